This is an optimization exercise on Yosys and OpenROAD, whose aim is small area, a short achievable clock period and few clock cycles, not a production implementation. In this exercise RTL edits were held to simulation tests only and were not proved equivalent to the original. Runs are listed by start time; runs that overlapped did not see each other's results, and the first one shown may already differ from the original design. Not every run is shown, and edits may drop behaviour that the tests do not exercise.

--- design.v ---
module muldiv_unit_mq #(
  parameter int XLEN       = 32,
  parameter int HART_ID_W  = 1,
  parameter int REG_ADDR_W = 5,
  parameter int QDEPTH     = 4,
  parameter int MUL_LAT    = 2
) (
  input  logic                  clk,
  input  logic                  rst_n,
  input  logic                  muldiv_start,
  input  logic [2:0]            muldiv_op,
  input  logic [XLEN-1:0]       muldiv_a,
  input  logic [XLEN-1:0]       muldiv_b,
  input  logic [HART_ID_W-1:0]  muldiv_hart_id,
  input  logic [REG_ADDR_W-1:0] muldiv_rd,
  input  logic                  muldiv_kill,
  input  logic [HART_ID_W-1:0]  muldiv_kill_hart_id,
  output logic                  muldiv_busy,
  output logic                  muldiv_done,
  output logic [XLEN-1:0]       muldiv_result,
  output logic [HART_ID_W-1:0]  muldiv_done_hart_id,
  output logic [REG_ADDR_W-1:0] muldiv_done_rd
);
  localparam int PTR_W   = $clog2(QDEPTH);
  localparam int CNT_MAX = (XLEN > MUL_LAT) ? XLEN : MUL_LAT;
  localparam int CNT_W   = $clog2(CNT_MAX + 1);
  localparam logic [1:0] ST_IDLE = 2'd0;
  localparam logic [1:0] ST_MUL  = 2'd1;
  localparam logic [1:0] ST_DIV  = 2'd2;
  localparam logic [1:0] ST_DONE = 2'd3;
  localparam logic [XLEN-1:0] MIN_NEG = {1'b1, {(XLEN-1){1'b0}}};
  localparam logic [XLEN-1:0] ALL_ONE = {XLEN{1'b1}};
  logic [2:0]            fifo_op_q   [QDEPTH];
  logic [XLEN-1:0]       fifo_a_q    [QDEPTH];
  logic [XLEN-1:0]       fifo_b_q    [QDEPTH];
  logic [HART_ID_W-1:0]  fifo_hart_q [QDEPTH];
  logic [REG_ADDR_W-1:0] fifo_rd_q   [QDEPTH];
  logic                  fifo_vld_q  [QDEPTH];
  logic [PTR_W-1:0]      wr_ptr_q, rd_ptr_q;
  logic [PTR_W:0]        count_q;
  logic push, pop, fifo_empty;
  assign muldiv_busy = (count_q == (PTR_W+1)'(QDEPTH));
  assign push        = muldiv_start && !muldiv_busy;
  assign fifo_empty  = (count_q == '0);
  always_ff @(posedge clk or negedge rst_n) begin
    if (!rst_n) begin
      wr_ptr_q <= '0;
      rd_ptr_q <= '0;
      count_q  <= '0;
      for (int i = 0; i < QDEPTH; i++) begin
        fifo_op_q[i]   <= '0;
        fifo_a_q[i]    <= '0;
        fifo_b_q[i]    <= '0;
        fifo_hart_q[i] <= '0;
        fifo_rd_q[i]   <= '0;
        fifo_vld_q[i]  <= 1'b0;
      end
    end else begin
      if (muldiv_kill) begin
        for (int i = 0; i < QDEPTH; i++) begin
          if (fifo_hart_q[i] == muldiv_kill_hart_id) fifo_vld_q[i] <= 1'b0;
        end
      end
      if (push) begin
        fifo_op_q[wr_ptr_q]   <= muldiv_op;
        fifo_a_q[wr_ptr_q]    <= muldiv_a;
        fifo_b_q[wr_ptr_q]    <= muldiv_b;
        fifo_hart_q[wr_ptr_q] <= muldiv_hart_id;
        fifo_rd_q[wr_ptr_q]   <= muldiv_rd;
        fifo_vld_q[wr_ptr_q]  <= 1'b1;
        wr_ptr_q              <= wr_ptr_q + PTR_W'(1);
      end
      if (pop) rd_ptr_q <= rd_ptr_q + PTR_W'(1);
      case ({push, pop})
        2'b10:   count_q <= count_q + (PTR_W+1)'(1);
        2'b01:   count_q <= count_q - (PTR_W+1)'(1);
        default: count_q <= count_q;
      endcase
    end
  end
  logic [2:0]            h_op;
  logic [XLEN-1:0]       h_a, h_b, h_a_abs, h_b_abs, h_spec_res;
  logic [HART_ID_W-1:0]  h_hart;
  logic [REG_ADDR_W-1:0] h_rd;
  logic                  h_ok, h_signed_div, h_special;
  assign h_op   = fifo_op_q[rd_ptr_q];
  assign h_a    = fifo_a_q[rd_ptr_q];
  assign h_b    = fifo_b_q[rd_ptr_q];
  assign h_hart = fifo_hart_q[rd_ptr_q];
  assign h_rd   = fifo_rd_q[rd_ptr_q];
  assign h_ok   = fifo_vld_q[rd_ptr_q] &&
                  !(muldiv_kill && (h_hart == muldiv_kill_hart_id));
  assign h_signed_div = !h_op[0];
  assign h_special    = h_op[2] &&
                        ((h_b == '0) || (h_signed_div && (h_a == MIN_NEG) && (h_b == ALL_ONE)));
  assign h_spec_res   = (h_b == '0) ? (h_op[1] ? h_a : ALL_ONE)
                                    : (h_op[1] ? '0  : MIN_NEG);
  assign h_a_abs      = (h_signed_div && h_a[XLEN-1]) ? (XLEN'(0) - h_a) : h_a;
  assign h_b_abs      = (h_signed_div && h_b[XLEN-1]) ? (XLEN'(0) - h_b) : h_b;
  logic [1:0]            state_q, state_d;
  logic [CNT_W-1:0]      cnt_q;
  logic [2:0]            cur_op_q;
  logic [HART_ID_W-1:0]  cur_hart_q;
  logic [REG_ADDR_W-1:0] cur_rd_q;
  logic                  latch, kill_cur, mul_last, div_last;
  assign kill_cur = muldiv_kill && (cur_hart_q == muldiv_kill_hart_id);
  assign mul_last = (state_q == ST_MUL) && (cnt_q == CNT_W'(MUL_LAT - 1));
  assign div_last = (state_q == ST_DIV) && (cnt_q == CNT_W'(XLEN - 1));
  always_comb begin
    state_d = state_q;
    pop     = 1'b0;
    latch   = 1'b0;
    case (state_q)
      ST_IDLE: begin
        if (!fifo_empty) begin
          pop = 1'b1;
          if (h_ok) begin
            latch = 1'b1;
            if (!h_op[2])       state_d = ST_MUL;
            else if (h_special) state_d = ST_DONE;
            else                state_d = ST_DIV;
          end
        end
      end
      ST_MUL: begin
        if (kill_cur)      state_d = ST_IDLE;
        else if (mul_last) state_d = ST_DONE;
      end
      ST_DIV: begin
        if (kill_cur)      state_d = ST_IDLE;
        else if (div_last) state_d = ST_DONE;
      end
      ST_DONE: state_d = ST_IDLE;
      default: state_d = ST_IDLE;
    endcase
  end
  always_ff @(posedge clk or negedge rst_n) begin
    if (!rst_n) state_q <= ST_IDLE;
    else        state_q <= state_d;
  end
  logic [XLEN-1:0]   opa_q, opb_q, res_q;
  logic [XLEN-1:0]   div_quo_q, div_rem_q, div_dvs_q;
  logic              neg_q_q, neg_r_q;
  logic              mul_sa, mul_sb;
  logic [2*XLEN-1:0] mul_a_ext, mul_b_ext, mul_prod;
  logic [XLEN-1:0]   mul_res;
  assign mul_sa    = !cur_op_q[2] && ((cur_op_q[1:0] == 2'd1) || (cur_op_q[1:0] == 2'd2));
  assign mul_sb    = !cur_op_q[2] && (cur_op_q[1:0] == 2'd1);
  assign mul_a_ext = {{XLEN{mul_sa & opa_q[XLEN-1]}}, opa_q};
  assign mul_b_ext = {{XLEN{mul_sb & opb_q[XLEN-1]}}, opb_q};
  assign mul_prod  = mul_a_ext * mul_b_ext;
  assign mul_res   = (cur_op_q[1:0] == 2'd0) ? mul_prod[XLEN-1:0] : mul_prod[2*XLEN-1:XLEN];
  logic [XLEN:0]     rem_sh, rem_diff;
  logic              rem_ge;
  logic [XLEN-1:0]   rem_n, quo_n, q_out, r_out, div_res;
  assign rem_sh   = {div_rem_q, div_quo_q[XLEN-1]};
  assign rem_diff = rem_sh - {1'b0, div_dvs_q};
  assign rem_ge   = !rem_diff[XLEN];
  assign rem_n    = rem_ge ? rem_diff[XLEN-1:0] : rem_sh[XLEN-1:0];
  assign quo_n    = {div_quo_q[XLEN-2:0], rem_ge};
  assign q_out    = neg_q_q ? (XLEN'(0) - quo_n) : quo_n;
  assign r_out    = neg_r_q ? (XLEN'(0) - rem_n) : rem_n;
  assign div_res  = cur_op_q[1] ? r_out : q_out;
  always_ff @(posedge clk or negedge rst_n) begin
    if (!rst_n) begin
      cur_op_q   <= '0;
      cur_hart_q <= '0;
      cur_rd_q   <= '0;
      cnt_q      <= '0;
      opa_q      <= '0;
      opb_q      <= '0;
      div_quo_q  <= '0;
      div_rem_q  <= '0;
      div_dvs_q  <= '0;
      neg_q_q    <= 1'b0;
      neg_r_q    <= 1'b0;
      res_q      <= '0;
    end else if (latch) begin
      cur_op_q   <= h_op;
      cur_hart_q <= h_hart;
      cur_rd_q   <= h_rd;
      cnt_q      <= '0;
      opa_q      <= h_a;
      opb_q      <= h_b;
      div_quo_q  <= h_a_abs;
      div_rem_q  <= '0;
      div_dvs_q  <= h_b_abs;
      neg_q_q    <= h_signed_div && (h_a[XLEN-1] ^ h_b[XLEN-1]);
      neg_r_q    <= h_signed_div && h_a[XLEN-1];
      if (h_special) res_q <= h_spec_res;
    end else begin
      if ((state_q == ST_MUL) || (state_q == ST_DIV)) cnt_q <= cnt_q + CNT_W'(1);
      if (state_q == ST_DIV) begin
        div_quo_q <= quo_n;
        div_rem_q <= rem_n;
      end
      if (mul_last && !kill_cur) res_q <= mul_res;
      if (div_last && !kill_cur) res_q <= div_res;
    end
  end
  assign muldiv_done         = (state_q == ST_DONE) && !kill_cur;
  assign muldiv_result       = res_q;
  assign muldiv_done_hart_id = cur_hart_q;
  assign muldiv_done_rd      = cur_rd_q;
endmodule
--- config.mk ---
export PLATFORM = sky130hd
export DESIGN_NAME = muldiv_unit_mq
export DESIGN_NICKNAME = muldiv_unit_mq
export VERILOG_FILES = /design/flow/design.v
export SDC_FILE = /design/flow/constraint.sdc
export NUM_CORES = 4
export LEC_CHECK = 0
export CAP_MARGIN = 20
export CORE_MARGIN = 2
export CORE_UTILIZATION = 40
export SLEW_MARGIN = 20
--- constraint.sdc ---
create_clock -name core_clock -period 10.0 [get_ports {clk}]
set_input_delay 2.0000 -clock core_clock [delete_from_list [all_inputs] [get_ports {clk}]]
set_output_delay 2.0000 -clock core_clock [all_outputs]
set_load 0.01 [all_outputs]
--- run.sh ---
#!/bin/bash
# synth_recipe.tcl (not shown) runs the flow's synth.tcl, then flattens the netlist and writes it again
# the make line also repeats each setting of config.mk as NAME=value (left out here)
make -C /OpenROAD-flow-scripts/flow DESIGN_CONFIG=/design/flow/config.mk WORK_HOME=/design/flow/orfs CLKGATE_MAP_FILE= SYNTH_SCRIPT=/design/flow/synth_recipe.tcl finish
==> results.json, run 1 <==
{
  "ant_nets": 0,
  "start_util": 0.404,
  "clk_path_buf_depth": 3,
  "htreeDepth": 2,
  "crit_path_start_kind": "flop",
  "insertion_delay_ns": 0.64,
  "fin_crit_ns": 9.63,
  "crit_arrival_ns": 10.18,
  "dp_hpwl_mm": 161,
  "crit_type": "reg -> reg",
  "die_x_um": 410,
  "cap_violations": 0,
  "drcViolationCount": 0,
  "io_pins": 118,
  "finalHoldViolations": 0,
  "syn_nets": 8478,
  "r2r-end": "res_q[9]$_DFFE_PN0P_",
  "rsz0062_at_grt": "no",
  "finalCritPeriodShare": 0.963,
  "cts_tree": "done",
  "r2r_cells": 28,
  "worst_pin_slew_ns": 1.21,
  "place_ws_ns": 0.301,
  "cts_resized": 0,
  "die_h_um": 410,
  "tns_ns": 0,
  "route.detailed.wl_per_inst_um": 22.1,
  "syn_area_um2": 65900,
  "grt_pass1_wl_mm": 317,
  "first_iter_violations": 3836,
  "path_clk_slew_ns": 0.06,
  "cts_buffers": 58,
  "status": "finished clean",
  "synth.avg_cell_area_um2": 9.41,
  "grt_start_max_net_pins": 110,
  "syn_inst": 7006,
  "synthArstFlopShare": 1.00,
  "hp-class": "reg -> reg",
  "port_buffers": 117,
  "globalRouteOverflowTotal": 0,
  "seq_area_frac_synth": 0.195,
  "fmax_mhz": 104,
  "synth_cell_types": 86,
  "rrSetupSlack_ns": 0.37,
  "num_rows": 148,
  "crit-reg2reg-launch": "opa_q[25]$_DFFE_PN0P_",
  "gp_congestion": 0.974,
  "cts-root-buf": "clkbuf_16",
  "crit_path_max_incr_delay_ns": 0.69,
  "cts.sinks": 513,
  "grt_use_total": 0.243,
  "core_um2": 163000,
  "vias": 49580,
  "cts_setup_buffers": 0,
  "fin_ws_ns": 0.368,
  "dr.pass1.iters": 7,
  "slowest_stage": "dfrtp_1",
  "grt_pass1_vias": 52091,
  "instances_no_fill": 9154,
  "fp.dieArea_um2": 168000,
  "finalSetupViolations": 0,
  "ys_ff_latch": 513,
  "drive_gt1_frac": 0.0906,
  "grt_antenna_before_repair": 18,
  "drv_slew": 0,
  "hold_path_end": "fifo_vld_q[3]$_DFF_PN0_",
  "wirelength_mm": 202,
  "synth_ff_type": "dfrtp_1",
  "end_kind": "flop",
  "crit_path_max_fanout": 14,
  "hold_buffers": 0,
  "viasPerCell": 5.42,
  "min-delay-start": "fifo_vld_q[3]$_DFF_PN0_",
  "yosys_warnings": 7,
  "finalNetCount": 8400,
  "synth_edf_count": 0,
  "placed_cells": 9043,
  "slew_headroom": 0.188,
  "hold_depth": 2,
  "syn_to_final_growth_pct": 8.66,
  "crit_required_ns": 10.55,
  "path_common_cell": "fa_1",
  "finClkSkew_ns": 0.0567
}
## sequential cells by signal, summed over array words and instances, names as in the netlist, 20 cells and up
name	count
opb_q	32
div_rem_q	32
fifo_rd_q	20
div_quo_q	32
fifo_b_q	128
fifo_a_q	128
res_q	32
div_dvs_q	31
opa_q	32
## kinds of logic (layout without fill, tap and decap cells)
| family | Yosys count | after routing | synth area share |
|---|---|---|---|
| AND/OR/NAND/NOR | 1967 | 1967 | 0.137 |
| buffers and inverters | 1635 | 1604 | 0.0938 |
| adder cells (fa/ha/maj) | 1394 | 1394 | 0.393 |
| AO/OA/AOI/OAI | 913 | 913 | 0.0915 |
| flip-flops | 513 | 513 | 0.195 |
| multiplexers | 366 | 366 | 0.0613 |
| XOR/XNOR | 218 | 218 | 0.0290 |
| other | 0 | 4 | 0 |
## layout by cell type, fill, tap and decap left out, types with 57 or more instances in the layout
| cell | instances |
|---|---|
| buf_4 | 161 |
| clkdlybuf4s50_1 | 116 |
| a21oi_1 | 186 |
| mux2_2 | 301 |
| and2_1 | 341 |
| a211oi_1 | 64 |
| xnor2_1 | 130 |
| xor2_1 | 88 |
| mux2i_1 | 65 |
| inv_1 | 1214 |
| clkbuf_16 | 58 |
| a222oi_1 | 57 |
| o21ai_0 | 244 |
| nor2_1 | 201 |
| ha_1 | 262 |
| dfrtp_1 | 502 |
| fa_1 | 1127 |
| nand2_1 | 1103 |
## synth_stat cells (51+ instances only)
library cell  instances  area [um^2]
nor2_1              202          758
nor3_1               51          255
inv_1              1215         4560
clkbuf_1            364         1370
fa_1               1127        22600
ha_1                267         3340
mux2i_1              65          651
a211oi_1             64          480
dfrtp_1             513        12800
xnor2_1             130         1140
o21ai_0             249         1250
xor2_1               88          771
nand2_1            1108         4160
a21oi_1             187          936
mux2_2              301         3390
a222oi_1             57          571
and2_1              342         2140
## worst max-delay path: cells and delay by family (launching register included)
| kind | cells | cell delay [ns] |
|---|---|---|
| xor gates and xnor gates | 1 | 0.44 |
| DFF | 1 | 0.69 |
| AOI/OAI and AO/OA | 6 | 1.52 |
| buffers and inverters | 6 | 0.32 |
| adders and majority gates | 9 | 4.63 |
| and+or+nand+nor | 6 | 1.95 |
## worst max-delay path by stage
stage | startpoint | to | slack, ns
6_report | opa_q[25]$_DFFE_PN0P_ | res_q[9]$_DFFE_PN0P_ | 0.37
3_5_place_dp | cur_op_q[0]$_DFFE_PN0P_ | res_q[9]$_DFFE_PN0P_ | 0.30
2_1_floorplan | cur_op_q[1]$_DFFE_PN0P_ | res_q[31]$_DFFE_PN0P_ | 1.14
5_1_grt | cur_op_q[0]$_DFFE_PN0P_ | res_q[28]$_DFFE_PN0P_ | 0.05
4_1_cts | cur_op_q[0]$_DFFE_PN0P_ | res_q[9]$_DFFE_PN0P_ | 0.29
3_3_place_gp | cur_op_q[0]$_DFFE_PN0P_ | res_q[9]$_DFFE_PN0P_ | 0.31
## area by class of cell
class,count,area [um^2]
flip-flops and latches,513,12900
fillers,15793,91500
clock inverters,24,300
clock buffers,83,1740
well taps,2175,2720
diodes,4,10.0
inverters,1216,4570
multi-input cells,4858,47000
repair buffers,281,2440
## stage by stage
step                      hold slack [ns]  cell area [um^2]   util
after floorplan                     0.445             65900      -
after global placement              0.459             69500  0.426
after detailed placement            0.465             69500  0.426
after CTS                           0.480             71600  0.439
after global routing                0.494             71600  0.439
final                               0.475             71600  0.439
## metal layers
metal  global-route usage  wire, um  vias to the layer above  share of wire
met5                    0        88                        -        0.00044
met4               0.0634      5900                       14          0.029
met3               0.0350     14000                      271          0.069
met2                0.394     93800                     1639           0.46
met1                0.342     88000                    25790           0.44
li1                     -         -                    21866              -
Testbench counts, summed over its fixed seeds: cycles 31,192.
Power of run 1 is not shown: default switching activity piles up to over one toggle a cycle in this logic, so the estimate is an artifact.
==> inputs of run 2 (changes only) <==
==> design.v (replaced) <==
module muldiv_unit_mq #(
  parameter int XLEN       = 32,
  parameter int HART_ID_W  = 1,
  parameter int REG_ADDR_W = 5,
  parameter int K          = 11
) (
  input  logic                  clk,
  input  logic                  rst_n,
  input  logic                  muldiv_start,
  input  logic [2:0]            muldiv_op,
  input  logic [XLEN-1:0]       muldiv_a,
  input  logic [XLEN-1:0]       muldiv_b,
  input  logic [HART_ID_W-1:0]  muldiv_hart_id,
  input  logic [REG_ADDR_W-1:0] muldiv_rd,
  input  logic                  muldiv_kill,
  input  logic [HART_ID_W-1:0]  muldiv_kill_hart_id,
  output logic                  muldiv_busy,
  output logic                  muldiv_done,
  output logic [XLEN-1:0]       muldiv_result,
  output logic [HART_ID_W-1:0]  muldiv_done_hart_id,
  output logic [REG_ADDR_W-1:0] muldiv_done_rd
);
  localparam int NCH  = (XLEN + K - 1) / K;         
  localparam int LAST = XLEN - K * (NCH - 1);       
  localparam int SW   = XLEN + K + 3;               
  localparam logic [1:0] ST_IDLE = 2'd0;
  localparam logic [1:0] ST_MUL  = 2'd1;
  localparam logic [1:0] ST_NORM = 2'd2;
  localparam logic [1:0] ST_DIV  = 2'd3;
  logic [1:0]            st_q;
  logic [4:0]            cnt_q;
  logic [2:0]            op_q;
  logic [HART_ID_W-1:0]  hart_q, dhart_q;
  logic [REG_ADDR_W-1:0] rd_q, drd_q;
  logic                  done_q;
  logic [XLEN-1:0]       res_q;
  logic [XLEN:0]         a_q;      
  logic [XLEN-1:0]       b_q;      
  logic [XLEN:0]         h_q;      
  logic                  bs_q;     
  logic                  zero_q;   
  logic                  neg_q;    
  logic kill_cur, last, accept;
  assign kill_cur = muldiv_kill && (hart_q == muldiv_kill_hart_id);
  assign muldiv_busy = (st_q != ST_IDLE) && !last;
  assign accept      = muldiv_start && !muldiv_busy;
  logic in_div, in_sgn, sa, sb;
  logic [XLEN-1:0] a_abs, b_abs;
  assign in_div = muldiv_op[2];
  assign in_sgn = !muldiv_op[0];                                
  assign sa     = (muldiv_op == 3'd1) || (muldiv_op == 3'd2);   
  assign sb     = (muldiv_op == 3'd1);                          
  assign a_abs  = (in_sgn && muldiv_a[XLEN-1]) ? (XLEN'(0) - muldiv_a) : muldiv_a;
  assign b_abs  = (in_sgn && muldiv_b[XLEN-1]) ? (XLEN'(0) - muldiv_b) : muldiv_b;
  logic mlast;
  logic signed [K:0]    dig;
  logic signed [XLEN:0] ha_s, aa_s;
  logic signed [SW-1:0] msum;
  assign mlast = (cnt_q == 5'(NCH - 1));
  always_comb begin
    dig = {1'b0, b_q[K-1:0]};
    if (mlast) dig = {{(K-LAST){bs_q}}, bs_q, b_q[LAST-1:0]};
  end
  assign ha_s = h_q;
  assign aa_s = a_q;
  assign msum = ha_s + aa_s * dig;
  logic [XLEN-1:0] mul_res;
  assign mul_res = (op_q[1:0] == 2'd0) ? {msum[LAST-1:0], b_q[XLEN-1:LAST]}
                                       : msum[LAST+XLEN-1:LAST];
  function automatic logic [5:0] bitlen(input logic [XLEN-1:0] v);
    bitlen = '0;
    for (int i = 0; i < XLEN; i++) if (v[i]) bitlen = 6'(i + 1);
  endfunction
  logic [5:0] la, lb;
  logic [6:0] sh;
  logic       early;
  assign la    = bitlen(b_q);             
  assign lb    = bitlen(a_q[XLEN-1:0]);   
  assign sh    = {1'b0, la} - {1'b0, lb};
  assign early = zero_q || sh[6];
  logic [XLEN:0]   ddiff;
  logic            dge;
  logic [XLEN-1:0] rem_n, quo_n;
  assign ddiff = {1'b0, h_q[XLEN-1:0]} - {1'b0, a_q[XLEN-1:0]};
  assign dge   = !ddiff[XLEN];
  assign rem_n = dge ? ddiff[XLEN-1:0] : h_q[XLEN-1:0];
  assign quo_n = {b_q[XLEN-2:0], dge};
  logic [XLEN-1:0] dq, dr, dsel, div_res;
  always_comb begin
    if (st_q == ST_NORM) begin
      dq = zero_q ? '1 : '0;
      dr = b_q;
    end else begin
      dq = quo_n;
      dr = rem_n;
    end
    dsel    = op_q[1] ? dr : dq;
    div_res = neg_q ? (XLEN'(0) - dsel) : dsel;
  end
  always_comb begin
    case (st_q)
      ST_MUL:  last = mlast;
      ST_NORM: last = early;
      ST_DIV:  last = (cnt_q == '0);
      default: last = 1'b0;
    endcase
  end
  always_ff @(posedge clk or negedge rst_n) begin
    if (!rst_n) begin
      st_q   <= ST_IDLE;
      done_q <= 1'b0;
    end else begin
      done_q <= (st_q != ST_IDLE) && last && !kill_cur;
      if (accept)                                  st_q <= in_div ? ST_NORM : ST_MUL;
      else if (last || kill_cur)                   st_q <= ST_IDLE;
      else if (st_q == ST_NORM)                    st_q <= ST_DIV;
    end
  end
  always_ff @(posedge clk) begin
    if ((st_q != ST_IDLE) && last) begin
      res_q   <= op_q[2] ? div_res : mul_res;
      dhart_q <= hart_q;
      drd_q   <= rd_q;
    end
    if (accept) begin
      op_q   <= muldiv_op;
      hart_q <= muldiv_hart_id;
      rd_q   <= muldiv_rd;
      cnt_q  <= '0;
      h_q    <= '0;
      bs_q   <= sb && muldiv_b[XLEN-1];
      zero_q <= (muldiv_b == '0);
      if (in_div) begin
        neg_q <= in_sgn && (muldiv_op[1] ? muldiv_a[XLEN-1]
                                         : ((muldiv_a[XLEN-1] ^ muldiv_b[XLEN-1]) && (muldiv_b != '0)));
        a_q   <= {1'b0, b_abs};
        b_q   <= a_abs;
      end else begin
        neg_q <= 1'b0;
        a_q   <= {sa && muldiv_a[XLEN-1], muldiv_a};
        b_q   <= muldiv_b;
      end
    end else begin
      case (st_q)
        ST_MUL: begin
          cnt_q <= cnt_q + 5'd1;
          h_q   <= (XLEN+1)'(msum >>> K);
          b_q   <= {msum[K-1:0], b_q[XLEN-1:K]};
        end
        ST_NORM: begin
          cnt_q <= sh[4:0];
          a_q   <= {1'b0, a_q[XLEN-1:0] << sh[4:0]};
          h_q   <= {1'b0, b_q};
          b_q   <= '0;
        end
        ST_DIV: begin
          cnt_q <= cnt_q - 5'd1;
          a_q   <= {1'b0, a_q[XLEN:1]};
          h_q   <= {1'b0, rem_n};
          b_q   <= quo_n;
        end
        default: ;
      endcase
    end
  end
  assign muldiv_done         = done_q && !(muldiv_kill && (dhart_q == muldiv_kill_hart_id));
  assign muldiv_result       = res_q;
  assign muldiv_done_hart_id = dhart_q;
  assign muldiv_done_rd      = drd_q;
endmodule
==> run 2 against run 1 <==
Effect of this change: cell area is 55% lower; clock-buffer cell count is 64 lower; synthesized cell count is 50% lower; routed wire length is 46% lower; global-route usage is 4.3 points higher; worst hold slack worse by 0.056 ns; largest cell class unchanged.
==> results.json, run 2 <==
{
  "end_kind": "output port",
  "grt_pass1_wl_mm": 167,
  "syn_to_final_growth_pct": 8.45,
  "worst_pin_slew_ns": 1.20,
  "seq_area_frac_synth": 0.144,
  "core_um2": 74200,
  "instances_no_fill": 4450,
  "cts.sinks": 156,
  "drive_gt1_frac": 0.0629,
  "crit_path_max_incr_delay_ns": 1.10,
  "path_clk_slew_ns": 0.07,
  "fin_crit_ns": 8.70,
  "cts_setup_buffers": 0,
  "status": "finished clean",
  "synth_edf_count": 115,
  "grt_pass1_vias": 26826,
  "syn_nets": 4141,
  "htreeDepth": 4,
  "cts_tree": "done",
  "placed_cells": 4417,
  "ys_ff_latch": 156,
  "drcViolationCount": 0,
  "synth.avg_cell_area_um2": 8.45,
  "synth_common_cells": "nand2_1 (503), inv_1 (403), fa_1 (381)",
  "insertion_delay_ns": 0.45,
  "syn_inst": 3534,
  "hold_buffers": 0,
  "io_pins": 118,
  "synth_cell_types": 105,
  "ys_top_cells_by_area": "fa_1 (26%), edfxtp_1 (12%), nand2_1 (6.3%)",
  "start_util": 0.402,
  "largestRegisters": "a_q x33, h_q x33",
  "finalCritPeriodShare": 0.870,
  "yosys.area.top_type": "fa_1",
  "dp_hpwl_mm": 85.9,
  "ant_nets": 0,
  "yosys_warnings": 1,
  "cts_buffers": 17,
  "path_cells": "inv_1 -> a21oi_1 -> o21bai_1 -> a21oi_1 -> o21bai_1 -> a21oi_1 -> o21ai_0 -> a211oi_1 -> nor2_1 -> o41ai_1 -> ha_1 -> fa_2 -> nor2b_1 -> o21ai_0 -> nand2b_1 -> a21o_1 -> a21oi_1 -> nor2_1 -> nor2_1 -> a211o_1 -> inv_1 -> clkdlybuf4s50_1",
  "cts_resized": 0,
  "route.detailed.wl_per_inst_um": 24.7,
  "synthArstFlopShare": 0.0192,
  "drv_slew": 0,
  "rsz0062_at_grt": "no",
  "vias": 26897,
  "hp-class": "reg -> reg",
  "gp_congestion": 0.986,
  "synth_most_common_cell": "nand2_1",
  "viasPerCell": 6.04,
  "slowest_stage": "edfxtp_1",
  "port_buffers": 117,
  "die_h_um": 277,
  "cts-root-buf": "clkbuf_16",
  "finClkSkew_ns": 0.0150,
  "grt_antenna_before_repair": 1,
  "path_common_cell": "a21oi_1",
  "finalCoreUtilization": 0.436,
  "crit_path_start_kind": "flop",
  "crit_arrival_ns": 6.70,
  "crit_path_max_fanout": 20,
  "wirelength_mm": 110,
  "clk_path_buf_depth": 2,
  "finalSetupViolations": 0,
  "worst-path-buf-inv": 3,
  "finalNetCount": 4075,
  "crit_family": "compound AO/OA/AOI/OAI gates",
  "tns_ns": 0,
  "layout_commonest_cell": "nand2_1",
  "n_antenna_cell": 0,
  "layout_common_cells": "nand2_1 (502), inv_1 (403), fa_1 (380)",
  "crit_type": "reg -> out",
  "dr.pass1.iters": 8,
  "fp.dieArea_um2": 76800,
  "globalRouteOverflowTotal": 0,
  "num_rows": 100,
  "die_x_um": 277,
  "yosys.area.top_type_share": 0.256,
  "grt_use_total": 0.287,
  "cap_violations": 0,
  "slew_headroom": 0.202,
  "synth_ff_type": "edfxtp_1",
  "stdcell_area_um2": 32400,
  "finalHoldViolations": 0,
  "grt_start_max_net_pins": 123,
  "fmax_mhz": 115,
  "first_iter_violations": 2748,
  "placed_cell_area_um2": 31700,
  "syn_area_um2": 29800,
  "crit_required_ns": 8.00
}
-- run 2: changes by cell type in the layout (fill, tap and decap cells not counted), moves of 57 or more --
cell and change:
ha_1 -114, dfrtp_1 -501, edfxtp_1 +115, nand2_1 -601, inv_1 -811, and2_1 -201, a222oi_1 -57, mux2_2 -287
fa_1 -747, buf_4 -92
-- run 2: path summary, 6_finish.rpt --
check | depth (start not counted) | startpoint | slack (ns) | end
worst max register to register | 30 | cnt_q[3]$_SDFFE_PN0N_ | 1.76 | res_q[31]$_DFFE_PP_
min in group asynchronous | 1 | rst_n | 1.73 | st_q[1]$_DFFE_PN0P_
worst max-delay path | 22 | b_q[5]$_DFFE_PP_ | 1.30 | muldiv_busy
worst min-delay path | 0 | rd_q[1]$_DFFE_PN_ | 0.42 | drd_q[1]$_DFFE_PP_
max in group asynchronous | 1 | rst_n | 8.09 | st_q[0]$_DFFE_PN0P_
worst min register to register | 0 | rd_q[1]$_DFFE_PN_ | 0.42 | drd_q[1]$_DFFE_PP_
-- run 2: cell families (layout without fill, tap and decap cells) --
group / count (synthesis) / count (layout) / synth area share
XOR/XNOR: 157 / 157 / 0.0461
multiplexers: 105 / 105 / 0.0533
buffers and inverters: 677 / 624 / 0.0871
AND/OR/NAND/NOR: 1104 / 1104 / 0.175
AO/OA/AOI/OAI: 806 / 806 / 0.178
flip-flops: 156 / 156 / 0.144
adder cells (fa/ha/maj): 529 / 529 / 0.318
-- run 2: metrics by stage --
stage               hold slack, ns  worst slack (ns)
global route                 0.423              1.20
CTS                          0.420              1.58
detailed placement           0.405              1.80
global placement             0.401              1.91
finish                       0.419              1.30
floorplan                    0.400              2.27
-- run 2: metal layers --
layer / vias to the layer above / track usage / wire length (um)
li1: 11874 / - / -
met1: 13442 / 0.371 / 43400
met2: 1312 / 0.471 / 51300
met3: 269 / 0.0522 / 9710
met4: 0 / 0.123 / 5420
met5: - / 0 / 0
-- run 2: final cells by class --
class                      count  area (um^2)
inverter                     406         1530
clock inverter                13          210
clock buffer                  19          433
sequential                   156         4290
tap                          969         1210
multi-input combinational   2701        23000
timing repair buffer         186         1690
fill                        7408        41800
-- run 2: worst register-to-register path, delay by kind of cell (launching register included) --
family | cells | cell delay (ns)
adder cells (fa/ha/maj) | 7 | 2.90
AO/OA/AOI/OAI | 9 | 2.46
AND/OR/NAND/NOR | 6 | 1.36
buffers and inverters | 8 | 1.05
flip-flops | 1 | 0.33
Testbench counts for the RTL of run 2, summed over its fixed seeds: cycles 9,363.
Power of run 2 is left out for the same reason.
==> inputs of run 3 (changes only) <==
==> design.v (replaced) <==
module muldiv_unit_mq #(
  parameter int XLEN       = 32,
  parameter int HART_ID_W  = 1,
  parameter int REG_ADDR_W = 5
) (
  input  logic                  clk,
  input  logic                  rst_n,
  input  logic                  muldiv_start,
  input  logic [2:0]            muldiv_op,
  input  logic [XLEN-1:0]       muldiv_a,
  input  logic [XLEN-1:0]       muldiv_b,
  input  logic [HART_ID_W-1:0]  muldiv_hart_id,
  input  logic [REG_ADDR_W-1:0] muldiv_rd,
  input  logic                  muldiv_kill,
  input  logic [HART_ID_W-1:0]  muldiv_kill_hart_id,
  output logic                  muldiv_busy,
  output logic                  muldiv_done,
  output logic [XLEN-1:0]       muldiv_result,
  output logic [HART_ID_W-1:0]  muldiv_done_hart_id,
  output logic [REG_ADDR_W-1:0] muldiv_done_rd
);
  localparam logic [2:0] ST_IDLE = 3'd0;
  localparam logic [2:0] ST_M0   = 3'd1;
  localparam logic [2:0] ST_M1   = 3'd2;
  localparam logic [2:0] ST_NORM = 3'd3;
  localparam logic [2:0] ST_DIV  = 3'd4;
  logic [2:0]            st_q;
  logic [3:0]            cnt_q;
  logic [2:0]            op_q;
  logic [HART_ID_W-1:0]  hart_q, fhart_q, dhart_q;
  logic [REG_ADDR_W-1:0] rd_q, frd_q, drd_q;
  logic                  fin_q, fhi_q, done_q;
  logic [31:0]           res_q;
  logic [32:0]           a_q;      
  logic [31:0]           b_q;      
  logic                  bs_q;     
  logic [63:0]           s_q;      
  logic [63:0]           c_q;      
  logic                  zero_q;   
  logic                  neg_q;    
  logic kill_cur, last, accept;
  assign kill_cur    = muldiv_kill && (hart_q == muldiv_kill_hart_id);
  assign muldiv_busy = (st_q != ST_IDLE) && !last;
  assign accept      = muldiv_start && !muldiv_busy;
  logic in_div, in_sgn, sa, sb;
  logic [31:0] a_abs, b_abs;
  assign in_div = muldiv_op[2];
  assign in_sgn = !muldiv_op[0];                                
  assign sa     = (muldiv_op == 3'd1) || (muldiv_op == 3'd2);   
  assign sb     = (muldiv_op == 3'd1);                          
  assign a_abs  = (in_sgn && muldiv_a[31]) ? (32'd0 - muldiv_a) : muldiv_a;
  assign b_abs  = (in_sgn && muldiv_b[31]) ? (32'd0 - muldiv_b) : muldiv_b;
  logic [34:0] bx;
  logic [18:0] bsel;
  logic [8:0]  bneg, bone, btwo;
  logic [33:0] pp0, pp1, pp2, pp3, pp4, pp5, pp6, pp7, pp8;
  logic [33:0] ppa [9];
  logic [63:0] acc_s, acc_c, tree_s, tree_c;
  assign bx   = {bs_q, bs_q, b_q, 1'b0};
  assign bsel = (st_q == ST_M1) ? {bx[16], bx[16], bx[16:0]} : bx[34:16];
  always_comb begin
    for (int j = 0; j < 9; j++) begin
      bneg[j] = bsel[2*j+2];
      bone[j] = bsel[2*j+1] ^ bsel[2*j];
      btwo[j] = (bsel[2*j+2] & !bsel[2*j+1] & !bsel[2*j]) | (!bsel[2*j+2] & bsel[2*j+1] & bsel[2*j]);
      for (int i = 0; i < 34; i++) begin
        ppa[j][i] = ((bone[j] & a_q[(i > 32) ? 32 : i]) | (btwo[j] & ((i > 0) ? a_q[i-1] : 1'b0))) ^ bneg[j];
      end
    end
  end
  assign pp0 = ppa[0];
  assign pp1 = ppa[1];
  assign pp2 = ppa[2];
  assign pp3 = ppa[3];
  assign pp4 = ppa[4];
  assign pp5 = ppa[5];
  assign pp6 = ppa[6];
  assign pp7 = ppa[7];
  assign pp8 = ppa[8];
  assign acc_s = (st_q == ST_M1) ? {s_q[47:0], 16'd0} : 64'd0;
  assign acc_c = (st_q == ST_M1) ? {c_q[47:0], 16'd0} : 64'd0;
  logic fs1, fc2, hs3, hc4, fs5, fc6, fs7, fc8, fs9, fc10, fs11, fc12, fs13, fc14, fs15, fc16, fs17, fc18, fs19, fc20, fs21, fc22, fs23, fc24, fs25, fc26, fs27, fc28, fs29, fc30, fs31, fc32, fs33, fc34, fs35, fc36, fs37, fc38, fs39, fc40, fs41, fc42, fs43, fc44, fs45, fc46, fs47, fc48, fs49, fc50, fs51, fc52, fs53, fc54, fs55, fc56, fs57, fc58, fs59, fc60, fs61, fc62, fs63, fc64, fs65, fc66, fs67, fc68, fs69, fc70, fs71, fc72, hs73, hc74, fs75, fc76, fs77, fc78, hs79, hc80, fs81, fc82, fs83, fc84, fs85, fc86, hs87, hc88, fs89, fc90, hs91, hc92, hs93, hc94, hs95, hc96, fs97, fc98, hs99, hc100, fs101, fc102, hs103, hc104, fs105, fc106, fs107, fc108, hs109, hc110, fs111, fc112, fs113, fc114, hs115, hc116, fs117, fc118, fs119, fc120, fs121, fc122, fs123, fc124, fs125, fc126, fs127, fc128, fs129, fc130, fs131, fc132, fs133, fc134, fs135, fc136, fs137, fc138, fs139, fc140, fs141, fc142, fs143, fc144, fs145, fc146, fs147, fc148, fs149, fc150, fs151, fc152, fs153, fc154, fs155, fc156, fs157, fc158, fs159, fc160, fs161, fc162, fs163, fc164, fs165, fc166, fs167, fc168, fs169, fc170, fs171, fc172, fs173, fc174, fs175, fc176, fs177, fc178, fs179, fc180, fs181, fc182, fs183, fc184, fs185, fc186, fs187, fc188, fs189, fc190, fs191, fc192, fs193, fc194, fs195, fc196, fs197, fc198, fs199, fc200, fs201, fc202, fs203, fc204, fs205, fc206, fs207, fc208, fs209, fc210, fs211, fc212, fs213, fc214, fs215, fc216, fs217, fc218, fs219, fc220, fs221, fc222, fs223, fc224, fs225, fc226, fs227, fc228, fs229, fc230, fs231, fc232, fs233, fc234, fs235, fc236, fs237, fc238, fs239, fc240, fs241, fc242, fs243, fc244, fs245, fc246, fs247, fc248, fs249, fc250, fs251, fc252, fs253, fc254, fs255, fc256, fs257, fc258, fs259, fc260, fs261, fc262, fs263, fc264, hs265, hc266, fs267, fc268, fs269, fc270, fs271, fc272, hs273, hc274, fs275, fc276, hs277, hc278, hs279, hc280, hs281, hc282, fs283, fc284, hs285, hc286, fs287, fc288, hs289, hc290, fs291, fc292, fs293, fc294, fs295, fc296, fs297, fc298, fs299, fc300, fs301, fc302, fs303, fc304, fs305, fc306, fs307, fc308, fs309, fc310, fs311, fc312, fs313, fc314, fs315, fc316, fs317, fc318, fs319, fc320, fs321, fc322, fs323, fc324, fs325, fc326, fs327, fc328, fs329, fc330, fs331, fc332, fs333, fc334, fs335, fc336, fs337, fc338, fs339, fc340, fs341, fc342, fs343, fc344, fs345, fc346, fs347, fc348, fs349, fc350, fs351, fc352, fs353, fc354, fs355, fc356, fs357, fc358, fs359, fc360, fs361, fc362, fs363, fc364, fs365, fc366, fs367, fc368, fs369, fc370, fs371, fc372, fs373, fc374, fs375, fc376, fs377, fc378, fs379, fc380, fs381, fc382, fs383, fc384, fs385, fc386, fs387, fc388, fs389, fc390, fs391, fc392, fs393, fc394, fs395, fc396, fs397, fc398, fs399, fc400, fs401, fc402, fs403, fc404, fs405, fc406, fs407, fc408, fs409, fc410, fs411, fc412, fs413, fc414, fs415, fc416, fs417, fc418, fs419, fc420, fs421, fc422, fs423, fc424, fs425, fc426, fs427, fc428, fs429, fc430, fs431, fc432, fs433, fc434, fs435, fc436, hs437, hc438, fs439, fc440, hs441, hc442, hs443, hc444, hs445, hc446, fs447, fc448, fs449, fc450, fs451, fc452, fs453, fc454, fs455, fc456, fs457, fc458, fs459, fc460, fs461, fc462, fs463, fc464, fs465, fc466, fs467, fc468, fs469, fc470, fs471, fc472, fs473, fc474, fs475, fc476, fs477, fc478, fs479, fc480, fs481, fc482, fs483, fc484, fs485, fc486, fs487, fc488, fs489, fc490, fs491, fc492, fs493, fc494, fs495, fc496, fs497, fc498, fs499, fc500, fs501, fc502, fs503, fc504, fs505, fc506, fs507, fc508, fs509, fc510, fs511, fc512, fs513, fc514, fs515, fc516, fs517, fc518, fs519, fc520, fs521, fc522, fs523, fc524, fs525, fc526, fs527, fc528, fs529, fc530, fs531, fc532, fs533, fc534, hs535, hc536, hs537, hc538, hs539, hc540, hs541, hc542, hs543, hc544, hs545, hc546, hs547, hc548, hs549, hc550, hs551, hc552, hs553, hc554, hs555, hc556, hs557, hc558, hs559, hc560, hs561, hc562, hs563, hc564, hs565, hc566, fs567, fc568, fs569, fc570, fs571, fc572, fs573, fc574, fs575, fc576, fs577, fc578, fs579, fc580, fs581, fc582, fs583, fc584, fs585, fc586, fs587, fc588, fs589, fc590, fs591, fc592, fs593, fc594, fs595, fc596, fs597, fc598, fs599, fc600, fs601, fc602, fs603, fc604, fs605, fc606, fs607, fc608, fs609, fc610, fs611, fc612, fs613, fc614, fs615, fc616, fs617, fc618, fs619, fc620, fs621, fc622, fs623, fc624, fs625, fc626, fs627, fc628, fs629, fc630, fs631, fc632, fs633, fc634, fs635, fc636, fs637, fc638, fs639, fc640, fs641, fc642, fs643, fc644, fs645, fc646, fs647, fc648, fs649, fc650, fs651, fc652, fs653, fc654, fs655, fc656, fs657, fc658, fs659, fc660, fs661, fc662, fs663, fc664, fs665, fc666, fs667, fc668, fs669, fc670, fs671, fc672, fs673, fc674, fs675, fc676, fs677, fc678, fs679, fc680, fs681, fc682, fs683, fc684, fs685, fc686;
  assign fs1 = acc_s[16] ^ acc_c[16] ^ pp0[16];
  assign fc2 = (acc_s[16] & acc_c[16]) | (acc_s[16] & pp0[16]) | (acc_c[16] & pp0[16]);
  assign hs3 = pp1[14] ^ pp2[12];
  assign hc4 = pp1[14] & pp2[12];
  assign fs5 = acc_s[17] ^ acc_c[17] ^ pp0[17];
  assign fc6 = (acc_s[17] & acc_c[17]) | (acc_s[17] & pp0[17]) | (acc_c[17] & pp0[17]);
  assign fs7 = pp1[15] ^ pp2[13] ^ pp3[11];
  assign fc8 = (pp1[15] & pp2[13]) | (pp1[15] & pp3[11]) | (pp2[13] & pp3[11]);
  assign fs9 = acc_s[18] ^ acc_c[18] ^ pp0[18];
  assign fc10 = (acc_s[18] & acc_c[18]) | (acc_s[18] & pp0[18]) | (acc_c[18] & pp0[18]);
  assign fs11 = pp1[16] ^ pp2[14] ^ pp3[12];
  assign fc12 = (pp1[16] & pp2[14]) | (pp1[16] & pp3[12]) | (pp2[14] & pp3[12]);
  assign fs13 = acc_s[19] ^ acc_c[19] ^ pp0[19];
  assign fc14 = (acc_s[19] & acc_c[19]) | (acc_s[19] & pp0[19]) | (acc_c[19] & pp0[19]);
  assign fs15 = pp1[17] ^ pp2[15] ^ pp3[13];
  assign fc16 = (pp1[17] & pp2[15]) | (pp1[17] & pp3[13]) | (pp2[15] & pp3[13]);
  assign fs17 = acc_s[20] ^ acc_c[20] ^ pp0[20];
  assign fc18 = (acc_s[20] & acc_c[20]) | (acc_s[20] & pp0[20]) | (acc_c[20] & pp0[20]);
  assign fs19 = pp1[18] ^ pp2[16] ^ pp3[14];
  assign fc20 = (pp1[18] & pp2[16]) | (pp1[18] & pp3[14]) | (pp2[16] & pp3[14]);
  assign fs21 = acc_s[21] ^ acc_c[21] ^ pp0[21];
  assign fc22 = (acc_s[21] & acc_c[21]) | (acc_s[21] & pp0[21]) | (acc_c[21] & pp0[21]);
  assign fs23 = pp1[19] ^ pp2[17] ^ pp3[15];
  assign fc24 = (pp1[19] & pp2[17]) | (pp1[19] & pp3[15]) | (pp2[17] & pp3[15]);
  assign fs25 = acc_s[22] ^ acc_c[22] ^ pp0[22];
  assign fc26 = (acc_s[22] & acc_c[22]) | (acc_s[22] & pp0[22]) | (acc_c[22] & pp0[22]);
  assign fs27 = pp1[20] ^ pp2[18] ^ pp3[16];
  assign fc28 = (pp1[20] & pp2[18]) | (pp1[20] & pp3[16]) | (pp2[18] & pp3[16]);
  assign fs29 = acc_s[23] ^ acc_c[23] ^ pp0[23];
  assign fc30 = (acc_s[23] & acc_c[23]) | (acc_s[23] & pp0[23]) | (acc_c[23] & pp0[23]);
  assign fs31 = pp1[21] ^ pp2[19] ^ pp3[17];
  assign fc32 = (pp1[21] & pp2[19]) | (pp1[21] & pp3[17]) | (pp2[19] & pp3[17]);
  assign fs33 = acc_s[24] ^ acc_c[24] ^ pp0[24];
  assign fc34 = (acc_s[24] & acc_c[24]) | (acc_s[24] & pp0[24]) | (acc_c[24] & pp0[24]);
  assign fs35 = pp1[22] ^ pp2[20] ^ pp3[18];
  assign fc36 = (pp1[22] & pp2[20]) | (pp1[22] & pp3[18]) | (pp2[20] & pp3[18]);
  assign fs37 = acc_s[25] ^ acc_c[25] ^ pp0[25];
  assign fc38 = (acc_s[25] & acc_c[25]) | (acc_s[25] & pp0[25]) | (acc_c[25] & pp0[25]);
  assign fs39 = pp1[23] ^ pp2[21] ^ pp3[19];
  assign fc40 = (pp1[23] & pp2[21]) | (pp1[23] & pp3[19]) | (pp2[21] & pp3[19]);
  assign fs41 = acc_s[26] ^ acc_c[26] ^ pp0[26];
  assign fc42 = (acc_s[26] & acc_c[26]) | (acc_s[26] & pp0[26]) | (acc_c[26] & pp0[26]);
  assign fs43 = pp1[24] ^ pp2[22] ^ pp3[20];
  assign fc44 = (pp1[24] & pp2[22]) | (pp1[24] & pp3[20]) | (pp2[22] & pp3[20]);
  assign fs45 = acc_s[27] ^ acc_c[27] ^ pp0[27];
  assign fc46 = (acc_s[27] & acc_c[27]) | (acc_s[27] & pp0[27]) | (acc_c[27] & pp0[27]);
  assign fs47 = pp1[25] ^ pp2[23] ^ pp3[21];
  assign fc48 = (pp1[25] & pp2[23]) | (pp1[25] & pp3[21]) | (pp2[23] & pp3[21]);
  assign fs49 = acc_s[28] ^ acc_c[28] ^ pp0[28];
  assign fc50 = (acc_s[28] & acc_c[28]) | (acc_s[28] & pp0[28]) | (acc_c[28] & pp0[28]);
  assign fs51 = pp1[26] ^ pp2[24] ^ pp3[22];
  assign fc52 = (pp1[26] & pp2[24]) | (pp1[26] & pp3[22]) | (pp2[24] & pp3[22]);
  assign fs53 = acc_s[29] ^ acc_c[29] ^ pp0[29];
  assign fc54 = (acc_s[29] & acc_c[29]) | (acc_s[29] & pp0[29]) | (acc_c[29] & pp0[29]);
  assign fs55 = pp1[27] ^ pp2[25] ^ pp3[23];
  assign fc56 = (pp1[27] & pp2[25]) | (pp1[27] & pp3[23]) | (pp2[25] & pp3[23]);
  assign fs57 = acc_s[30] ^ acc_c[30] ^ pp0[30];
  assign fc58 = (acc_s[30] & acc_c[30]) | (acc_s[30] & pp0[30]) | (acc_c[30] & pp0[30]);
  assign fs59 = pp1[28] ^ pp2[26] ^ pp3[24];
  assign fc60 = (pp1[28] & pp2[26]) | (pp1[28] & pp3[24]) | (pp2[26] & pp3[24]);
  assign fs61 = acc_s[31] ^ acc_c[31] ^ pp0[31];
  assign fc62 = (acc_s[31] & acc_c[31]) | (acc_s[31] & pp0[31]) | (acc_c[31] & pp0[31]);
  assign fs63 = pp1[29] ^ pp2[27] ^ pp3[25];
  assign fc64 = (pp1[29] & pp2[27]) | (pp1[29] & pp3[25]) | (pp2[27] & pp3[25]);
  assign fs65 = acc_s[32] ^ acc_c[32] ^ pp0[32];
  assign fc66 = (acc_s[32] & acc_c[32]) | (acc_s[32] & pp0[32]) | (acc_c[32] & pp0[32]);
  assign fs67 = pp1[30] ^ pp2[28] ^ pp3[26];
  assign fc68 = (pp1[30] & pp2[28]) | (pp1[30] & pp3[26]) | (pp2[28] & pp3[26]);
  assign fs69 = acc_s[33] ^ acc_c[33] ^ 1'b1;
  assign fc70 = (acc_s[33] & acc_c[33]) | (acc_s[33] & 1'b1) | (acc_c[33] & 1'b1);
  assign fs71 = ~pp0[33] ^ pp1[31] ^ pp2[29];
  assign fc72 = (~pp0[33] & pp1[31]) | (~pp0[33] & pp2[29]) | (pp1[31] & pp2[29]);
  assign hs73 = pp3[27] ^ pp4[25];
  assign hc74 = pp3[27] & pp4[25];
  assign fs75 = acc_s[34] ^ acc_c[34] ^ 1'b1;
  assign fc76 = (acc_s[34] & acc_c[34]) | (acc_s[34] & 1'b1) | (acc_c[34] & 1'b1);
  assign fs77 = pp1[32] ^ pp2[30] ^ pp3[28];
  assign fc78 = (pp1[32] & pp2[30]) | (pp1[32] & pp3[28]) | (pp2[30] & pp3[28]);
  assign hs79 = pp4[26] ^ pp5[24];
  assign hc80 = pp4[26] & pp5[24];
  assign fs81 = acc_s[35] ^ acc_c[35] ^ ~pp1[33];
  assign fc82 = (acc_s[35] & acc_c[35]) | (acc_s[35] & ~pp1[33]) | (acc_c[35] & ~pp1[33]);
  assign fs83 = pp2[31] ^ pp3[29] ^ pp4[27];
  assign fc84 = (pp2[31] & pp3[29]) | (pp2[31] & pp4[27]) | (pp3[29] & pp4[27]);
  assign fs85 = acc_s[36] ^ acc_c[36] ^ 1'b1;
  assign fc86 = (acc_s[36] & acc_c[36]) | (acc_s[36] & 1'b1) | (acc_c[36] & 1'b1);
  assign hs87 = pp2[32] ^ pp3[30];
  assign hc88 = pp2[32] & pp3[30];
  assign fs89 = acc_s[37] ^ acc_c[37] ^ ~pp2[33];
  assign fc90 = (acc_s[37] & acc_c[37]) | (acc_s[37] & ~pp2[33]) | (acc_c[37] & ~pp2[33]);
  assign hs91 = acc_s[38] ^ acc_c[38];
  assign hc92 = acc_s[38] & acc_c[38];
  assign hs93 = pp0[10] ^ pp1[8];
  assign hc94 = pp0[10] & pp1[8];
  assign hs95 = pp0[11] ^ pp1[9];
  assign hc96 = pp0[11] & pp1[9];
  assign fs97 = pp0[12] ^ pp1[10] ^ pp2[8];
  assign fc98 = (pp0[12] & pp1[10]) | (pp0[12] & pp2[8]) | (pp1[10] & pp2[8]);
  assign hs99 = pp3[6] ^ pp4[4];
  assign hc100 = pp3[6] & pp4[4];
  assign fs101 = pp0[13] ^ pp1[11] ^ pp2[9];
  assign fc102 = (pp0[13] & pp1[11]) | (pp0[13] & pp2[9]) | (pp1[11] & pp2[9]);
  assign hs103 = pp3[7] ^ pp4[5];
  assign hc104 = pp3[7] & pp4[5];
  assign fs105 = pp0[14] ^ pp1[12] ^ pp2[10];
  assign fc106 = (pp0[14] & pp1[12]) | (pp0[14] & pp2[10]) | (pp1[12] & pp2[10]);
  assign fs107 = pp3[8] ^ pp4[6] ^ pp5[4];
  assign fc108 = (pp3[8] & pp4[6]) | (pp3[8] & pp5[4]) | (pp4[6] & pp5[4]);
  assign hs109 = pp6[2] ^ pp7[0];
  assign hc110 = pp6[2] & pp7[0];
  assign fs111 = pp0[15] ^ pp1[13] ^ pp2[11];
  assign fc112 = (pp0[15] & pp1[13]) | (pp0[15] & pp2[11]) | (pp1[13] & pp2[11]);
  assign fs113 = pp3[9] ^ pp4[7] ^ pp5[5];
  assign fc114 = (pp3[9] & pp4[7]) | (pp3[9] & pp5[5]) | (pp4[7] & pp5[5]);
  assign hs115 = pp6[3] ^ pp7[1];
  assign hc116 = pp6[3] & pp7[1];
  assign fs117 = pp3[10] ^ pp4[8] ^ pp5[6];
  assign fc118 = (pp3[10] & pp4[8]) | (pp3[10] & pp5[6]) | (pp4[8] & pp5[6]);
  assign fs119 = pp6[4] ^ pp7[2] ^ pp8[0];
  assign fc120 = (pp6[4] & pp7[2]) | (pp6[4] & pp8[0]) | (pp7[2] & pp8[0]);
  assign fs121 = bneg[8] ^ hs3 ^ fs1;
  assign fc122 = (bneg[8] & hs3) | (bneg[8] & fs1) | (hs3 & fs1);
  assign fs123 = pp4[9] ^ pp5[7] ^ pp6[5];
  assign fc124 = (pp4[9] & pp5[7]) | (pp4[9] & pp6[5]) | (pp5[7] & pp6[5]);
  assign fs125 = pp7[3] ^ pp8[1] ^ hc4;
  assign fc126 = (pp7[3] & pp8[1]) | (pp7[3] & hc4) | (pp8[1] & hc4);
  assign fs127 = fs5 ^ fs7 ^ fc2;
  assign fc128 = (fs5 & fs7) | (fs5 & fc2) | (fs7 & fc2);
  assign fs129 = pp4[10] ^ pp5[8] ^ pp6[6];
  assign fc130 = (pp4[10] & pp5[8]) | (pp4[10] & pp6[6]) | (pp5[8] & pp6[6]);
  assign fs131 = pp7[4] ^ pp8[2] ^ fs9;
  assign fc132 = (pp7[4] & pp8[2]) | (pp7[4] & fs9) | (pp8[2] & fs9);
  assign fs133 = fs11 ^ fc6 ^ fc8;
  assign fc134 = (fs11 & fc6) | (fs11 & fc8) | (fc6 & fc8);
  assign fs135 = pp4[11] ^ pp5[9] ^ pp6[7];
  assign fc136 = (pp4[11] & pp5[9]) | (pp4[11] & pp6[7]) | (pp5[9] & pp6[7]);
  assign fs137 = pp7[5] ^ pp8[3] ^ fs13;
  assign fc138 = (pp7[5] & pp8[3]) | (pp7[5] & fs13) | (pp8[3] & fs13);
  assign fs139 = fs15 ^ fc10 ^ fc12;
  assign fc140 = (fs15 & fc10) | (fs15 & fc12) | (fc10 & fc12);
  assign fs141 = pp4[12] ^ pp5[10] ^ pp6[8];
  assign fc142 = (pp4[12] & pp5[10]) | (pp4[12] & pp6[8]) | (pp5[10] & pp6[8]);
  assign fs143 = pp7[6] ^ pp8[4] ^ fs17;
  assign fc144 = (pp7[6] & pp8[4]) | (pp7[6] & fs17) | (pp8[4] & fs17);
  assign fs145 = fs19 ^ fc14 ^ fc16;
  assign fc146 = (fs19 & fc14) | (fs19 & fc16) | (fc14 & fc16);
  assign fs147 = pp4[13] ^ pp5[11] ^ pp6[9];
  assign fc148 = (pp4[13] & pp5[11]) | (pp4[13] & pp6[9]) | (pp5[11] & pp6[9]);
  assign fs149 = pp7[7] ^ pp8[5] ^ fs21;
  assign fc150 = (pp7[7] & pp8[5]) | (pp7[7] & fs21) | (pp8[5] & fs21);
  assign fs151 = fs23 ^ fc18 ^ fc20;
  assign fc152 = (fs23 & fc18) | (fs23 & fc20) | (fc18 & fc20);
  assign fs153 = pp4[14] ^ pp5[12] ^ pp6[10];
  assign fc154 = (pp4[14] & pp5[12]) | (pp4[14] & pp6[10]) | (pp5[12] & pp6[10]);
  assign fs155 = pp7[8] ^ pp8[6] ^ fs25;
  assign fc156 = (pp7[8] & pp8[6]) | (pp7[8] & fs25) | (pp8[6] & fs25);
  assign fs157 = fs27 ^ fc22 ^ fc24;
  assign fc158 = (fs27 & fc22) | (fs27 & fc24) | (fc22 & fc24);
  assign fs159 = pp4[15] ^ pp5[13] ^ pp6[11];
  assign fc160 = (pp4[15] & pp5[13]) | (pp4[15] & pp6[11]) | (pp5[13] & pp6[11]);
  assign fs161 = pp7[9] ^ pp8[7] ^ fs29;
  assign fc162 = (pp7[9] & pp8[7]) | (pp7[9] & fs29) | (pp8[7] & fs29);
  assign fs163 = fs31 ^ fc26 ^ fc28;
  assign fc164 = (fs31 & fc26) | (fs31 & fc28) | (fc26 & fc28);
  assign fs165 = pp4[16] ^ pp5[14] ^ pp6[12];
  assign fc166 = (pp4[16] & pp5[14]) | (pp4[16] & pp6[12]) | (pp5[14] & pp6[12]);
  assign fs167 = pp7[10] ^ pp8[8] ^ fs33;
  assign fc168 = (pp7[10] & pp8[8]) | (pp7[10] & fs33) | (pp8[8] & fs33);
  assign fs169 = fs35 ^ fc30 ^ fc32;
  assign fc170 = (fs35 & fc30) | (fs35 & fc32) | (fc30 & fc32);
  assign fs171 = pp4[17] ^ pp5[15] ^ pp6[13];
  assign fc172 = (pp4[17] & pp5[15]) | (pp4[17] & pp6[13]) | (pp5[15] & pp6[13]);
  assign fs173 = pp7[11] ^ pp8[9] ^ fs37;
  assign fc174 = (pp7[11] & pp8[9]) | (pp7[11] & fs37) | (pp8[9] & fs37);
  assign fs175 = fs39 ^ fc34 ^ fc36;
  assign fc176 = (fs39 & fc34) | (fs39 & fc36) | (fc34 & fc36);
  assign fs177 = pp4[18] ^ pp5[16] ^ pp6[14];
  assign fc178 = (pp4[18] & pp5[16]) | (pp4[18] & pp6[14]) | (pp5[16] & pp6[14]);
  assign fs179 = pp7[12] ^ pp8[10] ^ fs41;
  assign fc180 = (pp7[12] & pp8[10]) | (pp7[12] & fs41) | (pp8[10] & fs41);
  assign fs181 = fs43 ^ fc38 ^ fc40;
  assign fc182 = (fs43 & fc38) | (fs43 & fc40) | (fc38 & fc40);
  assign fs183 = pp4[19] ^ pp5[17] ^ pp6[15];
  assign fc184 = (pp4[19] & pp5[17]) | (pp4[19] & pp6[15]) | (pp5[17] & pp6[15]);
  assign fs185 = pp7[13] ^ pp8[11] ^ fs45;
  assign fc186 = (pp7[13] & pp8[11]) | (pp7[13] & fs45) | (pp8[11] & fs45);
  assign fs187 = fs47 ^ fc42 ^ fc44;
  assign fc188 = (fs47 & fc42) | (fs47 & fc44) | (fc42 & fc44);
  assign fs189 = pp4[20] ^ pp5[18] ^ pp6[16];
  assign fc190 = (pp4[20] & pp5[18]) | (pp4[20] & pp6[16]) | (pp5[18] & pp6[16]);
  assign fs191 = pp7[14] ^ pp8[12] ^ fs49;
  assign fc192 = (pp7[14] & pp8[12]) | (pp7[14] & fs49) | (pp8[12] & fs49);
  assign fs193 = fs51 ^ fc46 ^ fc48;
  assign fc194 = (fs51 & fc46) | (fs51 & fc48) | (fc46 & fc48);
  assign fs195 = pp4[21] ^ pp5[19] ^ pp6[17];
  assign fc196 = (pp4[21] & pp5[19]) | (pp4[21] & pp6[17]) | (pp5[19] & pp6[17]);
  assign fs197 = pp7[15] ^ pp8[13] ^ fs53;
  assign fc198 = (pp7[15] & pp8[13]) | (pp7[15] & fs53) | (pp8[13] & fs53);
  assign fs199 = fs55 ^ fc50 ^ fc52;
  assign fc200 = (fs55 & fc50) | (fs55 & fc52) | (fc50 & fc52);
  assign fs201 = pp4[22] ^ pp5[20] ^ pp6[18];
  assign fc202 = (pp4[22] & pp5[20]) | (pp4[22] & pp6[18]) | (pp5[20] & pp6[18]);
  assign fs203 = pp7[16] ^ pp8[14] ^ fs57;
  assign fc204 = (pp7[16] & pp8[14]) | (pp7[16] & fs57) | (pp8[14] & fs57);
  assign fs205 = fs59 ^ fc54 ^ fc56;
  assign fc206 = (fs59 & fc54) | (fs59 & fc56) | (fc54 & fc56);
  assign fs207 = pp4[23] ^ pp5[21] ^ pp6[19];
  assign fc208 = (pp4[23] & pp5[21]) | (pp4[23] & pp6[19]) | (pp5[21] & pp6[19]);
  assign fs209 = pp7[17] ^ pp8[15] ^ fs61;
  assign fc210 = (pp7[17] & pp8[15]) | (pp7[17] & fs61) | (pp8[15] & fs61);
  assign fs211 = fs63 ^ fc58 ^ fc60;
  assign fc212 = (fs63 & fc58) | (fs63 & fc60) | (fc58 & fc60);
  assign fs213 = pp4[24] ^ pp5[22] ^ pp6[20];
  assign fc214 = (pp4[24] & pp5[22]) | (pp4[24] & pp6[20]) | (pp5[22] & pp6[20]);
  assign fs215 = pp7[18] ^ pp8[16] ^ fs65;
  assign fc216 = (pp7[18] & pp8[16]) | (pp7[18] & fs65) | (pp8[16] & fs65);
  assign fs217 = fs67 ^ fc62 ^ fc64;
  assign fc218 = (fs67 & fc62) | (fs67 & fc64) | (fc62 & fc64);
  assign fs219 = pp5[23] ^ pp6[21] ^ pp7[19];
  assign fc220 = (pp5[23] & pp6[21]) | (pp5[23] & pp7[19]) | (pp6[21] & pp7[19]);
  assign fs221 = pp8[17] ^ fs69 ^ hs73;
  assign fc222 = (pp8[17] & fs69) | (pp8[17] & hs73) | (fs69 & hs73);
  assign fs223 = fs71 ^ fc66 ^ fc68;
  assign fc224 = (fs71 & fc66) | (fs71 & fc68) | (fc66 & fc68);
  assign fs225 = pp6[22] ^ pp7[20] ^ pp8[18];
  assign fc226 = (pp6[22] & pp7[20]) | (pp6[22] & pp8[18]) | (pp7[20] & pp8[18]);
  assign fs227 = fs75 ^ hs79 ^ fc70;
  assign fc228 = (fs75 & hs79) | (fs75 & fc70) | (hs79 & fc70);
  assign fs229 = hc74 ^ fs77 ^ fc72;
  assign fc230 = (hc74 & fs77) | (hc74 & fc72) | (fs77 & fc72);
  assign fs231 = pp5[25] ^ pp6[23] ^ pp7[21];
  assign fc232 = (pp5[25] & pp6[23]) | (pp5[25] & pp7[21]) | (pp6[23] & pp7[21]);
  assign fs233 = pp8[19] ^ fc76 ^ hc80;
  assign fc234 = (pp8[19] & fc76) | (pp8[19] & hc80) | (fc76 & hc80);
  assign fs235 = fs81 ^ fs83 ^ fc78;
  assign fc236 = (fs81 & fs83) | (fs81 & fc78) | (fs83 & fc78);
  assign fs237 = pp4[28] ^ pp5[26] ^ pp6[24];
  assign fc238 = (pp4[28] & pp5[26]) | (pp4[28] & pp6[24]) | (pp5[26] & pp6[24]);
  assign fs239 = pp7[22] ^ pp8[20] ^ fs85;
  assign fc240 = (pp7[22] & pp8[20]) | (pp7[22] & fs85) | (pp8[20] & fs85);
  assign fs241 = hs87 ^ fc82 ^ fc84;
  assign fc242 = (hs87 & fc82) | (hs87 & fc84) | (fc82 & fc84);
  assign fs243 = pp3[31] ^ pp4[29] ^ pp5[27];
  assign fc244 = (pp3[31] & pp4[29]) | (pp3[31] & pp5[27]) | (pp4[29] & pp5[27]);
  assign fs245 = pp6[25] ^ pp7[23] ^ pp8[21];
  assign fc246 = (pp6[25] & pp7[23]) | (pp6[25] & pp8[21]) | (pp7[23] & pp8[21]);
  assign fs247 = fc86 ^ hc88 ^ fs89;
  assign fc248 = (fc86 & hc88) | (fc86 & fs89) | (hc88 & fs89);
  assign fs249 = 1'b1 ^ hs91 ^ pp3[32];
  assign fc250 = (1'b1 & hs91) | (1'b1 & pp3[32]) | (hs91 & pp3[32]);
  assign fs251 = pp4[30] ^ pp5[28] ^ pp6[26];
  assign fc252 = (pp4[30] & pp5[28]) | (pp4[30] & pp6[26]) | (pp5[28] & pp6[26]);
  assign fs253 = pp7[24] ^ pp8[22] ^ fc90;
  assign fc254 = (pp7[24] & pp8[22]) | (pp7[24] & fc90) | (pp8[22] & fc90);
  assign fs255 = acc_s[39] ^ acc_c[39] ^ ~pp3[33];
  assign fc256 = (acc_s[39] & acc_c[39]) | (acc_s[39] & ~pp3[33]) | (acc_c[39] & ~pp3[33]);
  assign fs257 = pp4[31] ^ pp5[29] ^ pp6[27];
  assign fc258 = (pp4[31] & pp5[29]) | (pp4[31] & pp6[27]) | (pp5[29] & pp6[27]);
  assign fs259 = pp7[25] ^ pp8[23] ^ hc92;
  assign fc260 = (pp7[25] & pp8[23]) | (pp7[25] & hc92) | (pp8[23] & hc92);
  assign fs261 = acc_s[40] ^ acc_c[40] ^ 1'b1;
  assign fc262 = (acc_s[40] & acc_c[40]) | (acc_s[40] & 1'b1) | (acc_c[40] & 1'b1);
  assign fs263 = pp4[32] ^ pp5[30] ^ pp6[28];
  assign fc264 = (pp4[32] & pp5[30]) | (pp4[32] & pp6[28]) | (pp5[30] & pp6[28]);
  assign hs265 = pp7[26] ^ pp8[24];
  assign hc266 = pp7[26] & pp8[24];
  assign fs267 = acc_s[41] ^ acc_c[41] ^ ~pp4[33];
  assign fc268 = (acc_s[41] & acc_c[41]) | (acc_s[41] & ~pp4[33]) | (acc_c[41] & ~pp4[33]);
  assign fs269 = pp5[31] ^ pp6[29] ^ pp7[27];
  assign fc270 = (pp5[31] & pp6[29]) | (pp5[31] & pp7[27]) | (pp6[29] & pp7[27]);
  assign fs271 = acc_s[42] ^ acc_c[42] ^ 1'b1;
  assign fc272 = (acc_s[42] & acc_c[42]) | (acc_s[42] & 1'b1) | (acc_c[42] & 1'b1);
  assign hs273 = pp5[32] ^ pp6[30];
  assign hc274 = pp5[32] & pp6[30];
  assign fs275 = acc_s[43] ^ acc_c[43] ^ ~pp5[33];
  assign fc276 = (acc_s[43] & acc_c[43]) | (acc_s[43] & ~pp5[33]) | (acc_c[43] & ~pp5[33]);
  assign hs277 = acc_s[44] ^ acc_c[44];
  assign hc278 = acc_s[44] & acc_c[44];
  assign hs279 = pp0[6] ^ pp1[4];
  assign hc280 = pp0[6] & pp1[4];
  assign hs281 = pp0[7] ^ pp1[5];
  assign hc282 = pp0[7] & pp1[5];
  assign fs283 = pp0[8] ^ pp1[6] ^ pp2[4];
  assign fc284 = (pp0[8] & pp1[6]) | (pp0[8] & pp2[4]) | (pp1[6] & pp2[4]);
  assign hs285 = pp3[2] ^ pp4[0];
  assign hc286 = pp3[2] & pp4[0];
  assign fs287 = pp0[9] ^ pp1[7] ^ pp2[5];
  assign fc288 = (pp0[9] & pp1[7]) | (pp0[9] & pp2[5]) | (pp1[7] & pp2[5]);
  assign hs289 = pp3[3] ^ pp4[1];
  assign hc290 = pp3[3] & pp4[1];
  assign fs291 = pp2[6] ^ pp3[4] ^ pp4[2];
  assign fc292 = (pp2[6] & pp3[4]) | (pp2[6] & pp4[2]) | (pp3[4] & pp4[2]);
  assign fs293 = pp5[0] ^ bneg[5] ^ hs93;
  assign fc294 = (pp5[0] & bneg[5]) | (pp5[0] & hs93) | (bneg[5] & hs93);
  assign fs295 = pp2[7] ^ pp3[5] ^ pp4[3];
  assign fc296 = (pp2[7] & pp3[5]) | (pp2[7] & pp4[3]) | (pp3[5] & pp4[3]);
  assign fs297 = pp5[1] ^ hs95 ^ hc94;
  assign fc298 = (pp5[1] & hs95) | (pp5[1] & hc94) | (hs95 & hc94);
  assign fs299 = pp5[2] ^ pp6[0] ^ bneg[6];
  assign fc300 = (pp5[2] & pp6[0]) | (pp5[2] & bneg[6]) | (pp6[0] & bneg[6]);
  assign fs301 = hs99 ^ hc96 ^ fs97;
  assign fc302 = (hs99 & hc96) | (hs99 & fs97) | (hc96 & fs97);
  assign fs303 = pp5[3] ^ pp6[1] ^ hs103;
  assign fc304 = (pp5[3] & pp6[1]) | (pp5[3] & hs103) | (pp6[1] & hs103);
  assign fs305 = hc100 ^ fs101 ^ fc98;
  assign fc306 = (hc100 & fs101) | (hc100 & fc98) | (fs101 & fc98);
  assign fs307 = bneg[7] ^ hs109 ^ hc104;
  assign fc308 = (bneg[7] & hs109) | (bneg[7] & hc104) | (hs109 & hc104);
  assign fs309 = fs105 ^ fs107 ^ fc102;
  assign fc310 = (fs105 & fs107) | (fs105 & fc102) | (fs107 & fc102);
  assign fs311 = hs115 ^ hc110 ^ fs111;
  assign fc312 = (hs115 & hc110) | (hs115 & fs111) | (hc110 & fs111);
  assign fs313 = fs113 ^ fc106 ^ fc108;
  assign fc314 = (fs113 & fc106) | (fs113 & fc108) | (fc106 & fc108);
  assign fs315 = hc116 ^ fs117 ^ fs119;
  assign fc316 = (hc116 & fs117) | (hc116 & fs119) | (fs117 & fs119);
  assign fs317 = fc112 ^ fc114 ^ fs121;
  assign fc318 = (fc112 & fc114) | (fc112 & fs121) | (fc114 & fs121);
  assign fs319 = fs123 ^ fc118 ^ fc120;
  assign fc320 = (fs123 & fc118) | (fs123 & fc120) | (fc118 & fc120);
  assign fs321 = fs125 ^ fs127 ^ fc122;
  assign fc322 = (fs125 & fs127) | (fs125 & fc122) | (fs127 & fc122);
  assign fs323 = fs129 ^ fc124 ^ fc126;
  assign fc324 = (fs129 & fc124) | (fs129 & fc126) | (fc124 & fc126);
  assign fs325 = fs131 ^ fs133 ^ fc128;
  assign fc326 = (fs131 & fs133) | (fs131 & fc128) | (fs133 & fc128);
  assign fs327 = fs135 ^ fc130 ^ fs137;
  assign fc328 = (fs135 & fc130) | (fs135 & fs137) | (fc130 & fs137);
  assign fs329 = fs139 ^ fc132 ^ fc134;
  assign fc330 = (fs139 & fc132) | (fs139 & fc134) | (fc132 & fc134);
  assign fs331 = fs141 ^ fc136 ^ fs143;
  assign fc332 = (fs141 & fc136) | (fs141 & fs143) | (fc136 & fs143);
  assign fs333 = fs145 ^ fc138 ^ fc140;
  assign fc334 = (fs145 & fc138) | (fs145 & fc140) | (fc138 & fc140);
  assign fs335 = fs147 ^ fc142 ^ fs149;
  assign fc336 = (fs147 & fc142) | (fs147 & fs149) | (fc142 & fs149);
  assign fs337 = fs151 ^ fc144 ^ fc146;
  assign fc338 = (fs151 & fc144) | (fs151 & fc146) | (fc144 & fc146);
  assign fs339 = fs153 ^ fc148 ^ fs155;
  assign fc340 = (fs153 & fc148) | (fs153 & fs155) | (fc148 & fs155);
  assign fs341 = fs157 ^ fc150 ^ fc152;
  assign fc342 = (fs157 & fc150) | (fs157 & fc152) | (fc150 & fc152);
  assign fs343 = fs159 ^ fc154 ^ fs161;
  assign fc344 = (fs159 & fc154) | (fs159 & fs161) | (fc154 & fs161);
  assign fs345 = fs163 ^ fc156 ^ fc158;
  assign fc346 = (fs163 & fc156) | (fs163 & fc158) | (fc156 & fc158);
  assign fs347 = fs165 ^ fc160 ^ fs167;
  assign fc348 = (fs165 & fc160) | (fs165 & fs167) | (fc160 & fs167);
  assign fs349 = fs169 ^ fc162 ^ fc164;
  assign fc350 = (fs169 & fc162) | (fs169 & fc164) | (fc162 & fc164);
  assign fs351 = fs171 ^ fc166 ^ fs173;
  assign fc352 = (fs171 & fc166) | (fs171 & fs173) | (fc166 & fs173);
  assign fs353 = fs175 ^ fc168 ^ fc170;
  assign fc354 = (fs175 & fc168) | (fs175 & fc170) | (fc168 & fc170);
  assign fs355 = fs177 ^ fc172 ^ fs179;
  assign fc356 = (fs177 & fc172) | (fs177 & fs179) | (fc172 & fs179);
  assign fs357 = fs181 ^ fc174 ^ fc176;
  assign fc358 = (fs181 & fc174) | (fs181 & fc176) | (fc174 & fc176);
  assign fs359 = fs183 ^ fc178 ^ fs185;
  assign fc360 = (fs183 & fc178) | (fs183 & fs185) | (fc178 & fs185);
  assign fs361 = fs187 ^ fc180 ^ fc182;
  assign fc362 = (fs187 & fc180) | (fs187 & fc182) | (fc180 & fc182);
  assign fs363 = fs189 ^ fc184 ^ fs191;
  assign fc364 = (fs189 & fc184) | (fs189 & fs191) | (fc184 & fs191);
  assign fs365 = fs193 ^ fc186 ^ fc188;
  assign fc366 = (fs193 & fc186) | (fs193 & fc188) | (fc186 & fc188);
  assign fs367 = fs195 ^ fc190 ^ fs197;
  assign fc368 = (fs195 & fc190) | (fs195 & fs197) | (fc190 & fs197);
  assign fs369 = fs199 ^ fc192 ^ fc194;
  assign fc370 = (fs199 & fc192) | (fs199 & fc194) | (fc192 & fc194);
  assign fs371 = fs201 ^ fc196 ^ fs203;
  assign fc372 = (fs201 & fc196) | (fs201 & fs203) | (fc196 & fs203);
  assign fs373 = fs205 ^ fc198 ^ fc200;
  assign fc374 = (fs205 & fc198) | (fs205 & fc200) | (fc198 & fc200);
  assign fs375 = fs207 ^ fc202 ^ fs209;
  assign fc376 = (fs207 & fc202) | (fs207 & fs209) | (fc202 & fs209);
  assign fs377 = fs211 ^ fc204 ^ fc206;
  assign fc378 = (fs211 & fc204) | (fs211 & fc206) | (fc204 & fc206);
  assign fs379 = fs213 ^ fc208 ^ fs215;
  assign fc380 = (fs213 & fc208) | (fs213 & fs215) | (fc208 & fs215);
  assign fs381 = fs217 ^ fc210 ^ fc212;
  assign fc382 = (fs217 & fc210) | (fs217 & fc212) | (fc210 & fc212);
  assign fs383 = fs219 ^ fc214 ^ fs221;
  assign fc384 = (fs219 & fc214) | (fs219 & fs221) | (fc214 & fs221);
  assign fs385 = fs223 ^ fc216 ^ fc218;
  assign fc386 = (fs223 & fc216) | (fs223 & fc218) | (fc216 & fc218);
  assign fs387 = fs225 ^ fc220 ^ fs227;
  assign fc388 = (fs225 & fc220) | (fs225 & fs227) | (fc220 & fs227);
  assign fs389 = fc222 ^ fs229 ^ fc224;
  assign fc390 = (fc222 & fs229) | (fc222 & fc224) | (fs229 & fc224);
  assign fs391 = fs231 ^ fc226 ^ fs233;
  assign fc392 = (fs231 & fc226) | (fs231 & fs233) | (fc226 & fs233);
  assign fs393 = fc228 ^ fs235 ^ fc230;
  assign fc394 = (fc228 & fs235) | (fc228 & fc230) | (fs235 & fc230);
  assign fs395 = fs237 ^ fc232 ^ fs239;
  assign fc396 = (fs237 & fc232) | (fs237 & fs239) | (fc232 & fs239);
  assign fs397 = fc234 ^ fs241 ^ fc236;
  assign fc398 = (fc234 & fs241) | (fc234 & fc236) | (fs241 & fc236);
  assign fs399 = fs243 ^ fs245 ^ fc238;
  assign fc400 = (fs243 & fs245) | (fs243 & fc238) | (fs245 & fc238);
  assign fs401 = fc240 ^ fs247 ^ fc242;
  assign fc402 = (fc240 & fs247) | (fc240 & fc242) | (fs247 & fc242);
  assign fs403 = fs249 ^ fs251 ^ fc244;
  assign fc404 = (fs249 & fs251) | (fs249 & fc244) | (fs251 & fc244);
  assign fs405 = fc246 ^ fs253 ^ fc248;
  assign fc406 = (fc246 & fs253) | (fc246 & fc248) | (fs253 & fc248);
  assign fs407 = fs255 ^ fs257 ^ fs259;
  assign fc408 = (fs255 & fs257) | (fs255 & fs259) | (fs257 & fs259);
  assign fs409 = fc250 ^ fc252 ^ fc254;
  assign fc410 = (fc250 & fc252) | (fc250 & fc254) | (fc252 & fc254);
  assign fs411 = fs261 ^ hs265 ^ fs263;
  assign fc412 = (fs261 & hs265) | (fs261 & fs263) | (hs265 & fs263);
  assign fs413 = fc256 ^ fc258 ^ fc260;
  assign fc414 = (fc256 & fc258) | (fc256 & fc260) | (fc258 & fc260);
  assign fs415 = pp8[25] ^ fc262 ^ hc266;
  assign fc416 = (pp8[25] & fc262) | (pp8[25] & hc266) | (fc262 & hc266);
  assign fs417 = fs267 ^ fs269 ^ fc264;
  assign fc418 = (fs267 & fs269) | (fs267 & fc264) | (fs269 & fc264);
  assign fs419 = pp7[28] ^ pp8[26] ^ fs271;
  assign fc420 = (pp7[28] & pp8[26]) | (pp7[28] & fs271) | (pp8[26] & fs271);
  assign fs421 = hs273 ^ fc268 ^ fc270;
  assign fc422 = (hs273 & fc268) | (hs273 & fc270) | (fc268 & fc270);
  assign fs423 = pp6[31] ^ pp7[29] ^ pp8[27];
  assign fc424 = (pp6[31] & pp7[29]) | (pp6[31] & pp8[27]) | (pp7[29] & pp8[27]);
  assign fs425 = fc272 ^ hc274 ^ fs275;
  assign fc426 = (fc272 & hc274) | (fc272 & fs275) | (hc274 & fs275);
  assign fs427 = 1'b1 ^ hs277 ^ pp6[32];
  assign fc428 = (1'b1 & hs277) | (1'b1 & pp6[32]) | (hs277 & pp6[32]);
  assign fs429 = pp7[30] ^ pp8[28] ^ fc276;
  assign fc430 = (pp7[30] & pp8[28]) | (pp7[30] & fc276) | (pp8[28] & fc276);
  assign fs431 = acc_s[45] ^ acc_c[45] ^ ~pp6[33];
  assign fc432 = (acc_s[45] & acc_c[45]) | (acc_s[45] & ~pp6[33]) | (acc_c[45] & ~pp6[33]);
  assign fs433 = pp7[31] ^ pp8[29] ^ hc278;
  assign fc434 = (pp7[31] & pp8[29]) | (pp7[31] & hc278) | (pp8[29] & hc278);
  assign fs435 = acc_s[46] ^ acc_c[46] ^ 1'b1;
  assign fc436 = (acc_s[46] & acc_c[46]) | (acc_s[46] & 1'b1) | (acc_c[46] & 1'b1);
  assign hs437 = pp7[32] ^ pp8[30];
  assign hc438 = pp7[32] & pp8[30];
  assign fs439 = acc_s[47] ^ acc_c[47] ^ ~pp7[33];
  assign fc440 = (acc_s[47] & acc_c[47]) | (acc_s[47] & ~pp7[33]) | (acc_c[47] & ~pp7[33]);
  assign hs441 = acc_s[48] ^ acc_c[48];
  assign hc442 = acc_s[48] & acc_c[48];
  assign hs443 = pp0[4] ^ pp1[2];
  assign hc444 = pp0[4] & pp1[2];
  assign hs445 = pp0[5] ^ pp1[3];
  assign hc446 = pp0[5] & pp1[3];
  assign fs447 = pp2[2] ^ pp3[0] ^ bneg[3];
  assign fc448 = (pp2[2] & pp3[0]) | (pp2[2] & bneg[3]) | (pp3[0] & bneg[3]);
  assign fs449 = pp2[3] ^ pp3[1] ^ hs281;
  assign fc450 = (pp2[3] & pp3[1]) | (pp2[3] & hs281) | (pp3[1] & hs281);
  assign fs451 = bneg[4] ^ hs285 ^ hc282;
  assign fc452 = (bneg[4] & hs285) | (bneg[4] & hc282) | (hs285 & hc282);
  assign fs453 = hs289 ^ hc286 ^ fs287;
  assign fc454 = (hs289 & hc286) | (hs289 & fs287) | (hc286 & fs287);
  assign fs455 = hc290 ^ fs291 ^ fc288;
  assign fc456 = (hc290 & fs291) | (hc290 & fc288) | (fs291 & fc288);
  assign fs457 = fs295 ^ fc292 ^ fs297;
  assign fc458 = (fs295 & fc292) | (fs295 & fs297) | (fc292 & fs297);
  assign fs459 = fs299 ^ fc296 ^ fc298;
  assign fc460 = (fs299 & fc296) | (fs299 & fc298) | (fc296 & fc298);
  assign fs461 = fc300 ^ fs303 ^ fs305;
  assign fc462 = (fc300 & fs303) | (fc300 & fs305) | (fs303 & fs305);
  assign fs463 = fs307 ^ fc304 ^ fs309;
  assign fc464 = (fs307 & fc304) | (fs307 & fs309) | (fc304 & fs309);
  assign fs465 = fc308 ^ fs311 ^ fs313;
  assign fc466 = (fc308 & fs311) | (fc308 & fs313) | (fs311 & fs313);
  assign fs467 = fs315 ^ fc312 ^ fc314;
  assign fc468 = (fs315 & fc312) | (fs315 & fc314) | (fc312 & fc314);
  assign fs469 = fs319 ^ fc316 ^ fs321;
  assign fc470 = (fs319 & fc316) | (fs319 & fs321) | (fc316 & fs321);
  assign fs471 = fc320 ^ fs323 ^ fs325;
  assign fc472 = (fc320 & fs323) | (fc320 & fs325) | (fs323 & fs325);
  assign fs473 = fc324 ^ fs327 ^ fs329;
  assign fc474 = (fc324 & fs327) | (fc324 & fs329) | (fs327 & fs329);
  assign fs475 = fs331 ^ fs333 ^ fc328;
  assign fc476 = (fs331 & fs333) | (fs331 & fc328) | (fs333 & fc328);
  assign fs477 = fs335 ^ fs337 ^ fc332;
  assign fc478 = (fs335 & fs337) | (fs335 & fc332) | (fs337 & fc332);
  assign fs479 = fs339 ^ fs341 ^ fc336;
  assign fc480 = (fs339 & fs341) | (fs339 & fc336) | (fs341 & fc336);
  assign fs481 = fs343 ^ fs345 ^ fc340;
  assign fc482 = (fs343 & fs345) | (fs343 & fc340) | (fs345 & fc340);
  assign fs483 = fs347 ^ fs349 ^ fc344;
  assign fc484 = (fs347 & fs349) | (fs347 & fc344) | (fs349 & fc344);
  assign fs485 = fs351 ^ fs353 ^ fc348;
  assign fc486 = (fs351 & fs353) | (fs351 & fc348) | (fs353 & fc348);
  assign fs487 = fs355 ^ fs357 ^ fc352;
  assign fc488 = (fs355 & fs357) | (fs355 & fc352) | (fs357 & fc352);
  assign fs489 = fs359 ^ fs361 ^ fc356;
  assign fc490 = (fs359 & fs361) | (fs359 & fc356) | (fs361 & fc356);
  assign fs491 = fs363 ^ fs365 ^ fc360;
  assign fc492 = (fs363 & fs365) | (fs363 & fc360) | (fs365 & fc360);
  assign fs493 = fs367 ^ fs369 ^ fc364;
  assign fc494 = (fs367 & fs369) | (fs367 & fc364) | (fs369 & fc364);
  assign fs495 = fs371 ^ fs373 ^ fc368;
  assign fc496 = (fs371 & fs373) | (fs371 & fc368) | (fs373 & fc368);
  assign fs497 = fs375 ^ fs377 ^ fc372;
  assign fc498 = (fs375 & fs377) | (fs375 & fc372) | (fs377 & fc372);
  assign fs499 = fs379 ^ fs381 ^ fc376;
  assign fc500 = (fs379 & fs381) | (fs379 & fc376) | (fs381 & fc376);
  assign fs501 = fs383 ^ fs385 ^ fc380;
  assign fc502 = (fs383 & fs385) | (fs383 & fc380) | (fs385 & fc380);
  assign fs503 = fs387 ^ fc384 ^ fs389;
  assign fc504 = (fs387 & fc384) | (fs387 & fs389) | (fc384 & fs389);
  assign fs505 = fs391 ^ fc388 ^ fs393;
  assign fc506 = (fs391 & fc388) | (fs391 & fs393) | (fc388 & fs393);
  assign fs507 = fs395 ^ fc392 ^ fs397;
  assign fc508 = (fs395 & fc392) | (fs395 & fs397) | (fc392 & fs397);
  assign fs509 = fs399 ^ fc396 ^ fs401;
  assign fc510 = (fs399 & fc396) | (fs399 & fs401) | (fc396 & fs401);
  assign fs511 = fs403 ^ fc400 ^ fs405;
  assign fc512 = (fs403 & fc400) | (fs403 & fs405) | (fc400 & fs405);
  assign fs513 = fs407 ^ fc404 ^ fs409;
  assign fc514 = (fs407 & fc404) | (fs407 & fs409) | (fc404 & fs409);
  assign fs515 = fs411 ^ fs413 ^ fc408;
  assign fc516 = (fs411 & fs413) | (fs411 & fc408) | (fs413 & fc408);
  assign fs517 = fs415 ^ fs417 ^ fc412;
  assign fc518 = (fs415 & fs417) | (fs415 & fc412) | (fs417 & fc412);
  assign fs519 = fs419 ^ fc416 ^ fs421;
  assign fc520 = (fs419 & fc416) | (fs419 & fs421) | (fc416 & fs421);
  assign fs521 = fs423 ^ fc420 ^ fs425;
  assign fc522 = (fs423 & fc420) | (fs423 & fs425) | (fc420 & fs425);
  assign fs523 = fs427 ^ fc424 ^ fs429;
  assign fc524 = (fs427 & fc424) | (fs427 & fs429) | (fc424 & fs429);
  assign fs525 = fs431 ^ fs433 ^ fc428;
  assign fc526 = (fs431 & fs433) | (fs431 & fc428) | (fs433 & fc428);
  assign fs527 = fs435 ^ hs437 ^ fc432;
  assign fc528 = (fs435 & hs437) | (fs435 & fc432) | (hs437 & fc432);
  assign fs529 = pp8[31] ^ fc436 ^ hc438;
  assign fc530 = (pp8[31] & fc436) | (pp8[31] & hc438) | (fc436 & hc438);
  assign fs531 = 1'b1 ^ hs441 ^ pp8[32];
  assign fc532 = (1'b1 & hs441) | (1'b1 & pp8[32]) | (hs441 & pp8[32]);
  assign fs533 = acc_s[49] ^ acc_c[49] ^ ~pp8[33];
  assign fc534 = (acc_s[49] & acc_c[49]) | (acc_s[49] & ~pp8[33]) | (acc_c[49] & ~pp8[33]);
  assign hs535 = acc_s[50] ^ acc_c[50];
  assign hc536 = acc_s[50] & acc_c[50];
  assign hs537 = acc_s[51] ^ acc_c[51];
  assign hc538 = acc_s[51] & acc_c[51];
  assign hs539 = acc_s[52] ^ acc_c[52];
  assign hc540 = acc_s[52] & acc_c[52];
  assign hs541 = acc_s[53] ^ acc_c[53];
  assign hc542 = acc_s[53] & acc_c[53];
  assign hs543 = acc_s[54] ^ acc_c[54];
  assign hc544 = acc_s[54] & acc_c[54];
  assign hs545 = acc_s[55] ^ acc_c[55];
  assign hc546 = acc_s[55] & acc_c[55];
  assign hs547 = acc_s[56] ^ acc_c[56];
  assign hc548 = acc_s[56] & acc_c[56];
  assign hs549 = acc_s[57] ^ acc_c[57];
  assign hc550 = acc_s[57] & acc_c[57];
  assign hs551 = acc_s[58] ^ acc_c[58];
  assign hc552 = acc_s[58] & acc_c[58];
  assign hs553 = acc_s[59] ^ acc_c[59];
  assign hc554 = acc_s[59] & acc_c[59];
  assign hs555 = acc_s[60] ^ acc_c[60];
  assign hc556 = acc_s[60] & acc_c[60];
  assign hs557 = acc_s[61] ^ acc_c[61];
  assign hc558 = acc_s[61] & acc_c[61];
  assign hs559 = acc_s[62] ^ acc_c[62];
  assign hc560 = acc_s[62] & acc_c[62];
  assign hs561 = acc_s[63] ^ acc_c[63];
  assign hc562 = acc_s[63] & acc_c[63];
  assign hs563 = pp0[2] ^ pp1[0];
  assign hc564 = pp0[2] & pp1[0];
  assign hs565 = pp0[3] ^ pp1[1];
  assign hc566 = pp0[3] & pp1[1];
  assign fs567 = pp2[0] ^ bneg[2] ^ hs443;
  assign fc568 = (pp2[0] & bneg[2]) | (pp2[0] & hs443) | (bneg[2] & hs443);
  assign fs569 = pp2[1] ^ hs445 ^ hc444;
  assign fc570 = (pp2[1] & hs445) | (pp2[1] & hc444) | (hs445 & hc444);
  assign fs571 = hs279 ^ hc446 ^ fs447;
  assign fc572 = (hs279 & hc446) | (hs279 & fs447) | (hc446 & fs447);
  assign fs573 = hc280 ^ fc448 ^ fs449;
  assign fc574 = (hc280 & fc448) | (hc280 & fs449) | (fc448 & fs449);
  assign fs575 = fs283 ^ fs451 ^ fc450;
  assign fc576 = (fs283 & fs451) | (fs283 & fc450) | (fs451 & fc450);
  assign fs577 = fc284 ^ fc452 ^ fs453;
  assign fc578 = (fc284 & fc452) | (fc284 & fs453) | (fc452 & fs453);
  assign fs579 = fs293 ^ fs455 ^ fc454;
  assign fc580 = (fs293 & fs455) | (fs293 & fc454) | (fs455 & fc454);
  assign fs581 = fc294 ^ fc456 ^ fs457;
  assign fc582 = (fc294 & fc456) | (fc294 & fs457) | (fc456 & fs457);
  assign fs583 = fs301 ^ fs459 ^ fc458;
  assign fc584 = (fs301 & fs459) | (fs301 & fc458) | (fs459 & fc458);
  assign fs585 = fc302 ^ fc460 ^ fs461;
  assign fc586 = (fc302 & fc460) | (fc302 & fs461) | (fc460 & fs461);
  assign fs587 = fc306 ^ fs463 ^ fc462;
  assign fc588 = (fc306 & fs463) | (fc306 & fc462) | (fs463 & fc462);
  assign fs589 = fc310 ^ fs465 ^ fc464;
  assign fc590 = (fc310 & fs465) | (fc310 & fc464) | (fs465 & fc464);
  assign fs591 = fs467 ^ fs317 ^ fc466;
  assign fc592 = (fs467 & fs317) | (fs467 & fc466) | (fs317 & fc466);
  assign fs593 = fc318 ^ fc468 ^ fs469;
  assign fc594 = (fc318 & fc468) | (fc318 & fs469) | (fc468 & fs469);
  assign fs595 = fc322 ^ fs471 ^ fc470;
  assign fc596 = (fc322 & fs471) | (fc322 & fc470) | (fs471 & fc470);
  assign fs597 = fc326 ^ fs473 ^ fc472;
  assign fc598 = (fc326 & fs473) | (fc326 & fc472) | (fs473 & fc472);
  assign fs599 = fc330 ^ fs475 ^ fc474;
  assign fc600 = (fc330 & fs475) | (fc330 & fc474) | (fs475 & fc474);
  assign fs601 = fc334 ^ fs477 ^ fc476;
  assign fc602 = (fc334 & fs477) | (fc334 & fc476) | (fs477 & fc476);
  assign fs603 = fc338 ^ fs479 ^ fc478;
  assign fc604 = (fc338 & fs479) | (fc338 & fc478) | (fs479 & fc478);
  assign fs605 = fc342 ^ fs481 ^ fc480;
  assign fc606 = (fc342 & fs481) | (fc342 & fc480) | (fs481 & fc480);
  assign fs607 = fc346 ^ fs483 ^ fc482;
  assign fc608 = (fc346 & fs483) | (fc346 & fc482) | (fs483 & fc482);
  assign fs609 = fc350 ^ fs485 ^ fc484;
  assign fc610 = (fc350 & fs485) | (fc350 & fc484) | (fs485 & fc484);
  assign fs611 = fc354 ^ fs487 ^ fc486;
  assign fc612 = (fc354 & fs487) | (fc354 & fc486) | (fs487 & fc486);
  assign fs613 = fc358 ^ fs489 ^ fc488;
  assign fc614 = (fc358 & fs489) | (fc358 & fc488) | (fs489 & fc488);
  assign fs615 = fc362 ^ fs491 ^ fc490;
  assign fc616 = (fc362 & fs491) | (fc362 & fc490) | (fs491 & fc490);
  assign fs617 = fc366 ^ fs493 ^ fc492;
  assign fc618 = (fc366 & fs493) | (fc366 & fc492) | (fs493 & fc492);
  assign fs619 = fc370 ^ fs495 ^ fc494;
  assign fc620 = (fc370 & fs495) | (fc370 & fc494) | (fs495 & fc494);
  assign fs621 = fc374 ^ fs497 ^ fc496;
  assign fc622 = (fc374 & fs497) | (fc374 & fc496) | (fs497 & fc496);
  assign fs623 = fc378 ^ fs499 ^ fc498;
  assign fc624 = (fc378 & fs499) | (fc378 & fc498) | (fs499 & fc498);
  assign fs625 = fc382 ^ fs501 ^ fc500;
  assign fc626 = (fc382 & fs501) | (fc382 & fc500) | (fs501 & fc500);
  assign fs627 = fc386 ^ fs503 ^ fc502;
  assign fc628 = (fc386 & fs503) | (fc386 & fc502) | (fs503 & fc502);
  assign fs629 = fc390 ^ fs505 ^ fc504;
  assign fc630 = (fc390 & fs505) | (fc390 & fc504) | (fs505 & fc504);
  assign fs631 = fc394 ^ fs507 ^ fc506;
  assign fc632 = (fc394 & fs507) | (fc394 & fc506) | (fs507 & fc506);
  assign fs633 = fc398 ^ fs509 ^ fc508;
  assign fc634 = (fc398 & fs509) | (fc398 & fc508) | (fs509 & fc508);
  assign fs635 = fc402 ^ fs511 ^ fc510;
  assign fc636 = (fc402 & fs511) | (fc402 & fc510) | (fs511 & fc510);
  assign fs637 = fc406 ^ fs513 ^ fc512;
  assign fc638 = (fc406 & fs513) | (fc406 & fc512) | (fs513 & fc512);
  assign fs639 = fs515 ^ fc410 ^ fc514;
  assign fc640 = (fs515 & fc410) | (fs515 & fc514) | (fc410 & fc514);
  assign fs641 = fc414 ^ fs517 ^ fc516;
  assign fc642 = (fc414 & fs517) | (fc414 & fc516) | (fs517 & fc516);
  assign fs643 = fc418 ^ fs519 ^ fc518;
  assign fc644 = (fc418 & fs519) | (fc418 & fc518) | (fs519 & fc518);
  assign fs645 = fc422 ^ fs521 ^ fc520;
  assign fc646 = (fc422 & fs521) | (fc422 & fc520) | (fs521 & fc520);
  assign fs647 = fc426 ^ fs523 ^ fc522;
  assign fc648 = (fc426 & fs523) | (fc426 & fc522) | (fs523 & fc522);
  assign fs649 = fs525 ^ fc430 ^ fc524;
  assign fc650 = (fs525 & fc430) | (fs525 & fc524) | (fc430 & fc524);
  assign fs651 = fc434 ^ fs527 ^ fc526;
  assign fc652 = (fc434 & fs527) | (fc434 & fc526) | (fs527 & fc526);
  assign fs653 = fs439 ^ fs529 ^ fc528;
  assign fc654 = (fs439 & fs529) | (fs439 & fc528) | (fs529 & fc528);
  assign fs655 = fs531 ^ fc440 ^ fc530;
  assign fc656 = (fs531 & fc440) | (fs531 & fc530) | (fc440 & fc530);
  assign fs657 = hc442 ^ fs533 ^ fc532;
  assign fc658 = (hc442 & fs533) | (hc442 & fc532) | (fs533 & fc532);
  assign fs659 = 1'b1 ^ hs535 ^ fc534;
  assign fc660 = (1'b1 & hs535) | (1'b1 & fc534) | (hs535 & fc534);
  assign fs661 = 1'b1 ^ hs537 ^ hc536;
  assign fc662 = (1'b1 & hs537) | (1'b1 & hc536) | (hs537 & hc536);
  assign fs663 = 1'b1 ^ hs539 ^ hc538;
  assign fc664 = (1'b1 & hs539) | (1'b1 & hc538) | (hs539 & hc538);
  assign fs665 = 1'b1 ^ hs541 ^ hc540;
  assign fc666 = (1'b1 & hs541) | (1'b1 & hc540) | (hs541 & hc540);
  assign fs667 = 1'b1 ^ hs543 ^ hc542;
  assign fc668 = (1'b1 & hs543) | (1'b1 & hc542) | (hs543 & hc542);
  assign fs669 = 1'b1 ^ hs545 ^ hc544;
  assign fc670 = (1'b1 & hs545) | (1'b1 & hc544) | (hs545 & hc544);
  assign fs671 = 1'b1 ^ hs547 ^ hc546;
  assign fc672 = (1'b1 & hs547) | (1'b1 & hc546) | (hs547 & hc546);
  assign fs673 = 1'b1 ^ hs549 ^ hc548;
  assign fc674 = (1'b1 & hs549) | (1'b1 & hc548) | (hs549 & hc548);
  assign fs675 = 1'b1 ^ hs551 ^ hc550;
  assign fc676 = (1'b1 & hs551) | (1'b1 & hc550) | (hs551 & hc550);
  assign fs677 = 1'b1 ^ hs553 ^ hc552;
  assign fc678 = (1'b1 & hs553) | (1'b1 & hc552) | (hs553 & hc552);
  assign fs679 = 1'b1 ^ hs555 ^ hc554;
  assign fc680 = (1'b1 & hs555) | (1'b1 & hc554) | (hs555 & hc554);
  assign fs681 = 1'b1 ^ hs557 ^ hc556;
  assign fc682 = (1'b1 & hs557) | (1'b1 & hc556) | (hs557 & hc556);
  assign fs683 = 1'b1 ^ hs559 ^ hc558;
  assign fc684 = (1'b1 & hs559) | (1'b1 & hc558) | (hs559 & hc558);
  assign fs685 = 1'b1 ^ hs561 ^ hc560;
  assign fc686 = (1'b1 & hs561) | (1'b1 & hc560) | (hs561 & hc560);
  assign tree_s[0] = pp0[0];
  assign tree_c[0] = bneg[0];
  assign tree_s[1] = pp0[1];
  assign tree_c[1] = 1'b0;
  assign tree_s[2] = hs563;
  assign tree_c[2] = bneg[1];
  assign tree_s[3] = hs565;
  assign tree_c[3] = hc564;
  assign tree_s[4] = fs567;
  assign tree_c[4] = hc566;
  assign tree_s[5] = fs569;
  assign tree_c[5] = fc568;
  assign tree_s[6] = fs571;
  assign tree_c[6] = fc570;
  assign tree_s[7] = fs573;
  assign tree_c[7] = fc572;
  assign tree_s[8] = fs575;
  assign tree_c[8] = fc574;
  assign tree_s[9] = fs577;
  assign tree_c[9] = fc576;
  assign tree_s[10] = fs579;
  assign tree_c[10] = fc578;
  assign tree_s[11] = fs581;
  assign tree_c[11] = fc580;
  assign tree_s[12] = fs583;
  assign tree_c[12] = fc582;
  assign tree_s[13] = fs585;
  assign tree_c[13] = fc584;
  assign tree_s[14] = fs587;
  assign tree_c[14] = fc586;
  assign tree_s[15] = fs589;
  assign tree_c[15] = fc588;
  assign tree_s[16] = fs591;
  assign tree_c[16] = fc590;
  assign tree_s[17] = fs593;
  assign tree_c[17] = fc592;
  assign tree_s[18] = fs595;
  assign tree_c[18] = fc594;
  assign tree_s[19] = fs597;
  assign tree_c[19] = fc596;
  assign tree_s[20] = fs599;
  assign tree_c[20] = fc598;
  assign tree_s[21] = fs601;
  assign tree_c[21] = fc600;
  assign tree_s[22] = fs603;
  assign tree_c[22] = fc602;
  assign tree_s[23] = fs605;
  assign tree_c[23] = fc604;
  assign tree_s[24] = fs607;
  assign tree_c[24] = fc606;
  assign tree_s[25] = fs609;
  assign tree_c[25] = fc608;
  assign tree_s[26] = fs611;
  assign tree_c[26] = fc610;
  assign tree_s[27] = fs613;
  assign tree_c[27] = fc612;
  assign tree_s[28] = fs615;
  assign tree_c[28] = fc614;
  assign tree_s[29] = fs617;
  assign tree_c[29] = fc616;
  assign tree_s[30] = fs619;
  assign tree_c[30] = fc618;
  assign tree_s[31] = fs621;
  assign tree_c[31] = fc620;
  assign tree_s[32] = fs623;
  assign tree_c[32] = fc622;
  assign tree_s[33] = fs625;
  assign tree_c[33] = fc624;
  assign tree_s[34] = fs627;
  assign tree_c[34] = fc626;
  assign tree_s[35] = fs629;
  assign tree_c[35] = fc628;
  assign tree_s[36] = fs631;
  assign tree_c[36] = fc630;
  assign tree_s[37] = fs633;
  assign tree_c[37] = fc632;
  assign tree_s[38] = fs635;
  assign tree_c[38] = fc634;
  assign tree_s[39] = fs637;
  assign tree_c[39] = fc636;
  assign tree_s[40] = fs639;
  assign tree_c[40] = fc638;
  assign tree_s[41] = fs641;
  assign tree_c[41] = fc640;
  assign tree_s[42] = fs643;
  assign tree_c[42] = fc642;
  assign tree_s[43] = fs645;
  assign tree_c[43] = fc644;
  assign tree_s[44] = fs647;
  assign tree_c[44] = fc646;
  assign tree_s[45] = fs649;
  assign tree_c[45] = fc648;
  assign tree_s[46] = fs651;
  assign tree_c[46] = fc650;
  assign tree_s[47] = fs653;
  assign tree_c[47] = fc652;
  assign tree_s[48] = fs655;
  assign tree_c[48] = fc654;
  assign tree_s[49] = fs657;
  assign tree_c[49] = fc656;
  assign tree_s[50] = fs659;
  assign tree_c[50] = fc658;
  assign tree_s[51] = fs661;
  assign tree_c[51] = fc660;
  assign tree_s[52] = fs663;
  assign tree_c[52] = fc662;
  assign tree_s[53] = fs665;
  assign tree_c[53] = fc664;
  assign tree_s[54] = fs667;
  assign tree_c[54] = fc666;
  assign tree_s[55] = fs669;
  assign tree_c[55] = fc668;
  assign tree_s[56] = fs671;
  assign tree_c[56] = fc670;
  assign tree_s[57] = fs673;
  assign tree_c[57] = fc672;
  assign tree_s[58] = fs675;
  assign tree_c[58] = fc674;
  assign tree_s[59] = fs677;
  assign tree_c[59] = fc676;
  assign tree_s[60] = fs679;
  assign tree_c[60] = fc678;
  assign tree_s[61] = fs681;
  assign tree_c[61] = fc680;
  assign tree_s[62] = fs683;
  assign tree_c[62] = fc682;
  assign tree_s[63] = fs685;
  assign tree_c[63] = fc684;
  function automatic logic [5:0] bitlen(input logic [31:0] v);
    bitlen = '0;
    for (int i = 0; i < 32; i++) if (v[i]) bitlen = 6'(i + 1);
  endfunction
  logic [5:0] la, lb;
  logic [6:0] sh;
  logic [5:0] sh2;
  logic       early;
  assign la    = bitlen(b_q);           
  assign lb    = bitlen(a_q[31:0]);     
  assign sh    = {1'b0, la} - {1'b0, lb};
  assign early = zero_q || sh[6];
  assign sh2   = sh[5:0] + {5'd0, !sh[0]};
  logic [33:0] d1, d2;
  logic        q1, q0;
  logic [32:0] r1, r2;
  assign d1 = {1'b0, s_q[32:0]} - {1'b0, a_q};
  assign q1 = !d1[33];
  assign r1 = q1 ? d1[32:0] : s_q[32:0];
  assign d2 = {1'b0, r1} - {2'b0, a_q[32:1]};
  assign q0 = !d2[33];
  assign r2 = q0 ? d2[32:0] : r1;
  logic [31:0] dq, dr, dsel;
  always_comb begin
    if (st_q == ST_NORM) begin
      dq = zero_q ? '1 : '0;
      dr = b_q;
    end else begin
      dq = {b_q[29:0], q1, q0};
      dr = r2[31:0];
    end
    dsel = op_q[1] ? dr : dq;
  end
  always_comb begin
    case (st_q)
      ST_M1:   last = 1'b1;
      ST_NORM: last = early;
      ST_DIV:  last = (cnt_q == '0);
      default: last = 1'b0;
    endcase
  end
  always_ff @(posedge clk or negedge rst_n) begin
    if (!rst_n) begin
      st_q   <= ST_IDLE;
      fin_q  <= 1'b0;
      done_q <= 1'b0;
    end else begin
      fin_q  <= (st_q != ST_IDLE) && last && !kill_cur;
      done_q <= fin_q && !(muldiv_kill && (fhart_q == muldiv_kill_hart_id));
      if (accept)                 st_q <= in_div ? ST_NORM : ST_M0;
      else if (last || kill_cur)  st_q <= ST_IDLE;
      else if (st_q == ST_M0)     st_q <= ST_M1;
      else if (st_q == ST_NORM)   st_q <= ST_DIV;
    end
  end
  logic [63:0] psum;
  assign psum = s_q + c_q;
  always_ff @(posedge clk) begin
    res_q   <= fhi_q ? psum[63:32] : psum[31:0];
    dhart_q <= fhart_q;
    drd_q   <= frd_q;
    if ((st_q != ST_IDLE) && last) begin
      fhart_q <= hart_q;
      frd_q   <= rd_q;
      fhi_q   <= (op_q != 3'd0);
    end
    case (st_q)
      ST_M0, ST_M1: begin
        s_q <= tree_s;
        c_q <= tree_c;
      end
      ST_NORM: begin
        cnt_q <= sh2[4:1];
        a_q   <= {1'b0, a_q[31:0]} << sh2[4:0];
        s_q   <= {31'd0, b_q};
        b_q   <= '0;
        if (early) begin
          s_q <= {neg_q ? ~dsel : dsel, 32'hFFFF_FFFF};
          c_q <= {63'd0, neg_q};
        end
      end
      ST_DIV: begin
        cnt_q <= cnt_q - 4'd1;
        a_q   <= {2'b0, a_q[32:2]};
        s_q   <= {31'd0, r2};
        b_q   <= {b_q[29:0], q1, q0};
        if (cnt_q == '0) begin
          s_q <= {neg_q ? ~dsel : dsel, 32'hFFFF_FFFF};
          c_q <= {63'd0, neg_q};
        end
      end
      default: ;
    endcase
    if (accept) begin
      op_q   <= muldiv_op;
      hart_q <= muldiv_hart_id;
      rd_q   <= muldiv_rd;
      bs_q   <= sb && muldiv_b[31];
      zero_q <= (muldiv_b == '0);
      if (in_div) begin
        neg_q <= in_sgn && (muldiv_op[1] ? muldiv_a[31]
                                         : ((muldiv_a[31] ^ muldiv_b[31]) && (muldiv_b != '0)));
        a_q   <= {1'b0, b_abs};
        b_q   <= a_abs;
      end else begin
        a_q   <= {sa && muldiv_a[31], muldiv_a};
        b_q   <= muldiv_b;
      end
    end
  end
  assign muldiv_done         = done_q && !(muldiv_kill && (dhart_q == muldiv_kill_hart_id));
  assign muldiv_result       = res_q;
  assign muldiv_done_hart_id = dhart_q;
  assign muldiv_done_rd      = drd_q;
endmodule
--- a/config.mk
+++ b/config.mk
@@ -10,2 +10,3 @@
 export CORE_UTILIZATION = 40
+export SETUP_SLACK_MARGIN = 5
 export SLEW_MARGIN = 20
==> run 3 against run 2 <==
Effect of this change: synthesized area is 32% higher; non-clock buffer count increased by 455; highest routed layer is now met5; clock-buffer cell count up 28; cell area grew 60%; die area grew 31%; sequential share of layout area grew 0.95 points; routed wire length is 110% higher; worst hold slack got worse by 0.14 ns.
==> results.json, run 3 <==
{
  "status": "finished clean",
  "finalSetupViolations": 0,
  "fin_ws_ns": 3.11,
  "num_rows": 114,
  "fmax_mhz": 145,
  "grt_pass1_wl_mm": 314,
  "synth_cell_types": 101,
  "port_buffers": 117,
  "synth.avg_cell_area_um2": 7.86,
  "insertion_delay_ns": 0.67,
  "gp_congestion": 1.04,
  "globalRouteOverflowTotal": 0,
  "place_ws_ns": 2.38,
  "syn_inst": 4995,
  "slew_headroom": 0.179,
  "finClkSkew_ns": 0.0855,
  "largest_reg_flops": 64,
  "fin_crit_ns": 6.89,
  "drcViolationCount": 0,
  "io_pins": 118,
  "wirelength_mm": 234,
  "finalNetCount": 5776,
  "crit_path_max_fanout": 26,
  "cts.sinks": 258,
  "yosys.area.top_type_share": 0.164,
  "cap_violations": 0,
  "syn_area_um2": 39300,
  "finalHoldViolations": 0,
  "crit_arrival_ns": 4.89,
  "layout_common_cells": "nand2_1 (420), a21oi_1 (407), nor2_1 (383)",
  "cts-root-buf": "clkbuf_16",
  "rsz0062_at_grt": "yes",
  "crit_path_start_kind": "flop",
  "dr.pass1.iters": 13,
  "dp_hpwl_mm": 151,
  "grt_use_total": 0.440,
  "hold_buffers": 0,
  "fp.dieArea_um2": 101000,
  "viasPerCell": 7.04,
  "syn_nets": 5549,
  "grt_antenna_before_repair": 29,
  "finalCritPeriodShare": 0.689,
  "hp-class": "reg -> reg",
  "largestRegisters": "s_q x64, c_q x63, a_q x33",
  "route.detailed.wl_per_inst_um": 35.7,
  "top_register": "s_q",
  "cts_buffers": 39,
  "crit_required_ns": 8.00,
  "worst_pin_slew_ns": 1.22,
  "ys_ff_latch": 258,
  "synth_ff_type": "edfxtp_1",
  "first_iter_violations": 7740,
  "path_clk_slew_ns": 0.06,
  "grt_start_max_net_pins": 98,
  "grt_pass1_vias": 41271,
  "syn_to_final_growth_pct": 31.7,
  "seq_area_frac_synth": 0.187,
  "ys_top_cells_by_area": "edfxtp_1 (16%), fa_1 (14%), ha_1 (6.2%)",
  "fillers": 8877,
  "die_x_um": 317,
  "ant_nets": 0,
  "synthArstFlopShare": 0.0194,
  "synth_common_cells": "a21oi_1 (460), clkbuf_1 (443), nand2_1 (437)",
  "end_kind": "output port",
  "crit_type": "reg -> out",
  "drive_gt1_frac": 0.234,
  "layout_commonest_cell": "nand2_1",
  "core_um2": 97000,
  "vias": 46134,
  "die_h_um": 317,
  "start_util": 0.405,
  "htreeDepth": 2,
  "cts_tree": "done",
  "tns_ns": 0,
  "yosys.area.top_type": "edfxtp_1",
  "drv_slew": 0,
  "synth_edf_count": 215,
  "yosys_warnings": 2,
  "clk_path_buf_depth": 3,
  "synth_most_common_cell": "a21oi_1"
}
## run 3: cell families after synthesis
| group | count (synthesis) | synth area share |
|---|---|---|
| AOI/OAI and AO/OA | 1709 | 0.286 |
| and+or+nand+nor | 1350 | 0.158 |
| buffers and inverters | 867 | 0.0837 |
| adders and majority gates | 476 | 0.205 |
| DFF | 258 | 0.187 |
| xor gates and xnor gates | 225 | 0.0502 |
| muxes | 110 | 0.0304 |
## run 3: critical path, stage by stage, from the launching register on
cell and delay [ns]:
edfxtp_1 0.56, buf_4 0.37, nor2_1 0.40, nand3_2 0.27, or2_2 0.37, o21ai_0 0.93, ha_1 0.40, a21boi_2 0.17
o21ai_2 0.16, a21oi_4 0.12, o21ai_4 0.21, buf_12 0.14, nor2_4 0.04, buf_6 0.11
## run 3: repair_timing
action / CTS / global route
setup endpoints to repair: 323 / 291
setup buffers: 191 / 143
gates resized for setup: 473 / 463
pin swaps: 112 / 183
cloned: 51 / 28
## run 3: routing by layer
metal | part of all wire | track usage | wire length, um | vias up
li1 | - | - | - | 18573
met1 | 0.33 | 0.496 | 78000 | 21706
met2 | 0.39 | 0.618 | 92300 | 4218
met3 | 0.15 | 0.221 | 36000 | 1599
met4 | 0.12 | 0.362 | 27200 | 38
met5 | 0.0028 | 0.0204 | 645 | -
## run 3: metrics by stage
| stage | util | cell area (um^2) | hold WS [ns] | std cells |
|---|---|---|---|---|
| CTS | 0.494 | 47900 | 0.331 | 6357 |
| global placement | 0.432 | 41900 | 0.328 | 6044 |
| finish | 0.533 | 51700 | 0.279 | 6553 |
| global route | 0.533 | 51700 | 0.316 | 6532 |
| floorplan | - | 40200 | 0.323 | 4995 |
| detailed placement | 0.432 | 41900 | 0.330 | 6044 |
## run 3: final cells by class
class | count | area [um^2] | area share
multi-input combinational | 3902 | 32600 | 0.630
clock buffer | 47 | 1090 | 0.0211
sequential | 258 | 7350 | 0.142
timing repair buffer | 641 | 7310 | 0.141
clock inverter | 24 | 251 | 0.00486
inverter | 380 | 1490 | 0.0289
antenna | 25 | 62.6 | 0.00121
tap | 1276 | 1600 | 0.0309
## run 3: final timing paths
path / from / endpoint / slack, ns / cells past startpoint
max: a_q[22]$_DFFE_PP_ / muldiv_busy / 3.11 / 13
min: frd_q[4]$_DFFE_PP_ / drd_q[4]$_DFF_P_ / 0.28 / 0
max reg2reg: a_q[22]$_DFFE_PP_ / s_q[39]$_DFFE_PP_ / 3.80 / 18
min reg2reg: frd_q[4]$_DFFE_PP_ / drd_q[4]$_DFF_P_ / 0.28 / 0
max in group asynchronous: rst_n / st_q[1]$_DFFE_PN0P_ / 8.15 / 1
min in group asynchronous: rst_n / st_q[0]$_DFFE_PN0P_ / 1.62 / 1
Testbench counts for the RTL of run 3, summed over its fixed seeds: cycles 6,036.
Power of run 3 is left out for the same reason.
==> inputs of run 4 (changes only) <==
--- a/config.mk
+++ b/config.mk
@@ -10,3 +10,3 @@
 export CORE_UTILIZATION = 40
-export SETUP_SLACK_MARGIN = 5
+export SETUP_SLACK_MARGIN = 4
 export SLEW_MARGIN = 20
==> run 4 against run 3 <==
Effect of this change: sequential share of layout area is 1.1 points higher; worst hold slack improved by 0.058 ns; worst setup slack better by 0.28 ns; fmax is 4.2% higher; non-clock buffer count down 92.
==> results.json, run 4 <==
{
  "status": "finished clean",
  "end_kind": "output port",
  "first_iter_violations": 8188,
  "dr.pass1.iters": 13,
  "tns_ns": 0,
  "yosys_warnings": 2,
  "worst-path-buf-inv": 4,
  "wirelength_mm": 215,
  "grt_use_total": 0.397,
  "hp-class": "reg -> reg",
  "ant_nets": 0,
  "largestRegisters": "s_q x64, c_q x63, a_q x33",
  "crit_path_max_fanout": 3,
  "fillers": 9276,
  "finalNetCount": 5665,
  "synth.avg_cell_area_um2": 7.86,
  "start_util": 0.405,
  "core_um2": 97000,
  "r2r-end": "s_q[23]$_DFFE_PP_",
  "grt_pass1_wl_mm": 289,
  "layout_common_cells": "a21oi_1 (443), nand2_1 (427), nor2_1 (395)",
  "port_buffers": 117,
  "gp_congestion": 1.08,
  "syn_area_um2": 39300,
  "layout_commonest_cell": "a21oi_1",
  "crit_type": "reg -> out",
  "synth_ff_type": "edfxtp_1",
  "synthArstFlopShare": 0.0194,
  "syn_inst": 4995,
  "ys_top_cells_by_area": "edfxtp_1 (16%), fa_1 (14%), ha_1 (6.2%)",
  "slowest_stage": "edfxtp_1",
  "die_h_um": 317,
  "drive_gt1_frac": 0.168,
  "ys_ff_latch": 258,
  "vias": 44431,
  "finalCritPeriodShare": 0.661,
  "route.detailed.wl_per_inst_um": 33.4,
  "seq_area_frac_synth": 0.187,
  "synth_most_common_cell": "a21oi_1",
  "slew_headroom": 0.236,
  "drcViolationCount": 0,
  "die_x_um": 317,
  "cts.sinks": 258,
  "grt_antenna_before_repair": 11,
  "num_rows": 114,
  "hold_path_end": "drd_q[2]$_DFF_P_",
  "crit_path_max_incr_delay_ns": 0.40,
  "io_pins": 118,
  "synth_common_cells": "a21oi_1 (460), clkbuf_1 (443), nand2_1 (437)",
  "grt_pass1_vias": 39630,
  "synth_cell_types": 101,
  "dp_hpwl_mm": 146,
  "r2r_cells": 15,
  "globalRouteOverflowTotal": 0,
  "rrSetupSlack_ns": 3.79,
  "crit_required_ns": 8.00,
  "regArea_um2": 7340,
  "finalCoreUtilization": 0.495,
  "worst_pin_slew_ns": 1.14,
  "crit_family": "compound AO/OA/AOI/OAI gates",
  "grt_start_max_net_pins": 96,
  "insertion_delay_ns": 0.63,
  "cap_violations": 0,
  "min-delay-start": "frd_q[2]$_DFFE_PP_",
  "fmax_mhz": 151,
  "top_register": "s_q",
  "syn_nets": 5549,
  "yosys.area.top_type": "edfxtp_1",
  "finalSetupViolations": 0,
  "finalHoldViolations": 0,
  "rsz0062_at_grt": "yes",
  "cts_tree": "done",
  "cts-root-buf": "clkbuf_16",
  "htreeDepth": 2,
  "largest_reg_flops": 64,
  "finClkSkew_ns": 0.0278,
  "viasPerCell": 6.92,
  "crit_arrival_ns": 4.61,
  "path_clk_slew_ns": 0.06,
  "fin_crit_ns": 6.61,
  "clk_path_buf_depth": 3,
  "fp.dieArea_um2": 101000,
  "multiInputGateArea_um2": 30900,
  "cts_buffers": 38,
  "crit-reg2reg-launch": "b_q[18]$_DFFE_PP_",
  "synth_edf_count": 215,
  "drv_slew": 0,
  "path_common_cell": "nor3_1",
  "yosys.area.top_type_share": 0.164,
  "crit_path_start_kind": "flop",
  "path_cells": "inv_2 -> buf_12 -> a211oi_2 -> nor3_1 -> o311ai_1 -> a311oi_1 -> nor3_1 -> nor3_1 -> o31ai_2 -> a311oi_1 -> o311ai_2 -> and2_4 -> fa_2 -> nor2b_2 -> o21ai_2 -> a21boi_2 -> o21ai_2 -> a21oi_4 -> buf_12 -> o21ai_4 -> nor2_1 -> buf_2",
  "syn_to_final_growth_pct": 22.2,
  "hold_depth": 0
}
==> run 4: cell counts after synthesis <==
Identical to the previous run, type by type.
==> run 4: cell families after synthesis <==
kind of cell             Yosys count  share of synthesized area
AO/OA/AOI/OAI                   1709                      0.286
XOR/XNOR                         225                     0.0502
adder cells (fa/ha/maj)          476                      0.205
buffers and inverters            867                     0.0837
flip-flops                       258                      0.187
multiplexers                     110                     0.0304
AND/OR/NAND/NOR                 1350                      0.158
==> run 4: worst max-delay path by stage <==
stage	startpoint	depth (start not counted)	to	slack, ns
finish	a_q[1]$_DFFE_PP_	22	muldiv_busy	3.39
floorplan	st_q[0]$_DFFE_PN0P_	22	s_q[34]$_DFFE_PP_	4.05
global placement	s_q[10]$_DFFE_PP_	21	s_q[33]$_DFFE_PP_	1.86
CTS	a_q[2]$_DFFE_PP_	22	muldiv_busy	3.59
detailed placement	a_q[28]$_DFFE_PP_	23	s_q[33]$_DFFE_PP_	1.93
global route	a_q[2]$_DFFE_PP_	22	muldiv_busy	3.25
==> run 4: routing by layer <==
| layer | GRT usage | up-vias | wire length, um |
|---|---|---|---|
| met2 | 0.556 | 4058 | 83300 |
| met3 | 0.148 | 1157 | 34300 |
| met4 | 0.260 | 12 | 20500 |
| met1 | 0.510 | 20921 | 76300 |
| li1 | - | 18283 | - |
| met5 | 0 | - | 85 |
==> run 4: area by class of cell <==
class                   instances  area share
flip-flops and latches        258       0.153
well taps                    1276      0.0333
multi-input cells            3884       0.643
repair buffers                549       0.113
inverters                     380      0.0303
diodes                          6    0.000313
clock buffers                  51      0.0224
clock inverters                19     0.00477
==> run 4: per-stage QoR <==
step	std cells	cell area (um^2)	hold WS, ns	setup slack [ns]
after floorplan	4995	39300	0.323	4.05
after global placement	6063	41600	0.325	1.86
after detailed placement	6063	41600	0.327	1.93
after CTS	6209	44500	0.336	3.59
after global routing	6417	48000	0.345	3.25
final	6423	48000	0.337	3.39
==> run 4: repair_timing <==
action	in CTS	in global routing
hold buffers	0	0
resized for setup	224	319
setup buffers	69	181
endpoints found under the setup margin	251	163
gates cloned	7	27
pin swaps	21	104
Power of run 4 is left out for the same reason.
==> inputs of run 5 (changes only) <==
--- a/design.v
+++ b/design.v
@@ -35,3 +35,2 @@
   logic [31:0]           b_q;      
-  logic                  bs_q;     
   logic [63:0]           s_q;      
@@ -40,2 +39,3 @@
   logic                  neg_q;    
+  logic                  skip_q;   
   logic kill_cur, last, accept;
@@ -44,3 +44,3 @@
   assign accept      = muldiv_start && !muldiv_busy;
-  logic in_div, in_sgn, sa, sb;
+  logic in_div, in_sgn, sa, sb, sym, a_short, b_short, swap, skip_in;
   logic [31:0] a_abs, b_abs;
@@ -48,8 +48,23 @@
   assign in_sgn = !muldiv_op[0];                                
-  assign sa     = (muldiv_op == 3'd1) || (muldiv_op == 3'd2);   
-  assign sb     = (muldiv_op == 3'd1);                          
+  assign sa     = (muldiv_op[1:0] != 2'd3);                     
+  assign sb     = !muldiv_op[1];                                
+  assign sym    = (sa == sb);                                   
+  assign a_short = (muldiv_a[31:15] == '0) || (sa && (muldiv_a[31:15] == '1));
+  assign b_short = (muldiv_b[31:15] == '0) || (sb && (muldiv_b[31:15] == '1));
+  assign swap    = sym && a_short && !b_short;
+  assign skip_in = b_short || (sym && a_short);
   assign a_abs  = (in_sgn && muldiv_a[31]) ? (32'd0 - muldiv_a) : muldiv_a;
   assign b_abs  = (in_sgn && muldiv_b[31]) ? (32'd0 - muldiv_b) : muldiv_b;
-  logic [34:0] bx;
+  function automatic logic [26:0] booth(input logic [18:0] bs);
+    for (int j = 0; j < 9; j++) begin
+      booth[3*j+2] = bs[2*j+2];
+      booth[3*j+1] = bs[2*j+1] ^ bs[2*j];
+      booth[3*j]   = (bs[2*j+2] & !bs[2*j+1] & !bs[2*j]) | (!bs[2*j+2] & bs[2*j+1] & bs[2*j]);
+    end
+  endfunction
+  logic [31:0] in_b;
+  logic        in_bs;
+  logic [34:0] in_x;
   logic [18:0] bsel;
+  logic [26:0] bctl_q;
   logic [8:0]  bneg, bone, btwo;
@@ -58,9 +73,16 @@
   logic [63:0] acc_s, acc_c, tree_s, tree_c;
-  assign bx   = {bs_q, bs_q, b_q, 1'b0};
-  assign bsel = (st_q == ST_M1) ? {bx[16], bx[16], bx[16:0]} : bx[34:16];
+  assign in_b  = swap ? muldiv_a : muldiv_b;
+  assign in_bs = swap ? (sa && muldiv_a[31]) : (sb && muldiv_b[31]);
+  assign in_x  = {in_bs, in_bs, in_b, 1'b0};
+  always_comb begin
+    if (!accept)      bsel = {b_q[15], b_q[15], b_q[15:0], 1'b0};
+    else if (skip_in) bsel = {in_x[16], in_x[16], in_x[16:0]};
+    else              bsel = in_x[34:16];
+  end
+  always_ff @(posedge clk) bctl_q <= booth(bsel);
   always_comb begin
     for (int j = 0; j < 9; j++) begin
-      bneg[j] = bsel[2*j+2];
-      bone[j] = bsel[2*j+1] ^ bsel[2*j];
-      btwo[j] = (bsel[2*j+2] & !bsel[2*j+1] & !bsel[2*j]) | (!bsel[2*j+2] & bsel[2*j+1] & bsel[2*j]);
+      bneg[j] = bctl_q[3*j+2];
+      bone[j] = bctl_q[3*j+1];
+      btwo[j] = bctl_q[3*j];
       for (int i = 0; i < 34; i++) begin
@@ -79,4 +101,4 @@
   assign pp8 = ppa[8];
-  assign acc_s = (st_q == ST_M1) ? {s_q[47:0], 16'd0} : 64'd0;
-  assign acc_c = (st_q == ST_M1) ? {c_q[47:0], 16'd0} : 64'd0;
+  assign acc_s = ((st_q == ST_M1) && !skip_q) ? {s_q[47:0], 16'd0} : 64'd0;
+  assign acc_c = ((st_q == ST_M1) && !skip_q) ? {c_q[47:0], 16'd0} : 64'd0;
   logic fs1, fc2, hs3, hc4, fs5, fc6, fs7, fc8, fs9, fc10, fs11, fc12, fs13, fc14, fs15, fc16, fs17, fc18, fs19, fc20, fs21, fc22, fs23, fc24, fs25, fc26, fs27, fc28, fs29, fc30, fs31, fc32, fs33, fc34, fs35, fc36, fs37, fc38, fs39, fc40, fs41, fc42, fs43, fc44, fs45, fc46, fs47, fc48, fs49, fc50, fs51, fc52, fs53, fc54, fs55, fc56, fs57, fc58, fs59, fc60, fs61, fc62, fs63, fc64, fs65, fc66, fs67, fc68, fs69, fc70, fs71, fc72, hs73, hc74, fs75, fc76, fs77, fc78, hs79, hc80, fs81, fc82, fs83, fc84, fs85, fc86, hs87, hc88, fs89, fc90, hs91, hc92, hs93, hc94, hs95, hc96, fs97, fc98, hs99, hc100, fs101, fc102, hs103, hc104, fs105, fc106, fs107, fc108, hs109, hc110, fs111, fc112, fs113, fc114, hs115, hc116, fs117, fc118, fs119, fc120, fs121, fc122, fs123, fc124, fs125, fc126, fs127, fc128, fs129, fc130, fs131, fc132, fs133, fc134, fs135, fc136, fs137, fc138, fs139, fc140, fs141, fc142, fs143, fc144, fs145, fc146, fs147, fc148, fs149, fc150, fs151, fc152, fs153, fc154, fs155, fc156, fs157, fc158, fs159, fc160, fs161, fc162, fs163, fc164, fs165, fc166, fs167, fc168, fs169, fc170, fs171, fc172, fs173, fc174, fs175, fc176, fs177, fc178, fs179, fc180, fs181, fc182, fs183, fc184, fs185, fc186, fs187, fc188, fs189, fc190, fs191, fc192, fs193, fc194, fs195, fc196, fs197, fc198, fs199, fc200, fs201, fc202, fs203, fc204, fs205, fc206, fs207, fc208, fs209, fc210, fs211, fc212, fs213, fc214, fs215, fc216, fs217, fc218, fs219, fc220, fs221, fc222, fs223, fc224, fs225, fc226, fs227, fc228, fs229, fc230, fs231, fc232, fs233, fc234, fs235, fc236, fs237, fc238, fs239, fc240, fs241, fc242, fs243, fc244, fs245, fc246, fs247, fc248, fs249, fc250, fs251, fc252, fs253, fc254, fs255, fc256, fs257, fc258, fs259, fc260, fs261, fc262, fs263, fc264, hs265, hc266, fs267, fc268, fs269, fc270, fs271, fc272, hs273, hc274, fs275, fc276, hs277, hc278, hs279, hc280, hs281, hc282, fs283, fc284, hs285, hc286, fs287, fc288, hs289, hc290, fs291, fc292, fs293, fc294, fs295, fc296, fs297, fc298, fs299, fc300, fs301, fc302, fs303, fc304, fs305, fc306, fs307, fc308, fs309, fc310, fs311, fc312, fs313, fc314, fs315, fc316, fs317, fc318, fs319, fc320, fs321, fc322, fs323, fc324, fs325, fc326, fs327, fc328, fs329, fc330, fs331, fc332, fs333, fc334, fs335, fc336, fs337, fc338, fs339, fc340, fs341, fc342, fs343, fc344, fs345, fc346, fs347, fc348, fs349, fc350, fs351, fc352, fs353, fc354, fs355, fc356, fs357, fc358, fs359, fc360, fs361, fc362, fs363, fc364, fs365, fc366, fs367, fc368, fs369, fc370, fs371, fc372, fs373, fc374, fs375, fc376, fs377, fc378, fs379, fc380, fs381, fc382, fs383, fc384, fs385, fc386, fs387, fc388, fs389, fc390, fs391, fc392, fs393, fc394, fs395, fc396, fs397, fc398, fs399, fc400, fs401, fc402, fs403, fc404, fs405, fc406, fs407, fc408, fs409, fc410, fs411, fc412, fs413, fc414, fs415, fc416, fs417, fc418, fs419, fc420, fs421, fc422, fs423, fc424, fs425, fc426, fs427, fc428, fs429, fc430, fs431, fc432, fs433, fc434, fs435, fc436, hs437, hc438, fs439, fc440, hs441, hc442, hs443, hc444, hs445, hc446, fs447, fc448, fs449, fc450, fs451, fc452, fs453, fc454, fs455, fc456, fs457, fc458, fs459, fc460, fs461, fc462, fs463, fc464, fs465, fc466, fs467, fc468, fs469, fc470, fs471, fc472, fs473, fc474, fs475, fc476, fs477, fc478, fs479, fc480, fs481, fc482, fs483, fc484, fs485, fc486, fs487, fc488, fs489, fc490, fs491, fc492, fs493, fc494, fs495, fc496, fs497, fc498, fs499, fc500, fs501, fc502, fs503, fc504, fs505, fc506, fs507, fc508, fs509, fc510, fs511, fc512, fs513, fc514, fs515, fc516, fs517, fc518, fs519, fc520, fs521, fc522, fs523, fc524, fs525, fc526, fs527, fc528, fs529, fc530, fs531, fc532, fs533, fc534, hs535, hc536, hs537, hc538, hs539, hc540, hs541, hc542, hs543, hc544, hs545, hc546, hs547, hc548, hs549, hc550, hs551, hc552, hs553, hc554, hs555, hc556, hs557, hc558, hs559, hc560, hs561, hc562, hs563, hc564, hs565, hc566, fs567, fc568, fs569, fc570, fs571, fc572, fs573, fc574, fs575, fc576, fs577, fc578, fs579, fc580, fs581, fc582, fs583, fc584, fs585, fc586, fs587, fc588, fs589, fc590, fs591, fc592, fs593, fc594, fs595, fc596, fs597, fc598, fs599, fc600, fs601, fc602, fs603, fc604, fs605, fc606, fs607, fc608, fs609, fc610, fs611, fc612, fs613, fc614, fs615, fc616, fs617, fc618, fs619, fc620, fs621, fc622, fs623, fc624, fs625, fc626, fs627, fc628, fs629, fc630, fs631, fc632, fs633, fc634, fs635, fc636, fs637, fc638, fs639, fc640, fs641, fc642, fs643, fc644, fs645, fc646, fs647, fc648, fs649, fc650, fs651, fc652, fs653, fc654, fs655, fc656, fs657, fc658, fs659, fc660, fs661, fc662, fs663, fc664, fs665, fc666, fs667, fc668, fs669, fc670, fs671, fc672, fs673, fc674, fs675, fc676, fs677, fc678, fs679, fc680, fs681, fc682, fs683, fc684, fs685, fc686;
@@ -896,15 +918,26 @@
   assign tree_c[63] = fc684;
-  function automatic logic [5:0] bitlen(input logic [31:0] v);
-    bitlen = '0;
-    for (int i = 0; i < 32; i++) if (v[i]) bitlen = 6'(i + 1);
+  function automatic logic [4:0] clz(input logic [31:0] v);
+    logic [15:0] v16;
+    logic [7:0]  v8;
+    logic [3:0]  v4;
+    logic [1:0]  v2;
+    clz[4] = (v[31:16] == '0);
+    v16    = clz[4] ? v[15:0] : v[31:16];
+    clz[3] = (v16[15:8] == '0);
+    v8     = clz[3] ? v16[7:0] : v16[15:8];
+    clz[2] = (v8[7:4] == '0);
+    v4     = clz[2] ? v8[3:0] : v8[7:4];
+    clz[1] = (v4[3:2] == '0);
+    v2     = clz[1] ? v4[1:0] : v4[3:2];
+    clz[0] = !v2[1];
   endfunction
-  logic [5:0] la, lb;
-  logic [6:0] sh;
-  logic [5:0] sh2;
+  logic [4:0] za, zb;
+  logic [5:0] sh;
+  logic [4:0] sh2;
   logic       early;
-  assign la    = bitlen(b_q);           
-  assign lb    = bitlen(a_q[31:0]);     
-  assign sh    = {1'b0, la} - {1'b0, lb};
-  assign early = zero_q || sh[6];
-  assign sh2   = sh[5:0] + {5'd0, !sh[0]};
+  assign za    = clz(b_q);              
+  assign zb    = clz(a_q[31:0]);        
+  assign sh    = {1'b0, zb} - {1'b0, za};
+  assign early = zero_q || sh[5];
+  assign sh2   = sh[4:0] | 5'd1;
   logic [33:0] d1, d2;
@@ -929,2 +962,10 @@
   end
+  logic        div_mode;
+  logic [63:0] s_div;
+  assign div_mode = (st_q == ST_NORM) || (st_q == ST_DIV);
+  always_comb begin
+    if (last)                 s_div = {neg_q ? ~dsel : dsel, 32'hFFFF_FFFF};
+    else if (st_q == ST_NORM) s_div = {31'd0, 1'b0, b_q};
+    else                      s_div = {31'd0, r2};
+  end
   always_comb begin
@@ -945,3 +986,4 @@
       done_q <= fin_q && !(muldiv_kill && (fhart_q == muldiv_kill_hart_id));
-      if (accept)                 st_q <= in_div ? ST_NORM : ST_M0;
+      if (accept)                 st_q <= in_div ? ST_NORM :
+                                         skip_in ? ST_M1 : ST_M0;
       else if (last || kill_cur)  st_q <= ST_IDLE;
@@ -957,12 +999,9 @@
     drd_q   <= frd_q;
-    if ((st_q != ST_IDLE) && last) begin
-      fhart_q <= hart_q;
-      frd_q   <= rd_q;
-      fhi_q   <= (op_q != 3'd0);
-    end
+    fhart_q <= hart_q;
+    frd_q   <= rd_q;
+    fhi_q   <= (op_q != 3'd0);
+    cnt_q   <= cnt_q - 4'd1;
+    s_q     <= div_mode ? s_div : tree_s;
+    c_q     <= div_mode ? {63'd0, neg_q} : tree_c;
     case (st_q)
-      ST_M0, ST_M1: begin
-        s_q <= tree_s;
-        c_q <= tree_c;
-      end
       ST_NORM: begin
@@ -970,18 +1009,7 @@
         a_q   <= {1'b0, a_q[31:0]} << sh2[4:0];
-        s_q   <= {31'd0, b_q};
         b_q   <= '0;
-        if (early) begin
-          s_q <= {neg_q ? ~dsel : dsel, 32'hFFFF_FFFF};
-          c_q <= {63'd0, neg_q};
-        end
       end
       ST_DIV: begin
-        cnt_q <= cnt_q - 4'd1;
         a_q   <= {2'b0, a_q[32:2]};
-        s_q   <= {31'd0, r2};
         b_q   <= {b_q[29:0], q1, q0};
-        if (cnt_q == '0) begin
-          s_q <= {neg_q ? ~dsel : dsel, 32'hFFFF_FFFF};
-          c_q <= {63'd0, neg_q};
-        end
       end
@@ -993,3 +1021,3 @@
       rd_q   <= muldiv_rd;
-      bs_q   <= sb && muldiv_b[31];
+      skip_q <= skip_in;
       zero_q <= (muldiv_b == '0);
@@ -1001,4 +1029,4 @@
       end else begin
-        a_q   <= {sa && muldiv_a[31], muldiv_a};
-        b_q   <= muldiv_b;
+        a_q   <= swap ? {sb && muldiv_b[31], muldiv_b} : {sa && muldiv_a[31], muldiv_a};
+        b_q   <= swap ? muldiv_a : muldiv_b;
       end
--- a/config.mk
+++ b/config.mk
@@ -10,3 +10,3 @@
 export CORE_UTILIZATION = 40
-export SETUP_SLACK_MARGIN = 4
+export SETUP_SLACK_MARGIN = 5
 export SLEW_MARGIN = 20
==> run 5 against run 4 <==
Effect of this change: worst hold slack got worse by 0.011 ns; sequential share of layout area decreased by 1.2 points; routed wire length fell by 20%; non-clock buffer count is 91 lower; die area decreased by 5.7%; via count shrank 16%; clock skew grew 0.0076 ns; still clean on timing, DRC and antenna; highest routed layer unchanged; critical path type is now reg -> reg; global-route usage is 5.6 points lower; worst setup slack better by 0.51 ns.
==> results.json, run 5 <==
{
  "grt_use_total": 0.342,
  "cts_tree": "done",
  "port_buffers": 117,
  "hold_depth": 0,
  "finalSetupViolations": 0,
  "drive_gt1_frac": 0.191,
  "hold_path_end": "drd_q[0]$_DFF_P_",
  "rsz0062_at_grt": "yes",
  "viasPerCell": 6.34,
  "synth.avg_cell_area_um2": 8.11,
  "grt_pass1_wl_mm": 241,
  "layout_commonest_cell": "nand2_1",
  "seq_area_frac_synth": 0.175,
  "yosys.area.top_type": "fa_1",
  "largestRegisters": "s_q x64, c_q x63, a_q x33",
  "synth_most_common_cell": "nand2_1",
  "crit_arrival_ns": 6.52,
  "r2r-end": "s_q[52]$_DFF_P_",
  "synth_common_cells": "nand2_1 (398), inv_1 (383), a21oi_1 (374)",
  "end_kind": "flop",
  "yosys_warnings": 2,
  "cts.sinks": 284,
  "crit_required_ns": 10.42,
  "dr.pass1.iters": 6,
  "insertion_delay_ns": 0.61,
  "yosys.area.top_type_share": 0.152,
  "placed_cell_area_um2": 39400,
  "start_util": 0.403,
  "fp.dieArea_um2": 94900,
  "fillers": 8596,
  "synth_cell_types": 92,
  "worst_pin_slew_ns": 1.03,
  "globalRouteOverflowTotal": 0,
  "min-delay-start": "frd_q[0]$_DFF_P_",
  "ys_ff_latch": 284,
  "core_um2": 91700,
  "tns_ns": 0,
  "syn_nets": 5116,
  "fin_crit_ns": 6.10,
  "layout_common_cells": "nand2_1 (385), inv_1 (353), xnor2_1 (331)",
  "synth_ff_type": "dfxtp_1",
  "status": "finished clean",
  "finalNetCount": 5243,
  "top_register": "s_q",
  "crit_path_max_incr_delay_ns": 0.51,
  "num_rows": 111,
  "io_pins": 118,
  "path_common_cell": "inv_1",
  "dp_hpwl_mm": 115,
  "clk_path_buf_depth": 3,
  "grt_pass1_vias": 35349,
  "ant_nets": 0,
  "hp-class": "reg -> reg",
  "htreeDepth": 2,
  "synth_edf_count": 77,
  "crit_type": "reg -> reg",
  "rrSetupSlack_ns": 3.90,
  "slowest_stage": "edfxtp_1",
  "grt_antenna_before_repair": 8,
  "r2r_cells": 27,
  "crit_path_max_fanout": 5,
  "fmax_mhz": 164,
  "ys_top_cells_by_area": "fa_1 (15%), dfxtp_1 (11%), xnor2_1 (8.1%)",
  "synthArstFlopShare": 0.0176,
  "wirelength_mm": 171,
  "cap_violations": 0,
  "finalHoldViolations": 0,
  "finalCritPeriodShare": 0.610,
  "crit_path_start_kind": "flop",
  "die_h_um": 308,
  "slew_headroom": 0.310,
  "placed_cells": 5584,
  "drcViolationCount": 0,
  "syn_inst": 4562,
  "syn_area_um2": 37000,
  "crit-reg2reg-launch": "a_q[9]$_DFFE_PP_",
  "instances_no_fill": 5906,
  "gp_congestion": 1.01,
  "syn_to_final_growth_pct": 24.6,
  "finClkSkew_ns": 0.0354,
  "path_clk_slew_ns": 0.06,
  "drv_slew": 0,
  "cts-root-buf": "clkbuf_16",
  "first_iter_violations": 5260,
  "grt_start_max_net_pins": 95,
  "cts_buffers": 39,
  "stdcell_area_um2": 46100,
  "die_x_um": 308,
  "vias": 37457,
  "route.detailed.wl_per_inst_um": 29.0,
  "largest_reg_flops": 64
}
## run 5: what timing repair did
item	in CTS	in global routing
setup buffers	117	97
endpoints found under the setup margin	224	207
pin swaps	48	144
hold endpoints to repair	0	0
resized for setup	275	342
cloned	25	11
hold buffers	0	0
## run 5: stage by stage
step | hold slack (ns) | setup WS (ns) | util
2_1_floorplan | 0.310 | 4.65 | -
3_3_place_gp | 0.311 | 2.17 | 0.429
3_5_place_dp | 0.316 | 2.13 | 0.429
4_1_cts | 0.329 | 4.11 | 0.476
5_1_grt | 0.331 | 3.79 | 0.503
6_report | 0.326 | 3.90 | 0.503
## run 5: cells by family (layout without fill, tap and decap cells)
logic type	count (synthesis)	after routing	share of synthesized area
compound gates	1323	1324	0.233
simple gates	1103	1105	0.143
buf+inv	764	918	0.0798
xor+xnor	521	521	0.124
fa+ha+maj	476	476	0.218
flops	284	284	0.175
mux	91	91	0.0281
other cells	0	1	0
## run 5: per-layer routing
metal	track usage	wire length (um)	part of all wire	vias up
li1	-	-	-	16134
met5	0	84	0.00049	-
met3	0.0880	21200	0.12	723
met2	0.517	71300	0.42	2618
met1	0.436	64100	0.37	17968
met4	0.210	14400	0.084	14
## run 5: worst max path at each step
stage                      startpoint              end  slack, ns  depth (start not counted)
floorplan            a_q[1]$_DFFE_PP_  s_q[58]$_DFF_P_       4.65                         27
global placement    a_q[22]$_DFFE_PP_  s_q[54]$_DFF_P_       2.17                         25
detailed placement  a_q[22]$_DFFE_PP_  s_q[40]$_DFF_P_       2.13                         25
CTS                 a_q[20]$_DFFE_PP_  s_q[56]$_DFF_P_       4.11                         27
global route        a_q[11]$_DFFE_PP_  s_q[52]$_DFF_P_       3.79                         28
finish               a_q[9]$_DFFE_PP_  s_q[52]$_DFF_P_       3.90                         27
## run 5: area by class of cell
class	count	area (um^2)	area share
multi-input cells	3517	30100	0.654
flip-flops and latches	284	6510	0.141
repair buffers	458	5030	0.109
inverters	388	1540	0.0333
well taps	1186	1480	0.0322
clock buffers	52	1110	0.0240
clock inverters	19	285	0.00619
repair inverters	1	7.51	0.000163
diodes	1	2.50	0.0000543
## run 5: critical path: cells and delay by family, from the launching register on
| kind | cells | cell delay [ns] |
|---|---|---|
| flip-flops | 1 | 0.51 |
| adder cells (fa/ha/maj) | 2 | 0.48 |
| AND/OR/NAND/NOR | 2 | 0.27 |
| XOR/XNOR | 1 | 0.19 |
| multiplexers | 3 | 0.88 |
| AO/OA/AOI/OAI | 14 | 2.85 |
| buffers and inverters | 5 | 0.75 |
Testbench counts for the RTL of run 5, summed over its fixed seeds: cycles 5,402.
Power of run 5 is left out for the same reason.
==> inputs of run 6 (changes only) <==
--- a/config.mk
+++ b/config.mk
@@ -7,2 +7,3 @@
 export LEC_CHECK = 0
+export ABC_AREA = 1
 export CAP_MARGIN = 20
==> run 6 against run 5 <==
Effect of this change: global-route usage increased by 4.9 points; worst setup slack better by 0.31 ns; die area up 0.74%; critical path type is now reg -> out; critical path depth down 1; via count grew 9.7%; fmax grew 5.3%; largest cell class unchanged; flip-flop and latch count stayed put; register-to-register slack gained 0.68 ns; synthesized cell count increased by 19%; worst hold slack got worse by 0.0024 ns.
==> results.json, run 6 <==
{
  "cts-root-buf": "clkbuf_16",
  "layout_commonest_cell": "nand2_1",
  "status": "finished clean",
  "layout_common_cells": "nand2_1 (1016), inv_1 (783), o21ai_0 (386)",
  "hold_path_end": "drd_q[4]$_DFF_P_",
  "rrSetupSlack_ns": 4.58,
  "synth_common_cells": "nand2_1 (1091), inv_1 (804), o21ai_0 (465)",
  "crit_path_start_kind": "flop",
  "largest_reg_flops": 64,
  "start_util": 0.405,
  "finClkSkew_ns": 0.0315,
  "dp_hpwl_mm": 140,
  "tns_ns": 0,
  "syn_inst": 5448,
  "first_iter_violations": 5501,
  "cap_violations": 0,
  "path_clk_slew_ns": 0.06,
  "syn_to_final_growth_pct": 20.9,
  "r2r_cells": 35,
  "crit_family": "simple AND/OR/NAND/NOR gates",
  "grt_pass1_vias": 38897,
  "syn_area_um2": 37300,
  "largestRegisters": "s_q x64, c_q x63, a_q x33",
  "num_rows": 111,
  "seq_area_frac_synth": 0.174,
  "slew_headroom": 0.354,
  "fmax_mhz": 173,
  "finalCoreUtilization": 0.490,
  "hold_buffers": 0,
  "grt_pass1_wl_mm": 271,
  "gp_congestion": 1.06,
  "synth.avg_cell_area_um2": 6.84,
  "yosys_warnings": 2,
  "cts_buffers": 39,
  "fillers": 9507,
  "grt_start_max_net_pins": 77,
  "yosys.area.top_type": "fa_1",
  "die_x_um": 309,
  "wirelength_mm": 190,
  "synth_cell_types": 61,
  "io_pins": 118,
  "r2r-end": "s_q[47]$_DFF_P_",
  "route.detailed.wl_per_inst_um": 27.6,
  "crit_type": "reg -> out",
  "clk_path_buf_depth": 3,
  "drcViolationCount": 0,
  "core_um2": 91900,
  "worst_pin_slew_ns": 0.967,
  "fp.dieArea_um2": 95600,
  "synth_most_common_cell": "nand2_1",
  "drive_gt1_frac": 0.141,
  "fin_crit_ns": 5.79,
  "drv_slew": 0,
  "htreeDepth": 2,
  "finalNetCount": 6168,
  "top_register": "s_q",
  "worst-path-buf-inv": 7,
  "globalRouteOverflowTotal": 0,
  "min-delay-start": "frd_q[4]$_DFF_P_",
  "finalSetupViolations": 0,
  "ant_nets": 0,
  "die_h_um": 309,
  "cts_tree": "done",
  "hold_ws_ns": 0.324,
  "synth_ff_type": "dfxtp_1",
  "rsz0062_at_grt": "yes",
  "crit_path_max_incr_delay_ns": 0.43,
  "grt_use_total": 0.391,
  "cts.sinks": 284,
  "port_buffers": 117,
  "hold_depth": 0,
  "vias": 41083,
  "ys_top_cells_by_area": "fa_1 (15%), nand2_1 (11%), dfxtp_1 (11%)",
  "crit_path_max_fanout": 5,
  "dr.pass1.iters": 7,
  "placed_cell_area_um2": 39600,
  "insertion_delay_ns": 0.61,
  "syn_nets": 6002,
  "synthArstFlopShare": 0.0176,
  "crit_required_ns": 8.00,
  "viasPerCell": 5.96,
  "ys_ff_latch": 284,
  "crit-reg2reg-launch": "a_q[25]$_DFFE_PP_",
  "grt_antenna_before_repair": 10,
  "end_kind": "output port",
  "crit_arrival_ns": 3.79,
  "finalCritPeriodShare": 0.579,
  "slowest_stage": "edfxtp_1",
  "yosys.area.top_type_share": 0.150,
  "stdcell_area_um2": 45100,
  "synth_edf_count": 77,
  "finalHoldViolations": 0,
  "hp-class": "reg -> reg"
}
-- run 6: cell count changes in the layout (fill, tap and decap cells not counted), sizes merged, moves of 251 or more --
cell,before,now
inv,374,816
xnor2,343,35
o22ai,38,289
nand2,398,1109
o21ai,217,488
a22oi,283,0
-- run 6: worst max-delay path by stage --
stage | from | endpoint | slack, ns | depth (start not counted)
after floorplan | a_q[28]$_DFFE_PP_ | s_q[34]$_DFF_P_ | 5.00 | 34
after global placement | a_q[17]$_DFFE_PP_ | s_q[57]$_DFF_P_ | 2.65 | 30
after detailed placement | a_q[32]$_DFFE_PP_ | s_q[57]$_DFF_P_ | 2.67 | 30
after CTS | b_q[22]$_DFFE_PP_ | muldiv_busy | 4.13 | 24
after global routing | b_q[19]$_DFFE_PP_ | muldiv_busy | 4.04 | 26
final | b_q[19]$_DFFE_PP_ | muldiv_busy | 4.21 | 26
-- run 6: area by class of cell --
cell class / instances / area [um^2] / area share
clock buffer: 56 / 1090 / 0.0242
clock inverter: 14 / 198 / 0.00439
tap: 1243 / 1560 / 0.0345
antenna: 6 / 15.0 / 0.000333
timing repair inverter: 3 / 23.8 / 0.000528
sequential: 284 / 6490 / 0.144
timing repair buffer: 398 / 3780 / 0.0840
multi-input combinational: 4047 / 28600 / 0.636
inverter: 841 / 3250 / 0.0721
-- run 6: metrics by stage --
| stage | worst slack [ns] | instances |
|---|---|---|
| after floorplan | 5.00 | 5448 |
| after global placement | 2.65 | 6625 |
| after detailed placement | 2.67 | 6625 |
| after CTS | 4.13 | 6830 |
| after global routing | 4.04 | 6890 |
| final | 4.21 | 6892 |
-- run 6: metal layers --
metal	wire, um	up-vias	part of all wire	track usage
li1	-	18140	-	-
met1	74000	19712	0.39	0.506
met2	77000	2621	0.41	0.561
met3	22600	602	0.12	0.110
met4	16500	8	0.087	0.275
met5	48	-	0.00025	0
-- run 6: timing repair --
action	4_1_cts	5_1_grt
resized for setup	431	224
pin swaps	94	94
setup endpoints to repair	222	225
setup buffers	126	51
gates cloned	9	5
-- run 6: kinds of logic after synthesis --
| family | share of synthesized area |
|---|---|
| flops | 0.174 |
| fa+ha+maj | 0.216 |
| buf+inv | 0.116 |
| mux | 0.000604 |
| simple gates | 0.218 |
| compound gates | 0.185 |
| xor+xnor | 0.0900 |
Power of run 6 is left out for the same reason.
==> inputs of run 7 (changes only) <==
--- a/design.v
+++ b/design.v
@@ -919,15 +919,28 @@
   function automatic logic [4:0] clz(input logic [31:0] v);
-    logic [15:0] v16;
-    logic [7:0]  v8;
-    logic [3:0]  v4;
-    logic [1:0]  v2;
-    clz[4] = (v[31:16] == '0);
-    v16    = clz[4] ? v[15:0] : v[31:16];
-    clz[3] = (v16[15:8] == '0);
-    v8     = clz[3] ? v16[7:0] : v16[15:8];
-    clz[2] = (v8[7:4] == '0);
-    v4     = clz[2] ? v8[3:0] : v8[7:4];
-    clz[1] = (v4[3:2] == '0);
-    v2     = clz[1] ? v4[1:0] : v4[3:2];
-    clz[0] = !v2[1];
+    logic [31:0] p, f;
+    p = v;
+    for (int d = 1; d < 32; d = d * 2)
+      for (int i = 0; i < 32; i++)
+        if (i + d < 32) p[i] = p[i] | p[i+d];
+    for (int i = 0; i < 32; i++) f[i] = v[i] & ((i == 31) ? 1'b1 : !p[i+1]);
+    clz = {5{!p[0]}};    
+    for (int i = 0; i < 32; i++) clz = clz | ({5{f[i]}} & 5'(31 - i));
+  endfunction
+  function automatic logic [33:0] ksub33(input logic [32:0] x, input logic [32:0] y);
+    logic [32:0] g, p, t, c;
+    logic [32:0] gg, pp;
+    t  = ~y;
+    g  = x & t;
+    p  = x ^ t;
+    gg = g;
+    pp = p;
+    gg[0] = g[0] | p[0];
+    for (int d = 1; d < 33; d = d * 2)
+      for (int i = 32; i >= 0; i--)
+        if (i >= d) begin
+          gg[i] = gg[i] | (pp[i] & gg[i-d]);
+          pp[i] = pp[i] & pp[i-d];
+        end
+    c = {gg[31:0], 1'b1};
+    ksub33 = {gg[32], p ^ c};
   endfunction
@@ -945,7 +958,7 @@
   logic [32:0] r1, r2;
-  assign d1 = {1'b0, s_q[32:0]} - {1'b0, a_q};
-  assign q1 = !d1[33];
+  assign d1 = ksub33(s_q[32:0], a_q);
+  assign q1 = d1[33];
   assign r1 = q1 ? d1[32:0] : s_q[32:0];
-  assign d2 = {1'b0, r1} - {2'b0, a_q[32:1]};
-  assign q0 = !d2[33];
+  assign d2 = ksub33(r1, {1'b0, a_q[32:1]});
+  assign q0 = d2[33];
   assign r2 = q0 ? d2[32:0] : r1;
==> run 7 against run 6 <==
Effect of this change: die area grew 4.7%; non-clock buffer count shrank 15; clock skew grew 0.022 ns; utilization shrank 1.9 points; synthesized area grew 4.8%; fmax is essentially flat; via count grew 5.8%; still clean; first-iteration DRC count grew 1.6%.
==> results.json, run 7 <==
{
  "ys_ff_latch": 284,
  "placed_cell_area_um2": 41200,
  "ant_nets": 0,
  "ys_top_cells_by_area": "fa_1 (14%), dfxtp_1 (10%), nand2_1 (9.7%)",
  "largestRegisters": "s_q x64, c_q x63, a_q x33",
  "crit_path_start_kind": "flop",
  "slew_headroom": 0.267,
  "core_um2": 96700,
  "path_cells": "buf_4 -> inv_1 -> buf_4 -> nor4_4 -> buf_4 -> a41oi_1 -> nand4_1 -> ha_2 -> a21oi_4 -> nor2_2 -> a211oi_2 -> nand2_1 -> nand2_2 -> nand2_4 -> nand3_4 -> inv_2 -> buf_6",
  "synth_most_common_cell": "nand2_1",
  "fillers": 9954,
  "crit_arrival_ns": 3.79,
  "clk_path_buf_depth": 3,
  "syn_to_final_growth_pct": 16.5,
  "gp_congestion": 1.05,
  "finalCoreUtilization": 0.471,
  "cts.sinks": 284,
  "dr.pass1.iters": 10,
  "syn_inst": 5756,
  "finalNetCount": 6444,
  "hp-class": "reg -> reg",
  "vias": 43451,
  "hold_buffers": 0,
  "yosys.area.top_type_share": 0.144,
  "htreeDepth": 2,
  "grt_use_total": 0.403,
  "grt_start_max_net_pins": 76,
  "insertion_delay_ns": 0.66,
  "dp_hpwl_mm": 150,
  "num_rows": 114,
  "first_iter_violations": 5587,
  "drcViolationCount": 0,
  "hold_ws_ns": 0.325,
  "end_kind": "output port",
  "stdcell_area_um2": 45500,
  "syn_nets": 6310,
  "grt_antenna_before_repair": 14,
  "top_register": "s_q",
  "crit_required_ns": 8.00,
  "drv_slew": 0,
  "finalCritPeriodShare": 0.579,
  "route.detailed.wl_per_inst_um": 28.6,
  "crit_family": "buffers and inverters",
  "cts-root-buf": "clkbuf_16",
  "fmax_mhz": 173,
  "globalRouteOverflowTotal": 0,
  "synth_edf_count": 77,
  "crit_path_max_fanout": 20,
  "start_util": 0.404,
  "crit_path_max_incr_delay_ns": 0.42,
  "layout_common_cells": "nand2_1 (984), inv_1 (856), nor2_1 (522)",
  "die_h_um": 316,
  "slowest_stage": "buf_4",
  "rsz0062_at_grt": "yes",
  "yosys.area.top_type": "fa_1",
  "path_clk_slew_ns": 0.06,
  "grt_pass1_wl_mm": 290,
  "cap_violations": 0,
  "status": "finished clean",
  "synth.avg_cell_area_um2": 6.78,
  "port_buffers": 117,
  "finalHoldViolations": 0,
  "layout_commonest_cell": "nand2_1",
  "path_common_cell": "buf_4",
  "finClkSkew_ns": 0.0535,
  "regArea_um2": 6490,
  "die_x_um": 316,
  "synth_ff_type": "dfxtp_1",
  "io_pins": 118,
  "finalSetupViolations": 0,
  "grt_pass1_vias": 40642,
  "worst-path-buf-inv": 6,
  "wirelength_mm": 206,
  "drive_gt1_frac": 0.110,
  "largest_reg_flops": 64,
  "fin_crit_ns": 5.79,
  "multiInputGateArea_um2": 29000,
  "yosys_warnings": 2,
  "tns_ns": 0,
  "cts_tree": "done",
  "seq_area_frac_synth": 0.166,
  "crit_type": "reg -> out",
  "cts_buffers": 39,
  "synthArstFlopShare": 0.0176,
  "worst_pin_slew_ns": 1.10,
  "synth_cell_types": 65,
  "synth_common_cells": "nand2_1 (1011), inv_1 (870), nor2_1 (562)",
  "viasPerCell": 6.03,
  "syn_area_um2": 39100,
  "fp.dieArea_um2": 100000
}
-- run 7: worst reg2reg max path, delay by kind of cell, from the launching register on --
| kind | cells | cell delay, ns |
|---|---|---|
| buf+inv | 9 | 1.29 |
| fa+ha+maj | 2 | 0.64 |
| compound gates | 6 | 0.94 |
| simple gates | 15 | 1.93 |
| flops | 1 | 0.49 |
-- run 7: cell type report --
type                    instances  share of cell area
inverters                     898              0.0766
repair buffers                383              0.0786
flip-flops and latches        284               0.143
clock inverters                20             0.00643
diodes                         10            0.000550
multi-input cells            4282               0.637
well taps                    1276              0.0351
repair inverters                2            0.000385
clock buffers                  51              0.0231
-- run 7: final timing paths --
| kind | start | end | slack, ns | cells past startpoint |
|---|---|---|---|---|
| setup / recovery | a_q[9]$_DFFE_PP_ | muldiv_busy | 4.21 | 17 |
| hold / removal | frd_q[0]$_DFF_P_ | drd_q[0]$_DFF_P_ | 0.33 | 0 |
| setup reg to reg | a_q[31]$_DFFE_PP_ | s_q[45]$_DFF_P_ | 4.63 | 32 |
| hold reg to reg | frd_q[0]$_DFF_P_ | drd_q[0]$_DFF_P_ | 0.33 | 0 |
| max in group asynchronous | rst_n | st_q[1]$_DFFE_PN0P_ | 8.20 | 1 |
| min in group asynchronous | rst_n | done_q$_DFF_PN0_ | 1.59 | 1 |
-- run 7: metrics by stage --
stage,instances,worst slack (ns)
2_1_floorplan,5756,5.09
3_3_place_gp,6938,2.70
3_5_place_dp,6938,2.50
4_1_cts,7139,4.22
5_1_grt,7196,4.14
6_report,7206,4.21
-- run 7: cells by family (layout without fill, tap and decap cells) --
| group | after synthesis | count (layout) | share of synthesized area |
|---|---|---|---|
| XOR/XNOR | 382 | 382 | 0.0857 |
| AND/OR/NAND/NOR | 2179 | 2187 | 0.239 |
| multiplexers | 7 | 7 | 0.00186 |
| buffers and inverters | 1198 | 1354 | 0.120 |
| other | 0 | 10 | 0 |
| AO/OA/AOI/OAI | 1230 | 1230 | 0.181 |
| flip-flops | 284 | 284 | 0.166 |
| adder cells (fa/ha/maj) | 476 | 476 | 0.206 |
-- run 7: timing repair --
item / in CTS / in global routing
cloned: 13 / 2
pin swaps: 35 / 35
resized for setup: 163 / 195
endpoints found under the setup margin: 236 / 189
setup buffers: 117 / 55
-- run 7: layer usage --
| layer | routed length, um | vias to the layer above | track usage | part of all wire |
|---|---|---|---|---|
| li1 | - | 19131 | - | - |
| met5 | 62 | - | 0 | 0.00030 |
| met4 | 17100 | 10 | 0.270 | 0.083 |
| met1 | 78200 | 20489 | 0.511 | 0.38 |
| met2 | 84000 | 3095 | 0.583 | 0.41 |
| met3 | 26800 | 726 | 0.130 | 0.13 |
Testbench counts for the RTL of run 7, summed over its fixed seeds: cycles 5,402.
Power of run 7 is left out for the same reason.
==> inputs of run 8 (changes only) <==
--- a/config.mk
+++ b/config.mk
@@ -10,3 +10,3 @@
 export CORE_MARGIN = 2
-export CORE_UTILIZATION = 40
+export CORE_UTILIZATION = 55
 export SETUP_SLACK_MARGIN = 5
==> run 8 against run 7 <==
Effect of this change: clock skew fell by 0.013 ns; sequential share of layout area fell by 0.36 points; flip-flop and latch count did not move; largest cell class unchanged; worst hold slack got worse by 0.00092 ns.
==> results.json, run 8 <==
{
  "grt_pass1_wl_mm": 280,
  "slew_headroom": 0.284,
  "ys_ff_latch": 284,
  "ys_top_cells_by_area": "fa_1 (14%), dfxtp_1 (10%), nand2_1 (9.7%)",
  "vias": 45274,
  "fillers": 6268,
  "path_cells": "nor2_2 -> buf_4 -> nand2_2 -> nor2_4 -> nand2_2 -> inv_4 -> nand2_2 -> inv_2 -> a31oi_4 -> nand3b_1 -> a21oi_4 -> ha_4 -> a21oi_4 -> nor2_2 -> a211oi_2 -> nand2_1 -> nand2_1 -> nand2_2 -> nand3_4 -> inv_2 -> buf_6",
  "largestRegisters": "s_q x64, c_q x63, a_q x33",
  "yosys.area.top_type_share": 0.144,
  "worst-path-buf-inv": 5,
  "yosys.area.top_type": "fa_1",
  "top_register": "s_q",
  "path_clk_slew_ns": 0.06,
  "globalRouteOverflowTotal": 0,
  "crit_required_ns": 8.00,
  "finalNetCount": 6485,
  "synth_ff_type": "dfxtp_1",
  "r2r-end": "s_q[32]$_DFF_P_",
  "finalSetupViolations": 0,
  "synthXorXnorAreaFrac": 0.0857,
  "tns_ns": 0,
  "synth.avg_cell_area_um2": 6.78,
  "fp.dieArea_um2": 73100,
  "crit_family": "simple AND/OR/NAND/NOR gates",
  "end_kind": "output port",
  "layout_common_cells": "nand2_1 (960), inv_1 (835), nor2_1 (500)",
  "wirelength_mm": 198,
  "port_buffers": 117,
  "synth_common_cells": "nand2_1 (1011), inv_1 (870), nor2_1 (562)",
  "syn_to_final_growth_pct": 19.5,
  "slowest_stage": "edfxtp_1",
  "synth_edf_count": 77,
  "grt_use_total": 0.520,
  "num_rows": 97,
  "cap_violations": 0,
  "synth_compound_area_frac": 0.181,
  "seq_area_frac_synth": 0.166,
  "clk_path_buf_depth": 3,
  "rsz0062_at_grt": "yes",
  "crit_path_start_kind": "flop",
  "grt_antenna_before_repair": 18,
  "fmax_mhz": 175,
  "synthAdderAreaFrac": 0.206,
  "cts.sinks": 284,
  "dp_hpwl_mm": 141,
  "status": "finished clean",
  "core_um2": 70100,
  "dr.pass1.iters": 10,
  "yosys.area_share.simple": 0.239,
  "hold_depth": 0,
  "gp_congestion": 1.10,
  "worst_pin_slew_ns": 1.07,
  "synth_comb_area_leader": "simple AND/OR/NAND/NOR gates",
  "cts-root-buf": "clkbuf_16",
  "die_x_um": 270,
  "synthArstFlopShare": 0.0176,
  "path_common_cell": "nand2_2",
  "fin_crit_ns": 5.72,
  "r2r_cells": 35,
  "finalCritPeriodShare": 0.572,
  "route.detailed.wl_per_inst_um": 28.7,
  "htreeDepth": 2,
  "first_iter_violations": 7484,
  "crit_type": "reg -> out",
  "synth_mux_area_frac": 0.00186,
  "syn_area_um2": 39100,
  "cts_buffers": 38,
  "largest_reg_flops": 64,
  "syn_nets": 6310,
  "syn_inst": 5756,
  "hp-class": "reg -> reg",
  "viasPerCell": 6.55,
  "finalHoldViolations": 0,
  "drv_slew": 0,
  "finClkSkew_ns": 0.0408,
  "die_h_um": 270,
  "drcViolationCount": 0,
  "min-delay-start": "frd_q[3]$_DFF_P_",
  "grt_start_max_net_pins": 76,
  "ant_nets": 0,
  "cts_tree": "done",
  "insertion_delay_ns": 0.61,
  "synth_cell_types": 65,
  "crit_arrival_ns": 3.72,
  "drive_gt1_frac": 0.144,
  "io_pins": 118,
  "grt_pass1_vias": 41487,
  "crit_path_max_incr_delay_ns": 0.59,
  "layout_commonest_cell": "nand2_1",
  "crit_path_max_fanout": 4,
  "start_util": 0.557,
  "synth_most_common_cell": "nand2_1",
  "crit-reg2reg-launch": "a_q[23]$_DFFE_PP_",
  "rrSetupSlack_ns": 4.61,
  "hold_path_end": "drd_q[3]$_DFF_P_",
  "yosys_warnings": 2
}
[run 8: cell counts after synthesis]
No cell type changed its count.
[run 8: kinds of logic after synthesis]
group	after synthesis
mux	7
flops	284
fa+ha+maj	476
buf+inv	1198
simple gates	2179
xor+xnor	382
compound gates	1230
[run 8: cell type report]
cell class / instances / area [um^2] / area share
flip-flops and latches: 284 / 6490 / 0.139
repair inverters: 2 / 17.5 / 0.000375
clock buffers: 57 / 1170 / 0.0252
well taps: 940 / 1180 / 0.0252
inverters: 898 / 3500 / 0.0750
multi-input cells: 4279 / 29900 / 0.640
clock inverters: 12 / 194 / 0.00416
repair buffers: 428 / 4200 / 0.0899
diodes: 13 / 32.5 / 0.000697
[run 8: metrics by stage]
stage          hold WS, ns  cell area (um^2)  utilization  cells  setup slack, ns
2_1_floorplan        0.310             39100            -   5756             5.09
3_3_place_gp         0.310             40800        0.581   6598             2.89
3_5_place_dp         0.312             40800        0.581   6598             2.54
4_1_cts              0.324             45000        0.641   6823             4.42
5_1_grt              0.328             46600        0.665   6904             4.25
6_report             0.325             46700        0.665   6913             4.28
[run 8: worst max-delay path by stage]
| stage | to | start | depth (start not counted) |
|---|---|---|---|
| global route | muldiv_busy | b_q[10]$_DFFE_PP_ | 18 |
| global placement | s_q[35]$_DFF_P_ | a_q[13]$_DFFE_PP_ | 32 |
| detailed placement | s_q[50]$_DFF_P_ | a_q[13]$_DFFE_PP_ | 31 |
| CTS | muldiv_busy | b_q[29]$_DFFE_PP_ | 21 |
| floorplan | muldiv_busy | a_q[20]$_DFFE_PP_ | 20 |
| finish | muldiv_busy | b_q[26]$_DFFE_PP_ | 21 |
[run 8: worst reg2reg max path: cells and delay by family, from the launching register on]
| family | cells | cell delay, ns |
|---|---|---|
| buffers and inverters | 13 | 1.60 |
| DFF | 1 | 0.49 |
| AOI/OAI and AO/OA | 2 | 0.22 |
| adders and majority gates | 2 | 0.58 |
| and+or+nand+nor | 18 | 2.40 |
[run 8: layer usage]
| layer | GRT usage | up-vias | routed length [um] |
|---|---|---|---|
| li1 | - | 19206 | - |
| met1 | 0.630 | 20879 | 68700 |
| met2 | 0.727 | 4012 | 77300 |
| met3 | 0.224 | 1161 | 32500 |
| met4 | 0.387 | 16 | 19400 |
| met5 | 0.0237 | - | 408 |
[run 8: what timing repair did]
action,CTS,global route
resized for setup,368,237
hold buffers,0,0
pin swaps,65,89
endpoints found under the setup margin,231,214
cloned,15,4
setup buffers,141,73
Power of run 8 is left out for the same reason.
==> inputs of run 9 (changes only) <==
--- a/design.v
+++ b/design.v
@@ -31,3 +31,3 @@
   logic [REG_ADDR_W-1:0] rd_q, frd_q, drd_q;
-  logic                  fin_q, fhi_q, done_q;
+  logic                  fin_q, fhi_q, fneg_q, done_q;
   logic [31:0]           res_q;
@@ -953,3 +953,11 @@
   assign sh    = {1'b0, zb} - {1'b0, za};
-  assign early = zero_q || sh[5];
+  logic [31:0] dpfx, dmask;
+  always_comb begin
+    dpfx = a_q[31:0];
+    for (int d = 1; d < 32; d = d * 2)
+      for (int i = 0; i < 32; i++)
+        if (i + d < 32) dpfx[i] = dpfx[i] | dpfx[i+d];
+    dmask = ~{1'b0, dpfx[31:1]};
+  end
+  assign early = zero_q || ((b_q & dmask) == '0);
   assign sh2   = sh[4:0] | 5'd1;
@@ -964,13 +972,2 @@
   assign r2 = q0 ? d2[32:0] : r1;
-  logic [31:0] dq, dr, dsel;
-  always_comb begin
-    if (st_q == ST_NORM) begin
-      dq = zero_q ? '1 : '0;
-      dr = b_q;
-    end else begin
-      dq = {b_q[29:0], q1, q0};
-      dr = r2[31:0];
-    end
-    dsel = op_q[1] ? dr : dq;
-  end
   logic        div_mode;
@@ -979,5 +976,10 @@
   always_comb begin
-    if (last)                 s_div = {neg_q ? ~dsel : dsel, 32'hFFFF_FFFF};
-    else if (st_q == ST_NORM) s_div = {31'd0, 1'b0, b_q};
-    else                      s_div = {31'd0, r2};
+    if (st_q == ST_DIV)
+      s_div = (last && !op_q[1]) ? {32'd0, b_q[29:0], q1, q0} : {31'd0, r2};
+    else if (!early)
+      s_div = {32'd0, b_q};
+    else if (op_q[1])
+      s_div = {32'd0, b_q};                        
+    else
+      s_div = {32'd0, zero_q ? 32'hFFFF_FFFF : 32'd0};
   end
@@ -1007,3 +1009,3 @@
   logic [63:0] psum;
-  assign psum = s_q + c_q;
+  assign psum = (s_q ^ {32'd0, {32{fneg_q}}}) + c_q;
   always_ff @(posedge clk) begin
@@ -1014,3 +1016,4 @@
     frd_q   <= rd_q;
-    fhi_q   <= (op_q != 3'd0);
+    fhi_q   <= (op_q[1:0] != 2'd0) && !op_q[2];
+    fneg_q  <= neg_q && op_q[2];
     cnt_q   <= cnt_q - 4'd1;
--- a/config.mk
+++ b/config.mk
@@ -10,3 +10,3 @@
 export CORE_MARGIN = 2
-export CORE_UTILIZATION = 55
+export CORE_UTILIZATION = 40
 export SETUP_SLACK_MARGIN = 5
==> run 9 against run 8 <==
Effect of this change: first-iteration DRC count shrank 30%; sequential share of layout area grew 0.61 points; critical path depth shrank 7; cell area shrank 3.9%; non-clock buffer count shrank 107; worst hold slack gained 0.0018 ns; clock-buffer cell count shrank 10; routed wire length shrank 4.1%; synthesized area shrank 0.74%; worst setup slack gained 0.62 ns; global-route usage shrank 15 points.
==> results.json, run 9 <==
{
  "hold_ws_ns": 0.326,
  "syn_area_um2": 38800,
  "yosys_warnings": 2,
  "viasPerCell": 5.87,
  "gp_congestion": 1.03,
  "start_util": 0.402,
  "drv_slew": 0,
  "crit_path_start_kind": "flop",
  "crit_type": "reg -> reg",
  "min-delay-start": "frd_q[4]$_DFF_P_",
  "grt_use_total": 0.372,
  "crit_arrival_ns": 5.58,
  "slew_headroom": 0.310,
  "seq_area_frac_synth": 0.168,
  "tns_ns": 0,
  "crit_required_ns": 10.48,
  "grt_antenna_before_repair": 9,
  "synth_edf_count": 77,
  "crit-reg2reg-launch": "a_q[18]$_DFFE_PP_",
  "grt_pass1_vias": 40112,
  "layout_commonest_cell": "nand2_1",
  "dr.pass1.iters": 7,
  "wirelength_mm": 190,
  "finalHoldViolations": 0,
  "setup.worst_path.start": "a_q[18]$_DFFE_PP_",
  "fin_crit_ns": 5.10,
  "cap_violations": 0,
  "clk_path_buf_depth": 3,
  "synth_ff_type": "dfxtp_1",
  "worst_pin_slew_ns": 1.03,
  "synth.avg_cell_area_um2": 6.69,
  "fp.dieArea_um2": 99400,
  "io_pins": 118,
  "route.detailed.wl_per_inst_um": 26.5,
  "finalCritPeriodShare": 0.510,
  "dp_hpwl_mm": 143,
  "die_x_um": 315,
  "htreeDepth": 2,
  "finalSetupViolations": 0,
  "drive_gt1_frac": 0.0880,
  "syn_inst": 5796,
  "cts_tree": "done",
  "synth_common_cells": "nand2_1 (1102), inv_1 (918), nor2_1 (576)",
  "synthArstFlopShare": 0.0175,
  "status": "finished clean",
  "cts_buffers": 39,
  "crit_path_max_fanout": 14,
  "insertion_delay_ns": 0.65,
  "die_h_um": 315,
  "path_clk_slew_ns": 0.07,
  "synth_most_common_cell": "nand2_1",
  "syn_to_final_growth_pct": 15.6,
  "ys_ff_latch": 285,
  "grt_pass1_wl_mm": 272,
  "core_um2": 96400,
  "grt_start_max_net_pins": 73,
  "num_rows": 114,
  "end_kind": "flop",
  "cts-root-buf": "clkbuf_16",
  "cts.sinks": 285,
  "syn_nets": 6349,
  "largestRegisters": "s_q x64, c_q x63, a_q x33",
  "first_iter_violations": 5224,
  "vias": 42235,
  "fmax_mhz": 196,
  "ys_top_cells_by_area": "fa_1 (14%), nand2_1 (11%), dfxtp_1 (10%)",
  "top_register": "s_q",
  "ant_nets": 0,
  "port_buffers": 117,
  "hp-class": "reg -> reg",
  "synth_cell_types": 57,
  "largest_reg_flops": 64,
  "yosys.area.top_type": "fa_1",
  "fillers": 10108,
  "yosys.area.top_type_share": 0.145,
  "finalNetCount": 6434,
  "globalRouteOverflowTotal": 0,
  "finClkSkew_ns": 0.0560,
  "drcViolationCount": 0,
  "rsz0062_at_grt": "yes",
  "layout_common_cells": "nand2_1 (1075), inv_1 (902), nor2_1 (537)"
}
run 9: worst max-delay path, cell delays in order (launching register included):
cell and delay (ns):
edfxtp_1 0.54, inv_4 0.20, buf_12 0.15, buf_4 0.33, o22ai_1 0.16, xor2_1 0.19
fa_1 0.54, inv_1 0.05, fa_1 0.51, fa_1 0.45, fa_1 0.53, inv_1 0.06
fa_1 0.52, o21ai_0 0.63, a21oi_1 0.07
run 9: layout make-up:
class	instances	area, um^2	area share
timing repair buffer	321	3270	0.0729
timing repair inverter	1	3.75	0.0000837
tap	1276	1600	0.0356
clock inverter	25	324	0.00723
antenna	2	5.00	0.000112
clock buffer	47	1050	0.0234
inverter	954	3670	0.0818
multi-input combinational	4279	28400	0.634
sequential	285	6510	0.145
run 9: timing repair:
item | in CTS | in global routing
setup buffers | 64 | 38
endpoints found under the setup margin | 70 | 99
pin swaps | 17 | 39
hold buffers | 0 | 0
cloned | 5 | 3
gates resized for setup | 170 | 215
run 9: through the flow:
| stage | setup WS (ns) | util | area, um^2 | instances |
|---|---|---|---|---|
| final | 4.90 | 0.465 | 44800 | 7190 |
| after global routing | 4.83 | 0.465 | 44800 | 7189 |
| after CTS | 4.78 | 0.453 | 43700 | 7147 |
| after detailed placement | 3.99 | 0.427 | 41100 | 7006 |
| after global placement | 4.05 | 0.427 | 41100 | 7006 |
| after floorplan | 5.19 | - | 38800 | 5796 |
run 9: metal layers:
layer | vias up | share of wire | global-route usage
met2 | 2662 | 0.43 | 0.574
met3 | 646 | 0.10 | 0.0689
met1 | 19941 | 0.38 | 0.470
li1 | 18980 | - | -
met5 | - | 0.00019 | 0
met4 | 6 | 0.085 | 0.263
run 9: final timing paths:
check,endpoint,slack [ns],depth (start not counted)
min in group asynchronous,fin_q$_DFF_PN0_,1.60,1
setup / recovery,s_q[23]$_DFF_P_,4.90,14
hold / removal,drd_q[4]$_DFF_P_,0.33,0
hold reg to reg,drd_q[4]$_DFF_P_,0.33,0
setup reg to reg,s_q[23]$_DFF_P_,4.90,14
max in group asynchronous,done_q$_DFF_PN0_,8.18,1
run 9: logic make-up (layout without fill, tap and decap cells):
| kind of cell | count (synthesis) | in the layout | share of synthesized area |
|---|---|---|---|
| muxes | 3 | 3 | 0.000807 |
| buffers and inverters | 1232 | 1348 | 0.122 |
| other | 0 | 2 | 0 |
| adders and majority gates | 475 | 475 | 0.208 |
| and+or+nand+nor | 2183 | 2183 | 0.234 |
| AOI/OAI and AO/OA | 1203 | 1203 | 0.175 |
| xor gates and xnor gates | 415 | 415 | 0.0938 |
| DFF | 285 | 285 | 0.168 |
Testbench counts for the RTL of run 9, summed over its fixed seeds: cycles 5,401.
Power of run 9 is left out for the same reason.
==> inputs of run 10 (changes only) <==
--- a/config.mk
+++ b/config.mk
@@ -11,2 +11,3 @@
 export CORE_UTILIZATION = 40
+export CTS_BUF_LIST = sky130_fd_sc_hd__clkbuf_8
 export SETUP_SLACK_MARGIN = 5
==> run 10 against run 9 <==
Effect of this change: synthesized area unchanged; sequential share of layout area down 0.13 points; first-iteration DRC count up 1.1%; fmax down 0.58%; non-clock buffer count up 25; synthesized cell count unchanged; register-to-register slack better by 0.06 ns; clock skew up 0.010 ns; clock-buffer cell count up 24.
==> results.json, run 10 <==
{
  "status": "finished clean",
  "start_util": 0.402,
  "grt_antenna_before_repair": 9,
  "worst_pin_slew_ns": 1.04,
  "io_pins": 118,
  "fin_crit_ns": 5.13,
  "fillers": 10110,
  "slowest_stage": "edfxtp_1",
  "finalNetCount": 6478,
  "drive_gt1_frac": 0.0971,
  "viasPerCell": 5.88,
  "tns_ns": 0,
  "synth_common_cells": "nand2_1 (1102), inv_1 (918), nor2_1 (576)",
  "hp-class": "reg -> reg",
  "synth_ff_type": "dfxtp_1",
  "globalRouteOverflowTotal": 0,
  "crit_family": "simple AND/OR/NAND/NOR gates",
  "grt_pass1_vias": 40570,
  "ys_top_cells_by_area": "fa_1 (14%), nand2_1 (11%), dfxtp_1 (10%)",
  "clk_path_buf_depth": 3,
  "crit-reg2reg-launch": "a_q[21]$_DFFE_PP_",
  "placed_cell_area_um2": 41100,
  "seq_area_frac_synth": 0.168,
  "htreeDepth": 2,
  "largest_reg_flops": 64,
  "layout_common_cells": "nand2_1 (1073), inv_1 (911), nor2_1 (533)",
  "grt_pass1_wl_mm": 274,
  "gp_congestion": 1.03,
  "vias": 42634,
  "fin_ws_ns": 4.87,
  "syn_inst": 5796,
  "hold_depth": 0,
  "hold_ws_ns": 0.327,
  "drcViolationCount": 0,
  "finalHoldViolations": 0,
  "wirelength_mm": 191,
  "core_um2": 96400,
  "path_clk_slew_ns": 0.06,
  "fmax_mhz": 195,
  "synthArstFlopShare": 0.0175,
  "crit_type": "reg -> out",
  "ys_ff_latch": 285,
  "synthAdderAreaFrac": 0.208,
  "cts_buffers": 57,
  "finalSetupViolations": 0,
  "insertion_delay_ns": 0.81,
  "r2r_cells": 16,
  "crit_path_start_kind": "flop",
  "die_x_um": 315,
  "synthXorXnorAreaFrac": 0.0938,
  "crit_arrival_ns": 3.13,
  "ant_nets": 0,
  "crit_path_max_fanout": 18,
  "yosys.area.top_type": "fa_1",
  "route.detailed.wl_per_inst_um": 26.4,
  "yosys.area.top_type_share": 0.145,
  "cts-root-buf": "clkbuf_8",
  "synth_mux_area_frac": 0.000807,
  "crit_path_max_incr_delay_ns": 0.53,
  "worst-path-buf-inv": 5,
  "rrSetupSlack_ns": 4.96,
  "finClkSkew_ns": 0.0660,
  "syn_area_um2": 38800,
  "dr.pass1.iters": 7,
  "yosys_warnings": 2,
  "synth_most_common_cell": "nand2_1",
  "fp.dieArea_um2": 99400,
  "crit_required_ns": 8.00,
  "rsz0062_at_grt": "yes",
  "first_iter_violations": 5281,
  "hold_path_end": "drd_q[4]$_DFF_P_",
  "cts_tree": "done",
  "drv_slew": 0,
  "top_register": "s_q",
  "grt_use_total": 0.375,
  "slew_headroom": 0.302,
  "die_h_um": 315,
  "synth_compound_area_frac": 0.175,
  "cap_violations": 0,
  "layout_commonest_cell": "nand2_1",
  "num_rows": 114,
  "stdcell_area_um2": 45300,
  "place_ws_ns": 3.99,
  "synth_edf_count": 77,
  "dp_hpwl_mm": 143,
  "grt_start_max_net_pins": 73,
  "largestRegisters": "s_q x64, c_q x63, a_q x33",
  "yosys.area_share.simple": 0.234,
  "syn_nets": 6349,
  "cts.sinks": 285,
  "end_kind": "output port",
  "finalCritPeriodShare": 0.513,
  "port_buffers": 117,
  "syn_to_final_growth_pct": 16.8,
  "path_cells": "inv_4 -> buf_12 -> nand3_1 -> nor2_1 -> nand4_1 -> nand2_1 -> clkinv_1 -> nand2_1 -> nor2_4 -> nand3_2 -> nand2_4 -> nand2_4 -> nand3_4 -> inv_2 -> buf_6",
  "r2r-end": "s_q[23]$_DFF_P_",
  "min-delay-start": "frd_q[4]$_DFF_P_",
  "synth.avg_cell_area_um2": 6.69,
  "synth_comb_area_leader": "simple AND/OR/NAND/NOR gates",
  "synth_cell_types": 57
}
-- run 10: cell counts after synthesis --
No cell type changed its count.
-- run 10: worst reg2reg max path, cell delays in order (launching register included) --
cell and delay, ns:
edfxtp_1 0.45, buf_4 0.17, buf_4 0.16, clkinvlp_4 0.10, buf_4 0.12, buf_8 0.27
o22ai_1 0.18, xor2_1 0.19, fa_1 0.52, inv_1 0.05, fa_1 0.51, fa_1 0.44
fa_1 0.53, inv_1 0.06, fa_1 0.52, o21ai_0 0.60, a21oi_1 0.08
-- run 10: cells by family after synthesis --
| family | after synthesis |
|---|---|
| AO/OA/AOI/OAI | 1203 |
| buffers and inverters | 1232 |
| flip-flops | 285 |
| multiplexers | 3 |
| adder cells (fa/ha/maj) | 475 |
| AND/OR/NAND/NOR | 2183 |
| XOR/XNOR | 415 |
-- run 10: area by class of cell --
class / count / area [um^2] / share of cell area
repair buffers: 346 / 3500 / 0.0773
diodes: 4 / 10.0 / 0.000221
repair inverters: 2 / 17.5 / 0.000387
inverters: 954 / 3670 / 0.0810
clock inverters: 36 / 573 / 0.0127
multi-input cells: 4279 / 28400 / 0.628
flip-flops and latches: 285 / 6510 / 0.144
clock buffers: 71 / 977 / 0.0216
well taps: 1276 / 1600 / 0.0353
-- run 10: timing repair --
| item | CTS | global route |
|---|---|---|
| setup endpoints to repair | 68 | 96 |
| cloned | 3 | 7 |
| pin swaps | 21 | 40 |
| setup buffers | 85 | 41 |
| hold buffers | 0 | 0 |
| resized for setup | 164 | 219 |
-- run 10: how the worst max path moves through the flow --
stage	cells after the start	slack (ns)	end	start
CTS	17	4.78	muldiv_busy	a_q[10]$_DFFE_PP_
global placement	29	4.05	s_q[17]$_DFF_P_	a_q[7]$_DFFE_PP_
floorplan	25	5.19	b_q[0]$_DFFE_PP_	a_q[10]$_DFFE_PP_
global route	17	4.81	muldiv_busy	a_q[29]$_DFFE_PP_
detailed placement	28	3.99	s_q[30]$_DFF_P_	a_q[7]$_DFFE_PP_
finish	15	4.87	muldiv_busy	a_q[18]$_DFFE_PP_
-- run 10: metrics by stage --
step | utilization | instances
2_1_floorplan | - | 5796
3_3_place_gp | 0.427 | 7006
3_5_place_dp | 0.427 | 7006
4_1_cts | 0.456 | 7201
5_1_grt | 0.469 | 7250
6_report | 0.469 | 7253
-- run 10: routing by layer --
metal  vias to the layer above  GRT usage  part of all wire
met2                      2726      0.575              0.43
met4                         6      0.265             0.088
li1                      19072          -                 -
met1                     20113      0.468              0.37
met3                       717     0.0792              0.11
met5                         -          0           0.00019
Power of run 10 is left out for the same reason.
==> inputs of run 11 (changes only) <==
--- a/config.mk
+++ b/config.mk
@@ -11,4 +11,3 @@
 export CORE_UTILIZATION = 40
-export CTS_BUF_LIST = sky130_fd_sc_hd__clkbuf_8
-export SETUP_SLACK_MARGIN = 5
+export SETUP_SLACK_MARGIN = 4.6
 export SLEW_MARGIN = 20
==> run 11 against run 10 <==
Effect of this change: non-clock buffer count shrank 70; worst setup slack lost 0.24 ns; die area is the same; largest cell class unchanged.
==> results.json, run 11 <==
{
  "status": "finished clean",
  "crit_required_ns": 10.57,
  "synth_common_cells": "nand2_1 (1102), inv_1 (918), nor2_1 (576)",
  "cts_buffers": 39,
  "drive_gt1_frac": 0.0576,
  "crit_type": "reg -> reg",
  "path_common_cell": "fa_1",
  "grt_pass1_wl_mm": 269,
  "largestRegisters": "s_q x64, c_q x63, a_q x33",
  "finalCoreUtilization": 0.450,
  "ys_ff_latch": 285,
  "syn_nets": 6349,
  "viasPerCell": 5.87,
  "crit_path_max_incr_delay_ns": 0.68,
  "place_ws_ns": 3.99,
  "fp.dieArea_um2": 99400,
  "crit_path_start_kind": "flop",
  "hold_ws_ns": 0.326,
  "port_buffers": 117,
  "ys_top_cells_by_area": "fa_1 (14%), nand2_1 (11%), dfxtp_1 (10%)",
  "rsz0062_at_grt": "yes",
  "path_clk_slew_ns": 0.07,
  "fin_ws_ns": 4.63,
  "yosys.area.top_type": "fa_1",
  "vias": 41939,
  "grt_use_total": 0.368,
  "gp_congestion": 1.03,
  "synth.avg_cell_area_um2": 6.69,
  "yosys.area.top_type_share": 0.145,
  "r2r_cells": 13,
  "synth_most_common_cell": "nand2_1",
  "io_pins": 118,
  "synthArstFlopShare": 0.0175,
  "wirelength_mm": 187,
  "finalCritPeriodShare": 0.537,
  "num_rows": 114,
  "route.detailed.wl_per_inst_um": 26.2,
  "first_iter_violations": 5226,
  "tns_ns": 0,
  "finClkSkew_ns": 0.0556,
  "clk_path_buf_depth": 3,
  "syn_area_um2": 38800,
  "insertion_delay_ns": 0.65,
  "yosys_warnings": 2,
  "layout_common_cells": "nand2_1 (1094), inv_1 (914), nor2_1 (562)",
  "drcViolationCount": 0,
  "synth_edf_count": 77,
  "fmax_mhz": 186,
  "cts-root-buf": "clkbuf_16",
  "grt_pass1_vias": 39882,
  "drv_slew": 0,
  "cap_violations": 0,
  "slowest_stage": "a21oi_1",
  "core_um2": 96400,
  "finalSetupViolations": 0,
  "layout_commonest_cell": "nand2_1",
  "dp_hpwl_mm": 143,
  "worst_pin_slew_ns": 1.03,
  "synth_cell_types": 57,
  "syn_to_final_growth_pct": 12.0,
  "grt_antenna_before_repair": 11,
  "path_cells": "buf_4 -> inv_1 -> xor2_1 -> fa_1 -> fa_1 -> fa_1 -> fa_1 -> inv_1 -> fa_1 -> nor2_1 -> a21oi_1 -> nand2_1 -> inv_1",
  "crit_arrival_ns": 5.94,
  "hp-class": "reg -> reg",
  "cts_tree": "done",
  "top_register": "s_q",
  "ant_nets": 0,
  "end_kind": "flop",
  "cts.sinks": 285,
  "seq_area_frac_synth": 0.168,
  "hold_buffers": 0,
  "syn_inst": 5796,
  "htreeDepth": 2,
  "slew_headroom": 0.314,
  "start_util": 0.402,
  "fin_crit_ns": 5.37,
  "finalHoldViolations": 0,
  "hold_depth": 0,
  "globalRouteOverflowTotal": 0,
  "crit_path_max_fanout": 26,
  "largest_reg_flops": 64,
  "die_h_um": 315,
  "finalNetCount": 6390,
  "dr.pass1.iters": 9,
  "die_x_um": 315,
  "synth_ff_type": "dfxtp_1",
  "fillers": 10240,
  "grt_start_max_net_pins": 73
}
## run 11: cell counts after synthesis
Identical to the previous run, type by type.
## run 11: cells by family (layout without fill, tap and decap cells)
kind of cell    Yosys count  count (layout)  synth area share
buf+inv                1232            1304             0.122
simple gates           2183            2183             0.234
xor+xnor                415             415            0.0938
flops                   285             285             0.168
mux                       3               3          0.000807
fa+ha+maj               475             475             0.208
compound gates         1203            1203             0.175
other cells               0               3                 0
## run 11: per-stage QoR
step                      instance area (um^2)  cells
after floorplan                          38800   5796
after global placement                   41100   7006
after detailed placement                 41100   7006
after CTS                                43000   7114
after global routing                     43400   7144
final                                    43400   7147
## run 11: worst paths after layout
check	startpoint	to	slack (ns)
worst min-delay path	frd_q[4]$_DFF_P_	drd_q[4]$_DFF_P_	0.33
min in group asynchronous	rst_n	fin_q$_DFF_PN0_	1.60
worst max register to register	bctl_q[5]$_DFF_P_	s_q[17]$_DFF_P_	4.63
max in group asynchronous	rst_n	done_q$_DFF_PN0_	8.19
worst min register to register	frd_q[4]$_DFF_P_	drd_q[4]$_DFF_P_	0.33
worst max-delay path	bctl_q[5]$_DFF_P_	s_q[17]$_DFF_P_	4.63
## run 11: per-layer routing
layer | track usage | wire length [um]
met1 | 0.462 | 70400
met2 | 0.569 | 80600
met3 | 0.0720 | 20100
met4 | 0.257 | 16100
met5 | 0 | 60
## run 11: repair_timing
item / in CTS / in global routing
pin swaps: 9 / 7
gates cloned: 0 / 3
setup buffers: 36 / 27
gates resized for setup: 64 / 58
hold endpoints to repair: 0 / 0
setup endpoints to repair: 52 / 68
## run 11: final cells by class
| type | instances | area (um^2) | share of cell area |
|---|---|---|---|
| timing repair inverter | 2 | 13.8 | 0.000317 |
| sequential | 285 | 6500 | 0.150 |
| clock inverter | 25 | 324 | 0.00746 |
| multi-input combinational | 4279 | 27800 | 0.640 |
| inverter | 954 | 3620 | 0.0834 |
| timing repair buffer | 276 | 2530 | 0.0583 |
| tap | 1276 | 1600 | 0.0368 |
| clock buffer | 47 | 1050 | 0.0241 |
| antenna | 3 | 7.51 | 0.000173 |
## run 11: worst max-delay path, delay by kind of cell (launching register included)
kind,cells,cell delay (ns)
xor gates and xnor gates,1,0.31
DFF,1,0.31
AOI/OAI and AO/OA,1,0.68
buffers and inverters,4,1.11
adders and majority gates,5,2.61
and+or+nand+nor,2,0.26
Power of run 11 is left out for the same reason.
==> inputs of run 12 (changes only) <==
==> design.v (replaced) <==
module muldiv_unit_mq #(
  parameter int XLEN       = 32,
  parameter int HART_ID_W  = 1,
  parameter int REG_ADDR_W = 5
) (
  input  logic                  clk,
  input  logic                  rst_n,
  input  logic                  muldiv_start,
  input  logic [2:0]            muldiv_op,
  input  logic [XLEN-1:0]       muldiv_a,
  input  logic [XLEN-1:0]       muldiv_b,
  input  logic [HART_ID_W-1:0]  muldiv_hart_id,
  input  logic [REG_ADDR_W-1:0] muldiv_rd,
  input  logic                  muldiv_kill,
  input  logic [HART_ID_W-1:0]  muldiv_kill_hart_id,
  output logic                  muldiv_busy,
  output logic                  muldiv_done,
  output logic [XLEN-1:0]       muldiv_result,
  output logic [HART_ID_W-1:0]  muldiv_done_hart_id,
  output logic [REG_ADDR_W-1:0] muldiv_done_rd
);
  localparam logic [2:0] ST_IDLE = 3'd0;
  localparam logic [2:0] ST_M0   = 3'd1;
  localparam logic [2:0] ST_M1   = 3'd2;
  localparam logic [2:0] ST_NORM = 3'd3;
  localparam logic [2:0] ST_DIV  = 3'd4;
  logic [2:0]            st_q;
  logic [3:0]            cnt_q;
  logic [2:0]            op_q;
  logic [HART_ID_W-1:0]  hart_q, fhart_q, dhart_q;
  logic [REG_ADDR_W-1:0] rd_q, frd_q, drd_q;
  logic                  fin_q, fhi_q, fneg_q, done_q;
  logic [31:0]           res_q;
  logic [32:0]           a_q;      
  logic [31:0]           b_q;      
  logic [63:0]           s_q;      
  logic [63:0]           c_q;      
  logic                  zero_q;   
  logic                  neg_q;    
  logic                  skip_q;   
  logic kill_cur, last, accept;
  assign kill_cur    = muldiv_kill && (hart_q == muldiv_kill_hart_id);
  assign muldiv_busy = (st_q != ST_IDLE) && !last;
  assign accept      = muldiv_start && !muldiv_busy;
  logic in_div, in_sgn, sa, sb, sym, a_short, b_short, swap, skip_in;
  logic [31:0] a_abs, b_abs;
  assign in_div = muldiv_op[2];
  assign in_sgn = !muldiv_op[0];                                
  assign sa     = (muldiv_op[1:0] != 2'd3);                     
  assign sb     = !muldiv_op[1];                                
  assign sym    = (sa == sb);                                   
  assign a_short = (muldiv_a[31:15] == '0) || (sa && (muldiv_a[31:15] == '1));
  assign b_short = (muldiv_b[31:15] == '0) || (sb && (muldiv_b[31:15] == '1));
  assign swap    = sym && a_short && !b_short;
  assign skip_in = b_short || (sym && a_short);
  assign a_abs  = (in_sgn && muldiv_a[31]) ? (32'd0 - muldiv_a) : muldiv_a;
  assign b_abs  = (in_sgn && muldiv_b[31]) ? (32'd0 - muldiv_b) : muldiv_b;
  function automatic logic [23:0] booth(input logic [16:0] bs);
    for (int j = 0; j < 8; j++) begin
      booth[3*j+2] = bs[2*j+2];
      booth[3*j+1] = bs[2*j+1] ^ bs[2*j];
      booth[3*j]   = (bs[2*j+2] & !bs[2*j+1] & !bs[2*j]) | (!bs[2*j+2] & bs[2*j+1] & bs[2*j]);
    end
  endfunction
  logic [31:0] in_b;
  logic        in_bs;
  logic [34:0] in_x;
  logic [18:0] bsel;
  logic [23:0] bctl_q;
  logic [7:0]  bneg, bone, btwo;
  logic [33:0] pp0, pp1, pp2, pp3, pp4, pp5, pp6, pp7;
  logic [33:0] ppa [8];
  logic [32:0] row8;
  logic        u8, u8_q;
  logic [63:0] acc_s, acc_c, tree_s, tree_c;
  assign in_b  = swap ? muldiv_a : muldiv_b;
  assign in_bs = swap ? (sa && muldiv_a[31]) : (sb && muldiv_b[31]);
  assign in_x  = {in_bs, in_bs, in_b, 1'b0};
  always_comb begin
    if (!accept)      bsel = {b_q[15], b_q[15], b_q[15:0], 1'b0};
    else if (skip_in) bsel = {in_x[16], in_x[16], in_x[16:0]};
    else              bsel = in_x[34:16];
  end
  assign u8 = accept && !skip_in && !in_bs && in_b[31];
  always_ff @(posedge clk) begin
    bctl_q <= booth(bsel[16:0]);
    u8_q   <= u8;
  end
  always_comb begin
    for (int j = 0; j < 8; j++) begin
      bneg[j] = bctl_q[3*j+2];
      bone[j] = bctl_q[3*j+1];
      btwo[j] = bctl_q[3*j];
      for (int i = 0; i < 34; i++) begin
        ppa[j][i] = ((bone[j] & a_q[(i > 32) ? 32 : i]) | (btwo[j] & ((i > 0) ? a_q[i-1] : 1'b0))) ^ bneg[j];
      end
    end
  end
  assign pp0 = ppa[0];
  assign pp1 = ppa[1];
  assign pp2 = ppa[2];
  assign pp3 = ppa[3];
  assign pp4 = ppa[4];
  assign pp5 = ppa[5];
  assign pp6 = ppa[6];
  assign pp7 = ppa[7];
  assign row8 = {33{u8_q}} & a_q;
  assign acc_s = ((st_q == ST_M1) && !skip_q) ? {s_q[47:0], 16'd0} : 64'd0;
  assign acc_c = ((st_q == ST_M1) && !skip_q) ? {c_q[47:0], 16'd0} : 64'd0;
  logic fs1, fc2, fs3, fc4, hs5, hc6, fs7, fc8, fs9, fc10, fs11, fc12, fs13, fc14, fs15, fc16, fs17, fc18, fs19, fc20, fs21, fc22, fs23, fc24, fs25, fc26, fs27, fc28, fs29, fc30, fs31, fc32, fs33, fc34, fs35, fc36, fs37, fc38, fs39, fc40, fs41, fc42, fs43, fc44, fs45, fc46, fs47, fc48, fs49, fc50, fs51, fc52, fs53, fc54, fs55, fc56, fs57, fc58, fs59, fc60, fs61, fc62, fs63, fc64, fs65, fc66, fs67, fc68, fs69, fc70, hs71, hc72, fs73, fc74, fs75, fc76, hs77, hc78, fs79, fc80, fs81, fc82, fs83, fc84, hs85, hc86, fs87, fc88, hs89, hc90, hs91, hc92, hs93, hc94, fs95, fc96, hs97, hc98, fs99, fc100, hs101, hc102, fs103, fc104, fs105, fc106, hs107, hc108, fs109, fc110, fs111, fc112, hs113, hc114, fs115, fc116, fs117, fc118, fs119, fc120, fs121, fc122, fs123, fc124, fs125, fc126, fs127, fc128, fs129, fc130, fs131, fc132, fs133, fc134, fs135, fc136, fs137, fc138, fs139, fc140, fs141, fc142, fs143, fc144, fs145, fc146, fs147, fc148, fs149, fc150, fs151, fc152, fs153, fc154, fs155, fc156, fs157, fc158, fs159, fc160, fs161, fc162, fs163, fc164, fs165, fc166, fs167, fc168, fs169, fc170, fs171, fc172, fs173, fc174, fs175, fc176, fs177, fc178, fs179, fc180, fs181, fc182, fs183, fc184, fs185, fc186, fs187, fc188, fs189, fc190, fs191, fc192, fs193, fc194, fs195, fc196, fs197, fc198, fs199, fc200, fs201, fc202, fs203, fc204, fs205, fc206, fs207, fc208, fs209, fc210, fs211, fc212, fs213, fc214, fs215, fc216, fs217, fc218, fs219, fc220, fs221, fc222, fs223, fc224, fs225, fc226, fs227, fc228, fs229, fc230, fs231, fc232, fs233, fc234, fs235, fc236, fs237, fc238, fs239, fc240, fs241, fc242, fs243, fc244, fs245, fc246, fs247, fc248, fs249, fc250, fs251, fc252, fs253, fc254, fs255, fc256, fs257, fc258, fs259, fc260, fs261, fc262, hs263, hc264, fs265, fc266, fs267, fc268, fs269, fc270, hs271, hc272, fs273, fc274, hs275, hc276, hs277, hc278, hs279, hc280, fs281, fc282, hs283, hc284, fs285, fc286, hs287, hc288, fs289, fc290, fs291, fc292, fs293, fc294, fs295, fc296, fs297, fc298, fs299, fc300, fs301, fc302, fs303, fc304, fs305, fc306, fs307, fc308, fs309, fc310, fs311, fc312, fs313, fc314, fs315, fc316, fs317, fc318, fs319, fc320, fs321, fc322, fs323, fc324, fs325, fc326, fs327, fc328, fs329, fc330, fs331, fc332, fs333, fc334, fs335, fc336, fs337, fc338, fs339, fc340, fs341, fc342, fs343, fc344, fs345, fc346, fs347, fc348, fs349, fc350, fs351, fc352, fs353, fc354, fs355, fc356, fs357, fc358, fs359, fc360, fs361, fc362, fs363, fc364, fs365, fc366, fs367, fc368, fs369, fc370, fs371, fc372, fs373, fc374, fs375, fc376, fs377, fc378, fs379, fc380, fs381, fc382, fs383, fc384, fs385, fc386, fs387, fc388, fs389, fc390, fs391, fc392, fs393, fc394, fs395, fc396, fs397, fc398, fs399, fc400, fs401, fc402, fs403, fc404, fs405, fc406, fs407, fc408, fs409, fc410, fs411, fc412, fs413, fc414, fs415, fc416, fs417, fc418, fs419, fc420, fs421, fc422, fs423, fc424, fs425, fc426, fs427, fc428, fs429, fc430, fs431, fc432, fs433, fc434, hs435, hc436, fs437, fc438, hs439, hc440, hs441, hc442, fs443, fc444, fs445, fc446, fs447, fc448, fs449, fc450, fs451, fc452, fs453, fc454, fs455, fc456, fs457, fc458, fs459, fc460, fs461, fc462, fs463, fc464, fs465, fc466, fs467, fc468, fs469, fc470, fs471, fc472, fs473, fc474, fs475, fc476, fs477, fc478, fs479, fc480, fs481, fc482, fs483, fc484, fs485, fc486, fs487, fc488, fs489, fc490, fs491, fc492, fs493, fc494, fs495, fc496, fs497, fc498, fs499, fc500, fs501, fc502, fs503, fc504, fs505, fc506, fs507, fc508, fs509, fc510, fs511, fc512, fs513, fc514, fs515, fc516, fs517, fc518, fs519, fc520, fs521, fc522, fs523, fc524, fs525, fc526, fs527, fc528, hs529, hc530, hs531, hc532, hs533, hc534, hs535, hc536, hs537, hc538, hs539, hc540, hs541, hc542, hs543, hc544, hs545, hc546, hs547, hc548, hs549, hc550, hs551, hc552, hs553, hc554, hs555, hc556, hs557, hc558, hs559, hc560, hs561, hc562, fs563, fc564, fs565, fc566, fs567, fc568, fs569, fc570, fs571, fc572, fs573, fc574, fs575, fc576, fs577, fc578, fs579, fc580, fs581, fc582, fs583, fc584, fs585, fc586, fs587, fc588, fs589, fc590, fs591, fc592, fs593, fc594, fs595, fc596, fs597, fc598, fs599, fc600, fs601, fc602, fs603, fc604, fs605, fc606, fs607, fc608, fs609, fc610, fs611, fc612, fs613, fc614, fs615, fc616, fs617, fc618, fs619, fc620, fs621, fc622, fs623, fc624, fs625, fc626, fs627, fc628, fs629, fc630, fs631, fc632, fs633, fc634, fs635, fc636, fs637, fc638, fs639, fc640, fs641, fc642, fs643, fc644, fs645, fc646, fs647, fc648, fs649, fc650, fs651, fc652, fs653, fc654, fs655, fc656, fs657, fc658, fs659, fc660, fs661, fc662, fs663, fc664, fs665, fc666, fs667, fc668, fs669, fc670, fs671, fc672, fs673, fc674, fs675, fc676, fs677, fc678, fs679, fc680, fs681, fc682;
  assign fs1 = acc_s[16] ^ acc_c[16] ^ pp0[16];
  assign fc2 = (acc_s[16] & acc_c[16]) | (acc_s[16] & pp0[16]) | (acc_c[16] & pp0[16]);
  assign fs3 = acc_s[17] ^ acc_c[17] ^ pp0[17];
  assign fc4 = (acc_s[17] & acc_c[17]) | (acc_s[17] & pp0[17]) | (acc_c[17] & pp0[17]);
  assign hs5 = pp1[15] ^ pp2[13];
  assign hc6 = pp1[15] & pp2[13];
  assign fs7 = acc_s[18] ^ acc_c[18] ^ pp0[18];
  assign fc8 = (acc_s[18] & acc_c[18]) | (acc_s[18] & pp0[18]) | (acc_c[18] & pp0[18]);
  assign fs9 = pp1[16] ^ pp2[14] ^ pp3[12];
  assign fc10 = (pp1[16] & pp2[14]) | (pp1[16] & pp3[12]) | (pp2[14] & pp3[12]);
  assign fs11 = acc_s[19] ^ acc_c[19] ^ pp0[19];
  assign fc12 = (acc_s[19] & acc_c[19]) | (acc_s[19] & pp0[19]) | (acc_c[19] & pp0[19]);
  assign fs13 = pp1[17] ^ pp2[15] ^ pp3[13];
  assign fc14 = (pp1[17] & pp2[15]) | (pp1[17] & pp3[13]) | (pp2[15] & pp3[13]);
  assign fs15 = acc_s[20] ^ acc_c[20] ^ pp0[20];
  assign fc16 = (acc_s[20] & acc_c[20]) | (acc_s[20] & pp0[20]) | (acc_c[20] & pp0[20]);
  assign fs17 = pp1[18] ^ pp2[16] ^ pp3[14];
  assign fc18 = (pp1[18] & pp2[16]) | (pp1[18] & pp3[14]) | (pp2[16] & pp3[14]);
  assign fs19 = acc_s[21] ^ acc_c[21] ^ pp0[21];
  assign fc20 = (acc_s[21] & acc_c[21]) | (acc_s[21] & pp0[21]) | (acc_c[21] & pp0[21]);
  assign fs21 = pp1[19] ^ pp2[17] ^ pp3[15];
  assign fc22 = (pp1[19] & pp2[17]) | (pp1[19] & pp3[15]) | (pp2[17] & pp3[15]);
  assign fs23 = acc_s[22] ^ acc_c[22] ^ pp0[22];
  assign fc24 = (acc_s[22] & acc_c[22]) | (acc_s[22] & pp0[22]) | (acc_c[22] & pp0[22]);
  assign fs25 = pp1[20] ^ pp2[18] ^ pp3[16];
  assign fc26 = (pp1[20] & pp2[18]) | (pp1[20] & pp3[16]) | (pp2[18] & pp3[16]);
  assign fs27 = acc_s[23] ^ acc_c[23] ^ pp0[23];
  assign fc28 = (acc_s[23] & acc_c[23]) | (acc_s[23] & pp0[23]) | (acc_c[23] & pp0[23]);
  assign fs29 = pp1[21] ^ pp2[19] ^ pp3[17];
  assign fc30 = (pp1[21] & pp2[19]) | (pp1[21] & pp3[17]) | (pp2[19] & pp3[17]);
  assign fs31 = acc_s[24] ^ acc_c[24] ^ pp0[24];
  assign fc32 = (acc_s[24] & acc_c[24]) | (acc_s[24] & pp0[24]) | (acc_c[24] & pp0[24]);
  assign fs33 = pp1[22] ^ pp2[20] ^ pp3[18];
  assign fc34 = (pp1[22] & pp2[20]) | (pp1[22] & pp3[18]) | (pp2[20] & pp3[18]);
  assign fs35 = acc_s[25] ^ acc_c[25] ^ pp0[25];
  assign fc36 = (acc_s[25] & acc_c[25]) | (acc_s[25] & pp0[25]) | (acc_c[25] & pp0[25]);
  assign fs37 = pp1[23] ^ pp2[21] ^ pp3[19];
  assign fc38 = (pp1[23] & pp2[21]) | (pp1[23] & pp3[19]) | (pp2[21] & pp3[19]);
  assign fs39 = acc_s[26] ^ acc_c[26] ^ pp0[26];
  assign fc40 = (acc_s[26] & acc_c[26]) | (acc_s[26] & pp0[26]) | (acc_c[26] & pp0[26]);
  assign fs41 = pp1[24] ^ pp2[22] ^ pp3[20];
  assign fc42 = (pp1[24] & pp2[22]) | (pp1[24] & pp3[20]) | (pp2[22] & pp3[20]);
  assign fs43 = acc_s[27] ^ acc_c[27] ^ pp0[27];
  assign fc44 = (acc_s[27] & acc_c[27]) | (acc_s[27] & pp0[27]) | (acc_c[27] & pp0[27]);
  assign fs45 = pp1[25] ^ pp2[23] ^ pp3[21];
  assign fc46 = (pp1[25] & pp2[23]) | (pp1[25] & pp3[21]) | (pp2[23] & pp3[21]);
  assign fs47 = acc_s[28] ^ acc_c[28] ^ pp0[28];
  assign fc48 = (acc_s[28] & acc_c[28]) | (acc_s[28] & pp0[28]) | (acc_c[28] & pp0[28]);
  assign fs49 = pp1[26] ^ pp2[24] ^ pp3[22];
  assign fc50 = (pp1[26] & pp2[24]) | (pp1[26] & pp3[22]) | (pp2[24] & pp3[22]);
  assign fs51 = acc_s[29] ^ acc_c[29] ^ pp0[29];
  assign fc52 = (acc_s[29] & acc_c[29]) | (acc_s[29] & pp0[29]) | (acc_c[29] & pp0[29]);
  assign fs53 = pp1[27] ^ pp2[25] ^ pp3[23];
  assign fc54 = (pp1[27] & pp2[25]) | (pp1[27] & pp3[23]) | (pp2[25] & pp3[23]);
  assign fs55 = acc_s[30] ^ acc_c[30] ^ pp0[30];
  assign fc56 = (acc_s[30] & acc_c[30]) | (acc_s[30] & pp0[30]) | (acc_c[30] & pp0[30]);
  assign fs57 = pp1[28] ^ pp2[26] ^ pp3[24];
  assign fc58 = (pp1[28] & pp2[26]) | (pp1[28] & pp3[24]) | (pp2[26] & pp3[24]);
  assign fs59 = acc_s[31] ^ acc_c[31] ^ pp0[31];
  assign fc60 = (acc_s[31] & acc_c[31]) | (acc_s[31] & pp0[31]) | (acc_c[31] & pp0[31]);
  assign fs61 = pp1[29] ^ pp2[27] ^ pp3[25];
  assign fc62 = (pp1[29] & pp2[27]) | (pp1[29] & pp3[25]) | (pp2[27] & pp3[25]);
  assign fs63 = acc_s[32] ^ acc_c[32] ^ pp0[32];
  assign fc64 = (acc_s[32] & acc_c[32]) | (acc_s[32] & pp0[32]) | (acc_c[32] & pp0[32]);
  assign fs65 = pp1[30] ^ pp2[28] ^ pp3[26];
  assign fc66 = (pp1[30] & pp2[28]) | (pp1[30] & pp3[26]) | (pp2[28] & pp3[26]);
  assign fs67 = acc_s[33] ^ acc_c[33] ^ 1'b1;
  assign fc68 = (acc_s[33] & acc_c[33]) | (acc_s[33] & 1'b1) | (acc_c[33] & 1'b1);
  assign fs69 = ~pp0[33] ^ pp1[31] ^ pp2[29];
  assign fc70 = (~pp0[33] & pp1[31]) | (~pp0[33] & pp2[29]) | (pp1[31] & pp2[29]);
  assign hs71 = pp3[27] ^ pp4[25];
  assign hc72 = pp3[27] & pp4[25];
  assign fs73 = acc_s[34] ^ acc_c[34] ^ 1'b1;
  assign fc74 = (acc_s[34] & acc_c[34]) | (acc_s[34] & 1'b1) | (acc_c[34] & 1'b1);
  assign fs75 = pp1[32] ^ pp2[30] ^ pp3[28];
  assign fc76 = (pp1[32] & pp2[30]) | (pp1[32] & pp3[28]) | (pp2[30] & pp3[28]);
  assign hs77 = pp4[26] ^ pp5[24];
  assign hc78 = pp4[26] & pp5[24];
  assign fs79 = acc_s[35] ^ acc_c[35] ^ ~pp1[33];
  assign fc80 = (acc_s[35] & acc_c[35]) | (acc_s[35] & ~pp1[33]) | (acc_c[35] & ~pp1[33]);
  assign fs81 = pp2[31] ^ pp3[29] ^ pp4[27];
  assign fc82 = (pp2[31] & pp3[29]) | (pp2[31] & pp4[27]) | (pp3[29] & pp4[27]);
  assign fs83 = acc_s[36] ^ acc_c[36] ^ 1'b1;
  assign fc84 = (acc_s[36] & acc_c[36]) | (acc_s[36] & 1'b1) | (acc_c[36] & 1'b1);
  assign hs85 = pp2[32] ^ pp3[30];
  assign hc86 = pp2[32] & pp3[30];
  assign fs87 = acc_s[37] ^ acc_c[37] ^ ~pp2[33];
  assign fc88 = (acc_s[37] & acc_c[37]) | (acc_s[37] & ~pp2[33]) | (acc_c[37] & ~pp2[33]);
  assign hs89 = acc_s[38] ^ acc_c[38];
  assign hc90 = acc_s[38] & acc_c[38];
  assign hs91 = pp0[10] ^ pp1[8];
  assign hc92 = pp0[10] & pp1[8];
  assign hs93 = pp0[11] ^ pp1[9];
  assign hc94 = pp0[11] & pp1[9];
  assign fs95 = pp0[12] ^ pp1[10] ^ pp2[8];
  assign fc96 = (pp0[12] & pp1[10]) | (pp0[12] & pp2[8]) | (pp1[10] & pp2[8]);
  assign hs97 = pp3[6] ^ pp4[4];
  assign hc98 = pp3[6] & pp4[4];
  assign fs99 = pp0[13] ^ pp1[11] ^ pp2[9];
  assign fc100 = (pp0[13] & pp1[11]) | (pp0[13] & pp2[9]) | (pp1[11] & pp2[9]);
  assign hs101 = pp3[7] ^ pp4[5];
  assign hc102 = pp3[7] & pp4[5];
  assign fs103 = pp0[14] ^ pp1[12] ^ pp2[10];
  assign fc104 = (pp0[14] & pp1[12]) | (pp0[14] & pp2[10]) | (pp1[12] & pp2[10]);
  assign fs105 = pp3[8] ^ pp4[6] ^ pp5[4];
  assign fc106 = (pp3[8] & pp4[6]) | (pp3[8] & pp5[4]) | (pp4[6] & pp5[4]);
  assign hs107 = pp6[2] ^ pp7[0];
  assign hc108 = pp6[2] & pp7[0];
  assign fs109 = pp0[15] ^ pp1[13] ^ pp2[11];
  assign fc110 = (pp0[15] & pp1[13]) | (pp0[15] & pp2[11]) | (pp1[13] & pp2[11]);
  assign fs111 = pp3[9] ^ pp4[7] ^ pp5[5];
  assign fc112 = (pp3[9] & pp4[7]) | (pp3[9] & pp5[5]) | (pp4[7] & pp5[5]);
  assign hs113 = pp6[3] ^ pp7[1];
  assign hc114 = pp6[3] & pp7[1];
  assign fs115 = pp1[14] ^ pp2[12] ^ pp3[10];
  assign fc116 = (pp1[14] & pp2[12]) | (pp1[14] & pp3[10]) | (pp2[12] & pp3[10]);
  assign fs117 = pp4[8] ^ pp5[6] ^ pp6[4];
  assign fc118 = (pp4[8] & pp5[6]) | (pp4[8] & pp6[4]) | (pp5[6] & pp6[4]);
  assign fs119 = pp7[2] ^ row8[0] ^ fs1;
  assign fc120 = (pp7[2] & row8[0]) | (pp7[2] & fs1) | (row8[0] & fs1);
  assign fs121 = pp3[11] ^ pp4[9] ^ pp5[7];
  assign fc122 = (pp3[11] & pp4[9]) | (pp3[11] & pp5[7]) | (pp4[9] & pp5[7]);
  assign fs123 = pp6[5] ^ pp7[3] ^ row8[1];
  assign fc124 = (pp6[5] & pp7[3]) | (pp6[5] & row8[1]) | (pp7[3] & row8[1]);
  assign fs125 = hs5 ^ fs3 ^ fc2;
  assign fc126 = (hs5 & fs3) | (hs5 & fc2) | (fs3 & fc2);
  assign fs127 = pp4[10] ^ pp5[8] ^ pp6[6];
  assign fc128 = (pp4[10] & pp5[8]) | (pp4[10] & pp6[6]) | (pp5[8] & pp6[6]);
  assign fs129 = pp7[4] ^ row8[2] ^ hc6;
  assign fc130 = (pp7[4] & row8[2]) | (pp7[4] & hc6) | (row8[2] & hc6);
  assign fs131 = fs7 ^ fs9 ^ fc4;
  assign fc132 = (fs7 & fs9) | (fs7 & fc4) | (fs9 & fc4);
  assign fs133 = pp4[11] ^ pp5[9] ^ pp6[7];
  assign fc134 = (pp4[11] & pp5[9]) | (pp4[11] & pp6[7]) | (pp5[9] & pp6[7]);
  assign fs135 = pp7[5] ^ row8[3] ^ fs11;
  assign fc136 = (pp7[5] & row8[3]) | (pp7[5] & fs11) | (row8[3] & fs11);
  assign fs137 = fs13 ^ fc8 ^ fc10;
  assign fc138 = (fs13 & fc8) | (fs13 & fc10) | (fc8 & fc10);
  assign fs139 = pp4[12] ^ pp5[10] ^ pp6[8];
  assign fc140 = (pp4[12] & pp5[10]) | (pp4[12] & pp6[8]) | (pp5[10] & pp6[8]);
  assign fs141 = pp7[6] ^ row8[4] ^ fs15;
  assign fc142 = (pp7[6] & row8[4]) | (pp7[6] & fs15) | (row8[4] & fs15);
  assign fs143 = fs17 ^ fc12 ^ fc14;
  assign fc144 = (fs17 & fc12) | (fs17 & fc14) | (fc12 & fc14);
  assign fs145 = pp4[13] ^ pp5[11] ^ pp6[9];
  assign fc146 = (pp4[13] & pp5[11]) | (pp4[13] & pp6[9]) | (pp5[11] & pp6[9]);
  assign fs147 = pp7[7] ^ row8[5] ^ fs19;
  assign fc148 = (pp7[7] & row8[5]) | (pp7[7] & fs19) | (row8[5] & fs19);
  assign fs149 = fs21 ^ fc16 ^ fc18;
  assign fc150 = (fs21 & fc16) | (fs21 & fc18) | (fc16 & fc18);
  assign fs151 = pp4[14] ^ pp5[12] ^ pp6[10];
  assign fc152 = (pp4[14] & pp5[12]) | (pp4[14] & pp6[10]) | (pp5[12] & pp6[10]);
  assign fs153 = pp7[8] ^ row8[6] ^ fs23;
  assign fc154 = (pp7[8] & row8[6]) | (pp7[8] & fs23) | (row8[6] & fs23);
  assign fs155 = fs25 ^ fc20 ^ fc22;
  assign fc156 = (fs25 & fc20) | (fs25 & fc22) | (fc20 & fc22);
  assign fs157 = pp4[15] ^ pp5[13] ^ pp6[11];
  assign fc158 = (pp4[15] & pp5[13]) | (pp4[15] & pp6[11]) | (pp5[13] & pp6[11]);
  assign fs159 = pp7[9] ^ row8[7] ^ fs27;
  assign fc160 = (pp7[9] & row8[7]) | (pp7[9] & fs27) | (row8[7] & fs27);
  assign fs161 = fs29 ^ fc24 ^ fc26;
  assign fc162 = (fs29 & fc24) | (fs29 & fc26) | (fc24 & fc26);
  assign fs163 = pp4[16] ^ pp5[14] ^ pp6[12];
  assign fc164 = (pp4[16] & pp5[14]) | (pp4[16] & pp6[12]) | (pp5[14] & pp6[12]);
  assign fs165 = pp7[10] ^ row8[8] ^ fs31;
  assign fc166 = (pp7[10] & row8[8]) | (pp7[10] & fs31) | (row8[8] & fs31);
  assign fs167 = fs33 ^ fc28 ^ fc30;
  assign fc168 = (fs33 & fc28) | (fs33 & fc30) | (fc28 & fc30);
  assign fs169 = pp4[17] ^ pp5[15] ^ pp6[13];
  assign fc170 = (pp4[17] & pp5[15]) | (pp4[17] & pp6[13]) | (pp5[15] & pp6[13]);
  assign fs171 = pp7[11] ^ row8[9] ^ fs35;
  assign fc172 = (pp7[11] & row8[9]) | (pp7[11] & fs35) | (row8[9] & fs35);
  assign fs173 = fs37 ^ fc32 ^ fc34;
  assign fc174 = (fs37 & fc32) | (fs37 & fc34) | (fc32 & fc34);
  assign fs175 = pp4[18] ^ pp5[16] ^ pp6[14];
  assign fc176 = (pp4[18] & pp5[16]) | (pp4[18] & pp6[14]) | (pp5[16] & pp6[14]);
  assign fs177 = pp7[12] ^ row8[10] ^ fs39;
  assign fc178 = (pp7[12] & row8[10]) | (pp7[12] & fs39) | (row8[10] & fs39);
  assign fs179 = fs41 ^ fc36 ^ fc38;
  assign fc180 = (fs41 & fc36) | (fs41 & fc38) | (fc36 & fc38);
  assign fs181 = pp4[19] ^ pp5[17] ^ pp6[15];
  assign fc182 = (pp4[19] & pp5[17]) | (pp4[19] & pp6[15]) | (pp5[17] & pp6[15]);
  assign fs183 = pp7[13] ^ row8[11] ^ fs43;
  assign fc184 = (pp7[13] & row8[11]) | (pp7[13] & fs43) | (row8[11] & fs43);
  assign fs185 = fs45 ^ fc40 ^ fc42;
  assign fc186 = (fs45 & fc40) | (fs45 & fc42) | (fc40 & fc42);
  assign fs187 = pp4[20] ^ pp5[18] ^ pp6[16];
  assign fc188 = (pp4[20] & pp5[18]) | (pp4[20] & pp6[16]) | (pp5[18] & pp6[16]);
  assign fs189 = pp7[14] ^ row8[12] ^ fs47;
  assign fc190 = (pp7[14] & row8[12]) | (pp7[14] & fs47) | (row8[12] & fs47);
  assign fs191 = fs49 ^ fc44 ^ fc46;
  assign fc192 = (fs49 & fc44) | (fs49 & fc46) | (fc44 & fc46);
  assign fs193 = pp4[21] ^ pp5[19] ^ pp6[17];
  assign fc194 = (pp4[21] & pp5[19]) | (pp4[21] & pp6[17]) | (pp5[19] & pp6[17]);
  assign fs195 = pp7[15] ^ row8[13] ^ fs51;
  assign fc196 = (pp7[15] & row8[13]) | (pp7[15] & fs51) | (row8[13] & fs51);
  assign fs197 = fs53 ^ fc48 ^ fc50;
  assign fc198 = (fs53 & fc48) | (fs53 & fc50) | (fc48 & fc50);
  assign fs199 = pp4[22] ^ pp5[20] ^ pp6[18];
  assign fc200 = (pp4[22] & pp5[20]) | (pp4[22] & pp6[18]) | (pp5[20] & pp6[18]);
  assign fs201 = pp7[16] ^ row8[14] ^ fs55;
  assign fc202 = (pp7[16] & row8[14]) | (pp7[16] & fs55) | (row8[14] & fs55);
  assign fs203 = fs57 ^ fc52 ^ fc54;
  assign fc204 = (fs57 & fc52) | (fs57 & fc54) | (fc52 & fc54);
  assign fs205 = pp4[23] ^ pp5[21] ^ pp6[19];
  assign fc206 = (pp4[23] & pp5[21]) | (pp4[23] & pp6[19]) | (pp5[21] & pp6[19]);
  assign fs207 = pp7[17] ^ row8[15] ^ fs59;
  assign fc208 = (pp7[17] & row8[15]) | (pp7[17] & fs59) | (row8[15] & fs59);
  assign fs209 = fs61 ^ fc56 ^ fc58;
  assign fc210 = (fs61 & fc56) | (fs61 & fc58) | (fc56 & fc58);
  assign fs211 = pp4[24] ^ pp5[22] ^ pp6[20];
  assign fc212 = (pp4[24] & pp5[22]) | (pp4[24] & pp6[20]) | (pp5[22] & pp6[20]);
  assign fs213 = pp7[18] ^ row8[16] ^ fs63;
  assign fc214 = (pp7[18] & row8[16]) | (pp7[18] & fs63) | (row8[16] & fs63);
  assign fs215 = fs65 ^ fc60 ^ fc62;
  assign fc216 = (fs65 & fc60) | (fs65 & fc62) | (fc60 & fc62);
  assign fs217 = pp5[23] ^ pp6[21] ^ pp7[19];
  assign fc218 = (pp5[23] & pp6[21]) | (pp5[23] & pp7[19]) | (pp6[21] & pp7[19]);
  assign fs219 = row8[17] ^ fs67 ^ hs71;
  assign fc220 = (row8[17] & fs67) | (row8[17] & hs71) | (fs67 & hs71);
  assign fs221 = fs69 ^ fc64 ^ fc66;
  assign fc222 = (fs69 & fc64) | (fs69 & fc66) | (fc64 & fc66);
  assign fs223 = pp6[22] ^ pp7[20] ^ row8[18];
  assign fc224 = (pp6[22] & pp7[20]) | (pp6[22] & row8[18]) | (pp7[20] & row8[18]);
  assign fs225 = fs73 ^ hs77 ^ fc68;
  assign fc226 = (fs73 & hs77) | (fs73 & fc68) | (hs77 & fc68);
  assign fs227 = hc72 ^ fs75 ^ fc70;
  assign fc228 = (hc72 & fs75) | (hc72 & fc70) | (fs75 & fc70);
  assign fs229 = pp5[25] ^ pp6[23] ^ pp7[21];
  assign fc230 = (pp5[25] & pp6[23]) | (pp5[25] & pp7[21]) | (pp6[23] & pp7[21]);
  assign fs231 = row8[19] ^ fc74 ^ hc78;
  assign fc232 = (row8[19] & fc74) | (row8[19] & hc78) | (fc74 & hc78);
  assign fs233 = fs79 ^ fs81 ^ fc76;
  assign fc234 = (fs79 & fs81) | (fs79 & fc76) | (fs81 & fc76);
  assign fs235 = pp4[28] ^ pp5[26] ^ pp6[24];
  assign fc236 = (pp4[28] & pp5[26]) | (pp4[28] & pp6[24]) | (pp5[26] & pp6[24]);
  assign fs237 = pp7[22] ^ row8[20] ^ fs83;
  assign fc238 = (pp7[22] & row8[20]) | (pp7[22] & fs83) | (row8[20] & fs83);
  assign fs239 = hs85 ^ fc80 ^ fc82;
  assign fc240 = (hs85 & fc80) | (hs85 & fc82) | (fc80 & fc82);
  assign fs241 = pp3[31] ^ pp4[29] ^ pp5[27];
  assign fc242 = (pp3[31] & pp4[29]) | (pp3[31] & pp5[27]) | (pp4[29] & pp5[27]);
  assign fs243 = pp6[25] ^ pp7[23] ^ row8[21];
  assign fc244 = (pp6[25] & pp7[23]) | (pp6[25] & row8[21]) | (pp7[23] & row8[21]);
  assign fs245 = fc84 ^ hc86 ^ fs87;
  assign fc246 = (fc84 & hc86) | (fc84 & fs87) | (hc86 & fs87);
  assign fs247 = 1'b1 ^ hs89 ^ pp3[32];
  assign fc248 = (1'b1 & hs89) | (1'b1 & pp3[32]) | (hs89 & pp3[32]);
  assign fs249 = pp4[30] ^ pp5[28] ^ pp6[26];
  assign fc250 = (pp4[30] & pp5[28]) | (pp4[30] & pp6[26]) | (pp5[28] & pp6[26]);
  assign fs251 = pp7[24] ^ row8[22] ^ fc88;
  assign fc252 = (pp7[24] & row8[22]) | (pp7[24] & fc88) | (row8[22] & fc88);
  assign fs253 = acc_s[39] ^ acc_c[39] ^ ~pp3[33];
  assign fc254 = (acc_s[39] & acc_c[39]) | (acc_s[39] & ~pp3[33]) | (acc_c[39] & ~pp3[33]);
  assign fs255 = pp4[31] ^ pp5[29] ^ pp6[27];
  assign fc256 = (pp4[31] & pp5[29]) | (pp4[31] & pp6[27]) | (pp5[29] & pp6[27]);
  assign fs257 = pp7[25] ^ row8[23] ^ hc90;
  assign fc258 = (pp7[25] & row8[23]) | (pp7[25] & hc90) | (row8[23] & hc90);
  assign fs259 = acc_s[40] ^ acc_c[40] ^ 1'b1;
  assign fc260 = (acc_s[40] & acc_c[40]) | (acc_s[40] & 1'b1) | (acc_c[40] & 1'b1);
  assign fs261 = pp4[32] ^ pp5[30] ^ pp6[28];
  assign fc262 = (pp4[32] & pp5[30]) | (pp4[32] & pp6[28]) | (pp5[30] & pp6[28]);
  assign hs263 = pp7[26] ^ row8[24];
  assign hc264 = pp7[26] & row8[24];
  assign fs265 = acc_s[41] ^ acc_c[41] ^ ~pp4[33];
  assign fc266 = (acc_s[41] & acc_c[41]) | (acc_s[41] & ~pp4[33]) | (acc_c[41] & ~pp4[33]);
  assign fs267 = pp5[31] ^ pp6[29] ^ pp7[27];
  assign fc268 = (pp5[31] & pp6[29]) | (pp5[31] & pp7[27]) | (pp6[29] & pp7[27]);
  assign fs269 = acc_s[42] ^ acc_c[42] ^ 1'b1;
  assign fc270 = (acc_s[42] & acc_c[42]) | (acc_s[42] & 1'b1) | (acc_c[42] & 1'b1);
  assign hs271 = pp5[32] ^ pp6[30];
  assign hc272 = pp5[32] & pp6[30];
  assign fs273 = acc_s[43] ^ acc_c[43] ^ ~pp5[33];
  assign fc274 = (acc_s[43] & acc_c[43]) | (acc_s[43] & ~pp5[33]) | (acc_c[43] & ~pp5[33]);
  assign hs275 = acc_s[44] ^ acc_c[44];
  assign hc276 = acc_s[44] & acc_c[44];
  assign hs277 = pp0[6] ^ pp1[4];
  assign hc278 = pp0[6] & pp1[4];
  assign hs279 = pp0[7] ^ pp1[5];
  assign hc280 = pp0[7] & pp1[5];
  assign fs281 = pp0[8] ^ pp1[6] ^ pp2[4];
  assign fc282 = (pp0[8] & pp1[6]) | (pp0[8] & pp2[4]) | (pp1[6] & pp2[4]);
  assign hs283 = pp3[2] ^ pp4[0];
  assign hc284 = pp3[2] & pp4[0];
  assign fs285 = pp0[9] ^ pp1[7] ^ pp2[5];
  assign fc286 = (pp0[9] & pp1[7]) | (pp0[9] & pp2[5]) | (pp1[7] & pp2[5]);
  assign hs287 = pp3[3] ^ pp4[1];
  assign hc288 = pp3[3] & pp4[1];
  assign fs289 = pp2[6] ^ pp3[4] ^ pp4[2];
  assign fc290 = (pp2[6] & pp3[4]) | (pp2[6] & pp4[2]) | (pp3[4] & pp4[2]);
  assign fs291 = pp5[0] ^ bneg[5] ^ hs91;
  assign fc292 = (pp5[0] & bneg[5]) | (pp5[0] & hs91) | (bneg[5] & hs91);
  assign fs293 = pp2[7] ^ pp3[5] ^ pp4[3];
  assign fc294 = (pp2[7] & pp3[5]) | (pp2[7] & pp4[3]) | (pp3[5] & pp4[3]);
  assign fs295 = pp5[1] ^ hs93 ^ hc92;
  assign fc296 = (pp5[1] & hs93) | (pp5[1] & hc92) | (hs93 & hc92);
  assign fs297 = pp5[2] ^ pp6[0] ^ bneg[6];
  assign fc298 = (pp5[2] & pp6[0]) | (pp5[2] & bneg[6]) | (pp6[0] & bneg[6]);
  assign fs299 = hs97 ^ hc94 ^ fs95;
  assign fc300 = (hs97 & hc94) | (hs97 & fs95) | (hc94 & fs95);
  assign fs301 = pp5[3] ^ pp6[1] ^ hs101;
  assign fc302 = (pp5[3] & pp6[1]) | (pp5[3] & hs101) | (pp6[1] & hs101);
  assign fs303 = hc98 ^ fs99 ^ fc96;
  assign fc304 = (hc98 & fs99) | (hc98 & fc96) | (fs99 & fc96);
  assign fs305 = bneg[7] ^ hs107 ^ hc102;
  assign fc306 = (bneg[7] & hs107) | (bneg[7] & hc102) | (hs107 & hc102);
  assign fs307 = fs103 ^ fs105 ^ fc100;
  assign fc308 = (fs103 & fs105) | (fs103 & fc100) | (fs105 & fc100);
  assign fs309 = hs113 ^ hc108 ^ fs109;
  assign fc310 = (hs113 & hc108) | (hs113 & fs109) | (hc108 & fs109);
  assign fs311 = fs111 ^ fc104 ^ fc106;
  assign fc312 = (fs111 & fc104) | (fs111 & fc106) | (fc104 & fc106);
  assign fs313 = hc114 ^ fs115 ^ fs117;
  assign fc314 = (hc114 & fs115) | (hc114 & fs117) | (fs115 & fs117);
  assign fs315 = fc110 ^ fc112 ^ fs119;
  assign fc316 = (fc110 & fc112) | (fc110 & fs119) | (fc112 & fs119);
  assign fs317 = fs121 ^ fs123 ^ fc116;
  assign fc318 = (fs121 & fs123) | (fs121 & fc116) | (fs123 & fc116);
  assign fs319 = fc118 ^ fs125 ^ fc120;
  assign fc320 = (fc118 & fs125) | (fc118 & fc120) | (fs125 & fc120);
  assign fs321 = fs127 ^ fc122 ^ fc124;
  assign fc322 = (fs127 & fc122) | (fs127 & fc124) | (fc122 & fc124);
  assign fs323 = fs129 ^ fs131 ^ fc126;
  assign fc324 = (fs129 & fs131) | (fs129 & fc126) | (fs131 & fc126);
  assign fs325 = fs133 ^ fc128 ^ fc130;
  assign fc326 = (fs133 & fc128) | (fs133 & fc130) | (fc128 & fc130);
  assign fs327 = fs135 ^ fs137 ^ fc132;
  assign fc328 = (fs135 & fs137) | (fs135 & fc132) | (fs137 & fc132);
  assign fs329 = fs139 ^ fc134 ^ fs141;
  assign fc330 = (fs139 & fc134) | (fs139 & fs141) | (fc134 & fs141);
  assign fs331 = fs143 ^ fc136 ^ fc138;
  assign fc332 = (fs143 & fc136) | (fs143 & fc138) | (fc136 & fc138);
  assign fs333 = fs145 ^ fc140 ^ fs147;
  assign fc334 = (fs145 & fc140) | (fs145 & fs147) | (fc140 & fs147);
  assign fs335 = fs149 ^ fc142 ^ fc144;
  assign fc336 = (fs149 & fc142) | (fs149 & fc144) | (fc142 & fc144);
  assign fs337 = fs151 ^ fc146 ^ fs153;
  assign fc338 = (fs151 & fc146) | (fs151 & fs153) | (fc146 & fs153);
  assign fs339 = fs155 ^ fc148 ^ fc150;
  assign fc340 = (fs155 & fc148) | (fs155 & fc150) | (fc148 & fc150);
  assign fs341 = fs157 ^ fc152 ^ fs159;
  assign fc342 = (fs157 & fc152) | (fs157 & fs159) | (fc152 & fs159);
  assign fs343 = fs161 ^ fc154 ^ fc156;
  assign fc344 = (fs161 & fc154) | (fs161 & fc156) | (fc154 & fc156);
  assign fs345 = fs163 ^ fc158 ^ fs165;
  assign fc346 = (fs163 & fc158) | (fs163 & fs165) | (fc158 & fs165);
  assign fs347 = fs167 ^ fc160 ^ fc162;
  assign fc348 = (fs167 & fc160) | (fs167 & fc162) | (fc160 & fc162);
  assign fs349 = fs169 ^ fc164 ^ fs171;
  assign fc350 = (fs169 & fc164) | (fs169 & fs171) | (fc164 & fs171);
  assign fs351 = fs173 ^ fc166 ^ fc168;
  assign fc352 = (fs173 & fc166) | (fs173 & fc168) | (fc166 & fc168);
  assign fs353 = fs175 ^ fc170 ^ fs177;
  assign fc354 = (fs175 & fc170) | (fs175 & fs177) | (fc170 & fs177);
  assign fs355 = fs179 ^ fc172 ^ fc174;
  assign fc356 = (fs179 & fc172) | (fs179 & fc174) | (fc172 & fc174);
  assign fs357 = fs181 ^ fc176 ^ fs183;
  assign fc358 = (fs181 & fc176) | (fs181 & fs183) | (fc176 & fs183);
  assign fs359 = fs185 ^ fc178 ^ fc180;
  assign fc360 = (fs185 & fc178) | (fs185 & fc180) | (fc178 & fc180);
  assign fs361 = fs187 ^ fc182 ^ fs189;
  assign fc362 = (fs187 & fc182) | (fs187 & fs189) | (fc182 & fs189);
  assign fs363 = fs191 ^ fc184 ^ fc186;
  assign fc364 = (fs191 & fc184) | (fs191 & fc186) | (fc184 & fc186);
  assign fs365 = fs193 ^ fc188 ^ fs195;
  assign fc366 = (fs193 & fc188) | (fs193 & fs195) | (fc188 & fs195);
  assign fs367 = fs197 ^ fc190 ^ fc192;
  assign fc368 = (fs197 & fc190) | (fs197 & fc192) | (fc190 & fc192);
  assign fs369 = fs199 ^ fc194 ^ fs201;
  assign fc370 = (fs199 & fc194) | (fs199 & fs201) | (fc194 & fs201);
  assign fs371 = fs203 ^ fc196 ^ fc198;
  assign fc372 = (fs203 & fc196) | (fs203 & fc198) | (fc196 & fc198);
  assign fs373 = fs205 ^ fc200 ^ fs207;
  assign fc374 = (fs205 & fc200) | (fs205 & fs207) | (fc200 & fs207);
  assign fs375 = fs209 ^ fc202 ^ fc204;
  assign fc376 = (fs209 & fc202) | (fs209 & fc204) | (fc202 & fc204);
  assign fs377 = fs211 ^ fc206 ^ fs213;
  assign fc378 = (fs211 & fc206) | (fs211 & fs213) | (fc206 & fs213);
  assign fs379 = fs215 ^ fc208 ^ fc210;
  assign fc380 = (fs215 & fc208) | (fs215 & fc210) | (fc208 & fc210);
  assign fs381 = fs217 ^ fc212 ^ fs219;
  assign fc382 = (fs217 & fc212) | (fs217 & fs219) | (fc212 & fs219);
  assign fs383 = fs221 ^ fc214 ^ fc216;
  assign fc384 = (fs221 & fc214) | (fs221 & fc216) | (fc214 & fc216);
  assign fs385 = fs223 ^ fc218 ^ fs225;
  assign fc386 = (fs223 & fc218) | (fs223 & fs225) | (fc218 & fs225);
  assign fs387 = fc220 ^ fs227 ^ fc222;
  assign fc388 = (fc220 & fs227) | (fc220 & fc222) | (fs227 & fc222);
  assign fs389 = fs229 ^ fc224 ^ fs231;
  assign fc390 = (fs229 & fc224) | (fs229 & fs231) | (fc224 & fs231);
  assign fs391 = fc226 ^ fs233 ^ fc228;
  assign fc392 = (fc226 & fs233) | (fc226 & fc228) | (fs233 & fc228);
  assign fs393 = fs235 ^ fc230 ^ fs237;
  assign fc394 = (fs235 & fc230) | (fs235 & fs237) | (fc230 & fs237);
  assign fs395 = fc232 ^ fs239 ^ fc234;
  assign fc396 = (fc232 & fs239) | (fc232 & fc234) | (fs239 & fc234);
  assign fs397 = fs241 ^ fs243 ^ fc236;
  assign fc398 = (fs241 & fs243) | (fs241 & fc236) | (fs243 & fc236);
  assign fs399 = fc238 ^ fs245 ^ fc240;
  assign fc400 = (fc238 & fs245) | (fc238 & fc240) | (fs245 & fc240);
  assign fs401 = fs247 ^ fs249 ^ fc242;
  assign fc402 = (fs247 & fs249) | (fs247 & fc242) | (fs249 & fc242);
  assign fs403 = fc244 ^ fs251 ^ fc246;
  assign fc404 = (fc244 & fs251) | (fc244 & fc246) | (fs251 & fc246);
  assign fs405 = fs253 ^ fs255 ^ fs257;
  assign fc406 = (fs253 & fs255) | (fs253 & fs257) | (fs255 & fs257);
  assign fs407 = fc248 ^ fc250 ^ fc252;
  assign fc408 = (fc248 & fc250) | (fc248 & fc252) | (fc250 & fc252);
  assign fs409 = fs259 ^ hs263 ^ fs261;
  assign fc410 = (fs259 & hs263) | (fs259 & fs261) | (hs263 & fs261);
  assign fs411 = fc254 ^ fc256 ^ fc258;
  assign fc412 = (fc254 & fc256) | (fc254 & fc258) | (fc256 & fc258);
  assign fs413 = row8[25] ^ fc260 ^ hc264;
  assign fc414 = (row8[25] & fc260) | (row8[25] & hc264) | (fc260 & hc264);
  assign fs415 = fs265 ^ fs267 ^ fc262;
  assign fc416 = (fs265 & fs267) | (fs265 & fc262) | (fs267 & fc262);
  assign fs417 = pp7[28] ^ row8[26] ^ fs269;
  assign fc418 = (pp7[28] & row8[26]) | (pp7[28] & fs269) | (row8[26] & fs269);
  assign fs419 = hs271 ^ fc266 ^ fc268;
  assign fc420 = (hs271 & fc266) | (hs271 & fc268) | (fc266 & fc268);
  assign fs421 = pp6[31] ^ pp7[29] ^ row8[27];
  assign fc422 = (pp6[31] & pp7[29]) | (pp6[31] & row8[27]) | (pp7[29] & row8[27]);
  assign fs423 = fc270 ^ hc272 ^ fs273;
  assign fc424 = (fc270 & hc272) | (fc270 & fs273) | (hc272 & fs273);
  assign fs425 = 1'b1 ^ hs275 ^ pp6[32];
  assign fc426 = (1'b1 & hs275) | (1'b1 & pp6[32]) | (hs275 & pp6[32]);
  assign fs427 = pp7[30] ^ row8[28] ^ fc274;
  assign fc428 = (pp7[30] & row8[28]) | (pp7[30] & fc274) | (row8[28] & fc274);
  assign fs429 = acc_s[45] ^ acc_c[45] ^ ~pp6[33];
  assign fc430 = (acc_s[45] & acc_c[45]) | (acc_s[45] & ~pp6[33]) | (acc_c[45] & ~pp6[33]);
  assign fs431 = pp7[31] ^ row8[29] ^ hc276;
  assign fc432 = (pp7[31] & row8[29]) | (pp7[31] & hc276) | (row8[29] & hc276);
  assign fs433 = acc_s[46] ^ acc_c[46] ^ 1'b1;
  assign fc434 = (acc_s[46] & acc_c[46]) | (acc_s[46] & 1'b1) | (acc_c[46] & 1'b1);
  assign hs435 = pp7[32] ^ row8[30];
  assign hc436 = pp7[32] & row8[30];
  assign fs437 = acc_s[47] ^ acc_c[47] ^ ~pp7[33];
  assign fc438 = (acc_s[47] & acc_c[47]) | (acc_s[47] & ~pp7[33]) | (acc_c[47] & ~pp7[33]);
  assign hs439 = pp0[4] ^ pp1[2];
  assign hc440 = pp0[4] & pp1[2];
  assign hs441 = pp0[5] ^ pp1[3];
  assign hc442 = pp0[5] & pp1[3];
  assign fs443 = pp2[2] ^ pp3[0] ^ bneg[3];
  assign fc444 = (pp2[2] & pp3[0]) | (pp2[2] & bneg[3]) | (pp3[0] & bneg[3]);
  assign fs445 = pp2[3] ^ pp3[1] ^ hs279;
  assign fc446 = (pp2[3] & pp3[1]) | (pp2[3] & hs279) | (pp3[1] & hs279);
  assign fs447 = bneg[4] ^ hs283 ^ hc280;
  assign fc448 = (bneg[4] & hs283) | (bneg[4] & hc280) | (hs283 & hc280);
  assign fs449 = hs287 ^ hc284 ^ fs285;
  assign fc450 = (hs287 & hc284) | (hs287 & fs285) | (hc284 & fs285);
  assign fs451 = hc288 ^ fs289 ^ fc286;
  assign fc452 = (hc288 & fs289) | (hc288 & fc286) | (fs289 & fc286);
  assign fs453 = fs293 ^ fc290 ^ fs295;
  assign fc454 = (fs293 & fc290) | (fs293 & fs295) | (fc290 & fs295);
  assign fs455 = fs297 ^ fc294 ^ fc296;
  assign fc456 = (fs297 & fc294) | (fs297 & fc296) | (fc294 & fc296);
  assign fs457 = fc298 ^ fs301 ^ fs303;
  assign fc458 = (fc298 & fs301) | (fc298 & fs303) | (fs301 & fs303);
  assign fs459 = fs305 ^ fc302 ^ fs307;
  assign fc460 = (fs305 & fc302) | (fs305 & fs307) | (fc302 & fs307);
  assign fs461 = fc306 ^ fs309 ^ fs311;
  assign fc462 = (fc306 & fs309) | (fc306 & fs311) | (fs309 & fs311);
  assign fs463 = fs313 ^ fc310 ^ fc312;
  assign fc464 = (fs313 & fc310) | (fs313 & fc312) | (fc310 & fc312);
  assign fs465 = fs317 ^ fc314 ^ fs319;
  assign fc466 = (fs317 & fc314) | (fs317 & fs319) | (fc314 & fs319);
  assign fs467 = fs321 ^ fc318 ^ fs323;
  assign fc468 = (fs321 & fc318) | (fs321 & fs323) | (fc318 & fs323);
  assign fs469 = fc322 ^ fs325 ^ fs327;
  assign fc470 = (fc322 & fs325) | (fc322 & fs327) | (fs325 & fs327);
  assign fs471 = fc326 ^ fs329 ^ fs331;
  assign fc472 = (fc326 & fs329) | (fc326 & fs331) | (fs329 & fs331);
  assign fs473 = fs333 ^ fs335 ^ fc330;
  assign fc474 = (fs333 & fs335) | (fs333 & fc330) | (fs335 & fc330);
  assign fs475 = fs337 ^ fs339 ^ fc334;
  assign fc476 = (fs337 & fs339) | (fs337 & fc334) | (fs339 & fc334);
  assign fs477 = fs341 ^ fs343 ^ fc338;
  assign fc478 = (fs341 & fs343) | (fs341 & fc338) | (fs343 & fc338);
  assign fs479 = fs345 ^ fs347 ^ fc342;
  assign fc480 = (fs345 & fs347) | (fs345 & fc342) | (fs347 & fc342);
  assign fs481 = fs349 ^ fs351 ^ fc346;
  assign fc482 = (fs349 & fs351) | (fs349 & fc346) | (fs351 & fc346);
  assign fs483 = fs353 ^ fs355 ^ fc350;
  assign fc484 = (fs353 & fs355) | (fs353 & fc350) | (fs355 & fc350);
  assign fs485 = fs357 ^ fs359 ^ fc354;
  assign fc486 = (fs357 & fs359) | (fs357 & fc354) | (fs359 & fc354);
  assign fs487 = fs361 ^ fs363 ^ fc358;
  assign fc488 = (fs361 & fs363) | (fs361 & fc358) | (fs363 & fc358);
  assign fs489 = fs365 ^ fs367 ^ fc362;
  assign fc490 = (fs365 & fs367) | (fs365 & fc362) | (fs367 & fc362);
  assign fs491 = fs369 ^ fs371 ^ fc366;
  assign fc492 = (fs369 & fs371) | (fs369 & fc366) | (fs371 & fc366);
  assign fs493 = fs373 ^ fs375 ^ fc370;
  assign fc494 = (fs373 & fs375) | (fs373 & fc370) | (fs375 & fc370);
  assign fs495 = fs377 ^ fs379 ^ fc374;
  assign fc496 = (fs377 & fs379) | (fs377 & fc374) | (fs379 & fc374);
  assign fs497 = fs381 ^ fs383 ^ fc378;
  assign fc498 = (fs381 & fs383) | (fs381 & fc378) | (fs383 & fc378);
  assign fs499 = fs385 ^ fc382 ^ fs387;
  assign fc500 = (fs385 & fc382) | (fs385 & fs387) | (fc382 & fs387);
  assign fs501 = fs389 ^ fc386 ^ fs391;
  assign fc502 = (fs389 & fc386) | (fs389 & fs391) | (fc386 & fs391);
  assign fs503 = fs393 ^ fc390 ^ fs395;
  assign fc504 = (fs393 & fc390) | (fs393 & fs395) | (fc390 & fs395);
  assign fs505 = fs397 ^ fc394 ^ fs399;
  assign fc506 = (fs397 & fc394) | (fs397 & fs399) | (fc394 & fs399);
  assign fs507 = fs401 ^ fc398 ^ fs403;
  assign fc508 = (fs401 & fc398) | (fs401 & fs403) | (fc398 & fs403);
  assign fs509 = fs405 ^ fc402 ^ fs407;
  assign fc510 = (fs405 & fc402) | (fs405 & fs407) | (fc402 & fs407);
  assign fs511 = fs409 ^ fs411 ^ fc406;
  assign fc512 = (fs409 & fs411) | (fs409 & fc406) | (fs411 & fc406);
  assign fs513 = fs413 ^ fs415 ^ fc410;
  assign fc514 = (fs413 & fs415) | (fs413 & fc410) | (fs415 & fc410);
  assign fs515 = fs417 ^ fc414 ^ fs419;
  assign fc516 = (fs417 & fc414) | (fs417 & fs419) | (fc414 & fs419);
  assign fs517 = fs421 ^ fc418 ^ fs423;
  assign fc518 = (fs421 & fc418) | (fs421 & fs423) | (fc418 & fs423);
  assign fs519 = fs425 ^ fc422 ^ fs427;
  assign fc520 = (fs425 & fc422) | (fs425 & fs427) | (fc422 & fs427);
  assign fs521 = fs429 ^ fs431 ^ fc426;
  assign fc522 = (fs429 & fs431) | (fs429 & fc426) | (fs431 & fc426);
  assign fs523 = fs433 ^ hs435 ^ fc430;
  assign fc524 = (fs433 & hs435) | (fs433 & fc430) | (hs435 & fc430);
  assign fs525 = row8[31] ^ fc434 ^ hc436;
  assign fc526 = (row8[31] & fc434) | (row8[31] & hc436) | (fc434 & hc436);
  assign fs527 = acc_s[48] ^ acc_c[48] ^ ~row8[32];
  assign fc528 = (acc_s[48] & acc_c[48]) | (acc_s[48] & ~row8[32]) | (acc_c[48] & ~row8[32]);
  assign hs529 = acc_s[49] ^ acc_c[49];
  assign hc530 = acc_s[49] & acc_c[49];
  assign hs531 = acc_s[50] ^ acc_c[50];
  assign hc532 = acc_s[50] & acc_c[50];
  assign hs533 = acc_s[51] ^ acc_c[51];
  assign hc534 = acc_s[51] & acc_c[51];
  assign hs535 = acc_s[52] ^ acc_c[52];
  assign hc536 = acc_s[52] & acc_c[52];
  assign hs537 = acc_s[53] ^ acc_c[53];
  assign hc538 = acc_s[53] & acc_c[53];
  assign hs539 = acc_s[54] ^ acc_c[54];
  assign hc540 = acc_s[54] & acc_c[54];
  assign hs541 = acc_s[55] ^ acc_c[55];
  assign hc542 = acc_s[55] & acc_c[55];
  assign hs543 = acc_s[56] ^ acc_c[56];
  assign hc544 = acc_s[56] & acc_c[56];
  assign hs545 = acc_s[57] ^ acc_c[57];
  assign hc546 = acc_s[57] & acc_c[57];
  assign hs547 = acc_s[58] ^ acc_c[58];
  assign hc548 = acc_s[58] & acc_c[58];
  assign hs549 = acc_s[59] ^ acc_c[59];
  assign hc550 = acc_s[59] & acc_c[59];
  assign hs551 = acc_s[60] ^ acc_c[60];
  assign hc552 = acc_s[60] & acc_c[60];
  assign hs553 = acc_s[61] ^ acc_c[61];
  assign hc554 = acc_s[61] & acc_c[61];
  assign hs555 = acc_s[62] ^ acc_c[62];
  assign hc556 = acc_s[62] & acc_c[62];
  assign hs557 = acc_s[63] ^ acc_c[63];
  assign hc558 = acc_s[63] & acc_c[63];
  assign hs559 = pp0[2] ^ pp1[0];
  assign hc560 = pp0[2] & pp1[0];
  assign hs561 = pp0[3] ^ pp1[1];
  assign hc562 = pp0[3] & pp1[1];
  assign fs563 = pp2[0] ^ bneg[2] ^ hs439;
  assign fc564 = (pp2[0] & bneg[2]) | (pp2[0] & hs439) | (bneg[2] & hs439);
  assign fs565 = pp2[1] ^ hs441 ^ hc440;
  assign fc566 = (pp2[1] & hs441) | (pp2[1] & hc440) | (hs441 & hc440);
  assign fs567 = hs277 ^ hc442 ^ fs443;
  assign fc568 = (hs277 & hc442) | (hs277 & fs443) | (hc442 & fs443);
  assign fs569 = hc278 ^ fc444 ^ fs445;
  assign fc570 = (hc278 & fc444) | (hc278 & fs445) | (fc444 & fs445);
  assign fs571 = fs281 ^ fs447 ^ fc446;
  assign fc572 = (fs281 & fs447) | (fs281 & fc446) | (fs447 & fc446);
  assign fs573 = fc282 ^ fc448 ^ fs449;
  assign fc574 = (fc282 & fc448) | (fc282 & fs449) | (fc448 & fs449);
  assign fs575 = fs291 ^ fs451 ^ fc450;
  assign fc576 = (fs291 & fs451) | (fs291 & fc450) | (fs451 & fc450);
  assign fs577 = fc292 ^ fc452 ^ fs453;
  assign fc578 = (fc292 & fc452) | (fc292 & fs453) | (fc452 & fs453);
  assign fs579 = fs299 ^ fs455 ^ fc454;
  assign fc580 = (fs299 & fs455) | (fs299 & fc454) | (fs455 & fc454);
  assign fs581 = fc300 ^ fc456 ^ fs457;
  assign fc582 = (fc300 & fc456) | (fc300 & fs457) | (fc456 & fs457);
  assign fs583 = fc304 ^ fs459 ^ fc458;
  assign fc584 = (fc304 & fs459) | (fc304 & fc458) | (fs459 & fc458);
  assign fs585 = fc308 ^ fs461 ^ fc460;
  assign fc586 = (fc308 & fs461) | (fc308 & fc460) | (fs461 & fc460);
  assign fs587 = fs463 ^ fs315 ^ fc462;
  assign fc588 = (fs463 & fs315) | (fs463 & fc462) | (fs315 & fc462);
  assign fs589 = fc316 ^ fc464 ^ fs465;
  assign fc590 = (fc316 & fc464) | (fc316 & fs465) | (fc464 & fs465);
  assign fs591 = fc320 ^ fs467 ^ fc466;
  assign fc592 = (fc320 & fs467) | (fc320 & fc466) | (fs467 & fc466);
  assign fs593 = fc324 ^ fs469 ^ fc468;
  assign fc594 = (fc324 & fs469) | (fc324 & fc468) | (fs469 & fc468);
  assign fs595 = fc328 ^ fs471 ^ fc470;
  assign fc596 = (fc328 & fs471) | (fc328 & fc470) | (fs471 & fc470);
  assign fs597 = fc332 ^ fs473 ^ fc472;
  assign fc598 = (fc332 & fs473) | (fc332 & fc472) | (fs473 & fc472);
  assign fs599 = fc336 ^ fs475 ^ fc474;
  assign fc600 = (fc336 & fs475) | (fc336 & fc474) | (fs475 & fc474);
  assign fs601 = fc340 ^ fs477 ^ fc476;
  assign fc602 = (fc340 & fs477) | (fc340 & fc476) | (fs477 & fc476);
  assign fs603 = fc344 ^ fs479 ^ fc478;
  assign fc604 = (fc344 & fs479) | (fc344 & fc478) | (fs479 & fc478);
  assign fs605 = fc348 ^ fs481 ^ fc480;
  assign fc606 = (fc348 & fs481) | (fc348 & fc480) | (fs481 & fc480);
  assign fs607 = fc352 ^ fs483 ^ fc482;
  assign fc608 = (fc352 & fs483) | (fc352 & fc482) | (fs483 & fc482);
  assign fs609 = fc356 ^ fs485 ^ fc484;
  assign fc610 = (fc356 & fs485) | (fc356 & fc484) | (fs485 & fc484);
  assign fs611 = fc360 ^ fs487 ^ fc486;
  assign fc612 = (fc360 & fs487) | (fc360 & fc486) | (fs487 & fc486);
  assign fs613 = fc364 ^ fs489 ^ fc488;
  assign fc614 = (fc364 & fs489) | (fc364 & fc488) | (fs489 & fc488);
  assign fs615 = fc368 ^ fs491 ^ fc490;
  assign fc616 = (fc368 & fs491) | (fc368 & fc490) | (fs491 & fc490);
  assign fs617 = fc372 ^ fs493 ^ fc492;
  assign fc618 = (fc372 & fs493) | (fc372 & fc492) | (fs493 & fc492);
  assign fs619 = fc376 ^ fs495 ^ fc494;
  assign fc620 = (fc376 & fs495) | (fc376 & fc494) | (fs495 & fc494);
  assign fs621 = fc380 ^ fs497 ^ fc496;
  assign fc622 = (fc380 & fs497) | (fc380 & fc496) | (fs497 & fc496);
  assign fs623 = fc384 ^ fs499 ^ fc498;
  assign fc624 = (fc384 & fs499) | (fc384 & fc498) | (fs499 & fc498);
  assign fs625 = fc388 ^ fs501 ^ fc500;
  assign fc626 = (fc388 & fs501) | (fc388 & fc500) | (fs501 & fc500);
  assign fs627 = fc392 ^ fs503 ^ fc502;
  assign fc628 = (fc392 & fs503) | (fc392 & fc502) | (fs503 & fc502);
  assign fs629 = fc396 ^ fs505 ^ fc504;
  assign fc630 = (fc396 & fs505) | (fc396 & fc504) | (fs505 & fc504);
  assign fs631 = fc400 ^ fs507 ^ fc506;
  assign fc632 = (fc400 & fs507) | (fc400 & fc506) | (fs507 & fc506);
  assign fs633 = fc404 ^ fs509 ^ fc508;
  assign fc634 = (fc404 & fs509) | (fc404 & fc508) | (fs509 & fc508);
  assign fs635 = fs511 ^ fc408 ^ fc510;
  assign fc636 = (fs511 & fc408) | (fs511 & fc510) | (fc408 & fc510);
  assign fs637 = fc412 ^ fs513 ^ fc512;
  assign fc638 = (fc412 & fs513) | (fc412 & fc512) | (fs513 & fc512);
  assign fs639 = fc416 ^ fs515 ^ fc514;
  assign fc640 = (fc416 & fs515) | (fc416 & fc514) | (fs515 & fc514);
  assign fs641 = fc420 ^ fs517 ^ fc516;
  assign fc642 = (fc420 & fs517) | (fc420 & fc516) | (fs517 & fc516);
  assign fs643 = fc424 ^ fs519 ^ fc518;
  assign fc644 = (fc424 & fs519) | (fc424 & fc518) | (fs519 & fc518);
  assign fs645 = fs521 ^ fc428 ^ fc520;
  assign fc646 = (fs521 & fc428) | (fs521 & fc520) | (fc428 & fc520);
  assign fs647 = fc432 ^ fs523 ^ fc522;
  assign fc648 = (fc432 & fs523) | (fc432 & fc522) | (fs523 & fc522);
  assign fs649 = fs437 ^ fs525 ^ fc524;
  assign fc650 = (fs437 & fs525) | (fs437 & fc524) | (fs525 & fc524);
  assign fs651 = fs527 ^ fc438 ^ fc526;
  assign fc652 = (fs527 & fc438) | (fs527 & fc526) | (fc438 & fc526);
  assign fs653 = 1'b1 ^ hs529 ^ fc528;
  assign fc654 = (1'b1 & hs529) | (1'b1 & fc528) | (hs529 & fc528);
  assign fs655 = 1'b1 ^ hs531 ^ hc530;
  assign fc656 = (1'b1 & hs531) | (1'b1 & hc530) | (hs531 & hc530);
  assign fs657 = 1'b1 ^ hs533 ^ hc532;
  assign fc658 = (1'b1 & hs533) | (1'b1 & hc532) | (hs533 & hc532);
  assign fs659 = 1'b1 ^ hs535 ^ hc534;
  assign fc660 = (1'b1 & hs535) | (1'b1 & hc534) | (hs535 & hc534);
  assign fs661 = 1'b1 ^ hs537 ^ hc536;
  assign fc662 = (1'b1 & hs537) | (1'b1 & hc536) | (hs537 & hc536);
  assign fs663 = 1'b1 ^ hs539 ^ hc538;
  assign fc664 = (1'b1 & hs539) | (1'b1 & hc538) | (hs539 & hc538);
  assign fs665 = 1'b1 ^ hs541 ^ hc540;
  assign fc666 = (1'b1 & hs541) | (1'b1 & hc540) | (hs541 & hc540);
  assign fs667 = 1'b1 ^ hs543 ^ hc542;
  assign fc668 = (1'b1 & hs543) | (1'b1 & hc542) | (hs543 & hc542);
  assign fs669 = 1'b1 ^ hs545 ^ hc544;
  assign fc670 = (1'b1 & hs545) | (1'b1 & hc544) | (hs545 & hc544);
  assign fs671 = 1'b1 ^ hs547 ^ hc546;
  assign fc672 = (1'b1 & hs547) | (1'b1 & hc546) | (hs547 & hc546);
  assign fs673 = 1'b1 ^ hs549 ^ hc548;
  assign fc674 = (1'b1 & hs549) | (1'b1 & hc548) | (hs549 & hc548);
  assign fs675 = 1'b1 ^ hs551 ^ hc550;
  assign fc676 = (1'b1 & hs551) | (1'b1 & hc550) | (hs551 & hc550);
  assign fs677 = 1'b1 ^ hs553 ^ hc552;
  assign fc678 = (1'b1 & hs553) | (1'b1 & hc552) | (hs553 & hc552);
  assign fs679 = 1'b1 ^ hs555 ^ hc554;
  assign fc680 = (1'b1 & hs555) | (1'b1 & hc554) | (hs555 & hc554);
  assign fs681 = 1'b1 ^ hs557 ^ hc556;
  assign fc682 = (1'b1 & hs557) | (1'b1 & hc556) | (hs557 & hc556);
  assign tree_s[0] = pp0[0];
  assign tree_c[0] = bneg[0];
  assign tree_s[1] = pp0[1];
  assign tree_c[1] = 1'b0;
  assign tree_s[2] = hs559;
  assign tree_c[2] = bneg[1];
  assign tree_s[3] = hs561;
  assign tree_c[3] = hc560;
  assign tree_s[4] = fs563;
  assign tree_c[4] = hc562;
  assign tree_s[5] = fs565;
  assign tree_c[5] = fc564;
  assign tree_s[6] = fs567;
  assign tree_c[6] = fc566;
  assign tree_s[7] = fs569;
  assign tree_c[7] = fc568;
  assign tree_s[8] = fs571;
  assign tree_c[8] = fc570;
  assign tree_s[9] = fs573;
  assign tree_c[9] = fc572;
  assign tree_s[10] = fs575;
  assign tree_c[10] = fc574;
  assign tree_s[11] = fs577;
  assign tree_c[11] = fc576;
  assign tree_s[12] = fs579;
  assign tree_c[12] = fc578;
  assign tree_s[13] = fs581;
  assign tree_c[13] = fc580;
  assign tree_s[14] = fs583;
  assign tree_c[14] = fc582;
  assign tree_s[15] = fs585;
  assign tree_c[15] = fc584;
  assign tree_s[16] = fs587;
  assign tree_c[16] = fc586;
  assign tree_s[17] = fs589;
  assign tree_c[17] = fc588;
  assign tree_s[18] = fs591;
  assign tree_c[18] = fc590;
  assign tree_s[19] = fs593;
  assign tree_c[19] = fc592;
  assign tree_s[20] = fs595;
  assign tree_c[20] = fc594;
  assign tree_s[21] = fs597;
  assign tree_c[21] = fc596;
  assign tree_s[22] = fs599;
  assign tree_c[22] = fc598;
  assign tree_s[23] = fs601;
  assign tree_c[23] = fc600;
  assign tree_s[24] = fs603;
  assign tree_c[24] = fc602;
  assign tree_s[25] = fs605;
  assign tree_c[25] = fc604;
  assign tree_s[26] = fs607;
  assign tree_c[26] = fc606;
  assign tree_s[27] = fs609;
  assign tree_c[27] = fc608;
  assign tree_s[28] = fs611;
  assign tree_c[28] = fc610;
  assign tree_s[29] = fs613;
  assign tree_c[29] = fc612;
  assign tree_s[30] = fs615;
  assign tree_c[30] = fc614;
  assign tree_s[31] = fs617;
  assign tree_c[31] = fc616;
  assign tree_s[32] = fs619;
  assign tree_c[32] = fc618;
  assign tree_s[33] = fs621;
  assign tree_c[33] = fc620;
  assign tree_s[34] = fs623;
  assign tree_c[34] = fc622;
  assign tree_s[35] = fs625;
  assign tree_c[35] = fc624;
  assign tree_s[36] = fs627;
  assign tree_c[36] = fc626;
  assign tree_s[37] = fs629;
  assign tree_c[37] = fc628;
  assign tree_s[38] = fs631;
  assign tree_c[38] = fc630;
  assign tree_s[39] = fs633;
  assign tree_c[39] = fc632;
  assign tree_s[40] = fs635;
  assign tree_c[40] = fc634;
  assign tree_s[41] = fs637;
  assign tree_c[41] = fc636;
  assign tree_s[42] = fs639;
  assign tree_c[42] = fc638;
  assign tree_s[43] = fs641;
  assign tree_c[43] = fc640;
  assign tree_s[44] = fs643;
  assign tree_c[44] = fc642;
  assign tree_s[45] = fs645;
  assign tree_c[45] = fc644;
  assign tree_s[46] = fs647;
  assign tree_c[46] = fc646;
  assign tree_s[47] = fs649;
  assign tree_c[47] = fc648;
  assign tree_s[48] = fs651;
  assign tree_c[48] = fc650;
  assign tree_s[49] = fs653;
  assign tree_c[49] = fc652;
  assign tree_s[50] = fs655;
  assign tree_c[50] = fc654;
  assign tree_s[51] = fs657;
  assign tree_c[51] = fc656;
  assign tree_s[52] = fs659;
  assign tree_c[52] = fc658;
  assign tree_s[53] = fs661;
  assign tree_c[53] = fc660;
  assign tree_s[54] = fs663;
  assign tree_c[54] = fc662;
  assign tree_s[55] = fs665;
  assign tree_c[55] = fc664;
  assign tree_s[56] = fs667;
  assign tree_c[56] = fc666;
  assign tree_s[57] = fs669;
  assign tree_c[57] = fc668;
  assign tree_s[58] = fs671;
  assign tree_c[58] = fc670;
  assign tree_s[59] = fs673;
  assign tree_c[59] = fc672;
  assign tree_s[60] = fs675;
  assign tree_c[60] = fc674;
  assign tree_s[61] = fs677;
  assign tree_c[61] = fc676;
  assign tree_s[62] = fs679;
  assign tree_c[62] = fc678;
  assign tree_s[63] = fs681;
  assign tree_c[63] = fc680;
  function automatic logic [4:0] clz(input logic [31:0] v);
    logic [31:0] p, f;
    p = v;
    for (int d = 1; d < 32; d = d * 2)
      for (int i = 0; i < 32; i++)
        if (i + d < 32) p[i] = p[i] | p[i+d];
    for (int i = 0; i < 32; i++) f[i] = v[i] & ((i == 31) ? 1'b1 : !p[i+1]);
    clz = {5{!p[0]}};    
    for (int i = 0; i < 32; i++) clz = clz | ({5{f[i]}} & 5'(31 - i));
  endfunction
  function automatic logic [33:0] ksub33(input logic [32:0] x, input logic [32:0] y);
    logic [32:0] g, p, t, c;
    logic [32:0] gg, pp;
    t  = ~y;
    g  = x & t;
    p  = x ^ t;
    gg = g;
    pp = p;
    gg[0] = g[0] | p[0];
    for (int d = 1; d < 33; d = d * 2)
      for (int i = 32; i >= 0; i--)
        if ((i & d) != 0) begin
          gg[i] = gg[i] | (pp[i] & gg[(i & ~(2*d-1)) + d - 1]);
          pp[i] = pp[i] & pp[(i & ~(2*d-1)) + d - 1];
        end
    c = {gg[31:0], 1'b1};
    ksub33 = {gg[32], p ^ c};
  endfunction
  logic [4:0] za, zb;
  logic [5:0] sh;
  logic [4:0] sh2;
  logic       early;
  assign za    = clz(b_q);              
  assign zb    = clz(a_q[31:0]);        
  assign sh    = {1'b0, zb} - {1'b0, za};
  logic [31:0] dpfx, dmask;
  always_comb begin
    dpfx = a_q[31:0];
    for (int d = 1; d < 32; d = d * 2)
      for (int i = 0; i < 32; i++)
        if (i + d < 32) dpfx[i] = dpfx[i] | dpfx[i+d];
    dmask = ~{1'b0, dpfx[31:1]};
  end
  assign early = zero_q || ((b_q & dmask) == '0);
  assign sh2   = sh[4:0] | 5'd1;
  logic [33:0] d1, d2;
  logic        q1, q0;
  logic [32:0] r1, r2;
  assign d1 = ksub33(s_q[32:0], a_q);
  assign q1 = d1[33];
  assign r1 = q1 ? d1[32:0] : s_q[32:0];
  assign d2 = ksub33(r1, {1'b0, a_q[32:1]});
  assign q0 = d2[33];
  assign r2 = q0 ? d2[32:0] : r1;
  logic        div_mode;
  logic [63:0] s_div;
  assign div_mode = (st_q == ST_NORM) || (st_q == ST_DIV);
  always_comb begin
    if (st_q == ST_DIV)
      s_div = (last && !op_q[1]) ? {32'd0, b_q[29:0], q1, q0} : {31'd0, r2};
    else if (!early)
      s_div = {32'd0, b_q};
    else if (op_q[1])
      s_div = {32'd0, b_q};                        
    else
      s_div = {32'd0, zero_q ? 32'hFFFF_FFFF : 32'd0};
  end
  always_comb begin
    case (st_q)
      ST_M1:   last = 1'b1;
      ST_NORM: last = early;
      ST_DIV:  last = (cnt_q == '0);
      default: last = 1'b0;
    endcase
  end
  always_ff @(posedge clk or negedge rst_n) begin
    if (!rst_n) begin
      st_q   <= ST_IDLE;
      fin_q  <= 1'b0;
      done_q <= 1'b0;
    end else begin
      fin_q  <= (st_q != ST_IDLE) && last && !kill_cur;
      done_q <= fin_q && !(muldiv_kill && (fhart_q == muldiv_kill_hart_id));
      if (accept)                 st_q <= in_div ? ST_NORM :
                                         skip_in ? ST_M1 : ST_M0;
      else if (last || kill_cur)  st_q <= ST_IDLE;
      else if (st_q == ST_M0)     st_q <= ST_M1;
      else if (st_q == ST_NORM)   st_q <= ST_DIV;
    end
  end
  logic [63:0] psum;
  assign psum = (s_q ^ {32'd0, {32{fneg_q}}}) + c_q;
  always_ff @(posedge clk) begin
    res_q   <= fhi_q ? psum[63:32] : psum[31:0];
    dhart_q <= fhart_q;
    drd_q   <= frd_q;
    fhart_q <= hart_q;
    frd_q   <= rd_q;
    fhi_q   <= (op_q[1:0] != 2'd0) && !op_q[2];
    fneg_q  <= neg_q && op_q[2];
    cnt_q   <= cnt_q - 4'd1;
    s_q     <= div_mode ? s_div : tree_s;
    c_q     <= div_mode ? {63'd0, neg_q} : tree_c;
    case (st_q)
      ST_NORM: begin
        cnt_q <= sh2[4:1];
        a_q   <= {1'b0, a_q[31:0]} << sh2[4:0];
        b_q   <= '0;
      end
      ST_DIV: begin
        a_q   <= {2'b0, a_q[32:2]};
        b_q   <= {b_q[29:0], q1, q0};
      end
      default: ;
    endcase
    if (accept) begin
      op_q   <= muldiv_op;
      hart_q <= muldiv_hart_id;
      rd_q   <= muldiv_rd;
      skip_q <= skip_in;
      zero_q <= (muldiv_b == '0);
      if (in_div) begin
        neg_q <= in_sgn && (muldiv_op[1] ? muldiv_a[31]
                                         : ((muldiv_a[31] ^ muldiv_b[31]) && (muldiv_b != '0)));
        a_q   <= {1'b0, b_abs};
        b_q   <= a_abs;
      end else begin
        a_q   <= swap ? {sb && muldiv_b[31], muldiv_b} : {sa && muldiv_a[31], muldiv_a};
        b_q   <= swap ? muldiv_a : muldiv_b;
      end
    end
  end
  assign muldiv_done         = done_q && !(muldiv_kill && (dhart_q == muldiv_kill_hart_id));
  assign muldiv_result       = res_q;
  assign muldiv_done_hart_id = dhart_q;
  assign muldiv_done_rd      = drd_q;
endmodule
--- a/config.mk
+++ b/config.mk
@@ -11,3 +11,3 @@
 export CORE_UTILIZATION = 40
-export SETUP_SLACK_MARGIN = 4.6
+export SETUP_SLACK_MARGIN = 5
 export SLEW_MARGIN = 20
==> run 12 against run 11 <==
Effect of this change: still clean; sequential share of layout area decreased by 0.90 points; worst hold slack got worse by 0.0073 ns; global-route usage increased by 2.3 points; register-to-register slack improved by 0.22 ns; via count increased by 2.6%; synthesized area decreased by 2.4%; first-iteration DRC count increased by 31%; synthesized cell count decreased by 3.0%; cell area increased by 6.1%; flip-flop and latch count decreased by 1; clock skew decreased by 0.014 ns; routed wire length increased by 6.5%; largest cell class unchanged; highest routed layer unchanged.
==> results.json, run 12 <==
{
  "hp-class": "reg -> reg",
  "grt_pass1_wl_mm": 280,
  "path_common_cell": "buf_12",
  "crit_path_max_incr_delay_ns": 0.44,
  "io_pins": 118,
  "htreeDepth": 2,
  "finalCritPeriodShare": 0.515,
  "crit_path_max_fanout": 18,
  "worst_pin_slew_ns": 1.04,
  "syn_nets": 6177,
  "syn_inst": 5621,
  "fmax_mhz": 194,
  "crit_arrival_ns": 5.71,
  "yosys_warnings": 2,
  "worst-path-buf-inv": 12,
  "crit_required_ns": 10.56,
  "synthArstFlopShare": 0.0176,
  "die_h_um": 312,
  "dp_hpwl_mm": 141,
  "top_register": "s_q",
  "cts-root-buf": "clkbuf_16",
  "largestRegisters": "s_q x64, c_q x63, a_q x33",
  "first_iter_violations": 6851,
  "core_um2": 93600,
  "finClkSkew_ns": 0.0420,
  "port_buffers": 117,
  "drive_gt1_frac": 0.142,
  "status": "finished clean",
  "wirelength_mm": 199,
  "ant_nets": 0,
  "slowest_stage": "edfxtp_1",
  "rsz0062_at_grt": "yes",
  "cap_violations": 0,
  "slew_headroom": 0.307,
  "drcViolationCount": 0,
  "end_kind": "flop",
  "path_depth": 36,
  "synthXorXnorAreaFrac": 0.0810,
  "tns_ns": 0,
  "placed_cell_area_um2": 40200,
  "grt_use_total": 0.391,
  "synth.avg_cell_area_um2": 6.73,
  "cts_buffers": 40,
  "fin_crit_ns": 5.15,
  "synth_most_common_cell": "nand2_1",
  "clk_path_buf_depth": 3,
  "crit_type": "reg -> reg",
  "synth_edf_count": 77,
  "dr.pass1.iters": 7,
  "hold_depth": 0,
  "fp.dieArea_um2": 97100,
  "largest_reg_flops": 64,
  "globalRouteOverflowTotal": 0,
  "finalNetCount": 6390,
  "route.detailed.wl_per_inst_um": 28.0,
  "synth_compound_area_frac": 0.163,
  "cts.sinks": 284,
  "gp_congestion": 1.02,
  "drv_slew": 0,
  "cts_tree": "done",
  "vias": 43031,
  "yosys.area.top_type": "fa_1",
  "synth_ff_type": "dfxtp_1",
  "grt_start_max_net_pins": 79,
  "grt_pass1_vias": 39897,
  "grt_antenna_before_repair": 14,
  "ys_ff_latch": 284,
  "die_x_um": 312,
  "syn_to_final_growth_pct": 21.8,
  "crit_path_start_kind": "flop",
  "synth_mux_area_frac": 0.000595,
  "finalSetupViolations": 0,
  "yosys.area.top_type_share": 0.152,
  "synth_common_cells": "nand2_1 (1083), inv_1 (899), nor2_1 (556)",
  "syn_area_um2": 37800,
  "num_rows": 112,
  "finalHoldViolations": 0,
  "layout_common_cells": "nand2_1 (994), inv_1 (866), nor2_1 (517)",
  "path_clk_slew_ns": 0.07,
  "synth_comb_area_leader": "simple AND/OR/NAND/NOR gates",
  "finalCoreUtilization": 0.492,
  "viasPerCell": 6.04,
  "start_util": 0.404,
  "seq_area_frac_synth": 0.171,
  "yosys.area_share.simple": 0.245,
  "synthAdderAreaFrac": 0.215,
  "hold_buffers": 0,
  "insertion_delay_ns": 0.63,
  "crit_family": "buffers and inverters",
  "stdcell_area_um2": 46100,
  "ys_top_cells_by_area": "fa_1 (15%), nand2_1 (11%), dfxtp_1 (11%)",
  "r2r_cells": 36,
  "synth_cell_types": 65,
  "layout_commonest_cell": "nand2_1"
}
[run 12: cell types whose count changed in the layout (fill, tap and decap cells not counted), moves of 33 or more]
cell,change
o21ai_0,-77
a21oi_1,-53
ha_1,-38
inv_1,-48
nor2_1,-45
xor2_1,-57
nand2_2,+57
buf_4,+100
ha_4,+33
nand3_2,+45
nand2_4,+33
nand2_1,-100
[run 12: metal layers]
metal,routed length [um],track usage,vias to the layer above
met1,78300,0.535,20440
met2,77000,0.536,3309
met5,236,0.0109,-
met3,30400,0.139,664
li1,-,-,18601
met4,13300,0.202,17
[run 12: layout make-up]
type / count / area [um^2]
antenna: 4 / 10.0
clock buffer: 46 / 1070
clock inverter: 28 / 263
fill: 9472 / 47500
inverter: 936 / 3640
multi-input combinational: 4124 / 28600
sequential: 284 / 6490
tap: 1254 / 1570
timing repair buffer: 439 / 4380
timing repair inverter: 9 / 78.8
[run 12: cell families (layout without fill, tap and decap cells)]
logic type               Yosys count  count (layout)
buffers and inverters           1214            1458
XOR/XNOR                         350             350
flip-flops                       284             284
adder cells (fa/ha/maj)          478             478
other                              0               4
AO/OA/AOI/OAI                   1091            1091
multiplexers                       2               2
AND/OR/NAND/NOR                 2202            2203
[run 12: through the flow]
step	hold WS, ns	worst slack (ns)	cells
2_1_floorplan	0.310	4.98	5621
3_3_place_gp	0.310	2.75	6797
3_5_place_dp	0.313	2.76	6798
4_1_cts	0.317	4.89	7043
5_1_grt	0.317	4.62	7120
6_report	0.318	4.85	7124
[run 12: path summary, 6_finish.rpt]
check                                   from                   to  slack (ns)
setup reg to reg           a_q[18]$_DFFE_PP_       s_q[7]$_DFF_P_        4.85
max in group asynchronous              rst_n  st_q[0]$_DFFE_PN0P_        8.13
hold / removal              frd_q[0]$_DFF_P_     drd_q[0]$_DFF_P_        0.32
min in group asynchronous              rst_n     done_q$_DFF_PN0_        1.63
hold reg to reg             frd_q[0]$_DFF_P_     drd_q[0]$_DFF_P_        0.32
setup / recovery           a_q[18]$_DFFE_PP_       s_q[7]$_DFF_P_        4.85
[run 12: what timing repair did]
item	CTS	global route
setup buffers	148	74
setup endpoints to repair	75	82
pin swaps	75	157
gates resized for setup	288	312
gates cloned	23	3
Testbench counts for the RTL of run 12, summed over its fixed seeds: cycles 5,401.
Power of run 12 is left out for the same reason.
==> inputs of run 13 (changes only) <==
--- a/design.v
+++ b/design.v
@@ -948,3 +948,3 @@
   endfunction
-  logic [4:0] za, zb;
+  logic [4:0] za_q, zb_q;
   logic [5:0] sh;
@@ -952,14 +952,4 @@
   logic       early;
-  assign za    = clz(b_q);              
-  assign zb    = clz(a_q[31:0]);        
-  assign sh    = {1'b0, zb} - {1'b0, za};
-  logic [31:0] dpfx, dmask;
-  always_comb begin
-    dpfx = a_q[31:0];
-    for (int d = 1; d < 32; d = d * 2)
-      for (int i = 0; i < 32; i++)
-        if (i + d < 32) dpfx[i] = dpfx[i] | dpfx[i+d];
-    dmask = ~{1'b0, dpfx[31:1]};
-  end
-  assign early = zero_q || ((b_q & dmask) == '0);
+  assign sh    = {1'b0, zb_q} - {1'b0, za_q};
+  assign early = zero_q || sh[5];
   assign sh2   = sh[4:0] | 5'd1;
@@ -1046,2 +1036,4 @@
         b_q   <= a_abs;
+        za_q  <= clz(a_abs);
+        zb_q  <= clz(b_abs);
       end else begin
==> run 13 against run 12 <==
Effect of this change: synthesized area rose by 0.76%; synthesized cell count is 0.78% lower; via count decreased by 7.4%; non-clock buffer count fell by 147; die area grew 0.76%; fmax increased by 0.85%; clock-buffer cell count increased by 2; utilization down 2.7 points; clock skew down 0.020 ns; critical endpoint is now s_q[5]$_DFF_P_; largest cell class unchanged.
==> results.json, run 13 <==
{
  "port_buffers": 117,
  "cts_tree": "done",
  "hp-class": "reg -> reg",
  "grt_pass1_vias": 38069,
  "die_h_um": 313,
  "crit_type": "reg -> reg",
  "crit_path_start_kind": "flop",
  "largestRegisters": "s_q x64, c_q x63, a_q x33",
  "top_register": "s_q",
  "fmax_mhz": 196,
  "synth_cell_types": 60,
  "synthArstFlopShare": 0.0170,
  "dp_hpwl_mm": 139,
  "synth_most_common_cell": "nand2_1",
  "syn_to_final_growth_pct": 15.5,
  "drv_slew": 0,
  "status": "finished clean",
  "grt_pass1_wl_mm": 258,
  "cts.sinks": 294,
  "ant_nets": 0,
  "route.detailed.wl_per_inst_um": 26.1,
  "yosys.area.top_type": "fa_1",
  "vias": 39852,
  "grt_antenna_before_repair": 7,
  "clk_path_buf_depth": 3,
  "min-delay-start": "frd_q[3]$_DFF_P_",
  "ys_top_cells_by_area": "fa_1 (15%), dfxtp_1 (11%), nand2_1 (10%)",
  "first_iter_violations": 4430,
  "seq_area_frac_synth": 0.178,
  "worst_pin_slew_ns": 1.14,
  "dr.pass1.iters": 6,
  "yosys.area.top_type_share": 0.151,
  "fp.dieArea_um2": 97800,
  "ys_ff_latch": 294,
  "synth_common_cells": "nand2_1 (1049), inv_1 (865), nor2_1 (551)",
  "num_rows": 113,
  "hold_buffers": 0,
  "yosys_warnings": 2,
  "finClkSkew_ns": 0.0219,
  "syn_area_um2": 38100,
  "io_pins": 118,
  "layout_commonest_cell": "nand2_1",
  "n_antenna_cell": 0,
  "globalRouteOverflowTotal": 0,
  "setup.worst_path.start": "a_q[0]$_DFFE_PP_",
  "cts-root-buf": "clkbuf_16",
  "finalSetupViolations": 0,
  "crit_arrival_ns": 5.59,
  "grt_use_total": 0.358,
  "cts_buffers": 38,
  "drcViolationCount": 0,
  "wirelength_mm": 181,
  "syn_inst": 5577,
  "rsz0062_at_grt": "yes",
  "finalCritPeriodShare": 0.511,
  "grt_start_max_net_pins": 76,
  "syn_nets": 6137,
  "layout_common_cells": "nand2_1 (1004), inv_1 (857), nor2_1 (534)",
  "finalNetCount": 6217,
  "end_kind": "flop",
  "synth_edf_count": 87,
  "htreeDepth": 2,
  "synth_ff_type": "dfxtp_1",
  "tns_ns": 0,
  "viasPerCell": 5.73,
  "fin_crit_ns": 5.11,
  "gp_congestion": 1.03,
  "crit-reg2reg-launch": "a_q[0]$_DFFE_PP_",
  "die_x_um": 313,
  "start_util": 0.403,
  "cap_violations": 0,
  "crit_path_max_incr_delay_ns": 0.40,
  "path_clk_slew_ns": 0.07,
  "core_um2": 94700,
  "largest_reg_flops": 64,
  "slew_headroom": 0.239,
  "crit_required_ns": 10.48,
  "crit_path_max_fanout": 17,
  "insertion_delay_ns": 0.62,
  "synth.avg_cell_area_um2": 6.84,
  "finalHoldViolations": 0,
  "drive_gt1_frac": 0.0999,
  "slowest_stage": "edfxtp_1"
}
run 13: cell types whose count changed after synthesis, sizes merged, moves of 15 or more:
| cell | delta |
|---|---|
| o221ai | +15 |
| o211ai | +35 |
| clkinv | +15 |
| inv | -20 |
| a21oi | -36 |
| nor3 | -35 |
| nand3 | -34 |
| o21ai | +25 |
| o22ai | +19 |
| clkbuf | -16 |
| nand2 | -32 |
| xor2 | +16 |
run 13: cell families (layout without fill, tap and decap cells):
group / count (synthesis) / count (layout) / share of synthesized area
buffers and inverters: 1190 / 1298 / 0.120
and+or+nand+nor: 2114 / 2115 / 0.232
xor gates and xnor gates: 366 / 366 / 0.0845
adders and majority gates: 482 / 482 / 0.215
AOI/OAI and AO/OA: 1127 / 1127 / 0.170
muxes: 4 / 4 / 0.00108
DFF: 294 / 294 / 0.178
run 13: per-layer routing:
metal,GRT usage,up-vias,part of all wire
li1,-,18224,-
met1,0.414,18798,0.36
met2,0.585,2211,0.45
met3,0.0687,607,0.086
met4,0.275,12,0.098
met5,0,-,0.00044
run 13: final timing paths:
| check | endpoint | slack [ns] | cells past startpoint |
|---|---|---|---|
| min in group asynchronous | done_q$_DFF_PN0_ | 1.63 | 1 |
| min | drd_q[3]$_DFF_P_ | 0.32 | 0 |
| min reg2reg | drd_q[3]$_DFF_P_ | 0.32 | 0 |
| max | s_q[5]$_DFF_P_ | 4.89 | 32 |
| max in group asynchronous | st_q[2]$_DFFE_PN0P_ | 8.16 | 1 |
| max reg2reg | s_q[5]$_DFF_P_ | 4.89 | 32 |
run 13: final cells by class:
class | instances | area, um^2
Timing Repair Buffer | 292 | 2860
Fill cell | 9951 | 50700
Tap cell | 1265 | 1580
Sequential cell | 294 | 6790
Timing Repair inverter | 6 | 30.0
Multi-Input combinational cell | 4094 | 27800
Inverter | 931 | 3590
Clock inverter | 21 | 332
Clock buffer | 48 | 1090
run 13: timing repair:
action                                  in CTS  in global routing
endpoints found under the setup margin      87                 62
gates resized for setup                    105                205
setup buffers                               36                 52
cloned                                      10                  5
pin swaps                                   19                107
run 13: critical path, delay by kind of cell (launching register included):
family / cells / cell delay, ns
adders and majority gates: 4 / 1.25
DFF: 1 / 0.40
AOI/OAI and AO/OA: 8 / 1.14
buffers and inverters: 7 / 0.96
and+or+nand+nor: 13 / 1.23
run 13: per-stage QoR:
step | util | cells | hold WS (ns) | setup slack, ns | cell area (um^2)
CTS | 0.451 | 6894 | 0.326 | 4.92 | 42700
global route | 0.465 | 6951 | 0.334 | 4.73 | 44100
detailed placement | 0.428 | 6779 | 0.316 | 2.32 | 40500
floorplan | - | 5577 | 0.310 | 5.00 | 38200
finish | 0.465 | 6951 | 0.321 | 4.89 | 44100
global placement | 0.428 | 6779 | 0.310 | 2.41 | 40500
Testbench counts for the RTL of run 13, summed over its fixed seeds: cycles 5,402.
Power of run 13 is left out for the same reason.
==> inputs of run 14 (changes only) <==
--- a/design.v
+++ b/design.v
@@ -921,10 +921,14 @@
   function automatic logic [4:0] clz(input logic [31:0] v);
-    logic [31:0] p, f;
-    p = v;
-    for (int d = 1; d < 32; d = d * 2)
-      for (int i = 0; i < 32; i++)
-        if (i + d < 32) p[i] = p[i] | p[i+d];
-    for (int i = 0; i < 32; i++) f[i] = v[i] & ((i == 31) ? 1'b1 : !p[i+1]);
-    clz = {5{!p[0]}};    
-    for (int i = 0; i < 32; i++) clz = clz | ({5{f[i]}} & 5'(31 - i));
+    logic [7:0] any;
+    logic [1:0] lz [8];
+    logic [2:0] hz;
+    logic [3:0] nb;
+    for (int k = 0; k < 8; k++) begin
+      nb     = v[4*k +: 4];
+      any[k] = (nb != 4'd0);
+      lz[k]  = nb[3] ? 2'd0 : nb[2] ? 2'd1 : nb[1] ? 2'd2 : 2'd3;
+    end
+    hz = 3'd7;
+    for (int k = 0; k < 8; k++) if (any[k]) hz = 3'(7 - k);
+    clz = {hz, lz[7 - hz]};
   endfunction
@@ -949,8 +953,11 @@
   logic [4:0] za_q, zb_q;
-  logic [5:0] sh;
-  logic [4:0] sh2;
-  logic       early;
-  assign sh    = {1'b0, zb_q} - {1'b0, za_q};
-  assign early = zero_q || sh[5];
-  assign sh2   = sh[4:0] | 5'd1;
+  logic [5:0]  sh;
+  logic        early, ev, is_norm, is_div;
+  logic [32:0] dn;
+  assign sh      = {1'b0, zb_q} - {1'b0, za_q};
+  assign early   = zero_q || sh[5];
+  assign dn      = {1'b0, a_q[31:0]} << sh[4:0];
+  assign ev      = !sh[0];
+  assign is_norm = (st_q == ST_NORM);
+  assign is_div  = (st_q == ST_DIV);
   logic [33:0] d1, d2;
@@ -958,8 +965,10 @@
   logic [32:0] r1, r2;
-  assign d1 = ksub33(s_q[32:0], a_q);
-  assign q1 = d1[33];
-  assign r1 = q1 ? d1[32:0] : s_q[32:0];
-  assign d2 = ksub33(r1, {1'b0, a_q[32:1]});
+  logic [31:0] qn;
+  assign d1 = ksub33({1'b0, b_q}, a_q);
+  assign q1 = d1[33] && is_div;
+  assign r1 = q1 ? d1[32:0] : {1'b0, b_q};
+  assign d2 = ksub33(r1, is_norm ? dn : {1'b0, a_q[32:1]});
   assign q0 = d2[33];
   assign r2 = q0 ? d2[32:0] : r1;
+  assign qn = {s_q[29:0] & {30{is_div}}, q1, q0 && (is_div || ev)};
   logic        div_mode;
@@ -968,10 +977,9 @@
   always_comb begin
-    if (st_q == ST_DIV)
-      s_div = (last && !op_q[1]) ? {32'd0, b_q[29:0], q1, q0} : {31'd0, r2};
-    else if (!early)
-      s_div = {32'd0, b_q};
-    else if (op_q[1])
-      s_div = {32'd0, b_q};                        
+    if (is_norm && early)
+      s_div = {32'd0, op_q[1] ? b_q                 
+                              : (zero_q ? 32'hFFFF_FFFF : 32'd0)};
+    else if (last && op_q[1])
+      s_div = {32'd0, r2[31:0]};
     else
-      s_div = {32'd0, zero_q ? 32'hFFFF_FFFF : 32'd0};
+      s_div = {32'd0, qn};
   end
@@ -980,3 +988,3 @@
       ST_M1:   last = 1'b1;
-      ST_NORM: last = early;
+      ST_NORM: last = early || (ev && (sh[4:0] == '0));
       ST_DIV:  last = (cnt_q == '0);
@@ -1015,5 +1023,5 @@
       ST_NORM: begin
-        cnt_q <= sh2[4:1];
-        a_q   <= {1'b0, a_q[31:0]} << sh2[4:0];
-        b_q   <= '0;
+        cnt_q <= sh[4:1] - {3'd0, ev};
+        a_q   <= ev ? {1'b0, dn[32:1]} : dn;
+        if (ev) b_q <= r2[31:0];
       end
@@ -1021,3 +1029,3 @@
         a_q   <= {2'b0, a_q[32:2]};
-        b_q   <= {b_q[29:0], q1, q0};
+        b_q   <= r2[31:0];
       end
==> run 14 against run 13 <==
Effect of this change: still clean; register-to-register slack hardly changed; worst hold slack better by 0.0050 ns; flip-flop and latch count stayed put; routed wire length is 3.6% higher; global-route usage is 1.4 points higher; via count is 3.8% higher; utilization is 0.37 points higher; die area is 2.2% higher; clock skew is 0.021 ns higher; worst setup slack worse by 0.010 ns; critical endpoint is now b_q[31]$_DFFE_PP_; highest routed layer unchanged.
==> results.json, run 14 <==
{
  "status": "finished clean",
  "yosys_warnings": 4,
  "vias": 41357,
  "layout_common_cells": "nand2_1 (1121), inv_1 (831), nor2_1 (522)",
  "synth_edf_count": 87,
  "dr.pass1.iters": 6,
  "fp.dieArea_um2": 99900,
  "largest_reg_flops": 64,
  "ys_ff_latch": 294,
  "finClkSkew_ns": 0.0430,
  "die_x_um": 316,
  "synth_common_cells": "nand2_1 (1165), inv_1 (849), nor2_1 (532)",
  "finalSetupViolations": 0,
  "die_h_um": 316,
  "ant_nets": 0,
  "syn_nets": 6268,
  "cp-endpoint": "b_q[31]$_DFFE_PP_",
  "crit_path_max_incr_delay_ns": 0.81,
  "dp_hpwl_mm": 143,
  "drcViolationCount": 0,
  "top_register": "s_q",
  "largestRegisters": "s_q x64, c_q x63, a_q x33",
  "rsz0062_at_grt": "yes",
  "crit_arrival_ns": 5.46,
  "cts.sinks": 294,
  "r2r-end": "s_q[9]$_DFF_P_",
  "crit_path_max_fanout": 81,
  "drive_gt1_frac": 0.110,
  "synth_most_common_cell": "nand2_1",
  "finalHoldViolations": 0,
  "crit_type": "in -> reg",
  "seq_area_frac_synth": 0.174,
  "syn_inst": 5706,
  "gp_congestion": 1.02,
  "grt_antenna_before_repair": 14,
  "grt_pass1_vias": 39409,
  "first_iter_violations": 4864,
  "cts_buffers": 41,
  "grt_use_total": 0.372,
  "slowest_stage": "clkdlybuf4s50_1",
  "setup.worst_path.start": "muldiv_b[27]",
  "slew_headroom": 0.230,
  "tns_ns": 0,
  "htreeDepth": 2,
  "synthArstFlopShare": 0.0170,
  "synth.avg_cell_area_um2": 6.83,
  "yosys.area.top_type_share": 0.147,
  "worst_pin_slew_ns": 1.14,
  "syn_to_final_growth_pct": 16.1,
  "ys_top_cells_by_area": "fa_1 (15%), nand2_1 (11%), dfxtp_1 (10%)",
  "cap_violations": 0,
  "route.detailed.wl_per_inst_um": 26.5,
  "fmax_mhz": 195,
  "synth_cell_types": 65,
  "path_clk_slew_ns": 0.06,
  "grt_start_max_net_pins": 86,
  "io_pins": 118,
  "crit_required_ns": 10.34,
  "crit_path_start_kind": "input pin",
  "synth_ff_type": "dfxtp_1",
  "layout_commonest_cell": "nand2_1",
  "globalRouteOverflowTotal": 0,
  "r2r_cells": 26,
  "cts-root-buf": "clkbuf_16",
  "yosys.area.top_type": "fa_1",
  "crit-reg2reg-launch": "za_q[0]$_DFFE_PP_",
  "syn_area_um2": 39000,
  "start_util": 0.404,
  "viasPerCell": 5.82,
  "end_kind": "flop",
  "port_buffers": 117,
  "finalCritPeriodShare": 0.512,
  "hp-class": "reg -> reg",
  "path_cells": "clkdlybuf4s50_1 -> inv_1 -> nor4_1 -> nand4_1 -> nand2_1 -> nor2_4 -> clkbuf_8 -> o21ai_0 -> mux2i_1 -> nor2_1 -> a31oi_1",
  "cts_tree": "done",
  "core_um2": 96600,
  "insertion_delay_ns": 0.63,
  "clk_path_buf_depth": 3,
  "wirelength_mm": 188,
  "rrSetupSlack_ns": 4.90,
  "fin_crit_ns": 5.12,
  "drv_slew": 0,
  "grt_pass1_wl_mm": 270,
  "finalNetCount": 6355,
  "num_rows": 114,
  "fillers": 9981
}
## run 14: changes by cell type after synthesis, sizes merged, moves of 25 or more
cell    delta
nand3     -50
a21oi     +48
inv       -26
nand2    +133
o211ai    -40
mux2i     +25
## run 14: cell type report
| cell class | instances | area [um^2] | area share |
|---|---|---|---|
| multi-input combinational | 4234 | 28800 | 0.636 |
| sequential | 294 | 6780 | 0.150 |
| inverter | 894 | 3490 | 0.0770 |
| timing repair buffer | 320 | 3100 | 0.0686 |
| tap | 1276 | 1600 | 0.0353 |
| clock buffer | 46 | 1090 | 0.0240 |
| clock inverter | 26 | 334 | 0.00738 |
| timing repair inverter | 8 | 65.1 | 0.00144 |
| antenna | 5 | 12.5 | 0.000276 |
## run 14: through the flow
stage | hold slack, ns | util | worst slack [ns] | cell area (um^2) | std cells
final | 0.326 | 0.469 | 4.88 | 45300 | 7103
after global routing | 0.335 | 0.469 | 4.78 | 45300 | 7098
after CTS | 0.326 | 0.458 | 4.90 | 44200 | 7056
after detailed placement | 0.314 | 0.426 | 2.73 | 41100 | 6879
after global placement | 0.311 | 0.426 | 2.85 | 41100 | 6878
after floorplan | 0.310 | - | 5.00 | 39100 | 5706
## run 14: critical path, delay by kind of cell
kind	cells	cell delay, ns
AOI/OAI and AO/OA	2	0.81
buffers and inverters	3	1.33
muxes	1	0.21
and+or+nand+nor	5	1.08
## run 14: worst min path at each step
| stage | startpoint | end | slack [ns] | cells after the start |
|---|---|---|---|---|
| 3_3_place_gp | frd_q[4]$_DFF_P_ | drd_q[4]$_DFF_P_ | 0.31 | 0 |
| 5_1_grt | frd_q[4]$_DFF_P_ | drd_q[4]$_DFF_P_ | 0.33 | 0 |
| 4_1_cts | frd_q[3]$_DFF_P_ | drd_q[3]$_DFF_P_ | 0.33 | 0 |
| 6_report | frd_q[3]$_DFF_P_ | drd_q[3]$_DFF_P_ | 0.33 | 0 |
| 3_5_place_dp | frd_q[4]$_DFF_P_ | drd_q[4]$_DFF_P_ | 0.31 | 0 |
| 2_1_floorplan | frd_q[0]$_DFF_P_ | drd_q[0]$_DFF_P_ | 0.31 | 0 |
## run 14: kinds of logic (layout without fill, tap and decap cells)
logic type	Yosys count	count (layout)	synth area share
flip-flops	294	294	0.174
AO/OA/AOI/OAI	1176	1177	0.172
adder cells (fa/ha/maj)	484	484	0.210
AND/OR/NAND/NOR	2172	2180	0.235
XOR/XNOR	364	364	0.0820
other	0	5	0
multiplexers	29	29	0.00748
buffers and inverters	1187	1294	0.118
## run 14: timing repair
action / CTS / global route
cloned: 21 / 2
endpoints found under the setup margin: 73 / 91
pin swaps: 43 / 67
hold buffers: 0 / 0
resized for setup: 198 / 184
setup buffers: 84 / 40
## run 14: layer usage
metal	GRT usage	part of all wire
met3	0.0726	0.094
met4	0.304	0.10
met2	0.569	0.43
met1	0.455	0.37
met5	0	0.00050
Testbench counts for the RTL of run 14, summed over its fixed seeds: cycles 5,124.
Power of run 14 is left out for the same reason.
==> inputs of run 15 (changes only) <==
--- a/design.v
+++ b/design.v
@@ -44,3 +44,3 @@
   assign accept      = muldiv_start && !muldiv_busy;
-  logic in_div, in_sgn, sa, sb, sym, a_short, b_short, swap, skip_in;
+  logic in_div, in_sgn, sa, sb, a_short, b_short, swap, skip_in;
   logic [31:0] a_abs, b_abs;
@@ -50,7 +50,6 @@
   assign sb     = !muldiv_op[1];                                
-  assign sym    = (sa == sb);                                   
   assign a_short = (muldiv_a[31:15] == '0) || (sa && (muldiv_a[31:15] == '1));
   assign b_short = (muldiv_b[31:15] == '0) || (sb && (muldiv_b[31:15] == '1));
-  assign swap    = sym && a_short && !b_short;
-  assign skip_in = b_short || (sym && a_short);
+  assign swap    = a_short && !b_short;
+  assign skip_in = b_short || a_short;
   assign a_abs  = (in_sgn && muldiv_a[31]) ? (32'd0 - muldiv_a) : muldiv_a;
==> run 15 against run 14 <==
Effect of this change: synthesized cell count shrank 0.16%; cell area decreased by 0.15%; utilization about the same; critical path type is now reg -> reg; highest routed layer unchanged.
==> results.json, run 15 <==
{
  "status": "finished clean",
  "layout_commonest_cell": "nand2_1",
  "multiInputGateArea_um2": 28400,
  "largestRegisters": "s_q x64, c_q x63, a_q x33",
  "cts-root-buf": "clkbuf_16",
  "rsz0062_at_grt": "yes",
  "die_x_um": 315,
  "finClkSkew_ns": 0.0322,
  "hp-class": "reg -> reg",
  "crit_path_max_fanout": 6,
  "placed_cells": 6876,
  "fp.dieArea_um2": 99500,
  "crit_required_ns": 10.49,
  "ys_ff_latch": 294,
  "route.detailed.wl_per_inst_um": 26.5,
  "globalRouteOverflowTotal": 0,
  "yosys_warnings": 4,
  "crit_arrival_ns": 5.70,
  "start_util": 0.402,
  "ant_nets": 0,
  "crit_type": "reg -> reg",
  "path_common_cell": "nand2_2",
  "slowest_stage": "edfxtp_1",
  "viasPerCell": 5.83,
  "synth_edf_count": 87,
  "die_h_um": 315,
  "worst_pin_slew_ns": 1.26,
  "path_clk_slew_ns": 0.07,
  "dp_hpwl_mm": 143,
  "syn_area_um2": 38800,
  "finalHoldViolations": 0,
  "ys_top_cells_by_area": "fa_1 (15%), nand2_1 (11%), dfxtp_1 (10%)",
  "synthArstFlopShare": 0.0170,
  "synth_common_cells": "nand2_1 (1174), inv_1 (864), nor2_1 (540)",
  "yosys.area.top_type": "fa_1",
  "finalCritPeriodShare": 0.521,
  "finalSetupViolations": 0,
  "first_iter_violations": 4807,
  "end_kind": "flop",
  "layout_common_cells": "nand2_1 (1123), inv_1 (849), nor2_1 (526)",
  "grt_antenna_before_repair": 13,
  "io_pins": 118,
  "cts_buffers": 41,
  "fin_crit_ns": 5.21,
  "tns_ns": 0,
  "syn_nets": 6259,
  "cap_violations": 0,
  "fillers": 10032,
  "gp_congestion": 1.02,
  "drcViolationCount": 0,
  "synth_most_common_cell": "nand2_1",
  "grt_pass1_vias": 39343,
  "num_rows": 114,
  "syn_inst": 5697,
  "htreeDepth": 2,
  "top_register": "s_q",
  "synth.avg_cell_area_um2": 6.81,
  "regArea_um2": 6780,
  "largest_reg_flops": 64,
  "hold_buffers": 0,
  "finalNetCount": 6337,
  "clk_path_buf_depth": 3,
  "drive_gt1_frac": 0.103,
  "port_buffers": 117,
  "dr.pass1.iters": 6,
  "place_ws_ns": 3.22,
  "fin_ws_ns": 4.79,
  "seq_area_frac_synth": 0.175,
  "fmax_mhz": 192,
  "vias": 41299,
  "synth_cell_types": 62,
  "grt_use_total": 0.369,
  "instances_no_fill": 7087,
  "wirelength_mm": 188,
  "grt_pass1_wl_mm": 269,
  "cts_tree": "done",
  "crit_path_max_incr_delay_ns": 0.42,
  "yosys.area.top_type_share": 0.148,
  "slew_headroom": 0.160,
  "drv_slew": 0,
  "core_um2": 96400,
  "grt_start_max_net_pins": 95,
  "insertion_delay_ns": 0.62,
  "synth_ff_type": "dfxtp_1",
  "cts.sinks": 294,
  "syn_to_final_growth_pct": 16.5,
  "crit_path_start_kind": "flop"
}
-- run 15: cell types whose count changed after synthesis, moves of 18 or more --
| cell | change |
|---|---|
| o21ai_1 | -24 |
| a21oi_1 | -31 |
| o21ai_0 | +24 |
| a31oi_1 | +19 |
| nand2_2 | -18 |
-- run 15: final timing paths --
check / depth (start not counted) / from / slack, ns / end
setup / recovery: 42 / b_q[0]$_DFFE_PP_ / 4.79 / s_q[31]$_DFF_P_
hold / removal: 0 / frd_q[0]$_DFF_P_ / 0.32 / drd_q[0]$_DFF_P_
setup reg to reg: 42 / b_q[0]$_DFFE_PP_ / 4.79 / s_q[31]$_DFF_P_
hold reg to reg: 0 / frd_q[0]$_DFF_P_ / 0.32 / drd_q[0]$_DFF_P_
max in group asynchronous: 1 / rst_n / 8.18 / st_q[1]$_DFFE_PN0P_
min in group asynchronous: 1 / rst_n / 1.62 / done_q$_DFF_PN0_
-- run 15: cell families (layout without fill, tap and decap cells) --
group	Yosys count	after routing	synth area share
buf+inv	1205	1315	0.119
compound gates	1178	1178	0.175
mux	25	25	0.00652
other cells	0	3	0
simple gates	2148	2149	0.231
xor+xnor	363	363	0.0822
flops	294	294	0.175
fa+ha+maj	484	484	0.211
-- run 15: layout make-up --
type	count	share of cell area
diodes	3	0.000166
clock buffers	54	0.0268
clock inverters	22	0.00725
inverters	907	0.0777
multi-input cells	4199	0.629
flip-flops and latches	294	0.150
well taps	1276	0.0353
repair buffers	327	0.0731
repair inverters	5	0.000609
-- run 15: per-layer routing --
layer / routed length [um] / GRT usage
met3: 17100 / 0.0670
met4: 16800 / 0.270
met2: 82200 / 0.576
met1: 71800 / 0.458
met5: 128 / 0
-- run 15: critical path, delay by kind of cell (launching register included) --
| family | cells | cell delay [ns] |
|---|---|---|
| buf+inv | 9 | 1.21 |
| fa+ha+maj | 5 | 1.23 |
| flops | 1 | 0.42 |
| compound gates | 3 | 0.34 |
| simple gates | 25 | 1.83 |
-- run 15: repair_timing --
item,in CTS,in global routing
pin swaps,32,69
setup buffers,62,49
cloned,13,6
gates resized for setup,211,196
endpoints found under the setup margin,75,83
endpoints found under the hold margin,0,0
-- run 15: through the flow --
| step | utilization | area (um^2) | hold slack, ns |
|---|---|---|---|
| 3_3_place_gp | 0.425 | 41000 | 0.309 |
| 5_1_grt | 0.469 | 45200 | 0.334 |
| 2_1_floorplan | - | 38800 | 0.310 |
| 6_report | 0.469 | 45200 | 0.321 |
| 4_1_cts | 0.456 | 44000 | 0.326 |
| 3_5_place_dp | 0.425 | 41000 | 0.312 |
Testbench counts for the RTL of run 15, summed over its fixed seeds: cycles 5,066.
Power of run 15 is left out for the same reason.
==> inputs of run 16 (changes only) <==
==> flow/run.sh (new file) <==
#!/bin/bash
set -euo pipefail
bash standard.sh SETUP_SLACK_MARGIN=5.4 "BUFFER_PORTS_ARGS=-buffer_cell sky130_fd_sc_hd__buf_2" finish > flow.log 2>&1
==> standard.sh (new file) <==
#!/bin/bash
# synth_recipe.tcl (not shown) runs the flow's synth.tcl, then flattens the netlist and writes it again
# the make line also repeats each setting of config.mk as NAME=value (left out here)
make -C /OpenROAD-flow-scripts/flow DESIGN_CONFIG=/design/flow/config.mk WORK_HOME=/design/flow/orfs CLKGATE_MAP_FILE= SYNTH_SCRIPT=/design/flow/synth_recipe.tcl "${@:-finish}"
removed: run.sh
==> run 16 against run 15 <==
Effect of this change: still clean; register-to-register slack better by 0.13 ns; non-clock buffer count increased by 40; critical path depth fell by 6; global-route usage shrank 0.055 points.
==> results.json, run 16 <==
{
  "status": "finished clean",
  "cts_tree": "done",
  "syn_inst": 5697,
  "cap_violations": 0,
  "start_util": 0.402,
  "use_met2": 0.572,
  "yosys.area.top_type_share": 0.148,
  "viasPerCell": 5.77,
  "cts.sinks": 294,
  "ys_ff_latch": 294,
  "crit_path_start_kind": "flop",
  "grt_use_total": 0.368,
  "finClkSkew_ns": 0.0191,
  "gp_congestion": 1.03,
  "setup.worst_path.start": "b_q[0]$_DFFE_PP_",
  "largestRegisters": "s_q x64, c_q x63, a_q x33",
  "insertion_delay_ns": 0.64,
  "globalRouteOverflowTotal": 0,
  "grt_antenna_before_repair": 9,
  "crit_path_max_incr_delay_ns": 0.56,
  "rsz0062_at_grt": "yes",
  "crit_type": "reg -> reg",
  "die_h_um": 315,
  "yosys_warnings": 4,
  "synth_cell_types": 62,
  "use_met1": 0.444,
  "dr.pass1.iters": 6,
  "hp-class": "reg -> reg",
  "die_x_um": 315,
  "yosys.area.top_type": "fa_1",
  "hold_buffers": 0,
  "fin_crit_ns": 5.07,
  "first_iter_violations": 4813,
  "vias": 41206,
  "ant_nets": 0,
  "syn_nets": 6259,
  "seq_area_frac_synth": 0.175,
  "end_kind": "flop",
  "drive_gt1_frac": 0.137,
  "grt_use_met3": 0.0765,
  "clk_path_buf_depth": 3,
  "finalHoldViolations": 0,
  "route.detailed.wl_per_inst_um": 26.2,
  "drv_slew": 0,
  "htreeDepth": 2,
  "cts_buffers": 42,
  "slowest_stage": "fa_2",
  "tns_ns": 0,
  "io_pins": 118,
  "finalCritPeriodShare": 0.507,
  "synth.avg_cell_area_um2": 6.81,
  "cp-endpoint": "s_q[16]$_DFF_P_",
  "r2r-end": "s_q[16]$_DFF_P_",
  "synth_edf_count": 87,
  "top_usage_layer": "met2",
  "fmax_mhz": 197,
  "synth_ff_type": "dfxtp_1",
  "top_register": "s_q",
  "finalSetupViolations": 0,
  "ys_top_cells_by_area": "fa_1 (15%), nand2_1 (11%), dfxtp_1 (10%)",
  "slew_headroom": 0.341,
  "grt_pass1_vias": 39416,
  "crit_arrival_ns": 5.64,
  "syn_area_um2": 38800,
  "synthArstFlopShare": 0.0170,
  "layout_commonest_cell": "nand2_1",
  "synth_common_cells": "nand2_1 (1174), inv_1 (864), nor2_1 (540)",
  "port_buffers": 117,
  "largest_reg_flops": 64,
  "fp.dieArea_um2": 99500,
  "path_clk_slew_ns": 0.07,
  "crit-reg2reg-launch": "b_q[0]$_DFFE_PP_",
  "syn_to_final_growth_pct": 16.6,
  "worst_pin_slew_ns": 0.988,
  "finalNetCount": 6384,
  "core_um2": 96400,
  "drcViolationCount": 0,
  "cts-root-buf": "clkbuf_16",
  "crit_path_max_fanout": 15,
  "grt_start_max_net_pins": 79,
  "r2r_cells": 36,
  "grt_pass1_wl_mm": 268,
  "dp_hpwl_mm": 139,
  "layout_common_cells": "nand2_1 (1119), inv_1 (842), nor2_1 (527)",
  "wirelength_mm": 187,
  "num_rows": 114,
  "synth_most_common_cell": "nand2_1",
  "crit_required_ns": 10.57,
  "rrSetupSlack_ns": 4.93,
  "path_common_cell": "nand2_2"
}
run 16: cell counts after synthesis:
Identical to the previous run, type by type.
run 16: through the flow:
step	setup slack [ns]	hold slack, ns	utilization	cell area (um^2)	cells
6_report	4.93	0.326	0.469	45200	7140
5_1_grt	4.75	0.334	0.469	45200	7138
4_1_cts	5.04	0.327	0.458	44100	7095
3_5_place_dp	3.31	0.312	0.419	40400	6863
3_3_place_gp	3.39	0.313	0.419	40400	6863
2_1_floorplan	5.32	0.310	-	39100	5697
run 16: cell families after synthesis:
kind of cell             count (synthesis)  synth area share
multiplexers                            25           0.00652
AND/OR/NAND/NOR                       2148             0.231
buffers and inverters                 1205             0.119
flip-flops                             294             0.175
AO/OA/AOI/OAI                         1178             0.175
adder cells (fa/ha/maj)                484             0.211
XOR/XNOR                               363            0.0822
run 16: what timing repair did:
item / in CTS / in global routing
setup buffers: 135 / 32
gates resized for setup: 258 / 183
endpoints found under the setup margin: 158 / 97
cloned: 20 / 4
pin swaps: 33 / 57
run 16: final cells by class:
type,instances,area (um^2)
Tap cell,1276,1600
Antenna cell,9,22.5
Timing Repair Buffer,367,3080
Multi-Input combinational cell,4199,28700
Fill cell,9918,51200
Clock buffer,55,1190
Sequential cell,294,6780
Timing Repair inverter,11,65.1
Clock inverter,22,218
Inverter,907,3570
run 16: worst min path at each step:
stage                startpoint          endpoint  slack, ns  cells after the start
2_1_floorplan  frd_q[0]$_DFF_P_  drd_q[0]$_DFF_P_       0.31                      0
3_3_place_gp   frd_q[2]$_DFF_P_  drd_q[2]$_DFF_P_       0.31                      0
3_5_place_dp   frd_q[3]$_DFF_P_  drd_q[3]$_DFF_P_       0.31                      0
4_1_cts        frd_q[3]$_DFF_P_  drd_q[3]$_DFF_P_       0.33                      0
5_1_grt        frd_q[3]$_DFF_P_  drd_q[3]$_DFF_P_       0.33                      0
6_report       frd_q[3]$_DFF_P_  drd_q[3]$_DFF_P_       0.33                      0
run 16: critical path, delay by kind of cell (launching register included):
family          cells  cell delay (ns)
fa+ha+maj           5             1.57
simple gates       18             1.52
compound gates      6             0.85
buf+inv             7             0.62
flops               1             0.43
run 16: routing by layer:
metal,wire length [um],vias to the layer above
li1,-,18728
met1,69100,19305
met2,81100,2519
met3,18600,650
met4,18500,4
met5,23,-
Power of run 16 is left out for the same reason.
==> inputs of run 17 (changes only) <==
--- a/design.v
+++ b/design.v
@@ -961,12 +961,19 @@
   assign is_div  = (st_q == ST_DIV);
-  logic [33:0] d1, d2;
+  logic [33:0] d1, de, df;
   logic        q1, q0;
-  logic [32:0] r1, r2;
+  logic [32:0] r2;
   logic [31:0] qn;
   assign d1 = ksub33({1'b0, b_q}, a_q);
+  assign de = ksub33({1'b0, b_q}, is_norm ? dn : {1'b0, a_q[32:1]});
+  assign df = ksub33(d1[32:0], {1'b0, a_q[32:1]});
   assign q1 = d1[33] && is_div;
-  assign r1 = q1 ? d1[32:0] : {1'b0, b_q};
-  assign d2 = ksub33(r1, is_norm ? dn : {1'b0, a_q[32:1]});
-  assign q0 = d2[33];
-  assign r2 = q0 ? d2[32:0] : r1;
+  assign q0 = q1 ? df[33] : de[33];
+  always_comb begin
+    case ({q1, q0})
+      2'b11:   r2 = df[32:0];
+      2'b10:   r2 = d1[32:0];
+      2'b01:   r2 = de[32:0];
+      default: r2 = {1'b0, b_q};
+    endcase
+  end
   assign qn = {s_q[29:0] & {30{is_div}}, q1, q0 && (is_div || ev)};
==> run.sh (new file) <==
#!/bin/bash
# synth_recipe.tcl (not shown) runs the flow's synth.tcl, then flattens the netlist and writes it again
# the make line also repeats each setting of config.mk as NAME=value (left out here)
make -C /OpenROAD-flow-scripts/flow DESIGN_CONFIG=/design/flow/config.mk WORK_HOME=/design/flow/orfs CLKGATE_MAP_FILE= SYNTH_SCRIPT=/design/flow/synth_recipe.tcl finish
removed: flow/run.sh
removed: standard.sh
==> run 17 against run 16 <==
Effect of this change: non-clock buffer count is 49 lower; routed wire length is 5.3% higher; worst setup slack better by 0.050 ns; via count is 6.5% higher; synthesized area is 4.4% higher; fmax is 1.0% higher; utilization is 0.49 points lower; clock skew is 0.018 ns higher.
==> results.json, run 17 <==
{
  "status": "finished clean",
  "finalHoldViolations": 0,
  "layout_commonest_cell": "nand2_1",
  "yosys.area.top_type_share": 0.144,
  "synth_cell_types": 56,
  "multiInputGateArea_um2": 30000,
  "drive_gt1_frac": 0.0864,
  "drcViolationCount": 0,
  "fp.dieArea_um2": 104000,
  "dp_hpwl_mm": 151,
  "finClkSkew_ns": 0.0375,
  "top_register": "s_q",
  "viasPerCell": 5.80,
  "rsz0062_at_grt": "yes",
  "finalNetCount": 6771,
  "hp-class": "reg -> reg",
  "num_rows": 116,
  "cts_tree": "done",
  "crit_type": "reg -> reg",
  "worst_pin_slew_ns": 1.07,
  "start_util": 0.404,
  "regArea_um2": 6780,
  "insertion_delay_ns": 0.64,
  "largestRegisters": "s_q x64, c_q x63, a_q x33",
  "hold_depth": 0,
  "grt_use_total": 0.371,
  "gp_congestion": 1.04,
  "yosys_warnings": 4,
  "ys_ff_latch": 294,
  "r2r_cells": 14,
  "layout_common_cells": "nand2_1 (1304), inv_1 (911), nor2_1 (579)",
  "first_iter_violations": 4799,
  "grt_start_max_net_pins": 71,
  "ys_top_cells_by_area": "fa_1 (14%), nand2_1 (12%), dfxtp_1 (10%)",
  "fillers": 10524,
  "crit-reg2reg-launch": "a_q[31]$_DFFE_PP_",
  "crit_required_ns": 10.49,
  "fin_crit_ns": 5.02,
  "synth_common_cells": "nand2_1 (1335), inv_1 (928), nor2_1 (617)",
  "io_pins": 118,
  "synth_most_common_cell": "nand2_1",
  "finalSetupViolations": 0,
  "core_um2": 100000,
  "globalRouteOverflowTotal": 0,
  "die_h_um": 322,
  "crit_path_max_incr_delay_ns": 0.71,
  "drv_slew": 0,
  "syn_to_final_growth_pct": 14.9,
  "port_buffers": 117,
  "path_common_cell": "fa_1",
  "end_kind": "flop",
  "yosys.area.top_type": "fa_1",
  "min-delay-start": "frd_q[0]$_DFF_P_",
  "htreeDepth": 2,
  "wirelength_mm": 197,
  "synth_ff_type": "dfxtp_1",
  "syn_inst": 6093,
  "largest_reg_flops": 64,
  "route.detailed.wl_per_inst_um": 26.1,
  "crit_path_start_kind": "flop",
  "vias": 43888,
  "grt_antenna_before_repair": 4,
  "r2r-end": "s_q[31]$_DFF_P_",
  "seq_area_frac_synth": 0.167,
  "syn_nets": 6690,
  "clk_path_buf_depth": 3,
  "dr.pass1.iters": 6,
  "synth.avg_cell_area_um2": 6.65,
  "die_x_um": 322,
  "tns_ns": 0,
  "slowest_stage": "edfxtp_1",
  "cap_violations": 0,
  "synth_edf_count": 87,
  "rrSetupSlack_ns": 4.98,
  "path_clk_slew_ns": 0.06,
  "path_cells": "clkinv_1 -> buf_4 -> o22ai_1 -> xor2_1 -> fa_1 -> inv_1 -> fa_1 -> inv_1 -> fa_1 -> fa_1 -> inv_1 -> fa_1 -> nor2_1 -> nor2_1",
  "crit_path_max_fanout": 18,
  "synthArstFlopShare": 0.0170,
  "cts.sinks": 294,
  "grt_pass1_wl_mm": 283,
  "grt_pass1_vias": 41910,
  "hold_path_end": "drd_q[0]$_DFF_P_",
  "slew_headroom": 0.286,
  "fmax_mhz": 199,
  "finalCritPeriodShare": 0.502,
  "cts_buffers": 40,
  "ant_nets": 0,
  "crit_arrival_ns": 5.51,
  "syn_area_um2": 40500,
  "cts-root-buf": "clkbuf_16"
}
## run 17: kinds of logic after synthesis
| kind of cell | after synthesis | synth area share |
|---|---|---|
| AOI/OAI and AO/OA | 1226 | 0.172 |
| xor gates and xnor gates | 374 | 0.0811 |
| adders and majority gates | 519 | 0.214 |
| buffers and inverters | 1266 | 0.120 |
| DFF | 294 | 0.167 |
| muxes | 19 | 0.00476 |
| and+or+nand+nor | 2395 | 0.241 |
## run 17: layer usage
layer  vias to the layer above  routed length [um]  GRT usage
li1                      19851                   -          -
met4                         4               16600      0.260
met1                     20971               76500      0.461
met5                         -                  27          0
met3                       634               18300     0.0780
met2                      2428               85900      0.577
## run 17: through the flow
step | utilization | hold slack (ns) | setup slack (ns) | instances | area (um^2)
after global placement | 0.428 | 0.310 | 3.34 | 7360 | 42900
after detailed placement | 0.428 | 0.312 | 3.17 | 7360 | 42900
after global routing | 0.464 | 0.330 | 4.88 | 7562 | 46500
final | 0.464 | 0.325 | 4.98 | 7563 | 46500
after floorplan | - | 0.310 | 5.02 | 6093 | 40500
after CTS | 0.450 | 0.326 | 4.91 | 7484 | 45100
## run 17: how the worst max path moves through the flow
stage / from / to / slack (ns) / cells past startpoint
2_1_floorplan: a_q[3]$_DFFE_PP_ / b_q[16]$_DFFE_PP_ / 5.02 / 30
3_3_place_gp: zb_q[0]$_DFFE_PP_ / b_q[25]$_DFFE_PP_ / 3.34 / 28
3_5_place_dp: a_q[11]$_DFFE_PP_ / b_q[17]$_DFFE_PP_ / 3.17 / 25
4_1_cts: zb_q[0]$_DFFE_PP_ / muldiv_busy / 4.91 / 14
5_1_grt: zb_q[0]$_DFFE_PP_ / s_q[6]$_DFF_P_ / 4.88 / 29
6_report: a_q[31]$_DFFE_PP_ / s_q[31]$_DFF_P_ / 4.98 / 14
## run 17: layout make-up
type                            count  share of cell area
Multi-Input combinational cell   4541               0.644
Sequential cell                   294               0.146
Inverter                          971              0.0805
Timing Repair Buffer              318              0.0620
Tap cell                         1357              0.0365
Clock buffer                       57              0.0267
Clock inverter                     16             0.00352
Timing Repair inverter              8             0.00110
Antenna cell                        1           0.0000538
## run 17: worst max-delay path, delay by kind of cell, from the launching register on
family / cells / cell delay [ns]
AND/OR/NAND/NOR: 2 / 0.46
buffers and inverters: 5 / 0.66
adder cells (fa/ha/maj): 5 / 2.70
flip-flops: 1 / 0.71
AO/OA/AOI/OAI: 1 / 0.21
XOR/XNOR: 1 / 0.12
## run 17: timing repair
action | 4_1_cts | 5_1_grt
resized for setup | 135 | 226
hold buffers | 0 | 0
gates cloned | 14 | 4
setup buffers | 37 | 74
endpoints found under the setup margin | 160 | 111
pin swaps | 12 | 49
Testbench counts for the RTL of run 17, summed over its fixed seeds: cycles 5,066.
Power of run 17 is left out for the same reason.
==> inputs of run 18 (changes only) <==
==> flow/run.sh (new file) <==
#!/bin/bash
set -euo pipefail
bash standard.sh SETUP_SLACK_MARGIN=5.4 "BUFFER_PORTS_ARGS=-buffer_cell sky130_fd_sc_hd__buf_2" finish > flow.log 2>&1
==> standard.sh (new file) <==
#!/bin/bash
# synth_recipe.tcl (not shown) runs the flow's synth.tcl, then flattens the netlist and writes it again
# the make line also repeats each setting of config.mk as NAME=value (left out here)
make -C /OpenROAD-flow-scripts/flow DESIGN_CONFIG=/design/flow/config.mk WORK_HOME=/design/flow/orfs CLKGATE_MAP_FILE= SYNTH_SCRIPT=/design/flow/synth_recipe.tcl "${@:-finish}"
removed: run.sh
==> run 18 against run 17 <==
Effect of this change: non-clock buffer count rose by 60; critical path depth unchanged; cell area increased by 1.3%; flip-flop and latch count stayed put; first-iteration DRC count rose by 5.8%; still clean on timing, DRC and antenna; critical endpoint is now muldiv_busy; synthesized cell count unchanged; sequential share of layout area shrank 0.18 points; global-route usage fell by 0.51 points; clock skew up 0.015 ns.
==> results.json, run 18 <==
{
  "status": "finished clean",
  "synth_compound_area_frac": 0.172,
  "fin_crit_ns": 4.87,
  "ant_nets": 0,
  "yosys.area.top_type_share": 0.144,
  "die_h_um": 322,
  "finalCritPeriodShare": 0.487,
  "route.detailed.wl_per_inst_um": 25.6,
  "seq_area_frac_synth": 0.167,
  "path_clk_slew_ns": 0.06,
  "finalHoldViolations": 0,
  "slowest_stage": "fa_2",
  "synth_most_common_cell": "nand2_1",
  "synth_ff_type": "dfxtp_1",
  "path_cells": "inv_1 -> ha_2 -> inv_2 -> fa_2 -> clkinvlp_4 -> buf_12 -> ha_4 -> nand3_2 -> nor2_2 -> nand3_2 -> nand3_4 -> a21o_1 -> inv_1 -> buf_2",
  "synth.avg_cell_area_um2": 6.65,
  "crit_path_max_incr_delay_ns": 0.56,
  "placed_cell_area_um2": 42400,
  "synthAdderAreaFrac": 0.214,
  "num_rows": 116,
  "port_buffers": 117,
  "syn_area_um2": 40500,
  "dp_hpwl_mm": 145,
  "drv_slew": 0,
  "cts.sinks": 294,
  "synth_cell_types": 56,
  "drive_gt1_frac": 0.128,
  "finClkSkew_ns": 0.0523,
  "largest_reg_flops": 64,
  "finalCoreUtilization": 0.470,
  "core_um2": 100000,
  "stdcell_area_um2": 47100,
  "crit_path_max_fanout": 2,
  "crit_path_start_kind": "flop",
  "grt_antenna_before_repair": 7,
  "synth_common_cells": "nand2_1 (1335), inv_1 (928), nor2_1 (617)",
  "placed_cells": 7365,
  "setup.worst_path.start": "zb_q[0]$_DFFE_PP_",
  "layout_common_cells": "nand2_1 (1286), inv_1 (901), nor2_1 (566)",
  "ys_top_cells_by_area": "fa_1 (14%), nand2_1 (12%), dfxtp_1 (10%)",
  "insertion_delay_ns": 0.63,
  "rsz0062_at_grt": "yes",
  "finalSetupViolations": 0,
  "fmax_mhz": 205,
  "finalNetCount": 6830,
  "syn_to_final_growth_pct": 16.4,
  "fp.dieArea_um2": 104000,
  "crit_required_ns": 8.00,
  "globalRouteOverflowTotal": 0,
  "end_kind": "output port",
  "yosys.area.top_type": "fa_1",
  "synthXorXnorAreaFrac": 0.0811,
  "top_register": "s_q",
  "die_x_um": 322,
  "hold_buffers": 0,
  "yosys.area_share.simple": 0.241,
  "drcViolationCount": 0,
  "r2r_cells": 29,
  "layout_commonest_cell": "nand2_1",
  "io_pins": 118,
  "cts_tree": "done",
  "grt_pass1_vias": 42866,
  "synth_comb_area_leader": "simple AND/OR/NAND/NOR gates",
  "dr.pass1.iters": 9,
  "start_util": 0.404,
  "tns_ns": 0,
  "r2r-end": "b_q[2]$_DFFE_PP_",
  "synthArstFlopShare": 0.0170,
  "wirelength_mm": 195,
  "cts_buffers": 43,
  "instances_no_fill": 7626,
  "cts-root-buf": "clkbuf_16",
  "slew_headroom": 0.202,
  "crit-reg2reg-launch": "zb_q[0]$_DFFE_PP_",
  "crit_arrival_ns": 2.87,
  "syn_inst": 6093,
  "htreeDepth": 2,
  "cp-endpoint": "muldiv_busy",
  "grt_start_max_net_pins": 74,
  "largestRegisters": "s_q x64, c_q x63, a_q x33",
  "worst_pin_slew_ns": 1.20,
  "syn_nets": 6690,
  "clk_path_buf_depth": 3,
  "first_iter_violations": 5078,
  "ys_ff_latch": 294,
  "grt_pass1_wl_mm": 280,
  "synth_mux_area_frac": 0.00476,
  "yosys_warnings": 4,
  "crit_type": "reg -> out",
  "gp_congestion": 1.03,
  "grt_use_total": 0.366,
  "synth_edf_count": 87,
  "hp-class": "reg -> reg",
  "rrSetupSlack_ns": 5.21,
  "vias": 44578,
  "cap_violations": 0,
  "viasPerCell": 5.85
}
## run 18: area by class of cell
cell class                 count  area, um^2
inverter                     971        3740
sequential                   294        6790
timing repair buffer         378        3120
multi-input combinational   4538       30200
timing repair inverter         7        53.8
clock buffer                  55        1220
antenna                        1        2.50
clock inverter                25         277
fill                       10478       53200
tap                         1357        1700
## run 18: per-stage QoR
stage | setup slack [ns] | hold WS [ns]
after floorplan | 5.43 | 0.310
after global placement | 3.41 | 0.311
after detailed placement | 3.26 | 0.312
after CTS | 5.03 | 0.314
after global routing | 5.02 | 0.328
final | 5.13 | 0.314
## run 18: how the worst min path moves through the flow
stage / from / to / slack (ns) / cells after the start
floorplan: frd_q[0]$_DFF_P_ / drd_q[0]$_DFF_P_ / 0.31 / 0
global placement: frd_q[3]$_DFF_P_ / drd_q[3]$_DFF_P_ / 0.31 / 0
detailed placement: frd_q[2]$_DFF_P_ / drd_q[2]$_DFF_P_ / 0.31 / 0
CTS: frd_q[2]$_DFF_P_ / drd_q[2]$_DFF_P_ / 0.31 / 0
global route: frd_q[2]$_DFF_P_ / drd_q[2]$_DFF_P_ / 0.33 / 0
finish: frd_q[2]$_DFF_P_ / drd_q[2]$_DFF_P_ / 0.31 / 0
## run 18: worst max-delay path: cells and delay by family, from the launching register on
family | cells | cell delay, ns
AOI/OAI and AO/OA | 1 | 0.20
and+or+nand+nor | 4 | 0.26
adders and majority gates | 3 | 0.87
DFF | 1 | 0.37
buffers and inverters | 6 | 0.55
## run 18: routing by layer
layer,part of all wire,track usage,vias to the layer above,wire length [um]
met1,0.37,0.446,21132,72800
met4,0.084,0.259,10,16400
met5,0.00032,0,-,63
li1,-,-,19991,-
met2,0.43,0.571,2765,84500
met3,0.11,0.0845,680,21400
## run 18: cells by family after synthesis
| family | count (synthesis) |
|---|---|
| AOI/OAI and AO/OA | 1226 |
| xor gates and xnor gates | 374 |
| adders and majority gates | 519 |
| buffers and inverters | 1266 |
| DFF | 294 |
| muxes | 19 |
| and+or+nand+nor | 2395 |
## run 18: timing repair
action	in CTS	in global routing
gates cloned	16	6
gates resized for setup	381	124
hold endpoints to repair	0	0
setup endpoints to repair	229	123
setup buffers	130	28
pin swaps	104	37
Power of run 18 is left out for the same reason.
==> inputs of run 19 (changes only) <==
--- a/design.v
+++ b/design.v
@@ -951,8 +951,22 @@
   endfunction
+  function automatic logic [5:0] ksub5(input logic [4:0] x, input logic [4:0] y);
+    logic [4:0] g, p, c;
+    g = x & ~y;
+    p = x ^ ~y;
+    c[0] = 1'b1;
+    c[1] = g[0] | p[0];
+    c[2] = g[1] | (p[1] & g[0]) | (p[1] & p[0]);
+    c[3] = g[2] | (p[2] & g[1]) | (p[2] & p[1] & g[0]) | (p[2] & p[1] & p[0]);
+    c[4] = g[3] | (p[3] & g[2]) | (p[3] & p[2] & g[1]) | (p[3] & p[2] & p[1] & g[0])
+         | (p[3] & p[2] & p[1] & p[0]);
+    ksub5[5] = g[4] | (p[4] & c[4]);
+    ksub5[4:0] = p ^ c;
+  endfunction
   logic [4:0] za_q, zb_q;
-  logic [5:0]  sh;
+  logic [5:0]  sh, zge;
   logic        early, ev, is_norm, is_div;
   logic [32:0] dn;
-  assign sh      = {1'b0, zb_q} - {1'b0, za_q};
-  assign early   = zero_q || sh[5];
+  assign sh      = ksub5(zb_q, za_q);     
+  assign zge     = ksub5(za_q, zb_q);     
+  assign early   = zero_q || !sh[5];
   assign dn      = {1'b0, a_q[31:0]} << sh[4:0];
@@ -994,3 +1008,3 @@
       ST_M1:   last = 1'b1;
-      ST_NORM: last = early || (ev && (sh[4:0] == '0));
+      ST_NORM: last = zero_q || zge[5];    
       ST_DIV:  last = (cnt_q == '0);
==> run 19 against run 18 <==
Effect of this change: worst hold slack improved by 0.013 ns; routed wire length rose by 1.8%; non-clock buffer count fell by 48; utilization fell by 0.86 points; sequential share of layout area rose by 0.069 points; worst setup slack got worse by 0.050 ns; clock skew rose by 0.0015 ns; clock-buffer cell count fell by 8; cell count rose by 0.24%; synthesized area rose by 1.0%; critical endpoint is now b_q[23]$_DFFE_PP_; highest routed layer unchanged.
==> results.json, run 19 <==
{
  "tns_ns": 0,
  "finClkSkew_ns": 0.0538,
  "wirelength_mm": 199,
  "io_pins": 118,
  "slowest_stage": "fa_2",
  "gp_congestion": 1.06,
  "port_buffers": 117,
  "globalRouteOverflowTotal": 0,
  "clk_path_buf_depth": 3,
  "syn_inst": 6155,
  "synth_most_common_cell": "nand2_1",
  "instances_no_fill": 7644,
  "grt_pass1_wl_mm": 285,
  "syn_nets": 6757,
  "dr.pass1.iters": 8,
  "synth.avg_cell_area_um2": 6.65,
  "slew_headroom": 0.210,
  "grt_pass1_vias": 42196,
  "layout_commonest_cell": "nand2_1",
  "rsz0062_at_grt": "yes",
  "top_register": "s_q",
  "start_util": 0.403,
  "ant_nets": 0,
  "synth_edf_count": 87,
  "dp_hpwl_mm": 151,
  "hold_depth": 0,
  "insertion_delay_ns": 0.62,
  "syn_area_um2": 40900,
  "viasPerCell": 5.84,
  "synth_cell_types": 64,
  "cts-root-buf": "clkbuf_16",
  "placed_cells": 7419,
  "yosys.area.top_type": "fa_1",
  "cap_violations": 0,
  "die_h_um": 324,
  "finalSetupViolations": 0,
  "crit_type": "reg -> reg",
  "fillers": 10622,
  "cts.sinks": 294,
  "largestRegisters": "s_q x64, c_q x63, a_q x33",
  "finalHoldViolations": 0,
  "largest_reg_flops": 64,
  "synthArstFlopShare": 0.0170,
  "synth_ff_type": "dfxtp_1",
  "crit_path_max_fanout": 10,
  "fp.dieArea_um2": 105000,
  "path_common_cell": "nand3_2",
  "drive_gt1_frac": 0.126,
  "path_clk_slew_ns": 0.07,
  "grt_use_total": 0.371,
  "crit_path_start_kind": "flop",
  "first_iter_violations": 5788,
  "status": "finished clean",
  "yosys.area.top_type_share": 0.142,
  "hold_buffers": 0,
  "grt_start_max_net_pins": 86,
  "fmax_mhz": 203,
  "seq_area_frac_synth": 0.166,
  "hp-class": "reg -> reg",
  "cts_tree": "done",
  "crit_required_ns": 10.44,
  "ys_ff_latch": 294,
  "synth_common_cells": "nand2_1 (1321), inv_1 (919), nor2_1 (627)",
  "htreeDepth": 2,
  "yosys_warnings": 4,
  "core_um2": 102000,
  "grt_antenna_before_repair": 11,
  "ys_top_cells_by_area": "fa_1 (14%), nand2_1 (12%), dfxtp_1 (9.9%)",
  "regArea_um2": 6780,
  "die_x_um": 324,
  "layout_common_cells": "nand2_1 (1278), inv_1 (898), nor2_1 (578)",
  "num_rows": 117,
  "multiInputGateArea_um2": 30600,
  "syn_to_final_growth_pct": 14.6,
  "finalCritPeriodShare": 0.492,
  "end_kind": "flop",
  "drv_slew": 0,
  "crit_arrival_ns": 5.37,
  "route.detailed.wl_per_inst_um": 26.0,
  "r2r_cells": 27,
  "worst_pin_slew_ns": 1.18,
  "crit_path_max_incr_delay_ns": 0.55,
  "vias": 44656,
  "finalNetCount": 6844,
  "fin_crit_ns": 4.92,
  "cts_buffers": 39,
  "drcViolationCount": 0
}
run 19: cell count changes after synthesis, sizes merged, moves of 13 or more:
cell,before,now
a21oi,324,338
or2,15,28
xor2,344,331
nand3,285,265
buf,101,123
nand4,54,69
o22ai,282,302
clkbuf,194,178
o221ai,24,10
o21ai,443,484
nor2,630,653
mux2i,17,1
run 19: layout make-up:
cell class                      count  area share
Tap cell                         1368      0.0365
Sequential cell                   294       0.145
Clock buffer                       47      0.0223
Inverter                          964      0.0800
Multi-Input combinational cell   4605       0.654
Antenna cell                        4    0.000214
Clock inverter                     24     0.00502
Timing Repair inverter              8     0.00173
Timing Repair Buffer              330      0.0558
run 19: cells by family after synthesis:
kind of cell / after synthesis / synth area share
AO/OA/AOI/OAI: 1278 / 0.176
XOR/XNOR: 359 / 0.0770
adder cells (fa/ha/maj): 524 / 0.214
buffers and inverters: 1265 / 0.120
flip-flops: 294 / 0.166
multiplexers: 3 / 0.000795
AND/OR/NAND/NOR: 2432 / 0.247
run 19: worst max-delay path: cells and delay by family (launching register included):
kind	cells	cell delay, ns
buf+inv	7	0.88
fa+ha+maj	3	1.24
simple gates	13	1.57
flops	1	0.44
compound gates	4	0.58
run 19: repair_timing:
item                       4_1_cts  5_1_grt
gates resized for setup        321      170
cloned                          18        7
setup endpoints to repair       94       98
setup buffers                   88       37
hold endpoints to repair         0        0
pin swaps                       57       48
run 19: path summary, 6_finish.rpt:
| kind | from | end | slack, ns |
|---|---|---|---|
| min in group asynchronous | rst_n | done_q$_DFF_PN0_ | 1.19 |
| min | frd_q[2]$_DFF_P_ | drd_q[2]$_DFF_P_ | 0.33 |
| max in group asynchronous | rst_n | st_q[1]$_DFFE_PN0P_ | 8.67 |
| max | zb_q[0]$_DFFE_PP_ | b_q[23]$_DFFE_PP_ | 5.08 |
| min reg2reg | frd_q[2]$_DFF_P_ | drd_q[2]$_DFF_P_ | 0.33 |
| max reg2reg | zb_q[0]$_DFFE_PP_ | b_q[23]$_DFFE_PP_ | 5.08 |
run 19: stage by stage:
stage / cell area (um^2) / utilization / hold WS (ns) / setup slack (ns)
finish: 46900 / 0.461 / 0.327 / 5.08
global route: 46900 / 0.461 / 0.333 / 4.98
CTS: 45900 / 0.452 / 0.330 / 5.26
detailed placement: 42600 / 0.420 / 0.316 / 2.96
global placement: 42600 / 0.420 / 0.310 / 3.13
floorplan: 41000 / - / 0.310 / 5.18
run 19: metal layers:
| layer | vias to the layer above | GRT usage | part of all wire |
|---|---|---|---|
| met5 | - | 0 | 0.00033 |
| met1 | 20986 | 0.463 | 0.38 |
| met2 | 2820 | 0.568 | 0.42 |
| met3 | 718 | 0.0941 | 0.12 |
| met4 | 10 | 0.241 | 0.083 |
| li1 | 20122 | - | - |
Testbench counts for the RTL of run 19, summed over its fixed seeds: cycles 5,066.
Power of run 19 is left out for the same reason.
==> inputs of run 20 (changes only) <==
==> flow/run.sh (replaced) <==
#!/bin/bash
set -euo pipefail
bash standard.sh SETUP_SLACK_MARGIN=5.7 "BUFFER_PORTS_ARGS=-buffer_cell sky130_fd_sc_hd__buf_2" finish > flow.log 2>&1
==> run 20 against run 19 <==
Effect of this change: die area unchanged; fmax down 0.50%; worst hold slack about the same; global-route usage up 2.7 points; cell count up 1.1%; routed wire length up 8.0%; critical path type unchanged; highest routed layer unchanged.
==> results.json, run 20 <==
{
  "status": "finished clean",
  "syn_inst": 6155,
  "grt_antenna_before_repair": 12,
  "globalRouteOverflowTotal": 0,
  "grt_pass1_wl_mm": 300,
  "top_register": "s_q",
  "syn_to_final_growth_pct": 18.5,
  "dp_hpwl_mm": 159,
  "path_clk_slew_ns": 0.06,
  "finalNetCount": 6919,
  "cts_tree": "done",
  "slew_headroom": 0.219,
  "finalHoldViolations": 0,
  "synth_cell_types": 64,
  "drv_slew": 0,
  "crit_path_start_kind": "flop",
  "rsz0062_at_grt": "yes",
  "synth_common_cells": "nand2_1 (1321), inv_1 (919), nor2_1 (627)",
  "crit_path_max_fanout": 8,
  "fp.dieArea_um2": 105000,
  "num_rows": 117,
  "hp-class": "reg -> reg",
  "largestRegisters": "s_q x64, c_q x63, a_q x33",
  "grt_pass1_vias": 42743,
  "ys_ff_latch": 294,
  "crit_arrival_ns": 5.30,
  "die_h_um": 324,
  "crit_path_max_incr_delay_ns": 0.60,
  "cts_buffers": 41,
  "regArea_um2": 6790,
  "insertion_delay_ns": 0.62,
  "ys_top_cells_by_area": "fa_1 (14%), nand2_1 (12%), dfxtp_1 (9.9%)",
  "viasPerCell": 5.90,
  "cts-root-buf": "clkbuf_16",
  "fmax_mhz": 202,
  "yosys_warnings": 4,
  "synth.avg_cell_area_um2": 6.65,
  "crit_type": "reg -> reg",
  "largest_reg_flops": 64,
  "multiInputGateArea_um2": 31100,
  "grt_use_total": 0.398,
  "start_util": 0.403,
  "drive_gt1_frac": 0.153,
  "clk_path_buf_depth": 3,
  "finalCritPeriodShare": 0.495,
  "first_iter_violations": 5740,
  "die_x_um": 324,
  "fillers": 10522,
  "synthArstFlopShare": 0.0170,
  "yosys.area.top_type": "fa_1",
  "core_um2": 102000,
  "grt_start_max_net_pins": 124,
  "synth_edf_count": 87,
  "worst-path-buf-inv": 5,
  "gp_congestion": 1.06,
  "dr.pass1.iters": 6,
  "layout_common_cells": "nand2_1 (1268), inv_1 (871), nor2_1 (563)",
  "syn_area_um2": 40900,
  "layout_commonest_cell": "nand2_1",
  "ant_nets": 0,
  "fin_crit_ns": 4.95,
  "io_pins": 118,
  "cts.sinks": 294,
  "syn_nets": 6757,
  "route.detailed.wl_per_inst_um": 27.8,
  "htreeDepth": 2,
  "crit_required_ns": 10.35,
  "end_kind": "flop",
  "hold_ws_ns": 0.327,
  "tns_ns": 0,
  "worst_pin_slew_ns": 1.17,
  "wirelength_mm": 215,
  "crit_family": "adder cells",
  "port_buffers": 117,
  "finClkSkew_ns": 0.0248,
  "drcViolationCount": 0,
  "yosys.area.top_type_share": 0.142,
  "vias": 45611,
  "seq_area_frac_synth": 0.166,
  "synth_ff_type": "dfxtp_1",
  "slowest_stage": "fa_2",
  "synth_most_common_cell": "nand2_1",
  "cap_violations": 0,
  "finalSetupViolations": 0,
  "rrSetupSlack_ns": 5.05
}
run 20: cell counts after synthesis:
No cell type changed its count.
run 20: cells by family after synthesis:
logic type               count (synthesis)  share of synthesized area
AO/OA/AOI/OAI                         1278                      0.176
XOR/XNOR                               359                     0.0770
adder cells (fa/ha/maj)                524                      0.214
buffers and inverters                 1265                      0.120
flip-flops                             294                      0.166
multiplexers                             3                   0.000795
AND/OR/NAND/NOR                       2432                      0.247
run 20: per-stage QoR:
step / cells / instance area, um^2 / setup slack [ns] / utilization
4_1_cts: 7651 / 46900 / 5.29 / 0.462
5_1_grt: 7717 / 48500 / 4.89 / 0.477
2_1_floorplan: 6155 / 41100 / 5.18 / -
6_report: 7725 / 48500 / 5.05 / 0.477
3_3_place_gp: 7426 / 42700 / 3.56 / 0.421
3_5_place_dp: 7427 / 42800 / 3.52 / 0.421
run 20: worst paths after layout:
kind                       cells past startpoint               from                  end
min in group asynchronous                      1              rst_n      fin_q$_DFF_PN0_
max                                           25  zb_q[0]$_DFFE_PP_    b_q[19]$_DFFE_PP_
max reg2reg                                   25  zb_q[0]$_DFFE_PP_    b_q[19]$_DFFE_PP_
max in group asynchronous                      1              rst_n  st_q[0]$_DFFE_PN0P_
min reg2reg                                    0   frd_q[1]$_DFF_P_     drd_q[1]$_DFF_P_
min                                            0   frd_q[1]$_DFF_P_     drd_q[1]$_DFF_P_
run 20: final cells by class:
class	instances	share of cell area
multi-input combinational	4609	0.642
sequential	294	0.140
inverter	964	0.0779
timing repair buffer	396	0.0719
tap	1368	0.0353
clock buffer	50	0.0242
clock inverter	25	0.00532
timing repair inverter	11	0.00243
antenna	8	0.000413
run 20: worst register-to-register path, stage by stage (launching register included):
cell and delay [ns]:
edfxtp_1 0.43, ha_4 0.30, buf_12 0.15, nand3_4 0.06
nand3_4 0.07, a21o_1 0.21, fa_2 0.60, buf_12 0.22
buf_12 0.16, nor2_2 0.07, o21ai_1 0.26, ha_1 0.34
a21oi_2 0.19, o21ai_4 0.09, a21oi_2 0.19, nand2_4 0.11
nand4_1 0.21, nand2_8 0.14, buf_6 0.15, buf_6 0.11
nand3_4 0.18, nor2_2 0.06, nor2_1 0.14, nand3_2 0.10
nand2_1 0.07, o21ai_0 0.08
run 20: timing repair:
item,in CTS,in global routing
setup buffers,123,55
endpoints found under the setup margin,190,124
resized for setup,395,281
cloned,26,11
pin swaps,85,120
hold buffers,0,0
run 20: layer usage:
layer  global-route usage  wire [um]  vias to the layer above
li1                     -          -                    20311
met4                0.337      22900                       12
met5                    0         80                        -
met1                0.468      76200                    21300
met2                0.607      91100                     3082
met3                0.103      24400                      906
Power of run 20 is left out for the same reason.
==> inputs of run 21 (changes only) <==
--- a/design.v
+++ b/design.v
@@ -993,14 +993,19 @@
   assign qn = {s_q[29:0] & {30{is_div}}, q1, q0 && (is_div || ev)};
-  logic        div_mode;
-  logic [63:0] s_div;
+  logic        div_mode, sel_tree, sel_rem, sel_oth;
+  logic [31:0] s_oth;
   assign div_mode = (st_q == ST_NORM) || (st_q == ST_DIV);
+  assign sel_rem  = div_mode && last && op_q[1] && !(is_norm && early);
+  assign sel_oth  = div_mode && !sel_rem;
+  assign sel_tree = !div_mode;
   always_comb begin
     if (is_norm && early)
-      s_div = {32'd0, op_q[1] ? b_q                 
-                              : (zero_q ? 32'hFFFF_FFFF : 32'd0)};
-    else if (last && op_q[1])
-      s_div = {32'd0, r2[31:0]};
+      s_oth = op_q[1] ? b_q                           
+                      : (zero_q ? 32'hFFFF_FFFF : 32'd0);
     else
-      s_div = {32'd0, qn};
+      s_oth = qn;
   end
+  logic [63:0] s_next;
+  assign s_next = ({64{sel_tree}} & tree_s)
+                | ({64{sel_rem}}  & {32'd0, r2[31:0]})
+                | ({64{sel_oth}}  & {32'd0, s_oth});
   always_comb begin
@@ -1039,3 +1044,3 @@
     cnt_q   <= cnt_q - 4'd1;
-    s_q     <= div_mode ? s_div : tree_s;
+    s_q     <= s_next;
     c_q     <= div_mode ? {63'd0, neg_q} : tree_c;
==> flow/run.sh (replaced) <==
#!/bin/bash
set -euo pipefail
bash standard.sh SETUP_SLACK_MARGIN=5.4 "BUFFER_PORTS_ARGS=-buffer_cell sky130_fd_sc_hd__buf_2" finish > flow.log 2>&1
==> run 21 against run 20 <==
Effect of this change: largest cell class unchanged; flip-flop and latch count stayed put; register-to-register slack better by 0.05 ns; critical endpoint is now b_q[22]$_DFFE_PP_; still clean on timing, DRC and antenna; critical path type unchanged; die area is 2.2% lower.
==> results.json, run 21 <==
{
  "status": "finished clean",
  "crit_path_start_kind": "flop",
  "grt_use_total": 0.350,
  "grt_antenna_before_repair": 12,
  "clk_path_buf_depth": 3,
  "cts.sinks": 294,
  "finalCritPeriodShare": 0.490,
  "syn_area_um2": 40000,
  "insertion_delay_ns": 0.66,
  "synth.avg_cell_area_um2": 6.76,
  "multiInputGateArea_um2": 29500,
  "finalSetupViolations": 0,
  "crit_required_ns": 10.34,
  "synth_cell_types": 60,
  "first_iter_violations": 4711,
  "tns_ns": 0,
  "drive_gt1_frac": 0.116,
  "fmax_mhz": 204,
  "hold_path_end": "drd_q[2]$_DFF_P_",
  "drv_slew": 0,
  "fp.dieArea_um2": 103000,
  "cts_tree": "done",
  "seq_area_frac_synth": 0.170,
  "r2r-end": "b_q[22]$_DFFE_PP_",
  "htreeDepth": 2,
  "hold_depth": 0,
  "yosys.area.top_type_share": 0.146,
  "core_um2": 98700,
  "path_clk_slew_ns": 0.06,
  "num_rows": 115,
  "end_kind": "flop",
  "io_pins": 118,
  "ys_ff_latch": 294,
  "cts-root-buf": "clkbuf_16",
  "gp_congestion": 1.03,
  "slew_headroom": 0.221,
  "vias": 42328,
  "synth_ff_type": "dfxtp_1",
  "dp_hpwl_mm": 141,
  "syn_to_final_growth_pct": 13.9,
  "hp-class": "reg -> reg",
  "cts_buffers": 43,
  "grt_pass1_vias": 40046,
  "slowest_stage": "o21ai_1",
  "wirelength_mm": 185,
  "syn_nets": 6516,
  "fin_crit_ns": 4.90,
  "finClkSkew_ns": 0.0622,
  "die_x_um": 320,
  "min-delay-start": "frd_q[2]$_DFF_P_",
  "yosys.area.top_type": "fa_1",
  "synth_common_cells": "nand2_1 (1297), inv_1 (883), nor2_1 (563)",
  "crit_path_max_fanout": 31,
  "port_buffers": 117,
  "crit_arrival_ns": 5.24,
  "globalRouteOverflowTotal": 0,
  "syn_inst": 5914,
  "start_util": 0.405,
  "finalHoldViolations": 0,
  "cap_violations": 0,
  "largestRegisters": "s_q x64, c_q x63, a_q x33",
  "path_common_cell": "nand2_1",
  "dr.pass1.iters": 8,
  "rrSetupSlack_ns": 5.10,
  "hold_buffers": 0,
  "drcViolationCount": 0,
  "finalNetCount": 6589,
  "layout_commonest_cell": "nand2_1",
  "grt_pass1_wl_mm": 266,
  "ant_nets": 0,
  "crit-reg2reg-launch": "zb_q[1]$_DFFE_PP_",
  "top_register": "s_q",
  "regArea_um2": 6790,
  "crit_path_max_incr_delay_ns": 0.48,
  "grt_start_max_net_pins": 81,
  "largest_reg_flops": 64,
  "worst_pin_slew_ns": 1.16,
  "synth_most_common_cell": "nand2_1",
  "synthArstFlopShare": 0.0170,
  "route.detailed.wl_per_inst_um": 25.3,
  "ys_top_cells_by_area": "fa_1 (15%), nand2_1 (12%), dfxtp_1 (10%)",
  "r2r_cells": 29,
  "fillers": 10294,
  "yosys_warnings": 4,
  "synth_edf_count": 87,
  "viasPerCell": 5.79,
  "rsz0062_at_grt": "yes",
  "layout_common_cells": "nand2_1 (1250), inv_1 (854), nor2_1 (539)",
  "die_h_um": 320,
  "crit_type": "reg -> reg"
}
## run 21: repair_timing
action | CTS | global route
gates cloned | 12 | 4
setup buffers | 62 | 39
setup endpoints to repair | 121 | 97
resized for setup | 200 | 143
pin swaps | 67 | 64
## run 21: cell families (layout without fill, tap and decap cells)
kind of cell,Yosys count,count (layout),share of synthesized area
multiplexers,7,7,0.00178
AND/OR/NAND/NOR,2322,2324,0.240
buffers and inverters,1211,1317,0.117
AO/OA/AOI/OAI,1185,1185,0.172
other,0,3,0
XOR/XNOR,371,371,0.0814
adder cells (fa/ha/maj),524,524,0.219
flip-flops,294,294,0.170
## run 21: cell type report
| type | instances | share of cell area |
|---|---|---|
| timing repair buffer | 309 | 0.0548 |
| timing repair inverter | 7 | 0.00115 |
| multi-input combinational | 4411 | 0.647 |
| clock inverter | 19 | 0.00629 |
| inverter | 921 | 0.0789 |
| sequential | 294 | 0.149 |
| clock buffer | 61 | 0.0278 |
| tap | 1287 | 0.0354 |
| antenna | 3 | 0.000165 |
## run 21: worst max-delay path by stage
| stage | slack (ns) | to | depth (start not counted) | from |
|---|---|---|---|---|
| floorplan | 5.31 | b_q[16]$_DFFE_PP_ | 31 | za_q[0]$_DFFE_PP_ |
| global placement | 3.65 | b_q[21]$_DFFE_PP_ | 27 | a_q[1]$_DFFE_PP_ |
| detailed placement | 3.48 | b_q[18]$_DFFE_PP_ | 27 | a_q[1]$_DFFE_PP_ |
| CTS | 5.13 | b_q[16]$_DFFE_PP_ | 31 | zb_q[0]$_DFFE_PP_ |
| global route | 4.92 | b_q[4]$_DFFE_PP_ | 32 | za_q[0]$_DFFE_PP_ |
| finish | 5.10 | b_q[22]$_DFFE_PP_ | 29 | zb_q[1]$_DFFE_PP_ |
## run 21: worst max-delay path, delay by kind of cell (launching register included)
kind	cells	cell delay, ns
fa+ha+maj	2	0.66
buf+inv	6	0.95
simple gates	14	1.40
flops	1	0.42
compound gates	7	1.19
## run 21: metrics by stage
step	cells	util	setup WS (ns)	hold WS, ns	cell area [um^2]
6_report	7312	0.461	5.10	0.326	45600
5_1_grt	7310	0.461	4.92	0.332	45500
4_1_cts	7266	0.453	5.13	0.327	44700
3_5_place_dp	7112	0.422	3.48	0.314	41700
3_3_place_gp	7112	0.422	3.65	0.310	41700
2_1_floorplan	5914	-	5.31	0.310	40100
## run 21: per-layer routing
metal / vias to the layer above / GRT usage / routed length, um / share of wire
met5: - / 0 / 64 / 0.00035
met4: 10 / 0.219 / 14500 / 0.078
met3: 568 / 0.0798 / 18300 / 0.099
met2: 2358 / 0.564 / 83400 / 0.45
met1: 20096 / 0.423 / 69100 / 0.37
li1: 19296 / - / - / -
Testbench counts for the RTL of run 21, summed over its fixed seeds: cycles 5,066.
Power of run 21 is left out for the same reason.
==> inputs of run 22 (changes only) <==
==> run.sh (new file) <==
#!/bin/bash
# synth_recipe.tcl (not shown) runs the flow's synth.tcl, then flattens the netlist and writes it again
# the make line also repeats each setting of config.mk as NAME=value (left out here)
make -C /OpenROAD-flow-scripts/flow DESIGN_CONFIG=/design/flow/config.mk WORK_HOME=/design/flow/orfs CLKGATE_MAP_FILE= SYNTH_SCRIPT=/design/flow/synth_recipe.tcl finish
removed: flow/run.sh
removed: standard.sh
==> run 22 against run 21 <==
Effect of this change: routed wire length shrank 3.3%; critical endpoint is now b_q[27]$_DFFE_PP_; critical path depth grew 4; synthesized cell count is the same; register-to-register slack lost 0.28 ns; worst setup slack lost 0.28 ns; worst hold slack lost 0.00096 ns; via count shrank 0.42%.
==> results.json, run 22 <==
{
  "yosys_warnings": 4,
  "end_kind": "flop",
  "syn_to_final_growth_pct": 14.2,
  "cp-endpoint": "b_q[27]$_DFFE_PP_",
  "drcViolationCount": 0,
  "crit_path_start_kind": "flop",
  "cap_violations": 0,
  "synth_edf_count": 87,
  "num_rows": 115,
  "crit_family": "simple AND/OR/NAND/NOR gates",
  "die_h_um": 320,
  "htreeDepth": 2,
  "cts_tree": "done",
  "placed_cell_area_um2": 42200,
  "fmax_mhz": 193,
  "multiInputGateArea_um2": 29300,
  "vias": 42151,
  "synth_ff_type": "dfxtp_1",
  "crit_type": "reg -> reg",
  "clk_path_buf_depth": 3,
  "core_um2": 98700,
  "hold_depth": 0,
  "seq_area_frac_synth": 0.170,
  "dr.pass1.iters": 7,
  "r2r_cells": 33,
  "slowest_stage": "fa_2",
  "regArea_um2": 6780,
  "crit_path_max_incr_delay_ns": 0.56,
  "yosys.area.top_type_share": 0.146,
  "layout_commonest_cell": "nand2_1",
  "finalCritPeriodShare": 0.518,
  "globalRouteOverflowTotal": 0,
  "gp_congestion": 1.02,
  "wirelength_mm": 179,
  "drv_slew": 0,
  "status": "finished clean",
  "first_iter_violations": 5229,
  "path_common_cell": "nand2_2",
  "fin_crit_ns": 5.18,
  "ant_nets": 0,
  "finClkSkew_ns": 0.0723,
  "largestRegisters": "s_q x64, c_q x63, a_q x33",
  "path_clk_slew_ns": 0.06,
  "io_pins": 118,
  "layout_common_cells": "nand2_1 (1250), inv_1 (862), nor2_1 (549)",
  "crit_path_max_fanout": 7,
  "finalHoldViolations": 0,
  "finalSetupViolations": 0,
  "place_ws_ns": 3.11,
  "hp-class": "reg -> reg",
  "worst_pin_slew_ns": 1.15,
  "tns_ns": 0,
  "insertion_delay_ns": 0.65,
  "drive_gt1_frac": 0.0884,
  "finalNetCount": 6576,
  "fp.dieArea_um2": 103000,
  "slew_headroom": 0.224,
  "ys_ff_latch": 294,
  "viasPerCell": 5.78,
  "synth_common_cells": "nand2_1 (1297), inv_1 (883), nor2_1 (563)",
  "cts.sinks": 294,
  "grt_antenna_before_repair": 10,
  "synth.avg_cell_area_um2": 6.76,
  "grt_pass1_vias": 39956,
  "largest_reg_flops": 64,
  "synth_cell_types": 60,
  "crit_required_ns": 10.32,
  "syn_nets": 6516,
  "stdcell_area_um2": 45700,
  "cts-root-buf": "clkbuf_16",
  "crit-reg2reg-launch": "zb_q[0]$_DFFE_PP_",
  "worst-path-buf-inv": 8,
  "grt_pass1_wl_mm": 261,
  "ys_top_cells_by_area": "fa_1 (15%), nand2_1 (12%), dfxtp_1 (10%)",
  "dp_hpwl_mm": 137,
  "r2r-end": "b_q[27]$_DFFE_PP_",
  "port_buffers": 117,
  "route.detailed.wl_per_inst_um": 24.6,
  "setup.worst_path.start": "zb_q[0]$_DFFE_PP_",
  "grt_use_total": 0.341,
  "crit_arrival_ns": 5.50,
  "cts_buffers": 40,
  "rsz0062_at_grt": "yes",
  "synth_most_common_cell": "nand2_1",
  "grt_start_max_net_pins": 83,
  "rrSetupSlack_ns": 4.82,
  "yosys.area.top_type": "fa_1",
  "fillers": 10307,
  "fin_ws_ns": 4.82,
  "hold_buffers": 0,
  "syn_inst": 5914,
  "top_register": "s_q",
  "die_x_um": 320,
  "synthArstFlopShare": 0.0170,
  "min-delay-start": "frd_q[1]$_DFF_P_",
  "start_util": 0.405,
  "path_depth": 33,
  "finalCoreUtilization": 0.463,
  "syn_area_um2": 40000
}
-- run 22: layout make-up --
cell class / instances / area share
multi-input cells: 4412 / 0.642
flip-flops and latches: 294 / 0.149
inverters: 921 / 0.0779
repair buffers: 299 / 0.0646
well taps: 1287 / 0.0353
clock buffers: 54 / 0.0256
clock inverters: 19 / 0.00466
repair inverters: 6 / 0.00110
diodes: 2 / 0.000110
-- run 22: worst min path at each step --
stage	end
after floorplan	drd_q[0]$_DFF_P_
after global placement	drd_q[1]$_DFF_P_
after detailed placement	drd_q[4]$_DFF_P_
after CTS	drd_q[1]$_DFF_P_
after global routing	drd_q[1]$_DFF_P_
final	drd_q[1]$_DFF_P_
-- run 22: logic make-up after synthesis --
group | share of synthesized area
xor+xnor | 0.0814
mux | 0.00178
compound gates | 0.172
buf+inv | 0.117
simple gates | 0.240
fa+ha+maj | 0.219
flops | 0.170
-- run 22: timing repair --
action | 4_1_cts | 5_1_grt
endpoints found under the hold margin | 0 | 0
endpoints found under the setup margin | 135 | 94
resized for setup | 164 | 153
pin swaps | 46 | 74
setup buffers | 58 | 33
gates cloned | 12 | 3
-- run 22: through the flow --
step | cells | hold slack [ns]
global placement | 7112 | 0.310
global route | 7293 | 0.337
floorplan | 5914 | 0.310
finish | 7294 | 0.325
CTS | 7255 | 0.328
detailed placement | 7112 | 0.313
-- run 22: routing by layer --
layer,vias up,track usage,wire length [um]
li1,19269,-,-
met1,19818,0.418,67400
met2,2458,0.542,79400
met3,592,0.0774,18200
met4,14,0.214,14200
met5,-,0,104
Power of run 22 is left out for the same reason.
==> inputs of run 23 (changes only) <==
==> flow/run.sh (new file) <==
#!/bin/bash
set -euo pipefail
bash standard.sh SETUP_SLACK_MARGIN=5.4 "BUFFER_PORTS_ARGS=-buffer_cell sky130_fd_sc_hd__buf_2" finish > flow.log 2>&1
==> standard.sh (new file) <==
#!/bin/bash
# synth_recipe.tcl (not shown) runs the flow's synth.tcl, then flattens the netlist and writes it again
# the make line also repeats each setting of config.mk as NAME=value (left out here)
make -C /OpenROAD-flow-scripts/flow DESIGN_CONFIG=/design/flow/config.mk WORK_HOME=/design/flow/orfs CLKGATE_MAP_FILE= SYNTH_SCRIPT=/design/flow/synth_recipe.tcl "${@:-finish}"
--- a/config.mk
+++ b/config.mk
@@ -10,3 +10,3 @@
 export CORE_MARGIN = 2
-export CORE_UTILIZATION = 40
+export CORE_UTILIZATION = 46
 export SETUP_SLACK_MARGIN = 5
removed: run.sh
==> run 23 against run 22 <==
Effect of this change: synthesized area stayed put; clock-buffer cell count stayed put; clock skew is 0.048 ns lower; flip-flop and latch count stayed put; worst hold slack worse by 0.00061 ns; still clean on timing, DRC and antenna; die area is 13% lower.
==> results.json, run 23 <==
{
  "cts.sinks": 294,
  "crit_path_max_incr_delay_ns": 0.57,
  "regArea_um2": 6780,
  "synth_cell_types": 60,
  "port_buffers": 117,
  "grt_start_max_net_pins": 71,
  "clk_path_buf_depth": 3,
  "ys_top_cells_by_area": "fa_1 (15%), nand2_1 (12%), dfxtp_1 (10%)",
  "drcViolationCount": 0,
  "layout_common_cells": "nand2_1 (1232), inv_1 (863), nor2_1 (540)",
  "cap_violations": 0,
  "die_x_um": 299,
  "yosys_warnings": 4,
  "top_register": "s_q",
  "insertion_delay_ns": 0.62,
  "vias": 43213,
  "hold_buffers": 0,
  "seq_area_frac_synth": 0.170,
  "finalSetupViolations": 0,
  "fin_crit_ns": 4.88,
  "hp-class": "reg -> reg",
  "first_iter_violations": 5056,
  "fmax_mhz": 205,
  "path_clk_slew_ns": 0.06,
  "grt_use_total": 0.408,
  "gp_congestion": 1.05,
  "crit_path_max_fanout": 8,
  "synth_most_common_cell": "nand2_1",
  "cts-root-buf": "clkbuf_16",
  "syn_to_final_growth_pct": 14.1,
  "cts_buffers": 40,
  "die_h_um": 299,
  "syn_nets": 6516,
  "grt_pass1_vias": 41346,
  "route.detailed.wl_per_inst_um": 25.8,
  "dr.pass1.iters": 6,
  "globalRouteOverflowTotal": 0,
  "yosys.area.top_type": "fa_1",
  "synth_edf_count": 87,
  "grt_antenna_before_repair": 12,
  "end_kind": "flop",
  "drive_gt1_frac": 0.122,
  "largestRegisters": "s_q x64, c_q x63, a_q x33",
  "yosys.area.top_type_share": 0.146,
  "dp_hpwl_mm": 139,
  "finClkSkew_ns": 0.0241,
  "synth_ff_type": "dfxtp_1",
  "ys_ff_latch": 294,
  "cts_tree": "done",
  "syn_inst": 5914,
  "num_rows": 108,
  "viasPerCell": 5.99,
  "slew_headroom": 0.184,
  "tns_ns": 0,
  "finalNetCount": 6627,
  "crit_family": "simple AND/OR/NAND/NOR gates",
  "multiInputGateArea_um2": 29500,
  "crit_arrival_ns": 5.25,
  "finalCritPeriodShare": 0.488,
  "worst_pin_slew_ns": 1.22,
  "finalHoldViolations": 0,
  "crit_path_start_kind": "flop",
  "synthArstFlopShare": 0.0170,
  "slowest_stage": "fa_2",
  "status": "finished clean",
  "core_um2": 86500,
  "drv_slew": 0,
  "rsz0062_at_grt": "yes",
  "worst-path-buf-inv": 5,
  "wirelength_mm": 186,
  "io_pins": 118,
  "grt_pass1_wl_mm": 271,
  "largest_reg_flops": 64,
  "fp.dieArea_um2": 89300,
  "crit_required_ns": 10.37,
  "syn_area_um2": 40000,
  "layout_commonest_cell": "nand2_1",
  "synth_common_cells": "nand2_1 (1297), inv_1 (883), nor2_1 (563)",
  "start_util": 0.462,
  "synth.avg_cell_area_um2": 6.76,
  "htreeDepth": 2,
  "path_common_cell": "nand2_2",
  "crit_type": "reg -> reg",
  "ant_nets": 0,
  "fillers": 8818
}
-- run 23: per-stage QoR --
step	area [um^2]	utilization	cells	worst slack [ns]	hold WS (ns)
2_1_floorplan	40100	-	5914	5.31	0.310
3_3_place_gp	41600	0.481	6985	3.14	0.312
3_5_place_dp	41600	0.481	6985	3.05	0.313
4_1_cts	45000	0.521	7186	5.25	0.326
5_1_grt	45600	0.528	7217	4.91	0.337
6_report	45600	0.528	7218	5.12	0.324
-- run 23: path summary, 6_finish.rpt --
check / to / cells past startpoint / slack (ns) / startpoint
setup reg to reg: b_q[13]$_DFFE_PP_ / 31 / 5.12 / zb_q[0]$_DFFE_PP_
hold / removal: drd_q[0]$_DFF_P_ / 0 / 0.32 / frd_q[0]$_DFF_P_
hold reg to reg: drd_q[0]$_DFF_P_ / 0 / 0.32 / frd_q[0]$_DFF_P_
min in group asynchronous: st_q[0]$_DFFE_PN0P_ / 1 / 1.21 / rst_n
setup / recovery: b_q[13]$_DFFE_PP_ / 31 / 5.12 / zb_q[0]$_DFFE_PP_
max in group asynchronous: st_q[1]$_DFFE_PN0P_ / 1 / 8.63 / rst_n
-- run 23: logic make-up after synthesis --
| group | Yosys count | synth area share |
|---|---|---|
| compound gates | 1185 | 0.172 |
| xor+xnor | 371 | 0.0814 |
| fa+ha+maj | 524 | 0.219 |
| buf+inv | 1211 | 0.117 |
| flops | 294 | 0.170 |
| mux | 7 | 0.00178 |
| simple gates | 2322 | 0.240 |
-- run 23: area by class of cell --
type,instances,share of cell area
Antenna cell,7,0.000384
Clock buffer,54,0.0254
Clock inverter,19,0.00510
Inverter,921,0.0788
Multi-Input combinational cell,4412,0.647
Sequential cell,294,0.149
Tap cell,1155,0.0317
Timing Repair Buffer,343,0.0602
Timing Repair inverter,13,0.00277
-- run 23: per-layer routing --
metal	GRT usage	wire length, um
met5	0	50
met4	0.325	18400
met3	0.0970	19900
met2	0.627	79700
met1	0.490	68000
-- run 23: what timing repair did --
action / 4_1_cts / 5_1_grt
setup buffers: 110 / 23
gates resized for setup: 273 / 107
pin swaps: 58 / 58
cloned: 18 / 1
endpoints found under the setup margin: 135 / 97
Power of run 23 is left out for the same reason.
==> inputs of run 24 (changes only) <==
--- a/design.v
+++ b/design.v
@@ -964,11 +964,11 @@
   endfunction
-  logic [4:0] za_q, zb_q;
-  logic [5:0]  sh, zge;
-  logic        early, ev, is_norm, is_div;
+  logic [4:0]  sh_q, za_in, zb_in;
+  logic [5:0]  sh_in;
+  logic        early_q, lnorm_q, ev, is_norm, is_div;
   logic [32:0] dn;
-  assign sh      = ksub5(zb_q, za_q);     
-  assign zge     = ksub5(za_q, zb_q);     
-  assign early   = zero_q || !sh[5];
-  assign dn      = {1'b0, a_q[31:0]} << sh[4:0];
-  assign ev      = !sh[0];
+  assign za_in   = clz(a_abs);
+  assign zb_in   = clz(b_abs);
+  assign sh_in   = ksub5(zb_in, za_in);   
+  assign dn      = {1'b0, a_q[31:0]} << sh_q;
+  assign ev      = !sh_q[0];
   assign is_norm = (st_q == ST_NORM);
@@ -996,3 +996,3 @@
   assign div_mode = (st_q == ST_NORM) || (st_q == ST_DIV);
-  assign sel_rem  = div_mode && last && op_q[1] && !(is_norm && early);
+  assign sel_rem  = div_mode && last && op_q[1] && !(is_norm && early_q);
   assign sel_oth  = div_mode && !sel_rem;
@@ -1000,3 +1000,3 @@
   always_comb begin
-    if (is_norm && early)
+    if (is_norm && early_q)
       s_oth = op_q[1] ? b_q                           
@@ -1013,3 +1013,3 @@
       ST_M1:   last = 1'b1;
-      ST_NORM: last = zero_q || zge[5];    
+      ST_NORM: last = lnorm_q;             
       ST_DIV:  last = (cnt_q == '0);
@@ -1048,3 +1048,3 @@
       ST_NORM: begin
-        cnt_q <= sh[4:1] - {3'd0, ev};
+        cnt_q <= sh_q[4:1] - {3'd0, ev};
         a_q   <= ev ? {1'b0, dn[32:1]} : dn;
@@ -1069,4 +1069,5 @@
         b_q   <= a_abs;
-        za_q  <= clz(a_abs);
-        zb_q  <= clz(b_abs);
+        sh_q    <= sh_in[4:0];
+        early_q <= (muldiv_b == '0) || !sh_in[5];
+        lnorm_q <= (muldiv_b == '0) || !sh_in[5] || (sh_in[4:0] == '0);
       end else begin
--- a/config.mk
+++ b/config.mk
@@ -10,3 +10,3 @@
 export CORE_MARGIN = 2
-export CORE_UTILIZATION = 46
+export CORE_UTILIZATION = 40
 export SETUP_SLACK_MARGIN = 5
==> run 24 against run 23 <==
Effect of this change: die area increased by 14%; global-route usage down 5.5 points; cell count increased by 1.8%; fmax shrank 13%; worst hold slack is essentially flat; still clean on timing, DRC and antenna; register-to-register slack is essentially flat; via count hardly changed; routed wire length grew 1.5%; critical path type is now in -> reg.
==> results.json, run 24 <==
{
  "seq_area_frac_synth": 0.168,
  "synth_edf_count": 84,
  "syn_to_final_growth_pct": 19.4,
  "synth_compound_area_frac": 0.170,
  "grt_antenna_before_repair": 4,
  "top_register": "s_q",
  "cts.sinks": 291,
  "die_x_um": 320,
  "crit_type": "in -> reg",
  "drive_gt1_frac": 0.164,
  "yosys.area.top_type": "fa_1",
  "finClkSkew_ns": 0.0542,
  "syn_nets": 6414,
  "grt_pass1_vias": 41608,
  "grt_start_max_net_pins": 85,
  "worst_pin_slew_ns": 1.13,
  "cap_violations": 0,
  "fin_crit_ns": 5.64,
  "drv_slew": 0,
  "rrSetupSlack_ns": 5.12,
  "finalSetupViolations": 0,
  "wirelength_mm": 189,
  "synth_mux_area_frac": 0.00530,
  "synthArstFlopShare": 0.0172,
  "finalHoldViolations": 0,
  "syn_inst": 5817,
  "core_um2": 98600,
  "dp_hpwl_mm": 139,
  "grt_use_total": 0.353,
  "route.detailed.wl_per_inst_um": 25.7,
  "hold_buffers": 0,
  "viasPerCell": 5.89,
  "tns_ns": 0,
  "ant_nets": 0,
  "largestRegisters": "s_q x64, c_q x63, a_q x33",
  "dr.pass1.iters": 9,
  "slew_headroom": 0.238,
  "finalCoreUtilization": 0.483,
  "ys_ff_latch": 291,
  "ys_top_cells_by_area": "fa_1 (15%), nand2_1 (12%), dfxtp_1 (10%)",
  "path_clk_slew_ns": 0.06,
  "insertion_delay_ns": 0.63,
  "fmax_mhz": 177,
  "gp_congestion": 1.06,
  "synth_ff_type": "dfxtp_1",
  "cp-endpoint": "lnorm_q$_DFFE_PP_",
  "grt_pass1_wl_mm": 269,
  "yosys_warnings": 4,
  "layout_commonest_cell": "nand2_1",
  "largest_reg_flops": 64,
  "syn_area_um2": 39900,
  "r2r_cells": 30,
  "drcViolationCount": 0,
  "end_kind": "flop",
  "crit_required_ns": 10.41,
  "io_pins": 118,
  "clk_path_buf_depth": 3,
  "rsz0062_at_grt": "yes",
  "cts_tree": "done",
  "synthXorXnorAreaFrac": 0.0813,
  "setup.worst_path.start": "muldiv_a[0]",
  "synth.avg_cell_area_um2": 6.86,
  "synth_comb_area_leader": "simple AND/OR/NAND/NOR gates",
  "yosys.area.top_type_share": 0.146,
  "finalNetCount": 6623,
  "fp.dieArea_um2": 102000,
  "yosys.area_share.simple": 0.240,
  "layout_common_cells": "nand2_1 (1138), inv_1 (850), nor2_1 (433)",
  "htreeDepth": 2,
  "hp-class": "reg -> reg",
  "start_util": 0.405,
  "status": "finished clean",
  "vias": 43236,
  "crit-reg2reg-launch": "a_q[0]$_DFFE_PP_",
  "die_h_um": 320,
  "num_rows": 115,
  "port_buffers": 117,
  "synth_common_cells": "nand2_1 (1231), inv_1 (887), nor2_1 (499)",
  "cts-root-buf": "clkbuf_16",
  "synth_most_common_cell": "nand2_1",
  "crit_arrival_ns": 6.05,
  "r2r-end": "b_q[27]$_DFFE_PP_",
  "crit_path_max_fanout": 7,
  "globalRouteOverflowTotal": 0,
  "synth_cell_types": 68,
  "cts_buffers": 40,
  "finalCritPeriodShare": 0.564,
  "synthAdderAreaFrac": 0.218,
  "crit_path_start_kind": "input pin",
  "first_iter_violations": 4805
}
run 24: cell types whose count changed after synthesis, moves of 16 or more:
cell / previous run / this run
a22o_1: 0 / 16
nand2_1: 1297 / 1231
nand3_1: 249 / 275
nor2_1: 563 / 499
o21ai_0: 386 / 342
o21ai_1: 47 / 16
or2_2: 33 / 10
run 24: cell type report:
| class | count | area, um^2 |
|---|---|---|
| Fill cell | 9998 | 50900 |
| Multi-Input combinational cell | 4310 | 30400 |
| Sequential cell | 291 | 6690 |
| Timing Repair Buffer | 434 | 3760 |
| Inverter | 942 | 3740 |
| Tap cell | 1287 | 1610 |
| Clock buffer | 54 | 1120 |
| Clock inverter | 18 | 263 |
| Timing Repair inverter | 7 | 65.1 |
| Antenna cell | 2 | 5.00 |
run 24: logic make-up after synthesis:
family	after synthesis
muxes	21
DFF	291
and+or+nand+nor	2256
adders and majority gates	519
xor gates and xnor gates	370
AOI/OAI and AO/OA	1142
buffers and inverters	1218
run 24: metal layers:
metal | track usage | routed length (um) | vias up
met5 | 0 | 27 | -
met2 | 0.554 | 83000 | 2597
li1 | - | - | 19367
met1 | 0.421 | 68300 | 20537
met4 | 0.269 | 17900 | 4
met3 | 0.0786 | 19600 | 731
run 24: metrics by stage:
stage	setup WS, ns	instances	hold slack, ns	instance area, um^2
floorplan	4.27	5817	0.310	40200
global placement	3.23	7025	0.311	41800
detailed placement	3.23	7025	0.318	41800
CTS	4.52	7276	0.325	46000
global route	4.20	7343	0.331	47600
finish	4.36	7345	0.324	47600
run 24: worst max-delay path: stages:
cell        delay, ns
buf_6            0.10
clkinvlp_4       0.11
ha_4             0.18
nand3_4          0.11
nor2_4           0.22
nand3_2          0.15
nand2_4          0.11
nand2_2          0.06
nand2_2          0.08
nand2_2          0.09
nor2_4           0.16
nand2_4          0.09
inv_2            0.08
nand2_2          0.08
nor2_4           0.17
inv_2            0.06
buf_4            0.13
buf_4            0.12
buf_4            0.12
buf_4            0.12
buf_4            0.12
buf_4            0.12
buf_4            0.12
buf_4            0.12
buf_4            0.13
fa_2             0.45
or3_1            0.39
o311ai_2         0.25
run 24: repair_timing:
item,CTS,global route
cloned,13,9
setup buffers,166,58
setup endpoints to repair,121,98
gates resized for setup,386,242
pin swaps,134,104
run 24: worst min-delay path by stage:
stage | slack, ns | endpoint | from | depth (start not counted)
3_5_place_dp | 0.32 | drd_q[2]$_DFF_P_ | frd_q[2]$_DFF_P_ | 0
5_1_grt | 0.33 | drd_q[2]$_DFF_P_ | frd_q[2]$_DFF_P_ | 0
4_1_cts | 0.33 | drd_q[1]$_DFF_P_ | frd_q[1]$_DFF_P_ | 0
6_report | 0.32 | drd_q[4]$_DFF_P_ | frd_q[4]$_DFF_P_ | 0
2_1_floorplan | 0.31 | drd_q[0]$_DFF_P_ | frd_q[0]$_DFF_P_ | 0
3_3_place_gp | 0.31 | drd_q[1]$_DFF_P_ | frd_q[1]$_DFF_P_ | 0
Testbench counts for the RTL of run 24, summed over its fixed seeds: cycles 5,066.
Power of run 24 is left out for the same reason.
==> inputs of run 25 (changes only) <==
==> flow/run.sh (replaced) <==
#!/bin/bash
set -euo pipefail
bash standard.sh SETUP_SLACK_MARGIN=5.55 "BUFFER_PORTS_ARGS=-buffer_cell sky130_fd_sc_hd__buf_2" finish > flow.log 2>&1
==> run 25 against run 24 <==
Effect of this change: utilization grew 0.50 points; critical path depth shrank 8; clock skew grew 0.022 ns; worst setup slack lost 0.17 ns; worst hold slack gained 0.00090 ns; fmax shrank 2.9%; synthesized cell count is the same; cell area grew 1.0%; synthesized area is the same.
==> results.json, run 25 <==
{
  "cap_violations": 0,
  "stdcell_area_um2": 48100,
  "tns_ns": 0,
  "hp-class": "reg -> reg",
  "fp.dieArea_um2": 102000,
  "vias": 43313,
  "path_clk_slew_ns": 0.05,
  "end_kind": "flop",
  "synth_edf_count": 84,
  "crit_path_max_fanout": 25,
  "dr.pass1.iters": 6,
  "crit_path_start_kind": "input pin",
  "finalSetupViolations": 0,
  "layout_common_cells": "nand2_1 (1117), inv_1 (851), nor2_1 (439)",
  "first_iter_violations": 4653,
  "ys_ff_latch": 291,
  "fmax_mhz": 172,
  "syn_to_final_growth_pct": 20.6,
  "crit-reg2reg-launch": "a_q[20]$_DFFE_PP_",
  "viasPerCell": 5.88,
  "synth_common_cells": "nand2_1 (1231), inv_1 (887), nor2_1 (499)",
  "globalRouteOverflowTotal": 0,
  "grt_antenna_before_repair": 6,
  "largest_reg_flops": 64,
  "grt_pass1_wl_mm": 274,
  "drcViolationCount": 0,
  "synth_ff_type": "dfxtp_1",
  "syn_nets": 6414,
  "placed_cell_area_um2": 41800,
  "min-delay-start": "frd_q[3]$_DFF_P_",
  "start_util": 0.405,
  "slew_headroom": 0.286,
  "yosys.area.top_type": "fa_1",
  "die_h_um": 320,
  "synth_cell_types": 68,
  "insertion_delay_ns": 0.64,
  "layout_commonest_cell": "nand2_1",
  "crit_type": "in -> reg",
  "synth_most_common_cell": "nand2_1",
  "top_register": "s_q",
  "drive_gt1_frac": 0.173,
  "route.detailed.wl_per_inst_um": 26.1,
  "finalHoldViolations": 0,
  "crit_required_ns": 10.38,
  "r2r_cells": 25,
  "ys_top_cells_by_area": "fa_1 (15%), nand2_1 (12%), dfxtp_1 (10%)",
  "core_um2": 98600,
  "hold_ws_ns": 0.325,
  "grt_start_max_net_pins": 93,
  "yosys.area.top_type_share": 0.146,
  "largestRegisters": "s_q x64, c_q x63, a_q x33",
  "grt_pass1_vias": 41498,
  "clk_path_buf_depth": 3,
  "synthArstFlopShare": 0.0172,
  "setup.worst_path.start": "muldiv_a[31]",
  "status": "finished clean",
  "dp_hpwl_mm": 141,
  "finClkSkew_ns": 0.0762,
  "hold_buffers": 0,
  "io_pins": 118,
  "rsz0062_at_grt": "yes",
  "grt_use_total": 0.362,
  "cts.sinks": 291,
  "finalCoreUtilization": 0.488,
  "finalNetCount": 6645,
  "cts-root-buf": "clkbuf_16",
  "syn_inst": 5817,
  "seq_area_frac_synth": 0.168,
  "syn_area_um2": 39900,
  "ant_nets": 0,
  "worst_pin_slew_ns": 1.07,
  "cts_tree": "done",
  "synth.avg_cell_area_um2": 6.86,
  "port_buffers": 117,
  "wirelength_mm": 192,
  "yosys_warnings": 4,
  "gp_congestion": 1.05,
  "cts_buffers": 38,
  "crit_arrival_ns": 6.19,
  "fin_crit_ns": 5.81,
  "htreeDepth": 2,
  "die_x_um": 320,
  "finalCritPeriodShare": 0.581,
  "hold_depth": 0,
  "drv_slew": 0,
  "num_rows": 115
}
-- run 25: logic make-up (layout without fill, tap and decap cells) --
logic type,after synthesis,after routing,synth area share
AND/OR/NAND/NOR,2256,2261,0.240
AO/OA/AOI/OAI,1142,1142,0.170
adder cells (fa/ha/maj),519,519,0.218
other,0,3,0
multiplexers,21,21,0.00530
buffers and inverters,1218,1474,0.118
XOR/XNOR,370,370,0.0813
flip-flops,291,291,0.168
-- run 25: routing by layer --
layer / vias up / routed length, um / GRT usage
met2: 2579 / 85600 / 0.579
li1: 19416 / - / -
met4: 10 / 18600 / 0.278
met3: 732 / 19100 / 0.0776
met5: - / 97 / 0.00284
met1: 20576 / 68800 / 0.423
-- run 25: worst paths after layout --
path	endpoint	slack [ns]
max	lnorm_q$_DFFE_PP_	4.19
min	drd_q[3]$_DFF_P_	0.32
max reg2reg	b_q[14]$_DFFE_PP_	5.23
min reg2reg	drd_q[3]$_DFF_P_	0.32
max in group asynchronous	st_q[1]$_DFFE_PN0P_	8.63
min in group asynchronous	done_q$_DFF_PN0_	1.23
-- run 25: critical path: stages --
cell and delay, ns:
buf_2 0.11, clkinvlp_4 0.11, nor2_4 0.14, buf_12 0.19
clkinvlp_4 0.15, buf_4 0.15, or2_2 0.27, xor2_1 0.36
inv_1 0.26, a21oi_1 0.31, nor2_1 0.12, o21bai_1 0.18
ha_2 0.19, a21oi_2 0.12, nand2_1 0.09, a21o_1 0.20
a21o_1 0.18, fa_2 0.41, or3_1 0.38, o311ai_1 0.24
-- run 25: layout make-up --
class / instances / area, um^2
Clock inverter: 16 / 165
Timing Repair inverter: 7 / 126
Multi-Input combinational cell: 4313 / 30700
Sequential cell: 291 / 6700
Clock buffer: 54 / 1080
Fill cell: 9971 / 50500
Tap cell: 1287 / 1610
Inverter: 942 / 3770
Timing Repair Buffer: 455 / 3930
Antenna cell: 3 / 7.51
-- run 25: repair_timing --
action	in CTS	in global routing
resized for setup	396	315
cloned	16	7
setup buffers	151	96
pin swaps	145	155
setup endpoints to repair	140	99
-- run 25: through the flow --
step | cells | worst slack, ns
after floorplan | 5817 | 4.27
after global placement | 7025 | 3.24
after detailed placement | 7025 | 3.20
after CTS | 7262 | 4.36
after global routing | 7365 | 4.09
final | 7368 | 4.19
Power of run 25 is left out for the same reason.

[separate check: timing with driven ports]
In the flow no input, the clock included, has a driving cell. The finished layouts below were timed again as built, in two steps.
Step 1 assumes that a clkbuf_16 drives the clock port and a buf_2 every other input.
Step 2 adds t to the input delays and takes it off the output delays; t is the mean of the earliest and latest rising clock arrival at the registers after step 1. Input paths then give back, and output paths get back, about the clock's delay inside the block.
Slacks: ideal ports / drivers / drivers and shift; pairs: ideal ports / drivers.
run	shift t [ns]	slack for setup (ns)	worst setup path at the end
run 1	0.682	0.368 / 0.368 / 0.368	register to register
run 2	0.506	1.303 / 1.245 / 1.750	register to output
run 3	0.707	3.113 / 3.038 / 3.745	register to output
run 4	0.692	3.393 / 3.315 / 3.786	register to register
run 5	0.658	3.900 / 3.900 / 3.900	register to register
run 6	0.667	4.208 / 4.133 / 4.579	register to register
run 7	0.711	4.205 / 4.128 / 4.436	input to register
run 8	0.665	4.283 / 4.211 / 4.505	input to register
run 9	0.696	4.904 / 4.904 / 4.397	input to register
run 10	0.843	4.875 / 4.806 / 4.278	input to register
run 11	0.684	4.631 / 4.631 / 4.249	input to register
run 12	0.682	4.847 / 4.847 / 4.478	input to register
run 13	0.686	4.890 / 4.890 / 4.550	input to register
run 14	0.688	4.880 / 4.899 / 4.244	input to register
run 15	0.679	4.792 / 4.792 / 4.425	input to register
run 16	0.712	4.926 / 4.926 / 4.787	input to register
run 17	0.694	4.977 / 4.977 / 4.416	input to register
run 18	0.679	5.125 / 5.052 / 4.802	input to register
run 19	0.671	5.075 / 5.075 / 4.745	input to register
run 20	0.686	5.051 / 5.051 / 5.016	input to register
run 21	0.705	5.103 / 5.103 / 4.796	input to register
run 22	0.694	4.818 / 4.818 / 4.420	input to register
run 23	0.686	5.122 / 5.122 / 4.786	input to register
run 24	0.671	4.362 / 4.402 / 3.731	input to register
run 25	0.680	4.192 / 4.235 / 3.555	input to register
After both steps setup and hold are still met in every run listed. For run 25, which loses most, drivers alone change the setup slack by +0.043 ns; drivers and shift together by -0.637 ns.
